This is an optimization exercise on Yosys and OpenROAD, whose aim is small area, not a production implementation.
Where RTL was checked, it was by simulation tests only, not by an equivalence proof against the original.
Runs are listed by start time; runs that overlapped did not see each other's results, and the first one shown may already differ from the original design.
Some runs may be left out. An edit can pass the tests and still lose a function that they never use.
For runs 8 and 29, only the layout was checked, not whether the RTL still works.
No activity file was given, so power comes from the tool's default toggle rates.

## design.v

```verilog
`default_nettype none
package srcPkg;
    localparam int InstrWidth   = 32;   
    localparam int RegCount     = 16;
    localparam int RegAddrWidth = 4;    
    localparam int ImmWidth     = 19;   
    localparam int OpcodeWidth  = 5;
    localparam logic [OpcodeWidth-1:0] OpAdd  = 5'd3;
    localparam logic [OpcodeWidth-1:0] OpSub  = 5'd4;
    localparam logic [OpcodeWidth-1:0] OpAnd  = 5'd5;
    localparam logic [OpcodeWidth-1:0] OpOr   = 5'd6;
    localparam logic [OpcodeWidth-1:0] OpShr  = 5'd7;
    localparam logic [OpcodeWidth-1:0] OpShra = 5'd8;
    localparam logic [OpcodeWidth-1:0] OpShl  = 5'd9;
    localparam logic [OpcodeWidth-1:0] OpRor  = 5'd10;
    localparam logic [OpcodeWidth-1:0] OpRol  = 5'd11;
    localparam logic [OpcodeWidth-1:0] OpAddi = 5'd12;
    localparam logic [OpcodeWidth-1:0] OpAndi = 5'd13;
    localparam logic [OpcodeWidth-1:0] OpOri  = 5'd14;
    localparam logic [OpcodeWidth-1:0] OpNeg    = 5'd17;   
    localparam logic [OpcodeWidth-1:0] OpNot    = 5'd18;
    localparam logic [OpcodeWidth-1:0] OpBranch = 5'd19;   
    typedef enum logic [3:0] {
        AluAdd, AluSub, AluAnd, AluOr,
        AluShr, AluShra, AluShl, AluRor, AluRol,
        AluNeg, AluNot,
        AluBranch,   
        AluNone      
    } AluOp;
    typedef enum logic [1:0] {
        CondZero    = 2'd0,
        CondNonzero = 2'd1,
        CondMinus   = 2'd2,
        CondPlus    = 2'd3
    } CondCode;
    typedef struct packed {
        AluOp                    aluOp;
        logic [RegAddrWidth-1:0] destReg;
        logic [InstrWidth-1:0]   opA;       
        logic [InstrWidth-1:0]   opB;       
        CondCode                 cond;
        logic                    writes;
        logic                    illegal;
    } DecodedOp;
    typedef struct packed {
        logic [InstrWidth-1:0]   value;
        logic [RegAddrWidth-1:0] destReg;
        logic                    writes;
        logic                    branchTaken;
        logic                    illegal;
    } ExecResult;
endpackage
`default_nettype wire
`default_nettype none
module regBank (
    input  logic                            Clock,
    input  logic                            rstN,
    input  logic [srcPkg::RegAddrWidth-1:0] rdAddrA,
    input  logic [srcPkg::RegAddrWidth-1:0] rdAddrB,
    output logic [srcPkg::InstrWidth-1:0]   rdDataA,
    output logic [srcPkg::InstrWidth-1:0]   rdDataB,
    input  logic                            wrEn,
    input  logic [srcPkg::RegAddrWidth-1:0] wrAddr,
    input  logic [srcPkg::InstrWidth-1:0]   wrData
);
    logic [srcPkg::InstrWidth-1:0] regs [srcPkg::RegCount];   
    assign rdDataA = regs[rdAddrA];
    assign rdDataB = regs[rdAddrB];
    always_ff @(posedge Clock) begin
        if (!rstN) begin
            for (int i = 0; i < srcPkg::RegCount; i++) begin
                regs[i] <= '0;
            end
        end else if (wrEn) begin
            regs[wrAddr] <= wrData;   
        end
    end
endmodule
`default_nettype wire
`default_nettype none
module instrDecode (
    input  logic                            Clock,
    input  logic                            rstN,
    input  logic                            req,
    input  logic [srcPkg::InstrWidth-1:0]   instr,
    input  logic                            busy,      
    output logic [srcPkg::RegAddrWidth-1:0] rdAddrA,
    output logic [srcPkg::RegAddrWidth-1:0] rdAddrB,
    input  logic [srcPkg::InstrWidth-1:0]   rdDataA,
    input  logic [srcPkg::InstrWidth-1:0]   rdDataB,
    output logic                            decOutValid,
    output srcPkg::DecodedOp                decOutPayload
);
    logic [srcPkg::InstrWidth-1:0]   instrReg;
    logic                            pending;   
    logic                            issue;     
    logic                            capture;
    logic [srcPkg::OpcodeWidth-1:0]  opcode;
    logic [srcPkg::RegAddrWidth-1:0] ra, rb, rc, c2;
    logic [srcPkg::ImmWidth-1:0]     c;
    logic [srcPkg::InstrWidth-1:0]   immExt;
    logic                            useImm;
    srcPkg::DecodedOp                decodedNext;
    assign capture = req && !busy && !pending;
    assign opcode = instrReg[31:27];
    assign immExt = {{(srcPkg::InstrWidth - srcPkg::ImmWidth){c[srcPkg::ImmWidth-1]}}, c};
    always_comb begin
        ra = instrReg[26:23];   
        rb = '0;
        rc = '0;
        c  = '0;
        c2 = '0;
        useImm = 1'b0;
        decodedNext = '0;
        decodedNext.aluOp = srcPkg::AluNone;
        case (opcode)
            srcPkg::OpAdd, srcPkg::OpSub, srcPkg::OpAnd, srcPkg::OpOr, srcPkg::OpShr,
            srcPkg::OpShra, srcPkg::OpShl, srcPkg::OpRor, srcPkg::OpRol: begin
                rb = instrReg[22:19];
                rc = instrReg[18:15];
                decodedNext.writes = 1'b1;
            end
            srcPkg::OpAddi, srcPkg::OpAndi, srcPkg::OpOri: begin
                rb = instrReg[22:19];
                c  = instrReg[18:0];
                useImm = 1'b1;
                decodedNext.writes = 1'b1;
            end
            srcPkg::OpNeg, srcPkg::OpNot: begin
                rb = instrReg[22:19];   
                decodedNext.writes = 1'b1;
            end
            srcPkg::OpBranch: begin
                c2 = instrReg[22:19];
            end
            default: decodedNext.illegal = 1'b1;   
        endcase
        case (opcode)
            srcPkg::OpAdd, srcPkg::OpAddi: decodedNext.aluOp = srcPkg::AluAdd;
            srcPkg::OpSub:                 decodedNext.aluOp = srcPkg::AluSub;
            srcPkg::OpAnd, srcPkg::OpAndi: decodedNext.aluOp = srcPkg::AluAnd;
            srcPkg::OpOr, srcPkg::OpOri:   decodedNext.aluOp = srcPkg::AluOr;
            srcPkg::OpShr:                 decodedNext.aluOp = srcPkg::AluShr;
            srcPkg::OpShra:                decodedNext.aluOp = srcPkg::AluShra;
            srcPkg::OpShl:                 decodedNext.aluOp = srcPkg::AluShl;
            srcPkg::OpRor:                 decodedNext.aluOp = srcPkg::AluRor;
            srcPkg::OpRol:                 decodedNext.aluOp = srcPkg::AluRol;
            srcPkg::OpNeg:                 decodedNext.aluOp = srcPkg::AluNeg;
            srcPkg::OpNot:                 decodedNext.aluOp = srcPkg::AluNot;
            srcPkg::OpBranch:              decodedNext.aluOp = srcPkg::AluBranch;
            default:                       decodedNext.aluOp = srcPkg::AluNone;
        endcase
        rdAddrA = (opcode == srcPkg::OpBranch) ? ra : rb;
        rdAddrB = rc;
        decodedNext.destReg = ra;
        decodedNext.opA     = rdDataA;
        decodedNext.opB     = useImm ? immExt : rdDataB;
        decodedNext.cond    = srcPkg::CondCode'(c2[1:0]);
    end
    always_ff @(posedge Clock) begin
        if (!rstN) begin
            instrReg       <= '0;
            pending        <= 1'b0;
            issue          <= 1'b0;
            decOutValid   <= 1'b0;
            decOutPayload <= '0;
        end else begin
            issue        <= capture;
            decOutValid <= issue;   
            if (capture) begin
                instrReg <= instr;
                pending  <= 1'b1;
            end else if (busy) begin
                pending  <= 1'b0;   
            end
            if (issue) decOutPayload <= decodedNext;
        end
    end
endmodule
`default_nettype wire
`default_nettype none
module aluExecute (
    input  logic   Clock,
    input  logic   rstN,
    input  logic              decInValid,
    input  srcPkg::DecodedOp  decInPayload,
    output logic              exeOutValid,
    output srcPkg::ExecResult exeOutPayload
);
    srcPkg::DecodedOp              dec;
    srcPkg::ExecResult             exeNext;
    logic [4:0]                    shAmt;      
    logic [srcPkg::InstrWidth-1:0] opA, opB;
    logic                          condMet;
    assign dec   = decInPayload;
    assign opA   = dec.opA;
    assign opB   = dec.opB;
    assign shAmt = opB[4:0];
    always_comb begin
        case (dec.cond)
            srcPkg::CondZero:    condMet = (opA == '0);
            srcPkg::CondNonzero: condMet = (opA != '0);
            srcPkg::CondMinus:   condMet = opA[srcPkg::InstrWidth-1];
            default:             condMet = !opA[srcPkg::InstrWidth-1];   
        endcase
    end
    always_comb begin
        exeNext = '0;
        exeNext.destReg = dec.destReg;
        exeNext.illegal = dec.illegal;
        exeNext.writes  = dec.writes && (dec.aluOp != srcPkg::AluBranch);
        case (dec.aluOp)
            srcPkg::AluAdd:  exeNext.value = opA + opB;
            srcPkg::AluSub:  exeNext.value = opA - opB;
            srcPkg::AluAnd:  exeNext.value = opA & opB;
            srcPkg::AluOr:   exeNext.value = opA | opB;
            srcPkg::AluShr:  exeNext.value = opA >> shAmt;
            srcPkg::AluShra: exeNext.value = $signed(opA) >>> shAmt;   
            srcPkg::AluShl:  exeNext.value = opA << shAmt;
            srcPkg::AluRor: begin
                exeNext.value = (opA >> shAmt) | (opA << (srcPkg::InstrWidth - shAmt));
            end
            srcPkg::AluRol: begin
                exeNext.value = (opA << shAmt) | (opA >> (srcPkg::InstrWidth - shAmt));
            end
            srcPkg::AluNeg:    exeNext.value = '0 - opA;   
            srcPkg::AluNot:    exeNext.value = ~opA;
            srcPkg::AluBranch: exeNext.branchTaken = condMet;
            default:           exeNext.value = '0;         
        endcase
    end
    always_ff @(posedge Clock) begin
        if (!rstN) begin
            exeOutValid   <= 1'b0;
            exeOutPayload <= '0;
        end else begin
            exeOutValid <= decInValid;
            if (decInValid) exeOutPayload <= exeNext;
        end
    end
endmodule
`default_nettype wire
`default_nettype none
module resultStage (
    input  logic                            Clock,
    input  logic                            rstN,
    input  logic                            exeInValid,
    input  srcPkg::ExecResult               exeInPayload,
    output logic                            wrEn,
    output logic [srcPkg::RegAddrWidth-1:0] wrAddr,
    output logic [srcPkg::InstrWidth-1:0]   wrData,
    output logic                            ack,
    input  logic                            req,
    output logic [srcPkg::InstrWidth-1:0]   result,
    output logic [srcPkg::RegAddrWidth-1:0] resultReg,
    output logic                            wrote,
    output logic                            branchTaken,
    output logic                            illegal
);
    srcPkg::ExecResult res;
    assign res = exeInPayload;
    assign wrEn   = exeInValid && res.writes;
    assign wrAddr = res.destReg;
    assign wrData = res.value;
    always_ff @(posedge Clock) begin
        if (!rstN) begin
            ack         <= 1'b0;
            result      <= '0;
            resultReg   <= '0;
            wrote       <= 1'b0;
            branchTaken <= 1'b0;
            illegal     <= 1'b0;
        end else if (exeInValid) begin
            ack         <= 1'b1;
            result      <= res.value;   
            resultReg   <= res.destReg;
            wrote       <= res.writes;
            branchTaken <= res.branchTaken;
            illegal     <= res.illegal;
        end else if (ack && !req) begin
            ack <= 1'b0;   
        end
    end
endmodule
`default_nettype wire
`default_nettype none
module srcCore (
    input  logic                            Clock,
    input  logic                            rstN,
    input  logic                            req,
    input  logic [srcPkg::InstrWidth-1:0]   instr,
    output logic                            ack,
    output logic [srcPkg::InstrWidth-1:0]   result,
    output logic [srcPkg::RegAddrWidth-1:0] resultReg,
    output logic                            wrote,
    output logic                            branchTaken,
    output logic                            illegal
);
    logic [srcPkg::RegAddrWidth-1:0] rdAddrA, rdAddrB, wrAddr;
    logic [srcPkg::InstrWidth-1:0]   rdDataA, rdDataB, wrData;
    logic                            wrEn;
    logic                            decToExeValid;
    srcPkg::DecodedOp                decToExePayload;
    logic                            exeToResValid;
    srcPkg::ExecResult               exeToResPayload;
    regBank regBank_inst (
        .Clock   (Clock),
        .rstN    (rstN),
        .rdAddrA (rdAddrA),
        .rdAddrB (rdAddrB),
        .rdDataA (rdDataA),
        .rdDataB (rdDataB),
        .wrEn    (wrEn),
        .wrAddr  (wrAddr),
        .wrData  (wrData)
    );
    instrDecode instrDecode_inst (
        .Clock   (Clock),
        .rstN    (rstN),
        .req     (req),
        .instr   (instr),
        .busy    (ack),   
        .rdAddrA (rdAddrA),
        .rdAddrB (rdAddrB),
        .rdDataA (rdDataA),
        .rdDataB (rdDataB),
        .decOutValid   (decToExeValid),
        .decOutPayload (decToExePayload)
    );
    aluExecute aluExecute_inst (
        .Clock  (Clock),
        .rstN   (rstN),
        .decInValid    (decToExeValid),
        .decInPayload  (decToExePayload),
        .exeOutValid   (exeToResValid),
        .exeOutPayload (exeToResPayload)
    );
    resultStage resultStage_inst (
        .Clock       (Clock),
        .rstN        (rstN),
        .exeInValid   (exeToResValid),
        .exeInPayload (exeToResPayload),
        .wrEn        (wrEn),
        .wrAddr      (wrAddr),
        .wrData      (wrData),
        .ack         (ack),
        .req         (req),
        .result      (result),
        .resultReg   (resultReg),
        .wrote       (wrote),
        .branchTaken (branchTaken),
        .illegal     (illegal)
    );
endmodule
`default_nettype wire
```

## run.sh

```bash
#!/bin/bash
# synth_recipe.tcl (not shown) runs the flow's synth.tcl, then flattens the netlist and writes it again
# the make line also repeats each setting of config.mk as NAME=value (left out here)
make -C /OpenROAD-flow-scripts/flow DESIGN_CONFIG=/design/flow/config.mk WORK_HOME=/design/flow/orfs CLKGATE_MAP_FILE= SYNTH_SCRIPT=/design/flow/synth_recipe.tcl finish
```

## config.mk

```make
export PLATFORM = sky130hd
export DESIGN_NAME = srcCore
export DESIGN_NICKNAME = srcCore
export VERILOG_FILES = /design/flow/design.v
export SDC_FILE = /design/flow/constraint.sdc
export NUM_CORES = 4
export LEC_CHECK = 0
export CAP_MARGIN = 20
export CORE_MARGIN = 2
export CORE_UTILIZATION = 40
export SLEW_MARGIN = 20
```

## constraint.sdc

```tcl
create_clock -name core_clock -period 8.0 [get_ports {Clock}]
set_input_delay 1.6000 -clock core_clock [delete_from_list [all_inputs] [get_ports {Clock}]]
set_output_delay 1.6000 -clock core_clock [all_outputs]
set_load 0.01 [all_outputs]
```

==> results of run 1 <==
[per-stage QoR]
step                power, mW  worst slack, ns
floorplan                5.57             2.81
global placement         6.44             2.76
detailed placement       6.43             2.70
CTS                      10.3             2.66
global route             10.6             2.36
finish                   10.4             2.61
[cell usage after synthesis, drive strengths merged (9+ instances only)]
| master | count | area (µm²) |
|---|---|---|
| o211ai | 67 | 503 |
| inv | 29 | 109 |
| nor4 | 85 | 532 |
| o22ai | 72 | 450 |
| a2111oi | 9 | 78.8 |
| o21a | 15 | 113 |
| ha | 41 | 513 |
| a31oi | 40 | 250 |
| xor2 | 37 | 324 |
| a221oi | 117 | 1020 |
| and2 | 432 | 2700 |
| o31ai | 17 | 141 |
| a21oi | 341 | 1710 |
| nor3 | 148 | 746 |
| a311oi | 18 | 158 |
| nand3 | 68 | 340 |
| a22oi | 12 | 90.1 |
| a21boi | 38 | 285 |
| mux4 | 113 | 2540 |
| mux2 | 50 | 563 |
| nor2b | 77 | 482 |
| nand4 | 13 | 81.3 |
| a21o | 44 | 330 |
| buf | 86 | 357 |
| xnor2 | 47 | 412 |
| nand2 | 572 | 2150 |
| nor2 | 390 | 1460 |
| a211oi | 54 | 405 |
| mux2i | 356 | 3560 |
| o2111ai | 10 | 87.6 |
| or3 | 13 | 91.3 |
| nand2b | 30 | 188 |
| edfxtp | 512 | 15400 |
| and3 | 16 | 100 |
| clkbuf | 419 | 1570 |
| o221ai | 32 | 280 |
| o21ai | 303 | 1520 |
| dfxtp | 191 | 3820 |
[cell usage in the layout (no fill, tap or decap), types with 72 or more instances in the layout]
master,synthesis,layout
sky130_fd_sc_hd__nor4_1,85,84
sky130_fd_sc_hd__a21oi_1,341,341
sky130_fd_sc_hd__nor3_1,147,139
sky130_fd_sc_hd__and2_1,429,430
sky130_fd_sc_hd__dfxtp_1,191,182
sky130_fd_sc_hd__o22ai_1,72,72
sky130_fd_sc_hd__nor2_1,390,374
sky130_fd_sc_hd__nor2b_1,77,77
sky130_fd_sc_hd__mux4_2,113,113
sky130_fd_sc_hd__a221oi_1,117,117
sky130_fd_sc_hd__clkbuf_16,0,84
sky130_fd_sc_hd__buf_4,0,149
sky130_fd_sc_hd__edfxtp_1,512,512
sky130_fd_sc_hd__o21ai_0,295,281
sky130_fd_sc_hd__nand2_1,572,568
sky130_fd_sc_hd__clkdlybuf4s50_1,0,73
sky130_fd_sc_hd__mux2i_1,356,355
[where the power goes]
part / switching [mW] / internal (mW) / total (mW)
Sequential: 0.177 / 4.03 / 4.20
Combinational: 1.54 / 0.714 / 2.25
Clock: 1.64 / 2.28 / 3.92
Total: 3.35 / 7.02 / 10.4
[metal layers]
metal	wire length [µm]	global-route usage
met5	103	0
met4	14600	0.210
met3	22300	0.0742
met2	93300	0.535
met1	79900	0.445
[cell families after synthesis]
group	Yosys count	synth area share
AOI/OAI and AO/OA	1268	0.175
xor gates and xnor gates	84	0.0158
adders and majority gates	42	0.0115
buffers and inverters	542	0.0446
DFF	703	0.414
muxes	519	0.144
and+or+nand+nor	1870	0.195
[registers in the layout, indices dropped and copies added, names as in the netlist]
name / cells
resultStage_inst.resultReg: 4
aluExecute_inst.exeOutValid: 1
instrDecode_inst.issue: 1
regBank_inst.regs: 512
instrDecode_inst.decOutValid: 1
instrDecode_inst.pending: 1
aluExecute_inst.exeOutPayload: 39
resultStage_inst.ack: 1
instrDecode_inst.instrReg: 32
resultStage_inst.result: 32
resultStage_inst.branchTaken: 1
resultStage_inst.wrote: 1
resultStage_inst.illegal: 1
instrDecode_inst.decOutPayload: 76
[path summary, 6_finish.rpt]
path / end / slack, ns
worst max-delay path: aluExecute_inst.exeOutPayload[35]$_SDFFE_PN0P_ / 2.61
worst min-delay path: instrDecode_inst.instrReg[6]$_SDFFE_PN0P_ / 0.47
worst max register to register: aluExecute_inst.exeOutPayload[35]$_SDFFE_PN0P_ / 2.61
worst min register to register: instrDecode_inst.instrReg[6]$_SDFFE_PN0P_ / 0.47
[worst max-delay path, cell delays in order (launching register included)]
cell                      delay (ns)
sky130_fd_sc_hd__dfxtp_4        0.53
sky130_fd_sc_hd__or3_1          0.51
sky130_fd_sc_hd__nor3_1         0.63
sky130_fd_sc_hd__nand2_1        0.27
sky130_fd_sc_hd__or3_1          0.38
sky130_fd_sc_hd__o41ai_1        0.32
sky130_fd_sc_hd__xor2_1         0.12
sky130_fd_sc_hd__ha_1           0.40
sky130_fd_sc_hd__nand4_1        0.19
sky130_fd_sc_hd__or2_2          0.35
sky130_fd_sc_hd__o31ai_1        0.66
sky130_fd_sc_hd__a31oi_1        0.25
sky130_fd_sc_hd__o21ai_0        0.26
sky130_fd_sc_hd__mux2i_1        0.25
sky130_fd_sc_hd__a41oi_1        0.13
[area by class of cell]
class                   instances  area [µm²]  area share
multi-input cells            3783       25600       0.497
flip-flops and latches        703       19200       0.373
clock buffers                 112        2260      0.0438
repair buffers                227        1940      0.0376
well taps                    1512        1890      0.0367
clock inverters                40         480     0.00932
inverters                      37         139     0.00269
diodes                          6        15.0    0.000291
==> Implementation_results.wiki, run 1 <==
{| class="wikitable"
! Metric !! Value
|-
| Number of H-tree levels || 3
|-
| Global route total overflow || 0
|-
| Total wire length after detailed routing || 210,000 µm
|-
| Fraction of final layout cells sized beyond drive strength 1 || 0.108
|-
| Critical path startpoint category || register
|-
| Wire length of the first global-routing pass || 295,000 µm
|-
| Clk slew on worst S/H paths || 0.07 ns
|-
| Status || timing/DRC/antenna clean
|-
| Placed cell areas || 48,800 µm²
|-
| Clock tree skew after final layout || 0.0260 ns
|-
| Arrival time of the worst setup path || 5.91 ns
|-
| Worst reg-to-reg path cell count || 14
|-
| Average cell area after synthesis || 9.23 µm²
|-
| Fin nets || 4,911
|-
| Crit path capture type || register
|-
| Final count of hold timing violations || 0
|-
| Total half-perimeter wirelength after legalization and detailed placement || 139,000 µm
|-
| Final cell utilization of the core || 0.450
|-
| Max-capacitance violation count || 0
|-
| Clock tree from TritonCTS || built
|-
| Share of async-settable or async-resettable flops after synthesis || 0
|-
| Period utilisation layout || 0.673
|-
| Number of DRC violations after detailed routing || 0
|-
| Post-route minimum period || 5.39 ns
|-
| Upper clock frequency limit || 186 MHz
|-
| Final standard cell count with taps included and fillers excluded || 6,420
|-
| Count of different cell masters after synthesis || 85
|-
| Warnings from Yosys || 4
|-
| Number of gates given a new drive strength after cts || 0
|-
| Count of routing violations after the opening detailed-route iteration || 5,987
|-
| Bufs on Longest Clock Path || 3
|-
| Power density over the cells || 201 nW/µm²
|-
| GRT Resource Usage Total || 0.346
|-
| Layout Cell Area excl Fill || 51,600 µm²
|-
| Clock sinks || 703
|-
| Area added between synthesis and finish || 11.1%
|-
| Setup Buffers After CTS || 0
|-
| Clk latency of the worst-skew pair || 0.67 ns
|-
| Count of standard-cell rows || 124
|-
| Die width || 345 µm
|-
| Least-Margin Pin Slew || 1.28 ns
|-
| Number of input and output port buffers inserted || 74
|-
| Synthesized cell area || 46,400 µm²
|-
| Pin count of the biggest net entering global routing || 119
|-
| Portion of the post-synthesis area used by sequential elements || 0.414
|-
| Remaining antenna violation count || 0
|-
| Number of iterations in the first detailed-routing pass || 5
|-
| Gate count of the mapped netlist || 5,028
|-
| Core ar. || 115,000 µm²
|-
| Relative slew slack || 0.121
|-
| Cell chosen for the clock root || sky130_fd_sc_hd__clkbuf_16
|-
| Count of cells along the worst hold path || 2
|-
| Maximum VDD drop || 0.154 mV
|-
| IO Count || 75
|-
| # setup viols final || 0
|-
| Category of the most critical setup path || register to register
|-
| CP Max Fanout || 41
|-
| Hold wc startpoint || instrDecode_inst.instrReg[6]$_SDFFE_PN0P_
|-
| Antenna violations before repair || 15
|-
| Class of the worst hold path || register to register
|-
| WP data required || 8.53 ns
|-
| Routability cong. || 1.09
|-
| Post-detailed-route via-to-cell ratio || 6.63
|-
| Worst setup path start || instrDecode_inst.decOutPayload[5]$_SDFFE_PN0P_
|-
| Number of storage elements in the synthesis netlist || 703
|-
| Number of buffers inserted by hold repair at cts || 0
|-
| Vertical die dimension || 345 µm
|-
| Average wire per cell in the routed design || 32.7 µm
|-
| Net Count, Synth || 5,105
|-
| Crit Reg-Reg Startpoint || instrDecode_inst.decOutPayload[5]$_SDFFE_PN0P_
|-
| Initial core utilization || 0.405
|-
| Total clock buffers created by CTS || 82
|-
| Dpl cells || 6,262
|-
| Area of the die || 119,000 µm²
|-
| Via Count || 42,600
|-
| Setup repair after global routing missed its margin || false
|-
| Vias in the first global route || 39,900
|-
| Setup TNS || 0 ns
|-
| Filler Cell Count || 11,000
|-
| Post-synth top flop || sky130_fd_sc_hd__edfxtp_1
|-
| Static power due to leakage || 18.7 nW
|-
| Number of enable-type register cells in the synthesized netlist || 512
|-
| Final-layout worst hold slack || 0.471 ns
|-
| Slew Viols, Final || 0
|}
==> run 2, diff against run 1 <==
==> design.v (replaced) <==
`default_nettype none
package srcPkg;
    localparam int InstrWidth   = 32;   
    localparam int RegCount     = 16;
    localparam int RegAddrWidth = 4;    
    localparam int ImmWidth     = 19;   
    localparam int OpcodeWidth  = 5;
    localparam logic [OpcodeWidth-1:0] OpAdd  = 5'd3;
    localparam logic [OpcodeWidth-1:0] OpSub  = 5'd4;
    localparam logic [OpcodeWidth-1:0] OpAnd  = 5'd5;
    localparam logic [OpcodeWidth-1:0] OpOr   = 5'd6;
    localparam logic [OpcodeWidth-1:0] OpShr  = 5'd7;
    localparam logic [OpcodeWidth-1:0] OpShra = 5'd8;
    localparam logic [OpcodeWidth-1:0] OpShl  = 5'd9;
    localparam logic [OpcodeWidth-1:0] OpRor  = 5'd10;
    localparam logic [OpcodeWidth-1:0] OpRol  = 5'd11;
    localparam logic [OpcodeWidth-1:0] OpAddi = 5'd12;
    localparam logic [OpcodeWidth-1:0] OpAndi = 5'd13;
    localparam logic [OpcodeWidth-1:0] OpOri  = 5'd14;
    localparam logic [OpcodeWidth-1:0] OpNeg    = 5'd17;   
    localparam logic [OpcodeWidth-1:0] OpNot    = 5'd18;
    localparam logic [OpcodeWidth-1:0] OpBranch = 5'd19;   
    typedef enum logic [3:0] {
        AluAdd, AluSub, AluAnd, AluOr,
        AluShr, AluShra, AluShl, AluRor, AluRol,
        AluNeg, AluNot,
        AluBranch,   
        AluNone      
    } AluOp;
    typedef enum logic [1:0] {
        CondZero    = 2'd0,
        CondNonzero = 2'd1,
        CondMinus   = 2'd2,
        CondPlus    = 2'd3
    } CondCode;
    typedef struct packed {
        AluOp                    aluOp;
        logic [RegAddrWidth-1:0] destReg;
        logic [InstrWidth-1:0]   opA;       
        logic [InstrWidth-1:0]   opB;       
        CondCode                 cond;
        logic                    writes;
        logic                    illegal;
    } DecodedOp;
    typedef struct packed {
        logic [InstrWidth-1:0]   value;
        logic [RegAddrWidth-1:0] destReg;
        logic                    writes;
        logic                    branchTaken;
        logic                    illegal;
    } ExecResult;
endpackage
`default_nettype wire
`default_nettype none
module srcCore (
    input  logic                            Clock,
    input  logic                            rstN,
    input  logic                            req,
    input  logic [srcPkg::InstrWidth-1:0]   instr,
    output logic                            ack,
    output logic [srcPkg::InstrWidth-1:0]   result,
    output logic [srcPkg::RegAddrWidth-1:0] resultReg,
    output logic                            wrote,
    output logic                            branchTaken,
    output logic                            illegal
);
    logic [4:0] op;
    logic [3:0] ra, rb, rc;
    assign op = instr[31:27];
    assign ra = instr[26:23];
    assign rb = instr[22:19];
    assign rc = instr[18:15];
    logic isAdd, isSub, isAnd, isOr, isShr, isShra, isShl, isRor, isRol;
    logic isAddi, isAndi, isOri, isNeg, isNot, isBr;
    assign isAdd  = (op == 5'd3);
    assign isSub  = (op == 5'd4);
    assign isAnd  = (op == 5'd5);
    assign isOr   = (op == 5'd6);
    assign isShr  = (op == 5'd7);
    assign isShra = (op == 5'd8);
    assign isShl  = (op == 5'd9);
    assign isRor  = (op == 5'd10);
    assign isRol  = (op == 5'd11);
    assign isAddi = (op == 5'd12);
    assign isAndi = (op == 5'd13);
    assign isOri  = (op == 5'd14);
    assign isNeg  = (op == 5'd17);
    assign isNot  = (op == 5'd18);
    assign isBr   = (op == 5'd19);
    logic isShift, isImm, writes, isIll;
    assign isShift = isShr | isShra | isShl | isRor | isRol;
    assign isImm   = isAddi | isAndi | isOri;
    assign writes  = (op >= 5'd3 && op <= 5'd14) | isNeg | isNot;
    assign isIll   = !(writes | isBr);
    logic [2:0] phase;
    logic       clr;           
    logic       inPass;        
    logic       loadDone;      
    logic [3:0] loadCnt;       
    logic [4:0] amt;           
    logic       sgn;           
    logic       carry;
    logic       nz;            
    logic [3:0] x [8];         
    logic [3:0] prev;          
    logic [3:0] ring [16][8];
    logic run, passCyc, passEnd, loading, lastLoad;
    assign run      = req && !ack;
    assign passCyc  = run && (inPass || (phase == 3'd0 && (!isShift || loadDone)));
    assign passEnd  = passCyc && (phase == 3'd7);
    logic [3:0] addrA;
    logic [3:0] dataA, dataB;
    assign addrA = isBr ? ra : rb;
    assign dataA = clr ? 4'd0 : ring[addrA][0];
    assign dataB = clr ? 4'd0 : ring[rc][0];
    logic       shLeft;
    logic [4:0] rotL;          
    logic [2:0] rotG;
    logic [1:0] rotB;
    assign shLeft = isShl | isRol;
    assign rotL   = shLeft ? amt : (5'd0 - amt);
    assign rotG   = rotL[4:2];
    assign rotB   = rotL[1:0];
    assign loading  = run && isShift && !loadDone && !inPass;
    assign lastLoad = loading && loadCnt[3] && (phase == ~rotG);
    logic [7:0] window;
    logic [3:0] rotOut, shOut;
    assign window = {x[0], prev};
    always_comb begin
        for (int i = 0; i < 4; i++) begin
            logic [4:0] j;
            logic       fill;
            j = {phase, 2'(i)};
            rotOut[i] = window[4 + i - rotB];
            if (isShl)       fill = (j < amt);
            else if (isRol || isRor) fill = 1'b0;
            else             fill = ({1'b0, j} + {1'b0, amt}) > 6'd31;
            shOut[i] = fill ? (isShra & sgn) : rotOut[i];
        end
    end
    logic [18:0] imm;
    logic [31:0] immExt;
    logic [3:0]  immG, opB, addA, addB, logicOut, resG;
    logic        cin;
    logic [4:0]  sum;
    assign imm    = instr[18:0];
    assign immExt = {{13{imm[18]}}, imm};
    assign immG   = immExt[{phase, 2'b00} +: 4];
    assign opB    = isImm ? immG : dataB;
    assign addA = isNeg ? ~dataA : dataA;
    assign addB = isNeg ? 4'd0 : (isSub ? ~opB : opB);
    assign cin  = (phase == 3'd0) ? (isSub | isNeg) : carry;
    assign sum  = {1'b0, addA} + {1'b0, addB} + {4'd0, cin};
    always_comb begin
        if (isAnd | isAndi)    logicOut = dataA & opB;
        else if (isOr | isOri) logicOut = dataA | opB;
        else                   logicOut = ~dataA;
    end
    always_comb begin
        if (isAdd | isAddi | isSub | isNeg) resG = sum[3:0];
        else if (isShift)                   resG = shOut;
        else if (writes)                    resG = logicOut;
        else                                resG = 4'd0;   
    end
    logic anyA, brCond;
    assign anyA = ((phase != 3'd0) && nz) | (|dataA);
    always_comb begin
        case (instr[20:19])
            2'd0:    brCond = !anyA;
            2'd1:    brCond = anyA;
            2'd2:    brCond = dataA[3];
            default: brCond = !dataA[3];
        endcase
    end
    always_ff @(posedge Clock) begin
        if (!rstN) begin
            phase       <= 3'd0;
            clr         <= 1'b1;
            ack         <= 1'b0;
            inPass      <= 1'b0;
            loadDone    <= 1'b0;
            loadCnt     <= 4'd0;
        end else begin
            phase <= phase + 3'd1;
            if (phase == 3'd7) clr <= 1'b0;
            if (passEnd) ack <= 1'b1;
            else if (!req) ack <= 1'b0;
            inPass   <= passCyc && !passEnd;
            loadDone <= run && (loadDone || lastLoad);
            if (!run) loadCnt <= 4'd0;
            else if (loading && !loadCnt[3]) loadCnt <= loadCnt + 4'd1;
        end
    end
    always_ff @(posedge Clock) begin
        if (run && !inPass) begin
            if (phase == 3'd0) amt[3:0] <= dataB;
            if (phase == 3'd1) amt[4]   <= dataB[0];
            if (phase == 3'd7) sgn      <= dataA[3];
        end
        carry <= sum[4];
        nz    <= anyA;
        if (loading || passCyc) begin
            for (int k = 0; k < 7; k++) x[k] <= x[k + 1];
            x[7] <= loading ? dataA : resG;
            prev <= x[0];
        end
        if (passEnd) begin
            resultReg   <= ra;
            wrote       <= writes;
            illegal     <= isIll;
            branchTaken <= isBr & brCond;
        end
    end
    logic [3:0] wdata;
    assign wdata = clr ? 4'd0 : resG;
    always_ff @(posedge Clock) begin
        for (int r = 0; r < 16; r++) begin
            for (int k = 0; k < 7; k++) ring[r][k] <= ring[r][k + 1];
            ring[r][7] <= (clr || (passCyc && writes && ra == 4'(r))) ? wdata : ring[r][0];
        end
    end
    always_comb begin
        for (int k = 0; k < 8; k++) result[4*k +: 4] = x[k];
    end
endmodule
`default_nettype wire
==> run 2 against run 1 <==
Effect of this change: first-iteration DRC count decreased by 89%; synthesized cell count decreased by 73%; total power decreased by 44%; final cell count decreased by 68%; largest power group unchanged; design area decreased by 61%; critical path depth increased by 5; clock skew increased by 0.0018 ns.
==> Implementation_results.wiki, run 2 <==
{| class="wikitable"
! Metric !! Value
|-
| Upper clock frequency limit || 152 MHz (was 186 MHz)
|-
| Net Count, Synth || 1,415 (was 5,105)
|-
| Static power due to leakage || 7.57 nW (was 18.7 nW)
|-
| Post-detailed-route via-to-cell ratio || 5.10 (was 6.63)
|-
| Biggest regs || ring (512), x (32), amt (5) (was regBank_inst.regs (512), instrDecode_inst.decOutPayload (76), aluExecute_inst.exeOutPayload (39))
|-
| Wire length of the first global-routing pass || 61,900 µm (was 295,000 µm)
|-
| Count of standard-cell rows || 75 (was 124)
|-
| Final count of hold timing violations || 0 (unchanged)
|-
| Average wire per cell in the routed design || 19.9 µm (was 32.7 µm)
|-
| Share of Yosys cell area claimed by the top area cell type || 0.614 (was 0.331)
|-
| Core ar. || 42,100 µm² (was 115,000 µm²)
|-
| # setup viols final || 0 (unchanged)
|-
| Setup Buffers After CTS || 0 (unchanged)
|-
| Fin nets || 1,515 (was 4,911)
|-
| Setup repair after global routing missed its margin || false (unchanged)
|-
| Post-route minimum period || 6.57 ns (was 5.39 ns)
|-
| Register name with the most flops || ring (was regBank_inst.regs)
|-
| Number of input and output port buffers inserted || 74 (unchanged)
|-
| Top-count cell post-synth || sky130_fd_sc_hd__dfxtp_1 (was sky130_fd_sc_hd__nand2_1)
|-
| Routability cong. || 0.886 (was 1.09)
|-
| Period utilisation layout || 0.821 (was 0.673)
|-
| Sum of internal, switching and leakage power || 5.78 mW (was 10.4 mW)
|-
| Number of enable-type register cells in the synthesized netlist || 49 (was 512)
|-
| Die width || 211 µm (was 345 µm)
|-
| Cell chosen for the clock root || sky130_fd_sc_hd__clkbuf_16 (unchanged)
|-
| Total half-perimeter wirelength after legalization and detailed placement || 28,800 µm (was 139,000 µm)
|-
| Cell types occupying the most area after synthesis || sky130_fd_sc_hd__dfxtp_1 (61%), sky130_fd_sc_hd__edfxtp_1 (8.6%), sky130_fd_sc_hd__nor2_1 (2.3%) (was sky130_fd_sc_hd__edfxtp_1 (33%), sky130_fd_sc_hd__dfxtp_1 (8.2%), sky130_fd_sc_hd__mux2i_1 (7.7%))
|-
| Class of the worst hold path || register to register (unchanged)
|-
| Clock tree from TritonCTS || built (unchanged)
|-
| GRT Resource Usage Total || 0.186 (was 0.346)
|-
| Number of H-tree levels || 2 (was 3)
|-
| Area of the die || 44,500 µm² (was 119,000 µm²)
|-
| Clk slew on worst S/H paths || 0.06 ns (was 0.07 ns)
|-
| Cells traversed along the worst timing path || clkdlybuf4s50_1 > or3b_1 > nor2_8 > o21ai_0 > a22oi_1 > nand4_1 > o41ai_4 > buf_4 > xnor2_1 > fa_1 > fa_1 > o21ai_0 > a21oi_1 > nor2_1 > o22a_1 > mux2_1 > o21ai_2 > buf_4 > o21ai_0 (was or3_1 > nor3_1 > nand2_1 > or3_1 > o41ai_1 > xor2_1 > ha_1 > nand4_1 > or2_2 > o31ai_1 > a31oi_1 > o21ai_0 > mux2i_1 > a41oi_1)
|-
| WP data required || 8.45 ns (was 8.53 ns)
|-
| Post-synthesis cell type with the largest combined area || sky130_fd_sc_hd__dfxtp_1 (was sky130_fd_sc_hd__edfxtp_1)
|-
| Number of DRC violations after detailed routing || 0 (unchanged)
|-
| Average cell area after synthesis || 12.6 µm² (was 9.23 µm²)
|-
| Synthesized cell area || 17,100 µm² (was 46,400 µm²)
|-
| Number of storage elements in the synthesis netlist || 574 (was 703)
|-
| Status || timing/DRC/antenna clean (unchanged)
|-
| Max-capacitance violation count || 0 (unchanged)
|-
| Category of the most critical setup path || input pin to register (was register to register)
|-
| Pin count of the biggest net entering global routing || 40 (was 119)
|-
| Clk latency of the worst-skew pair || 0.59 ns (was 0.67 ns)
|-
| Critical path startpoint category || input pin (was register)
|-
| Maximum VDD drop || 0.150 mV (was 0.154 mV)
|-
| Arrival time of the worst setup path || 7.01 ns (was 5.91 ns)
|-
| Clock sinks || 574 (was 703)
|-
| Vias in the first global route || 10,200 (was 39,900)
|-
| Initial core utilization || 0.406 (was 0.405)
|-
| Global route total overflow || 0 (unchanged)
|-
| Warnings from Yosys || 3 (was 4)
|-
| Count of different cell masters after synthesis || 84 (was 85)
|-
| Number of buffers inserted by hold repair at cts || 0 (unchanged)
|-
| CP Max Fanout || 21 (was 41)
|-
| Placed cell areas || 18,500 µm² (was 48,800 µm²)
|-
| Gate count of the mapped netlist || 1,355 (was 5,028)
|-
| Worst path max stage delay || 0.80 ns (was 0.66 ns)
|-
| Total wire length after detailed routing || 40,600 µm (was 210,000 µm)
|-
| Total clock buffers created by CTS || 54 (was 82)
|-
| Highest-count cells in the layout ignoring fill and taps || sky130_fd_sc_hd__dfxtp_1 (525), sky130_fd_sc_hd__nor2_1 (103), sky130_fd_sc_hd__clkdlybuf4s50_1 (74), sky130_fd_sc_hd__nand2_1 (59), sky130_fd_sc_hd__clkbuf_16 (56) (was sky130_fd_sc_hd__nand2_1 (568), sky130_fd_sc_hd__edfxtp_1 (512), sky130_fd_sc_hd__and2_1 (430), sky130_fd_sc_hd__nor2_1 (374), sky130_fd_sc_hd__mux2i_1 (355))
|-
| Layout Cell Area excl Fill || 20,300 µm² (was 51,600 µm²)
|-
| IO Count || 75 (unchanged)
|-
| Bufs on Longest Clock Path || 3 (unchanged)
|-
| Fraction of final layout cells sized beyond drive strength 1 || 0.120 (was 0.108)
|-
| GRT met1 Usage || 0.243 (was 0.445)
|-
| Clock tree skew after final layout || 0.0278 ns (was 0.0260 ns)
|-
| Commonest non-fill, non-tap cell in the layout || sky130_fd_sc_hd__dfxtp_1 (was sky130_fd_sc_hd__nand2_1)
|-
| Number of flip-flops under the largest register name || 512 (unchanged)
|-
| Number of iterations in the first detailed-routing pass || 5 (unchanged)
|-
| Via Count || 10,400 (was 42,600)
|-
| Most frequent CP cell || sky130_fd_sc_hd__o21ai_0 (was sky130_fd_sc_hd__or3_1)
|-
| Commonest cells in the synthesized netlist || sky130_fd_sc_hd__dfxtp_1 (525), sky130_fd_sc_hd__nor2_1 (103), sky130_fd_sc_hd__nand2_1 (59) (was sky130_fd_sc_hd__nand2_1 (572), sky130_fd_sc_hd__edfxtp_1 (512), sky130_fd_sc_hd__and2_1 (429))
|-
| GR Util met3 || 0.0474 (was 0.0742)
|-
| Number of antenna repair diodes || 0 (was 6)
|-
| Vertical die dimension || 211 µm (was 345 µm)
|-
| Remaining antenna violation count || 0 (unchanged)
|-
| Antenna violations before repair || 4 (was 15)
|-
| Final-layout worst hold slack || 0.308 ns (was 0.471 ns)
|-
| Least-Margin Pin Slew || 0.939 ns (was 1.28 ns)
|-
| Kind of cell with the highest combined delay on the critical path || compound AO/OA/AOI/OAI gates (was simple AND/OR/NAND/NOR gates)
|-
| Share of async-settable or async-resettable flops after synthesis || 0 (unchanged)
|-
| Crit path capture type || register (unchanged)
|-
| Filler Cell Count || 3,652 (was 11,000)
|-
| Library cell contributing the largest single delay on the critical path || sky130_fd_sc_hd__or3b_1 (was sky130_fd_sc_hd__o31ai_1)
|-
| Area added between synthesis and finish || 18.5% (was 11.1%)
|-
| Buffer and inverter count on the worst path || 3 (was 0)
|-
| Setup TNS || 0 ns (unchanged)
|-
| Met2 track demand over resource in global routing || 0.296 (was 0.535)
|-
| Count of routing violations after the opening detailed-route iteration || 649 (was 5,987)
|-
| Power density over the cells || 285 nW/µm² (was 201 nW/µm²)
|-
| Number of gates given a new drive strength after cts || 0 (unchanged)
|-
| Slew Viols, Final || 0 (unchanged)
|-
| Post-synth top flop || sky130_fd_sc_hd__dfxtp_1 (was sky130_fd_sc_hd__edfxtp_1)
|-
| Relative slew slack || 0.374 (was 0.121)
|-
| Global routing's busiest layer || met2 (unchanged)
|-
| Portion of the post-synthesis area used by sequential elements || 0.700 (was 0.414)
|}
-- run 2: changes by cell type in the layout (fill, tap and decap cells not counted), moves of 109 or more --
cell and delta:
sky130_fd_sc_hd__buf_4 -123, sky130_fd_sc_hd__a221oi_1 -109, sky130_fd_sc_hd__edfxtp_1 -463, sky130_fd_sc_hd__nand2_1 -509
sky130_fd_sc_hd__nor3_1 -118, sky130_fd_sc_hd__and2_1 -423, sky130_fd_sc_hd__mux2i_1 -331, sky130_fd_sc_hd__a21oi_1 -295
sky130_fd_sc_hd__o21ai_0 -226, sky130_fd_sc_hd__nor2_1 -271, sky130_fd_sc_hd__dfxtp_1 +343
-- run 2: metal layers --
metal  share of wire  up-vias
li1                -     4994
met1            0.45     4961
met2            0.45      335
met3           0.062       88
met4           0.035        6
met5         0.00081        -
-- run 2: where the power goes --
part | internal (mW) | total [mW] | switching, mW
combinational | 0.112 | 0.283 | 0.171
clock | 1.51 | 2.55 | 1.04
sequential | 2.93 | 2.95 | 0.0204
total | 4.55 | 5.78 | 1.23
-- run 2: area by class of cell --
cell class / instances / area, µm² / area share
Sequential cell: 574 / 12000 / 0.590
Multi-Input combinational cell: 697 / 4770 / 0.235
Clock buffer: 71 / 1570 / 0.0772
Timing Repair Buffer: 100 / 936 / 0.0461
Tap cell: 539 / 674 / 0.0332
Clock inverter: 28 / 268 / 0.0132
Inverter: 28 / 105 / 0.00518
-- run 2: cells by family after synthesis --
kind of cell | Yosys count | share of synthesized area
AOI/OAI and AO/OA | 266 | 0.112
xor gates and xnor gates | 16 | 0.00818
adders and majority gates | 25 | 0.0200
buffers and inverters | 84 | 0.0224
DFF | 574 | 0.700
muxes | 45 | 0.0364
and+or+nand+nor | 345 | 0.101
-- run 2: final timing paths --
check / slack [ns] / to / cells past startpoint / from
min reg2reg: 0.31 / ring[108][2]$_DFF_P_ / 0 / ring[109][2]$_DFF_P_
min: 0.31 / ring[108][2]$_DFF_P_ / 0 / ring[109][2]$_DFF_P_
max reg2reg: 3.60 / ring[111][1]$_DFF_P_ / 17 / ring[8][0]$_DFF_P_
max: 1.43 / ring[111][1]$_DFF_P_ / 19 / instr[29]
-- run 2: through the flow --
step / setup slack [ns] / cells / utilization
2_1_floorplan: 2.23 / 1355 / -
3_3_place_gp: 0.949 / 1938 / 0.438
3_5_place_dp: 0.920 / 1938 / 0.438
4_1_cts: 1.50 / 2037 / 0.482
5_1_grt: 1.08 / 2037 / 0.482
6_report: 1.43 / 2037 / 0.482
==> run 3, diff against run 2 <==
--- a/config.mk
+++ b/config.mk
@@ -7,2 +7,3 @@
 export LEC_CHECK = 0
+export ABC_AREA = 1
 export CAP_MARGIN = 20
==> run 3 against run 2 <==
Effect of this change: sequential share of layout area up 2.2 points; synthesized area down 3.1%; combinational power down 7.8%; sequential power about the same; critical endpoint is now x[7][1]$_DFFE_PP_; largest cell class unchanged; highest routed layer is now met4.
==> Implementation_results.wiki, run 3 <==
{| class="wikitable"
! Metric !! Value
|-
| Portion of the post-synthesis area used by sequential elements || 0.722 (was 0.700)
|-
| Setup Buffers After CTS || 0 (unchanged)
|-
| Least-Margin Pin Slew || 1.06 ns (was 0.939 ns)
|-
| Average cell area after synthesis || 10.8 µm² (was 12.6 µm²)
|-
| Worst path max stage delay || 0.95 ns (was 0.80 ns)
|-
| Highest-count cells in the layout ignoring fill and taps || sky130_fd_sc_hd__dfxtp_1 (525), sky130_fd_sc_hd__nand2_1 (427), sky130_fd_sc_hd__nor2_1 (100), sky130_fd_sc_hd__inv_1 (97), sky130_fd_sc_hd__nand4_1 (80) (was sky130_fd_sc_hd__dfxtp_1 (525), sky130_fd_sc_hd__nor2_1 (103), sky130_fd_sc_hd__clkdlybuf4s50_1 (74), sky130_fd_sc_hd__nand2_1 (59), sky130_fd_sc_hd__clkbuf_16 (56))
|-
| Clock tree from TritonCTS || built (unchanged)
|-
| WP data required || 8.34 ns (was 8.45 ns)
|-
| Arrival time of the worst setup path || 5.94 ns (was 7.01 ns)
|-
| Worst setup path start || instr[31] (was instr[29])
|-
| Net Count, Synth || 1,594 (was 1,415)
|-
| Most frequent CP cell || sky130_fd_sc_hd__nand2_1 (was sky130_fd_sc_hd__o21ai_0)
|-
| Number of DRC violations after detailed routing || 0 (unchanged)
|-
| Area of the die || 43,200 µm² (was 44,500 µm²)
|-
| Synthesized cell area || 16,600 µm² (was 17,100 µm²)
|-
| GRT Resource Usage Total || 0.176 (was 0.186)
|-
| Clk latency of the worst-skew pair || 0.60 ns (was 0.59 ns)
|-
| Post-route minimum period || 5.60 ns (was 6.57 ns)
|-
| Vias in the first global route || 9,815 (was 10,200)
|-
| Static power due to leakage || 8.41 nW (was 7.57 nW)
|-
| Pin count of the biggest net entering global routing || 62 (was 40)
|-
| Final-layout worst hold slack || 0.316 ns (was 0.308 ns)
|-
| Core ar. || 40,900 µm² (was 42,100 µm²)
|-
| Max-capacitance violation count || 0 (unchanged)
|-
| Placed cell areas || 17,900 µm² (was 18,500 µm²)
|-
| Via Count || 10,400 (about the same)
|-
| Slew Viols, Final || 0 (unchanged)
|-
| Commonest non-fill, non-tap cell in the layout || sky130_fd_sc_hd__dfxtp_1 (unchanged)
|-
| Worst reg-to-reg path cell count || 17 (unchanged)
|-
| Number of storage elements in the synthesis netlist || 574 (unchanged)
|-
| Number of enable-type register cells in the synthesized netlist || 49 (unchanged)
|-
| Worst reg-to-reg setup slack || 3.61 ns (was 3.60 ns)
|-
| Area added between synthesis and finish || 17.8% (was 18.5%)
|-
| Share of async-settable or async-resettable flops after synthesis || 0 (unchanged)
|-
| Post-synthesis cell type with the largest combined area || sky130_fd_sc_hd__dfxtp_1 (unchanged)
|-
| Post-detailed-route via-to-cell ratio || 4.69 (was 5.10)
|-
| Vertical die dimension || 208 µm (was 211 µm)
|-
| Clock tree skew after final layout || 0.0133 ns (was 0.0278 ns)
|-
| Upper clock frequency limit || 179 MHz (was 152 MHz)
|-
| IO Count || 75 (unchanged)
|-
| Total half-perimeter wirelength after legalization and detailed placement || 27,300 µm (was 28,800 µm)
|-
| Maximum VDD drop || 0.154 mV (was 0.150 mV)
|-
| Share of Yosys cell area claimed by the top area cell type || 0.633 (was 0.614)
|-
| Final count of hold timing violations || 0 (unchanged)
|-
| Crit path capture type || register (unchanged)
|-
| Remaining antenna violation count || 0 (unchanged)
|-
| Gate count of the mapped netlist || 1,534 (was 1,355)
|-
| Average wire per cell in the routed design || 17.3 µm (was 19.9 µm)
|-
| Number of input and output port buffers inserted || 74 (unchanged)
|-
| Post-synth top flop || sky130_fd_sc_hd__dfxtp_1 (unchanged)
|-
| Class of the worst hold path || register to register (unchanged)
|-
| Number of gates given a new drive strength after cts || 0 (unchanged)
|-
| Routability cong. || 0.890 (was 0.886)
|-
| Setup repair after global routing missed its margin || false (unchanged)
|-
| Initial core utilization || 0.406 (about the same)
|-
| Biggest regs || ring (512), x (32), amt (5) (unchanged)
|-
| Count of different cell masters after synthesis || 50 (was 84)
|-
| Number of antenna repair diodes || 0 (unchanged)
|-
| Period utilisation layout || 0.700 (was 0.821)
|-
| Critical path startpoint category || input pin (unchanged)
|-
| Cell types occupying the most area after synthesis || sky130_fd_sc_hd__dfxtp_1 (63%), sky130_fd_sc_hd__nand2_1 (9.7%), sky130_fd_sc_hd__edfxtp_1 (8.9%) (was sky130_fd_sc_hd__dfxtp_1 (61%), sky130_fd_sc_hd__edfxtp_1 (8.6%), sky130_fd_sc_hd__nor2_1 (2.3%))
|-
| Library cell contributing the largest single delay on the critical path || sky130_fd_sc_hd__clkdlybuf4s50_1 (was sky130_fd_sc_hd__or3b_1)
|-
| Slack of the critical path || 2.40 ns (was 1.43 ns)
|-
| Layout Cell Area excl Fill || 19,600 µm² (was 20,300 µm²)
|-
| Worst setup slack before clock tree synthesis || 1.77 ns (was 0.920 ns)
|-
| Fraction of final layout cells sized beyond drive strength 1 || 0.0837 (was 0.120)
|-
| Count of routing violations after the opening detailed-route iteration || 821 (was 649)
|-
| Relative slew slack || 0.292 (was 0.374)
|-
| Status || timing/DRC/antenna clean (unchanged)
|-
| Number of flip-flops under the largest register name || 512 (unchanged)
|-
| Category of the most critical setup path || input pin to register (unchanged)
|-
| Final cell utilization of the core || 0.478 (was 0.482)
|-
| Global route total overflow || 0 (unchanged)
|-
| CP Max Fanout || 18 (was 21)
|-
| Number of buffers inserted by hold repair at cts || 0 (unchanged)
|-
| Number of iterations in the first detailed-routing pass || 5 (unchanged)
|-
| Bufs on Longest Clock Path || 3 (unchanged)
|-
| Clk slew on worst S/H paths || 0.07 ns (was 0.06 ns)
|-
| Cells traversed along the worst timing path || clkdlybuf4s50_1 > nand3_4 > nand2_1 > nand2_1 > nand2_1 > nor2_2 > nand2_1 > nand2_1 > nor2_1 > nand2_2 > nor2_2 > nor2_4 > xor2_1 > fa_1 > fa_1 > nand2_1 > nand3_1 > nand2_1 (was clkdlybuf4s50_1 > or3b_1 > nor2_8 > o21ai_0 > a22oi_1 > nand4_1 > o41ai_4 > buf_4 > xnor2_1 > fa_1 > fa_1 > o21ai_0 > a21oi_1 > nor2_1 > o22a_1 > mux2_1 > o21ai_2 > buf_4 > o21ai_0)
|-
| Commonest cells in the synthesized netlist || sky130_fd_sc_hd__dfxtp_1 (525), sky130_fd_sc_hd__nand2_1 (427), sky130_fd_sc_hd__nor2_1 (100) (was sky130_fd_sc_hd__dfxtp_1 (525), sky130_fd_sc_hd__nor2_1 (103), sky130_fd_sc_hd__nand2_1 (59))
|-
| Crit Reg-Reg Startpoint || phase[0]$_SDFF_PN0_ (was ring[8][0]$_DFF_P_)
|-
| Power density over the cells || 287 nW/µm² (was 285 nW/µm²)
|-
| Top-count cell post-synth || sky130_fd_sc_hd__dfxtp_1 (unchanged)
|-
| Register name with the most flops || ring (unchanged)
|-
| Total clock buffers created by CTS || 53 (was 54)
|-
| Wire length of the first global-routing pass || 57,600 µm (was 61,900 µm)
|-
| Count of standard-cell rows || 74 (was 75)
|-
| Clock sinks || 574 (unchanged)
|-
| Setup TNS || 0 ns (unchanged)
|-
| Dpl cells || 2,119 (was 1,938)
|-
| Antenna violations before repair || 0 (was 4)
|-
| # setup viols final || 0 (unchanged)
|-
| Cell chosen for the clock root || sky130_fd_sc_hd__clkbuf_16 (unchanged)
|-
| Fin nets || 1,702 (was 1,515)
|-
| End point of the critical path || x[7][1]$_DFFE_PP_ (was ring[111][1]$_DFF_P_)
|-
| Endpoint of the worst register-to-register path || x[7][3]$_DFFE_PP_ (was ring[111][1]$_DFF_P_)
|-
| Die width || 208 µm (was 211 µm)
|-
| Total wire length after detailed routing || 38,300 µm (was 40,600 µm)
|-
| Sum of internal, switching and leakage power || 5.61 mW (was 5.78 mW)
|-
| Final standard cell count with taps included and fillers excluded || 2,216 (was 2,037)
|-
| Number of H-tree levels || 2 (unchanged)
|-
| Warnings from Yosys || 3 (unchanged)
|}
run 3: cell types whose count changed in the layout (fill, tap and decap cells not counted), sizes merged, moves of 23 or more:
cell | previous run | this run
buf | 26 | 2
inv | 31 | 106
nand4 | 16 | 81
mux2i | 24 | 1
o31ai | 26 | 2
a211oi | 41 | 1
nand2 | 59 | 446
run 3: final cells by class:
cell class,instances,area [µm²]
Tap cell,532,666
Inverter,103,388
Timing Repair Buffer,76,756
Clock buffer,77,1510
Multi-Input combinational cell,834,4080
Sequential cell,574,12000
Fill cell,3719,21400
Clock inverter,20,185
run 3: critical path: cells and delay by family:
family	cells	cell delay [ns]
adders and majority gates	2	0.97
buffers and inverters	1	0.95
xor gates and xnor gates	1	0.17
and+or+nand+nor	14	2.24
run 3: where the power goes:
part | switching [mW] | leakage (nW) | total [mW] | internal [mW]
clock | 1.03 | 0.835 | 2.39 | 1.36
combinational | 0.173 | 2.89 | 0.261 | 0.0879
sequential | 0.0232 | 4.69 | 2.96 | 2.94
total | 1.23 | 8.41 | 5.61 | 4.38
run 3: cells by family after synthesis:
family                   Yosys count  share of synthesized area
AND/OR/NAND/NOR                  702                      0.186
XOR/XNOR                          10                    0.00528
flip-flops                       574                      0.722
AO/OA/AOI/OAI                     96                     0.0332
multiplexers                       1                   0.000603
adder cells (fa/ha/maj)           25                     0.0206
buffers and inverters            126                     0.0326
run 3: worst min path at each step:
stage,startpoint,cells after the start,endpoint
floorplan,ring[1][0]$_DFF_P_,0,ring[0][0]$_DFF_P_
global placement,ring[46][1]$_DFF_P_,0,ring[45][1]$_DFF_P_
detailed placement,ring[79][1]$_DFF_P_,0,ring[78][1]$_DFF_P_
CTS,ring[82][2]$_DFF_P_,0,ring[81][2]$_DFF_P_
global route,ring[71][0]$_DFF_P_,0,ring[70][0]$_DFF_P_
finish,ring[82][2]$_DFF_P_,0,ring[81][2]$_DFF_P_
run 3: per-layer routing:
metal | track usage | share of wire | wire, µm | vias to the layer above
met5 | 0 | 0 | 0 | -
met4 | 0.0624 | 0.026 | 1010 | 0
met3 | 0.0336 | 0.054 | 2080 | 67
met2 | 0.266 | 0.43 | 16500 | 309
met1 | 0.252 | 0.49 | 18700 | 4875
li1 | - | - | - | 5152
==> run 4, diff against run 3 <==
--- a/config.mk
+++ b/config.mk
@@ -10,3 +10,6 @@
 export CORE_MARGIN = 2
-export CORE_UTILIZATION = 40
+export CORE_UTILIZATION = 60
+export CTS_BUF_LIST = sky130_fd_sc_hd__clkbuf_8
+export CTS_CLUSTER_DIAMETER = 60
+export CTS_CLUSTER_SIZE = 20
 export SLEW_MARGIN = 20
==> run 4 against run 3 <==
Effect of this change: still clean; sequential share of layout area rose by 4.2 points; clock-buffer cell count fell by 38; hold slack barely moved; maximum frequency fell by 2.0%; synthesized cell count did not move.
==> Implementation_results.wiki, run 4 <==
{| class="wikitable"
! Metric !! Value
|-
| Least-Margin Pin Slew || 1.06 ns (about the same)
|-
| Final standard cell count with taps included and fillers excluded || 1,981 (was 2,216)
|-
| Clk slew on worst S/H paths || 0.11 ns (was 0.07 ns)
|-
| Cell chosen for the clock root || sky130_fd_sc_hd__clkbuf_8 (was sky130_fd_sc_hd__clkbuf_16)
|-
| Crit path capture type || register (unchanged)
|-
| Number of antenna repair diodes || 0 (unchanged)
|-
| Number of enable-type register cells in the synthesized netlist || 49 (unchanged)
|-
| Crit Reg-Reg Startpoint || phase[0]$_SDFF_PN0_ (unchanged)
|-
| Number of storage elements in the synthesis netlist || 574 (unchanged)
|-
| Most frequent CP cell || sky130_fd_sc_hd__nand2_1 (unchanged)
|-
| Cell types occupying the most area after synthesis || sky130_fd_sc_hd__dfxtp_1 (63%), sky130_fd_sc_hd__nand2_1 (9.7%), sky130_fd_sc_hd__edfxtp_1 (8.9%) (unchanged)
|-
| Clk latency of the worst-skew pair || 0.60 ns (about the same)
|-
| Highest-count cells in the layout ignoring fill and taps || sky130_fd_sc_hd__dfxtp_1 (525), sky130_fd_sc_hd__nand2_1 (427), sky130_fd_sc_hd__inv_1 (100), sky130_fd_sc_hd__nor2_1 (100), sky130_fd_sc_hd__nand4_1 (80) (was sky130_fd_sc_hd__dfxtp_1 (525), sky130_fd_sc_hd__nand2_1 (427), sky130_fd_sc_hd__nor2_1 (100), sky130_fd_sc_hd__inv_1 (97), sky130_fd_sc_hd__nand4_1 (80))
|-
| Routability cong. || 0.911 (was 0.890)
|-
| Setup Buffers After CTS || 0 (unchanged)
|-
| Number of gates given a new drive strength after cts || 0 (unchanged)
|-
| Portion of the post-synthesis area used by sequential elements || 0.722 (unchanged)
|-
| Top-count cell post-synth || sky130_fd_sc_hd__dfxtp_1 (unchanged)
|-
| Static power due to leakage || 7.94 nW (was 8.41 nW)
|-
| Biggest regs || ring (512), x (32), amt (5) (unchanged)
|-
| Core ar. || 27,000 µm² (was 40,900 µm²)
|-
| Number of DRC violations after detailed routing || 0 (unchanged)
|-
| Vias in the first global route || 10,100 (was 9,815)
|-
| Wire length of the first global-routing pass || 55,500 µm (was 57,600 µm)
|-
| Upper clock frequency limit || 175 MHz (was 179 MHz)
|-
| Count of standard-cell rows || 60 (was 74)
|-
| Power density over the cells || 250 nW/µm² (was 287 nW/µm²)
|-
| Fin nets || 1,687 (was 1,702)
|-
| Count of routing violations after the opening detailed-route iteration || 964 (was 821)
|-
| Commonest cells in the synthesized netlist || sky130_fd_sc_hd__dfxtp_1 (525), sky130_fd_sc_hd__nand2_1 (427), sky130_fd_sc_hd__nor2_1 (100) (unchanged)
|-
| Slew Viols, Final || 0 (unchanged)
|-
| Arrival time of the worst setup path || 6.25 ns (was 5.94 ns)
|-
| Area added between synthesis and finish || 10.3% (was 17.8%)
|-
| Bufs on Longest Clock Path || 3 (unchanged)
|-
| Setup repair after global routing missed its margin || false (unchanged)
|-
| Relative slew slack || 0.290 (was 0.292)
|-
| Vertical die dimension || 170 µm (was 208 µm)
|-
| Final count of hold timing violations || 0 (unchanged)
|-
| Warnings from Yosys || 3 (unchanged)
|-
| Sum of internal, switching and leakage power || 4.58 mW (was 5.61 mW)
|-
| Status || timing/DRC/antenna clean (unchanged)
|-
| Clock sinks || 574 (unchanged)
|-
| Global route total overflow || 0 (unchanged)
|-
| CP Max Fanout || 18 (unchanged)
|-
| Total half-perimeter wirelength after legalization and detailed placement || 26,900 µm (was 27,300 µm)
|-
| Remaining antenna violation count || 0 (unchanged)
|-
| # setup viols final || 0 (unchanged)
|-
| Clock tree from TritonCTS || built (unchanged)
|-
| Net Count, Synth || 1,594 (unchanged)
|-
| Commonest non-fill, non-tap cell in the layout || sky130_fd_sc_hd__dfxtp_1 (unchanged)
|-
| Post-synthesis cell type with the largest combined area || sky130_fd_sc_hd__dfxtp_1 (unchanged)
|-
| Class of the worst hold path || register to register (unchanged)
|-
| Average cell area after synthesis || 10.8 µm² (unchanged)
|-
| Total clock buffers created by CTS || 38 (was 53)
|-
| Clock tree skew after final layout || 0.0489 ns (was 0.0133 ns)
|-
| Register name with the most flops || ring (unchanged)
|-
| Share of Yosys cell area claimed by the top area cell type || 0.633 (unchanged)
|-
| Die width || 170 µm (was 208 µm)
|-
| Via Count || 10,400 (about the same)
|-
| Fraction of final layout cells sized beyond drive strength 1 || 0.0665 (was 0.0837)
|-
| Number of iterations in the first detailed-routing pass || 6 (was 5)
|-
| Worst path max stage delay || 0.96 ns (was 0.95 ns)
|-
| Post-synth top flop || sky130_fd_sc_hd__dfxtp_1 (unchanged)
|-
| Number of input and output port buffers inserted || 74 (unchanged)
|-
| Category of the most critical setup path || input pin to register (unchanged)
|-
| Post-route minimum period || 5.71 ns (was 5.60 ns)
|-
| Initial core utilization || 0.614 (was 0.406)
|-
| Pin count of the biggest net entering global routing || 90 (was 62)
|-
| Layout Cell Area excl Fill || 18,300 µm² (was 19,600 µm²)
|-
| IO Count || 75 (unchanged)
|-
| Dpl cells || 1,928 (was 2,119)
|-
| Setup TNS || 0 ns (unchanged)
|-
| Number of flip-flops under the largest register name || 512 (unchanged)
|-
| Number of buffers inserted by hold repair at cts || 0 (unchanged)
|-
| Maximum VDD drop || 0.259 mV (was 0.154 mV)
|-
| Critical path startpoint category || input pin (unchanged)
|-
| Library cell contributing the largest single delay on the critical path || sky130_fd_sc_hd__clkdlybuf4s50_1 (unchanged)
|-
| Number of H-tree levels || 2 (unchanged)
|-
| Synthesized cell area || 16,600 µm² (unchanged)
|-
| Placed cell areas || 17,600 µm² (was 17,900 µm²)
|-
| GRT Resource Usage Total || 0.255 (was 0.176)
|-
| Max-capacitance violation count || 0 (unchanged)
|-
| Share of async-settable or async-resettable flops after synthesis || 0 (unchanged)
|-
| Worst setup path start || instr[31] (unchanged)
|-
| Area of the die || 29,000 µm² (was 43,200 µm²)
|-
| Post-detailed-route via-to-cell ratio || 5.23 (was 4.69)
|-
| Total wire length after detailed routing || 36,800 µm (was 38,300 µm)
|-
| Cells traversed along the worst timing path || clkdlybuf4s50_1 > nand3_4 > nand2_1 > nand2_1 > nand2_1 > nor2_2 > nand2_1 > nand2_1 > nor2_1 > nand2_2 > nor2_2 > nor2_4 > xor2_1 > fa_1 > fa_1 > inv_1 > nor2_1 > o21ai_2 > nand4_1 > nand2_1 (was clkdlybuf4s50_1 > nand3_4 > nand2_1 > nand2_1 > nand2_1 > nor2_2 > nand2_1 > nand2_1 > nor2_1 > nand2_2 > nor2_2 > nor2_4 > xor2_1 > fa_1 > fa_1 > nand2_1 > nand3_1 > nand2_1)
|-
| WP data required || 8.53 ns (was 8.34 ns)
|-
| Hold wc startpoint || ring[117][1]$_DFF_P_ (was ring[82][2]$_DFF_P_)
|-
| Gate count of the mapped netlist || 1,534 (unchanged)
|-
| Average wire per cell in the routed design || 18.6 µm (was 17.3 µm)
|-
| Period utilisation layout || 0.714 (was 0.700)
|-
| Count of different cell masters after synthesis || 50 (unchanged)
|-
| Antenna violations before repair || 0 (unchanged)
|}
## run 4: cell counts after synthesis
No cell type changed its count.
## run 4: cells by family after synthesis
group,count (synthesis),share of synthesized area
AO/OA/AOI/OAI,96,0.0332
flip-flops,574,0.722
multiplexers,1,0.000603
AND/OR/NAND/NOR,702,0.186
XOR/XNOR,10,0.00528
adder cells (fa/ha/maj),25,0.0206
buffers and inverters,126,0.0326
## run 4: power by group
part,leakage [nW],internal [mW],switching [mW],total (mW)
Combinational,2.89,0.0879,0.172,0.260
Sequential,4.69,2.94,0.0216,2.96
Clock,0.361,0.507,0.853,1.36
## run 4: worst max-delay path, delay by kind of cell
kind | cells | cell delay, ns
AND/OR/NAND/NOR | 14 | 1.74
buffers and inverters | 2 | 1.03
adder cells (fa/ha/maj) | 2 | 0.87
AO/OA/AOI/OAI | 1 | 0.81
XOR/XNOR | 1 | 0.16
## run 4: worst paths after layout
path | end | cells after the start | slack [ns]
worst max-delay path | ring[111][2]$_DFF_P_ | 20 | 2.29
worst min-delay path | ring[116][1]$_DFF_P_ | 0 | 0.32
worst max register to register | ring[111][2]$_DFF_P_ | 16 | 3.55
worst min register to register | ring[116][1]$_DFF_P_ | 0 | 0.32
## run 4: cell type report
class                   instances  area, µm²
clock buffers                  39        537
fillers                      1994       8710
multi-input cells             834       4080
clock inverters                14        149
repair buffers                 76        756
inverters                     103        388
well taps                     341        427
flip-flops and latches        574      12000
## run 4: through the flow
step	setup slack (ns)	hold slack, ns	util
2_1_floorplan	3.45	0.310	-
3_3_place_gp	1.87	0.309	0.652
3_5_place_dp	1.79	0.312	0.652
4_1_cts	2.41	0.325	0.678
5_1_grt	2.04	0.319	0.678
6_report	2.29	0.316	0.678
## run 4: per-layer routing
metal	vias up	part of all wire	GRT usage	routed length (µm)
met3	67	0.056	0.0402	2060
met2	353	0.44	0.400	16300
met1	4827	0.48	0.364	17500
met5	-	0	0	0
li1	5107	-	-	-
met4	0	0.027	0.0884	979
==> run 5, diff against run 4 <==
--- a/config.mk
+++ b/config.mk
@@ -11,5 +11,5 @@
 export CORE_UTILIZATION = 60
-export CTS_BUF_LIST = sky130_fd_sc_hd__clkbuf_8
-export CTS_CLUSTER_DIAMETER = 60
-export CTS_CLUSTER_SIZE = 20
+export CTS_BUF_LIST = sky130_fd_sc_hd__clkbuf_16
+export CTS_CLUSTER_DIAMETER = 100
+export CTS_CLUSTER_SIZE = 30
 export SLEW_MARGIN = 20
==> run 5 against run 4 <==
Effect of this change: sequential power barely moved; clock power is essentially flat; non-clock buffer count unchanged; synthesized area did not move; core utilization decreased by 0.21 points; design area down 0.31%; combinational power hardly changed; first-iteration DRC count decreased by 0.93%; die area stayed put; maximum frequency decreased by 0.68%; setup slack got worse by 0.039 ns; global-route usage is 0.96 points higher; still clean on timing, DRC and antenna.
==> Implementation_results.wiki, run 5 <==
{| class="wikitable"
! Metric !! Value
|-
| WP data required || 8.48 ns (was 8.53 ns)
|-
| Category of the most critical setup path || input pin to register (unchanged)
|-
| Clock tree skew after final layout || 0.0229 ns (was 0.0489 ns)
|-
| Number of gates given a new drive strength after cts || 0 (unchanged)
|-
| Filler Cell Count || 1,977 (was 1,994)
|-
| Clock tree from TritonCTS || built (unchanged)
|-
| Share of async-settable or async-resettable flops after synthesis || 0 (unchanged)
|-
| Post-synth top flop || sky130_fd_sc_hd__dfxtp_1 (unchanged)
|-
| Worst setup slack before clock tree synthesis || 1.79 ns (unchanged)
|-
| Number of DRC violations after detailed routing || 0 (unchanged)
|-
| Total clock buffers created by CTS || 23 (was 38)
|-
| Library cell contributing the largest single delay on the critical path || sky130_fd_sc_hd__clkdlybuf4s50_1 (unchanged)
|-
| Post-detailed-route via-to-cell ratio || 5.32 (was 5.23)
|-
| Routability cong. || 0.911 (unchanged)
|-
| Pin count of the biggest net entering global routing || 90 (unchanged)
|-
| Number of enable-type register cells in the synthesized netlist || 49 (unchanged)
|-
| Area of the die || 29,000 µm² (unchanged)
|-
| Average wire per cell in the routed design || 19.5 µm (was 18.6 µm)
|-
| Wire length of the first global-routing pass || 57,900 µm (was 55,500 µm)
|-
| Register name with the most flops || ring (unchanged)
|-
| Fin nets || 1,672 (was 1,687)
|-
| Number of input and output port buffers inserted || 74 (unchanged)
|-
| Cell chosen for the clock root || sky130_fd_sc_hd__clkbuf_16 (was sky130_fd_sc_hd__clkbuf_8)
|-
| Final count of hold timing violations || 0 (unchanged)
|-
| Setup TNS || 0 ns (unchanged)
|-
| Initial core utilization || 0.614 (unchanged)
|-
| Power density over the cells || 249 nW/µm² (was 250 nW/µm²)
|-
| Vias in the first global route || 10,300 (was 10,100)
|-
| Relative slew slack || 0.274 (was 0.290)
|-
| Total wire length after detailed routing || 38,100 µm (was 36,800 µm)
|-
| Worst reg-to-reg setup slack || 3.51 ns (was 3.55 ns)
|-
| Area added between synthesis and finish || 9.99% (was 10.3%)
|-
| Final-layout worst hold slack || 0.326 ns (was 0.316 ns)
|-
| Cells traversed along the worst timing path || clkdlybuf4s50_1 > nand3_4 > nand2_1 > nand2_1 > nand2_1 > nor2_2 > nand2_1 > nand2_1 > nor2_1 > nand2_2 > nor2_2 > nor2_4 > xor2_1 > fa_1 > fa_1 > inv_1 > nor2_1 > o21ai_2 > nand4_1 > nand2_1 (unchanged)
|-
| Bufs on Longest Clock Path || 3 (unchanged)
|-
| Final standard cell count with taps included and fillers excluded || 1,958 (was 1,981)
|-
| Global route total overflow || 0 (unchanged)
|-
| Commonest non-fill, non-tap cell in the layout || sky130_fd_sc_hd__dfxtp_1 (unchanged)
|-
| Number of H-tree levels || 1 (was 2)
|-
| Number of iterations in the first detailed-routing pass || 5 (was 6)
|-
| Fraction of final layout cells sized beyond drive strength 1 || 0.0526 (was 0.0665)
|-
| Count of different cell masters after synthesis || 50 (unchanged)
|-
| Vertical die dimension || 170 µm (unchanged)
|-
| Post-synthesis cell type with the largest combined area || sky130_fd_sc_hd__dfxtp_1 (unchanged)
|-
| Portion of the post-synthesis area used by sequential elements || 0.722 (unchanged)
|-
| Cell types occupying the most area after synthesis || sky130_fd_sc_hd__dfxtp_1 (63%), sky130_fd_sc_hd__nand2_1 (9.7%), sky130_fd_sc_hd__edfxtp_1 (8.9%) (unchanged)
|-
| Static power due to leakage || 7.90 nW (was 7.94 nW)
|-
| Die width || 170 µm (unchanged)
|-
| Top-count cell post-synth || sky130_fd_sc_hd__dfxtp_1 (unchanged)
|-
| Slew Viols, Final || 0 (unchanged)
|-
| Antenna violations before repair || 0 (unchanged)
|-
| Buffer and inverter count on the worst path || 2 (unchanged)
|-
| Status || timing/DRC/antenna clean (unchanged)
|-
| Count of standard-cell rows || 60 (unchanged)
|-
| Net Count, Synth || 1,594 (unchanged)
|-
| Slack of the critical path || 2.25 ns (was 2.29 ns)
|-
| Arrival time of the worst setup path || 6.24 ns (was 6.25 ns)
|-
| Gate count of the mapped netlist || 1,534 (unchanged)
|-
| Most frequent CP cell || sky130_fd_sc_hd__nand2_1 (unchanged)
|-
| Count of routing violations after the opening detailed-route iteration || 955 (was 964)
|-
| IO Count || 75 (unchanged)
|-
| Sum of internal, switching and leakage power || 4.55 mW (was 4.58 mW)
|-
| Clock sinks || 574 (unchanged)
|-
| Upper clock frequency limit || 174 MHz (was 175 MHz)
|-
| Biggest regs || ring (512), x (32), amt (5) (unchanged)
|-
| Number of storage elements in the synthesis netlist || 574 (unchanged)
|-
| Number of antenna repair diodes || 0 (unchanged)
|-
| Critical path startpoint category || input pin (unchanged)
|-
| Worst path max stage delay || 0.94 ns (was 0.96 ns)
|-
| Warnings from Yosys || 3 (unchanged)
|-
| Kind of cell with the highest combined delay on the critical path || simple AND/OR/NAND/NOR gates (unchanged)
|-
| Setup Buffers After CTS || 0 (unchanged)
|-
| Commonest cells in the synthesized netlist || sky130_fd_sc_hd__dfxtp_1 (525), sky130_fd_sc_hd__nand2_1 (427), sky130_fd_sc_hd__nor2_1 (100) (unchanged)
|-
| Setup repair after global routing missed its margin || false (unchanged)
|-
| Average cell area after synthesis || 10.8 µm² (unchanged)
|-
| Total half-perimeter wirelength after legalization and detailed placement || 26,900 µm (unchanged)
|-
| CP Max Fanout || 18 (unchanged)
|-
| Core ar. || 27,000 µm² (unchanged)
|-
| Via Count || 10,400 (about the same)
|-
| Max-capacitance violation count || 0 (unchanged)
|-
| Class of the worst hold path || register to register (unchanged)
|-
| Clk latency of the worst-skew pair || 0.55 ns (was 0.60 ns)
|-
| Crit path capture type || register (unchanged)
|-
| Least-Margin Pin Slew || 1.09 ns (was 1.06 ns)
|-
| Clk slew on worst S/H paths || 0.10 ns (was 0.11 ns)
|-
| Dpl cells || 1,928 (unchanged)
|-
| Highest-count cells in the layout ignoring fill and taps || sky130_fd_sc_hd__dfxtp_1 (525), sky130_fd_sc_hd__nand2_1 (427), sky130_fd_sc_hd__inv_1 (101), sky130_fd_sc_hd__nor2_1 (100), sky130_fd_sc_hd__nand4_1 (80) (was sky130_fd_sc_hd__dfxtp_1 (525), sky130_fd_sc_hd__nand2_1 (427), sky130_fd_sc_hd__inv_1 (100), sky130_fd_sc_hd__nor2_1 (100), sky130_fd_sc_hd__nand4_1 (80))
|-
| Share of Yosys cell area claimed by the top area cell type || 0.633 (unchanged)
|-
| # setup viols final || 0 (unchanged)
|-
| Maximum VDD drop || 0.247 mV (was 0.259 mV)
|-
| Number of buffers inserted by hold repair at cts || 0 (unchanged)
|-
| Number of flip-flops under the largest register name || 512 (unchanged)
|-
| Remaining antenna violation count || 0 (unchanged)
|-
| Synthesized cell area || 16,600 µm² (unchanged)
|-
| Period utilisation layout || 0.719 (was 0.714)
|-
| GRT Resource Usage Total || 0.265 (was 0.255)
|-
| Post-route minimum period || 5.75 ns (was 5.71 ns)
|}
run 5: power by group:
| part | total (mW) | internal, mW | leakage, nW | switching [mW] |
|---|---|---|---|---|
| clock network | 1.34 | 0.534 | 0.324 | 0.802 |
| registers | 2.96 | 2.94 | 4.69 | 0.0219 |
| logic | 0.261 | 0.0879 | 2.89 | 0.173 |
run 5: cell type report:
class / count / area (µm²) / area share
tap: 341 / 427 / 0.0234
clock inverter: 7 / 52.6 / 0.00288
inverter: 103 / 388 / 0.0212
timing repair buffer: 76 / 756 / 0.0414
multi-input combinational: 834 / 4080 / 0.223
sequential: 574 / 12000 / 0.656
clock buffer: 23 / 576 / 0.0315
run 5: logic make-up after synthesis:
family | share of synthesized area
compound gates | 0.0332
xor+xnor | 0.00528
fa+ha+maj | 0.0206
buf+inv | 0.0326
flops | 0.722
mux | 0.000603
simple gates | 0.186
run 5: path summary, 6_finish.rpt:
check                       start                   end  cells past startpoint
min          ring[116][1]$_DFF_P_  ring[115][1]$_DFF_P_                      0
min reg2reg  ring[116][1]$_DFF_P_  ring[115][1]$_DFF_P_                      0
max                     instr[31]  ring[103][2]$_DFF_P_                     20
max reg2reg   phase[0]$_SDFF_PN0_  ring[103][2]$_DFF_P_                     16
run 5: routing by layer:
metal	share of wire	vias up	global-route usage
met1	0.47	4955	0.381
met3	0.052	82	0.0335
met2	0.45	322	0.420
met5	0	-	0
met4	0.030	0	0.0858
li1	-	5056	-
run 5: worst register-to-register path, delay by kind of cell (launching register included):
family	cells	cell delay [ns]
compound gates	4	1.27
simple gates	7	0.88
fa+ha+maj	2	0.87
flops	1	0.80
buf+inv	3	0.62
run 5: stage by stage:
stage	cell area (µm²)	util
detailed placement	17600	0.652
finish	18300	0.676
floorplan	16600	-
global route	18300	0.676
CTS	18300	0.676
global placement	17600	0.652
==> run 6, diff against run 5 <==
==> flow/run.sh (new file) <==
#!/bin/bash
# Standard layout, with buf_1 as the port buffer cell.
set -e
export BUFFER_PORTS_ARGS="-buffer_cell sky130_fd_sc_hd__buf_1"
bash standard.sh > standard.log 2>&1
==> standard.sh (new file) <==
#!/bin/bash
# synth_recipe.tcl (not shown) runs the flow's synth.tcl, then flattens the netlist and writes it again
# the make line also repeats each setting of config.mk as NAME=value (left out here)
make -C /OpenROAD-flow-scripts/flow DESIGN_CONFIG=/design/flow/config.mk WORK_HOME=/design/flow/orfs CLKGATE_MAP_FILE= SYNTH_SCRIPT=/design/flow/synth_recipe.tcl "${@:-finish}"
--- a/config.mk
+++ b/config.mk
@@ -11,5 +11,5 @@
 export CORE_UTILIZATION = 60
-export CTS_BUF_LIST = sky130_fd_sc_hd__clkbuf_16
-export CTS_CLUSTER_DIAMETER = 100
-export CTS_CLUSTER_SIZE = 30
+export CTS_BUF_LIST = sky130_fd_sc_hd__clkbuf_8
+export CTS_CLUSTER_DIAMETER = 60
+export CTS_CLUSTER_SIZE = 20
 export SLEW_MARGIN = 20
removed: run.sh
==> run 6 against run 5 <==
Effect of this change: sequential cell count did not move; clock-buffer cell count rose by 15; maximum frequency rose by 6.7%; final cell count up 1.0%; global-route usage down 1.2 points; register-to-register slack better by 0.04 ns; core utilization shrank 1.7 points; total power down 1.6%; via count down 0.18%; largest cell class unchanged.
==> Implementation_results.wiki, run 6 <==
{| class="wikitable"
! Metric !! Value
|-
| Total wire length after detailed routing || 36,500 µm (was 38,100 µm)
|-
| Max-capacitance violation count || 0 (unchanged)
|-
| Gate count of the mapped netlist || 1,534 (unchanged)
|-
| Synthesized cell area || 16,600 µm² (unchanged)
|-
| Commonest non-fill, non-tap cell in the layout || sky130_fd_sc_hd__dfxtp_1 (unchanged)
|-
| Count of different cell masters after synthesis || 50 (unchanged)
|-
| Period utilisation layout || 0.674 (was 0.719)
|-
| Least-Margin Pin Slew || 1.09 ns (about the same)
|-
| Clk slew on worst S/H paths || 0.11 ns (was 0.10 ns)
|-
| Number of flip-flops under the largest register name || 512 (unchanged)
|-
| Static power due to leakage || 7.72 nW (was 7.90 nW)
|-
| Highest-count cells in the layout ignoring fill and taps || sky130_fd_sc_hd__dfxtp_1 (525), sky130_fd_sc_hd__nand2_1 (427), sky130_fd_sc_hd__inv_1 (100), sky130_fd_sc_hd__nor2_1 (100), sky130_fd_sc_hd__nand4_1 (80) (was sky130_fd_sc_hd__dfxtp_1 (525), sky130_fd_sc_hd__nand2_1 (427), sky130_fd_sc_hd__inv_1 (101), sky130_fd_sc_hd__nor2_1 (100), sky130_fd_sc_hd__nand4_1 (80))
|-
| Adder and majority gate portion of the synthesized area || 0.0206 (unchanged)
|-
| Vertical die dimension || 170 µm (unchanged)
|-
| Portion of the post-synthesis area used by sequential elements || 0.722 (unchanged)
|-
| Area added between synthesis and finish || 7.17% (was 9.99%)
|-
| Number of enable-type register cells in the synthesized netlist || 49 (unchanged)
|-
| Count of routing violations after the opening detailed-route iteration || 852 (was 955)
|-
| Setup TNS || 0 ns (unchanged)
|-
| Total half-perimeter wirelength after legalization and detailed placement || 26,400 µm (was 26,900 µm)
|-
| Fraction of final layout cells sized beyond drive strength 1 || 0.0648 (was 0.0526)
|-
| Number of H-tree levels || 2 (was 1)
|-
| Upper clock frequency limit || 186 MHz (was 174 MHz)
|-
| Cell chosen for the clock root || sky130_fd_sc_hd__clkbuf_8 (was sky130_fd_sc_hd__clkbuf_16)
|-
| Post-route minimum period || 5.39 ns (was 5.75 ns)
|-
| Setup Buffers After CTS || 0 (unchanged)
|-
| Clock tree from TritonCTS || built (unchanged)
|-
| Setup repair after global routing missed its margin || false (unchanged)
|-
| IO Count || 75 (unchanged)
|-
| Slew Viols, Final || 0 (unchanged)
|-
| CP Max Fanout || 18 (unchanged)
|-
| Number of storage elements in the synthesis netlist || 574 (unchanged)
|-
| Average cell area after synthesis || 10.8 µm² (unchanged)
|-
| Antenna violations before repair || 0 (unchanged)
|-
| Final-layout worst hold slack || 0.320 ns (was 0.326 ns)
|-
| Number of iterations in the first detailed-routing pass || 6 (was 5)
|-
| Remaining antenna violation count || 0 (unchanged)
|-
| Combined area of the multi-input logic cells || 4080 µm² (unchanged)
|-
| Status || timing/DRC/antenna clean (unchanged)
|-
| Net Count, Synth || 1,594 (unchanged)
|-
| Warnings from Yosys || 3 (unchanged)
|-
| WP data required || 8.44 ns (was 8.48 ns)
|-
| Post-synthesis simple-gate area fraction || 0.186 (unchanged)
|-
| Combinational family with the most area after synthesis || simple AND/OR/NAND/NOR gates (unchanged)
|-
| Area of the die || 29,000 µm² (unchanged)
|-
| Clock sinks || 574 (unchanged)
|-
| Number of input and output port buffers inserted || 74 (unchanged)
|-
| Number of buffers inserted by hold repair at cts || 0 (unchanged)
|-
| Clock tree skew after final layout || 0.0227 ns (was 0.0229 ns)
|-
| Category of the most critical setup path || input pin to register (unchanged)
|-
| Average wire per cell in the routed design || 18.4 µm (was 19.5 µm)
|-
| Clk latency of the worst-skew pair || 0.57 ns (was 0.55 ns)
|-
| Number of DRC violations after detailed routing || 0 (unchanged)
|-
| Post-detailed-route via-to-cell ratio || 5.26 (was 5.32)
|-
| Maximum VDD drop || 0.235 mV (was 0.247 mV)
|-
| Final count of hold timing violations || 0 (unchanged)
|-
| Total clock buffers created by CTS || 37 (was 23)
|-
| Arrival time of the worst setup path || 5.83 ns (was 6.24 ns)
|-
| Register name with the most flops || ring (unchanged)
|-
| Compound-cell area share of the yosys netlist || 0.0332 (unchanged)
|-
| Die width || 170 µm (unchanged)
|-
| Power density over the cells || 252 nW/µm² (was 249 nW/µm²)
|-
| Class of the worst hold path || register to register (unchanged)
|-
| Number of gates given a new drive strength after cts || 0 (unchanged)
|-
| Vias in the first global route || 9,868 (was 10,300)
|-
| Core ar. || 27,000 µm² (unchanged)
|-
| Routability cong. || 0.929 (was 0.911)
|-
| Xor/xnor cell area share of the yosys netlist || 0.00528 (unchanged)
|-
| Biggest regs || ring (512), x (32), amt (5) (unchanged)
|-
| Via Count || 10,400 (about the same)
|-
| Filler Cell Count || 2,004 (was 1,977)
|-
| Count of standard-cell rows || 60 (unchanged)
|-
| Post-synthesis cell type with the largest combined area || sky130_fd_sc_hd__dfxtp_1 (unchanged)
|-
| Initial core utilization || 0.614 (unchanged)
|-
| Critical path startpoint category || input pin (unchanged)
|-
| Portion of netlist area occupied by mux cells || 0.000603 (unchanged)
|-
| Fin nets || 1,686 (was 1,672)
|-
| # setup viols final || 0 (unchanged)
|-
| Global route total overflow || 0 (unchanged)
|-
| Relative slew slack || 0.275 (was 0.274)
|-
| Number of antenna repair diodes || 0 (unchanged)
|-
| Top-count cell post-synth || sky130_fd_sc_hd__dfxtp_1 (unchanged)
|-
| Crit path capture type || register (unchanged)
|-
| Bufs on Longest Clock Path || 3 (unchanged)
|-
| Commonest cells in the synthesized netlist || sky130_fd_sc_hd__dfxtp_1 (525), sky130_fd_sc_hd__nand2_1 (427), sky130_fd_sc_hd__nor2_1 (100) (unchanged)
|-
| Pin count of the biggest net entering global routing || 66 (was 90)
|-
| GRT Resource Usage Total || 0.253 (was 0.265)
|-
| Post-synth top flop || sky130_fd_sc_hd__dfxtp_1 (unchanged)
|-
| Wire length of the first global-routing pass || 54,900 µm (was 57,900 µm)
|-
| Cell types occupying the most area after synthesis || sky130_fd_sc_hd__dfxtp_1 (63%), sky130_fd_sc_hd__nand2_1 (9.7%), sky130_fd_sc_hd__edfxtp_1 (8.9%) (unchanged)
|-
| Share of async-settable or async-resettable flops after synthesis || 0 (unchanged)
|-
| Share of Yosys cell area claimed by the top area cell type || 0.633 (unchanged)
|-
| Footprint of the flip-flops and latches || 12,000 µm² (unchanged)
|}
-- run 6: worst paths after layout --
| kind | from | endpoint | slack [ns] | depth (start not counted) |
|---|---|---|---|---|
| max reg2reg | phase[0]$_SDFF_PN0_ | x[7][2]$_DFFE_PP_ | 3.55 | 16 |
| min | ring[14][3]$_DFF_P_ | ring[13][3]$_DFF_P_ | 0.32 | 0 |
| min reg2reg | ring[14][3]$_DFF_P_ | ring[13][3]$_DFF_P_ | 0.32 | 0 |
| max | instr[31] | x[7][2]$_DFFE_PP_ | 2.61 | 20 |
-- run 6: through the flow --
| step | cell area (µm²) | power, mW | worst slack, ns | utilization | instances |
|---|---|---|---|---|---|
| after floorplan | 16600 | 3.17 | 3.45 | - | 1534 |
| after global placement | 17200 | 3.24 | 2.19 | 0.635 | 1928 |
| after detailed placement | 17200 | 3.25 | 2.07 | 0.635 | 1928 |
| after CTS | 17800 | 4.51 | 2.69 | 0.658 | 1978 |
| after global routing | 17800 | 4.64 | 2.33 | 0.658 | 1978 |
| final | 17800 | 4.48 | 2.61 | 0.658 | 1978 |
-- run 6: layout make-up --
| class | count | share of cell area |
|---|---|---|
| clock buffer | 38 | 0.0294 |
| clock inverter | 12 | 0.00563 |
| inverter | 103 | 0.0218 |
| multi-input combinational | 834 | 0.229 |
| sequential | 574 | 0.673 |
| tap | 341 | 0.0240 |
| timing repair buffer | 76 | 0.0165 |
-- run 6: routing by layer --
metal / track usage / wire [µm] / share of wire
met1: 0.368 / 17300 / 0.47
met5: 0 / 0 / 0
met4: 0.0881 / 1180 / 0.032
met2: 0.390 / 15800 / 0.43
met3: 0.0372 / 2180 / 0.060
-- run 6: report_power, final --
group	internal (mW)	switching, mW	total, mW
Combinational	0.0575	0.171	0.229
Clock	0.460	0.835	1.29
Sequential	2.94	0.0211	2.96
Total	3.45	1.03	4.48
-- run 6: critical path, cell delays in order --
cell	delay (ns)
sky130_fd_sc_hd__buf_1	0.68
sky130_fd_sc_hd__nand3_4	0.21
sky130_fd_sc_hd__nand2_1	0.13
sky130_fd_sc_hd__nand2_2	0.10
sky130_fd_sc_hd__nand2_2	0.15
sky130_fd_sc_hd__nor2_1	0.10
sky130_fd_sc_hd__nand2_1	0.07
sky130_fd_sc_hd__nand2_1	0.04
sky130_fd_sc_hd__nor2_1	0.15
sky130_fd_sc_hd__nand2_1	0.09
sky130_fd_sc_hd__nor2_2	0.18
sky130_fd_sc_hd__nor2_4	0.07
sky130_fd_sc_hd__xor2_1	0.16
sky130_fd_sc_hd__fa_1	0.47
sky130_fd_sc_hd__fa_1	0.41
sky130_fd_sc_hd__inv_1	0.07
sky130_fd_sc_hd__nor2_1	0.04
sky130_fd_sc_hd__o21ai_2	0.82
sky130_fd_sc_hd__nand3_1	0.17
sky130_fd_sc_hd__nand2_1	0.10
-- run 6: logic make-up (layout without fill, tap and decap cells) --
family          Yosys count  in the layout
simple gates            702            702
flops                   574            574
buf+inv                 126            229
compound gates           96             96
fa+ha+maj                25             25
xor+xnor                 10             10
mux                       1              1
==> run 7, diff against run 6 <==
--- a/design.v
+++ b/design.v
@@ -126,14 +126,16 @@
     logic [7:0] window;
-    logic [3:0] rotOut, shOut;
-    assign window = {x[0], prev};
+    logic [3:0] rotOut, shOut, below;
+    logic       gLess, gEq, fillLeft, fillRight, fillVal;
+    assign window   = {x[0], prev};
+    assign gLess    = phase < rotG;
+    assign gEq      = phase == rotG;
+    assign fillLeft  = isShl;
+    assign fillRight = (isShr | isShra) & (amt != 5'd0);
+    assign fillVal   = isShra & sgn;
     always_comb begin
         for (int i = 0; i < 4; i++) begin
-            logic [4:0] j;
-            logic       fill;
-            j = {phase, 2'(i)};
             rotOut[i] = window[4 + i - rotB];
-            if (isShl)       fill = (j < amt);
-            else if (isRol || isRor) fill = 1'b0;
-            else             fill = ({1'b0, j} + {1'b0, amt}) > 6'd31;
-            shOut[i] = fill ? (isShra & sgn) : rotOut[i];
+            below[i]  = gLess | (gEq & (2'(i) < rotB));
+            if ((fillLeft & below[i]) | (fillRight & !below[i])) shOut[i] = fillVal;
+            else                                               shOut[i] = rotOut[i];
         end
@@ -141,3 +143,2 @@
     logic [18:0] imm;
-    logic [31:0] immExt;
     logic [3:0]  immG, opB, addA, addB, logicOut, resG;
@@ -146,4 +147,12 @@
     assign imm    = instr[18:0];
-    assign immExt = {{13{imm[18]}}, imm};
-    assign immG   = immExt[{phase, 2'b00} +: 4];
+    always_comb begin
+        case (phase)
+            3'd0:    immG = imm[3:0];
+            3'd1:    immG = imm[7:4];
+            3'd2:    immG = imm[11:8];
+            3'd3:    immG = imm[15:12];
+            3'd4:    immG = {imm[18], imm[18:16]};
+            default: immG = {4{imm[18]}};
+        endcase
+    end
     assign opB    = isImm ? immG : dataB;
==> run 7 against run 6 <==
Effect of this change: sequential share of layout area increased by 0.23 points; sequential power about the same; die area fell by 0.83%; critical endpoint is now x[7][1]$_DFFE_PP_; highest routed layer unchanged.
==> Implementation_results.wiki, run 7 <==
{| class="wikitable"
! Metric !! Value
|-
| Critical path startpoint category || input pin (unchanged)
|-
| Number of gates given a new drive strength after cts || 0 (unchanged)
|-
| Layout Cell Area excl Fill || 17,700 µm² (was 17,800 µm²)
|-
| Bufs on Longest Clock Path || 3 (unchanged)
|-
| Class of the worst hold path || register to register (unchanged)
|-
| Commonest cells in the synthesized netlist || sky130_fd_sc_hd__dfxtp_1 (525), sky130_fd_sc_hd__nand2_1 (385), sky130_fd_sc_hd__inv_1 (90) (was sky130_fd_sc_hd__dfxtp_1 (525), sky130_fd_sc_hd__nand2_1 (427), sky130_fd_sc_hd__nor2_1 (100))
|-
| Net load switching power || 993 µW (was 1.03 mW)
|-
| Number of antenna repair diodes || 0 (unchanged)
|-
| Static power due to leakage || 7.49 nW (was 7.72 nW)
|-
| Sw frac || 0.222 (was 0.229)
|-
| Gate count of the mapped netlist || 1,480 (was 1,534)
|-
| Area added between synthesis and finish || 7.71% (was 7.17%)
|-
| Vertical die dimension || 170 µm (about the same)
|-
| Clock sinks || 574 (unchanged)
|-
| Clk network pwr share || 0.292 (was 0.289)
|-
| Slew Viols, Final || 0 (unchanged)
|-
| Commonest non-fill, non-tap cell in the layout || sky130_fd_sc_hd__dfxtp_1 (unchanged)
|-
| Comb pwr share || 0.048 (was 0.051)
|-
| Cell chosen for the clock root || sky130_fd_sc_hd__clkbuf_8 (unchanged)
|-
| Average wire per cell in the routed design || 18.4 µm (about the same)
|-
| Max-capacitance violation count || 0 (unchanged)
|-
| Net Count, Synth || 1,535 (was 1,594)
|-
| Clk latency of the worst-skew pair || 0.58 ns (was 0.57 ns)
|-
| Initial core utilization || 0.611 (was 0.614)
|-
| Vias in the first global route || 9,410 (was 9,868)
|-
| Share of Yosys cell area claimed by the top area cell type || 0.638 (was 0.633)
|-
| Remaining antenna violation count || 0 (unchanged)
|-
| Upper clock frequency limit || 192 MHz (was 186 MHz)
|-
| # setup viols final || 0 (unchanged)
|-
| Core ar. || 27,000 µm² (about the same)
|-
| Fin nets || 1,634 (was 1,686)
|-
| Post-synth top flop || sky130_fd_sc_hd__dfxtp_1 (unchanged)
|-
| Count of standard-cell rows || 60 (unchanged)
|-
| Number of enable-type register cells in the synthesized netlist || 49 (unchanged)
|-
| Number of H-tree levels || 2 (unchanged)
|-
| Number of buffers inserted by hold repair at cts || 0 (unchanged)
|-
| Clk slew on worst S/H paths || 0.12 ns (was 0.11 ns)
|-
| Sequential share of power || 0.660 (about the same)
|-
| WP data required || 8.34 ns (was 8.44 ns)
|-
| Total wire length after detailed routing || 35,500 µm (was 36,500 µm)
|-
| Clock tree from TritonCTS || built (unchanged)
|-
| Synthesized cell area || 16,500 µm² (was 16,600 µm²)
|-
| CP Max Fanout || 17 (was 18)
|-
| Via Count || 9,965 (was 10,400)
|-
| Total half-perimeter wirelength after legalization and detailed placement || 26,200 µm (was 26,400 µm)
|-
| Placed cell areas || 17,100 µm² (was 17,200 µm²)
|-
| Filler Cell Count || 2,043 (was 2,004)
|-
| Top-count cell post-synth || sky130_fd_sc_hd__dfxtp_1 (unchanged)
|-
| Share of async-settable or async-resettable flops after synthesis || 0 (unchanged)
|-
| Least-Margin Pin Slew || 0.976 ns (was 1.09 ns)
|-
| Count of routing violations after the opening detailed-route iteration || 857 (was 852)
|-
| Wire length of the first global-routing pass || 53,500 µm (was 54,900 µm)
|-
| Internal power || 3.47 mW (was 3.45 mW)
|-
| Post-synthesis cell type with the largest combined area || sky130_fd_sc_hd__dfxtp_1 (unchanged)
|-
| Crit path capture type || register (unchanged)
|-
| Fraction of final layout cells sized beyond drive strength 1 || 0.0893 (was 0.0648)
|-
| Register name with the most flops || ring (unchanged)
|-
| Number of flip-flops under the largest register name || 512 (unchanged)
|-
| Post-detailed-route via-to-cell ratio || 5.16 (was 5.26)
|-
| Die width || 170 µm (about the same)
|-
| Average cell area after synthesis || 11.1 µm² (was 10.8 µm²)
|-
| Status || timing/DRC/antenna clean (unchanged)
|-
| Relative slew slack || 0.347 (was 0.275)
|-
| GRT Resource Usage Total || 0.249 (was 0.253)
|-
| Cell types occupying the most area after synthesis || sky130_fd_sc_hd__dfxtp_1 (64%), sky130_fd_sc_hd__edfxtp_1 (8.9%), sky130_fd_sc_hd__nand2_1 (8.8%) (was sky130_fd_sc_hd__dfxtp_1 (63%), sky130_fd_sc_hd__nand2_1 (9.7%), sky130_fd_sc_hd__edfxtp_1 (8.9%))
|-
| Setup TNS || 0 ns (unchanged)
|-
| Arrival time of the worst setup path || 5.56 ns (was 5.83 ns)
|-
| Area of the die || 28,800 µm² (was 29,000 µm²)
|-
| IO Count || 75 (unchanged)
|-
| Final count of hold timing violations || 0 (unchanged)
|-
| Highest-count cells in the layout ignoring fill and taps || sky130_fd_sc_hd__dfxtp_1 (525), sky130_fd_sc_hd__nand2_1 (385), sky130_fd_sc_hd__inv_1 (92), sky130_fd_sc_hd__nor2_1 (86), sky130_fd_sc_hd__buf_1 (74) (was sky130_fd_sc_hd__dfxtp_1 (525), sky130_fd_sc_hd__nand2_1 (427), sky130_fd_sc_hd__inv_1 (100), sky130_fd_sc_hd__nor2_1 (100), sky130_fd_sc_hd__nand4_1 (80))
|-
| Number of input and output port buffers inserted || 74 (unchanged)
|-
| Clock tree skew after final layout || 0.0332 ns (was 0.0227 ns)
|-
| Category of the most critical setup path || input pin to register (unchanged)
|-
| Count of different cell masters after synthesis || 48 (was 50)
|-
| Period utilisation layout || 0.652 (was 0.674)
|-
| Number of iterations in the first detailed-routing pass || 5 (was 6)
|-
| Routability cong. || 0.950 (was 0.929)
|-
| Portion of the post-synthesis area used by sequential elements || 0.728 (was 0.722)
|-
| Total clock buffers created by CTS || 37 (unchanged)
|-
| Setup Buffers After CTS || 0 (unchanged)
|-
| Power density over the cells || 252 nW/µm² (about the same)
|-
| Global route total overflow || 0 (unchanged)
|-
| Biggest regs || ring (512), x (32), amt (5) (unchanged)
|-
| Setup repair after global routing missed its margin || false (unchanged)
|-
| Pin count of the biggest net entering global routing || 60 (was 66)
|-
| Antenna violations before repair || 0 (unchanged)
|-
| Post-route minimum period || 5.22 ns (was 5.39 ns)
|-
| Maximum VDD drop || 0.218 mV (was 0.235 mV)
|-
| Warnings from Yosys || 3 (unchanged)
|-
| Number of storage elements in the synthesis netlist || 574 (unchanged)
|-
| Number of DRC violations after detailed routing || 0 (unchanged)
|-
| Final cell utilization of the core || 0.658 (about the same)
|}
run 7: cell count changes in the layout (fill, tap and decap cells not counted), sizes merged, moves of 3 or more:
cell and change:
nand4 -30, a221oi +3, a21oi -9, nand2 -33, inv -7, ha -3, o21ai +26, nand3 +19
o22ai -4, nor3 +4, nor2 -13
run 7: power groups by stage:
stage          registers, mW  logic [mW]  clock network, mW
2_1_floorplan           3.02       0.132                  0
3_3_place_gp            3.01       0.207                  0
3_5_place_dp            3.01       0.209                  0
4_1_cts                 2.95       0.211               1.34
5_1_grt                 2.95       0.234               1.44
6_report                2.95       0.214               1.30
run 7: path summary, 6_finish.rpt:
| path | startpoint | end | slack, ns | depth (start not counted) |
|---|---|---|---|---|
| setup / recovery | instr[31] | x[7][1]$_DFFE_PP_ | 2.78 | 19 |
| hold / removal | ring[31][1]$_DFF_P_ | ring[30][1]$_DFF_P_ | 0.32 | 0 |
| setup reg to reg | phase[0]$_SDFF_PN0_ | x[7][1]$_DFFE_PP_ | 3.92 | 16 |
| hold reg to reg | ring[31][1]$_DFF_P_ | ring[30][1]$_DFF_P_ | 0.32 | 0 |
run 7: per-stage QoR:
stage | hold WS, ns | cells | setup WS, ns | power [mW]
final | 0.322 | 1932 | 2.78 | 4.47
after global routing | 0.318 | 1932 | 2.38 | 4.63
after CTS | 0.320 | 1932 | 2.84 | 4.50
after detailed placement | 0.312 | 1881 | 2.20 | 3.22
after global placement | 0.310 | 1881 | 2.36 | 3.22
after floorplan | 0.310 | 1480 | 3.39 | 3.15
run 7: critical path, cell delays in order:
cell and delay (ns):
sky130_fd_sc_hd__buf_1 0.58, sky130_fd_sc_hd__inv_1 0.13, sky130_fd_sc_hd__nor2_1 0.27, sky130_fd_sc_hd__nand3_1 0.10, sky130_fd_sc_hd__nand2_1 0.16, sky130_fd_sc_hd__nand2_2 0.12, sky130_fd_sc_hd__nor2_2 0.17, sky130_fd_sc_hd__nand2_1 0.07
sky130_fd_sc_hd__nand2_1 0.08, sky130_fd_sc_hd__nor2_1 0.04, sky130_fd_sc_hd__nand2_1 0.10, sky130_fd_sc_hd__o21bai_1 0.12, sky130_fd_sc_hd__xor2_1 0.18, sky130_fd_sc_hd__fa_1 0.43, sky130_fd_sc_hd__inv_1 0.09, sky130_fd_sc_hd__fa_1 0.40
sky130_fd_sc_hd__or2_1 0.60, sky130_fd_sc_hd__nand3_1 0.23, sky130_fd_sc_hd__nand2_1 0.08
run 7: area by class of cell:
class / instances / area, µm² / area share
clock inverter: 12 / 118 / 0.00663
inverter: 98 / 369 / 0.0208
timing repair buffer: 77 / 300 / 0.0169
tap: 341 / 427 / 0.0241
multi-input combinational: 791 / 4000 / 0.226
clock buffer: 39 / 537 / 0.0303
sequential: 574 / 12000 / 0.676
run 7: kinds of logic (layout without fill, tap and decap cells):
| group | count (synthesis) | after routing | synth area share |
|---|---|---|---|
| adders and majority gates | 20 | 20 | 0.0161 |
| DFF | 574 | 574 | 0.728 |
| AOI/OAI and AO/OA | 114 | 114 | 0.0432 |
| muxes | 1 | 1 | 0.000608 |
| and+or+nand+nor | 649 | 649 | 0.179 |
| xor gates and xnor gates | 7 | 7 | 0.00372 |
| buffers and inverters | 115 | 226 | 0.0293 |
run 7: layer usage:
layer | wire, µm | part of all wire | GRT usage | vias to the layer above
li1 | - | - | - | 4940
met1 | 16100 | 0.45 | 0.344 | 4620
met2 | 16200 | 0.46 | 0.402 | 329
met3 | 1940 | 0.055 | 0.0352 | 76
met4 | 1280 | 0.036 | 0.0955 | 0
met5 | 0 | 0 | 0 | -
==> run 8, diff against run 7 <==
--- a/design.v
+++ b/design.v
@@ -89,3 +89,3 @@
     assign isBr   = (op == 5'd19);
-    logic isShift, isImm, writes, isIll;
+    logic isShift, isImm, writes, isIll, shLeft;
     assign isShift = isShr | isShra | isShl | isRor | isRol;
@@ -94,2 +94,3 @@
     assign isIll   = !(writes | isBr);
+    assign shLeft  = isShl | isRol;
     logic [2:0] phase;
@@ -97,5 +98,6 @@
     logic       inPass;        
+    logic       ld;            
+    logic       rot2;          
     logic       loadDone;      
-    logic [3:0] loadCnt;       
-    logic [4:0] amt;           
+    logic [4:0] rotL;          
     logic       sgn;           
@@ -107,2 +109,6 @@
     logic run, passCyc, passEnd, loading, lastLoad;
+    logic [2:0] rotG;
+    logic [1:0] rotB;
+    assign rotG     = rotL[4:2];
+    assign rotB     = rotL[1:0];
     assign run      = req && !ack;
@@ -110,2 +116,4 @@
     assign passEnd  = passCyc && (phase == 3'd7);
+    assign loading  = run && isShift && !loadDone && (ld || phase == 3'd0);
+    assign lastLoad = loading && rot2 && (phase == ~rotG);
     logic [3:0] addrA;
@@ -113,14 +121,10 @@
     assign addrA = isBr ? ra : rb;
-    assign dataA = clr ? 4'd0 : ring[addrA][0];
-    assign dataB = clr ? 4'd0 : ring[rc][0];
-    logic       shLeft;
-    logic [4:0] rotL;          
-    logic [2:0] rotG;
-    logic [1:0] rotB;
-    assign shLeft = isShl | isRol;
-    assign rotL   = shLeft ? amt : (5'd0 - amt);
-    assign rotG   = rotL[4:2];
-    assign rotB   = rotL[1:0];
-    assign loading  = run && isShift && !loadDone && !inPass;
-    assign lastLoad = loading && loadCnt[3] && (phase == ~rotG);
+    for (genvar i = 0; i < 4; i++) begin : rdLane
+        logic [15:0] col;
+        for (genvar r = 0; r < 16; r++) begin : c
+            assign col[r] = ring[r][0][i];
+        end
+        mux16 muxA (.s(addrA), .d(col), .y(dataA[i]));
+        mux16 muxB (.s(rc),    .d(col), .y(dataB[i]));
+    end
     logic [7:0] window;
@@ -128,7 +132,7 @@
     logic       gLess, gEq, fillLeft, fillRight, fillVal;
-    assign window   = {x[0], prev};
-    assign gLess    = phase < rotG;
-    assign gEq      = phase == rotG;
+    assign window    = {x[0], prev};
+    assign gLess     = phase < rotG;
+    assign gEq       = phase == rotG;
     assign fillLeft  = isShl;
-    assign fillRight = (isShr | isShra) & (amt != 5'd0);
+    assign fillRight = (isShr | isShra) & (rotL != 5'd0);
     assign fillVal   = isShra & sgn;
@@ -142,2 +146,4 @@
     end
+    logic [3:0] amtLo;
+    assign amtLo = shLeft ? dataB : (4'd0 - dataB);
     logic [18:0] imm;
@@ -146,3 +152,3 @@
     logic [4:0]  sum;
-    assign imm    = instr[18:0];
+    assign imm = instr[18:0];
     always_comb begin
@@ -157,3 +163,3 @@
     end
-    assign opB    = isImm ? immG : dataB;
+    assign opB = isImm ? immG : dataB;
     assign addA = isNeg ? ~dataA : dataA;
@@ -185,8 +191,9 @@
         if (!rstN) begin
-            phase       <= 3'd0;
-            clr         <= 1'b1;
-            ack         <= 1'b0;
-            inPass      <= 1'b0;
-            loadDone    <= 1'b0;
-            loadCnt     <= 4'd0;
+            phase    <= 3'd0;
+            clr      <= 1'b1;
+            ack      <= 1'b0;
+            inPass   <= 1'b0;
+            ld       <= 1'b0;
+            rot2     <= 1'b0;
+            loadDone <= 1'b0;
         end else begin
@@ -197,5 +204,5 @@
             inPass   <= passCyc && !passEnd;
+            ld       <= loading && !lastLoad;
+            rot2     <= loading && !lastLoad && (rot2 || phase == 3'd7);
             loadDone <= run && (loadDone || lastLoad);
-            if (!run) loadCnt <= 4'd0;
-            else if (loading && !loadCnt[3]) loadCnt <= loadCnt + 4'd1;
         end
@@ -203,6 +210,6 @@
     always_ff @(posedge Clock) begin
-        if (run && !inPass) begin
-            if (phase == 3'd0) amt[3:0] <= dataB;
-            if (phase == 3'd1) amt[4]   <= dataB[0];
-            if (phase == 3'd7) sgn      <= dataA[3];
+        if (loading) begin
+            if (phase == 3'd0) rotL[3:0] <= amtLo;
+            if (phase == 3'd1) rotL[4]   <= shLeft ? dataB[0] : (!dataB[0] ^ (rotL[3:0] == 4'd0));
+            if (phase == 3'd7) sgn       <= dataA[3];
         end
@@ -223,3 +230,9 @@
     logic [3:0] wdata;
+    logic [3:0] ringIn [16];
     assign wdata = clr ? 4'd0 : resG;
+    for (genvar r = 0; r < 16; r++) begin : wr
+        logic we;
+        assign we = clr || (passCyc && writes && ra == 4'(r));
+        mux2x4 m (.s(we), .a(wdata), .b(ring[r][0]), .y(ringIn[r]));
+    end
     always_ff @(posedge Clock) begin
@@ -227,3 +240,3 @@
             for (int k = 0; k < 7; k++) ring[r][k] <= ring[r][k + 1];
-            ring[r][7] <= (clr || (passCyc && writes && ra == 4'(r))) ? wdata : ring[r][0];
+            ring[r][7] <= ringIn[r];
         end
@@ -234,2 +247,28 @@
 endmodule
+module mux16 (
+    input  logic [3:0]  s,
+    input  logic [15:0] d,
+    output logic        y
+);
+    logic [3:0] m;
+    for (genvar j = 0; j < 4; j++) begin : l1
+        mux4 u (.s(s[1:0]), .d(d[4*j +: 4]), .y(m[j]));
+    end
+    mux4 u2 (.s(s[3:2]), .d(m), .y(y));
+endmodule
+module mux4 (
+    input  logic [1:0] s,
+    input  logic [3:0] d,
+    output logic       y
+);
+    assign y = d[s];
+endmodule
+module mux2x4 (
+    input  logic       s,
+    input  logic [3:0] a,
+    input  logic [3:0] b,
+    output logic [3:0] y
+);
+    assign y = s ? a : b;
+endmodule
 `default_nettype wire
--- a/config.mk
+++ b/config.mk
@@ -7,3 +7,3 @@
 export LEC_CHECK = 0
-export ABC_AREA = 1
+export ABC_AREA = 0
 export CAP_MARGIN = 20
@@ -15 +15,3 @@
 export SLEW_MARGIN = 20
+export SYNTH_HIERARCHICAL = 1
+export SYNTH_MINIMUM_KEEP_SIZE = 0
==> run 8 against run 7 <==
Effect of this change: still clean; design area fell by 4.1%; hold slack improved by 0.0023 ns; combinational power down 23%; via count shrank 25%; non-clock buffer count increased by 11; setup slack worse by 1.0 ns.
==> Implementation_results.wiki, run 8 <==
{| class="wikitable"
! Metric !! Value
|-
| Status || timing/DRC/antenna clean (unchanged)
|-
| Total wire length after detailed routing || 27,900 µm (was 35,500 µm)
|-
| # setup viols final || 0 (unchanged)
|-
| Pin count of the biggest net entering global routing || 37 (was 60)
|-
| Count of different cell masters after synthesis || 73 (was 48)
|-
| Arrival time of the worst setup path || 6.73 ns (was 5.56 ns)
|-
| Static power due to leakage || 6.55 nW (was 7.49 nW)
|-
| Clock tree skew after final layout || 0.0326 ns (was 0.0332 ns)
|-
| Class of the worst hold path || register to register (unchanged)
|-
| Count of standard-cell rows || 59 (was 60)
|-
| Area added between synthesis and finish || 8.18% (was 7.71%)
|-
| IO Count || 75 (unchanged)
|-
| GRT Resource Usage Total || 0.206 (was 0.249)
|-
| Initial core utilization || 0.607 (was 0.611)
|-
| WP data required || 8.49 ns (was 8.34 ns)
|-
| Biggest regs || ring (512), x (32), rotL (5) (was ring (512), x (32), amt (5))
|-
| Post-detailed-route via-to-cell ratio || 5.20 (was 5.16)
|-
| Cell types occupying the most area after synthesis || sky130_fd_sc_hd__dfxtp_1 (67%), sky130_fd_sc_hd__edfxtp_1 (9.4%), sky130_fd_sc_hd__mux4_2 (6.6%) (was sky130_fd_sc_hd__dfxtp_1 (64%), sky130_fd_sc_hd__edfxtp_1 (8.9%), sky130_fd_sc_hd__nand2_1 (8.8%))
|-
| Clock tree from TritonCTS || built (unchanged)
|-
| Internal power || 3.40 mW (was 3.47 mW)
|-
| Highest-count cells in the layout ignoring fill and taps || sky130_fd_sc_hd__dfxtp_1 (523), sky130_fd_sc_hd__buf_1 (74), sky130_fd_sc_hd__mux2_2 (70), sky130_fd_sc_hd__edfxtp_1 (49), sky130_fd_sc_hd__mux4_2 (46) (was sky130_fd_sc_hd__dfxtp_1 (525), sky130_fd_sc_hd__nand2_1 (385), sky130_fd_sc_hd__inv_1 (92), sky130_fd_sc_hd__nor2_1 (86), sky130_fd_sc_hd__buf_1 (74))
|-
| Fin nets || 1,137 (was 1,634)
|-
| Number of iterations in the first detailed-routing pass || 5 (unchanged)
|-
| Sw frac || 0.212 (was 0.222)
|-
| Number of flip-flops under the largest register name || 512 (unchanged)
|-
| Worst path max stage delay || 0.61 ns (was 0.60 ns)
|-
| Post-synth top flop || sky130_fd_sc_hd__dfxtp_1 (unchanged)
|-
| Period utilisation layout || 0.779 (was 0.652)
|-
| Maximum VDD drop || 0.264 mV (was 0.218 mV)
|-
| Slew Viols, Final || 0 (unchanged)
|-
| Sum of internal, switching and leakage power || 4.32 mW (was 4.47 mW)
|-
| Count of routing violations after the opening detailed-route iteration || 556 (was 857)
|-
| Final count of hold timing violations || 0 (unchanged)
|-
| Number of antenna repair diodes || 0 (unchanged)
|-
| Clk slew on worst S/H paths || 0.11 ns (was 0.12 ns)
|-
| Number of gates given a new drive strength after cts || 0 (unchanged)
|-
| Vertical die dimension || 166 µm (was 170 µm)
|-
| Area of the die || 27,500 µm² (was 28,800 µm²)
|-
| Number of input and output port buffers inserted || 74 (unchanged)
|-
| Global route total overflow || 0 (unchanged)
|-
| Power density over the cells || 254 nW/µm² (was 252 nW/µm²)
|-
| Net Count, Synth || 1,031 (was 1,535)
|-
| Post-synthesis cell type with the largest combined area || sky130_fd_sc_hd__dfxtp_1 (unchanged)
|-
| Max-capacitance violation count || 0 (unchanged)
|-
| Register name with the most flops || ring (unchanged)
|-
| Relative slew slack || 0.329 (was 0.347)
|-
| Via Count || 7,438 (was 9,965)
|-
| Wire length of the first global-routing pass || 43,300 µm (was 53,500 µm)
|-
| Commonest non-fill, non-tap cell in the layout || sky130_fd_sc_hd__dfxtp_1 (unchanged)
|-
| Remaining antenna violation count || 0 (unchanged)
|-
| Cells traversed along the worst timing path || buf_1 > nor2_1 > nand4_1 > o21ai_2 > buf_4 > mux4_2 > mux4_2 > xnor2_1 > fa_1 > fa_1 > and2_1 > nor3_2 > buf_4 > mux2_2 (was buf_1 > inv_1 > nor2_1 > nand3_1 > nand2_1 > nand2_2 > nor2_2 > nand2_1 > nand2_1 > nor2_1 > nand2_1 > o21bai_1 > xor2_1 > fa_1 > inv_1 > fa_1 > or2_1 > nand3_1 > nand2_1)
|-
| Core ar. || 25,900 µm² (was 27,000 µm²)
|-
| Synthesized cell area || 15,700 µm² (was 16,500 µm²)
|-
| Die width || 166 µm (was 170 µm)
|-
| Cell chosen for the clock root || sky130_fd_sc_hd__clkbuf_8 (unchanged)
|-
| Routability cong. || 0.844 (was 0.950)
|-
| Warnings from Yosys || 12 (was 3)
|-
| Average wire per cell in the routed design || 19.5 µm (was 18.4 µm)
|-
| Clock sinks || 572 (was 574)
|-
| Setup TNS || 0 ns (unchanged)
|-
| Fraction of final layout cells sized beyond drive strength 1 || 0.170 (was 0.0893)
|-
| Critical path startpoint category || input pin (unchanged)
|-
| Crit path capture type || register (unchanged)
|-
| Top-count cell post-synth || sky130_fd_sc_hd__dfxtp_1 (unchanged)
|-
| Gate count of the mapped netlist || 979 (was 1,480)
|-
| Share of async-settable or async-resettable flops after synthesis || 0 (unchanged)
|-
| Total clock buffers created by CTS || 35 (was 37)
|-
| Setup Buffers After CTS || 0 (unchanged)
|-
| Average cell area after synthesis || 16.1 µm² (was 11.1 µm²)
|-
| Category of the most critical setup path || input pin to register (unchanged)
|-
| Number of storage elements in the synthesis netlist || 572 (was 574)
|-
| Clk latency of the worst-skew pair || 0.56 ns (was 0.58 ns)
|-
| Clk network pwr share || 0.281 (was 0.292)
|-
| Post-route minimum period || 6.23 ns (was 5.22 ns)
|-
| Number of buffers inserted by hold repair at cts || 0 (unchanged)
|-
| Number of H-tree levels || 2 (unchanged)
|-
| Vias in the first global route || 7,323 (was 9,410)
|-
| Setup repair after global routing missed its margin || false (unchanged)
|-
| Library cell contributing the largest single delay on the critical path || sky130_fd_sc_hd__mux4_2 (was sky130_fd_sc_hd__or2_1)
|-
| Portion of the post-synthesis area used by sequential elements || 0.760 (was 0.728)
|-
| Net load switching power || 915 µW (was 993 µW)
|-
| Total half-perimeter wirelength after legalization and detailed placement || 19,800 µm (was 26,200 µm)
|-
| Bufs on Longest Clock Path || 3 (unchanged)
|-
| Comb pwr share || 0.038 (was 0.048)
|-
| Least-Margin Pin Slew || 1.01 ns (was 0.976 ns)
|-
| Upper clock frequency limit || 160 MHz (was 192 MHz)
|-
| Sequential share of power || 0.681 (was 0.660)
|-
| CP Max Fanout || 14 (was 17)
|-
| Number of DRC violations after detailed routing || 0 (unchanged)
|-
| Commonest cells in the synthesized netlist || sky130_fd_sc_hd__dfxtp_1 (523), sky130_fd_sc_hd__mux2_2 (70), sky130_fd_sc_hd__edfxtp_1 (49) (was sky130_fd_sc_hd__dfxtp_1 (525), sky130_fd_sc_hd__nand2_1 (385), sky130_fd_sc_hd__inv_1 (90))
|-
| Share of Yosys cell area claimed by the top area cell type || 0.666 (was 0.638)
|-
| Antenna violations before repair || 0 (unchanged)
|-
| Number of enable-type register cells in the synthesized netlist || 49 (unchanged)
|}
[run 8: cell count changes after synthesis, moves of 46 or more]
| cell | previous run | this run |
|---|---|---|
| sky130_fd_sc_hd__nand2_1 | 385 | 31 |
| sky130_fd_sc_hd__inv_1 | 90 | 16 |
| sky130_fd_sc_hd__mux2_2 | 0 | 70 |
| sky130_fd_sc_hd__nor2_1 | 86 | 18 |
| sky130_fd_sc_hd__nand4_1 | 51 | 2 |
| sky130_fd_sc_hd__mux4_2 | 0 | 46 |
[run 8: final timing paths]
kind	slack, ns	cells past startpoint	endpoint	startpoint
setup / recovery	1.77	14	ring[23][1]$_DFF_P_	instr[29]
hold / removal	0.32	0	ring[73][2]$_DFF_P_	ring[74][2]$_DFF_P_
setup reg to reg	3.76	13	ring[23][1]$_DFF_P_	phase[2]$_SDFF_PN0_
hold reg to reg	0.32	0	ring[73][2]$_DFF_P_	ring[74][2]$_DFF_P_
[run 8: kinds of logic (layout without fill, tap and decap cells)]
| family | count (synthesis) | in the layout | synth area share |
|---|---|---|---|
| buf+inv | 36 | 152 | 0.00955 |
| compound gates | 90 | 90 | 0.0403 |
| simple gates | 123 | 123 | 0.0454 |
| fa+ha+maj | 17 | 17 | 0.0145 |
| mux | 124 | 124 | 0.121 |
| xor+xnor | 17 | 17 | 0.00947 |
| flops | 572 | 572 | 0.760 |
[run 8: through the flow]
stage | area (µm²) | hold slack, ns | cells | worst slack (ns) | util
floorplan | 15700 | 0.310 | 979 | 0.169 | -
global placement | 16400 | 0.309 | 1382 | 0.952 | 0.634
detailed placement | 16400 | 0.312 | 1383 | 1.25 | 0.635
CTS | 17000 | 0.329 | 1430 | 1.82 | 0.656
global route | 17000 | 0.330 | 1430 | 1.52 | 0.656
finish | 17000 | 0.324 | 1430 | 1.77 | 0.656
[run 8: power groups by stage]
stage               combinational, mW  clock, mW  sequential, mW
finish                          0.165       1.21            2.94
global route                    0.178       1.36            2.94
CTS                             0.164       1.25            2.94
detailed placement              0.163          0            3.01
global placement                0.162          0            3.00
floorplan                      0.0983          0            3.01
[run 8: per-layer routing]
metal	GRT usage	wire length, µm	vias up
li1	-	-	3636
met1	0.312	14000	3598
met2	0.318	12400	162
met3	0.0293	1030	42
met4	0.0503	485	0
met5	0	0	-
[run 8: worst max-delay path: cells and delay by family]
family / cells / cell delay [ns]
compound gates: 1 / 0.54
xor+xnor: 1 / 0.20
fa+ha+maj: 2 / 0.89
buf+inv: 3 / 0.78
mux: 3 / 1.26
simple gates: 4 / 1.41
[run 8: cell type report]
cell class | count | area (µm²)
timing repair buffer | 88 | 383
tap | 335 | 419
sequential | 572 | 11900
multi-input combinational | 371 | 3640
clock buffer | 35 | 482
inverter | 17 | 63.8
fill | 1855 | 8910
clock inverter | 12 | 75.1
[run 8: per-module statistics from Yosys, one instance, submodules excluded, excerpt]
module   cells  cell area, µm²  copies in the design  flip-flops and latches
mux2x4       4            45.0                    16                       0
mux4         1            22.5                    40                       0
srcCore    875           14100                     1                     572
==> run 9, diff against run 8 <==
--- a/design.v
+++ b/design.v
@@ -133,3 +133,5 @@
     assign window    = {x[0], prev};
-    assign gLess     = phase < rotG;
+    assign gLess     = (!phase[2] & rotG[2]) |
+                       ((phase[2] == rotG[2]) & ((!phase[1] & rotG[1]) |
+                                                 ((phase[1] == rotG[1]) & !phase[0] & rotG[0])));
     assign gEq       = phase == rotG;
@@ -147,3 +149,12 @@
     logic [3:0] amtLo;
-    assign amtLo = shLeft ? dataB : (4'd0 - dataB);
+    logic [3:0] negB;
+    always_comb begin
+        logic z;   
+        z = 1'b1;
+        for (int i = 0; i < 4; i++) begin
+            negB[i] = dataB[i] ^ !z;
+            z       = z & !dataB[i];
+        end
+    end
+    assign amtLo = shLeft ? dataB : negB;
     logic [18:0] imm;
@@ -167,3 +178,11 @@
     assign cin  = (phase == 3'd0) ? (isSub | isNeg) : carry;
-    assign sum  = {1'b0, addA} + {1'b0, addB} + {4'd0, cin};
+    always_comb begin
+        logic c;
+        c = cin;
+        for (int i = 0; i < 4; i++) begin
+            sum[i] = addA[i] ^ addB[i] ^ c;
+            c      = (addA[i] & addB[i]) | (c & (addA[i] ^ addB[i]));
+        end
+        sum[4] = c;
+    end
     always_comb begin
@@ -199,3 +218,3 @@
         end else begin
-            phase <= phase + 3'd1;
+            phase <= {phase[2] ^ (phase[1] & phase[0]), phase[1] ^ phase[0], !phase[0]};
             if (phase == 3'd7) clr <= 1'b0;
==> run 9 against run 8 <==
Effect of this change: still clean; register-to-register slack got worse by 0.80 ns; hold slack better by 0.0041 ns; core utilization down 0.19 points; sequential cell count is the same; sequential power is essentially flat; non-clock buffer count down 2; sequential share of layout area up 0.40 points; total power barely moved; final cell count fell by 0.42%; critical path depth increased by 7.
==> Implementation_results.wiki, run 9 <==
{| class="wikitable"
! Metric !! Value
|-
| Clock sinks || 572 (unchanged)
|-
| WP data required || 8.52 ns (was 8.49 ns)
|-
| GRT Resource Usage Total || 0.203 (was 0.206)
|-
| Crit Reg-Reg Startpoint || phase[0]$_SDFF_PN0_ (was phase[2]$_SDFF_PN0_)
|-
| Total half-perimeter wirelength after legalization and detailed placement || 19,600 µm (was 19,800 µm)
|-
| Register name with the most flops || ring (unchanged)
|-
| Clk latency of the worst-skew pair || 0.57 ns (was 0.56 ns)
|-
| Initial core utilization || 0.605 (was 0.607)
|-
| Worst reg-to-reg setup slack || 2.96 ns (was 3.76 ns)
|-
| Cell chosen for the clock root || sky130_fd_sc_hd__clkbuf_8 (unchanged)
|-
| Area added between synthesis and finish || 8.24% (was 8.18%)
|-
| Core ar. || 25,800 µm² (was 25,900 µm²)
|-
| Average wire per cell in the routed design || 19.3 µm (was 19.5 µm)
|-
| Maximum VDD drop || 0.204 mV (was 0.264 mV)
|-
| Count of different cell masters after synthesis || 63 (was 73)
|-
| Period utilisation layout || 0.837 (was 0.779)
|-
| Commonest cells in the synthesized netlist || sky130_fd_sc_hd__dfxtp_1 (523), sky130_fd_sc_hd__mux2_2 (73), sky130_fd_sc_hd__edfxtp_1 (49) (was sky130_fd_sc_hd__dfxtp_1 (523), sky130_fd_sc_hd__mux2_2 (70), sky130_fd_sc_hd__edfxtp_1 (49))
|-
| Wire length of the first global-routing pass || 40,500 µm (was 43,300 µm)
|-
| Average cell area after synthesis || 16.0 µm² (was 16.1 µm²)
|-
| Least-Margin Pin Slew || 0.942 ns (was 1.01 ns)
|-
| Vias in the first global route || 6,941 (was 7,323)
|-
| Final count of hold timing violations || 0 (unchanged)
|-
| Number of flip-flops under the largest register name || 512 (unchanged)
|-
| Critical path startpoint category || input pin (unchanged)
|-
| Arrival time of the worst setup path || 7.22 ns (was 6.73 ns)
|-
| Cells traversed along the worst timing path || buf_1 > buf_4 > and4bb_2 > nand2_1 > mux2_2 > mux4_2 > mux4_2 > inv_1 > xnor2_1 > fa_1 > inv_1 > fa_1 > inv_1 > fa_1 > fa_1 > nor2b_1 > a2111oi_0 > a21oi_1 > a21oi_1 > buf_4 > mux2_2 (was buf_1 > nor2_1 > nand4_1 > o21ai_2 > buf_4 > mux4_2 > mux4_2 > xnor2_1 > fa_1 > fa_1 > and2_1 > nor3_2 > buf_4 > mux2_2)
|-
| Category of the most critical setup path || input pin to register (unchanged)
|-
| Slack of the critical path || 1.30 ns (was 1.77 ns)
|-
| Vertical die dimension || 165 µm (was 166 µm)
|-
| Upper clock frequency limit || 149 MHz (was 160 MHz)
|-
| Cell types occupying the most area after synthesis || sky130_fd_sc_hd__dfxtp_1 (67%), sky130_fd_sc_hd__edfxtp_1 (9.4%), sky130_fd_sc_hd__mux4_2 (6.6%) (unchanged)
|-
| Gate count of the mapped netlist || 976 (was 979)
|-
| CP Max Fanout || 21 (was 14)
|-
| Number of iterations in the first detailed-routing pass || 5 (unchanged)
|-
| Number of buffers inserted by hold repair at cts || 0 (unchanged)
|-
| Count of routing violations after the opening detailed-route iteration || 456 (was 556)
|-
| Fin nets || 1,132 (was 1,137)
|-
| Number of gates given a new drive strength after cts || 0 (unchanged)
|-
| Final standard cell count with taps included and fillers excluded || 1,424 (was 1,430)
|-
| Synthesized cell area || 15,600 µm² (was 15,700 µm²)
|-
| Number of storage elements in the synthesis netlist || 572 (unchanged)
|-
| Filler Cell Count || 1,888 (was 1,855)
|-
| Number of input and output port buffers inserted || 74 (unchanged)
|-
| Post-detailed-route via-to-cell ratio || 5.14 (was 5.20)
|-
| Number of H-tree levels || 2 (unchanged)
|-
| # setup viols final || 0 (unchanged)
|-
| Number of antenna repair diodes || 0 (unchanged)
|-
| Share of async-settable or async-resettable flops after synthesis || 0 (unchanged)
|-
| Biggest regs || ring (512), x (32), rotL (5) (unchanged)
|-
| Worst path max stage delay || 0.66 ns (was 0.61 ns)
|-
| Placed cell areas || 16,300 µm² (was 16,400 µm²)
|-
| Relative slew slack || 0.370 (was 0.329)
|-
| Worst setup path start || instr[28] (was instr[29])
|-
| Combined area of the multi-input logic cells || 3540 µm² (was 3640 µm²)
|-
| Crit path capture type || register (unchanged)
|-
| Static power due to leakage || 6.51 nW (was 6.55 nW)
|-
| Area of the die || 27,300 µm² (was 27,500 µm²)
|-
| Warnings from Yosys || 12 (unchanged)
|-
| Post-synth top flop || sky130_fd_sc_hd__dfxtp_1 (unchanged)
|-
| Clock tree skew after final layout || 0.0195 ns (was 0.0326 ns)
|-
| Power density over the cells || 256 nW/µm² (was 254 nW/µm²)
|-
| Worst setup slack before clock tree synthesis || 0.699 ns (was 1.25 ns)
|-
| Fraction of final layout cells sized beyond drive strength 1 || 0.173 (was 0.170)
|-
| Total clock buffers created by CTS || 35 (unchanged)
|-
| Endpoint of the worst register-to-register path || ring[119][3]$_DFF_P_ (was ring[23][1]$_DFF_P_)
|-
| Share of Yosys cell area claimed by the top area cell type || 0.670 (was 0.666)
|-
| Antenna violations before repair || 0 (unchanged)
|-
| Post-synthesis cell type with the largest combined area || sky130_fd_sc_hd__dfxtp_1 (unchanged)
|-
| Clock tree from TritonCTS || built (unchanged)
|-
| Library cell contributing the largest single delay on the critical path || sky130_fd_sc_hd__mux2_2 (was sky130_fd_sc_hd__mux4_2)
|-
| Max-capacitance violation count || 0 (unchanged)
|-
| Setup Buffers After CTS || 0 (unchanged)
|-
| Number of DRC violations after detailed routing || 0 (unchanged)
|-
| Pin count of the biggest net entering global routing || 37 (unchanged)
|-
| Most frequent CP cell || sky130_fd_sc_hd__fa_1
|-
| Die width || 165 µm (was 166 µm)
|-
| Total wire length after detailed routing || 27,500 µm (was 27,900 µm)
|-
| Global route total overflow || 0 (unchanged)
|-
| Number of enable-type register cells in the synthesized netlist || 49 (unchanged)
|-
| Post-route minimum period || 6.70 ns (was 6.23 ns)
|-
| Portion of the post-synthesis area used by sequential elements || 0.764 (was 0.760)
|-
| Remaining antenna violation count || 0 (unchanged)
|-
| Net Count, Synth || 1,027 (was 1,031)
|-
| Setup repair after global routing missed its margin || false (unchanged)
|-
| Final cell utilization of the core || 0.654 (was 0.656)
|-
| Footprint of the flip-flops and latches || 11,900 µm² (unchanged)
|-
| Status || timing/DRC/antenna clean (unchanged)
|-
| Commonest non-fill, non-tap cell in the layout || sky130_fd_sc_hd__dfxtp_1 (unchanged)
|-
| Count of standard-cell rows || 59 (unchanged)
|-
| Highest-count cells in the layout ignoring fill and taps || sky130_fd_sc_hd__dfxtp_1 (523), sky130_fd_sc_hd__mux2_2 (73), sky130_fd_sc_hd__buf_1 (73), sky130_fd_sc_hd__edfxtp_1 (49), sky130_fd_sc_hd__mux4_2 (46) (was sky130_fd_sc_hd__dfxtp_1 (523), sky130_fd_sc_hd__buf_1 (74), sky130_fd_sc_hd__mux2_2 (70), sky130_fd_sc_hd__edfxtp_1 (49), sky130_fd_sc_hd__mux4_2 (46))
|-
| IO Count || 75 (unchanged)
|-
| Layout Cell Area excl Fill || 16,900 µm² (was 17,000 µm²)
|-
| Via Count || 7,322 (was 7,438)
|-
| Bufs on Longest Clock Path || 3 (unchanged)
|-
| Class of the worst hold path || register to register (unchanged)
|-
| Clk slew on worst S/H paths || 0.11 ns (about the same)
|-
| Routability cong. || 0.882 (was 0.844)
|-
| End point of the critical path || ring[119][3]$_DFF_P_ (was ring[23][1]$_DFF_P_)
|-
| Worst reg-to-reg path cell count || 20 (was 13)
|-
| Top-count cell post-synth || sky130_fd_sc_hd__dfxtp_1 (unchanged)
|-
| Dpl cells || 1,379 (was 1,383)
|-
| Slew Viols, Final || 0 (unchanged)
|-
| Setup TNS || 0 ns (unchanged)
|}
-- run 9: changes by cell type after synthesis, sizes merged, moves of 4 or more --
cell,delta
xnor2,-8
nor2,+5
a2bb2oi,+4
o21ai,+6
a21oi,+4
nor2b,+4
clkbuf,-4
xor2,+4
nand2,-4
mux2i,-6
-- run 9: worst max-delay path, delay by kind of cell --
| kind | cells | cell delay, ns |
|---|---|---|
| mux | 4 | 1.94 |
| compound gates | 3 | 0.71 |
| xor+xnor | 1 | 0.10 |
| fa+ha+maj | 4 | 1.38 |
| simple gates | 3 | 0.66 |
| buf+inv | 6 | 0.81 |
-- run 9: final cells by class --
type                            instances  share of cell area
Inverter                               19             0.00422
Timing Repair Buffer                   86              0.0218
Tap cell                              335              0.0248
Clock buffer                           36              0.0293
Sequential cell                       572               0.706
Multi-Input combinational cell        367               0.209
Clock inverter                          9             0.00437
-- run 9: routing by layer --
layer	up-vias	GRT usage	wire (µm)
li1	3595	-	-
met1	3528	0.295	13500
met2	157	0.315	12100
met3	42	0.0387	1250
met4	0	0.0580	619
met5	-	0	0
-- run 9: per-module statistics from Yosys (local to each module, per instance), excerpt --
module	area, µm²	times used	cells inside	flops+latches
mux4	22.5	40	1	0
srcCore	14000	1	872	572
mux2x4	45.0	16	4	0
-- run 9: worst min-delay path by stage --
stage	start	end	slack, ns	depth (start not counted)
after detailed placement	ring[105][1]$_DFF_P_	ring[104][1]$_DFF_P_	0.31	0
final	ring[22][0]$_DFF_P_	ring[21][0]$_DFF_P_	0.33	0
after CTS	ring[57][3]$_DFF_P_	ring[56][3]$_DFF_P_	0.33	0
after floorplan	ring[1][0]$_DFF_P_	ring[0][0]$_DFF_P_	0.31	0
after global routing	ring[57][3]$_DFF_P_	ring[56][3]$_DFF_P_	0.33	0
after global placement	ring[82][2]$_DFF_P_	ring[81][2]$_DFF_P_	0.31	0
-- run 9: cells by family after synthesis --
group,Yosys count,share of synthesized area
multiplexers,121,0.120
buffers and inverters,37,0.00969
adder cells (fa/ha/maj),16,0.0147
XOR/XNOR,13,0.00729
AND/OR/NAND/NOR,119,0.0421
flip-flops,572,0.764
AO/OA/AOI/OAI,98,0.0416
-- run 9: power by group --
group / internal, mW / switching, mW / leakage, nW / total, mW
sequential: 2.92 / 0.0155 / 4.67 / 2.93
clock: 0.428 / 0.802 / 0.302 / 1.23
combinational: 0.0599 / 0.0971 / 1.54 / 0.157
-- run 9: metrics by stage --
step	power [mW]	hold WS, ns
4_1_cts	4.36	0.328
3_3_place_gp	3.16	0.310
6_report	4.32	0.328
2_1_floorplan	3.10	0.310
5_1_grt	4.48	0.325
3_5_place_dp	3.16	0.312
==> run 10, diff against run 9 <==
--- a/design.v
+++ b/design.v
@@ -250,7 +250,8 @@
     logic [3:0] ringIn [16];
-    assign wdata = clr ? 4'd0 : resG;
+    assign wdata = resG;
     for (genvar r = 0; r < 16; r++) begin : wr
-        logic we;
-        assign we = clr || (passCyc && writes && ra == 4'(r));
-        mux2x4 m (.s(we), .a(wdata), .b(ring[r][0]), .y(ringIn[r]));
+        logic we, keep;
+        assign we   = passCyc && writes && ra == 4'(r);
+        assign keep = !we && !clr;   
+        aoMux4 m (.s(we), .sn(keep), .a(wdata), .b(ring[r][0]), .y(ringIn[r]));
     end
@@ -284,4 +285,5 @@
 endmodule
-module mux2x4 (
+module aoMux4 (
     input  logic       s,
+    input  logic       sn,
     input  logic [3:0] a,
@@ -290,3 +292,3 @@
 );
-    assign y = s ? a : b;
+    assign y = ({4{s}} & a) | ({4{sn}} & b);
 endmodule
--- a/config.mk
+++ b/config.mk
@@ -11,5 +11,5 @@
 export CORE_UTILIZATION = 60
-export CTS_BUF_LIST = sky130_fd_sc_hd__clkbuf_8
-export CTS_CLUSTER_DIAMETER = 60
-export CTS_CLUSTER_SIZE = 20
+export CTS_BUF_LIST = sky130_fd_sc_hd__clkbuf_8 sky130_fd_sc_hd__clkbuf_16
+export CTS_CLUSTER_DIAMETER = 50
+export CTS_CLUSTER_SIZE = 24
 export SLEW_MARGIN = 20
==> run 10 against run 9 <==
Effect of this change: sequential share of layout area is 1.9 points lower; setup slack worse by 0.30 ns; clock power is 46% higher; critical path depth is 5 lower; critical endpoint is now ring[31][3]$_DFF_P_.
==> Implementation_results.wiki, run 10 <==
{| class="wikitable"
! Metric !! Value
|-
| Status || timing/DRC/antenna clean (unchanged)
|-
| Via Count || 7,970 (was 7,322)
|-
| Endpoint of the worst register-to-register path || ring[31][3]$_DFF_P_ (was ring[119][3]$_DFF_P_)
|-
| Max-capacitance violation count || 0 (unchanged)
|-
| Cells traversed along the worst timing path || buf_1 > or3b_2 > nor2_1 > mux2_2 > buf_4 > mux4_2 > mux4_2 > xor2_1 > fa_1 > fa_1 > inv_1 > fa_1 > nand2b_1 > o2111ai_1 > nand2_1 > a22o_1 (was buf_1 > buf_4 > and4bb_2 > nand2_1 > mux2_2 > mux4_2 > mux4_2 > inv_1 > xnor2_1 > fa_1 > inv_1 > fa_1 > inv_1 > fa_1 > fa_1 > nor2b_1 > a2111oi_0 > a21oi_1 > a21oi_1 > buf_4 > mux2_2)
|-
| Fin nets || 1,154 (was 1,132)
|-
| CP Max Fanout || 17 (was 21)
|-
| Critical path startpoint category || input pin (unchanged)
|-
| Worst setup path start || instr[29] (was instr[28])
|-
| Total clock buffers created by CTS || 34 (was 35)
|-
| Core ar. || 25,300 µm² (was 25,800 µm²)
|-
| Area added between synthesis and finish || 11.8% (was 8.24%)
|-
| End point of the critical path || ring[31][3]$_DFF_P_ (was ring[119][3]$_DFF_P_)
|-
| Gate count of the mapped netlist || 996 (was 976)
|-
| Synthesized cell area || 15,500 µm² (was 15,600 µm²)
|-
| Post-route minimum period || 7.00 ns (was 6.70 ns)
|-
| Count of different cell masters after synthesis || 65 (was 63)
|-
| Initial core utilization || 0.613 (was 0.605)
|-
| Upper clock frequency limit || 143 MHz (was 149 MHz)
|-
| Maximum VDD drop || 0.308 mV (was 0.204 mV)
|-
| Setup Buffers After CTS || 0 (unchanged)
|-
| Number of storage elements in the synthesis netlist || 572 (unchanged)
|-
| Setup repair after global routing missed its margin || false (unchanged)
|-
| Total half-perimeter wirelength after legalization and detailed placement || 21,300 µm (was 19,600 µm)
|-
| Sequential share of power || 0.596 (was 0.679)
|-
| Highest-count cells in the layout ignoring fill and taps || sky130_fd_sc_hd__dfxtp_1 (523), sky130_fd_sc_hd__buf_1 (74), sky130_fd_sc_hd__a22o_1 (65), sky130_fd_sc_hd__edfxtp_1 (49), sky130_fd_sc_hd__mux4_2 (46) (was sky130_fd_sc_hd__dfxtp_1 (523), sky130_fd_sc_hd__mux2_2 (73), sky130_fd_sc_hd__buf_1 (73), sky130_fd_sc_hd__edfxtp_1 (49), sky130_fd_sc_hd__mux4_2 (46))
|-
| Share of async-settable or async-resettable flops after synthesis || 0 (unchanged)
|-
| Commonest cells in the synthesized netlist || sky130_fd_sc_hd__dfxtp_1 (523), sky130_fd_sc_hd__a22o_1 (65), sky130_fd_sc_hd__edfxtp_1 (49) (was sky130_fd_sc_hd__dfxtp_1 (523), sky130_fd_sc_hd__mux2_2 (73), sky130_fd_sc_hd__edfxtp_1 (49))
|-
| Least-Margin Pin Slew || 0.929 ns (was 0.942 ns)
|-
| Warnings from Yosys || 12 (unchanged)
|-
| Vertical die dimension || 165 µm (about the same)
|-
| Vias in the first global route || 7,854 (was 6,941)
|-
| Post-synth top flop || sky130_fd_sc_hd__dfxtp_1 (unchanged)
|-
| Cell chosen for the clock root || sky130_fd_sc_hd__clkbuf_16 (was sky130_fd_sc_hd__clkbuf_8)
|-
| Routability cong. || 0.917 (was 0.882)
|-
| Worst setup slack before clock tree synthesis || 0.470 ns (was 0.699 ns)
|-
| Sum of internal, switching and leakage power || 4.92 mW (was 4.32 mW)
|-
| Portion of the post-synthesis area used by sequential elements || 0.769 (was 0.764)
|-
| Number of antenna repair diodes || 0 (unchanged)
|-
| Fraction of final layout cells sized beyond drive strength 1 || 0.116 (was 0.173)
|-
| Commonest non-fill, non-tap cell in the layout || sky130_fd_sc_hd__dfxtp_1 (unchanged)
|-
| Library cell contributing the largest single delay on the critical path || sky130_fd_sc_hd__or3b_2 (was sky130_fd_sc_hd__mux2_2)
|-
| Area of the die || 27,200 µm² (was 27,300 µm²)
|-
| Number of input and output port buffers inserted || 74 (unchanged)
|-
| Relative slew slack || 0.381 (was 0.370)
|-
| Number of flip-flops under the largest register name || 512 (unchanged)
|-
| Clk latency of the worst-skew pair || 0.54 ns (was 0.57 ns)
|-
| Pin count of the biggest net entering global routing || 37 (unchanged)
|-
| Die width || 165 µm (about the same)
|-
| Net Count, Synth || 1,047 (was 1,027)
|-
| Post-detailed-route via-to-cell ratio || 5.48 (was 5.14)
|-
| Internal power || 3.85 mW (was 3.41 mW)
|-
| Setup TNS || 0 ns (unchanged)
|-
| Period utilisation layout || 0.875 (was 0.837)
|-
| Antenna violations before repair || 0 (unchanged)
|-
| Final-layout worst hold slack || 0.323 ns (was 0.328 ns)
|-
| Crit Reg-Reg Startpoint || phase[2]$_SDFF_PN0_ (was phase[0]$_SDFF_PN0_)
|-
| GRT Resource Usage Total || 0.235 (was 0.203)
|-
| Worst reg-to-reg path cell count || 17 (was 20)
|-
| Worst reg-to-reg setup slack || 2.67 ns (was 2.96 ns)
|-
| Global route total overflow || 0 (unchanged)
|-
| Remaining antenna violation count || 0 (unchanged)
|-
| Final count of hold timing violations || 0 (unchanged)
|-
| Clk slew on worst S/H paths || 0.09 ns (was 0.11 ns)
|-
| Final standard cell count with taps included and fillers excluded || 1,454 (was 1,424)
|-
| Comb pwr share || 0.037 (was 0.036)
|-
| Number of DRC violations after detailed routing || 0 (unchanged)
|-
| # setup viols final || 0 (unchanged)
|-
| Share of Yosys cell area claimed by the top area cell type || 0.674 (was 0.670)
|-
| Number of H-tree levels || 2 (unchanged)
|-
| Dpl cells || 1,397 (was 1,379)
|-
| Cell types occupying the most area after synthesis || sky130_fd_sc_hd__dfxtp_1 (67%), sky130_fd_sc_hd__edfxtp_1 (9.5%), sky130_fd_sc_hd__mux4_2 (6.7%) (was sky130_fd_sc_hd__dfxtp_1 (67%), sky130_fd_sc_hd__edfxtp_1 (9.4%), sky130_fd_sc_hd__mux4_2 (6.6%))
|-
| Static power due to leakage || 6.60 nW (was 6.51 nW)
|-
| Arrival time of the worst setup path || 7.42 ns (was 7.22 ns)
|-
| Clock sinks || 572 (unchanged)
|-
| Class of the worst hold path || register to register (unchanged)
|-
| Number of buffers inserted by hold repair at cts || 0 (unchanged)
|-
| Worst path max stage delay || 0.62 ns (was 0.66 ns)
|-
| Clock tree from TritonCTS || built (unchanged)
|-
| Net load switching power || 1.08 mW (was 914 µW)
|-
| IO Count || 75 (unchanged)
|-
| Bufs on Longest Clock Path || 3 (unchanged)
|-
| Crit path capture type || register (unchanged)
|-
| Biggest regs || ring (512), x (32), rotL (5) (unchanged)
|-
| Count of standard-cell rows || 58 (was 59)
|-
| Power density over the cells || 283 nW/µm² (was 256 nW/µm²)
|-
| Most frequent CP cell || sky130_fd_sc_hd__fa_1 (unchanged)
|-
| Total wire length after detailed routing || 31,200 µm (was 27,500 µm)
|-
| Clock tree skew after final layout || 0.0215 ns (was 0.0195 ns)
|-
| Number of gates given a new drive strength after cts || 0 (unchanged)
|-
| Register name with the most flops || ring (unchanged)
|-
| Slack of the critical path || 0.999 ns (was 1.30 ns)
|-
| Number of enable-type register cells in the synthesized netlist || 49 (unchanged)
|-
| Wire length of the first global-routing pass || 46,300 µm (was 40,500 µm)
|-
| WP data required || 8.42 ns (was 8.52 ns)
|-
| Sw frac || 0.219 (was 0.212)
|-
| Post-synthesis cell type with the largest combined area || sky130_fd_sc_hd__dfxtp_1 (unchanged)
|-
| Number of iterations in the first detailed-routing pass || 6 (was 5)
|-
| Slew Viols, Final || 0 (unchanged)
|-
| Clk network pwr share || 0.367 (was 0.284)
|-
| Category of the most critical setup path || input pin to register (unchanged)
|-
| Average cell area after synthesis || 15.6 µm² (was 16.0 µm²)
|-
| Top-count cell post-synth || sky130_fd_sc_hd__dfxtp_1 (unchanged)
|-
| Average wire per cell in the routed design || 21.4 µm (was 19.3 µm)
|-
| Count of routing violations after the opening detailed-route iteration || 733 (was 456)
|}
-- run 10: how the worst min path moves through the flow --
stage	from	slack, ns	endpoint	depth (start not counted)
floorplan	ring[1][0]$_DFF_P_	0.31	ring[0][0]$_DFF_P_	0
global placement	ring[50][1]$_DFF_P_	0.31	ring[49][1]$_DFF_P_	0
detailed placement	ring[49][3]$_DFF_P_	0.31	ring[48][3]$_DFF_P_	0
CTS	ring[58][1]$_DFF_P_	0.32	ring[57][1]$_DFF_P_	0
global route	ring[25][3]$_DFF_P_	0.33	ring[24][3]$_DFF_P_	0
finish	ring[5][3]$_DFF_P_	0.32	ring[4][3]$_DFF_P_	0
-- run 10: metrics by stage --
stage | cell area [µm²] | utilization
4_1_cts | 17400 | 0.686
5_1_grt | 17400 | 0.686
6_report | 17400 | 0.686
2_1_floorplan | 15500 | -
3_5_place_dp | 16300 | 0.642
3_3_place_gp | 16300 | 0.642
-- run 10: area by class of cell --
| type | count | area [µm²] |
|---|---|---|
| inverter | 16 | 60.1 |
| multi-input combinational | 391 | 3460 |
| clock inverter | 20 | 193 |
| tap | 330 | 413 |
| clock buffer | 37 | 915 |
| timing repair buffer | 88 | 383 |
| sequential | 572 | 11900 |
| fill | 1764 | 7960 |
-- run 10: power groups by stage --
stage,clock [mW],combinational (mW),sequential (mW)
final,1.80,0.184,2.93
after global routing,1.95,0.199,2.94
after CTS,1.84,0.184,2.93
after detailed placement,0,0.183,3.00
after global placement,0,0.183,3.00
after floorplan,0,0.102,3.00
-- run 10: kinds of logic (layout without fill, tap and decap cells) --
group	after synthesis	count (layout)	share of synthesized area
multiplexers	58	58	0.0754
adder cells (fa/ha/maj)	16	16	0.0148
buffers and inverters	33	161	0.00846
AO/OA/AOI/OAI	167	167	0.0792
XOR/XNOR	8	8	0.00451
AND/OR/NAND/NOR	142	142	0.0489
flip-flops	572	572	0.769
-- run 10: critical path, delay by kind of cell --
family	cells	cell delay (ns)
adder cells (fa/ha/maj)	3	1.22
XOR/XNOR	1	0.22
AO/OA/AOI/OAI	2	0.57
buffers and inverters	3	0.57
AND/OR/NAND/NOR	4	1.62
multiplexers	3	1.61
-- run 10: modules after synthesis, one instance, submodules excluded, a selection --
module	cells inside	copies in the design
mux4	1	40
srcCore	892	1
aoMux4	4	16
-- run 10: metal layers --
layer,part of all wire,up-vias,GRT usage,routed length [µm]
met1,0.46,3887,0.330,14300
met4,0.030,0,0.0783,935
li1,-,3783,-,-
met5,0,-,0,0
met3,0.046,63,0.0306,1440
met2,0.46,237,0.383,14400
==> run 11, diff against run 10 <==
--- a/config.mk
+++ b/config.mk
@@ -11,5 +11,5 @@
 export CORE_UTILIZATION = 60
-export CTS_BUF_LIST = sky130_fd_sc_hd__clkbuf_8 sky130_fd_sc_hd__clkbuf_16
-export CTS_CLUSTER_DIAMETER = 50
-export CTS_CLUSTER_SIZE = 24
+export CTS_BUF_LIST = sky130_fd_sc_hd__clkbuf_16
+export CTS_CLUSTER_DIAMETER = 45
+export CTS_CLUSTER_SIZE = 35
 export SLEW_MARGIN = 20
==> run 11 against run 10 <==
Effect of this change: first-iteration DRC count increased by 6.5%; die area unchanged; combinational power about the same; synthesized area unchanged; core utilization increased by 1.2 points; maximum frequency decreased by 0.41%; sequential share of layout area decreased by 1.1 points; final cell count increased by 0.62%; critical path type unchanged.
==> Implementation_results.wiki, run 11 <==
{| class="wikitable"
! Metric !! Value
|-
| Category of the most critical setup path || input pin to register (unchanged)
|-
| Number of iterations in the first detailed-routing pass || 5 (was 6)
|-
| Average cell area after synthesis || 15.6 µm² (unchanged)
|-
| Post-synth top flop || sky130_fd_sc_hd__dfxtp_1 (unchanged)
|-
| Number of buffers inserted by hold repair at cts || 0 (unchanged)
|-
| Most frequent CP cell || sky130_fd_sc_hd__fa_1 (unchanged)
|-
| Setup TNS || 0 ns (unchanged)
|-
| Initial core utilization || 0.613 (unchanged)
|-
| Commonest cells in the synthesized netlist || sky130_fd_sc_hd__dfxtp_1 (523), sky130_fd_sc_hd__a22o_1 (65), sky130_fd_sc_hd__edfxtp_1 (49) (unchanged)
|-
| Class of the worst hold path || register to register (unchanged)
|-
| Die width || 165 µm (unchanged)
|-
| Number of gates given a new drive strength after cts || 0 (unchanged)
|-
| Count of standard-cell rows || 58 (unchanged)
|-
| Share of Yosys cell area claimed by the top area cell type || 0.674 (unchanged)
|-
| Clk slew on worst S/H paths || 0.12 ns (was 0.09 ns)
|-
| Number of H-tree levels || 2 (unchanged)
|-
| Total wire length after detailed routing || 31,700 µm (was 31,200 µm)
|-
| Power density over the cells || 294 nW/µm² (was 283 nW/µm²)
|-
| Critical path startpoint category || input pin (unchanged)
|-
| GRT Resource Usage Total || 0.237 (was 0.235)
|-
| Pin count of the biggest net entering global routing || 37 (unchanged)
|-
| CP Max Fanout || 17 (unchanged)
|-
| Final count of hold timing violations || 0 (unchanged)
|-
| Warnings from Yosys || 12 (unchanged)
|-
| Via Count || 8,098 (was 7,970)
|-
| Bufs on Longest Clock Path || 3 (unchanged)
|-
| Biggest regs || ring (512), x (32), rotL (5) (unchanged)
|-
| Fraction of final layout cells sized beyond drive strength 1 || 0.126 (was 0.116)
|-
| Post-synthesis cell type with the largest combined area || sky130_fd_sc_hd__dfxtp_1 (unchanged)
|-
| Buffer and inverter count on the worst path || 3 (unchanged)
|-
| Routability cong. || 0.917 (unchanged)
|-
| Remaining antenna violation count || 0 (unchanged)
|-
| Net load switching power || 1.24 mW (was 1.08 mW)
|-
| Post-route minimum period || 7.03 ns (was 7.00 ns)
|-
| Number of DRC violations after detailed routing || 0 (unchanged)
|-
| Number of input and output port buffers inserted || 74 (unchanged)
|-
| Count of routing violations after the opening detailed-route iteration || 781 (was 733)
|-
| Portion of the post-synthesis area used by sequential elements || 0.769 (unchanged)
|-
| Upper clock frequency limit || 142 MHz (was 143 MHz)
|-
| WP data required || 8.43 ns (was 8.42 ns)
|-
| Cells traversed along the worst timing path || buf_1 > or3b_2 > nor2_1 > mux2_2 > buf_4 > mux4_2 > mux4_2 > xor2_1 > fa_1 > fa_1 > inv_1 > fa_1 > nand2b_1 > o2111ai_1 > nand2_1 > a22o_1 (unchanged)
|-
| Post-detailed-route via-to-cell ratio || 5.54 (was 5.48)
|-
| Share of async-settable or async-resettable flops after synthesis || 0 (unchanged)
|-
| Clk network pwr share || 0.400 (was 0.367)
|-
| Sequential share of power || 0.565 (was 0.596)
|-
| Number of antenna repair diodes || 0 (unchanged)
|-
| Comb pwr share || 0.036 (was 0.037)
|-
| Worst path max stage delay || 0.62 ns (about the same)
|-
| Clock tree skew after final layout || 0.0495 ns (was 0.0215 ns)
|-
| Wire length of the first global-routing pass || 46,500 µm (was 46,300 µm)
|-
| Period utilisation layout || 0.879 (was 0.875)
|-
| Setup repair after global routing missed its margin || false (unchanged)
|-
| Vias in the first global route || 7,929 (was 7,854)
|-
| Highest-count cells in the layout ignoring fill and taps || sky130_fd_sc_hd__dfxtp_1 (523), sky130_fd_sc_hd__buf_1 (74), sky130_fd_sc_hd__a22o_1 (65), sky130_fd_sc_hd__edfxtp_1 (49), sky130_fd_sc_hd__mux4_2 (46) (unchanged)
|-
| Least-Margin Pin Slew || 0.942 ns (was 0.929 ns)
|-
| Internal power || 3.96 mW (was 3.85 mW)
|-
| Max-capacitance violation count || 0 (unchanged)
|-
| Fin nets || 1,156 (was 1,154)
|-
| Number of flip-flops under the largest register name || 512 (unchanged)
|-
| Gate count of the mapped netlist || 996 (unchanged)
|-
| Area of the die || 27,200 µm² (unchanged)
|-
| Footprint of the flip-flops and latches || 11,900 µm² (unchanged)
|-
| Status || timing/DRC/antenna clean (unchanged)
|-
| Arrival time of the worst setup path || 7.46 ns (was 7.42 ns)
|-
| Clock tree from TritonCTS || built (unchanged)
|-
| Total half-perimeter wirelength after legalization and detailed placement || 21,300 µm (unchanged)
|-
| Commonest non-fill, non-tap cell in the layout || sky130_fd_sc_hd__dfxtp_1 (unchanged)
|-
| Core ar. || 25,300 µm² (unchanged)
|-
| IO Count || 75 (unchanged)
|-
| Setup Buffers After CTS || 0 (unchanged)
|-
| Static power due to leakage || 6.72 nW (was 6.60 nW)
|-
| Final-layout worst hold slack || 0.311 ns (was 0.323 ns)
|-
| Sw frac || 0.238 (was 0.219)
|-
| Total clock buffers created by CTS || 36 (was 34)
|-
| Antenna violations before repair || 2 (was 0)
|-
| Library cell contributing the largest single delay on the critical path || sky130_fd_sc_hd__or3b_2 (unchanged)
|-
| Area added between synthesis and finish || 13.7% (was 11.8%)
|-
| Clk latency of the worst-skew pair || 0.56 ns (was 0.54 ns)
|-
| Count of different cell masters after synthesis || 65 (unchanged)
|-
| Crit path capture type || register (unchanged)
|-
| Cell types occupying the most area after synthesis || sky130_fd_sc_hd__dfxtp_1 (67%), sky130_fd_sc_hd__edfxtp_1 (9.5%), sky130_fd_sc_hd__mux4_2 (6.7%) (unchanged)
|-
| Cell chosen for the clock root || sky130_fd_sc_hd__clkbuf_16 (unchanged)
|-
| Maximum VDD drop || 0.271 mV (was 0.308 mV)
|-
| Net Count, Synth || 1,047 (unchanged)
|-
| Top-count cell post-synth || sky130_fd_sc_hd__dfxtp_1 (unchanged)
|-
| Vertical die dimension || 165 µm (unchanged)
|-
| Relative slew slack || 0.372 (was 0.381)
|-
| Global route total overflow || 0 (unchanged)
|-
| Number of storage elements in the synthesis netlist || 572 (unchanged)
|-
| Combined area of the multi-input logic cells || 3460 µm² (unchanged)
|-
| Number of enable-type register cells in the synthesized netlist || 49 (unchanged)
|-
| Kind of cell with the highest combined delay on the critical path || simple AND/OR/NAND/NOR gates (unchanged)
|-
| Slew Viols, Final || 0 (unchanged)
|-
| Clock sinks || 572 (unchanged)
|-
| # setup viols final || 0 (unchanged)
|-
| Filler Cell Count || 1,718 (was 1,764)
|-
| Register name with the most flops || ring (unchanged)
|-
| Synthesized cell area || 15,500 µm² (unchanged)
|-
| Average wire per cell in the routed design || 21.7 µm (was 21.4 µm)
|}
## run 11: area by class of cell
cell class,count,share of cell area
Sequential cell,572,0.676
Multi-Input combinational cell,391,0.196
Clock buffer,38,0.0538
Clock inverter,28,0.0255
Tap cell,330,0.0234
Timing Repair Buffer,88,0.0217
Inverter,16,0.00340
## run 11: power groups by stage
stage	logic (mW)	clock network, mW	registers (mW)
after global routing	0.200	2.23	2.94
after global placement	0.183	0	3.00
final	0.185	2.08	2.94
after detailed placement	0.183	0	3.00
after floorplan	0.102	0	3.00
after CTS	0.185	2.12	2.94
## run 11: layer usage
metal | vias to the layer above | share of wire | routed length, µm | GRT usage
met5 | - | 0.00022 | 7 | 0
met1 | 3982 | 0.45 | 14200 | 0.326
li1 | 3795 | - | - | -
met4 | 2 | 0.030 | 942 | 0.0830
met3 | 58 | 0.053 | 1680 | 0.0377
met2 | 261 | 0.47 | 14800 | 0.386
## run 11: Yosys stat by module (local to each module, per instance), excerpt
module   cells inside  flops+latches  area, µm²
aoMux4              4              0       35.0
mux4                1              0       22.5
srcCore           892            572      14100
## run 11: cell families after synthesis
family	share of synthesized area
xor+xnor	0.00451
simple gates	0.0489
fa+ha+maj	0.0148
flops	0.769
mux	0.0754
buf+inv	0.00846
compound gates	0.0792
## run 11: per-stage QoR
| step | power, mW | instance area, µm² | util | worst slack (ns) | instances |
|---|---|---|---|---|---|
| 2_1_floorplan | 3.11 | 15500 | - | 1.28 | 996 |
| 3_3_place_gp | 3.18 | 16300 | 0.642 | 0.622 | 1397 |
| 3_5_place_dp | 3.18 | 16300 | 0.642 | 0.470 | 1397 |
| 4_1_cts | 5.24 | 17700 | 0.697 | 1.02 | 1463 |
| 5_1_grt | 5.37 | 17700 | 0.697 | 0.633 | 1463 |
| 6_report | 5.20 | 17700 | 0.697 | 0.970 | 1463 |
## run 11: path summary, 6_finish.rpt
kind / from / endpoint / slack, ns / cells after the start
max: instr[29] / ring[31][3]$_DFF_P_ / 0.97 / 16
min: ring[116][2]$_DFF_P_ / ring[115][2]$_DFF_P_ / 0.31 / 0
max reg2reg: phase[2]$_SDFF_PN0_ / ring[31][3]$_DFF_P_ / 2.63 / 17
min reg2reg: ring[116][2]$_DFF_P_ / ring[115][2]$_DFF_P_ / 0.31 / 0
==> run 12, diff against run 11 <==
--- a/config.mk
+++ b/config.mk
@@ -11,5 +11,5 @@
 export CORE_UTILIZATION = 60
-export CTS_BUF_LIST = sky130_fd_sc_hd__clkbuf_16
-export CTS_CLUSTER_DIAMETER = 45
-export CTS_CLUSTER_SIZE = 35
+export CTS_BUF_LIST = sky130_fd_sc_hd__clkbuf_8
+export CTS_CLUSTER_DIAMETER = 60
+export CTS_CLUSTER_SIZE = 20
 export SLEW_MARGIN = 20
==> run 12 against run 11 <==
Effect of this change: via count is 1.9% lower; hold slack better by 0.018 ns; clock skew is 0.018 ns lower; critical path depth stayed put; wire length is 5.4% lower; critical path type unchanged; largest power group unchanged.
==> Implementation_results.wiki, run 12 <==
{| class="wikitable"
! Metric !! Value
|-
| Number of gates given a new drive strength after cts || 0 (unchanged)
|-
| Die width || 165 µm (unchanged)
|-
| Layout Cell Area excl Fill || 16,800 µm² (was 17,700 µm²)
|-
| Number of input and output port buffers inserted || 74 (unchanged)
|-
| Number of storage elements in the synthesis netlist || 572 (unchanged)
|-
| Internal power || 3.42 mW (was 3.96 mW)
|-
| Arrival time of the worst setup path || 7.42 ns (was 7.46 ns)
|-
| Period utilisation layout || 0.870 (was 0.879)
|-
| Slew Viols, Final || 0 (unchanged)
|-
| GRT Resource Usage Total || 0.226 (was 0.237)
|-
| Number of H-tree levels || 2 (unchanged)
|-
| Number of antenna repair diodes || 0 (unchanged)
|-
| Routability cong. || 0.917 (unchanged)
|-
| Total wire length after detailed routing || 30,000 µm (was 31,700 µm)
|-
| Warnings from Yosys || 12 (unchanged)
|-
| Via Count || 7,943 (was 8,098)
|-
| # setup viols final || 0 (unchanged)
|-
| Post-route minimum period || 6.96 ns (was 7.03 ns)
|-
| Number of buffers inserted by hold repair at cts || 0 (unchanged)
|-
| Critical path startpoint category || input pin (unchanged)
|-
| Footprint of the flip-flops and latches || 11,900 µm² (unchanged)
|-
| Initial core utilization || 0.613 (unchanged)
|-
| Synthesized cell area || 15,500 µm² (unchanged)
|-
| Comb pwr share || 0.042 (was 0.036)
|-
| Post-synthesis cell type with the largest combined area || sky130_fd_sc_hd__dfxtp_1 (unchanged)
|-
| Clock tree skew after final layout || 0.0311 ns (was 0.0495 ns)
|-
| Vias in the first global route || 7,613 (was 7,929)
|-
| Max-capacitance violation count || 0 (unchanged)
|-
| Crit path capture type || register (unchanged)
|-
| Clk slew on worst S/H paths || 0.10 ns (was 0.12 ns)
|-
| Global route total overflow || 0 (unchanged)
|-
| Clock sinks || 572 (unchanged)
|-
| Setup TNS || 0 ns (unchanged)
|-
| Fraction of final layout cells sized beyond drive strength 1 || 0.107 (was 0.126)
|-
| Clk network pwr share || 0.284 (was 0.400)
|-
| Setup Buffers After CTS || 0 (unchanged)
|-
| Placed cell areas || 16,300 µm² (unchanged)
|-
| Commonest cells in the synthesized netlist || sky130_fd_sc_hd__dfxtp_1 (523), sky130_fd_sc_hd__a22o_1 (65), sky130_fd_sc_hd__edfxtp_1 (49) (unchanged)
|-
| Bufs on Longest Clock Path || 3 (unchanged)
|-
| Gate count of the mapped netlist || 996 (unchanged)
|-
| Sequential share of power || 0.674 (was 0.565)
|-
| Least-Margin Pin Slew || 0.943 ns (was 0.942 ns)
|-
| Setup repair after global routing missed its margin || false (unchanged)
|-
| Average cell area after synthesis || 15.6 µm² (unchanged)
|-
| Relative slew slack || 0.371 (was 0.372)
|-
| IO Count || 75 (unchanged)
|-
| Portion of the post-synthesis area used by sequential elements || 0.769 (unchanged)
|-
| Library cell contributing the largest single delay on the critical path || sky130_fd_sc_hd__or3b_2 (unchanged)
|-
| Core ar. || 25,300 µm² (unchanged)
|-
| Power density over the cells || 259 nW/µm² (was 294 nW/µm²)
|-
| Wire length of the first global-routing pass || 44,400 µm (was 46,500 µm)
|-
| Total half-perimeter wirelength after legalization and detailed placement || 21,300 µm (unchanged)
|-
| Net Count, Synth || 1,047 (unchanged)
|-
| Number of DRC violations after detailed routing || 0 (unchanged)
|-
| Commonest non-fill, non-tap cell in the layout || sky130_fd_sc_hd__dfxtp_1 (unchanged)
|-
| Highest-count cells in the layout ignoring fill and taps || sky130_fd_sc_hd__dfxtp_1 (523), sky130_fd_sc_hd__buf_1 (74), sky130_fd_sc_hd__a22o_1 (65), sky130_fd_sc_hd__edfxtp_1 (49), sky130_fd_sc_hd__mux4_2 (46) (unchanged)
|-
| Clk latency of the worst-skew pair || 0.57 ns (was 0.56 ns)
|-
| Share of Yosys cell area claimed by the top area cell type || 0.674 (unchanged)
|-
| Filler Cell Count || 1,866 (was 1,718)
|-
| Biggest regs || ring (512), x (32), rotL (5) (unchanged)
|-
| Cell chosen for the clock root || sky130_fd_sc_hd__clkbuf_8 (was sky130_fd_sc_hd__clkbuf_16)
|-
| Maximum VDD drop || 0.218 mV (was 0.271 mV)
|-
| Top-count cell post-synth || sky130_fd_sc_hd__dfxtp_1 (unchanged)
|-
| Average wire per cell in the routed design || 20.7 µm (was 21.7 µm)
|-
| Final count of hold timing violations || 0 (unchanged)
|-
| Number of enable-type register cells in the synthesized netlist || 49 (unchanged)
|-
| Post-synth top flop || sky130_fd_sc_hd__dfxtp_1 (unchanged)
|-
| Area of the die || 27,200 µm² (unchanged)
|-
| Total clock buffers created by CTS || 35 (was 36)
|-
| CP Max Fanout || 17 (unchanged)
|-
| Number of iterations in the first detailed-routing pass || 6 (was 5)
|-
| Status || timing/DRC/antenna clean (unchanged)
|-
| WP data required || 8.46 ns (was 8.43 ns)
|-
| Post-detailed-route via-to-cell ratio || 5.50 (was 5.54)
|-
| Pin count of the biggest net entering global routing || 37 (unchanged)
|-
| Remaining antenna violation count || 0 (unchanged)
|-
| Count of different cell masters after synthesis || 65 (unchanged)
|-
| Fin nets || 1,155 (was 1,156)
|-
| Register name with the most flops || ring (unchanged)
|-
| Clock tree from TritonCTS || built (unchanged)
|-
| Class of the worst hold path || register to register (unchanged)
|-
| Upper clock frequency limit || 144 MHz (was 142 MHz)
|-
| Number of flip-flops under the largest register name || 512 (unchanged)
|-
| Vertical die dimension || 165 µm (unchanged)
|-
| Static power due to leakage || 6.36 nW (was 6.72 nW)
|-
| Category of the most critical setup path || input pin to register (unchanged)
|-
| Worst path max stage delay || 0.62 ns (about the same)
|-
| Count of routing violations after the opening detailed-route iteration || 800 (was 781)
|-
| Combined area of the multi-input logic cells || 3460 µm² (unchanged)
|-
| Count of standard-cell rows || 58 (unchanged)
|-
| Share of async-settable or async-resettable flops after synthesis || 0 (unchanged)
|-
| Area added between synthesis and finish || 8.37% (was 13.7%)
|-
| Antenna violations before repair || 0 (was 2)
|-
| Sw frac || 0.215 (was 0.238)
|-
| Cells traversed along the worst timing path || buf_1 > or3b_2 > nor2_1 > mux2_2 > buf_4 > mux4_2 > mux4_2 > xor2_1 > fa_1 > fa_1 > inv_1 > fa_1 > nand2b_1 > o2111ai_1 > nand2_1 > a22o_1 (unchanged)
|-
| Cell types occupying the most area after synthesis || sky130_fd_sc_hd__dfxtp_1 (67%), sky130_fd_sc_hd__edfxtp_1 (9.5%), sky130_fd_sc_hd__mux4_2 (6.7%) (unchanged)
|-
| Most frequent CP cell || sky130_fd_sc_hd__fa_1 (unchanged)
|-
| Net load switching power || 937 µW (was 1.24 mW)
|}
run 12: area by class of cell:
cell class,instances,area share
Sequential cell,572,0.709
Tap cell,330,0.0245
Inverter,16,0.00357
Clock inverter,10,0.00394
Multi-Input combinational cell,391,0.206
Timing Repair Buffer,88,0.0227
Clock buffer,37,0.0303
run 12: path summary, 6_finish.rpt:
check | startpoint | end | slack, ns | cells past startpoint
hold / removal | ring[83][2]$_DFF_P_ | ring[82][2]$_DFF_P_ | 0.33 | 0
hold reg to reg | ring[83][2]$_DFF_P_ | ring[82][2]$_DFF_P_ | 0.33 | 0
setup reg to reg | phase[2]$_SDFF_PN0_ | ring[47][3]$_DFF_P_ | 2.68 | 17
setup / recovery | instr[29] | ring[47][3]$_DFF_P_ | 1.04 | 16
run 12: critical path: cells and delay by family:
kind | cells | cell delay, ns
AOI/OAI and AO/OA | 2 | 0.57
buffers and inverters | 3 | 0.58
adders and majority gates | 3 | 1.22
and+or+nand+nor | 4 | 1.61
muxes | 3 | 1.59
xor gates and xnor gates | 1 | 0.22
run 12: cell families after synthesis:
logic type | after synthesis | share of synthesized area
AOI/OAI and AO/OA | 167 | 0.0792
xor gates and xnor gates | 8 | 0.00451
adders and majority gates | 16 | 0.0148
buffers and inverters | 33 | 0.00846
DFF | 572 | 0.769
muxes | 58 | 0.0754
and+or+nand+nor | 142 | 0.0489
run 12: per-stage QoR:
stage,total power [mW],instances,utilization,hold WS (ns),setup WS (ns)
after floorplan,3.11,996,-,0.310,1.28
after global placement,3.18,1397,0.642,0.309,0.622
after detailed placement,3.18,1397,0.642,0.312,0.470
after CTS,4.39,1444,0.665,0.329,1.08
after global routing,4.51,1444,0.665,0.335,0.678
final,4.35,1444,0.665,0.330,1.04
run 12: per-layer routing:
layer  global-route usage  vias to the layer above  part of all wire
met3               0.0339                       70             0.052
met4               0.0945                        0             0.038
li1                     -                     3757                 -
met2                0.348                      263              0.44
met5                    0                        -                 0
met1                0.322                     3853              0.47
run 12: power groups by stage:
stage / Sequential (mW) / Combinational [mW] / Clock (mW)
6_report: 2.94 / 0.184 / 1.23
5_1_grt: 2.94 / 0.199 / 1.37
4_1_cts: 2.94 / 0.184 / 1.27
3_5_place_dp: 3.00 / 0.183 / 0
3_3_place_gp: 3.00 / 0.183 / 0
2_1_floorplan: 3.00 / 0.102 / 0
run 12: per-module statistics from Yosys, one instance, submodules excluded, excerpt:
| module | area (µm²) | cells inside |
|---|---|---|
| aoMux4 | 35.0 | 4 |
| mux4 | 22.5 | 1 |
| srcCore | 14100 | 892 |
==> run 13, diff against run 12 <==
--- a/config.mk
+++ b/config.mk
@@ -10,6 +10,6 @@
 export CORE_MARGIN = 2
-export CORE_UTILIZATION = 60
+export CORE_UTILIZATION = 65
 export CTS_BUF_LIST = sky130_fd_sc_hd__clkbuf_8
-export CTS_CLUSTER_DIAMETER = 60
-export CTS_CLUSTER_SIZE = 20
+export CTS_CLUSTER_DIAMETER = 40
+export CTS_CLUSTER_SIZE = 24
 export SLEW_MARGIN = 20
==> run 13 against run 12 <==
Effect of this change: critical path type unchanged; critical endpoint is now ring[95][3]$_DFF_P_; sequential share of layout area down 1.8 points; combinational power hardly changed; via count is 2.9% higher; global-route usage increased by 3.6 points; synthesized cell count is the same; sequential cell count is the same; setup slack better by 0.13 ns; register-to-register slack lost 0.11 ns; critical path depth up 1; core utilization grew 7.2 points; synthesized area did not move; maximum frequency increased by 1.9%.
==> Implementation_results.wiki, run 13 <==
{| class="wikitable"
! Metric !! Value
|-
| Placed cell areas || 16,300 µm² (about the same)
|-
| Clock sinks || 572 (unchanged)
|-
| Least-Margin Pin Slew || 0.944 ns (was 0.943 ns)
|-
| Endpoint of the worst register-to-register path || ring[95][3]$_DFF_P_ (was ring[47][3]$_DFF_P_)
|-
| Met2 track demand over resource in global routing || 0.422 (was 0.348)
|-
| Number of H-tree levels || 2 (unchanged)
|-
| Hold wc startpoint || ring[33][3]$_DFF_P_ (was ring[83][2]$_DFF_P_)
|-
| Biggest regs || ring (512), x (32), rotL (5) (unchanged)
|-
| GR Util met3 || 0.0504 (was 0.0339)
|-
| Vias in the first global route || 8,126 (was 7,613)
|-
| Routability cong. || 0.950 (was 0.917)
|-
| Global routing's busiest layer || met2 (unchanged)
|-
| Vertical die dimension || 159 µm (was 165 µm)
|-
| Terminating pin of the worst hold path || ring[32][3]$_DFF_P_ (was ring[82][2]$_DFF_P_)
|-
| Upper clock frequency limit || 146 MHz (was 144 MHz)
|-
| Fin nets || 1,166 (was 1,155)
|-
| Class of the worst hold path || register to register (unchanged)
|-
| Clock tree skew after final layout || 0.0638 ns (was 0.0311 ns)
|-
| Period utilisation layout || 0.854 (was 0.870)
|-
| Layout Cell Area excl Fill || 17,300 µm² (was 16,800 µm²)
|-
| Area added between synthesis and finish || 11.3% (was 8.37%)
|-
| Worst reg-to-reg setup slack || 2.57 ns (was 2.68 ns)
|-
| Crit path capture type || register (unchanged)
|-
| Via Count || 8,174 (was 7,943)
|-
| Count of standard-cell rows || 56 (was 58)
|-
| Bufs on Longest Clock Path || 3 (unchanged)
|-
| Number of buffers inserted by hold repair at cts || 0 (unchanged)
|-
| Commonest non-fill, non-tap cell in the layout || sky130_fd_sc_hd__dfxtp_1 (unchanged)
|-
| Antenna violations before repair || 0 (unchanged)
|-
| GRT Resource Usage Total || 0.261 (was 0.226)
|-
| Slew Viols, Final || 0 (unchanged)
|-
| Count of different cell masters after synthesis || 65 (unchanged)
|-
| Number of iterations in the first detailed-routing pass || 5 (was 6)
|-
| Setup repair after global routing missed its margin || false (unchanged)
|-
| Cell chosen for the clock root || sky130_fd_sc_hd__clkbuf_8 (unchanged)
|-
| Arrival time of the worst setup path || 7.32 ns (was 7.42 ns)
|-
| Clk slew on worst S/H paths || 0.11 ns (was 0.10 ns)
|-
| Portion of the post-synthesis area used by sequential elements || 0.769 (unchanged)
|-
| Area of the die || 25,200 µm² (was 27,200 µm²)
|-
| Maximum VDD drop || 0.304 mV (was 0.218 mV)
|-
| Fraction of final layout cells sized beyond drive strength 1 || 0.134 (was 0.107)
|-
| Highest-count cells in the layout ignoring fill and taps || sky130_fd_sc_hd__dfxtp_1 (523), sky130_fd_sc_hd__buf_1 (74), sky130_fd_sc_hd__a22o_1 (65), sky130_fd_sc_hd__edfxtp_1 (49) (was sky130_fd_sc_hd__dfxtp_1 (523), sky130_fd_sc_hd__buf_1 (74), sky130_fd_sc_hd__a22o_1 (65), sky130_fd_sc_hd__edfxtp_1 (49), sky130_fd_sc_hd__mux4_2 (46))
|-
| Total half-perimeter wirelength after legalization and detailed placement || 21,900 µm (was 21,300 µm)
|-
| Category of the most critical setup path || input pin to register (unchanged)
|-
| Synthesized cell area || 15,500 µm² (unchanged)
|-
| Post-route minimum period || 6.83 ns (was 6.96 ns)
|-
| Net Count, Synth || 1,047 (unchanged)
|-
| Crit Reg-Reg Startpoint || phase[2]$_SDFF_PN0_ (unchanged)
|-
| Clock tree from TritonCTS || built (unchanged)
|-
| Gate count of the mapped netlist || 996 (unchanged)
|-
| Number of storage elements in the synthesis netlist || 572 (unchanged)
|-
| Static power due to leakage || 6.59 nW (was 6.36 nW)
|-
| Register name with the most flops || ring (unchanged)
|-
| Remaining antenna violation count || 0 (unchanged)
|-
| CP Max Fanout || 17 (unchanged)
|-
| Count of cells along the worst hold path || 0 (unchanged)
|-
| Share of Yosys cell area claimed by the top area cell type || 0.674 (unchanged)
|-
| Share of async-settable or async-resettable flops after synthesis || 0 (unchanged)
|-
| Number of DRC violations after detailed routing || 0 (unchanged)
|-
| Post-synth top flop || sky130_fd_sc_hd__dfxtp_1 (unchanged)
|-
| Final count of hold timing violations || 0 (unchanged)
|-
| Commonest cells in the synthesized netlist || sky130_fd_sc_hd__dfxtp_1 (523), sky130_fd_sc_hd__a22o_1 (65), sky130_fd_sc_hd__edfxtp_1 (49) (unchanged)
|-
| Total clock buffers created by CTS || 44 (was 35)
|-
| Clk latency of the worst-skew pair || 0.61 ns (was 0.57 ns)
|-
| Average wire per cell in the routed design || 22.0 µm (was 20.7 µm)
|-
| Number of enable-type register cells in the synthesized netlist || 49 (unchanged)
|-
| Average cell area after synthesis || 15.6 µm² (unchanged)
|-
| Count of routing violations after the opening detailed-route iteration || 769 (was 800)
|-
| Setup TNS || 0 ns (unchanged)
|-
| Die width || 159 µm (was 165 µm)
|-
| Post-synthesis cell type with the largest combined area || sky130_fd_sc_hd__dfxtp_1 (unchanged)
|-
| Global route total overflow || 0 (unchanged)
|-
| Pin count of the biggest net entering global routing || 37 (unchanged)
|-
| Number of input and output port buffers inserted || 74 (unchanged)
|-
| Number of antenna repair diodes || 0 (unchanged)
|-
| Relative slew slack || 0.371 (about the same)
|-
| Initial core utilization || 0.662 (was 0.613)
|-
| Status || timing/DRC/antenna clean (unchanged)
|-
| Total wire length after detailed routing || 32,400 µm (was 30,000 µm)
|-
| Top-count cell post-synth || sky130_fd_sc_hd__dfxtp_1 (unchanged)
|-
| Power density over the cells || 279 nW/µm² (was 259 nW/µm²)
|-
| Number of flip-flops under the largest register name || 512 (unchanged)
|-
| # setup viols final || 0 (unchanged)
|-
| GRT met1 Usage || 0.344 (was 0.322)
|-
| Number of gates given a new drive strength after cts || 0 (unchanged)
|-
| Worst reg-to-reg path cell count || 16 (was 17)
|-
| IO Count || 75 (unchanged)
|-
| WP data required || 8.48 ns (was 8.46 ns)
|-
| Critical path startpoint category || input pin (unchanged)
|-
| Cell types occupying the most area after synthesis || sky130_fd_sc_hd__dfxtp_1 (67%), sky130_fd_sc_hd__edfxtp_1 (9.5%), sky130_fd_sc_hd__mux4_2 (6.7%) (unchanged)
|-
| Core ar. || 23,500 µm² (was 25,300 µm²)
|-
| Max-capacitance violation count || 0 (unchanged)
|-
| Warnings from Yosys || 12 (unchanged)
|-
| Wire length of the first global-routing pass || 47,300 µm (was 44,400 µm)
|-
| Setup Buffers After CTS || 0 (unchanged)
|-
| Post-detailed-route via-to-cell ratio || 5.56 (was 5.50)
|}
-- run 13: area by class of cell --
class                   instances  area, µm²
clock inverters                35        389
flip-flops and latches        572      11900
repair buffers                 90        398
multi-input cells             391       3460
fillers                      1430       6190
inverters                      16       60.1
well taps                     319        399
clock buffers                  46        633
-- run 13: logic make-up after synthesis --
logic type,Yosys count,synth area share
AOI/OAI and AO/OA,167,0.0792
xor gates and xnor gates,8,0.00451
adders and majority gates,16,0.0148
buffers and inverters,33,0.00846
DFF,572,0.769
muxes,58,0.0754
and+or+nand+nor,142,0.0489
-- run 13: metrics by stage --
step | power [mW] | util | setup WS [ns] | instances | hold slack [ns]
3_3_place_gp | 3.18 | 0.693 | 0.717 | 1388 | 0.310
5_1_grt | 4.96 | 0.736 | 0.839 | 1469 | 0.313
2_1_floorplan | 3.11 | - | 1.28 | 996 | 0.310
6_report | 4.82 | 0.736 | 1.17 | 1469 | 0.320
4_1_cts | 4.85 | 0.736 | 1.21 | 1469 | 0.324
3_5_place_dp | 3.18 | 0.693 | 0.579 | 1388 | 0.312
-- run 13: worst max-delay path, stage by stage --
cell	delay, ns
sky130_fd_sc_hd__buf_1	0.07
sky130_fd_sc_hd__buf_4	0.18
sky130_fd_sc_hd__or3b_2	0.55
sky130_fd_sc_hd__nor2_1	0.34
sky130_fd_sc_hd__mux2_2	0.48
sky130_fd_sc_hd__buf_4	0.26
sky130_fd_sc_hd__mux4_2	0.51
sky130_fd_sc_hd__mux4_2	0.61
sky130_fd_sc_hd__xor2_1	0.22
sky130_fd_sc_hd__fa_1	0.44
sky130_fd_sc_hd__fa_1	0.36
sky130_fd_sc_hd__inv_1	0.08
sky130_fd_sc_hd__fa_1	0.39
sky130_fd_sc_hd__nand2b_1	0.17
sky130_fd_sc_hd__o2111ai_1	0.14
sky130_fd_sc_hd__nand2_1	0.49
sky130_fd_sc_hd__a22o_1	0.42
-- run 13: where the power goes --
group | internal (mW) | total (mW) | switching (mW)
Combinational | 0.0623 | 0.185 | 0.123
Clock | 0.682 | 1.69 | 1.01
Sequential | 2.92 | 2.94 | 0.0164
-- run 13: per-module statistics from Yosys, one instance, submodules excluded, a selection --
module | area (µm²) | flip-flops and latches
aoMux4 | 35.0 | 0
srcCore | 14100 | 572
mux4 | 22.5 | 0
-- run 13: how the worst max path moves through the flow --
stage | startpoint | endpoint | slack (ns) | cells past startpoint
floorplan | instr[29] | ring[39][3]$_DFF_P_ | 1.28 | 17
global placement | instr[29] | ring[31][3]$_DFF_P_ | 0.72 | 17
detailed placement | instr[29] | ring[95][3]$_DFF_P_ | 0.58 | 17
CTS | instr[29] | ring[95][3]$_DFF_P_ | 1.21 | 17
global route | instr[29] | ring[71][3]$_DFF_P_ | 0.84 | 17
finish | instr[29] | ring[95][3]$_DFF_P_ | 1.17 | 17
-- run 13: layer usage --
layer | wire length, µm | share of wire
met5 | 0 | 0
met1 | 13800 | 0.43
met2 | 15000 | 0.46
met4 | 1500 | 0.046
met3 | 2090 | 0.065
==> run 14, diff against run 13 <==
--- a/design.v
+++ b/design.v
@@ -89,4 +89,5 @@
     assign isBr   = (op == 5'd19);
-    logic isShift, isImm, writes, isIll, shLeft;
+    logic isShift, isBin, isImm, writes, isIll, shLeft;
     assign isShift = isShr | isShra | isShl | isRor | isRol;
+    assign isBin   = isAdd | isSub | isAnd | isOr;
     assign isImm   = isAddi | isAndi | isOri;
@@ -108,4 +109,4 @@
     logic [3:0] ring [16][8];
-    logic run, passCyc, passEnd, loading, lastLoad;
-    logic [2:0] rotG;
+    logic run, passCyc, passEnd, loading, lastLoad, needLoad, rightMode, readRc;
+    logic [2:0] rotG, stopPh;
     logic [1:0] rotB;
@@ -114,9 +115,13 @@
     assign run      = req && !ack;
-    assign passCyc  = run && (inPass || (phase == 3'd0 && (!isShift || loadDone)));
-    assign passEnd  = passCyc && (phase == 3'd7);
-    assign loading  = run && isShift && !loadDone && (ld || phase == 3'd0);
-    assign lastLoad = loading && rot2 && (phase == ~rotG);
+    assign needLoad  = isShift | isBin;
+    assign passCyc   = run && (inPass || (phase == 3'd0 && (!needLoad || loadDone)));
+    assign passEnd   = passCyc && (phase == 3'd7);
+    assign loading   = run && needLoad && !loadDone && (ld || phase == 3'd0);
+    assign rightMode = (rotG == 3'd7);
+    assign stopPh    = rightMode ? 3'd7 : ~rotG;
+    assign lastLoad  = loading && (isBin ? (phase == 3'd7) : (rot2 && phase == stopPh));
+    assign readRc    = loading && (isBin || (!rot2 && phase[2:1] == 2'd0));
     logic [3:0] addrA;
-    logic [3:0] dataA, dataB;
-    assign addrA = isBr ? ra : rb;
+    logic [3:0] dataA;
+    assign addrA = isBr ? ra : (readRc ? rc : rb);
     for (genvar i = 0; i < 4; i++) begin : rdLane
@@ -127,3 +132,2 @@
         mux16 muxA (.s(addrA), .d(col), .y(dataA[i]));
-        mux16 muxB (.s(rc),    .d(col), .y(dataB[i]));
     end
@@ -132,3 +136,6 @@
     logic       gLess, gEq, fillLeft, fillRight, fillVal;
-    assign window    = {x[0], prev};
+    logic [3:0] prevEff, nextEff;
+    assign prevEff   = (phase == 3'd0) ? x[7] : prev;    
+    assign nextEff   = (phase == 3'd7) ? prev : x[1];    
+    assign window    = rightMode ? {nextEff, x[0]} : {x[0], prevEff};
     assign gLess     = (!phase[2] & rotG[2]) |
@@ -154,7 +161,7 @@
         for (int i = 0; i < 4; i++) begin
-            negB[i] = dataB[i] ^ !z;
-            z       = z & !dataB[i];
-        end
-    end
-    assign amtLo = shLeft ? dataB : negB;
+            negB[i] = dataA[i] ^ !z;
+            z       = z & !dataA[i];
+        end
+    end
+    assign amtLo = shLeft ? dataA : negB;
     logic [18:0] imm;
@@ -174,3 +181,3 @@
     end
-    assign opB = isImm ? immG : dataB;
+    assign opB = isImm ? immG : x[0];
     assign addA = isNeg ? ~dataA : dataA;
@@ -229,5 +236,5 @@
     always_ff @(posedge Clock) begin
-        if (loading) begin
+        if (loading && !rot2) begin
             if (phase == 3'd0) rotL[3:0] <= amtLo;
-            if (phase == 3'd1) rotL[4]   <= shLeft ? dataB[0] : (!dataB[0] ^ (rotL[3:0] == 4'd0));
+            if (phase == 3'd1) rotL[4]   <= shLeft ? dataA[0] : (!dataA[0] ^ (rotL[3:0] == 4'd0));
             if (phase == 3'd7) sgn       <= dataA[3];
@@ -239,3 +246,3 @@
             x[7] <= loading ? dataA : resG;
-            prev <= x[0];
+            if (!(rightMode && isShift && passCyc) || phase == 3'd0) prev <= x[0];
         end
--- a/config.mk
+++ b/config.mk
@@ -10,6 +10,6 @@
 export CORE_MARGIN = 2
-export CORE_UTILIZATION = 65
+export CORE_UTILIZATION = 60
 export CTS_BUF_LIST = sky130_fd_sc_hd__clkbuf_8
-export CTS_CLUSTER_DIAMETER = 40
-export CTS_CLUSTER_SIZE = 24
+export CTS_CLUSTER_DIAMETER = 60
+export CTS_CLUSTER_SIZE = 20
 export SLEW_MARGIN = 20
==> run 14 against run 13 <==
Effect of this change: still clean on timing, DRC and antenna; synthesized cell count grew 3.5%; die area increased by 7.0%; via count fell by 3.0%; clock-buffer cell count decreased by 11; final cell count rose by 0.14%; hold slack improved by 0.0012 ns; non-clock buffer count unchanged; critical endpoint is now ring[15][3]$_DFF_P_; highest routed layer unchanged.
==> Implementation_results.wiki, run 14 <==
{| class="wikitable"
! Metric !! Value
|-
| Status || timing/DRC/antenna clean (unchanged)
|-
| Number of storage elements in the synthesis netlist || 572 (unchanged)
|-
| Top-count cell post-synth || sky130_fd_sc_hd__dfxtp_1 (unchanged)
|-
| Commonest non-fill, non-tap cell in the layout || sky130_fd_sc_hd__dfxtp_1 (unchanged)
|-
| Buffer and inverter count on the worst path || 5 (was 4)
|-
| Crit Reg-Reg Startpoint || phase[1]$_SDFF_PN0_ (was phase[2]$_SDFF_PN0_)
|-
| Net load switching power || 967 µW (was 1.15 mW)
|-
| Worst reg-to-reg path cell count || 21 (was 16)
|-
| Combinational family with the most area after synthesis || compound AO/OA/AOI/OAI gates (unchanged)
|-
| Endpoint of the worst register-to-register path || ring[15][3]$_DFF_P_ (was ring[95][3]$_DFF_P_)
|-
| Least-Margin Pin Slew || 1.00 ns (was 0.944 ns)
|-
| Average wire per cell in the routed design || 20.4 µm (was 22.0 µm)
|-
| Number of iterations in the first detailed-routing pass || 5 (unchanged)
|-
| Core ar. || 25,200 µm² (was 23,500 µm²)
|-
| Vias in the first global route || 7,625 (was 8,126)
|-
| Cells traversed along the worst timing path || buf_1 > nor2_1 > a211oi_1 > o211ai_1 > a21oi_1 > buf_4 > mux2i_1 > o21ai_2 > mux4_2 > mux4_2 > inv_1 > xnor2_1 > fa_1 > inv_1 > fa_1 > fa_1 > inv_1 > fa_1 > nor2_1 > a31oi_2 > a22o_1 (was buf_1 > buf_4 > or3b_2 > nor2_1 > mux2_2 > buf_4 > mux4_2 > mux4_2 > xor2_1 > fa_1 > fa_1 > inv_1 > fa_1 > nand2b_1 > o2111ai_1 > nand2_1 > a22o_1)
|-
| IO Count || 75 (unchanged)
|-
| Wire length of the first global-routing pass || 44,700 µm (was 47,300 µm)
|-
| End point of the critical path || ring[15][3]$_DFF_P_ (was ring[95][3]$_DFF_P_)
|-
| Kind of cell with the highest combined delay on the critical path || compound AO/OA/AOI/OAI gates (was multiplexers)
|-
| Xor/xnor cell area share of the yosys netlist || 0.00798 (was 0.00451)
|-
| Internal power || 3.42 mW (was 3.66 mW)
|-
| Clk latency of the worst-skew pair || 0.58 ns (was 0.61 ns)
|-
| Compound-cell area share of the yosys netlist || 0.0880 (was 0.0792)
|-
| Clock tree skew after final layout || 0.0351 ns (was 0.0638 ns)
|-
| Bufs on Longest Clock Path || 3 (unchanged)
|-
| Number of input and output port buffers inserted || 74 (unchanged)
|-
| Sum of internal, switching and leakage power || 4.38 mW (was 4.82 mW)
|-
| Cell types occupying the most area after synthesis || sky130_fd_sc_hd__dfxtp_1 (68%), sky130_fd_sc_hd__edfxtp_1 (9.6%), sky130_fd_sc_hd__a22o_1 (3.7%) (was sky130_fd_sc_hd__dfxtp_1 (67%), sky130_fd_sc_hd__edfxtp_1 (9.5%), sky130_fd_sc_hd__mux4_2 (6.7%))
|-
| Biggest regs || ring (512), x (32), rotL (5) (unchanged)
|-
| Power density over the cells || 263 nW/µm² (was 279 nW/µm²)
|-
| Worst path max stage delay || 0.82 ns (was 0.61 ns)
|-
| CP Max Fanout || 16 (was 17)
|-
| Slack of the critical path || 0.649 ns (was 1.17 ns)
|-
| Total wire length after detailed routing || 30,100 µm (was 32,400 µm)
|-
| Synthesized cell area || 15,400 µm² (was 15,500 µm²)
|-
| Warnings from Yosys || 12 (unchanged)
|-
| Setup repair after global routing missed its margin || false (unchanged)
|-
| # setup viols final || 0 (unchanged)
|-
| Sw frac || 0.221 (was 0.239)
|-
| Gate count of the mapped netlist || 1,031 (was 996)
|-
| Final count of hold timing violations || 0 (unchanged)
|-
| Adder and majority gate portion of the synthesized area || 0.0150 (was 0.0148)
|-
| Register name with the most flops || ring (unchanged)
|-
| Clock sinks || 572 (unchanged)
|-
| GRT Resource Usage Total || 0.226 (was 0.261)
|-
| Portion of netlist area occupied by mux cells || 0.0504 (was 0.0754)
|-
| Highest-count cells in the layout ignoring fill and taps || sky130_fd_sc_hd__dfxtp_1 (523), sky130_fd_sc_hd__buf_1 (74), sky130_fd_sc_hd__a22o_1 (65), sky130_fd_sc_hd__edfxtp_1 (49), sky130_fd_sc_hd__nor2_1 (42) (was sky130_fd_sc_hd__dfxtp_1 (523), sky130_fd_sc_hd__buf_1 (74), sky130_fd_sc_hd__a22o_1 (65), sky130_fd_sc_hd__edfxtp_1 (49))
|-
| Post-detailed-route via-to-cell ratio || 5.39 (was 5.56)
|-
| Category of the most critical setup path || input pin to register (unchanged)
|-
| Post-synthesis simple-gate area fraction || 0.0498 (was 0.0489)
|-
| Dpl cells || 1,425 (was 1,388)
|-
| Max-capacitance violation count || 0 (unchanged)
|-
| Arrival time of the worst setup path || 7.86 ns (was 7.32 ns)
|-
| Crit path capture type || register (unchanged)
|-
| Via Count || 7,928 (was 8,174)
|-
| Class of the worst hold path || register to register (unchanged)
|-
| Sequential share of power || 0.673 (was 0.610)
|-
| Number of antenna repair diodes || 0 (unchanged)
|-
| Area of the die || 26,900 µm² (was 25,200 µm²)
|-
| Relative slew slack || 0.331 (was 0.371)
|-
| Fin nets || 1,183 (was 1,166)
|-
| Number of gates given a new drive strength after cts || 0 (unchanged)
|-
| WP data required || 8.51 ns (was 8.48 ns)
|-
| Area added between synthesis and finish || 8.32% (was 11.3%)
|-
| Remaining antenna violation count || 0 (unchanged)
|-
| Maximum VDD drop || 0.241 mV (was 0.304 mV)
|-
| Static power due to leakage || 6.37 nW (was 6.59 nW)
|-
| Post-route minimum period || 7.35 ns (was 6.83 ns)
|-
| Most frequent CP cell || sky130_fd_sc_hd__fa_1 (unchanged)
|-
| Initial core utilization || 0.610 (was 0.662)
|-
| Routability cong. || 0.908 (was 0.950)
|-
| Clk slew on worst S/H paths || 0.11 ns (about the same)
|-
| Count of standard-cell rows || 58 (was 56)
|-
| Net Count, Synth || 1,082 (was 1,047)
|-
| Number of buffers inserted by hold repair at cts || 0 (unchanged)
|-
| Final standard cell count with taps included and fillers excluded || 1,471 (was 1,469)
|-
| Post-synth top flop || sky130_fd_sc_hd__dfxtp_1 (unchanged)
|-
| Number of flip-flops under the largest register name || 512 (unchanged)
|-
| Upper clock frequency limit || 136 MHz (was 146 MHz)
|-
| Average cell area after synthesis || 14.9 µm² (was 15.6 µm²)
|-
| Fraction of final layout cells sized beyond drive strength 1 || 0.0806 (was 0.134)
|-
| Total clock buffers created by CTS || 35 (was 44)
|-
| Post-synthesis cell type with the largest combined area || sky130_fd_sc_hd__dfxtp_1 (unchanged)
|-
| Library cell contributing the largest single delay on the critical path || sky130_fd_sc_hd__a31oi_2 (was sky130_fd_sc_hd__mux4_2)
|-
| Count of different cell masters after synthesis || 68 (was 65)
|-
| Pin count of the biggest net entering global routing || 33 (was 37)
|-
| Number of DRC violations after detailed routing || 0 (unchanged)
|-
| Number of enable-type register cells in the synthesized netlist || 49 (unchanged)
|-
| Vertical die dimension || 164 µm (was 159 µm)
|-
| Clock tree from TritonCTS || built (unchanged)
|-
| Slew Viols, Final || 0 (unchanged)
|-
| Hold wc startpoint || ring[89][2]$_DFF_P_ (was ring[33][3]$_DFF_P_)
|-
| Commonest cells in the synthesized netlist || sky130_fd_sc_hd__dfxtp_1 (523), sky130_fd_sc_hd__a22o_1 (65), sky130_fd_sc_hd__edfxtp_1 (49) (unchanged)
|-
| Clk network pwr share || 0.277 (was 0.352)
|-
| Number of gates on the worst path with buffers counted || 21 (was 17)
|-
| Die width || 164 µm (was 159 µm)
|-
| Count of routing violations after the opening detailed-route iteration || 710 (was 769)
|-
| Global route total overflow || 0 (unchanged)
|-
| Number of H-tree levels || 2 (unchanged)
|-
| Cell chosen for the clock root || sky130_fd_sc_hd__clkbuf_8 (unchanged)
|-
| Period utilisation layout || 0.919 (was 0.854)
|-
| Portion of the post-synthesis area used by sequential elements || 0.777 (was 0.769)
|-
| Worst setup slack before clock tree synthesis || -0.0158 ns (was 0.579 ns)
|-
| Total half-perimeter wirelength after legalization and detailed placement || 21,500 µm (was 21,900 µm)
|-
| Antenna violations before repair || 0 (unchanged)
|-
| Critical path startpoint category || input pin (unchanged)
|-
| Worst reg-to-reg setup slack || 1.25 ns (was 2.57 ns)
|-
| Setup Buffers After CTS || 0 (unchanged)
|-
| Share of async-settable or async-resettable flops after synthesis || 0 (unchanged)
|-
| Share of Yosys cell area claimed by the top area cell type || 0.681 (was 0.674)
|-
| Comb pwr share || 0.050 (was 0.038)
|-
| Worst setup path start || instr[29] (unchanged)
|}
run 14: cell count changes in the layout (fill, tap and decap cells not counted), moves of 6 or more:
cell	change
sky130_fd_sc_hd__mux4_2	-23
sky130_fd_sc_hd__o21ai_1	+9
sky130_fd_sc_hd__clkbuf_8	-11
sky130_fd_sc_hd__inv_8	-8
sky130_fd_sc_hd__nor2_1	+10
sky130_fd_sc_hd__o21ai_0	-7
sky130_fd_sc_hd__mux2i_1	+11
sky130_fd_sc_hd__a21oi_1	+6
sky130_fd_sc_hd__xnor2_1	+6
run 14: power groups by stage:
stage               combinational, mW  clock [mW]  sequential, mW
floorplan                       0.129           0            3.01
global placement                0.216           0            3.01
detailed placement              0.219           0            3.01
CTS                             0.220        1.25            2.95
global route                    0.239        1.35            2.95
finish                          0.220        1.21            2.95
run 14: metrics by stage:
step	hold WS (ns)	util	cell area [µm²]	setup TNS (ns)
CTS	0.324	0.661	16600	0
detailed placement	0.312	0.639	16100	-0.107
global route	0.329	0.661	16600	0
floorplan	0.310	-	15400	0
global placement	0.310	0.639	16100	0
finish	0.321	0.661	16600	0
run 14: area by class of cell:
class | count | area, µm²
tap | 330 | 413
inverter | 19 | 71.3
clock inverter | 11 | 71.3
sequential | 572 | 11900
multi-input combinational | 414 | 3260
clock buffer | 35 | 482
timing repair buffer | 90 | 398
fill | 1814 | 8540
run 14: how the worst min path moves through the flow:
stage                            to  slack, ns  cells past startpoint
4_1_cts         ring[12][0]$_DFF_P_       0.32                      0
5_1_grt         ring[59][2]$_DFF_P_       0.33                      0
6_report        ring[88][2]$_DFF_P_       0.32                      0
3_5_place_dp   ring[109][3]$_DFF_P_       0.31                      0
3_3_place_gp    ring[60][3]$_DFF_P_       0.31                      0
2_1_floorplan    ring[0][0]$_DFF_P_       0.31                      0
run 14: Yosys stat by module (local to each module, per instance), excerpt:
module | cells | times used | flops+latches | area, µm²
aoMux4 | 4 | 16 | 0 | 35.0
mux4 | 1 | 20 | 0 | 22.5
srcCore | 947 | 1 | 572 | 14400
run 14: logic make-up (layout without fill, tap and decap cells):
group / Yosys count / in the layout
xor gates and xnor gates: 14 / 14
DFF: 572 / 572
buffers and inverters: 45 / 155
muxes: 47 / 47
AOI/OAI and AO/OA: 185 / 185
and+or+nand+nor: 152 / 152
adders and majority gates: 16 / 16
run 14: layer usage:
layer / track usage / share of wire / up-vias
li1: - / - / 3812
met1: 0.329 / 0.48 / 3832
met2: 0.346 / 0.44 / 221
met3: 0.0354 / 0.048 / 63
met4: 0.0841 / 0.032 / 0
met5: 0 / 0 / -
==> run 15, diff against run 14 <==
--- a/design.v
+++ b/design.v
@@ -93,3 +93,3 @@
     assign isImm   = isAddi | isAndi | isOri;
-    assign writes  = (op >= 5'd3 && op <= 5'd14) | isNeg | isNot;
+    assign writes  = isBin | isShift | isImm | isNeg | isNot;
     assign isIll   = !(writes | isBr);
@@ -147,6 +147,15 @@
     assign fillVal   = isShra & sgn;
+    logic [3:0] laneLess;   
+    assign laneLess = {1'b0, &rotB, rotB[1], |rotB};
+    always_comb begin
+        case (rotB)
+            2'd0:    rotOut = window[7:4];
+            2'd1:    rotOut = window[6:3];
+            2'd2:    rotOut = window[5:2];
+            default: rotOut = window[4:1];
+        endcase
+    end
     always_comb begin
         for (int i = 0; i < 4; i++) begin
-            rotOut[i] = window[4 + i - rotB];
-            below[i]  = gLess | (gEq & (2'(i) < rotB));
+            below[i]  = gLess | (gEq & laneLess[i]);
             if ((fillLeft & below[i]) | (fillRight & !below[i])) shOut[i] = fillVal;
==> run 15 against run 14 <==
Effect of this change: register-to-register slack better by 0.22 ns; synthesized area shrank 0.99%; critical path type unchanged; maximum frequency increased by 7.0%; still clean on timing, DRC and antenna; total power grew 1.5%; via count fell by 2.3%; critical path depth down 2; clock power grew 8%; design area decreased by 0.58%.
==> Implementation_results.wiki, run 15 <==
{| class="wikitable"
! Metric !! Value
|-
| Status || timing/DRC/antenna clean (unchanged)
|-
| Class of the worst hold path || register to register (unchanged)
|-
| Gate count of the mapped netlist || 1,008 (was 1,031)
|-
| IO Count || 75 (unchanged)
|-
| Clk latency of the worst-skew pair || 0.59 ns (was 0.58 ns)
|-
| Arrival time of the worst setup path || 7.35 ns (was 7.86 ns)
|-
| Cell chosen for the clock root || sky130_fd_sc_hd__clkbuf_8 (unchanged)
|-
| Critical path startpoint category || input pin (unchanged)
|-
| Clock sinks || 572 (unchanged)
|-
| Count of different cell masters after synthesis || 72 (was 68)
|-
| Number of enable-type register cells in the synthesized netlist || 49 (unchanged)
|-
| Clock tree skew after final layout || 0.0364 ns (was 0.0351 ns)
|-
| Post-synthesis cell type with the largest combined area || sky130_fd_sc_hd__dfxtp_1 (unchanged)
|-
| Antenna violations before repair || 0 (unchanged)
|-
| Endpoint of the worst register-to-register path || ring[87][2]$_DFF_P_ (was ring[15][3]$_DFF_P_)
|-
| Layout Cell Area excl Fill || 16,500 µm² (was 16,600 µm²)
|-
| Least-Margin Pin Slew || 0.886 ns (was 1.00 ns)
|-
| Global route total overflow || 0 (unchanged)
|-
| Total clock buffers created by CTS || 37 (was 35)
|-
| Static power due to leakage || 6.30 nW (was 6.37 nW)
|-
| Upper clock frequency limit || 146 MHz (was 136 MHz)
|-
| Synthesized cell area || 15,200 µm² (was 15,400 µm²)
|-
| Hold wc startpoint || ring[46][3]$_DFF_P_ (was ring[89][2]$_DFF_P_)
|-
| Warnings from Yosys || 12 (unchanged)
|-
| Top-count cell post-synth || sky130_fd_sc_hd__dfxtp_1 (unchanged)
|-
| Dpl cells || 1,400 (was 1,425)
|-
| Placed cell areas || 15,900 µm² (was 16,100 µm²)
|-
| Worst reg-to-reg setup slack || 1.47 ns (was 1.25 ns)
|-
| Remaining antenna violation count || 0 (unchanged)
|-
| Number of buffers inserted by hold repair at cts || 0 (unchanged)
|-
| Filler Cell Count || 1,846 (was 1,814)
|-
| Number of storage elements in the synthesis netlist || 572 (unchanged)
|-
| Commonest cells in the synthesized netlist || sky130_fd_sc_hd__dfxtp_1 (523), sky130_fd_sc_hd__a22o_1 (64), sky130_fd_sc_hd__nor2_1 (52) (was sky130_fd_sc_hd__dfxtp_1 (523), sky130_fd_sc_hd__a22o_1 (65), sky130_fd_sc_hd__edfxtp_1 (49))
|-
| Die width || 163 µm (was 164 µm)
|-
| Crit path capture type || register (unchanged)
|-
| Number of antenna repair diodes || 0 (unchanged)
|-
| Crit Reg-Reg Startpoint || phase[0]$_SDFF_PN0_ (was phase[1]$_SDFF_PN0_)
|-
| WP data required || 8.47 ns (was 8.51 ns)
|-
| Number of gates given a new drive strength after cts || 0 (unchanged)
|-
| Number of H-tree levels || 2 (unchanged)
|-
| Share of async-settable or async-resettable flops after synthesis || 0 (unchanged)
|-
| Post-synth top flop || sky130_fd_sc_hd__dfxtp_1 (unchanged)
|-
| Area of the die || 26,600 µm² (was 26,900 µm²)
|-
| Setup repair after global routing missed its margin || false (unchanged)
|-
| Worst setup path start || instr[28] (was instr[29])
|-
| Average cell area after synthesis || 15.1 µm² (was 14.9 µm²)
|-
| Max-capacitance violation count || 0 (unchanged)
|-
| Cell types occupying the most area after synthesis || sky130_fd_sc_hd__dfxtp_1 (69%), sky130_fd_sc_hd__edfxtp_1 (9.7%), sky130_fd_sc_hd__a22o_1 (3.7%) (was sky130_fd_sc_hd__dfxtp_1 (68%), sky130_fd_sc_hd__edfxtp_1 (9.6%), sky130_fd_sc_hd__a22o_1 (3.7%))
|-
| Commonest non-fill, non-tap cell in the layout || sky130_fd_sc_hd__dfxtp_1 (unchanged)
|-
| Post-detailed-route via-to-cell ratio || 5.35 (was 5.39)
|-
| Count of standard-cell rows || 58 (unchanged)
|-
| Worst reg-to-reg path cell count || 20 (was 21)
|-
| End point of the critical path || ring[87][2]$_DFF_P_ (was ring[15][3]$_DFF_P_)
|-
| GRT Resource Usage Total || 0.216 (was 0.226)
|-
| Category of the most critical setup path || input pin to register (unchanged)
|-
| Power density over the cells || 269 nW/µm² (was 263 nW/µm²)
|-
| Clk slew on worst S/H paths || 0.11 ns (about the same)
|-
| Biggest regs || ring (512), x (32), rotL (5) (unchanged)
|-
| Slew Viols, Final || 0 (unchanged)
|-
| Setup TNS || 0 ns (unchanged)
|-
| Pin count of the biggest net entering global routing || 33 (unchanged)
|-
| Initial core utilization || 0.608 (was 0.610)
|-
| Total wire length after detailed routing || 28,600 µm (was 30,100 µm)
|-
| Number of flip-flops under the largest register name || 512 (unchanged)
|-
| Number of DRC violations after detailed routing || 0 (unchanged)
|-
| Final standard cell count with taps included and fillers excluded || 1,449 (was 1,471)
|-
| Clock tree from TritonCTS || built (unchanged)
|-
| Area added between synthesis and finish || 8.76% (was 8.32%)
|-
| Bufs on Longest Clock Path || 3 (unchanged)
|-
| Wire length of the first global-routing pass || 42,400 µm (was 44,700 µm)
|-
| Highest-count cells in the layout ignoring fill and taps || sky130_fd_sc_hd__dfxtp_1 (523), sky130_fd_sc_hd__buf_1 (74), sky130_fd_sc_hd__a22o_1 (64), sky130_fd_sc_hd__nor2_1 (52), sky130_fd_sc_hd__edfxtp_1 (49) (was sky130_fd_sc_hd__dfxtp_1 (523), sky130_fd_sc_hd__buf_1 (74), sky130_fd_sc_hd__a22o_1 (65), sky130_fd_sc_hd__edfxtp_1 (49), sky130_fd_sc_hd__nor2_1 (42))
|-
| Setup Buffers After CTS || 0 (unchanged)
|-
| Final count of hold timing violations || 0 (unchanged)
|-
| Maximum VDD drop || 0.228 mV (was 0.241 mV)
|-
| CP Max Fanout || 16 (unchanged)
|-
| Vias in the first global route || 7,260 (was 7,625)
|-
| Post-route minimum period || 6.87 ns (was 7.35 ns)
|-
| Final cell utilization of the core || 0.661 (about the same)
|-
| # setup viols final || 0 (unchanged)
|-
| Period utilisation layout || 0.859 (was 0.919)
|-
| Total half-perimeter wirelength after legalization and detailed placement || 20,200 µm (was 21,500 µm)
|-
| Share of Yosys cell area claimed by the top area cell type || 0.688 (was 0.681)
|-
| Count of routing violations after the opening detailed-route iteration || 688 (was 710)
|-
| Net Count, Synth || 1,057 (was 1,082)
|-
| Portion of the post-synthesis area used by sequential elements || 0.785 (was 0.777)
|-
| Fraction of final layout cells sized beyond drive strength 1 || 0.0831 (was 0.0806)
|-
| Routability cong. || 0.935 (was 0.908)
|-
| Number of iterations in the first detailed-routing pass || 5 (unchanged)
|-
| Number of input and output port buffers inserted || 74 (unchanged)
|-
| Average wire per cell in the routed design || 19.7 µm (was 20.4 µm)
|-
| Register name with the most flops || ring (unchanged)
|-
| Vertical die dimension || 163 µm (was 164 µm)
|-
| Relative slew slack || 0.404 (was 0.331)
|-
| Via Count || 7,749 (was 7,928)
|-
| Fin nets || 1,158 (was 1,183)
|-
| Core ar. || 25,000 µm² (was 25,200 µm²)
|}
-- run 15: changes by cell type after synthesis, sizes merged, moves of 5 or more --
cell,before,now
a21oi,34,26
a31oi,10,3
o21ai,26,20
nor2,42,52
nand2,33,25
nor2b,7,12
-- run 15: critical path, stage by stage --
cell and delay [ns]:
sky130_fd_sc_hd__buf_1 0.34, sky130_fd_sc_hd__nand2_1 0.24, sky130_fd_sc_hd__xor2_1 0.20, sky130_fd_sc_hd__nor3_1 0.30
sky130_fd_sc_hd__o21ai_1 0.27, sky130_fd_sc_hd__mux2i_1 0.20, sky130_fd_sc_hd__a21oi_2 0.17, sky130_fd_sc_hd__buf_4 0.32
sky130_fd_sc_hd__mux4_2 0.57, sky130_fd_sc_hd__mux4_2 0.55, sky130_fd_sc_hd__xnor2_1 0.25, sky130_fd_sc_hd__fa_1 0.21
sky130_fd_sc_hd__inv_1 0.05, sky130_fd_sc_hd__fa_1 0.38, sky130_fd_sc_hd__fa_1 0.49, sky130_fd_sc_hd__nand2_1 0.05
sky130_fd_sc_hd__o311a_1 0.12, sky130_fd_sc_hd__or3_1 0.69, sky130_fd_sc_hd__a22o_1 0.34
-- run 15: worst min-delay path by stage --
stage	endpoint	slack, ns	cells past startpoint
6_report	ring[45][3]$_DFF_P_	0.32	0
3_5_place_dp	ring[107][3]$_DFF_P_	0.31	0
3_3_place_gp	ring[65][1]$_DFF_P_	0.31	0
4_1_cts	ring[45][3]$_DFF_P_	0.31	0
5_1_grt	ring[45][3]$_DFF_P_	0.32	0
2_1_floorplan	ring[0][0]$_DFF_P_	0.31	0
-- run 15: Yosys stat by module (local to each module, per instance), excerpt --
module	cells inside	flip-flops and latches	copies in the design	cell area, µm²
aoMux4	4	0	16	35.0
mux4	1	0	20	22.5
srcCore	924	572	1	14200
-- run 15: metal layers --
metal / global-route usage / share of wire
met5: 0 / 0
met2: 0.328 / 0.44
met4: 0.0555 / 0.022
met3: 0.0391 / 0.048
met1: 0.322 / 0.49
-- run 15: cell type report --
cell class	count	area [µm²]	share of cell area
clock buffers	39	537	0.0324
clock inverters	10	113	0.00681
inverters	16	60.1	0.00363
multi-input cells	396	3110	0.188
flip-flops and latches	572	11900	0.722
well taps	330	413	0.0250
repair buffers	86	368	0.0222
-- run 15: kinds of logic after synthesis --
kind of cell / after synthesis / synth area share
compound gates: 176 / 0.0897
xor+xnor: 14 / 0.00806
fa+ha+maj: 14 / 0.0135
buf+inv: 40 / 0.0106
flops: 572 / 0.785
mux: 38 / 0.0419
simple gates: 154 / 0.0512
-- run 15: power breakdown --
part	internal (mW)	leakage, nW	switching [mW]
combinational	0.0679	1.29	0.131
clock	0.472	0.338	0.837
sequential	2.92	4.67	0.0207
-- run 15: stage by stage --
stage	hold slack [ns]	power (mW)	worst slack, ns
after floorplan	0.310	3.12	0.122
after CTS	0.311	4.49	1.27
after global placement	0.310	3.20	0.831
after detailed placement	0.312	3.20	0.649
final	0.317	4.45	1.13
after global routing	0.315	4.61	0.858
==> run 16, diff against run 15 <==
--- a/config.mk
+++ b/config.mk
@@ -12,4 +12,4 @@
 export CTS_BUF_LIST = sky130_fd_sc_hd__clkbuf_8
-export CTS_CLUSTER_DIAMETER = 60
-export CTS_CLUSTER_SIZE = 20
+export CTS_CLUSTER_DIAMETER = 50
+export CTS_CLUSTER_SIZE = 18
 export SLEW_MARGIN = 20
==> run 16 against run 15 <==
Effect of this change: setup slack better by 0.043 ns; synthesized area unchanged; global-route usage grew 0.48 points; sequential share of layout area down 0.88 points; critical path depth stayed put; first-iteration DRC count shrank 6.5%; sequential cell count unchanged; synthesized cell count did not move; total power grew 5.2%; highest routed layer unchanged.
==> Implementation_results.wiki, run 16 <==
{| class="wikitable"
! Metric !! Value
|-
| Status || timing/DRC/antenna clean (unchanged)
|-
| Bufs on Longest Clock Path || 3 (unchanged)
|-
| Average cell area after synthesis || 15.1 µm² (unchanged)
|-
| Via Count || 7,800 (was 7,749)
|-
| Share of async-settable or async-resettable flops after synthesis || 0 (unchanged)
|-
| Count of different cell masters after synthesis || 72 (unchanged)
|-
| Clock sinks || 572 (unchanged)
|-
| Number of buffers inserted by hold repair at cts || 0 (unchanged)
|-
| Length of routed wiring on met1 || 13,800 µm (was 14,000 µm)
|-
| Dpl cells || 1,400 (unchanged)
|-
| Clk latency of the worst-skew pair || 0.61 ns (was 0.59 ns)
|-
| Vertical die dimension || 163 µm (unchanged)
|-
| Fin nets || 1,163 (was 1,158)
|-
| Max-capacitance violation count || 0 (unchanged)
|-
| Total wire length after detailed routing || 29,000 µm (was 28,600 µm)
|-
| Register name with the most flops || ring (unchanged)
|-
| Worst setup slack before clock tree synthesis || 0.649 ns (unchanged)
|-
| Arrival time of the worst setup path || 7.30 ns (was 7.35 ns)
|-
| Sw frac || 0.220 (was 0.222)
|-
| Relative slew slack || 0.398 (was 0.404)
|-
| Synthesized cell area || 15,200 µm² (unchanged)
|-
| Final standard cell count with taps included and fillers excluded || 1,459 (was 1,449)
|-
| Net Count, Synth || 1,057 (unchanged)
|-
| Met3 wire length || 1690 µm (was 1360 µm)
|-
| Crit path capture type || register (unchanged)
|-
| Class of the worst hold path || register to register (unchanged)
|-
| Internal power || 3.65 mW (was 3.46 mW)
|-
| Count of routing violations after the opening detailed-route iteration || 643 (was 688)
|-
| Clock tree skew after final layout || 0.0492 ns (was 0.0364 ns)
|-
| Highest-count cells in the layout ignoring fill and taps || sky130_fd_sc_hd__dfxtp_1 (523), sky130_fd_sc_hd__buf_1 (74), sky130_fd_sc_hd__a22o_1 (64), sky130_fd_sc_hd__nor2_1 (52), sky130_fd_sc_hd__edfxtp_1 (49) (unchanged)
|-
| Hold wc startpoint || ring[123][3]$_DFF_P_ (was ring[46][3]$_DFF_P_)
|-
| Power density over the cells || 280 nW/µm² (was 269 nW/µm²)
|-
| Pin count of the biggest net entering global routing || 33 (unchanged)
|-
| Cell types occupying the most area after synthesis || sky130_fd_sc_hd__dfxtp_1 (69%), sky130_fd_sc_hd__edfxtp_1 (9.7%), sky130_fd_sc_hd__a22o_1 (3.7%) (unchanged)
|-
| Share of Yosys cell area claimed by the top area cell type || 0.688 (unchanged)
|-
| Number of antenna repair diodes || 0 (unchanged)
|-
| Top-count cell post-synth || sky130_fd_sc_hd__dfxtp_1 (unchanged)
|-
| Footprint of the flip-flops and latches || 11,900 µm² (unchanged)
|-
| Net load switching power || 1.03 mW (was 988 µW)
|-
| Least-Margin Pin Slew || 0.895 ns (was 0.886 ns)
|-
| Number of flip-flops under the largest register name || 512 (unchanged)
|-
| Setup TNS || 0 ns (unchanged)
|-
| Filler Cell Count || 1,830 (was 1,846)
|-
| Initial core utilization || 0.608 (unchanged)
|-
| Warnings from Yosys || 12 (unchanged)
|-
| Count of standard-cell rows || 58 (unchanged)
|-
| Total clock buffers created by CTS || 42 (was 37)
|-
| Setup Buffers After CTS || 0 (unchanged)
|-
| Remaining antenna violation count || 0 (unchanged)
|-
| Global route total overflow || 0 (unchanged)
|-
| Setup repair after global routing missed its margin || false (unchanged)
|-
| Fraction of final layout cells sized beyond drive strength 1 || 0.0912 (was 0.0831)
|-
| Final-layout worst hold slack || 0.315 ns (was 0.317 ns)
|-
| Post-detailed-route via-to-cell ratio || 5.35 (about the same)
|-
| Total half-perimeter wirelength after legalization and detailed placement || 20,200 µm (unchanged)
|-
| Core ar. || 25,000 µm² (unchanged)
|-
| Post-synth top flop || sky130_fd_sc_hd__dfxtp_1 (unchanged)
|-
| Post-synthesis simple-gate area fraction || 0.0512 (unchanged)
|-
| Xor/xnor cell area share of the yosys netlist || 0.00806 (unchanged)
|-
| Critical path startpoint category || input pin (unchanged)
|-
| Average wire per cell in the routed design || 19.9 µm (was 19.7 µm)
|-
| Sequential share of power || 0.628 (was 0.661)
|-
| Antenna violations before repair || 0 (unchanged)
|-
| Clk slew on worst S/H paths || 0.11 ns (about the same)
|-
| Upper clock frequency limit || 146 MHz (about the same)
|-
| Period utilisation layout || 0.854 (was 0.859)
|-
| Number of gates given a new drive strength after cts || 0 (unchanged)
|-
| Number of storage elements in the synthesis netlist || 572 (unchanged)
|-
| Portion of the post-synthesis area used by sequential elements || 0.785 (unchanged)
|-
| Post-synthesis cell type with the largest combined area || sky130_fd_sc_hd__dfxtp_1 (unchanged)
|-
| GRT Resource Usage Total || 0.220 (was 0.216)
|-
| Slew Viols, Final || 0 (unchanged)
|-
| Slack of the critical path || 1.17 ns (was 1.13 ns)
|-
| Commonest non-fill, non-tap cell in the layout || sky130_fd_sc_hd__dfxtp_1 (unchanged)
|-
| Number of input and output port buffers inserted || 74 (unchanged)
|-
| Adder and majority gate portion of the synthesized area || 0.0135 (unchanged)
|-
| Gate count of the mapped netlist || 1,008 (unchanged)
|-
| Max layer used || met4 (unchanged)
|-
| Number of H-tree levels || 2 (unchanged)
|-
| Die width || 163 µm (unchanged)
|-
| WP data required || 8.47 ns (about the same)
|-
| Post-route minimum period || 6.83 ns (was 6.87 ns)
|-
| Clock tree from TritonCTS || built (unchanged)
|-
| Clk network pwr share || 0.329 (was 0.294)
|-
| Compound-cell area share of the yosys netlist || 0.0897 (unchanged)
|-
| Combinational family with the most area after synthesis || compound AO/OA/AOI/OAI gates (unchanged)
|-
| Wire length of the first global-routing pass || 43,400 µm (was 42,400 µm)
|-
| Worst setup path start || instr[28] (unchanged)
|-
| Combined area of the multi-input logic cells || 3110 µm² (unchanged)
|-
| Area of the die || 26,600 µm² (unchanged)
|-
| Commonest cells in the synthesized netlist || sky130_fd_sc_hd__dfxtp_1 (523), sky130_fd_sc_hd__a22o_1 (64), sky130_fd_sc_hd__nor2_1 (52) (unchanged)
|-
| Biggest regs || ring (512), x (32), rotL (5) (unchanged)
|-
| Area added between synthesis and finish || 10.1% (was 8.76%)
|-
| Vias in the first global route || 7,472 (was 7,260)
|-
| Number of DRC violations after detailed routing || 0 (unchanged)
|-
| Final count of hold timing violations || 0 (unchanged)
|-
| Static power due to leakage || 6.41 nW (was 6.30 nW)
|-
| Met2 wirelength from detailed routing || 12,800 µm (was 12,600 µm)
|-
| Category of the most critical setup path || input pin to register (unchanged)
|-
| Number of enable-type register cells in the synthesized netlist || 49 (unchanged)
|-
| Comb pwr share || 0.042 (was 0.045)
|-
| IO Count || 75 (unchanged)
|-
| Portion of netlist area occupied by mux cells || 0.0419 (unchanged)
|-
| # setup viols final || 0 (unchanged)
|-
| Cell chosen for the clock root || sky130_fd_sc_hd__clkbuf_8 (unchanged)
|-
| Crit Reg-Reg Startpoint || phase[0]$_SDFF_PN0_ (unchanged)
|-
| Number of iterations in the first detailed-routing pass || 5 (unchanged)
|-
| CP Max Fanout || 16 (unchanged)
|-
| Routability cong. || 0.935 (unchanged)
|-
| Maximum VDD drop || 0.288 mV (was 0.228 mV)
|}
## run 16: worst max-delay path, cell delays in order
cell                      delay [ns]
sky130_fd_sc_hd__buf_1          0.33
sky130_fd_sc_hd__nand2_1        0.24
sky130_fd_sc_hd__xor2_1         0.19
sky130_fd_sc_hd__nor3_1         0.30
sky130_fd_sc_hd__o21ai_1        0.27
sky130_fd_sc_hd__mux2i_1        0.20
sky130_fd_sc_hd__a21oi_2        0.17
sky130_fd_sc_hd__buf_4          0.32
sky130_fd_sc_hd__mux4_2         0.57
sky130_fd_sc_hd__mux4_2         0.55
sky130_fd_sc_hd__xnor2_1        0.25
sky130_fd_sc_hd__fa_1           0.21
sky130_fd_sc_hd__inv_1          0.05
sky130_fd_sc_hd__fa_1           0.38
sky130_fd_sc_hd__fa_1           0.49
sky130_fd_sc_hd__nand2_1        0.05
sky130_fd_sc_hd__o311a_1        0.12
sky130_fd_sc_hd__or3_1          0.69
sky130_fd_sc_hd__a22o_1         0.32
## run 16: cells by family (layout without fill, tap and decap cells)
| kind of cell | after synthesis | after routing |
|---|---|---|
| simple gates | 154 | 154 |
| flops | 572 | 572 |
| fa+ha+maj | 14 | 14 |
| xor+xnor | 14 | 14 |
| buf+inv | 40 | 161 |
| compound gates | 176 | 176 |
| mux | 38 | 38 |
## run 16: power groups by stage
stage	clock, mW	sequential [mW]	combinational, mW
6_report	1.54	2.94	0.199
5_1_grt	1.69	2.95	0.216
4_1_cts	1.58	2.94	0.197
3_5_place_dp	0	3.01	0.197
3_3_place_gp	0	3.01	0.197
2_1_floorplan	0	3.01	0.117
## run 16: metrics by stage
step,cell area [µm²],utilization,total power [mW]
2_1_floorplan,15200,-,3.12
3_3_place_gp,15900,0.635,3.20
3_5_place_dp,15900,0.635,3.20
4_1_cts,16700,0.669,4.72
5_1_grt,16700,0.669,4.85
6_report,16700,0.669,4.68
## run 16: final timing paths
check,to,slack [ns],cells past startpoint
max,ring[15][2]$_DFF_P_,1.17,19
min reg2reg,ring[122][3]$_DFF_P_,0.32,0
max reg2reg,ring[15][2]$_DFF_P_,1.53,20
min,ring[122][3]$_DFF_P_,0.32,0
## run 16: metal layers
| metal | up-vias | global-route usage |
|---|---|---|
| met5 | - | 0 |
| met1 | 3718 | 0.323 |
| met2 | 266 | 0.339 |
| li1 | 3761 | - |
| met3 | 55 | 0.0383 |
| met4 | 0 | 0.0648 |
## run 16: area by class of cell
type	instances	share of cell area
inverter	16	0.00359
sequential	572	0.713
multi-input combinational	396	0.186
tap	330	0.0247
timing repair buffer	86	0.0220
clock inverter	15	0.0149
clock buffer	44	0.0362
## run 16: per-module statistics from Yosys, one instance, submodules excluded, a selection
| module | flip-flops and latches | cell area (µm²) |
|---|---|---|
| aoMux4 | 0 | 35.0 |
| mux4 | 0 | 22.5 |
| srcCore | 572 | 14200 |
==> run 17, diff against run 16 <==
--- a/config.mk
+++ b/config.mk
@@ -12,4 +12,4 @@
 export CTS_BUF_LIST = sky130_fd_sc_hd__clkbuf_8
-export CTS_CLUSTER_DIAMETER = 50
-export CTS_CLUSTER_SIZE = 18
+export CTS_CLUSTER_DIAMETER = 60
+export CTS_CLUSTER_SIZE = 16
 export SLEW_MARGIN = 20
==> run 17 against run 16 <==
Effect of this change: combinational power hardly changed; largest cell class unchanged; largest power group unchanged; register-to-register slack got worse by 0.02 ns; critical path depth stayed put; clock power shrank about 10%; design area decreased by 0.80%; die area unchanged; sequential share of layout area increased by 0.57 points; wire length decreased by 1.4%; via count down 0.47%.
==> Implementation_results.wiki, run 17 <==
{| class="wikitable"
! Metric !! Value
|-
| Static power due to leakage || 6.35 nW (was 6.41 nW)
|-
| Area added between synthesis and finish || 9.23% (was 10.1%)
|-
| Clock tree skew after final layout || 0.0349 ns (was 0.0492 ns)
|-
| Count of routing violations after the opening detailed-route iteration || 652 (was 643)
|-
| Vertical die dimension || 163 µm (unchanged)
|-
| Commonest cells in the synthesized netlist || sky130_fd_sc_hd__dfxtp_1 (523), sky130_fd_sc_hd__a22o_1 (64), sky130_fd_sc_hd__nor2_1 (52) (unchanged)
|-
| Power density over the cells || 272 nW/µm² (was 280 nW/µm²)
|-
| Via Count || 7,763 (was 7,800)
|-
| # setup viols final || 0 (unchanged)
|-
| Remaining antenna violation count || 0 (unchanged)
|-
| Warnings from Yosys || 12 (unchanged)
|-
| Commonest non-fill, non-tap cell in the layout || sky130_fd_sc_hd__dfxtp_1 (unchanged)
|-
| Number of iterations in the first detailed-routing pass || 5 (unchanged)
|-
| Count of different cell masters after synthesis || 72 (unchanged)
|-
| Category of the most critical setup path || input pin to register (unchanged)
|-
| Slack of the critical path || 1.15 ns (was 1.17 ns)
|-
| CP Max Fanout || 16 (unchanged)
|-
| Slew Viols, Final || 0 (unchanged)
|-
| Class of the worst hold path || register to register (unchanged)
|-
| Global route total overflow || 0 (unchanged)
|-
| Fin nets || 1,165 (was 1,163)
|-
| Clk latency of the worst-skew pair || 0.60 ns (was 0.61 ns)
|-
| Maximum VDD drop || 0.238 mV (was 0.288 mV)
|-
| Post-route minimum period || 6.85 ns (was 6.83 ns)
|-
| Vias in the first global route || 7,352 (was 7,472)
|-
| Sum of internal, switching and leakage power || 4.52 mW (was 4.68 mW)
|-
| Cell types occupying the most area after synthesis || sky130_fd_sc_hd__dfxtp_1 (69%), sky130_fd_sc_hd__edfxtp_1 (9.7%), sky130_fd_sc_hd__a22o_1 (3.7%) (unchanged)
|-
| Crit path capture type || register (unchanged)
|-
| GRT Resource Usage Total || 0.218 (was 0.220)
|-
| Count of standard-cell rows || 58 (unchanged)
|-
| Clock sinks || 572 (unchanged)
|-
| Register name with the most flops || ring (unchanged)
|-
| Synthesized cell area || 15,200 µm² (unchanged)
|-
| Upper clock frequency limit || 146 MHz (about the same)
|-
| Post-synth top flop || sky130_fd_sc_hd__dfxtp_1 (unchanged)
|-
| Worst reg-to-reg path cell count || 20 (unchanged)
|-
| Top-count cell post-synth || sky130_fd_sc_hd__dfxtp_1 (unchanged)
|-
| Post-synthesis cell type with the largest combined area || sky130_fd_sc_hd__dfxtp_1 (unchanged)
|-
| Setup repair after global routing missed its margin || false (unchanged)
|-
| Worst setup slack before clock tree synthesis || 0.649 ns (unchanged)
|-
| Wire length of the first global-routing pass || 42,800 µm (was 43,400 µm)
|-
| Final count of hold timing violations || 0 (unchanged)
|-
| Biggest regs || ring (512), x (32), rotL (5) (unchanged)
|-
| Portion of the post-synthesis area used by sequential elements || 0.785 (unchanged)
|-
| WP data required || 8.47 ns (about the same)
|-
| Arrival time of the worst setup path || 7.31 ns (was 7.30 ns)
|-
| Filler Cell Count || 1,844 (was 1,830)
|-
| Antenna violations before repair || 0 (unchanged)
|-
| Clk slew on worst S/H paths || 0.09 ns (was 0.11 ns)
|-
| Number of H-tree levels || 2 (unchanged)
|-
| Number of enable-type register cells in the synthesized netlist || 49 (unchanged)
|-
| Core ar. || 25,000 µm² (unchanged)
|-
| Fraction of final layout cells sized beyond drive strength 1 || 0.0870 (was 0.0912)
|-
| Initial core utilization || 0.608 (unchanged)
|-
| Relative slew slack || 0.401 (was 0.398)
|-
| Number of DRC violations after detailed routing || 0 (unchanged)
|-
| Least-Margin Pin Slew || 0.891 ns (was 0.895 ns)
|-
| Number of storage elements in the synthesis netlist || 572 (unchanged)
|-
| Count of cells along the worst hold path || 0 (unchanged)
|-
| Total wire length after detailed routing || 28,600 µm (was 29,000 µm)
|-
| Setup TNS || 0 ns (unchanged)
|-
| Pin count of the biggest net entering global routing || 33 (unchanged)
|-
| Number of antenna repair diodes || 0 (unchanged)
|-
| Highest-count cells in the layout ignoring fill and taps || sky130_fd_sc_hd__dfxtp_1 (523), sky130_fd_sc_hd__buf_1 (74), sky130_fd_sc_hd__a22o_1 (64), sky130_fd_sc_hd__nor2_1 (52), sky130_fd_sc_hd__edfxtp_1 (49) (unchanged)
|-
| Critical path startpoint category || input pin (unchanged)
|-
| Share of async-settable or async-resettable flops after synthesis || 0 (unchanged)
|-
| Cell chosen for the clock root || sky130_fd_sc_hd__clkbuf_8 (unchanged)
|-
| Number of input and output port buffers inserted || 74 (unchanged)
|-
| Max-capacitance violation count || 0 (unchanged)
|-
| Total clock buffers created by CTS || 44 (was 42)
|-
| Net Count, Synth || 1,057 (unchanged)
|-
| Post-detailed-route via-to-cell ratio || 5.33 (was 5.35)
|-
| Final cell utilization of the core || 0.664 (was 0.669)
|-
| IO Count || 75 (unchanged)
|-
| Average wire per cell in the routed design || 19.7 µm (was 19.9 µm)
|-
| Number of buffers inserted by hold repair at cts || 0 (unchanged)
|-
| Total half-perimeter wirelength after legalization and detailed placement || 20,200 µm (unchanged)
|-
| Period utilisation layout || 0.856 (was 0.854)
|-
| Average cell area after synthesis || 15.1 µm² (unchanged)
|-
| Setup Buffers After CTS || 0 (unchanged)
|-
| Number of flip-flops under the largest register name || 512 (unchanged)
|-
| Clock tree from TritonCTS || built (unchanged)
|-
| Routability cong. || 0.935 (unchanged)
|-
| Bufs on Longest Clock Path || 3 (unchanged)
|-
| Number of gates given a new drive strength after cts || 0 (unchanged)
|-
| Share of Yosys cell area claimed by the top area cell type || 0.688 (unchanged)
|-
| Status || timing/DRC/antenna clean (unchanged)
|-
| Gate count of the mapped netlist || 1,008 (unchanged)
|-
| Area of the die || 26,600 µm² (unchanged)
|-
| Die width || 163 µm (unchanged)
|}
-- run 17: cell counts after synthesis --
No cell type changed its count.
-- run 17: through the flow --
step	instances	hold WS (ns)	area [µm²]
5_1_grt	1456	0.323	16600
4_1_cts	1456	0.324	16600
3_3_place_gp	1400	0.310	15900
6_report	1456	0.318	16600
3_5_place_dp	1400	0.312	15900
2_1_floorplan	1008	0.310	15200
-- run 17: Yosys stat by module (local to each module, per instance), a selection --
module / cell area, µm² / cells / flip-flops and latches
aoMux4: 35.0 / 4 / 0
mux4: 22.5 / 1 / 0
srcCore: 14200 / 924 / 572
-- run 17: per-layer routing --
layer,GRT usage,routed length (µm)
met4,0.0636,593
met5,0,0
met3,0.0409,1560
met2,0.329,12600
met1,0.322,13800
-- run 17: logic make-up after synthesis --
group,after synthesis,synth area share
AOI/OAI and AO/OA,176,0.0897
adders and majority gates,14,0.0135
xor gates and xnor gates,14,0.00806
DFF,572,0.785
muxes,38,0.0419
buffers and inverters,40,0.0106
and+or+nand+nor,154,0.0512
-- run 17: final cells by class --
class / instances / area (µm²) / area share
Timing Repair Buffer: 86 / 368 / 0.0221
Multi-Input combinational cell: 396 / 3110 / 0.187
Clock inverter: 11 / 101 / 0.00610
Tap cell: 330 / 413 / 0.0248
Inverter: 16 / 60.1 / 0.00361
Sequential cell: 572 / 11900 / 0.719
Clock buffer: 45 / 619 / 0.0373
-- run 17: worst paths after layout --
kind / endpoint / start / slack (ns)
worst min-delay path: ring[90][3]$_DFF_P_ / ring[91][3]$_DFF_P_ / 0.32
worst max-delay path: ring[7][2]$_DFF_P_ / instr[28] / 1.15
worst min register to register: ring[90][3]$_DFF_P_ / ring[91][3]$_DFF_P_ / 0.32
worst max register to register: ring[7][2]$_DFF_P_ / phase[0]$_SDFF_PN0_ / 1.51
-- run 17: where the power goes --
part | internal, mW | switching (mW)
clock network | 0.534 | 0.844
registers | 2.92 | 0.0208
logic | 0.0679 | 0.131
-- run 17: worst max-delay path, stage by stage --
cell and delay (ns):
sky130_fd_sc_hd__buf_1 0.33, sky130_fd_sc_hd__nand2_1 0.23, sky130_fd_sc_hd__xor2_1 0.19, sky130_fd_sc_hd__nor3_1 0.31, sky130_fd_sc_hd__o21ai_1 0.28, sky130_fd_sc_hd__mux2i_1 0.20
sky130_fd_sc_hd__a21oi_2 0.17, sky130_fd_sc_hd__buf_4 0.32, sky130_fd_sc_hd__mux4_2 0.57, sky130_fd_sc_hd__mux4_2 0.55, sky130_fd_sc_hd__xnor2_1 0.25, sky130_fd_sc_hd__fa_1 0.21
sky130_fd_sc_hd__inv_1 0.05, sky130_fd_sc_hd__fa_1 0.38, sky130_fd_sc_hd__fa_1 0.49, sky130_fd_sc_hd__nand2_1 0.05, sky130_fd_sc_hd__o311a_1 0.12, sky130_fd_sc_hd__or3_1 0.68
sky130_fd_sc_hd__a22o_1 0.32
==> run 18, diff against run 17 <==
--- a/design.v
+++ b/design.v
@@ -180,11 +180,7 @@
     assign imm = instr[18:0];
-    always_comb begin
-        case (phase)
-            3'd0:    immG = imm[3:0];
-            3'd1:    immG = imm[7:4];
-            3'd2:    immG = imm[11:8];
-            3'd3:    immG = imm[15:12];
-            3'd4:    immG = {imm[18], imm[18:16]};
-            default: immG = {4{imm[18]}};
-        endcase
+    for (genvar i = 0; i < 4; i++) begin : immLane
+        logic lo, hi;
+        mux4 m (.s(phase[1:0]), .d({imm[12 + i], imm[8 + i], imm[4 + i], imm[i]}), .y(lo));
+        assign hi = (phase[1:0] == 2'd0) ? imm[(i < 3) ? 16 + i : 18] : imm[18];
+        assign immG[i] = phase[2] ? hi : lo;
     end
@@ -267,7 +263,6 @@
     assign wdata = resG;
+    logic [15:0] we, keep;
+    wrDecode wd (.en(passCyc && writes), .clr(clr), .a(ra), .we(we), .keep(keep));
     for (genvar r = 0; r < 16; r++) begin : wr
-        logic we, keep;
-        assign we   = passCyc && writes && ra == 4'(r);
-        assign keep = !we && !clr;   
-        aoMux4 m (.s(we), .sn(keep), .a(wdata), .b(ring[r][0]), .y(ringIn[r]));
+        aoMux4 m (.s(we[r]), .sn(keep[r]), .a(wdata), .b(ring[r][0]), .y(ringIn[r]));
     end
@@ -282,2 +277,21 @@
     end
+endmodule
+module wrDecode (
+    input  logic        en,
+    input  logic        clr,
+    input  logic [3:0]  a,
+    output logic [15:0] we,
+    output logic [15:0] keep
+);
+    logic [3:0] lo, hi;
+    always_comb begin
+        for (int k = 0; k < 4; k++) begin
+            lo[k] = (a[1:0] == 2'(k));
+            hi[k] = en && (a[3:2] == 2'(k));
+        end
+        for (int r = 0; r < 16; r++) begin
+            we[r]   = lo[r % 4] & hi[r / 4];
+            keep[r] = !(we[r] | clr);
+        end
+    end
 endmodule
==> run 18 against run 17 <==
Effect of this change: synthesized cell count decreased by 1.2%; critical path depth is 1 higher; sequential cell count unchanged; non-clock buffer count increased by 7; final cell count down 0.21%; setup slack lost 0.10 ns; hold slack better by 0.0017 ns; clock power about the same.
==> Implementation_results.wiki, run 18 <==
{| class="wikitable"
! Metric !! Value
|-
| Setup Buffers After CTS || 0 (unchanged)
|-
| Area added between synthesis and finish || 9.53% (was 9.23%)
|-
| Net load switching power || 977 µW (was 995 µW)
|-
| Upper clock frequency limit || 144 MHz (was 146 MHz)
|-
| Number of input and output port buffers inserted || 74 (unchanged)
|-
| Comb pwr share || 0.045 (was 0.044)
|-
| IO Count || 75 (unchanged)
|-
| Biggest regs || ring (512), x (32), rotL (5) (unchanged)
|-
| Average wire per cell in the routed design || 19.5 µm (was 19.7 µm)
|-
| Critical path startpoint category || input pin (unchanged)
|-
| GRT Resource Usage Total || 0.217 (was 0.218)
|-
| Cell chosen for the clock root || sky130_fd_sc_hd__clkbuf_8 (unchanged)
|-
| Via Count || 7,686 (was 7,763)
|-
| Post-synthesis cell type with the largest combined area || sky130_fd_sc_hd__dfxtp_1 (unchanged)
|-
| Pin count of the biggest net entering global routing || 32 (was 33)
|-
| Power density over the cells || 271 nW/µm² (was 272 nW/µm²)
|-
| Initial core utilization || 0.606 (was 0.608)
|-
| Sequential share of power || 0.655 (was 0.651)
|-
| Post-route minimum period || 6.95 ns (was 6.85 ns)
|-
| Average cell area after synthesis || 15.2 µm² (was 15.1 µm²)
|-
| CP Max Fanout || 16 (unchanged)
|-
| Slew Viols, Final || 0 (unchanged)
|-
| # setup viols final || 0 (unchanged)
|-
| Gate count of the mapped netlist || 996 (was 1,008)
|-
| Die width || 163 µm (about the same)
|-
| Wire length of the first global-routing pass || 42,800 µm (about the same)
|-
| Count of standard-cell rows || 58 (unchanged)
|-
| Number of flip-flops under the largest register name || 512 (unchanged)
|-
| Clk slew on worst S/H paths || 0.10 ns (was 0.09 ns)
|-
| Worst setup slack before clock tree synthesis || 0.475 ns (was 0.649 ns)
|-
| Maximum VDD drop || 0.208 mV (was 0.238 mV)
|-
| Cell types occupying the most area after synthesis || sky130_fd_sc_hd__dfxtp_1 (69%), sky130_fd_sc_hd__edfxtp_1 (9.7%), sky130_fd_sc_hd__mux4_2 (3.7%) (was sky130_fd_sc_hd__dfxtp_1 (69%), sky130_fd_sc_hd__edfxtp_1 (9.7%), sky130_fd_sc_hd__a22o_1 (3.7%))
|-
| Terminating pin of the worst hold path || ring[66][3]$_DFF_P_ (was ring[90][3]$_DFF_P_)
|-
| Sw frac || 0.217 (was 0.220)
|-
| Max-capacitance violation count || 0 (unchanged)
|-
| Static power due to leakage || 6.33 nW (was 6.35 nW)
|-
| Crit Reg-Reg Startpoint || phase[1]$_SDFF_PN0_ (was phase[0]$_SDFF_PN0_)
|-
| Post-synth top flop || sky130_fd_sc_hd__dfxtp_1 (unchanged)
|-
| Total clock buffers created by CTS || 42 (was 44)
|-
| Endpoint of the worst register-to-register path || ring[87][3]$_DFF_P_ (was ring[7][2]$_DFF_P_)
|-
| Highest-count cells in the layout ignoring fill and taps || sky130_fd_sc_hd__dfxtp_1 (523), sky130_fd_sc_hd__buf_1 (74), sky130_fd_sc_hd__a22o_1 (64), sky130_fd_sc_hd__edfxtp_1 (49), sky130_fd_sc_hd__clkbuf_8 (42) (was sky130_fd_sc_hd__dfxtp_1 (523), sky130_fd_sc_hd__buf_1 (74), sky130_fd_sc_hd__a22o_1 (64), sky130_fd_sc_hd__nor2_1 (52), sky130_fd_sc_hd__edfxtp_1 (49))
|-
| Core ar. || 25,000 µm² (unchanged)
|-
| Net Count, Synth || 1,043 (was 1,057)
|-
| Clock tree from TritonCTS || built (unchanged)
|-
| Global route total overflow || 0 (unchanged)
|-
| Period utilisation layout || 0.868 (was 0.856)
|-
| WP data required || 8.47 ns (about the same)
|-
| Filler Cell Count || 1,813 (was 1,844)
|-
| Number of storage elements in the synthesis netlist || 572 (unchanged)
|-
| Top-count cell post-synth || sky130_fd_sc_hd__dfxtp_1 (unchanged)
|-
| Synthesized cell area || 15,200 µm² (about the same)
|-
| Sum of internal, switching and leakage power || 4.50 mW (was 4.52 mW)
|-
| Number of buffers inserted by hold repair at cts || 0 (unchanged)
|-
| Clk latency of the worst-skew pair || 0.59 ns (was 0.60 ns)
|-
| Footprint of the flip-flops and latches || 11,900 µm² (unchanged)
|-
| Commonest non-fill, non-tap cell in the layout || sky130_fd_sc_hd__dfxtp_1 (unchanged)
|-
| Arrival time of the worst setup path || 7.41 ns (was 7.31 ns)
|-
| Clock sinks || 572 (unchanged)
|-
| Vertical die dimension || 163 µm (about the same)
|-
| Hold wc startpoint || ring[67][3]$_DFF_P_ (was ring[91][3]$_DFF_P_)
|-
| Combined area of the multi-input logic cells || 3090 µm² (was 3110 µm²)
|-
| Routability cong. || 0.869 (was 0.935)
|-
| Class of the worst hold path || register to register (unchanged)
|-
| Share of Yosys cell area claimed by the top area cell type || 0.690 (was 0.688)
|-
| Final-layout worst hold slack || 0.319 ns (was 0.318 ns)
|-
| Commonest cells in the synthesized netlist || sky130_fd_sc_hd__dfxtp_1 (523), sky130_fd_sc_hd__a22o_1 (64), sky130_fd_sc_hd__edfxtp_1 (49) (was sky130_fd_sc_hd__dfxtp_1 (523), sky130_fd_sc_hd__a22o_1 (64), sky130_fd_sc_hd__nor2_1 (52))
|-
| Final count of hold timing violations || 0 (unchanged)
|-
| Post-detailed-route via-to-cell ratio || 5.29 (was 5.33)
|-
| Number of iterations in the first detailed-routing pass || 7 (was 5)
|-
| Internal power || 3.52 mW (about the same)
|-
| Number of H-tree levels || 2 (unchanged)
|-
| Area of the die || 26,600 µm² (about the same)
|-
| Status || timing/DRC/antenna clean (unchanged)
|-
| Setup TNS || 0 ns (unchanged)
|-
| Number of gates given a new drive strength after cts || 0 (unchanged)
|-
| Worst reg-to-reg path cell count || 21 (was 20)
|-
| Count of routing violations after the opening detailed-route iteration || 632 (was 652)
|-
| Category of the most critical setup path || input pin to register (unchanged)
|-
| Number of enable-type register cells in the synthesized netlist || 49 (unchanged)
|-
| Setup repair after global routing missed its margin || false (unchanged)
|-
| Clock tree skew after final layout || 0.0262 ns (was 0.0349 ns)
|-
| Number of DRC violations after detailed routing || 0 (unchanged)
|-
| Fraction of final layout cells sized beyond drive strength 1 || 0.104 (was 0.0870)
|-
| Worst reg-to-reg setup slack || 1.40 ns (was 1.51 ns)
|-
| Bufs on Longest Clock Path || 3 (unchanged)
|-
| Number of antenna repair diodes || 0 (unchanged)
|-
| Slack of the critical path || 1.05 ns (was 1.15 ns)
|-
| Count of cells along the worst hold path || 0 (unchanged)
|-
| Least-Margin Pin Slew || 0.713 ns (was 0.891 ns)
|-
| Share of async-settable or async-resettable flops after synthesis || 0 (unchanged)
|-
| Warnings from Yosys || 13 (was 12)
|-
| Portion of the post-synthesis area used by sequential elements || 0.787 (was 0.785)
|-
| Crit path capture type || register (unchanged)
|-
| Count of different cell masters after synthesis || 69 (was 72)
|-
| Relative slew slack || 0.521 (was 0.401)
|-
| Total half-perimeter wirelength after legalization and detailed placement || 20,000 µm (was 20,200 µm)
|-
| Register name with the most flops || ring (unchanged)
|-
| Fin nets || 1,159 (was 1,165)
|-
| Remaining antenna violation count || 0 (unchanged)
|-
| Vias in the first global route || 7,281 (was 7,352)
|-
| Antenna violations before repair || 0 (unchanged)
|-
| Total wire length after detailed routing || 28,400 µm (was 28,600 µm)
|-
| Clk network pwr share || 0.300 (was 0.305)
|}
run 18: per-layer routing:
| metal | track usage | vias to the layer above | part of all wire |
|---|---|---|---|
| met5 | 0 | - | 0 |
| met4 | 0.0668 | 0 | 0.023 |
| met3 | 0.0414 | 45 | 0.056 |
| met2 | 0.325 | 206 | 0.44 |
| met1 | 0.323 | 3728 | 0.48 |
| li1 | - | 3707 | - |
run 18: stage by stage:
stage	area [µm²]	instances	util
2_1_floorplan	15200	996	-
3_3_place_gp	15900	1398	0.636
3_5_place_dp	15900	1398	0.636
4_1_cts	16600	1453	0.664
5_1_grt	16600	1453	0.664
6_report	16600	1453	0.664
run 18: logic make-up after synthesis:
group | share of synthesized area
buffers and inverters | 0.0106
AO/OA/AOI/OAI | 0.0770
AND/OR/NAND/NOR | 0.0518
XOR/XNOR | 0.00750
adder cells (fa/ha/maj) | 0.0125
multiplexers | 0.0539
flip-flops | 0.787
run 18: critical path, cell delays in order:
cell                      delay [ns]
sky130_fd_sc_hd__buf_1          0.39
sky130_fd_sc_hd__or2_1          0.34
sky130_fd_sc_hd__o21ai_1        0.14
sky130_fd_sc_hd__or3_1          0.38
sky130_fd_sc_hd__a21oi_1        0.31
sky130_fd_sc_hd__mux2i_1        0.16
sky130_fd_sc_hd__o21ai_2        0.41
sky130_fd_sc_hd__mux4_2         0.58
sky130_fd_sc_hd__mux4_2         0.58
sky130_fd_sc_hd__inv_1          0.20
sky130_fd_sc_hd__xnor2_1        0.18
sky130_fd_sc_hd__fa_1           0.20
sky130_fd_sc_hd__inv_1          0.05
sky130_fd_sc_hd__fa_1           0.37
sky130_fd_sc_hd__fa_1           0.36
sky130_fd_sc_hd__inv_1          0.07
sky130_fd_sc_hd__fa_1           0.41
sky130_fd_sc_hd__o21a_1         0.21
sky130_fd_sc_hd__buf_4          0.20
sky130_fd_sc_hd__a22o_1         0.25
run 18: per-module statistics from Yosys, one instance, submodules excluded, excerpt:
module    area [µm²]  times used  flops+latches  cells inside
wrDecode         273           1              0            49
mux4            22.5          24              0             1
aoMux4          35.0          16              0             4
srcCore        13800           1            572           859
run 18: cell type report:
| type | instances | share of cell area |
|---|---|---|
| Clock inverter | 13 | 0.00707 |
| Inverter | 17 | 0.00384 |
| Clock buffer | 42 | 0.0348 |
| Timing Repair Buffer | 93 | 0.0253 |
| Multi-Input combinational cell | 386 | 0.186 |
| Sequential cell | 572 | 0.718 |
| Tap cell | 330 | 0.0248 |
run 18: power by group through the flow:
| stage | logic (mW) | clock network, mW | registers [mW] |
|---|---|---|---|
| after CTS | 0.205 | 1.40 | 2.95 |
| after detailed placement | 0.204 | 0 | 3.01 |
| final | 0.204 | 1.35 | 2.95 |
| after global placement | 0.203 | 0 | 3.01 |
| after floorplan | 0.118 | 0 | 3.01 |
| after global routing | 0.222 | 1.50 | 2.95 |
run 18: worst max-delay path by stage:
stage / start / to / slack (ns) / cells after the start
2_1_floorplan: instr[30] / x[7][3]$_DFFE_PP_ / 0.005 / 20
3_3_place_gp: instr[29] / ring[15][3]$_DFF_P_ / 0.64 / 20
3_5_place_dp: instr[29] / ring[119][3]$_DFF_P_ / 0.48 / 20
4_1_cts: instr[29] / ring[95][3]$_DFF_P_ / 1.11 / 20
5_1_grt: instr[29] / ring[95][3]$_DFF_P_ / 0.72 / 20
6_report: instr[29] / ring[87][3]$_DFF_P_ / 1.05 / 20
==> run 19, diff against run 18 <==
==> flow/run.sh (replaced) <==
#!/bin/bash
# Standard layout, with buf_1 as the port buffer cell and no dummy clock loads.
set -e
export BUFFER_PORTS_ARGS="-buffer_cell sky130_fd_sc_hd__buf_1"
export CTS_ARGS="-sink_clustering_enable -repair_clock_nets -sink_clustering_size 16 -sink_clustering_max_diameter 60 -buf_list sky130_fd_sc_hd__clkbuf_8 -dont_use_dummy_load"
bash standard.sh > standard.log 2>&1
==> run 19 against run 18 <==
Effect of this change: still clean; clock-buffer cell count unchanged; synthesized area unchanged; total power down 2.3%; design area down 0.71%; maximum frequency down 0.58%; sequential cell count unchanged; via count up 0.10%; clock skew up 0.068 ns; highest routed layer unchanged.
==> Implementation_results.wiki, run 19 <==
{| class="wikitable"
! Metric !! Value
|-
| Commonest cells in the synthesized netlist || sky130_fd_sc_hd__dfxtp_1 (523), sky130_fd_sc_hd__a22o_1 (64), sky130_fd_sc_hd__edfxtp_1 (49) (unchanged)
|-
| Average wire per cell in the routed design || 19.7 µm (was 19.5 µm)
|-
| WP data required || 8.45 ns (was 8.47 ns)
|-
| IO Count || 75 (unchanged)
|-
| Number of input and output port buffers inserted || 74 (unchanged)
|-
| Fin nets || 1,159 (unchanged)
|-
| Average cell area after synthesis || 15.2 µm² (unchanged)
|-
| Cells traversed along the worst timing path || buf_1 > or2_1 > o21ai_1 > or3_1 > a21oi_1 > mux2i_1 > o21ai_2 > mux4_2 > mux4_2 > inv_1 > xnor2_1 > fa_1 > inv_1 > fa_1 > fa_1 > inv_1 > fa_1 > o21a_1 > buf_4 > a22o_1 (unchanged)
|-
| Number of H-tree levels || 2 (unchanged)
|-
| Most frequent CP cell || sky130_fd_sc_hd__fa_1 (unchanged)
|-
| Bufs on Longest Clock Path || 3 (unchanged)
|-
| Register name with the most flops || ring (unchanged)
|-
| Max-capacitance violation count || 0 (unchanged)
|-
| Vertical die dimension || 163 µm (unchanged)
|-
| Final standard cell count with taps included and fillers excluded || 1,440 (was 1,453)
|-
| Global route total overflow || 0 (unchanged)
|-
| Worst path max stage delay || 0.58 ns (about the same)
|-
| Total wire length after detailed routing || 28,400 µm (about the same)
|-
| Maximum VDD drop || 0.216 mV (was 0.208 mV)
|-
| Cell types occupying the most area after synthesis || sky130_fd_sc_hd__dfxtp_1 (69%), sky130_fd_sc_hd__edfxtp_1 (9.7%), sky130_fd_sc_hd__mux4_2 (3.7%) (unchanged)
|-
| # setup viols final || 0 (unchanged)
|-
| Fraction of final layout cells sized beyond drive strength 1 || 0.100 (was 0.104)
|-
| Arrival time of the worst setup path || 7.44 ns (was 7.41 ns)
|-
| Critical path startpoint category || input pin (unchanged)
|-
| Area of the die || 26,600 µm² (unchanged)
|-
| Crit path capture type || register (unchanged)
|-
| Clock tree from TritonCTS || built (unchanged)
|-
| Clk slew on worst S/H paths || 0.09 ns (was 0.10 ns)
|-
| Total clock buffers created by CTS || 42 (unchanged)
|-
| GRT Resource Usage Total || 0.217 (about the same)
|-
| Clock sinks || 572 (unchanged)
|-
| Top-count cell post-synth || sky130_fd_sc_hd__dfxtp_1 (unchanged)
|-
| Synthesized cell area || 15,200 µm² (unchanged)
|-
| Library cell contributing the largest single delay on the critical path || sky130_fd_sc_hd__mux4_2 (unchanged)
|-
| Worst setup path start || instr[29] (unchanged)
|-
| Upper clock frequency limit || 143 MHz (was 144 MHz)
|-
| Number of buffers inserted by hold repair at cts || 0 (unchanged)
|-
| Static power due to leakage || 6.25 nW (was 6.33 nW)
|-
| Setup repair after global routing missed its margin || false (unchanged)
|-
| Post-synth top flop || sky130_fd_sc_hd__dfxtp_1 (unchanged)
|-
| Number of gates given a new drive strength after cts || 0 (unchanged)
|-
| Via Count || 7,694 (was 7,686)
|-
| Final count of hold timing violations || 0 (unchanged)
|-
| Count of routing violations after the opening detailed-route iteration || 609 (was 632)
|-
| Wire length of the first global-routing pass || 42,700 µm (was 42,800 µm)
|-
| Commonest non-fill, non-tap cell in the layout || sky130_fd_sc_hd__dfxtp_1 (unchanged)
|-
| Slew Viols, Final || 0 (unchanged)
|-
| Period utilisation layout || 0.874 (was 0.868)
|-
| Biggest regs || ring (512), x (32), rotL (5) (unchanged)
|-
| Number of antenna repair diodes || 0 (unchanged)
|-
| Routability cong. || 0.869 (unchanged)
|-
| Post-synthesis cell type with the largest combined area || sky130_fd_sc_hd__dfxtp_1 (unchanged)
|-
| Dpl cells || 1,398 (unchanged)
|-
| Number of enable-type register cells in the synthesized netlist || 49 (unchanged)
|-
| Number of flip-flops under the largest register name || 512 (unchanged)
|-
| Hold wc startpoint || ring[46][0]$_DFF_P_ (was ring[67][3]$_DFF_P_)
|-
| Area added between synthesis and finish || 8.75% (was 9.53%)
|-
| Highest-count cells in the layout ignoring fill and taps || sky130_fd_sc_hd__dfxtp_1 (523), sky130_fd_sc_hd__buf_1 (74), sky130_fd_sc_hd__a22o_1 (64), sky130_fd_sc_hd__edfxtp_1 (49), sky130_fd_sc_hd__clkbuf_8 (42) (unchanged)
|-
| Category of the most critical setup path || input pin to register (unchanged)
|-
| Number of storage elements in the synthesis netlist || 572 (unchanged)
|-
| Core ar. || 25,000 µm² (unchanged)
|-
| Number of DRC violations after detailed routing || 0 (unchanged)
|-
| Post-detailed-route via-to-cell ratio || 5.34 (was 5.29)
|-
| Post-route minimum period || 6.99 ns (was 6.95 ns)
|-
| Class of the worst hold path || register to register (unchanged)
|-
| Pin count of the biggest net entering global routing || 32 (unchanged)
|-
| Power density over the cells || 266 nW/µm² (was 271 nW/µm²)
|-
| CP Max Fanout || 16 (unchanged)
|-
| Count of different cell masters after synthesis || 69 (unchanged)
|-
| Count of standard-cell rows || 58 (unchanged)
|-
| Final cell utilization of the core || 0.659 (was 0.664)
|-
| Number of iterations in the first detailed-routing pass || 5 (was 7)
|-
| Status || timing/DRC/antenna clean (unchanged)
|-
| Setup TNS || 0 ns (unchanged)
|-
| Total half-perimeter wirelength after legalization and detailed placement || 20,000 µm (unchanged)
|-
| Share of async-settable or async-resettable flops after synthesis || 0 (unchanged)
|-
| Relative slew slack || 0.482 (was 0.521)
|-
| Crit Reg-Reg Startpoint || phase[1]$_SDFF_PN0_ (unchanged)
|-
| Share of Yosys cell area claimed by the top area cell type || 0.690 (unchanged)
|-
| Remaining antenna violation count || 0 (unchanged)
|-
| Net Count, Synth || 1,043 (unchanged)
|-
| Setup Buffers After CTS || 0 (unchanged)
|-
| Filler Cell Count || 1,818 (was 1,813)
|-
| Antenna violations before repair || 0 (unchanged)
|-
| Gate count of the mapped netlist || 996 (unchanged)
|-
| Portion of the post-synthesis area used by sequential elements || 0.787 (unchanged)
|-
| Vias in the first global route || 7,282 (was 7,281)
|-
| Cell chosen for the clock root || sky130_fd_sc_hd__clkbuf_8 (unchanged)
|-
| Least-Margin Pin Slew || 0.770 ns (was 0.713 ns)
|-
| Warnings from Yosys || 13 (unchanged)
|-
| Clk latency of the worst-skew pair || 0.59 ns (about the same)
|-
| Clock tree skew after final layout || 0.0942 ns (was 0.0262 ns)
|-
| Initial core utilization || 0.606 (unchanged)
|-
| Die width || 163 µm (unchanged)
|}
==> run 19: modules after synthesis (local to each module, per instance), a selection <==
module / cells inside / flops+latches / times used / area [µm²]
srcCore: 859 / 572 / 1 / 13800
wrDecode: 49 / 0 / 1 / 273
aoMux4: 4 / 0 / 16 / 35.0
mux4: 1 / 0 / 24 / 22.5
==> run 19: cell type report <==
class	count	area, µm²	area share
flip-flops and latches	572	11900	0.723
multi-input cells	386	3090	0.187
clock buffers	42	578	0.0350
repair buffers	93	420	0.0255
well taps	330	413	0.0250
inverters	17	63.8	0.00387
==> run 19: metal layers <==
layer	track usage	vias up	routed length (µm)
li1	-	3685	-
met1	0.323	3731	13800
met2	0.326	224	12400
met3	0.0404	54	1540
met4	0.0688	0	724
met5	0	-	0
==> run 19: worst max-delay path, delay by kind of cell <==
| kind | cells | cell delay (ns) |
|---|---|---|
| AOI/OAI and AO/OA | 5 | 1.34 |
| xor gates and xnor gates | 1 | 0.18 |
| adders and majority gates | 4 | 1.35 |
| buffers and inverters | 5 | 0.91 |
| muxes | 3 | 1.32 |
| and+or+nand+nor | 2 | 0.72 |
==> run 19: power by group <==
group	internal, mW	switching, mW	total (mW)
logic	0.0725	0.132	0.205
clock network	0.472	0.774	1.25
registers	2.92	0.0228	2.95
total	3.47	0.929	4.40
==> run 19: kinds of logic (layout without fill, tap and decap cells) <==
group	count (synthesis)	in the layout	share of synthesized area
XOR/XNOR	13	13	0.00750
multiplexers	49	49	0.0539
AND/OR/NAND/NOR	150	150	0.0518
flip-flops	572	572	0.787
AO/OA/AOI/OAI	161	161	0.0770
buffers and inverters	38	152	0.0106
adder cells (fa/ha/maj)	13	13	0.0125
==> run 19: path summary, 6_finish.rpt <==
kind	slack, ns	depth (start not counted)	to
worst max-delay path	1.01	20	ring[95][3]$_DFF_P_
worst min-delay path	0.28	0	ring[45][0]$_DFF_P_
worst max register to register	1.44	21	ring[95][3]$_DFF_P_
worst min register to register	0.28	0	ring[45][0]$_DFF_P_
==> run 19: stage by stage <==
stage          power [mW]  area [µm²]  setup slack [ns]  hold WS, ns
3_5_place_dp         3.22       15900             0.475        0.312
3_3_place_gp         3.22       15900             0.644        0.309
6_report             4.40       16500              1.01        0.278
5_1_grt              4.57       16500             0.695        0.280
4_1_cts              4.45       16500              1.08        0.273
2_1_floorplan        3.13       15200           0.00540        0.310
==> run 20, diff against run 19 <==
==> flow/run.sh (replaced) <==
#!/bin/bash
# Standard layout, with buf_1 as the port buffer cell and no dummy clock loads.
set -e
export BUFFER_PORTS_ARGS="-buffer_cell sky130_fd_sc_hd__buf_1"
export CTS_ARGS="-sink_clustering_enable -repair_clock_nets -sink_clustering_size 18 -sink_clustering_max_diameter 60 -buf_list sky130_fd_sc_hd__clkbuf_8 -dont_use_dummy_load"
bash standard.sh > standard.log 2>&1
==> run 20 against run 19 <==
Effect of this change: still clean; design area shrank 0.25%; clock power fell by 4%; clock-buffer cell count shrank 3; non-clock buffer count unchanged; hold slack lost 0.0068 ns; sequential cell count stayed put; clock skew grew 0.015 ns; synthesized area stayed put; critical path depth unchanged; critical path type unchanged; critical endpoint is now ring[39][3]$_DFF_P_; largest power group unchanged.
==> Implementation_results.wiki, run 20 <==
{| class="wikitable"
! Metric !! Value
|-
| Warnings from Yosys || 13 (unchanged)
|-
| Post-synthesis cell type with the largest combined area || sky130_fd_sc_hd__dfxtp_1 (unchanged)
|-
| Slew Viols, Final || 0 (unchanged)
|-
| Final cell utilization of the core || 0.658 (was 0.659)
|-
| Static power due to leakage || 6.23 nW (was 6.25 nW)
|-
| Pin count of the biggest net entering global routing || 32 (unchanged)
|-
| Arrival time of the worst setup path || 7.41 ns (was 7.44 ns)
|-
| Power density over the cells || 265 nW/µm² (was 266 nW/µm²)
|-
| Max layer used || met4 (unchanged)
|-
| Synthesized cell area || 15,200 µm² (unchanged)
|-
| Core ar. || 25,000 µm² (unchanged)
|-
| Commonest cells in the synthesized netlist || sky130_fd_sc_hd__dfxtp_1 (523), sky130_fd_sc_hd__a22o_1 (64), sky130_fd_sc_hd__edfxtp_1 (49) (unchanged)
|-
| Fraction of final layout cells sized beyond drive strength 1 || 0.0976 (was 0.100)
|-
| Global route total overflow || 0 (unchanged)
|-
| # setup viols final || 0 (unchanged)
|-
| Adder and majority gate portion of the synthesized area || 0.0125 (unchanged)
|-
| Initial core utilization || 0.606 (unchanged)
|-
| Final-layout worst hold slack || 0.271 ns (was 0.278 ns)
|-
| WP data required || 8.40 ns (was 8.45 ns)
|-
| Cells traversed along the worst timing path || buf_1 > or2_1 > o21ai_1 > or3_1 > a21oi_1 > mux2i_1 > o21ai_2 > mux4_2 > mux4_2 > inv_1 > xnor2_1 > fa_1 > inv_1 > fa_1 > fa_1 > inv_1 > fa_1 > o21a_1 > buf_4 > a22o_1 (unchanged)
|-
| Die width || 163 µm (unchanged)
|-
| Total half-perimeter wirelength after legalization and detailed placement || 20,000 µm (unchanged)
|-
| Number of buffers inserted by hold repair at cts || 0 (unchanged)
|-
| Number of input and output port buffers inserted || 74 (unchanged)
|-
| Sum of internal, switching and leakage power || 4.36 mW (was 4.40 mW)
|-
| Setup Buffers After CTS || 0 (unchanged)
|-
| Biggest regs || ring (512), x (32), rotL (5) (unchanged)
|-
| Met3 wire length || 1530 µm (was 1540 µm)
|-
| Maximum VDD drop || 0.231 mV (was 0.216 mV)
|-
| Clk latency of the worst-skew pair || 0.56 ns (was 0.59 ns)
|-
| Number of iterations in the first detailed-routing pass || 6 (was 5)
|-
| Clock tree from TritonCTS || built (unchanged)
|-
| Final count of hold timing violations || 0 (unchanged)
|-
| Post-synth top flop || sky130_fd_sc_hd__dfxtp_1 (unchanged)
|-
| Vertical die dimension || 163 µm (unchanged)
|-
| Relative slew slack || 0.512 (was 0.482)
|-
| Length of routed wiring on met1 || 14,000 µm (was 13,800 µm)
|-
| Clock sinks || 572 (unchanged)
|-
| Count of standard-cell rows || 58 (unchanged)
|-
| Period utilisation layout || 0.876 (was 0.874)
|-
| Number of flip-flops under the largest register name || 512 (unchanged)
|-
| Most frequent CP cell || sky130_fd_sc_hd__fa_1 (unchanged)
|-
| Count of different cell masters after synthesis || 69 (unchanged)
|-
| Upper clock frequency limit || 143 MHz (about the same)
|-
| Number of H-tree levels || 2 (unchanged)
|-
| Remaining antenna violation count || 0 (unchanged)
|-
| Fin nets || 1,156 (was 1,159)
|-
| Share of async-settable or async-resettable flops after synthesis || 0 (unchanged)
|-
| Portion of netlist area occupied by mux cells || 0.0539 (unchanged)
|-
| Class of the worst hold path || register to register (unchanged)
|-
| Area added between synthesis and finish || 8.48% (was 8.75%)
|-
| Kind of cell with the highest combined delay on the critical path || adder cells (unchanged)
|-
| Filler Cell Count || 1,829 (was 1,818)
|-
| Number of storage elements in the synthesis netlist || 572 (unchanged)
|-
| Post-route minimum period || 7.01 ns (was 6.99 ns)
|-
| Routability cong. || 0.869 (unchanged)
|-
| Number of antenna repair diodes || 0 (unchanged)
|-
| Commonest non-fill, non-tap cell in the layout || sky130_fd_sc_hd__dfxtp_1 (unchanged)
|-
| Wire length of the first global-routing pass || 42,800 µm (was 42,700 µm)
|-
| Count of routing violations after the opening detailed-route iteration || 609 (unchanged)
|-
| Least-Margin Pin Slew || 0.727 ns (was 0.770 ns)
|-
| Highest-count cells in the layout ignoring fill and taps || sky130_fd_sc_hd__dfxtp_1 (523), sky130_fd_sc_hd__buf_1 (74), sky130_fd_sc_hd__a22o_1 (64), sky130_fd_sc_hd__edfxtp_1 (49), sky130_fd_sc_hd__clkbuf_8 (39) (was sky130_fd_sc_hd__dfxtp_1 (523), sky130_fd_sc_hd__buf_1 (74), sky130_fd_sc_hd__a22o_1 (64), sky130_fd_sc_hd__edfxtp_1 (49), sky130_fd_sc_hd__clkbuf_8 (42))
|-
| Xor/xnor cell area share of the yosys netlist || 0.00750 (unchanged)
|-
| Status || timing/DRC/antenna clean (unchanged)
|-
| Met2 wirelength from detailed routing || 12,200 µm (was 12,400 µm)
|-
| Number of enable-type register cells in the synthesized netlist || 49 (unchanged)
|-
| Buffer and inverter count on the worst path || 5 (unchanged)
|-
| Antenna violations before repair || 0 (unchanged)
|-
| Area of the die || 26,600 µm² (unchanged)
|-
| Number of gates given a new drive strength after cts || 0 (unchanged)
|-
| Gate count of the mapped netlist || 996 (unchanged)
|-
| Average wire per cell in the routed design || 19.8 µm (was 19.7 µm)
|-
| Clk slew on worst S/H paths || 0.10 ns (was 0.09 ns)
|-
| Register name with the most flops || ring (unchanged)
|-
| Combinational family with the most area after synthesis || compound AO/OA/AOI/OAI gates (unchanged)
|-
| Worst path max stage delay || 0.58 ns (about the same)
|-
| Library cell contributing the largest single delay on the critical path || sky130_fd_sc_hd__mux4_2 (unchanged)
|-
| Clock tree skew after final layout || 0.109 ns (was 0.0942 ns)
|-
| Cell types occupying the most area after synthesis || sky130_fd_sc_hd__dfxtp_1 (69%), sky130_fd_sc_hd__edfxtp_1 (9.7%), sky130_fd_sc_hd__mux4_2 (3.7%) (unchanged)
|-
| Setup repair after global routing missed its margin || false (unchanged)
|-
| Total wire length after detailed routing || 28,500 µm (was 28,400 µm)
|-
| Average cell area after synthesis || 15.2 µm² (unchanged)
|-
| Number of DRC violations after detailed routing || 0 (unchanged)
|-
| Post-detailed-route via-to-cell ratio || 5.31 (was 5.34)
|-
| Net Count, Synth || 1,043 (unchanged)
|-
| Compound-cell area share of the yosys netlist || 0.0770 (unchanged)
|-
| Share of Yosys cell area claimed by the top area cell type || 0.690 (unchanged)
|-
| Vias in the first global route || 7,281 (was 7,282)
|-
| Total clock buffers created by CTS || 39 (was 42)
|-
| GRT Resource Usage Total || 0.217 (about the same)
|-
| IO Count || 75 (unchanged)
|-
| Post-synthesis simple-gate area fraction || 0.0518 (unchanged)
|-
| Crit path capture type || register (unchanged)
|-
| Setup TNS || 0 ns (unchanged)
|-
| Bufs on Longest Clock Path || 3 (unchanged)
|-
| Top-count cell post-synth || sky130_fd_sc_hd__dfxtp_1 (unchanged)
|-
| Portion of the post-synthesis area used by sequential elements || 0.787 (unchanged)
|-
| CP Max Fanout || 16 (unchanged)
|-
| Cell chosen for the clock root || sky130_fd_sc_hd__clkbuf_8 (unchanged)
|-
| Category of the most critical setup path || input pin to register (unchanged)
|-
| Via Count || 7,628 (was 7,694)
|-
| Max-capacitance violation count || 0 (unchanged)
|-
| Critical path startpoint category || input pin (unchanged)
|}
## run 20: changes by cell type in the layout (fill, tap and decap cells not counted)
cell / previous run / this run
sky130_fd_sc_hd__clkbuf_8: 42 / 39
## run 20: final cells by class
type                    instances  area, µm²  area share
flip-flops and latches        572      11900       0.725
multi-input cells             386       3090       0.188
clock buffers                  39        537      0.0326
repair buffers                 93        420      0.0255
well taps                     330        413      0.0251
inverters                      17       63.8     0.00388
## run 20: cells by family after synthesis
kind of cell    after synthesis
compound gates              161
xor+xnor                     13
fa+ha+maj                    13
buf+inv                      38
flops                       572
mux                          49
simple gates                150
## run 20: worst reg2reg max path: cells and delay by family (launching register included)
kind / cells / cell delay, ns
buf+inv: 5 / 0.74
simple gates: 2 / 0.84
xor+xnor: 1 / 0.18
compound gates: 5 / 1.35
fa+ha+maj: 5 / 1.63
mux: 3 / 1.32
flops: 1 / 0.42
## run 20: report_power, final
part           switching, mW  internal [mW]
combinational          0.133         0.0725
clock                  0.762          0.440
sequential            0.0229           2.92
total                  0.918           3.44
## run 20: stage by stage
step / area [µm²] / instances / setup WS [ns]
detailed placement: 15900 / 1398 / 0.475
global route: 16500 / 1437 / 0.680
CTS: 16500 / 1437 / 1.04
floorplan: 15200 / 996 / 0.00540
finish: 16500 / 1437 / 0.988
global placement: 15900 / 1398 / 0.644
## run 20: final timing paths
kind                             from                   to  slack (ns)  cells past startpoint
setup reg to reg  phase[1]$_SDFF_PN0_  ring[39][3]$_DFF_P_        1.36                     21
setup / recovery            instr[29]  ring[39][3]$_DFF_P_        0.99                     20
hold reg to reg   ring[94][2]$_DFF_P_  ring[93][2]$_DFF_P_        0.27                      0
hold / removal    ring[94][2]$_DFF_P_  ring[93][2]$_DFF_P_        0.27                      0
## run 20: metal layers
metal  up-vias  GRT usage
met3        59     0.0416
met1      3671      0.324
met5         -          0
li1       3680          -
met2       218      0.325
met4         0     0.0684
## run 20: modules after synthesis, one instance, submodules excluded, a selection
module	flops+latches	cell area [µm²]
srcCore	572	13800
mux4	0	22.5
wrDecode	0	273
aoMux4	0	35.0
==> run 21, diff against run 20 <==
==> flow/run.sh (replaced) <==
#!/bin/bash
# Standard layout, with buf_1 as the port buffer cell and no dummy clock loads.
set -e
export BUFFER_PORTS_ARGS="-buffer_cell sky130_fd_sc_hd__buf_1"
export CTS_ARGS="-sink_clustering_enable -repair_clock_nets -sink_clustering_size 16 -sink_clustering_max_diameter 60 -buf_list sky130_fd_sc_hd__clkbuf_8 -dont_use_dummy_load"
bash standard.sh > standard.log 2>&1
--- a/config.mk
+++ b/config.mk
@@ -14,2 +14,3 @@
 export CTS_CLUSTER_SIZE = 16
+export GPL_TIMING_DRIVEN = 0
 export SLEW_MARGIN = 20
==> run 21 against run 20 <==
Effect of this change: synthesized cell count unchanged; die area stayed put; sequential power about the same; setup slack got worse by 0.46 ns; hold slack lost 0.026 ns; synthesized area stayed put; clock skew down 0.024 ns; combinational power is essentially flat; still clean on timing, DRC and antenna; non-clock buffer count up 2.
==> Implementation_results.wiki, run 21 <==
{| class="wikitable"
! Metric !! Value
|-
| Total wire length after detailed routing || 26,800 µm (was 28,500 µm)
|-
| Layout Cell Area excl Fill || 16,600 µm² (was 16,500 µm²)
|-
| Cell chosen for the clock root || sky130_fd_sc_hd__clkbuf_8 (unchanged)
|-
| Upper clock frequency limit || 134 MHz (was 143 MHz)
|-
| Post-synth top flop || sky130_fd_sc_hd__dfxtp_1 (unchanged)
|-
| Number of DRC violations after detailed routing || 0 (unchanged)
|-
| Antenna violations before repair || 0 (unchanged)
|-
| Vertical die dimension || 163 µm (unchanged)
|-
| Gate count of the mapped netlist || 996 (unchanged)
|-
| Via Count || 7,660 (was 7,628)
|-
| Worst setup slack before clock tree synthesis || -0.179 ns (was 0.475 ns)
|-
| Fraction of final layout cells sized beyond drive strength 1 || 0.0988 (was 0.0976)
|-
| Setup Buffers After CTS || 0 (unchanged)
|-
| Synthesized cell area || 15,200 µm² (unchanged)
|-
| # setup viols final || 0 (unchanged)
|-
| Highest-count cells in the layout ignoring fill and taps || sky130_fd_sc_hd__dfxtp_1 (523), sky130_fd_sc_hd__buf_1 (71), sky130_fd_sc_hd__a22o_1 (64), sky130_fd_sc_hd__edfxtp_1 (49), sky130_fd_sc_hd__clkbuf_8 (43) (was sky130_fd_sc_hd__dfxtp_1 (523), sky130_fd_sc_hd__buf_1 (74), sky130_fd_sc_hd__a22o_1 (64), sky130_fd_sc_hd__edfxtp_1 (49), sky130_fd_sc_hd__clkbuf_8 (39))
|-
| Wire length of the first global-routing pass || 41,000 µm (was 42,800 µm)
|-
| Portion of the post-synthesis area used by sequential elements || 0.787 (unchanged)
|-
| Cells traversed along the worst timing path || buf_1 > and2_1 > o21ai_1 > or3_1 > a21oi_1 > mux2i_1 > o21ai_2 > buf_6 > mux4_2 > mux4_2 > inv_1 > xnor2_1 > fa_1 > inv_1 > fa_1 > fa_1 > inv_1 > fa_1 > o21a_2 > mux2_4 (was buf_1 > or2_1 > o21ai_1 > or3_1 > a21oi_1 > mux2i_1 > o21ai_2 > mux4_2 > mux4_2 > inv_1 > xnor2_1 > fa_1 > inv_1 > fa_1 > fa_1 > inv_1 > fa_1 > o21a_1 > buf_4 > a22o_1)
|-
| Worst setup path start || instr[27] (was instr[29])
|-
| Least-Margin Pin Slew || 0.971 ns (was 0.727 ns)
|-
| Pin count of the biggest net entering global routing || 33 (was 32)
|-
| Maximum VDD drop || 0.195 mV (was 0.231 mV)
|-
| Category of the most critical setup path || input pin to register (unchanged)
|-
| Top-count cell post-synth || sky130_fd_sc_hd__dfxtp_1 (unchanged)
|-
| Count of different cell masters after synthesis || 69 (unchanged)
|-
| Number of gates given a new drive strength after cts || 0 (unchanged)
|-
| Final cell utilization of the core || 0.661 (was 0.658)
|-
| Static power due to leakage || 6.24 nW (was 6.23 nW)
|-
| Max-capacitance violation count || 0 (unchanged)
|-
| Slack of the critical path || 0.533 ns (was 0.988 ns)
|-
| Clock tree skew after final layout || 0.0848 ns (was 0.109 ns)
|-
| Power density over the cells || 267 nW/µm² (was 265 nW/µm²)
|-
| Cell types occupying the most area after synthesis || sky130_fd_sc_hd__dfxtp_1 (69%), sky130_fd_sc_hd__edfxtp_1 (9.7%), sky130_fd_sc_hd__mux4_2 (3.7%) (unchanged)
|-
| Number of storage elements in the synthesis netlist || 572 (unchanged)
|-
| Period utilisation layout || 0.933 (was 0.876)
|-
| Library cell contributing the largest single delay on the critical path || sky130_fd_sc_hd__mux4_2 (unchanged)
|-
| Fin nets || 1,162 (was 1,156)
|-
| Slew Viols, Final || 0 (unchanged)
|-
| Kind of cell with the highest combined delay on the critical path || compound AO/OA/AOI/OAI gates (was adder cells)
|-
| GRT Resource Usage Total || 0.205 (was 0.217)
|-
| Arrival time of the worst setup path || 7.76 ns (was 7.41 ns)
|-
| Hold wc startpoint || ring[43][2]$_DFF_P_ (was ring[94][2]$_DFF_P_)
|-
| Setup TNS || 0 ns (unchanged)
|-
| Post-synthesis cell type with the largest combined area || sky130_fd_sc_hd__dfxtp_1 (unchanged)
|-
| Post-route minimum period || 7.47 ns (was 7.01 ns)
|-
| CP Max Fanout || 17 (was 16)
|-
| Clock tree from TritonCTS || built (unchanged)
|-
| Number of antenna repair diodes || 0 (unchanged)
|-
| Number of iterations in the first detailed-routing pass || 7 (was 6)
|-
| Worst path max stage delay || 0.59 ns (was 0.58 ns)
|-
| Crit path capture type || register (unchanged)
|-
| Footprint of the flip-flops and latches || 11,900 µm² (unchanged)
|-
| Global route total overflow || 0 (unchanged)
|-
| Sum of internal, switching and leakage power || 4.42 mW (was 4.36 mW)
|-
| Critical path startpoint category || input pin (unchanged)
|-
| Warnings from Yosys || 13 (unchanged)
|-
| Number of input and output port buffers inserted || 71 (was 74)
|-
| Class of the worst hold path || register to register (unchanged)
|-
| Post-detailed-route via-to-cell ratio || 5.31 (about the same)
|-
| Relative slew slack || 0.348 (was 0.512)
|-
| Average wire per cell in the routed design || 18.6 µm (was 19.8 µm)
|-
| Combined area of the multi-input logic cells || 3130 µm² (was 3090 µm²)
|-
| WP data required || 8.29 ns (was 8.40 ns)
|-
| Comb pwr share || 0.047 (about the same)
|-
| Number of flip-flops under the largest register name || 512 (unchanged)
|-
| Share of async-settable or async-resettable flops after synthesis || 0 (unchanged)
|-
| Bufs on Longest Clock Path || 3 (unchanged)
|-
| Die width || 163 µm (unchanged)
|-
| Clk network pwr share || 0.286 (was 0.276)
|-
| Setup repair after global routing missed its margin || false (unchanged)
|-
| Filler Cell Count || 1,824 (was 1,829)
|-
| Clk latency of the worst-skew pair || 0.58 ns (was 0.56 ns)
|-
| Biggest regs || ring (512), x (32), rotL (5) (unchanged)
|-
| Register name with the most flops || ring (unchanged)
|-
| Remaining antenna violation count || 0 (unchanged)
|-
| Crit Reg-Reg Startpoint || phase[1]$_SDFF_PN0_ (unchanged)
|-
| Vias in the first global route || 7,492 (was 7,281)
|-
| Status || timing/DRC/antenna clean (unchanged)
|-
| Number of enable-type register cells in the synthesized netlist || 49 (unchanged)
|-
| Most frequent CP cell || sky130_fd_sc_hd__fa_1 (unchanged)
|-
| Net load switching power || 938 µW (was 918 µW)
|-
| IO Count || 75 (unchanged)
|-
| Commonest cells in the synthesized netlist || sky130_fd_sc_hd__dfxtp_1 (523), sky130_fd_sc_hd__a22o_1 (64), sky130_fd_sc_hd__edfxtp_1 (49) (unchanged)
|-
| Sequential share of power || 0.667 (was 0.677)
|-
| Count of routing violations after the opening detailed-route iteration || 567 (was 609)
|-
| Buffer and inverter count on the worst path || 5 (unchanged)
|-
| Final count of hold timing violations || 0 (unchanged)
|-
| Number of buffers inserted by hold repair at cts || 0 (unchanged)
|-
| Share of Yosys cell area claimed by the top area cell type || 0.690 (unchanged)
|-
| Routability cong. || 0.910 (was 0.869)
|-
| Sw frac || 0.212 (was 0.211)
|-
| Count of standard-cell rows || 58 (unchanged)
|-
| Number of H-tree levels || 2 (unchanged)
|-
| Total clock buffers created by CTS || 43 (was 39)
|-
| Internal power || 3.48 mW (was 3.44 mW)
|-
| Initial core utilization || 0.606 (unchanged)
|-
| Clk slew on worst S/H paths || 0.09 ns (was 0.10 ns)
|-
| Commonest non-fill, non-tap cell in the layout || sky130_fd_sc_hd__dfxtp_1 (unchanged)
|-
| Area of the die || 26,600 µm² (unchanged)
|-
| Clock sinks || 572 (unchanged)
|-
| Placed cell areas || 16,000 µm² (was 15,900 µm²)
|-
| Net Count, Synth || 1,043 (unchanged)
|-
| Area added between synthesis and finish || 9.05% (was 8.48%)
|-
| Total half-perimeter wirelength after legalization and detailed placement || 18,400 µm (was 20,000 µm)
|-
| Core ar. || 25,000 µm² (unchanged)
|-
| Average cell area after synthesis || 15.2 µm² (unchanged)
|}
## run 21: cell counts after synthesis
No cell type changed its count.
## run 21: cell families (layout without fill, tap and decap cells)
| group | after synthesis | in the layout | share of synthesized area |
|---|---|---|---|
| xor gates and xnor gates | 13 | 13 | 0.00750 |
| DFF | 572 | 572 | 0.787 |
| buffers and inverters | 38 | 155 | 0.0106 |
| muxes | 49 | 49 | 0.0539 |
| adders and majority gates | 13 | 13 | 0.0125 |
| AOI/OAI and AO/OA | 161 | 161 | 0.0770 |
| and+or+nand+nor | 150 | 150 | 0.0518 |
## run 21: area by class of cell
cell class / instances / area share
buffer: 21 / 0.00582
clock buffer: 43 / 0.0358
inverter: 17 / 0.00386
multi-input combinational: 386 / 0.189
sequential: 572 / 0.721
tap: 330 / 0.0249
timing repair buffer: 74 / 0.0191
## run 21: metal layers
layer	routed length [µm]	global-route usage	up-vias	share of wire
li1	-	-	3710	-
met1	12700	0.289	3653	0.47
met2	11900	0.321	235	0.44
met3	1440	0.0373	62	0.054
met4	811	0.0720	0	0.030
met5	0	0	-	0
## run 21: power by group through the flow
stage	Clock, mW	Combinational, mW	Sequential, mW
2_1_floorplan	0	0.118	3.01
3_3_place_gp	0	0.194	3.01
3_5_place_dp	0	0.205	3.01
4_1_cts	1.31	0.206	2.95
5_1_grt	1.41	0.225	2.95
6_report	1.26	0.208	2.94
## run 21: stage by stage
stage          hold WS, ns  instances
6_report             0.244       1443
3_3_place_gp         0.309       1397
4_1_cts              0.239       1443
5_1_grt              0.238       1443
3_5_place_dp         0.312       1400
2_1_floorplan        0.310        996
## run 21: worst paths after layout
kind,to,slack (ns),cells past startpoint
worst max-delay path,x[7][3]$_DFFE_PP_,0.53,20
worst min-delay path,ring[42][2]$_DFF_P_,0.24,0
worst max register to register,x[7][3]$_DFFE_PP_,0.82,21
worst min register to register,ring[42][2]$_DFF_P_,0.24,0
## run 21: Yosys stat by module (local to each module, per instance), a selection
module,times used,cells inside
aoMux4,16,4
wrDecode,1,49
mux4,24,1
srcCore,1,859
==> run 22, diff against run 21 <==
--- a/design.v
+++ b/design.v
@@ -103,3 +103,2 @@
     logic [4:0] rotL;          
-    logic       sgn;           
     logic       carry;
@@ -146,3 +145,3 @@
     assign fillRight = (isShr | isShra) & (rotL != 5'd0);
-    assign fillVal   = isShra & sgn;
+    assign fillVal   = isShra & (rightMode ? x[0][3] : (gEq ? prevEff[3] : x[7][3]));
     logic [3:0] laneLess;   
@@ -244,3 +243,2 @@
             if (phase == 3'd1) rotL[4]   <= shLeft ? dataA[0] : (!dataA[0] ^ (rotL[3:0] == 4'd0));
-            if (phase == 3'd7) sgn       <= dataA[3];
         end
==> flow/run.sh (replaced) <==
#!/bin/bash
# Standard layout, with buf_1 as the port buffer cell and no dummy clock loads.
set -e
export BUFFER_PORTS_ARGS="-buffer_cell sky130_fd_sc_hd__buf_1"
export CTS_ARGS="-sink_clustering_enable -repair_clock_nets -sink_clustering_size 18 -sink_clustering_max_diameter 60 -buf_list sky130_fd_sc_hd__clkbuf_8 -dont_use_dummy_load"
bash standard.sh > standard.log 2>&1
--- a/config.mk
+++ b/config.mk
@@ -13,4 +13,3 @@
 export CTS_CLUSTER_DIAMETER = 60
-export CTS_CLUSTER_SIZE = 16
-export GPL_TIMING_DRIVEN = 0
+export CTS_CLUSTER_SIZE = 18
 export SLEW_MARGIN = 20
==> run 22 against run 21 <==
Effect of this change: still clean on timing, DRC and antenna; global-route usage rose by 1.8 points; clock-buffer cell count fell by 4; total power fell by 1.1%; critical path depth did not move; hold slack improved by 0.016 ns; sequential share of layout area fell by 0.55 points; largest power group unchanged.
==> Implementation_results.wiki, run 22 <==
{| class="wikitable"
! Metric !! Value
|-
| Placed cell areas || 16,100 µm² (was 16,000 µm²)
|-
| Net Count, Synth || 1,084 (was 1,043)
|-
| Via Count || 8,068 (was 7,660)
|-
| Worst path max stage delay || 0.59 ns (about the same)
|-
| Most frequent CP cell || sky130_fd_sc_hd__fa_1 (unchanged)
|-
| Count of different cell masters after synthesis || 67 (was 69)
|-
| Cell types occupying the most area after synthesis || sky130_fd_sc_hd__dfxtp_1 (68%), sky130_fd_sc_hd__edfxtp_1 (9.4%), sky130_fd_sc_hd__a22o_1 (3.6%) (was sky130_fd_sc_hd__dfxtp_1 (69%), sky130_fd_sc_hd__edfxtp_1 (9.7%), sky130_fd_sc_hd__mux4_2 (3.7%))
|-
| Setup Buffers After CTS || 0 (unchanged)
|-
| Sequential share of power || 0.673 (was 0.667)
|-
| Pin count of the biggest net entering global routing || 34 (was 33)
|-
| Number of DRC violations after detailed routing || 0 (unchanged)
|-
| Number of storage elements in the synthesis netlist || 571 (was 572)
|-
| Clk latency of the worst-skew pair || 0.57 ns (was 0.58 ns)
|-
| Antenna violations before repair || 0 (unchanged)
|-
| Relative slew slack || 0.288 (was 0.348)
|-
| Count of standard-cell rows || 58 (unchanged)
|-
| Post-detailed-route via-to-cell ratio || 5.48 (was 5.31)
|-
| Top-count cell post-synth || sky130_fd_sc_hd__dfxtp_1 (unchanged)
|-
| Area added between synthesis and finish || 8.16% (was 9.05%)
|-
| Gate count of the mapped netlist || 1,037 (was 996)
|-
| Number of iterations in the first detailed-routing pass || 5 (was 7)
|-
| Library cell contributing the largest single delay on the critical path || sky130_fd_sc_hd__mux4_2 (unchanged)
|-
| Area of the die || 26,900 µm² (was 26,600 µm²)
|-
| Fraction of final layout cells sized beyond drive strength 1 || 0.0833 (was 0.0988)
|-
| Portion of the post-synthesis area used by sequential elements || 0.774 (was 0.787)
|-
| Status || timing/DRC/antenna clean (unchanged)
|-
| Layout Cell Area excl Fill || 16,600 µm² (about the same)
|-
| Net load switching power || 935 µW (was 938 µW)
|-
| Static power due to leakage || 6.32 nW (was 6.24 nW)
|-
| Power density over the cells || 262 nW/µm² (was 267 nW/µm²)
|-
| Die width || 164 µm (was 163 µm)
|-
| Routability cong. || 0.865 (was 0.910)
|-
| Average cell area after synthesis || 14.8 µm² (was 15.2 µm²)
|-
| Internal power || 3.43 mW (was 3.48 mW)
|-
| GRT Resource Usage Total || 0.223 (was 0.205)
|-
| Biggest regs || ring (512), x (32), rotL (5) (unchanged)
|-
| Average wire per cell in the routed design || 20.2 µm (was 18.6 µm)
|-
| Cell chosen for the clock root || sky130_fd_sc_hd__clkbuf_8 (unchanged)
|-
| Core ar. || 25,200 µm² (was 25,000 µm²)
|-
| Setup repair after global routing missed its margin || false (unchanged)
|-
| Post-route minimum period || 6.70 ns (was 7.47 ns)
|-
| Bufs on Longest Clock Path || 3 (unchanged)
|-
| Sw frac || 0.214 (was 0.212)
|-
| Commonest non-fill, non-tap cell in the layout || sky130_fd_sc_hd__dfxtp_1 (unchanged)
|-
| Global route total overflow || 0 (unchanged)
|-
| Critical path startpoint category || input pin (unchanged)
|-
| Crit path capture type || register (unchanged)
|-
| Clock tree from TritonCTS || built (unchanged)
|-
| # setup viols final || 0 (unchanged)
|-
| Number of buffers inserted by hold repair at cts || 0 (unchanged)
|-
| WP data required || 8.43 ns (was 8.29 ns)
|-
| Upper clock frequency limit || 149 MHz (was 134 MHz)
|-
| Vias in the first global route || 7,528 (was 7,492)
|-
| Synthesized cell area || 15,400 µm² (was 15,200 µm²)
|-
| Clk slew on worst S/H paths || 0.10 ns (was 0.09 ns)
|-
| Kind of cell with the highest combined delay on the critical path || adder cells (was compound AO/OA/AOI/OAI gates)
|-
| Number of flip-flops under the largest register name || 512 (unchanged)
|-
| Clock tree skew after final layout || 0.0629 ns (was 0.0848 ns)
|-
| Highest-count cells in the layout ignoring fill and taps || sky130_fd_sc_hd__dfxtp_1 (523), sky130_fd_sc_hd__buf_1 (74), sky130_fd_sc_hd__a22o_1 (64), sky130_fd_sc_hd__nor2_1 (49), sky130_fd_sc_hd__edfxtp_1 (48) (was sky130_fd_sc_hd__dfxtp_1 (523), sky130_fd_sc_hd__buf_1 (71), sky130_fd_sc_hd__a22o_1 (64), sky130_fd_sc_hd__edfxtp_1 (49), sky130_fd_sc_hd__clkbuf_8 (43))
|-
| Clk network pwr share || 0.277 (was 0.286)
|-
| Number of H-tree levels || 2 (unchanged)
|-
| Number of input and output port buffers inserted || 74 (was 71)
|-
| Maximum VDD drop || 0.267 mV (was 0.195 mV)
|-
| Number of gates given a new drive strength after cts || 0 (unchanged)
|-
| Wire length of the first global-routing pass || 44,300 µm (was 41,000 µm)
|-
| Register name with the most flops || ring (unchanged)
|-
| Comb pwr share || 0.050 (was 0.047)
|-
| Fin nets || 1,189 (was 1,162)
|-
| Total clock buffers created by CTS || 39 (was 43)
|-
| Remaining antenna violation count || 0 (unchanged)
|-
| Setup TNS || 0 ns (unchanged)
|-
| Category of the most critical setup path || input pin to register (unchanged)
|-
| Warnings from Yosys || 13 (unchanged)
|-
| Commonest cells in the synthesized netlist || sky130_fd_sc_hd__dfxtp_1 (523), sky130_fd_sc_hd__a22o_1 (64), sky130_fd_sc_hd__nor2_1 (49) (was sky130_fd_sc_hd__dfxtp_1 (523), sky130_fd_sc_hd__a22o_1 (64), sky130_fd_sc_hd__edfxtp_1 (49))
|-
| Max-capacitance violation count || 0 (unchanged)
|-
| Sum of internal, switching and leakage power || 4.37 mW (was 4.42 mW)
|-
| Total wire length after detailed routing || 29,700 µm (was 26,800 µm)
|-
| Slew Viols, Final || 0 (unchanged)
|-
| Arrival time of the worst setup path || 7.13 ns (was 7.76 ns)
|-
| Period utilisation layout || 0.837 (was 0.933)
|-
| Total half-perimeter wirelength after legalization and detailed placement || 21,000 µm (was 18,400 µm)
|-
| Post-synthesis cell type with the largest combined area || sky130_fd_sc_hd__dfxtp_1 (unchanged)
|-
| Final cell utilization of the core || 0.661 (about the same)
|-
| Cells traversed along the worst timing path || buf_1 > a21boi_0 > o21ai_0 > a21oi_1 > mux2i_1 > o21ai_2 > buf_4 > mux4_2 > mux4_2 > xnor2_1 > fa_1 > inv_1 > fa_1 > fa_1 > inv_1 > fa_1 > nor2_1 > nor2_1 > buf_4 > a22o_1 (was buf_1 > and2_1 > o21ai_1 > or3_1 > a21oi_1 > mux2i_1 > o21ai_2 > buf_6 > mux4_2 > mux4_2 > inv_1 > xnor2_1 > fa_1 > inv_1 > fa_1 > fa_1 > inv_1 > fa_1 > o21a_2 > mux2_4)
|-
| Least-Margin Pin Slew || 1.06 ns (was 0.971 ns)
|-
| Buffer and inverter count on the worst path || 5 (unchanged)
|-
| Number of enable-type register cells in the synthesized netlist || 48 (was 49)
|-
| Class of the worst hold path || register to register (unchanged)
|-
| Share of async-settable or async-resettable flops after synthesis || 0 (unchanged)
|-
| Vertical die dimension || 164 µm (was 163 µm)
|-
| IO Count || 75 (unchanged)
|-
| Final-layout worst hold slack || 0.261 ns (was 0.244 ns)
|-
| Initial core utilization || 0.611 (was 0.606)
|-
| Count of routing violations after the opening detailed-route iteration || 671 (was 567)
|-
| Final count of hold timing violations || 0 (unchanged)
|-
| Post-synth top flop || sky130_fd_sc_hd__dfxtp_1 (unchanged)
|-
| Share of Yosys cell area claimed by the top area cell type || 0.681 (was 0.690)
|-
| Clock sinks || 571 (was 572)
|-
| CP Max Fanout || 16 (was 17)
|}
-- run 22: cell families (layout without fill, tap and decap cells) --
group | Yosys count | in the layout | synth area share
muxes | 51 | 51 | 0.0532
xor gates and xnor gates | 13 | 13 | 0.00740
AOI/OAI and AO/OA | 178 | 178 | 0.0857
DFF | 571 | 571 | 0.774
other | 0 | 1 | 0
adders and majority gates | 12 | 12 | 0.0117
and+or+nand+nor | 171 | 171 | 0.0571
buffers and inverters | 41 | 144 | 0.0106
-- run 22: metrics by stage --
step                      setup slack, ns  cells
after CTS                            1.33   1470
after detailed placement            0.755   1431
final                                1.30   1471
after floorplan                     0.356   1037
after global placement              0.898   1431
after global routing                0.883   1470
-- run 22: final timing paths --
check,cells after the start,startpoint,to,slack (ns)
max,20,instr[29],ring[31][3]$_DFF_P_,1.30
min,0,ring[95][0]$_DFF_P_,ring[94][0]$_DFF_P_,0.26
max reg2reg,22,phase[1]$_SDFF_PN0_,ring[31][3]$_DFF_P_,1.74
min reg2reg,0,ring[95][0]$_DFF_P_,ring[94][0]$_DFF_P_,0.26
-- run 22: per-layer routing --
| layer | vias up | track usage | part of all wire |
|---|---|---|---|
| met5 | - | 0 | 0 |
| met4 | 0 | 0.0726 | 0.029 |
| met3 | 72 | 0.0356 | 0.062 |
| met2 | 284 | 0.342 | 0.43 |
| met1 | 3878 | 0.326 | 0.48 |
| li1 | 3834 | - | - |
-- run 22: power groups by stage --
| stage | clock, mW | combinational (mW) | sequential [mW] |
|---|---|---|---|
| after floorplan | 0 | 0.127 | 3.01 |
| after global placement | 0 | 0.215 | 3.00 |
| after detailed placement | 0 | 0.215 | 3.01 |
| after CTS | 1.25 | 0.216 | 2.94 |
| after global routing | 1.35 | 0.237 | 2.94 |
| final | 1.21 | 0.217 | 2.94 |
-- run 22: final cells by class --
class	instances	area (µm²)
Sequential cell	571	11900
Fill cell	1813	8540
Multi-Input combinational cell	425	3320
Clock buffer	39	537
Tap cell	330	413
Timing Repair Buffer	89	390
Inverter	16	60.1
Antenna cell	1	2.50
-- run 22: Yosys stat by module (local to each module, per instance), excerpt --
module / copies in the design / flops+latches / area, µm²
srcCore: 1 / 571 / 14000
wrDecode: 1 / 0 / 273
aoMux4: 16 / 0 / 35.0
mux4: 24 / 0 / 22.5
-- run 22: worst register-to-register path, stage by stage, from the launching register on --
cell                        delay, ns
sky130_fd_sc_hd__dfxtp_1         0.45
sky130_fd_sc_hd__inv_1           0.21
sky130_fd_sc_hd__ha_1            0.29
sky130_fd_sc_hd__nor2b_1         0.16
sky130_fd_sc_hd__buf_4           0.20
sky130_fd_sc_hd__o2111ai_1       0.15
sky130_fd_sc_hd__a21oi_1         0.47
sky130_fd_sc_hd__mux2i_1         0.17
sky130_fd_sc_hd__o21ai_2         0.13
sky130_fd_sc_hd__buf_4           0.32
sky130_fd_sc_hd__mux4_2          0.56
sky130_fd_sc_hd__mux4_2          0.59
sky130_fd_sc_hd__xnor2_1         0.26
sky130_fd_sc_hd__fa_1            0.22
sky130_fd_sc_hd__inv_1           0.05
sky130_fd_sc_hd__fa_1            0.37
sky130_fd_sc_hd__fa_1            0.37
sky130_fd_sc_hd__inv_1           0.08
sky130_fd_sc_hd__fa_1            0.40
sky130_fd_sc_hd__nor2_1          0.16
sky130_fd_sc_hd__nor2_1          0.06
sky130_fd_sc_hd__buf_4           0.22
sky130_fd_sc_hd__a22o_1          0.25
==> run 23, diff against run 22 <==
--- a/config.mk
+++ b/config.mk
@@ -10,3 +10,3 @@
 export CORE_MARGIN = 2
-export CORE_UTILIZATION = 60
+export CORE_UTILIZATION = 70
 export CTS_BUF_LIST = sky130_fd_sc_hd__clkbuf_8
==> run 23 against run 22 <==
Effect of this change: non-clock buffer count down 1; maximum frequency down 0.56%; sequential share of layout area up 0.31 points; synthesized area unchanged; register-to-register slack about the same; critical path type unchanged; sequential power about the same; clock-buffer cell count unchanged; global-route usage up 3.8 points; final cell count down 3.5%; clock skew up 0.014 ns; setup slack worse by 0.038 ns; die area down 14%.
==> Implementation_results.wiki, run 23 <==
{| class="wikitable"
! Metric !! Value
|-
| Via Count || 8,217 (was 8,068)
|-
| Clock sinks || 571 (unchanged)
|-
| Total wire length after detailed routing || 30,300 µm (was 29,700 µm)
|-
| GRT Resource Usage Total || 0.261 (was 0.223)
|-
| Worst setup slack before clock tree synthesis || 0.777 ns (was 0.755 ns)
|-
| Count of routing violations after the opening detailed-route iteration || 735 (was 671)
|-
| Average wire per cell in the routed design || 21.3 µm (was 20.2 µm)
|-
| Clock tree from TritonCTS || built (unchanged)
|-
| Least-Margin Pin Slew || 1.06 ns (about the same)
|-
| Core ar. || 21,700 µm² (was 25,200 µm²)
|-
| Number of flip-flops under the largest register name || 512 (unchanged)
|-
| Die width || 152 µm (was 164 µm)
|-
| Fin nets || 1,188 (was 1,189)
|-
| # setup viols final || 0 (unchanged)
|-
| Crit path capture type || register (unchanged)
|-
| Global route total overflow || 0 (unchanged)
|-
| Area of the die || 23,200 µm² (was 26,900 µm²)
|-
| Gate count of the mapped netlist || 1,037 (unchanged)
|-
| Status || timing/DRC/antenna clean (unchanged)
|-
| Biggest regs || ring (512), x (32), rotL (5) (unchanged)
|-
| Warnings from Yosys || 13 (unchanged)
|-
| Area added between synthesis and finish || 7.69% (was 8.16%)
|-
| Commonest non-fill, non-tap cell in the layout || sky130_fd_sc_hd__dfxtp_1 (unchanged)
|-
| Crit Reg-Reg Startpoint || phase[1]$_SDFF_PN0_ (unchanged)
|-
| Synthesized cell area || 15,400 µm² (unchanged)
|-
| Register name with the most flops || ring (unchanged)
|-
| Post-synthesis cell type with the largest combined area || sky130_fd_sc_hd__dfxtp_1 (unchanged)
|-
| Number of gates given a new drive strength after cts || 0 (unchanged)
|-
| Highest-count cells in the layout ignoring fill and taps || sky130_fd_sc_hd__dfxtp_1 (523), sky130_fd_sc_hd__buf_1 (74), sky130_fd_sc_hd__a22o_1 (64), sky130_fd_sc_hd__nor2_1 (49), sky130_fd_sc_hd__edfxtp_1 (48) (unchanged)
|-
| Remaining antenna violation count || 0 (unchanged)
|-
| Clock tree skew after final layout || 0.0765 ns (was 0.0629 ns)
|-
| Class of the worst hold path || register to register (unchanged)
|-
| Period utilisation layout || 0.842 (was 0.837)
|-
| Post-route minimum period || 6.73 ns (was 6.70 ns)
|-
| Maximum VDD drop || 0.230 mV (was 0.267 mV)
|-
| Upper clock frequency limit || 148 MHz (was 149 MHz)
|-
| Vias in the first global route || 8,016 (was 7,528)
|-
| Initial core utilization || 0.709 (was 0.611)
|-
| Clk slew on worst S/H paths || 0.10 ns (about the same)
|-
| Power density over the cells || 263 nW/µm² (was 262 nW/µm²)
|-
| Number of iterations in the first detailed-routing pass || 5 (unchanged)
|-
| Top-count cell post-synth || sky130_fd_sc_hd__dfxtp_1 (unchanged)
|-
| Number of storage elements in the synthesis netlist || 571 (unchanged)
|-
| Slack of the critical path || 1.27 ns (was 1.30 ns)
|-
| Antenna violations before repair || 0 (unchanged)
|-
| Buffer and inverter count on the worst path || 5 (unchanged)
|-
| Sum of internal, switching and leakage power || 4.36 mW (was 4.37 mW)
|-
| Post-detailed-route via-to-cell ratio || 5.79 (was 5.48)
|-
| Average cell area after synthesis || 14.8 µm² (unchanged)
|-
| Kind of cell with the highest combined delay on the critical path || adder cells (unchanged)
|-
| Number of DRC violations after detailed routing || 0 (unchanged)
|-
| Share of Yosys cell area claimed by the top area cell type || 0.681 (unchanged)
|-
| Total clock buffers created by CTS || 39 (unchanged)
|-
| Worst path max stage delay || 0.58 ns (was 0.59 ns)
|-
| Hold wc startpoint || ring[47][3]$_DFF_P_ (was ring[95][0]$_DFF_P_)
|-
| Arrival time of the worst setup path || 7.11 ns (was 7.13 ns)
|-
| Wire length of the first global-routing pass || 46,300 µm (was 44,300 µm)
|-
| Slew Viols, Final || 0 (unchanged)
|-
| CP Max Fanout || 16 (unchanged)
|-
| Static power due to leakage || 6.32 nW (about the same)
|-
| Net Count, Synth || 1,084 (unchanged)
|-
| Worst setup path start || instr[29] (unchanged)
|-
| Setup Buffers After CTS || 0 (unchanged)
|-
| Number of antenna repair diodes || 0 (was 1)
|-
| Commonest cells in the synthesized netlist || sky130_fd_sc_hd__dfxtp_1 (523), sky130_fd_sc_hd__a22o_1 (64), sky130_fd_sc_hd__nor2_1 (49) (unchanged)
|-
| Relative slew slack || 0.289 (was 0.288)
|-
| Post-synth top flop || sky130_fd_sc_hd__dfxtp_1 (unchanged)
|-
| Setup repair after global routing missed its margin || false (unchanged)
|-
| Pin count of the biggest net entering global routing || 34 (unchanged)
|-
| Number of H-tree levels || 2 (unchanged)
|-
| Cells traversed along the worst timing path || buf_1 > a21boi_0 > o21ai_0 > a21oi_1 > mux2i_1 > o21ai_2 > buf_4 > mux4_2 > mux4_2 > xnor2_1 > fa_1 > inv_1 > fa_1 > fa_1 > inv_1 > fa_1 > nor2_1 > nor2_1 > buf_4 > a22o_1 (unchanged)
|-
| Clk latency of the worst-skew pair || 0.56 ns (was 0.57 ns)
|-
| Final count of hold timing violations || 0 (unchanged)
|-
| Max-capacitance violation count || 0 (unchanged)
|-
| Setup TNS || 0 ns (unchanged)
|-
| Final cell utilization of the core || 0.764 (was 0.661)
|-
| Portion of the post-synthesis area used by sequential elements || 0.774 (unchanged)
|-
| Total half-perimeter wirelength after legalization and detailed placement || 21,200 µm (was 21,000 µm)
|-
| Share of async-settable or async-resettable flops after synthesis || 0 (unchanged)
|-
| Bufs on Longest Clock Path || 3 (unchanged)
|-
| Fraction of final layout cells sized beyond drive strength 1 || 0.0825 (was 0.0833)
|-
| Number of enable-type register cells in the synthesized netlist || 48 (unchanged)
|-
| Routability cong. || 0.865 (about the same)
|-
| IO Count || 75 (unchanged)
|-
| Most frequent CP cell || sky130_fd_sc_hd__fa_1 (unchanged)
|-
| Filler Cell Count || 1,225 (was 1,813)
|-
| Count of different cell masters after synthesis || 67 (unchanged)
|-
| Cell chosen for the clock root || sky130_fd_sc_hd__clkbuf_8 (unchanged)
|-
| Vertical die dimension || 152 µm (was 164 µm)
|-
| Number of buffers inserted by hold repair at cts || 0 (unchanged)
|-
| Critical path startpoint category || input pin (unchanged)
|-
| Number of input and output port buffers inserted || 74 (unchanged)
|-
| Library cell contributing the largest single delay on the critical path || sky130_fd_sc_hd__mux4_2 (unchanged)
|-
| Count of standard-cell rows || 54 (was 58)
|-
| WP data required || 8.38 ns (was 8.43 ns)
|-
| Category of the most critical setup path || input pin to register (unchanged)
|-
| Cell types occupying the most area after synthesis || sky130_fd_sc_hd__dfxtp_1 (68%), sky130_fd_sc_hd__edfxtp_1 (9.4%), sky130_fd_sc_hd__a22o_1 (3.6%) (unchanged)
|}
## run 23: kinds of logic after synthesis
family,after synthesis,synth area share
AOI/OAI and AO/OA,178,0.0857
adders and majority gates,12,0.0117
muxes,51,0.0532
buffers and inverters,41,0.0106
DFF,571,0.774
and+or+nand+nor,171,0.0571
xor gates and xnor gates,13,0.00740
## run 23: worst paths after layout
kind                                       endpoint  slack, ns  depth (start not counted)
worst max-delay path            ring[63][3]$_DFF_P_       1.27                         20
worst min-delay path            ring[46][3]$_DFF_P_       0.26                          0
worst max register to register  ring[63][3]$_DFF_P_       1.74                         22
worst min register to register  ring[46][3]$_DFF_P_       0.26                          0
## run 23: metrics by stage
step / hold WS, ns / instance area [µm²] / instances
after floorplan: 0.310 / 15400 / 1037
after global placement: 0.310 / 16000 / 1380
after detailed placement: 0.312 / 16000 / 1380
after CTS: 0.263 / 16600 / 1419
after global routing: 0.261 / 16600 / 1419
final: 0.260 / 16600 / 1419
## run 23: per-module statistics from Yosys (local to each module, per instance), a selection
module	cell area (µm²)	copies in the design	cells inside	flip-flops and latches
aoMux4	35.0	16	4	0
srcCore	14000	1	900	571
mux4	22.5	24	1	0
wrDecode	273	1	49	0
## run 23: where the power goes
| part | total [mW] | switching (mW) | internal (mW) |
|---|---|---|---|
| registers | 2.94 | 0.0235 | 2.92 |
| clock network | 1.20 | 0.763 | 0.440 |
| logic | 0.216 | 0.140 | 0.0755 |
| total | 4.36 | 0.926 | 3.43 |
## run 23: metal layers
metal  GRT usage  vias to the layer above  wire length, µm
met5           0                        -                0
met4      0.0961                        0             1010
met3      0.0438                       74             2120
met2       0.399                      383            13300
met1       0.383                     3931            13800
li1            -                     3829                -
## run 23: layout make-up
class | count | area [µm²] | share of cell area
Sequential cell | 571 | 11900 | 0.719
Multi-Input combinational cell | 425 | 3320 | 0.201
Clock buffer | 39 | 537 | 0.0324
Timing Repair Buffer | 88 | 383 | 0.0231
Tap cell | 280 | 350 | 0.0211
Inverter | 16 | 60.1 | 0.00363
==> run 24, diff against run 23 <==
--- a/config.mk
+++ b/config.mk
@@ -8,5 +8,5 @@
 export ABC_AREA = 0
-export CAP_MARGIN = 20
+export CAP_MARGIN = 5
 export CORE_MARGIN = 2
-export CORE_UTILIZATION = 70
+export CORE_UTILIZATION = 60
 export CTS_BUF_LIST = sky130_fd_sc_hd__clkbuf_8
@@ -14,3 +14,3 @@
 export CTS_CLUSTER_SIZE = 18
-export SLEW_MARGIN = 20
+export SLEW_MARGIN = 5
 export SYNTH_HIERARCHICAL = 1
==> run 24 against run 23 <==
Effect of this change: largest cell class unchanged; non-clock buffer count is 1 higher; clock-buffer cell count unchanged; combinational power about the same; sequential share of layout area decreased by 0.31 points; synthesized cell count unchanged; clock power about the same; synthesized area unchanged; register-to-register slack about the same; wire length decreased by 1.9%.
==> Implementation_results.wiki, run 24 <==
{| class="wikitable"
! Metric !! Value
|-
| Status || timing/DRC/antenna clean (unchanged)
|-
| Highest-count cells in the layout ignoring fill and taps || sky130_fd_sc_hd__dfxtp_1 (523), sky130_fd_sc_hd__buf_1 (74), sky130_fd_sc_hd__a22o_1 (64), sky130_fd_sc_hd__nor2_1 (49), sky130_fd_sc_hd__edfxtp_1 (48) (unchanged)
|-
| # setup viols final || 0 (unchanged)
|-
| Clock sinks || 571 (unchanged)
|-
| Share of Yosys cell area claimed by the top area cell type || 0.681 (unchanged)
|-
| Synthesized cell area || 15,400 µm² (unchanged)
|-
| Worst reg-to-reg setup slack || 1.74 ns (about the same)
|-
| Number of DRC violations after detailed routing || 0 (unchanged)
|-
| Remaining antenna violation count || 0 (unchanged)
|-
| Count of routing violations after the opening detailed-route iteration || 671 (was 735)
|-
| Relative slew slack || 0.288 (was 0.289)
|-
| Vertical die dimension || 164 µm (was 152 µm)
|-
| Area added between synthesis and finish || 8.16% (was 7.69%)
|-
| Power density over the cells || 262 nW/µm² (was 263 nW/µm²)
|-
| Number of H-tree levels || 2 (unchanged)
|-
| Number of iterations in the first detailed-routing pass || 5 (unchanged)
|-
| Initial core utilization || 0.611 (was 0.709)
|-
| Number of input and output port buffers inserted || 74 (unchanged)
|-
| Wire length of the first global-routing pass || 44,300 µm (was 46,300 µm)
|-
| Worst reg-to-reg path cell count || 22 (unchanged)
|-
| Share of async-settable or async-resettable flops after synthesis || 0 (unchanged)
|-
| Number of flip-flops under the largest register name || 512 (unchanged)
|-
| Number of enable-type register cells in the synthesized netlist || 48 (unchanged)
|-
| Number of buffers inserted by hold repair at cts || 0 (unchanged)
|-
| Cells traversed along the worst timing path || buf_1 > a21boi_0 > o21ai_0 > a21oi_1 > mux2i_1 > o21ai_2 > buf_4 > mux4_2 > mux4_2 > xnor2_1 > fa_1 > inv_1 > fa_1 > fa_1 > inv_1 > fa_1 > nor2_1 > nor2_1 > buf_4 > a22o_1 (unchanged)
|-
| Net Count, Synth || 1,084 (unchanged)
|-
| Register name with the most flops || ring (unchanged)
|-
| Crit path capture type || register (unchanged)
|-
| Area of the die || 26,900 µm² (was 23,200 µm²)
|-
| End point of the critical path || ring[31][3]$_DFF_P_ (was ring[63][3]$_DFF_P_)
|-
| Worst path max stage delay || 0.59 ns (was 0.58 ns)
|-
| Count of different cell masters after synthesis || 67 (unchanged)
|-
| CP Max Fanout || 16 (unchanged)
|-
| Setup repair after global routing missed its margin || false (unchanged)
|-
| Clk slew on worst S/H paths || 0.10 ns (about the same)
|-
| IO Count || 75 (unchanged)
|-
| Upper clock frequency limit || 149 MHz (was 148 MHz)
|-
| Die width || 164 µm (was 152 µm)
|-
| Clk latency of the worst-skew pair || 0.57 ns (was 0.56 ns)
|-
| Slack of the critical path || 1.30 ns (was 1.27 ns)
|-
| Least-Margin Pin Slew || 1.06 ns (about the same)
|-
| Gate count of the mapped netlist || 1,037 (unchanged)
|-
| Total wire length after detailed routing || 29,700 µm (was 30,300 µm)
|-
| Pin count of the biggest net entering global routing || 34 (unchanged)
|-
| Core ar. || 25,200 µm² (was 21,700 µm²)
|-
| Critical path startpoint category || input pin (unchanged)
|-
| Via Count || 8,068 (was 8,217)
|-
| Static power due to leakage || 6.32 nW (about the same)
|-
| Max-capacitance violation count || 0 (unchanged)
|-
| Portion of the post-synthesis area used by sequential elements || 0.774 (unchanged)
|-
| Routability cong. || 0.865 (about the same)
|-
| Average cell area after synthesis || 14.8 µm² (unchanged)
|-
| Average wire per cell in the routed design || 20.2 µm (was 21.3 µm)
|-
| Post-synth top flop || sky130_fd_sc_hd__dfxtp_1 (unchanged)
|-
| Class of the worst hold path || register to register (unchanged)
|-
| Number of gates given a new drive strength after cts || 0 (unchanged)
|-
| Filler Cell Count || 1,813 (was 1,225)
|-
| Maximum VDD drop || 0.267 mV (was 0.230 mV)
|-
| Warnings from Yosys || 13 (unchanged)
|-
| Crit Reg-Reg Startpoint || phase[1]$_SDFF_PN0_ (unchanged)
|-
| Number of storage elements in the synthesis netlist || 571 (unchanged)
|-
| Most frequent CP cell || sky130_fd_sc_hd__fa_1 (unchanged)
|-
| Antenna violations before repair || 0 (unchanged)
|-
| Clock tree skew after final layout || 0.0629 ns (was 0.0765 ns)
|-
| Vias in the first global route || 7,528 (was 8,016)
|-
| Final count of hold timing violations || 0 (unchanged)
|-
| Arrival time of the worst setup path || 7.13 ns (was 7.11 ns)
|-
| Fin nets || 1,189 (was 1,188)
|-
| Worst setup path start || instr[29] (unchanged)
|-
| Final-layout worst hold slack || 0.261 ns (was 0.260 ns)
|-
| WP data required || 8.43 ns (was 8.38 ns)
|-
| Total clock buffers created by CTS || 39 (unchanged)
|-
| Slew Viols, Final || 0 (unchanged)
|-
| Commonest non-fill, non-tap cell in the layout || sky130_fd_sc_hd__dfxtp_1 (unchanged)
|-
| Category of the most critical setup path || input pin to register (unchanged)
|-
| Post-synthesis cell type with the largest combined area || sky130_fd_sc_hd__dfxtp_1 (unchanged)
|-
| Total half-perimeter wirelength after legalization and detailed placement || 21,000 µm (was 21,200 µm)
|-
| Top-count cell post-synth || sky130_fd_sc_hd__dfxtp_1 (unchanged)
|-
| Number of gates on the worst path with buffers counted || 20 (unchanged)
|-
| Post-detailed-route via-to-cell ratio || 5.48 (was 5.79)
|-
| Setup TNS || 0 ns (unchanged)
|-
| Combined area of the multi-input logic cells || 3320 µm² (unchanged)
|-
| Endpoint of the worst register-to-register path || ring[31][3]$_DFF_P_ (was ring[63][3]$_DFF_P_)
|-
| Kind of cell with the highest combined delay on the critical path || adder cells (unchanged)
|-
| Footprint of the flip-flops and latches || 11,900 µm² (unchanged)
|-
| Fraction of final layout cells sized beyond drive strength 1 || 0.0833 (was 0.0825)
|-
| Cell types occupying the most area after synthesis || sky130_fd_sc_hd__dfxtp_1 (68%), sky130_fd_sc_hd__edfxtp_1 (9.4%), sky130_fd_sc_hd__a22o_1 (3.6%) (unchanged)
|-
| Buffer and inverter count on the worst path || 5 (unchanged)
|-
| GRT Resource Usage Total || 0.223 (was 0.261)
|-
| Setup Buffers After CTS || 0 (unchanged)
|-
| Cell chosen for the clock root || sky130_fd_sc_hd__clkbuf_8 (unchanged)
|-
| Post-route minimum period || 6.70 ns (was 6.73 ns)
|-
| Count of standard-cell rows || 58 (was 54)
|-
| Commonest cells in the synthesized netlist || sky130_fd_sc_hd__dfxtp_1 (523), sky130_fd_sc_hd__a22o_1 (64), sky130_fd_sc_hd__nor2_1 (49) (unchanged)
|-
| Clock tree from TritonCTS || built (unchanged)
|-
| Library cell contributing the largest single delay on the critical path || sky130_fd_sc_hd__mux4_2 (unchanged)
|-
| Worst setup slack before clock tree synthesis || 0.755 ns (was 0.777 ns)
|-
| Biggest regs || ring (512), x (32), rotL (5) (unchanged)
|-
| Global route total overflow || 0 (unchanged)
|-
| Period utilisation layout || 0.837 (was 0.842)
|-
| Bufs on Longest Clock Path || 3 (unchanged)
|}
## run 24: per-module statistics from Yosys, one instance, submodules excluded, a selection
module	area [µm²]	times used	cells
mux4	22.5	24	1
wrDecode	273	1	49
aoMux4	35.0	16	4
srcCore	14000	1	900
## run 24: power by group
group	switching, mW	leakage, nW	internal, mW
sequential	0.0233	4.66	2.92
combinational	0.141	1.38	0.0756
clock	0.771	0.280	0.440
## run 24: how the worst min path moves through the flow
stage | slack, ns | end | cells after the start | start
final | 0.26 | ring[94][0]$_DFF_P_ | 0 | ring[95][0]$_DFF_P_
after global routing | 0.25 | ring[76][2]$_DFF_P_ | 0 | ring[77][2]$_DFF_P_
after CTS | 0.26 | ring[76][2]$_DFF_P_ | 0 | ring[77][2]$_DFF_P_
after detailed placement | 0.31 | ring[115][0]$_DFF_P_ | 0 | ring[116][0]$_DFF_P_
after global placement | 0.31 | ring[12][0]$_DFF_P_ | 0 | ring[13][0]$_DFF_P_
after floorplan | 0.31 | ring[0][0]$_DFF_P_ | 0 | ring[1][0]$_DFF_P_
## run 24: metrics by stage
stage,power (mW),instances,area [µm²],utilization
3_5_place_dp,3.22,1431,16100,0.639
6_report,4.37,1471,16600,0.661
4_1_cts,4.41,1470,16600,0.661
3_3_place_gp,3.22,1431,16100,0.639
5_1_grt,4.53,1470,16600,0.661
2_1_floorplan,3.13,1037,15400,-
## run 24: kinds of logic after synthesis
group / count (synthesis) / share of synthesized area
flops: 571 / 0.774
compound gates: 178 / 0.0857
simple gates: 171 / 0.0571
mux: 51 / 0.0532
buf+inv: 41 / 0.0106
xor+xnor: 13 / 0.00740
fa+ha+maj: 12 / 0.0117
## run 24: cell type report
class | instances | share of cell area
diodes | 1 | 0.000150
clock buffers | 39 | 0.0323
inverters | 16 | 0.00361
well taps | 330 | 0.0248
repair buffers | 89 | 0.0235
multi-input cells | 425 | 0.200
flip-flops and latches | 571 | 0.716
## run 24: worst reg2reg max path, stage by stage, from the launching register on
cell and delay, ns:
sky130_fd_sc_hd__dfxtp_1 0.45, sky130_fd_sc_hd__inv_1 0.21, sky130_fd_sc_hd__ha_1 0.29, sky130_fd_sc_hd__nor2b_1 0.16, sky130_fd_sc_hd__buf_4 0.20, sky130_fd_sc_hd__o2111ai_1 0.15, sky130_fd_sc_hd__a21oi_1 0.47, sky130_fd_sc_hd__mux2i_1 0.17
sky130_fd_sc_hd__o21ai_2 0.13, sky130_fd_sc_hd__buf_4 0.32, sky130_fd_sc_hd__mux4_2 0.56, sky130_fd_sc_hd__mux4_2 0.59, sky130_fd_sc_hd__xnor2_1 0.26, sky130_fd_sc_hd__fa_1 0.22, sky130_fd_sc_hd__inv_1 0.05, sky130_fd_sc_hd__fa_1 0.37
sky130_fd_sc_hd__fa_1 0.37, sky130_fd_sc_hd__inv_1 0.08, sky130_fd_sc_hd__fa_1 0.40, sky130_fd_sc_hd__nor2_1 0.16, sky130_fd_sc_hd__nor2_1 0.06, sky130_fd_sc_hd__buf_4 0.22, sky130_fd_sc_hd__a22o_1 0.25
## run 24: metal layers
layer | wire, µm | global-route usage | part of all wire | up-vias
met4 | 856 | 0.0726 | 0.029 | 0
met1 | 14200 | 0.326 | 0.48 | 3878
met3 | 1860 | 0.0356 | 0.062 | 72
met5 | 0 | 0 | 0 | -
met2 | 12800 | 0.342 | 0.43 | 284
li1 | - | - | - | 3834
==> run 25, diff against run 24 <==
--- a/design.v
+++ b/design.v
@@ -103,2 +103,3 @@
     logic [4:0] rotL;          
+    logic       sgn;           
     logic       carry;
@@ -145,3 +146,3 @@
     assign fillRight = (isShr | isShra) & (rotL != 5'd0);
-    assign fillVal   = isShra & (rightMode ? x[0][3] : (gEq ? prevEff[3] : x[7][3]));
+    assign fillVal   = isShra & sgn;
     logic [3:0] laneLess;   
@@ -243,2 +244,3 @@
             if (phase == 3'd1) rotL[4]   <= shLeft ? dataA[0] : (!dataA[0] ^ (rotL[3:0] == 4'd0));
+            if (phase == 3'd7) sgn       <= dataA[3];
         end
--- a/config.mk
+++ b/config.mk
@@ -8,3 +8,3 @@
 export ABC_AREA = 0
-export CAP_MARGIN = 5
+export CAP_MARGIN = 20
 export CORE_MARGIN = 2
@@ -14,3 +14,3 @@
 export CTS_CLUSTER_SIZE = 18
-export SLEW_MARGIN = 5
+export SLEW_MARGIN = 20
 export SYNTH_HIERARCHICAL = 1
==> run 25 against run 24 <==
Effect of this change: setup slack worse by 0.31 ns; critical path depth stayed put; design area is 1.0% lower; sequential power hardly changed; clock skew is 0.046 ns higher; core utilization is 0.30 points lower; via count is 5.5% lower; critical endpoint is now ring[39][3]$_DFF_P_; highest routed layer unchanged.
==> Implementation_results.wiki, run 25 <==
{| class="wikitable"
! Metric !! Value
|-
| Status || timing/DRC/antenna clean (unchanged)
|-
| Final count of hold timing violations || 0 (unchanged)
|-
| IO Count || 75 (unchanged)
|-
| Antenna violations before repair || 0 (unchanged)
|-
| Number of iterations in the first detailed-routing pass || 6 (was 5)
|-
| Register name with the most flops || ring (unchanged)
|-
| Clk latency of the worst-skew pair || 0.56 ns (was 0.57 ns)
|-
| Commonest cells in the synthesized netlist || sky130_fd_sc_hd__dfxtp_1 (523), sky130_fd_sc_hd__a22o_1 (64), sky130_fd_sc_hd__edfxtp_1 (49) (was sky130_fd_sc_hd__dfxtp_1 (523), sky130_fd_sc_hd__a22o_1 (64), sky130_fd_sc_hd__nor2_1 (49))
|-
| Post-route minimum period || 7.01 ns (was 6.70 ns)
|-
| Clock tree from TritonCTS || built (unchanged)
|-
| Area added between synthesis and finish || 8.48% (was 8.16%)
|-
| Max-capacitance violation count || 0 (unchanged)
|-
| Remaining antenna violation count || 0 (unchanged)
|-
| Static power due to leakage || 6.23 nW (was 6.32 nW)
|-
| GRT Resource Usage Total || 0.217 (was 0.223)
|-
| Number of gates given a new drive strength after cts || 0 (unchanged)
|-
| Maximum VDD drop || 0.231 mV (was 0.267 mV)
|-
| Synthesized cell area || 15,200 µm² (was 15,400 µm²)
|-
| Buffer and inverter count on the worst path || 5 (unchanged)
|-
| Sum of internal, switching and leakage power || 4.36 mW (was 4.37 mW)
|-
| Cell types occupying the most area after synthesis || sky130_fd_sc_hd__dfxtp_1 (69%), sky130_fd_sc_hd__edfxtp_1 (9.7%), sky130_fd_sc_hd__mux4_2 (3.7%) (was sky130_fd_sc_hd__dfxtp_1 (68%), sky130_fd_sc_hd__edfxtp_1 (9.4%), sky130_fd_sc_hd__a22o_1 (3.6%))
|-
| Commonest non-fill, non-tap cell in the layout || sky130_fd_sc_hd__dfxtp_1 (unchanged)
|-
| Initial core utilization || 0.606 (was 0.611)
|-
| Warnings from Yosys || 13 (unchanged)
|-
| Cell chosen for the clock root || sky130_fd_sc_hd__clkbuf_8 (unchanged)
|-
| Core ar. || 25,000 µm² (was 25,200 µm²)
|-
| Post-synthesis cell type with the largest combined area || sky130_fd_sc_hd__dfxtp_1 (unchanged)
|-
| Area of the die || 26,600 µm² (was 26,900 µm²)
|-
| Worst path max stage delay || 0.58 ns (was 0.59 ns)
|-
| Via Count || 7,628 (was 8,068)
|-
| Footprint of the flip-flops and latches || 11,900 µm² (about the same)
|-
| Least-Margin Pin Slew || 0.727 ns (was 1.06 ns)
|-
| Combined area of the multi-input logic cells || 3090 µm² (was 3320 µm²)
|-
| Fin nets || 1,156 (was 1,189)
|-
| Vertical die dimension || 163 µm (was 164 µm)
|-
| Average cell area after synthesis || 15.2 µm² (was 14.8 µm²)
|-
| Setup TNS || 0 ns (unchanged)
|-
| Class of the worst hold path || register to register (unchanged)
|-
| Clock tree skew after final layout || 0.109 ns (was 0.0629 ns)
|-
| Total half-perimeter wirelength after legalization and detailed placement || 20,000 µm (was 21,000 µm)
|-
| Final cell utilization of the core || 0.658 (was 0.661)
|-
| Count of different cell masters after synthesis || 69 (was 67)
|-
| Biggest regs || ring (512), x (32), rotL (5) (unchanged)
|-
| Power density over the cells || 265 nW/µm² (was 262 nW/µm²)
|-
| Period utilisation layout || 0.876 (was 0.837)
|-
| Number of flip-flops under the largest register name || 512 (unchanged)
|-
| Bufs on Longest Clock Path || 3 (unchanged)
|-
| Gate count of the mapped netlist || 996 (was 1,037)
|-
| WP data required || 8.40 ns (was 8.43 ns)
|-
| Critical path startpoint category || input pin (unchanged)
|-
| Setup Buffers After CTS || 0 (unchanged)
|-
| Global route total overflow || 0 (unchanged)
|-
| Share of Yosys cell area claimed by the top area cell type || 0.690 (was 0.681)
|-
| Most frequent CP cell || sky130_fd_sc_hd__fa_1 (unchanged)
|-
| CP Max Fanout || 16 (unchanged)
|-
| Clk slew on worst S/H paths || 0.10 ns (about the same)
|-
| Portion of the post-synthesis area used by sequential elements || 0.787 (was 0.774)
|-
| Die width || 163 µm (was 164 µm)
|-
| Layout Cell Area excl Fill || 16,500 µm² (was 16,600 µm²)
|-
| Number of storage elements in the synthesis netlist || 572 (was 571)
|-
| Average wire per cell in the routed design || 19.8 µm (was 20.2 µm)
|-
| Relative slew slack || 0.512 (was 0.288)
|-
| Number of antenna repair diodes || 0 (was 1)
|-
| Number of enable-type register cells in the synthesized netlist || 49 (was 48)
|-
| Top-count cell post-synth || sky130_fd_sc_hd__dfxtp_1 (unchanged)
|-
| Setup repair after global routing missed its margin || false (unchanged)
|-
| Routability cong. || 0.869 (was 0.865)
|-
| Cells traversed along the worst timing path || buf_1 > or2_1 > o21ai_1 > or3_1 > a21oi_1 > mux2i_1 > o21ai_2 > mux4_2 > mux4_2 > inv_1 > xnor2_1 > fa_1 > inv_1 > fa_1 > fa_1 > inv_1 > fa_1 > o21a_1 > buf_4 > a22o_1 (was buf_1 > a21boi_0 > o21ai_0 > a21oi_1 > mux2i_1 > o21ai_2 > buf_4 > mux4_2 > mux4_2 > xnor2_1 > fa_1 > inv_1 > fa_1 > fa_1 > inv_1 > fa_1 > nor2_1 > nor2_1 > buf_4 > a22o_1)
|-
| Library cell contributing the largest single delay on the critical path || sky130_fd_sc_hd__mux4_2 (unchanged)
|-
| Upper clock frequency limit || 143 MHz (was 149 MHz)
|-
| Kind of cell with the highest combined delay on the critical path || adder cells (unchanged)
|-
| Total clock buffers created by CTS || 39 (unchanged)
|-
| Slew Viols, Final || 0 (unchanged)
|-
| Net Count, Synth || 1,043 (was 1,084)
|-
| # setup viols final || 0 (unchanged)
|-
| Post-detailed-route via-to-cell ratio || 5.31 (was 5.48)
|-
| Wire length of the first global-routing pass || 42,800 µm (was 44,300 µm)
|-
| Number of buffers inserted by hold repair at cts || 0 (unchanged)
|-
| Pin count of the biggest net entering global routing || 32 (was 34)
|-
| Clock sinks || 572 (was 571)
|-
| Total wire length after detailed routing || 28,500 µm (was 29,700 µm)
|-
| Fraction of final layout cells sized beyond drive strength 1 || 0.0976 (was 0.0833)
|-
| Count of standard-cell rows || 58 (unchanged)
|-
| Vias in the first global route || 7,281 (was 7,528)
|-
| Category of the most critical setup path || input pin to register (unchanged)
|-
| Crit path capture type || register (unchanged)
|-
| Number of DRC violations after detailed routing || 0 (unchanged)
|-
| Share of async-settable or async-resettable flops after synthesis || 0 (unchanged)
|-
| Number of input and output port buffers inserted || 74 (unchanged)
|-
| Number of H-tree levels || 2 (unchanged)
|-
| Post-synth top flop || sky130_fd_sc_hd__dfxtp_1 (unchanged)
|-
| Filler Cell Count || 1,829 (was 1,813)
|-
| Highest-count cells in the layout ignoring fill and taps || sky130_fd_sc_hd__dfxtp_1 (523), sky130_fd_sc_hd__buf_1 (74), sky130_fd_sc_hd__a22o_1 (64), sky130_fd_sc_hd__edfxtp_1 (49), sky130_fd_sc_hd__clkbuf_8 (39) (was sky130_fd_sc_hd__dfxtp_1 (523), sky130_fd_sc_hd__buf_1 (74), sky130_fd_sc_hd__a22o_1 (64), sky130_fd_sc_hd__nor2_1 (49), sky130_fd_sc_hd__edfxtp_1 (48))
|-
| Placed cell areas || 15,900 µm² (was 16,100 µm²)
|-
| Count of routing violations after the opening detailed-route iteration || 609 (was 671)
|-
| Arrival time of the worst setup path || 7.41 ns (was 7.13 ns)
|}
-- run 25: cell types whose count changed after synthesis, sizes merged, moves of 4 or more --
cell and change:
nor2 -13, mux2i -6, clkbuf -5, a211o -4, and3b -4
-- run 25: worst register-to-register path: cells and delay by family (launching register included) --
kind / cells / cell delay [ns]
DFF: 1 / 0.42
xor gates and xnor gates: 1 / 0.18
buffers and inverters: 5 / 0.74
muxes: 3 / 1.32
and+or+nand+nor: 2 / 0.84
adders and majority gates: 5 / 1.63
AOI/OAI and AO/OA: 5 / 1.35
-- run 25: modules after synthesis, one instance, submodules excluded, excerpt --
module,flops+latches,cell area (µm²),cells inside
mux4,0,22.5,1
srcCore,572,13800,859
aoMux4,0,35.0,4
wrDecode,0,273,49
-- run 25: cell families after synthesis --
| kind of cell | share of synthesized area |
|---|---|
| muxes | 0.0539 |
| buffers and inverters | 0.0106 |
| xor gates and xnor gates | 0.00750 |
| DFF | 0.787 |
| and+or+nand+nor | 0.0518 |
| adders and majority gates | 0.0125 |
| AOI/OAI and AO/OA | 0.0770 |
-- run 25: worst paths after layout --
kind	start	endpoint	slack (ns)	cells after the start
setup / recovery	instr[29]	ring[39][3]$_DFF_P_	0.99	20
hold / removal	ring[94][2]$_DFF_P_	ring[93][2]$_DFF_P_	0.27	0
setup reg to reg	phase[1]$_SDFF_PN0_	ring[39][3]$_DFF_P_	1.36	21
hold reg to reg	ring[94][2]$_DFF_P_	ring[93][2]$_DFF_P_	0.27	0
-- run 25: area by class of cell --
cell class,instances,area share
Inverter,17,0.00388
Sequential cell,572,0.725
Timing Repair Buffer,93,0.0255
Tap cell,330,0.0251
Multi-Input combinational cell,386,0.188
Clock buffer,39,0.0326
-- run 25: metal layers --
layer  vias to the layer above  share of wire  track usage  wire [µm]
met5                         -              0            0          0
met4                         0          0.026       0.0684        748
met3                        59          0.054       0.0416       1530
met2                       218           0.43        0.325      12200
met1                      3671           0.49        0.324      14000
li1                       3680              -            -          -
-- run 25: where the power goes --
part / total, mW / internal (mW) / switching (mW)
sequential: 2.95 / 2.92 / 0.0229
clock: 1.20 / 0.440 / 0.762
combinational: 0.205 / 0.0725 / 0.133
-- run 25: stage by stage --
step | hold WS (ns) | setup WS [ns] | instances
after global routing | 0.266 | 0.680 | 1437
after CTS | 0.270 | 1.04 | 1437
final | 0.271 | 0.988 | 1437
after floorplan | 0.310 | 0.00540 | 996
after global placement | 0.309 | 0.644 | 1398
after detailed placement | 0.312 | 0.475 | 1398
==> run 26, diff against run 25 <==
==> flow/run.sh (replaced) <==
#!/bin/bash
# Standard layout, with buf_1 as the port buffer cell and no dummy clock loads.
set -e
export BUFFER_PORTS_ARGS="-buffer_cell sky130_fd_sc_hd__buf_1"
export CTS_ARGS="-sink_clustering_enable -repair_clock_nets -sink_clustering_size 22 -sink_clustering_max_diameter 60 -buf_list sky130_fd_sc_hd__clkbuf_8 -dont_use_dummy_load"
bash standard.sh > standard.log 2>&1
==> run 26 against run 25 <==
Effect of this change: still clean; wire length down 0.23%; register-to-register slack better by 0.03 ns; final cell count is 0.35% lower; clock-buffer cell count is 5 lower; via count down 0.33%; clock skew fell by 0.026 ns; critical endpoint is now ring[55][3]$_DFF_P_.
==> Implementation_results.wiki, run 26 <==
{| class="wikitable"
! Metric !! Value
|-
| Synthesized cell area || 15,200 µm² (unchanged)
|-
| Top-count cell post-synth || sky130_fd_sc_hd__dfxtp_1 (unchanged)
|-
| Number of buffers inserted by hold repair at cts || 0 (unchanged)
|-
| Least-Margin Pin Slew || 0.759 ns (was 0.727 ns)
|-
| Clock tree skew after final layout || 0.0831 ns (was 0.109 ns)
|-
| Status || timing/DRC/antenna clean (unchanged)
|-
| Antenna violations before repair || 0 (unchanged)
|-
| Fin nets || 1,151 (was 1,156)
|-
| GRT Resource Usage Total || 0.216 (was 0.217)
|-
| Final count of hold timing violations || 0 (unchanged)
|-
| Setup repair after global routing missed its margin || false (unchanged)
|-
| Area of the die || 26,600 µm² (unchanged)
|-
| Portion of the post-synthesis area used by sequential elements || 0.787 (unchanged)
|-
| Total clock buffers created by CTS || 34 (was 39)
|-
| WP data required || 8.42 ns (was 8.40 ns)
|-
| Category of the most critical setup path || input pin to register (unchanged)
|-
| Class of the worst hold path || register to register (unchanged)
|-
| Post-synthesis cell type with the largest combined area || sky130_fd_sc_hd__dfxtp_1 (unchanged)
|-
| Number of enable-type register cells in the synthesized netlist || 49 (unchanged)
|-
| Worst setup path start || instr[29] (unchanged)
|-
| Register name with the most flops || ring (unchanged)
|-
| Setup Buffers After CTS || 0 (unchanged)
|-
| Cell chosen for the clock root || sky130_fd_sc_hd__clkbuf_8 (unchanged)
|-
| Period utilisation layout || 0.874 (was 0.876)
|-
| Area added between synthesis and finish || 8.03% (was 8.48%)
|-
| Total wire length after detailed routing || 28,400 µm (was 28,500 µm)
|-
| Total half-perimeter wirelength after legalization and detailed placement || 20,000 µm (unchanged)
|-
| Filler Cell Count || 1,833 (was 1,829)
|-
| Post-detailed-route via-to-cell ratio || 5.31 (about the same)
|-
| Crit path capture type || register (unchanged)
|-
| Vias in the first global route || 7,180 (was 7,281)
|-
| Number of flip-flops under the largest register name || 512 (unchanged)
|-
| Net Count, Synth || 1,043 (unchanged)
|-
| Count of routing violations after the opening detailed-route iteration || 653 (was 609)
|-
| Die width || 163 µm (unchanged)
|-
| Share of async-settable or async-resettable flops after synthesis || 0 (unchanged)
|-
| Remaining antenna violation count || 0 (unchanged)
|-
| Warnings from Yosys || 13 (unchanged)
|-
| Number of H-tree levels || 2 (unchanged)
|-
| Maximum VDD drop || 0.218 mV (was 0.231 mV)
|-
| Count of different cell masters after synthesis || 69 (unchanged)
|-
| Highest-count cells in the layout ignoring fill and taps || sky130_fd_sc_hd__dfxtp_1 (523), sky130_fd_sc_hd__buf_1 (74), sky130_fd_sc_hd__a22o_1 (64), sky130_fd_sc_hd__edfxtp_1 (49) (was sky130_fd_sc_hd__dfxtp_1 (523), sky130_fd_sc_hd__buf_1 (74), sky130_fd_sc_hd__a22o_1 (64), sky130_fd_sc_hd__edfxtp_1 (49), sky130_fd_sc_hd__clkbuf_8 (39))
|-
| Power density over the cells || 262 nW/µm² (was 265 nW/µm²)
|-
| Arrival time of the worst setup path || 7.42 ns (was 7.41 ns)
|-
| Average wire per cell in the routed design || 19.9 µm (was 19.8 µm)
|-
| Relative slew slack || 0.490 (was 0.512)
|-
| Clock tree from TritonCTS || built (unchanged)
|-
| Clk slew on worst S/H paths || 0.12 ns (was 0.10 ns)
|-
| Clock sinks || 572 (unchanged)
|-
| IO Count || 75 (unchanged)
|-
| Sum of internal, switching and leakage power || 4.29 mW (was 4.36 mW)
|-
| Share of Yosys cell area claimed by the top area cell type || 0.690 (unchanged)
|-
| Number of iterations in the first detailed-routing pass || 5 (was 6)
|-
| CP Max Fanout || 16 (unchanged)
|-
| Crit Reg-Reg Startpoint || phase[1]$_SDFF_PN0_ (unchanged)
|-
| Number of antenna repair diodes || 0 (unchanged)
|-
| Commonest cells in the synthesized netlist || sky130_fd_sc_hd__dfxtp_1 (523), sky130_fd_sc_hd__a22o_1 (64), sky130_fd_sc_hd__edfxtp_1 (49) (unchanged)
|-
| Setup TNS || 0 ns (unchanged)
|-
| Fraction of final layout cells sized beyond drive strength 1 || 0.0935 (was 0.0976)
|-
| Pin count of the biggest net entering global routing || 32 (unchanged)
|-
| Cell types occupying the most area after synthesis || sky130_fd_sc_hd__dfxtp_1 (69%), sky130_fd_sc_hd__edfxtp_1 (9.7%), sky130_fd_sc_hd__mux4_2 (3.7%) (unchanged)
|-
| Initial core utilization || 0.606 (unchanged)
|-
| Routability cong. || 0.869 (unchanged)
|-
| Core ar. || 25,000 µm² (unchanged)
|-
| Biggest regs || ring (512), x (32), rotL (5) (unchanged)
|-
| Number of input and output port buffers inserted || 74 (unchanged)
|-
| Count of standard-cell rows || 58 (unchanged)
|-
| Number of gates given a new drive strength after cts || 0 (unchanged)
|-
| Number of storage elements in the synthesis netlist || 572 (unchanged)
|-
| Critical path startpoint category || input pin (unchanged)
|-
| Vertical die dimension || 163 µm (unchanged)
|-
| Upper clock frequency limit || 143 MHz (about the same)
|-
| Clk latency of the worst-skew pair || 0.55 ns (was 0.56 ns)
|-
| Post-route minimum period || 6.99 ns (was 7.01 ns)
|-
| Average cell area after synthesis || 15.2 µm² (unchanged)
|-
| Global route total overflow || 0 (unchanged)
|-
| Commonest non-fill, non-tap cell in the layout || sky130_fd_sc_hd__dfxtp_1 (unchanged)
|-
| Via Count || 7,603 (was 7,628)
|-
| Post-synth top flop || sky130_fd_sc_hd__dfxtp_1 (unchanged)
|-
| # setup viols final || 0 (unchanged)
|-
| Slew Viols, Final || 0 (unchanged)
|-
| Bufs on Longest Clock Path || 3 (unchanged)
|-
| Static power due to leakage || 6.19 nW (was 6.23 nW)
|-
| Max-capacitance violation count || 0 (unchanged)
|-
| Number of DRC violations after detailed routing || 0 (unchanged)
|-
| Wire length of the first global-routing pass || 42,500 µm (was 42,800 µm)
|-
| Hold wc startpoint || ring[94][2]$_DFF_P_ (unchanged)
|-
| Gate count of the mapped netlist || 996 (unchanged)
|}
==> run 26: per-module statistics from Yosys (local to each module, per instance), excerpt <==
module / area, µm² / cells / flip-flops and latches / copies in the design
wrDecode: 273 / 49 / 0 / 1
aoMux4: 35.0 / 4 / 0 / 16
srcCore: 13800 / 859 / 572 / 1
mux4: 22.5 / 1 / 0 / 24
==> run 26: kinds of logic (layout without fill, tap and decap cells) <==
group                      after synthesis  after routing  synth area share
and+or+nand+nor                        150            150            0.0518
buffers and inverters                   38            144            0.0106
adders and majority gates               13             13            0.0125
muxes                                   49             49            0.0539
xor gates and xnor gates                13             13           0.00750
AOI/OAI and AO/OA                      161            161            0.0770
DFF                                    572            572             0.787
==> run 26: power by group <==
group	total (mW)	switching, mW	internal [mW]
clock network	1.14	0.749	0.387
registers	2.95	0.0229	2.93
logic	0.206	0.133	0.0725
==> run 26: worst paths after layout <==
| path | end | slack, ns | depth (start not counted) |
|---|---|---|---|
| max | ring[55][3]$_DFF_P_ | 1.01 | 20 |
| min | ring[93][2]$_DFF_P_ | 0.30 | 0 |
| max reg2reg | ring[55][3]$_DFF_P_ | 1.39 | 21 |
| min reg2reg | ring[93][2]$_DFF_P_ | 0.30 | 0 |
==> run 26: area by class of cell <==
class | count | area [µm²] | area share
multi-input combinational | 386 | 3090 | 0.188
tap | 330 | 413 | 0.0252
sequential | 572 | 11900 | 0.728
clock buffer | 34 | 468 | 0.0285
inverter | 17 | 63.8 | 0.00389
timing repair buffer | 93 | 420 | 0.0256
==> run 26: worst max-delay path, cell delays in order <==
cell and delay [ns]:
sky130_fd_sc_hd__buf_1 0.38, sky130_fd_sc_hd__or2_1 0.34, sky130_fd_sc_hd__o21ai_1 0.14, sky130_fd_sc_hd__or3_1 0.38
sky130_fd_sc_hd__a21oi_1 0.30, sky130_fd_sc_hd__mux2i_1 0.16, sky130_fd_sc_hd__o21ai_2 0.42, sky130_fd_sc_hd__mux4_2 0.58
sky130_fd_sc_hd__mux4_2 0.58, sky130_fd_sc_hd__inv_1 0.20, sky130_fd_sc_hd__xnor2_1 0.18, sky130_fd_sc_hd__fa_1 0.20
sky130_fd_sc_hd__inv_1 0.05, sky130_fd_sc_hd__fa_1 0.37, sky130_fd_sc_hd__fa_1 0.36, sky130_fd_sc_hd__inv_1 0.07
sky130_fd_sc_hd__fa_1 0.41, sky130_fd_sc_hd__o21a_1 0.21, sky130_fd_sc_hd__buf_4 0.20, sky130_fd_sc_hd__a22o_1 0.25
==> run 26: layer usage <==
| metal | vias up | part of all wire | GRT usage |
|---|---|---|---|
| met1 | 3650 | 0.49 | 0.320 |
| met4 | 0 | 0.028 | 0.0724 |
| li1 | 3677 | - | - |
| met3 | 55 | 0.056 | 0.0419 |
| met5 | - | 0 | 0 |
| met2 | 221 | 0.43 | 0.322 |
==> run 26: per-stage QoR <==
step	area, µm²	std cells	hold WS [ns]	util	setup WS (ns)
floorplan	15200	996	0.310	-	0.00540
global placement	15900	1398	0.309	0.636	0.644
detailed placement	15900	1398	0.312	0.636	0.475
CTS	16400	1432	0.300	0.655	1.07
global route	16400	1432	0.298	0.655	0.677
finish	16400	1432	0.299	0.655	1.01
==> run 27, diff against run 26 <==
--- a/design.v
+++ b/design.v
@@ -103,4 +103,4 @@
     logic [4:0] rotL;          
-    logic       sgn;           
     logic       carry;
+    logic [1:0] outcome;       
     logic       nz;            
@@ -146,3 +146,3 @@
     assign fillRight = (isShr | isShra) & (rotL != 5'd0);
-    assign fillVal   = isShra & sgn;
+    assign fillVal   = isShra & (rightMode ? x[0][3] : (gEq ? prevEff[3] : x[7][3]));
     logic [3:0] laneLess;   
@@ -187,4 +187,4 @@
     assign opB = isImm ? immG : x[0];
-    assign addA = isNeg ? ~dataA : dataA;
-    assign addB = isNeg ? 4'd0 : (isSub ? ~opB : opB);
+    assign addA = (isNeg | isNot) ? ~dataA : dataA;
+    assign addB = (isNeg | isNot) ? 4'd0 : (isSub ? ~opB : opB);
     assign cin  = (phase == 3'd0) ? (isSub | isNeg) : carry;
@@ -200,8 +200,7 @@
     always_comb begin
-        if (isAnd | isAndi)    logicOut = dataA & opB;
-        else if (isOr | isOri) logicOut = dataA | opB;
-        else                   logicOut = ~dataA;
+        if (isAnd | isAndi) logicOut = dataA & opB;
+        else                logicOut = dataA | opB;
     end
     always_comb begin
-        if (isAdd | isAddi | isSub | isNeg) resG = sum[3:0];
+        if (isAdd | isAddi | isSub | isNeg | isNot) resG = sum[3:0];   
         else if (isShift)                   resG = shOut;
@@ -244,3 +243,2 @@
             if (phase == 3'd1) rotL[4]   <= shLeft ? dataA[0] : (!dataA[0] ^ (rotL[3:0] == 4'd0));
-            if (phase == 3'd7) sgn       <= dataA[3];
         end
@@ -255,5 +253,3 @@
             resultReg   <= ra;
-            wrote       <= writes;
-            illegal     <= isIll;
-            branchTaken <= isBr & brCond;
+            outcome     <= writes ? 2'd2 : (isIll ? 2'd3 : {1'b0, brCond});
         end
@@ -277,2 +273,5 @@
     end
+    assign wrote       = outcome == 2'd2;
+    assign illegal     = outcome == 2'd3;
+    assign branchTaken = outcome == 2'd1;
 endmodule
==> flow/run.sh (replaced) <==
#!/bin/bash
# Standard layout, with buf_1 as the port buffer cell and no dummy clock loads.
set -e
export BUFFER_PORTS_ARGS="-buffer_cell sky130_fd_sc_hd__buf_1"
export CTS_ARGS="-sink_clustering_enable -repair_clock_nets -sink_clustering_size 18 -sink_clustering_max_diameter 60 -buf_list sky130_fd_sc_hd__clkbuf_8 -dont_use_dummy_load"
bash standard.sh > standard.log 2>&1
==> run 27 against run 26 <==
Effect of this change: critical path depth is 1 lower; critical path type unchanged; first-iteration DRC count is 11% lower; final cell count is 0.91% higher; maximum frequency is 3.5% lower; clock skew is 0.021 ns higher; register-to-register slack better by 0.03 ns; wire length is 2.0% lower; design area is 0.20% higher; sequential share of layout area is 0.51 points lower; total power is 1.0% higher; synthesized area hardly changed.
==> Implementation_results.wiki, run 27 <==
{| class="wikitable"
! Metric !! Value
|-
| Status || timing/DRC/antenna clean (unchanged)
|-
| Clk latency of the worst-skew pair || 0.57 ns (was 0.55 ns)
|-
| Static power due to leakage || 6.25 nW (was 6.19 nW)
|-
| Final-layout worst hold slack || 0.303 ns (was 0.299 ns)
|-
| Area added between synthesis and finish || 8.26% (was 8.03%)
|-
| Max-capacitance violation count || 0 (unchanged)
|-
| Number of buffers inserted by hold repair at cts || 0 (unchanged)
|-
| Post-synth top flop || sky130_fd_sc_hd__dfxtp_1 (unchanged)
|-
| Count of routing violations after the opening detailed-route iteration || 582 (was 653)
|-
| Average cell area after synthesis || 15.0 µm² (was 15.2 µm²)
|-
| Top-count cell post-synth || sky130_fd_sc_hd__dfxtp_1 (unchanged)
|-
| Post-synthesis cell type with the largest combined area || sky130_fd_sc_hd__dfxtp_1 (unchanged)
|-
| Global route total overflow || 0 (unchanged)
|-
| Relative slew slack || 0.323 (was 0.490)
|-
| Least-Margin Pin Slew || 1.01 ns (was 0.759 ns)
|-
| Biggest regs || ring (512), x (32), rotL (5) (unchanged)
|-
| Buffer and inverter count on the worst path || 3 (was 5)
|-
| Worst path max stage delay || 0.83 ns (was 0.58 ns)
|-
| Number of iterations in the first detailed-routing pass || 5 (unchanged)
|-
| Upper clock frequency limit || 138 MHz (was 143 MHz)
|-
| Gate count of the mapped netlist || 1,009 (was 996)
|-
| Power density over the cells || 264 nW/µm² (was 262 nW/µm²)
|-
| Period utilisation layout || 0.906 (was 0.874)
|-
| Vias in the first global route || 7,202 (was 7,180)
|-
| Number of gates given a new drive strength after cts || 0 (unchanged)
|-
| Slew Viols, Final || 0 (unchanged)
|-
| Cell chosen for the clock root || sky130_fd_sc_hd__clkbuf_8 (unchanged)
|-
| Library cell contributing the largest single delay on the critical path || sky130_fd_sc_hd__a31oi_2 (was sky130_fd_sc_hd__mux4_2)
|-
| Commonest cells in the synthesized netlist || sky130_fd_sc_hd__dfxtp_1 (523), sky130_fd_sc_hd__a22o_1 (64), sky130_fd_sc_hd__edfxtp_1 (47) (was sky130_fd_sc_hd__dfxtp_1 (523), sky130_fd_sc_hd__a22o_1 (64), sky130_fd_sc_hd__edfxtp_1 (49))
|-
| Class of the worst hold path || register to register (unchanged)
|-
| Final count of hold timing violations || 0 (unchanged)
|-
| Footprint of the flip-flops and latches || 11,900 µm² (about the same)
|-
| Number of antenna repair diodes || 0 (unchanged)
|-
| CP Max Fanout || 16 (unchanged)
|-
| Setup TNS || 0 ns (unchanged)
|-
| Category of the most critical setup path || input pin to register (unchanged)
|-
| Combined area of the multi-input logic cells || 3160 µm² (was 3090 µm²)
|-
| Fin nets || 1,164 (was 1,151)
|-
| Bufs on Longest Clock Path || 3 (unchanged)
|-
| Global routing's busiest layer || met2 (unchanged)
|-
| Total clock buffers created by CTS || 39 (was 34)
|-
| Register name with the most flops || ring (unchanged)
|-
| Net Count, Synth || 1,056 (was 1,043)
|-
| Filler Cell Count || 1,847 (was 1,833)
|-
| GRT Resource Usage Total || 0.212 (was 0.216)
|-
| Core ar. || 25,000 µm² (unchanged)
|-
| Vertical die dimension || 163 µm (about the same)
|-
| Number of DRC violations after detailed routing || 0 (unchanged)
|-
| Warnings from Yosys || 13 (unchanged)
|-
| Setup Buffers After CTS || 0 (unchanged)
|-
| Count of different cell masters after synthesis || 63 (was 69)
|-
| Number of storage elements in the synthesis netlist || 570 (was 572)
|-
| Wire length of the first global-routing pass || 41,700 µm (was 42,500 µm)
|-
| Number of enable-type register cells in the synthesized netlist || 47 (was 49)
|-
| Cells traversed along the worst timing path || buf_1 > nor2_1 > a211oi_1 > o211ai_1 > a21oi_1 > mux2i_1 > o21ai_2 > mux4_2 > mux4_2 > xnor2_1 > fa_1 > inv_1 > fa_1 > fa_1 > inv_1 > fa_1 > nor2_1 > a31oi_2 > a22o_1 (was buf_1 > or2_1 > o21ai_1 > or3_1 > a21oi_1 > mux2i_1 > o21ai_2 > mux4_2 > mux4_2 > inv_1 > xnor2_1 > fa_1 > inv_1 > fa_1 > fa_1 > inv_1 > fa_1 > o21a_1 > buf_4 > a22o_1)
|-
| IO Count || 75 (unchanged)
|-
| Clock tree skew after final layout || 0.104 ns (was 0.0831 ns)
|-
| Total half-perimeter wirelength after legalization and detailed placement || 19,900 µm (was 20,000 µm)
|-
| Total wire length after detailed routing || 27,900 µm (was 28,400 µm)
|-
| Commonest non-fill, non-tap cell in the layout || sky130_fd_sc_hd__dfxtp_1 (unchanged)
|-
| Highest-count cells in the layout ignoring fill and taps || sky130_fd_sc_hd__dfxtp_1 (523), sky130_fd_sc_hd__buf_1 (74), sky130_fd_sc_hd__a22o_1 (64), sky130_fd_sc_hd__edfxtp_1 (47), sky130_fd_sc_hd__nor2_1 (42) (was sky130_fd_sc_hd__dfxtp_1 (523), sky130_fd_sc_hd__buf_1 (74), sky130_fd_sc_hd__a22o_1 (64), sky130_fd_sc_hd__edfxtp_1 (49))
|-
| Area of the die || 26,600 µm² (about the same)
|-
| Initial core utilization || 0.606 (about the same)
|-
| Synthesized cell area || 15,200 µm² (about the same)
|-
| GRT met1 Usage || 0.307 (was 0.320)
|-
| Average wire per cell in the routed design || 19.3 µm (was 19.9 µm)
|-
| Count of standard-cell rows || 58 (unchanged)
|-
| Clock tree from TritonCTS || built (unchanged)
|-
| Share of Yosys cell area claimed by the top area cell type || 0.690 (about the same)
|-
| Pin count of the biggest net entering global routing || 33 (was 32)
|-
| Crit path capture type || register (unchanged)
|-
| Met2 track demand over resource in global routing || 0.321 (was 0.322)
|-
| Most frequent CP cell || sky130_fd_sc_hd__fa_1 (unchanged)
|-
| Number of H-tree levels || 2 (unchanged)
|-
| Remaining antenna violation count || 0 (unchanged)
|-
| Share of async-settable or async-resettable flops after synthesis || 0 (unchanged)
|-
| Portion of the post-synthesis area used by sequential elements || 0.783 (was 0.787)
|-
| Maximum VDD drop || 0.242 mV (was 0.218 mV)
|-
| GR Util met3 || 0.0376 (was 0.0419)
|-
| Setup repair after global routing missed its margin || false (unchanged)
|-
| Kind of cell with the highest combined delay on the critical path || compound AO/OA/AOI/OAI gates (was adder cells)
|-
| Die width || 163 µm (about the same)
|-
| Clock sinks || 570 (was 572)
|-
| WP data required || 8.46 ns (was 8.42 ns)
|-
| Routability cong. || 0.892 (was 0.869)
|-
| Critical path startpoint category || input pin (unchanged)
|-
| Via Count || 7,601 (was 7,603)
|-
| Post-route minimum period || 7.25 ns (was 6.99 ns)
|-
| Cell types occupying the most area after synthesis || sky130_fd_sc_hd__dfxtp_1 (69%), sky130_fd_sc_hd__edfxtp_1 (9.3%), sky130_fd_sc_hd__a22o_1 (3.7%) (was sky130_fd_sc_hd__dfxtp_1 (69%), sky130_fd_sc_hd__edfxtp_1 (9.7%), sky130_fd_sc_hd__mux4_2 (3.7%))
|-
| Fraction of final layout cells sized beyond drive strength 1 || 0.0807 (was 0.0935)
|-
| Antenna violations before repair || 1 (was 0)
|-
| Arrival time of the worst setup path || 7.71 ns (was 7.42 ns)
|-
| Number of flip-flops under the largest register name || 512 (unchanged)
|-
| Post-detailed-route via-to-cell ratio || 5.26 (was 5.31)
|-
| Number of input and output port buffers inserted || 74 (unchanged)
|-
| Clk slew on worst S/H paths || 0.10 ns (was 0.12 ns)
|-
| # setup viols final || 0 (unchanged)
|}
-- run 27: cell types whose count changed after synthesis, moves of 4 or more --
cell / delta
sky130_fd_sc_hd__mux2_2: -5
sky130_fd_sc_hd__a211oi_1: +5
sky130_fd_sc_hd__xnor2_1: -4
sky130_fd_sc_hd__mux2_1: +4
sky130_fd_sc_hd__o21ai_1: +9
sky130_fd_sc_hd__nor3_1: -8
sky130_fd_sc_hd__buf_2: -6
sky130_fd_sc_hd__nor2_1: +6
sky130_fd_sc_hd__mux2i_1: +6
sky130_fd_sc_hd__nor2b_1: +4
sky130_fd_sc_hd__clkbuf_1: +5
-- run 27: final timing paths --
kind	depth (start not counted)	slack (ns)	endpoint	start
setup / recovery	19	0.75	ring[47][3]$_DFF_P_	instr[30]
hold / removal	0	0.30	ring[43][2]$_DFF_P_	ring[44][2]$_DFF_P_
setup reg to reg	19	1.42	ring[47][3]$_DFF_P_	phase[1]$_SDFF_PN0_
hold reg to reg	0	0.30	ring[43][2]$_DFF_P_	ring[44][2]$_DFF_P_
-- run 27: logic make-up after synthesis --
family,after synthesis,share of synthesized area
DFF,570,0.783
AOI/OAI and AO/OA,167,0.0787
and+or+nand+nor,158,0.0539
muxes,52,0.0547
buffers and inverters,36,0.00956
adders and majority gates,15,0.0139
xor gates and xnor gates,11,0.00635
-- run 27: metrics by stage --
stage | utilization | total power, mW | setup slack [ns] | area [µm²] | std cells
floorplan | - | 3.12 | 0.0958 | 15200 | 1009
global placement | 0.635 | 3.20 | 0.348 | 15900 | 1406
detailed placement | 0.635 | 3.20 | 0.272 | 15900 | 1406
CTS | 0.656 | 4.38 | 0.811 | 16400 | 1445
global route | 0.656 | 4.52 | 0.407 | 16400 | 1445
finish | 0.656 | 4.33 | 0.754 | 16400 | 1445
-- run 27: power by group --
part	internal [mW]	switching (mW)
sequential	2.91	0.0220
clock	0.440	0.761
combinational	0.0702	0.132
total	3.42	0.915
-- run 27: Yosys stat by module (local to each module, per instance), excerpt --
module	area, µm²	copies in the design	flip-flops and latches
srcCore	13800	1	570
wrDecode	273	1	0
aoMux4	35.0	16	0
mux4	22.5	24	0
-- run 27: worst register-to-register path, stage by stage, from the launching register on --
cell	delay [ns]
sky130_fd_sc_hd__dfxtp_1	0.41
sky130_fd_sc_hd__inv_1	0.21
sky130_fd_sc_hd__ha_1	0.30
sky130_fd_sc_hd__nor2b_1	0.40
sky130_fd_sc_hd__o211ai_1	0.17
sky130_fd_sc_hd__a21oi_1	0.44
sky130_fd_sc_hd__mux2i_1	0.17
sky130_fd_sc_hd__o21ai_2	0.53
sky130_fd_sc_hd__mux4_2	0.60
sky130_fd_sc_hd__mux4_2	0.56
sky130_fd_sc_hd__xnor2_1	0.19
sky130_fd_sc_hd__fa_1	0.43
sky130_fd_sc_hd__inv_1	0.07
sky130_fd_sc_hd__fa_1	0.17
sky130_fd_sc_hd__fa_1	0.16
sky130_fd_sc_hd__inv_1	0.05
sky130_fd_sc_hd__fa_1	0.49
sky130_fd_sc_hd__nor2_1	0.06
sky130_fd_sc_hd__a31oi_2	0.83
sky130_fd_sc_hd__a22o_1	0.26
-- run 27: area by class of cell --
cell class | instances | area share
multi-input combinational | 403 | 0.192
timing repair buffer | 88 | 0.0233
clock buffer | 39 | 0.0327
sequential | 570 | 0.723
inverter | 15 | 0.00343
tap | 330 | 0.0251
-- run 27: per-layer routing --
layer  routed length (µm)  vias up
met3                 1590       69
met4                 1030        0
met2                12000      251
li1                     -     3718
met1                13300     3563
met5                    0        -
==> run 28, diff against run 27 <==
--- a/design.v
+++ b/design.v
@@ -98,4 +98,3 @@
     logic       clr;           
-    logic       inPass;        
-    logic       ld;            
+    logic       active;        
     logic       rot2;          
@@ -116,5 +115,6 @@
     assign needLoad  = isShift | isBin;
-    assign passCyc   = run && (inPass || (phase == 3'd0 && (!needLoad || loadDone)));
+    assign passCyc   = run && (needLoad ? (loadDone && (phase == 3'd0 || !rot2))
+                                         : (active || phase == 3'd0));
     assign passEnd   = passCyc && (phase == 3'd7);
-    assign loading   = run && needLoad && !loadDone && (ld || phase == 3'd0);
+    assign loading   = run && needLoad && !loadDone && (active || phase == 3'd0);
     assign rightMode = (rotG == 3'd7);
@@ -188,4 +188,4 @@
     assign addA = (isNeg | isNot) ? ~dataA : dataA;
-    assign addB = (isNeg | isNot) ? 4'd0 : (isSub ? ~opB : opB);
-    assign cin  = (phase == 3'd0) ? (isSub | isNeg) : carry;
+    assign addB = (isNeg | isNot | loading) ? 4'd0 : (isSub ? ~opB : opB);
+    assign cin  = (phase == 3'd0) ? ((isSub | isNeg) & !loading) : carry;
     always_comb begin
@@ -204,3 +204,3 @@
     always_comb begin
-        if (isAdd | isAddi | isSub | isNeg | isNot) resG = sum[3:0];   
+        if (isAdd | isAddi | isSub | isNeg | isNot | loading) resG = sum[3:0];   
         else if (isShift)                   resG = shOut;
@@ -224,4 +224,3 @@
             ack      <= 1'b0;
-            inPass   <= 1'b0;
-            ld       <= 1'b0;
+            active   <= 1'b0;
             rot2     <= 1'b0;
@@ -233,5 +232,5 @@
             else if (!req) ack <= 1'b0;
-            inPass   <= passCyc && !passEnd;
-            ld       <= loading && !lastLoad;
-            rot2     <= loading && !lastLoad && (rot2 || phase == 3'd7);
+            active   <= run && (active || phase == 3'd0) && !passEnd;
+            rot2     <= run && isShift && ((loading && (rot2 || phase == 3'd7)) ||
+                                           (loadDone && rot2 && phase != 3'd0));
             loadDone <= run && (loadDone || lastLoad);
@@ -248,3 +247,3 @@
             for (int k = 0; k < 7; k++) x[k] <= x[k + 1];
-            x[7] <= loading ? dataA : resG;
+            x[7] <= resG;
             if (!(rightMode && isShift && passCyc) || phase == 3'd0) prev <= x[0];
==> run 28 against run 27 <==
Effect of this change: core utilization grew 0.92 points; clock-buffer cell count shrank 1; sequential share of layout area grew 0.56 points; final cell count shrank 3.9%; design area shrank 0.93%; clock skew shrank 0.050 ns; largest cell class unchanged; highest routed layer unchanged.
==> Implementation_results.wiki, run 28 <==
{| class="wikitable"
! Metric !! Value
|-
| Least-Margin Pin Slew || 1.09 ns (was 1.01 ns)
|-
| Fin nets || 1,114 (was 1,164)
|-
| Global route total overflow || 0 (unchanged)
|-
| Number of antenna repair diodes || 0 (unchanged)
|-
| Sequential share of power || 0.676 (about the same)
|-
| Total wire length after detailed routing || 27,900 µm (about the same)
|-
| Area of the die || 26,400 µm² (was 26,600 µm²)
|-
| Highest-count cells in the layout ignoring fill and taps || sky130_fd_sc_hd__dfxtp_1 (522), sky130_fd_sc_hd__buf_1 (74), sky130_fd_sc_hd__a22o_1 (64), sky130_fd_sc_hd__edfxtp_1 (47), sky130_fd_sc_hd__clkbuf_8 (38) (was sky130_fd_sc_hd__dfxtp_1 (523), sky130_fd_sc_hd__buf_1 (74), sky130_fd_sc_hd__a22o_1 (64), sky130_fd_sc_hd__edfxtp_1 (47), sky130_fd_sc_hd__nor2_1 (42))
|-
| Warnings from Yosys || 13 (unchanged)
|-
| Average wire per cell in the routed design || 20.1 µm (was 19.3 µm)
|-
| Compound-cell area share of the yosys netlist || 0.0705 (was 0.0787)
|-
| Number of flip-flops under the largest register name || 512 (unchanged)
|-
| Wire length of the first global-routing pass || 42,000 µm (was 41,700 µm)
|-
| CP Max Fanout || 17 (was 16)
|-
| Count of different cell masters after synthesis || 69 (was 63)
|-
| Hold wc startpoint || ring[26][0]$_DFF_P_ (was ring[44][2]$_DFF_P_)
|-
| Period utilisation layout || 0.876 (was 0.906)
|-
| Arrival time of the worst setup path || 7.44 ns (was 7.71 ns)
|-
| Critical path startpoint category || input pin (unchanged)
|-
| Number of iterations in the first detailed-routing pass || 5 (unchanged)
|-
| # setup viols final || 0 (unchanged)
|-
| Number of gates given a new drive strength after cts || 0 (unchanged)
|-
| Post-detailed-route via-to-cell ratio || 5.33 (was 5.26)
|-
| Dpl cells || 1,351 (was 1,406)
|-
| GRT Resource Usage Total || 0.216 (was 0.212)
|-
| Total half-perimeter wirelength after legalization and detailed placement || 19,600 µm (was 19,900 µm)
|-
| Number of enable-type register cells in the synthesized netlist || 47 (unchanged)
|-
| Final count of hold timing violations || 0 (unchanged)
|-
| Crit path capture type || register (unchanged)
|-
| Net Count, Synth || 1,007 (was 1,056)
|-
| Portion of netlist area occupied by mux cells || 0.0583 (was 0.0547)
|-
| Clk latency of the worst-skew pair || 0.57 ns (about the same)
|-
| Layout Cell Area excl Fill || 16,300 µm² (was 16,400 µm²)
|-
| Share of async-settable or async-resettable flops after synthesis || 0 (unchanged)
|-
| Commonest non-fill, non-tap cell in the layout || sky130_fd_sc_hd__dfxtp_1 (unchanged)
|-
| Number of input and output port buffers inserted || 74 (unchanged)
|-
| Clock sinks || 569 (was 570)
|-
| Gate count of the mapped netlist || 960 (was 1,009)
|-
| Core ar. || 24,500 µm² (was 25,000 µm²)
|-
| Endpoint of the worst register-to-register path || ring[127][3]$_DFF_P_ (was ring[47][3]$_DFF_P_)
|-
| Post-route minimum period || 7.00 ns (was 7.25 ns)
|-
| Routability cong. || 0.886 (was 0.892)
|-
| Number of storage elements in the synthesis netlist || 569 (was 570)
|-
| Slew Viols, Final || 0 (unchanged)
|-
| Post-synthesis simple-gate area fraction || 0.0493 (was 0.0539)
|-
| Setup repair after global routing missed its margin || false (unchanged)
|-
| Setup Buffers After CTS || 0 (unchanged)
|-
| Post-synth top flop || sky130_fd_sc_hd__dfxtp_1 (unchanged)
|-
| Die width || 162 µm (was 163 µm)
|-
| Biggest regs || ring (512), x (32), rotL (5) (unchanged)
|-
| Upper clock frequency limit || 143 MHz (was 138 MHz)
|-
| Commonest cells in the synthesized netlist || sky130_fd_sc_hd__dfxtp_1 (522), sky130_fd_sc_hd__a22o_1 (64), sky130_fd_sc_hd__edfxtp_1 (47) (was sky130_fd_sc_hd__dfxtp_1 (523), sky130_fd_sc_hd__a22o_1 (64), sky130_fd_sc_hd__edfxtp_1 (47))
|-
| Via Count || 7,407 (was 7,601)
|-
| Vias in the first global route || 7,120 (was 7,202)
|-
| Status || timing/DRC/antenna clean (unchanged)
|-
| Count of cells along the worst hold path || 0 (unchanged)
|-
| Register name with the most flops || ring (unchanged)
|-
| Worst path max stage delay || 0.65 ns (was 0.83 ns)
|-
| Internal power || 3.41 mW (was 3.42 mW)
|-
| Clk network pwr share || 0.277 (about the same)
|-
| Number of H-tree levels || 2 (unchanged)
|-
| Combinational family with the most area after synthesis || compound AO/OA/AOI/OAI gates (unchanged)
|-
| Most frequent CP cell || sky130_fd_sc_hd__fa_1 (unchanged)
|-
| Fraction of final layout cells sized beyond drive strength 1 || 0.0958 (was 0.0807)
|-
| Maximum VDD drop || 0.227 mV (was 0.242 mV)
|-
| IO Count || 75 (unchanged)
|-
| Sw frac || 0.214 (was 0.211)
|-
| Post-synthesis cell type with the largest combined area || sky130_fd_sc_hd__dfxtp_1 (unchanged)
|-
| Pin count of the biggest net entering global routing || 32 (was 33)
|-
| Bufs on Longest Clock Path || 3 (unchanged)
|-
| Average cell area after synthesis || 15.7 µm² (was 15.0 µm²)
|-
| Power density over the cells || 266 nW/µm² (was 264 nW/µm²)
|-
| Crit Reg-Reg Startpoint || phase[1]$_SDFF_PN0_ (unchanged)
|-
| Final cell utilization of the core || 0.665 (was 0.656)
|-
| Worst reg-to-reg path cell count || 19 (unchanged)
|-
| Area added between synthesis and finish || 8.10% (was 8.26%)
|-
| Count of standard-cell rows || 57 (was 58)
|-
| Synthesized cell area || 15,100 µm² (was 15,200 µm²)
|-
| Initial core utilization || 0.616 (was 0.606)
|-
| Comb pwr share || 0.048 (was 0.047)
|-
| Library cell contributing the largest single delay on the critical path || sky130_fd_sc_hd__a221o_1 (was sky130_fd_sc_hd__a31oi_2)
|-
| Count of routing violations after the opening detailed-route iteration || 625 (was 582)
|-
| Adder and majority gate portion of the synthesized area || 0.0147 (was 0.0139)
|-
| Vertical die dimension || 162 µm (was 163 µm)
|-
| Share of Yosys cell area claimed by the top area cell type || 0.694 (was 0.690)
|-
| Placed cell areas || 15,800 µm² (was 15,900 µm²)
|-
| Max-capacitance violation count || 0 (unchanged)
|-
| Antenna violations before repair || 0 (was 1)
|-
| Relative slew slack || 0.267 (was 0.323)
|-
| Number of buffers inserted by hold repair at cts || 0 (unchanged)
|-
| Cells traversed along the worst timing path || buf_1 > and2_1 > xnor2_1 > nor3_1 > o21ai_2 > mux2i_1 > o21ai_2 > mux4_2 > mux4_2 > inv_1 > xnor2_1 > fa_1 > fa_1 > fa_1 > inv_1 > fa_1 > a221o_1 > a22o_1 (was buf_1 > nor2_1 > a211oi_1 > o211ai_1 > a21oi_1 > mux2i_1 > o21ai_2 > mux4_2 > mux4_2 > xnor2_1 > fa_1 > inv_1 > fa_1 > fa_1 > inv_1 > fa_1 > nor2_1 > a31oi_2 > a22o_1)
|-
| Worst reg-to-reg setup slack || 1.45 ns (was 1.42 ns)
|-
| Remaining antenna violation count || 0 (unchanged)
|-
| Cell types occupying the most area after synthesis || sky130_fd_sc_hd__dfxtp_1 (69%), sky130_fd_sc_hd__edfxtp_1 (9.4%), sky130_fd_sc_hd__mux4_2 (4.0%) (was sky130_fd_sc_hd__dfxtp_1 (69%), sky130_fd_sc_hd__edfxtp_1 (9.3%), sky130_fd_sc_hd__a22o_1 (3.7%))
|-
| Portion of the post-synthesis area used by sequential elements || 0.788 (was 0.783)
|-
| Xor/xnor cell area share of the yosys netlist || 0.00931 (was 0.00635)
|-
| Final standard cell count with taps included and fillers excluded || 1,389 (was 1,445)
|-
| Net load switching power || 925 µW (was 915 µW)
|-
| Kind of cell with the highest combined delay on the critical path || adder cells (was compound AO/OA/AOI/OAI gates)
|-
| Cell chosen for the clock root || sky130_fd_sc_hd__clkbuf_8 (unchanged)
|-
| Total clock buffers created by CTS || 38 (was 39)
|-
| Category of the most critical setup path || input pin to register (unchanged)
|-
| Clock tree from TritonCTS || built (unchanged)
|-
| Static power due to leakage || 6.26 nW (was 6.25 nW)
|-
| Clock tree skew after final layout || 0.0541 ns (was 0.104 ns)
|-
| Number of DRC violations after detailed routing || 0 (unchanged)
|-
| WP data required || 8.43 ns (was 8.46 ns)
|-
| Terminating pin of the worst hold path || ring[25][0]$_DFF_P_ (was ring[43][2]$_DFF_P_)
|-
| Top-count cell post-synth || sky130_fd_sc_hd__dfxtp_1 (unchanged)
|-
| Clk slew on worst S/H paths || 0.10 ns (about the same)
|-
| Buffer and inverter count on the worst path || 3 (unchanged)
|-
| Class of the worst hold path || register to register (unchanged)
|-
| Setup TNS || 0 ns (unchanged)
|-
| Sum of internal, switching and leakage power || 4.33 mW (about the same)
|}
run 28: cell types whose count changed after synthesis, sizes merged, moves of 6 or more:
cell / before / now
nor2: 42 / 31
nand2: 36 / 24
o21ai: 29 / 11
clkbuf: 17 / 10
buf: 4 / 10
a211oi: 7 / 0
run 28: worst max-delay path by stage:
stage                     slack (ns)              endpoint       from  cells past startpoint
after detailed placement        0.42   ring[71][3]$_DFF_P_  instr[27]                     18
after global placement          0.56   ring[23][3]$_DFF_P_  instr[27]                     18
after global routing            0.67    ring[7][3]$_DFF_P_  instr[27]                     18
final                            1.0  ring[127][3]$_DFF_P_  instr[27]                     18
after floorplan                 0.20   ring[31][3]$_DFF_P_  instr[29]                     18
after CTS                       1.00   ring[47][3]$_DFF_P_  instr[27]                     18
run 28: cell families after synthesis:
family | Yosys count
compound gates | 141
xor+xnor | 16
fa+ha+maj | 16
buf+inv | 36
flops | 569
mux | 53
simple gates | 129
run 28: power groups by stage:
stage	Sequential (mW)	Clock (mW)	Combinational (mW)
floorplan	2.99	0	0.122
global placement	2.99	0	0.203
detailed placement	2.99	0	0.204
CTS	2.93	1.24	0.205
global route	2.93	1.34	0.221
finish	2.93	1.20	0.207
run 28: final cells by class:
cell class	instances	area, µm²
Sequential cell	569	11900
Tap cell	324	405
Clock buffer	38	523
Fill cell	1739	8190
Multi-Input combinational cell	355	3050
Inverter	16	60.1
Timing Repair Buffer	87	375
run 28: layer usage:
layer  part of all wire  vias to the layer above  global-route usage
met5                  0                        -             0.00189
met4              0.043                        0              0.0941
met3              0.058                       67              0.0336
met2               0.43                      254               0.318
met1               0.47                     3538               0.319
li1                   -                     3548                   -
run 28: Yosys stat by module, one instance, submodules excluded, a selection:
module | flip-flops and latches | cells inside | times used | area [µm²]
srcCore | 569 | 823 | 1 | 13700
wrDecode | 0 | 49 | 1 | 273
aoMux4 | 0 | 4 | 16 | 35.0
mux4 | 0 | 1 | 24 | 22.5
run 28: worst reg2reg max path: stages (launching register included):
cell,delay [ns]
sky130_fd_sc_hd__dfxtp_1,0.67
sky130_fd_sc_hd__inv_1,0.18
sky130_fd_sc_hd__ha_1,0.30
sky130_fd_sc_hd__nor2b_4,0.19
sky130_fd_sc_hd__o21ai_2,0.35
sky130_fd_sc_hd__nor2_2,0.08
sky130_fd_sc_hd__o21ai_2,0.15
sky130_fd_sc_hd__mux2i_1,0.13
sky130_fd_sc_hd__o21ai_2,0.35
sky130_fd_sc_hd__mux4_2,0.56
sky130_fd_sc_hd__mux4_2,0.53
sky130_fd_sc_hd__inv_1,0.15
sky130_fd_sc_hd__xnor2_1,0.12
sky130_fd_sc_hd__fa_1,0.44
sky130_fd_sc_hd__fa_1,0.39
sky130_fd_sc_hd__fa_1,0.37
sky130_fd_sc_hd__inv_1,0.08
sky130_fd_sc_hd__fa_1,0.41
sky130_fd_sc_hd__a221o_1,0.65
sky130_fd_sc_hd__a22o_1,0.36
run 28: per-stage QoR:
step | setup slack, ns | hold WS, ns
after floorplan | 0.204 | 0.310
after global placement | 0.563 | 0.309
after detailed placement | 0.419 | 0.312
after CTS | 1.00 | 0.288
after global routing | 0.671 | 0.305
final | 0.996 | 0.292
==> run 29, diff against run 28 <==
--- a/design.v
+++ b/design.v
@@ -164,13 +164,4 @@
     end
-    logic [3:0] amtLo;
-    logic [3:0] negB;
-    always_comb begin
-        logic z;   
-        z = 1'b1;
-        for (int i = 0; i < 4; i++) begin
-            negB[i] = dataA[i] ^ !z;
-            z       = z & !dataA[i];
-        end
-    end
-    assign amtLo = shLeft ? dataA : negB;
+    logic negMode;
+    assign negMode = isShift & !shLeft & readRc;
     logic [18:0] imm;
@@ -187,5 +178,6 @@
     assign opB = isImm ? immG : x[0];
-    assign addA = (isNeg | isNot) ? ~dataA : dataA;
+    assign addA = (isNeg | isNot | negMode) ? ~dataA : dataA;
     assign addB = (isNeg | isNot | loading) ? 4'd0 : (isSub ? ~opB : opB);
-    assign cin  = (phase == 3'd0) ? ((isSub | isNeg) & !loading) : carry;
+    assign cin  = (phase == 3'd0) ? (((isSub | isNeg) & !loading) | negMode)
+                                  : (carry & (!loading | readRc));
     always_comb begin
@@ -240,4 +232,4 @@
         if (loading && !rot2) begin
-            if (phase == 3'd0) rotL[3:0] <= amtLo;
-            if (phase == 3'd1) rotL[4]   <= shLeft ? dataA[0] : (!dataA[0] ^ (rotL[3:0] == 4'd0));
+            if (phase == 3'd0) rotL[3:0] <= sum[3:0];
+            if (phase == 3'd1) rotL[4]   <= sum[0];
         end
==> run 29 against run 28 <==
Effect of this change: final cell count up 2.2%; critical endpoint is now x[7][3]$_DFFE_PP_; clock power barely moved; critical path type unchanged; total power grew 0.45%; combinational power rose by 11%; design area increased by 0.40%; critical path depth decreased by 1; via count rose by 1.9%; largest power group unchanged; wire length down 0.47%.
==> Implementation_results.wiki, run 29 <==
{| class="wikitable"
! Metric !! Value
|-
| Count of cells along the worst hold path || 0 (unchanged)
|-
| Kind of cell with the highest combined delay on the critical path || compound AO/OA/AOI/OAI gates (was adder cells)
|-
| Dpl cells || 1,381 (was 1,351)
|-
| Top-count cell post-synth || sky130_fd_sc_hd__dfxtp_1 (unchanged)
|-
| Slack of the critical path || 1.15 ns (was 0.996 ns)
|-
| WP data required || 8.17 ns (was 8.43 ns)
|-
| Least-Margin Pin Slew || 1.09 ns (about the same)
|-
| Worst setup path start || instr[27] (unchanged)
|-
| Library cell contributing the largest single delay on the critical path || sky130_fd_sc_hd__a31oi_2 (was sky130_fd_sc_hd__a221o_1)
|-
| Average cell area after synthesis || 15.4 µm² (was 15.7 µm²)
|-
| Upper clock frequency limit || 146 MHz (was 143 MHz)
|-
| Clock tree skew after final layout || 0.0880 ns (was 0.0541 ns)
|-
| Class of the worst hold path || register to register (unchanged)
|-
| Total clock buffers created by CTS || 38 (unchanged)
|-
| Number of input and output port buffers inserted || 74 (unchanged)
|-
| Setup Buffers After CTS || 0 (unchanged)
|-
| Fraction of final layout cells sized beyond drive strength 1 || 0.0946 (was 0.0958)
|-
| Pin count of the biggest net entering global routing || 31 (was 32)
|-
| Average wire per cell in the routed design || 19.6 µm (was 20.1 µm)
|-
| Post-route minimum period || 6.85 ns (was 7.00 ns)
|-
| Fin nets || 1,136 (was 1,114)
|-
| Endpoint of the worst register-to-register path || x[7][3]$_DFFE_PP_ (was ring[127][3]$_DFF_P_)
|-
| Number of iterations in the first detailed-routing pass || 5 (unchanged)
|-
| Biggest regs || ring (512), x (32), rotL (5) (unchanged)
|-
| Number of gates given a new drive strength after cts || 0 (unchanged)
|-
| Layout Cell Area excl Fill || 16,300 µm² (about the same)
|-
| Crit path capture type || register (unchanged)
|-
| Antenna violations before repair || 0 (unchanged)
|-
| Clock tree from TritonCTS || built (unchanged)
|-
| Period utilisation layout || 0.856 (was 0.876)
|-
| Final standard cell count with taps included and fillers excluded || 1,419 (was 1,389)
|-
| Crit Reg-Reg Startpoint || phase[0]$_SDFF_PN0_ (was phase[1]$_SDFF_PN0_)
|-
| Filler Cell Count || 1,811 (was 1,739)
|-
| Synthesized cell area || 15,100 µm² (about the same)
|-
| Global route total overflow || 0 (unchanged)
|-
| Remaining antenna violation count || 0 (unchanged)
|-
| Clk slew on worst S/H paths || 0.10 ns (about the same)
|-
| Number of storage elements in the synthesis netlist || 569 (unchanged)
|-
| Post-synthesis cell type with the largest combined area || sky130_fd_sc_hd__dfxtp_1 (unchanged)
|-
| Power density over the cells || 266 nW/µm² (about the same)
|-
| Number of buffers inserted by hold repair at cts || 0 (unchanged)
|-
| Cells traversed along the worst timing path || buf_1 > a21boi_0 > o21ai_0 > a211oi_2 > mux2i_1 > o21ai_2 > buf_4 > mux4_2 > mux4_2 > inv_1 > xnor2_1 > fa_1 > inv_1 > fa_1 > fa_1 > nor2_1 > a31oi_2 (was buf_1 > and2_1 > xnor2_1 > nor3_1 > o21ai_2 > mux2i_1 > o21ai_2 > mux4_2 > mux4_2 > inv_1 > xnor2_1 > fa_1 > fa_1 > fa_1 > inv_1 > fa_1 > a221o_1 > a22o_1)
|-
| Slew Viols, Final || 0 (unchanged)
|-
| Setup repair after global routing missed its margin || false (unchanged)
|-
| Vertical die dimension || 163 µm (was 162 µm)
|-
| Status || timing/DRC/antenna clean (unchanged)
|-
| Count of standard-cell rows || 58 (was 57)
|-
| Clk latency of the worst-skew pair || 0.57 ns (about the same)
|-
| Final cell utilization of the core || 0.655 (was 0.665)
|-
| Post-detailed-route via-to-cell ratio || 5.32 (was 5.33)
|-
| IO Count || 75 (unchanged)
|-
| Share of Yosys cell area claimed by the top area cell type || 0.692 (was 0.694)
|-
| Initial core utilization || 0.605 (was 0.616)
|-
| Core ar. || 25,000 µm² (was 24,500 µm²)
|-
| Cell types occupying the most area after synthesis || sky130_fd_sc_hd__dfxtp_1 (69%), sky130_fd_sc_hd__edfxtp_1 (9.3%), sky130_fd_sc_hd__mux4_2 (3.9%) (was sky130_fd_sc_hd__dfxtp_1 (69%), sky130_fd_sc_hd__edfxtp_1 (9.4%), sky130_fd_sc_hd__mux4_2 (4.0%))
|-
| Gate count of the mapped netlist || 983 (was 960)
|-
| Number of DRC violations after detailed routing || 0 (unchanged)
|-
| Commonest non-fill, non-tap cell in the layout || sky130_fd_sc_hd__dfxtp_1 (unchanged)
|-
| Cell chosen for the clock root || sky130_fd_sc_hd__clkbuf_8 (unchanged)
|-
| Worst reg-to-reg setup slack || 1.50 ns (was 1.45 ns)
|-
| Worst path max stage delay || 0.83 ns (was 0.65 ns)
|-
| Buffer and inverter count on the worst path || 4 (was 3)
|-
| Wire length of the first global-routing pass || 41,300 µm (was 42,000 µm)
|-
| GRT Resource Usage Total || 0.209 (was 0.216)
|-
| Worst reg-to-reg path cell count || 18 (was 19)
|-
| Count of different cell masters after synthesis || 69 (unchanged)
|-
| Maximum VDD drop || 0.224 mV (was 0.227 mV)
|-
| Worst setup slack before clock tree synthesis || 0.684 ns (was 0.419 ns)
|-
| Area added between synthesis and finish || 8.22% (was 8.10%)
|-
| Total half-perimeter wirelength after legalization and detailed placement || 19,400 µm (was 19,600 µm)
|-
| CP Max Fanout || 17 (unchanged)
|-
| Max-capacitance violation count || 0 (unchanged)
|-
| Clock sinks || 569 (unchanged)
|-
| Register name with the most flops || ring (unchanged)
|-
| Static power due to leakage || 6.22 nW (was 6.26 nW)
|-
| Hold wc startpoint || ring[98][2]$_DFF_P_ (was ring[26][0]$_DFF_P_)
|-
| Post-synth top flop || sky130_fd_sc_hd__dfxtp_1 (unchanged)
|-
| Total wire length after detailed routing || 27,700 µm (was 27,900 µm)
|-
| # setup viols final || 0 (unchanged)
|-
| Arrival time of the worst setup path || 7.02 ns (was 7.44 ns)
|-
| Number of enable-type register cells in the synthesized netlist || 47 (unchanged)
|-
| Highest-count cells in the layout ignoring fill and taps || sky130_fd_sc_hd__dfxtp_1 (522), sky130_fd_sc_hd__buf_1 (74), sky130_fd_sc_hd__a22o_1 (65), sky130_fd_sc_hd__edfxtp_1 (47), sky130_fd_sc_hd__clkbuf_8 (38) (was sky130_fd_sc_hd__dfxtp_1 (522), sky130_fd_sc_hd__buf_1 (74), sky130_fd_sc_hd__a22o_1 (64), sky130_fd_sc_hd__edfxtp_1 (47), sky130_fd_sc_hd__clkbuf_8 (38))
|-
| Count of routing violations after the opening detailed-route iteration || 516 (was 625)
|-
| Die width || 163 µm (was 162 µm)
|-
| Setup TNS || 0 ns (unchanged)
|-
| Critical path startpoint category || input pin (unchanged)
|-
| Via Count || 7,548 (was 7,407)
|-
| Terminating pin of the worst hold path || ring[97][2]$_DFF_P_ (was ring[25][0]$_DFF_P_)
|-
| Placed cell areas || 15,800 µm² (about the same)
|-
| Warnings from Yosys || 13 (unchanged)
|-
| Number of flip-flops under the largest register name || 512 (unchanged)
|-
| Category of the most critical setup path || input pin to register (unchanged)
|-
| Number of H-tree levels || 2 (unchanged)
|-
| Portion of the post-synthesis area used by sequential elements || 0.785 (was 0.788)
|-
| Relative slew slack || 0.261 (was 0.267)
|-
| Share of async-settable or async-resettable flops after synthesis || 0 (unchanged)
|-
| Number of antenna repair diodes || 0 (unchanged)
|-
| Vias in the first global route || 7,033 (was 7,120)
|-
| Bufs on Longest Clock Path || 3 (unchanged)
|-
| Most frequent CP cell || sky130_fd_sc_hd__fa_1 (unchanged)
|-
| Routability cong. || 0.897 (was 0.886)
|-
| Area of the die || 26,500 µm² (was 26,400 µm²)
|-
| Commonest cells in the synthesized netlist || sky130_fd_sc_hd__dfxtp_1 (522), sky130_fd_sc_hd__a22o_1 (65), sky130_fd_sc_hd__edfxtp_1 (47) (was sky130_fd_sc_hd__dfxtp_1 (522), sky130_fd_sc_hd__a22o_1 (64), sky130_fd_sc_hd__edfxtp_1 (47))
|-
| Final count of hold timing violations || 0 (unchanged)
|-
| Net Count, Synth || 1,028 (was 1,007)
|}
==> run 29: changes by cell type after synthesis, sizes merged, moves of 3 or more <==
cell    delta
a21oi      +6
nor2       +3
nor3       +5
maj3       -4
nand2      +6
xor2       -5
o21ai      +5
nand3b     -4
nor4       -3
==> run 29: cell families (layout without fill, tap and decap cells) <==
family	after synthesis	in the layout	synth area share
compound gates	156	156	0.0765
xor+xnor	13	13	0.00754
fa+ha+maj	10	10	0.0103
buf+inv	36	142	0.0103
flops	569	569	0.785
mux	54	54	0.0580
simple gates	145	145	0.0520
==> run 29: worst register-to-register path: stages, from the launching register on <==
cell and delay (ns):
sky130_fd_sc_hd__dfxtp_1 0.68, sky130_fd_sc_hd__inv_1 0.17, sky130_fd_sc_hd__ha_1 0.31, sky130_fd_sc_hd__and2b_1 0.31, sky130_fd_sc_hd__o2111ai_2 0.38, sky130_fd_sc_hd__a211oi_2 0.11, sky130_fd_sc_hd__mux2i_1 0.17, sky130_fd_sc_hd__o21ai_2 0.41
sky130_fd_sc_hd__buf_4 0.27, sky130_fd_sc_hd__mux4_2 0.53, sky130_fd_sc_hd__mux4_2 0.50, sky130_fd_sc_hd__inv_1 0.12, sky130_fd_sc_hd__xnor2_1 0.16, sky130_fd_sc_hd__fa_1 0.21, sky130_fd_sc_hd__inv_1 0.05, sky130_fd_sc_hd__fa_1 0.37
sky130_fd_sc_hd__fa_1 0.51, sky130_fd_sc_hd__nor2_1 0.06, sky130_fd_sc_hd__a31oi_2 0.83
==> run 29: layer usage <==
layer	vias to the layer above	share of wire	GRT usage
met1	3634	0.49	0.313
met5	-	0	0
met4	0	0.029	0.0700
met2	217	0.43	0.314
met3	62	0.047	0.0344
li1	3635	-	-
==> run 29: Yosys stat by module, one instance, submodules excluded, excerpt <==
| module | area, µm² | flip-flops and latches | copies in the design |
|---|---|---|---|
| srcCore | 13700 | 569 | 1 |
| mux4 | 22.5 | 0 | 24 |
| wrDecode | 273 | 0 | 1 |
| aoMux4 | 35.0 | 0 | 16 |
==> run 29: where the power goes <==
group | switching [mW] | total (mW) | leakage [nW] | internal [mW]
clock network | 0.756 | 1.19 | 0.273 | 0.430
registers | 0.0253 | 2.94 | 4.65 | 2.91
logic | 0.149 | 0.230 | 1.30 | 0.0815
total | 0.929 | 4.35 | 6.22 | 3.42
==> run 29: worst max-delay path by stage <==
stage | to | slack [ns] | depth (start not counted)
floorplan | x[7][3]$_DFFE_PP_ | 0.31 | 17
global placement | x[7][3]$_DFFE_PP_ | 0.79 | 17
detailed placement | ring[103][3]$_DFF_P_ | 0.68 | 18
CTS | x[7][3]$_DFFE_PP_ | 1.23 | 17
global route | x[7][3]$_DFFE_PP_ | 0.76 | 17
finish | x[7][3]$_DFFE_PP_ | 1.15 | 17
==> run 29: layout make-up <==
type                            instances  area [µm²]  area share
Multi-Input combinational cell        378        3090       0.189
Clock buffer                           38         523      0.0320
Sequential cell                       569       11900       0.726
Timing Repair Buffer                   90         398      0.0243
Inverter                               14        52.6     0.00322
Tap cell                              330         413      0.0253
==> run 29: through the flow <==
step / hold slack (ns) / power (mW)
5_1_grt: 0.327 / 4.52
6_report: 0.308 / 4.35
3_5_place_dp: 0.312 / 3.23
4_1_cts: 0.312 / 4.39
2_1_floorplan: 0.310 / 3.14
3_3_place_gp: 0.310 / 3.23

## port drivers added, routing unchanged
How much do the figures lean on ideal ports? The routed layouts below were timed once more, with nothing changed but the port constraints.
Step 1: set_driving_cell puts a clkbuf_16 on Clock and a buf_2 on each other input, an assumption about the parent block.
Step 2, shift: input delay + t, output delay - t, t = (earliest + latest rising clock arrival at the registers) / 2. This alone moves slack from input paths to output paths.
a / b / c = ideal / step 1 / step 2; a / b = the first two.
| run | t, ns | slack for setup (ns) | worst hold slack (ns) | latest minus earliest clock arrival (ns) | worst register clock-pin slew, ns |
|---|---|---|---|---|---|
| run 1 | 0.730 | 2.613 / 2.613 / 2.613 | 0.471 / 0.471 / 0.471 | 0.033 / 0.034 | 0.07 / 0.07 |
| run 2 | 0.628 | 1.433 / 1.460 / 0.832 | 0.308 / 0.308 / 0.308 | 0.029 / 0.030 | 0.07 / 0.07 |
| run 3 | 0.643 | 2.401 / 2.409 / 1.766 | 0.316 / 0.316 / 0.316 | 0.014 / 0.014 | 0.07 / 0.07 |
| run 4 | 0.621 | 2.286 / 2.278 / 1.657 | 0.316 / 0.316 / 0.316 | 0.049 / 0.049 | 0.11 / 0.11 |
| run 5 | 0.587 | 2.247 / 2.246 / 1.659 | 0.326 / 0.326 / 0.326 | 0.025 / 0.025 | 0.11 / 0.11 |
| run 6 | 0.601 | 2.610 / 2.592 / 1.991 | 0.320 / 0.320 / 0.320 | 0.029 / 0.029 | 0.12 / 0.12 |
| run 7 | 0.609 | 2.781 / 2.783 / 2.174 | 0.322 / 0.322 / 0.322 | 0.034 / 0.034 | 0.12 / 0.12 |
| run 8 | 0.594 | 1.767 / 1.784 / 1.190 | 0.324 / 0.324 / 0.324 | 0.033 / 0.034 | 0.12 / 0.12 |
| run 9 | 0.608 | 1.303 / 1.322 / 0.714 | 0.328 / 0.328 / 0.328 | 0.020 / 0.020 | 0.12 / 0.12 |
| run 10 | 0.577 | 0.999 / 1.025 / 0.449 | 0.323 / 0.323 / 0.323 | 0.022 / 0.021 | 0.09 / 0.09 |
| run 11 | 0.583 | 0.970 / 0.995 / 0.412 | 0.311 / 0.311 / 0.311 | 0.049 / 0.050 | 0.12 / 0.12 |
| run 12 | 0.603 | 1.040 / 1.064 / 0.461 | 0.330 / 0.330 / 0.330 | 0.031 / 0.032 | 0.11 / 0.11 |
| run 13 | 0.616 | 1.167 / 1.186 / 0.570 | 0.320 / 0.320 / 0.320 | 0.064 / 0.064 | 0.12 / 0.12 |
| run 14 | 0.604 | 0.649 / 0.669 / 0.065 | 0.321 / 0.321 / 0.321 | 0.036 / 0.036 | 0.12 / 0.12 |
| run 15 | 0.615 | 1.129 / 1.108 / 0.494 | 0.317 / 0.317 / 0.317 | 0.039 / 0.039 | 0.12 / 0.12 |
| run 16 | 0.627 | 1.171 / 1.153 / 0.526 | 0.315 / 0.315 / 0.315 | 0.049 / 0.050 | 0.11 / 0.11 |
| run 17 | 0.622 | 1.155 / 1.134 / 0.512 | 0.318 / 0.318 / 0.318 | 0.036 / 0.036 | 0.10 / 0.10 |
| run 18 | 0.617 | 1.052 / 1.061 / 0.443 | 0.319 / 0.319 / 0.319 | 0.027 / 0.027 | 0.10 / 0.10 |
| run 19 | 0.590 | 1.011 / 1.020 / 0.430 | 0.278 / 0.278 / 0.278 | 0.094 / 0.094 | 0.10 / 0.10 |
| run 20 | 0.549 | 0.988 / 0.996 / 0.447 | 0.271 / 0.271 / 0.271 | 0.109 / 0.110 | 0.10 / 0.10 |
| run 21 | 0.584 | 0.533 / 0.551 / -0.032 | 0.244 / 0.244 / 0.244 | 0.085 / 0.085 | 0.09 / 0.09 |
| run 22 | 0.578 | 1.303 / 1.292 / 0.715 | 0.261 / 0.261 / 0.261 | 0.064 / 0.063 | 0.11 / 0.11 |
| run 23 | 0.566 | 1.265 / 1.257 / 0.691 | 0.260 / 0.260 / 0.260 | 0.076 / 0.077 | 0.11 / 0.11 |
| run 24 | 0.578 | 1.303 / 1.292 / 0.715 | 0.261 / 0.261 / 0.261 | 0.064 / 0.063 | 0.11 / 0.11 |
| run 25 | 0.549 | 0.988 / 0.996 / 0.447 | 0.271 / 0.271 / 0.271 | 0.109 / 0.110 | 0.10 / 0.10 |
| run 26 | 0.557 | 1.008 / 1.016 / 0.458 | 0.299 / 0.299 / 0.299 | 0.083 / 0.083 | 0.12 / 0.12 |
| run 27 | 0.561 | 0.754 / 0.773 / 0.212 | 0.303 / 0.303 / 0.303 | 0.105 / 0.105 | 0.10 / 0.10 |
| run 28 | 0.580 | 0.996 / 1.007 / 0.427 | 0.292 / 0.292 / 0.292 | 0.054 / 0.054 | 0.11 / 0.11 |
| run 29 | 0.569 | 1.150 / 1.167 / 0.598 | 0.308 / 0.308 / 0.308 | 0.088 / 0.088 | 0.11 / 0.11 |
Met with ideal ports but missed after step 2: setup timing in run 21. The setup slack of run 16, which loses most, moves by -0.018 ns with the drivers and by -0.645 ns with both steps.
